What follows belongs to an exercise in optimizing a design on an open flow for small area, a short achievable clock period and few clock cycles; a production flow would make more cautious choices.
In this exercise RTL edits were held to simulation tests only and were not proved equivalent to the original.
The runs stand in the order in which they began. Some may have run side by side, so a run need not build on the results above it, and the first need not be the original design.
Not every run is shown, and edits may drop behaviour that the tests do not exercise.
Power and IR drop assume default switching activity.

[design/flow/constraint.sdc]
create_clock -name core_clock -period 8.0 [get_ports {clk}]
set_input_delay 1.6000 -clock core_clock [delete_from_list [all_inputs] [get_ports {clk}]]
set_output_delay 1.6000 -clock core_clock [all_outputs]
set_load 0.01 [all_outputs]
[design/flow/config.mk]
export PLATFORM = sky130hd
export DESIGN_NAME = lfu_page_cache_directory
export DESIGN_NICKNAME = lfu_page_cache_directory
export VERILOG_FILES = /design/flow/design.v
export SDC_FILE = /design/flow/constraint.sdc
export NUM_CORES = 4
export LEC_CHECK = 0
export CAP_MARGIN = 20
export CORE_MARGIN = 2
export CORE_UTILIZATION = 40
export SLEW_MARGIN = 20
[design/flow/run.sh]
#!/bin/bash
# synth_recipe.tcl (not shown) runs the flow's synth.tcl, then flattens the netlist and writes it again
# the make line also repeats each setting of config.mk as NAME=value (left out here)
make -C /OpenROAD-flow-scripts/flow DESIGN_CONFIG=/design/flow/config.mk WORK_HOME=/design/flow/orfs CLKGATE_MAP_FILE= SYNTH_SCRIPT=/design/flow/synth_recipe.tcl finish
[design/flow/design.v]
package lfu_pkg;
	localparam int SLOTS      = 16;
	localparam int COUNT_BITS = 16;
	localparam int PAGE_W     = 32;
	localparam int IDX_W      = 4;    
	localparam int NSLOT_W    = 5;    
	typedef struct packed {
		logic             load;         
		logic             track;        
		logic             hit_upd;      
		logic             alloc;        
		logic             flush_take;   
		logic             flush_end;    
		logic [IDX_W-1:0] idx;
	} lfu_cmd_t;
	typedef struct packed {
		logic match;        
		logic dirty_live;   
		logic pend;         
		logic out_free;     
	} lfu_sts_t;
endpackage
module lfu_ctrl (
	input  logic                          clk,
	input  logic                          arst_n,
	input  logic                          req_valid,
	input  logic                          req_func,
	output logic                          req_ready,
	input  logic                          cfg_valid,
	input  logic [lfu_pkg::NSLOT_W-1:0]   cfg_data,
	input  lfu_pkg::lfu_sts_t             sts,
	output lfu_pkg::lfu_cmd_t             cmd
);
	localparam int SLOTS   = lfu_pkg::SLOTS;
	localparam int IDX_W   = lfu_pkg::IDX_W;
	localparam int NSLOT_W = lfu_pkg::NSLOT_W;
	typedef enum logic [2:0] {
		ST_IDLE, ST_ACC, ST_ACC_END, ST_FLUSH, ST_FLUSH_END
	} state_t;
	state_t             state_q;
	logic [IDX_W-1:0]   idx_q;
	logic [NSLOT_W-1:0] active_q;
	logic [NSLOT_W-1:0] n_use;
	logic [IDX_W-1:0]   last_idx;
	logic               at_end;
	logic               step;
	always_comb begin
		if (active_q == '0) begin
			n_use = NSLOT_W'(1);
		end else if (active_q > NSLOT_W'(SLOTS)) begin
			n_use = NSLOT_W'(SLOTS);
		end else begin
			n_use = active_q;
		end
	end
	assign last_idx  = IDX_W'(n_use - NSLOT_W'(1));
	assign at_end    = (idx_q == last_idx);
	assign req_ready = (state_q == ST_IDLE);
	always_comb begin
		cmd      = '0;
		cmd.idx  = idx_q;
		step     = 1'b0;
		case (state_q)
			ST_IDLE: begin
				cmd.load = req_valid;
			end
			ST_ACC: begin
				if (sts.match) begin
					cmd.hit_upd = sts.out_free;
				end else begin
					cmd.track = 1'b1;
					step      = 1'b1;
				end
			end
			ST_ACC_END: begin
				cmd.alloc = sts.out_free;
			end
			ST_FLUSH: begin
				cmd.flush_take = sts.dirty_live && (!sts.pend || sts.out_free);
				step           = !sts.dirty_live || cmd.flush_take;
			end
			ST_FLUSH_END: begin
				cmd.flush_end = sts.out_free;
			end
			default: begin
				cmd = '0;
			end
		endcase
	end
	always_ff @(posedge clk or negedge arst_n) begin
		if (!arst_n) begin
			state_q  <= ST_IDLE;
			idx_q    <= '0;
			active_q <= NSLOT_W'(16);
		end else begin
			if (cfg_valid) begin
				active_q <= cfg_data;
			end
			case (state_q)
				ST_IDLE: begin
					if (req_valid) begin
						idx_q   <= '0;
						state_q <= req_func ? ST_FLUSH : ST_ACC;
					end
				end
				ST_ACC: begin
					if (cmd.hit_upd) begin
						state_q <= ST_IDLE;
					end else if (step) begin
						if (at_end) begin
							state_q <= ST_ACC_END;
						end else begin
							idx_q <= idx_q + IDX_W'(1);
						end
					end
				end
				ST_ACC_END: begin
					if (cmd.alloc) begin
						state_q <= ST_IDLE;
					end
				end
				ST_FLUSH: begin
					if (step) begin
						if (at_end) begin
							state_q <= ST_FLUSH_END;
						end else begin
							idx_q <= idx_q + IDX_W'(1);
						end
					end
				end
				ST_FLUSH_END: begin
					if (cmd.flush_end) begin
						state_q <= ST_IDLE;
					end
				end
				default: begin
					state_q <= ST_IDLE;
				end
			endcase
		end
	end
endmodule
module lfu_dp (
	input  logic                         clk,
	input  logic                         arst_n,
	input  lfu_pkg::lfu_cmd_t            cmd,
	output lfu_pkg::lfu_sts_t            sts,
	input  logic [lfu_pkg::PAGE_W-1:0]   req_page,
	input  logic                         req_write,
	output logic                         out_valid,
	input  logic                         out_ready,
	output logic [lfu_pkg::IDX_W-1:0]    out_slot,
	output logic                         out_hit,
	output logic                         out_fill,
	output logic                         out_wbv,
	output logic [lfu_pkg::IDX_W-1:0]    out_wbs,
	output logic [lfu_pkg::PAGE_W-1:0]   out_wbp,
	output logic                         out_last
);
	localparam int SLOTS      = lfu_pkg::SLOTS;
	localparam int COUNT_BITS = lfu_pkg::COUNT_BITS;
	localparam int PAGE_W     = lfu_pkg::PAGE_W;
	localparam int IDX_W      = lfu_pkg::IDX_W;
	logic [SLOTS-1:0]      valid_q;
	logic [SLOTS-1:0]      dirty_q;
	logic [PAGE_W-1:0]     page_q [SLOTS];
	logic [COUNT_BITS-1:0] cnt_q  [SLOTS];
	logic [PAGE_W-1:0]     rq_page_q;
	logic                  rq_wr_q;
	logic                  have_free_q;
	logic [IDX_W-1:0]      free_q;
	logic                  have_vic_q;
	logic [IDX_W-1:0]      vic_q;
	logic [COUNT_BITS-1:0] min_q;
	logic [PAGE_W-1:0]     vic_page_q;
	logic                  pend_q;
	logic [IDX_W-1:0]      pend_slot_q;
	logic [PAGE_W-1:0]     pend_page_q;
	logic                  o_valid_q;
	logic [IDX_W-1:0]      o_slot_q;
	logic                  o_hit_q;
	logic                  o_fill_q;
	logic                  o_wbv_q;
	logic [IDX_W-1:0]      o_wbs_q;
	logic [PAGE_W-1:0]     o_wbp_q;
	logic                  o_last_q;
	logic [PAGE_W-1:0]     cur_page;
	logic [COUNT_BITS-1:0] cur_cnt;
	logic                  cur_valid;
	logic                  out_free;
	logic [IDX_W-1:0]      tgt;
	logic                  emit;
	logic                  take_vic;
	assign cur_page  = page_q[cmd.idx];
	assign cur_cnt   = cnt_q[cmd.idx];
	assign cur_valid = valid_q[cmd.idx];
	assign out_free  = !o_valid_q || out_ready;
	assign tgt       = have_free_q ? free_q : vic_q;
	assign take_vic  = cur_valid && (!have_vic_q || cur_cnt < min_q);
	assign emit      = cmd.hit_upd || cmd.alloc || cmd.flush_end ||
		(cmd.flush_take && pend_q);
	assign sts.match      = cur_valid && (cur_page == rq_page_q);
	assign sts.dirty_live = cur_valid && dirty_q[cmd.idx];
	assign sts.pend       = pend_q;
	assign sts.out_free   = out_free;
	always_ff @(posedge clk or negedge arst_n) begin
		if (!arst_n) begin
			valid_q     <= '0;
			dirty_q     <= '0;
			have_free_q <= 1'b0;
			have_vic_q  <= 1'b0;
			pend_q      <= 1'b0;
			o_valid_q   <= 1'b0;
		end else begin
			if (cmd.load) begin
				have_free_q <= 1'b0;
				have_vic_q  <= 1'b0;
				pend_q      <= 1'b0;
			end
			if (cmd.track) begin
				if (!cur_valid) begin
					have_free_q <= 1'b1;
				end
				if (take_vic) begin
					have_vic_q <= 1'b1;
				end
			end
			if (cmd.hit_upd && rq_wr_q) begin
				dirty_q[cmd.idx] <= 1'b1;
			end
			if (cmd.alloc) begin
				valid_q[tgt] <= 1'b1;
				dirty_q[tgt] <= rq_wr_q;
			end
			if (cmd.flush_take) begin
				valid_q[cmd.idx] <= 1'b0;
				dirty_q[cmd.idx] <= 1'b0;
				pend_q           <= 1'b1;
			end
			if (cmd.flush_end) begin
				pend_q <= 1'b0;
			end
			if (emit) begin
				o_valid_q <= 1'b1;
			end else if (out_ready) begin
				o_valid_q <= 1'b0;
			end
		end
	end
	always_ff @(posedge clk) begin
		if (cmd.load) begin
			rq_page_q <= req_page;
			rq_wr_q   <= req_write;
		end
		if (cmd.track) begin
			if (!cur_valid && !have_free_q) begin
				free_q <= cmd.idx;
			end
			if (take_vic) begin
				vic_q      <= cmd.idx;
				min_q      <= cur_cnt;
				vic_page_q <= cur_page;
			end
		end
		if (cmd.hit_upd && cur_cnt != '1) begin
			cnt_q[cmd.idx] <= cur_cnt + COUNT_BITS'(1);
		end
		if (cmd.alloc) begin
			page_q[tgt] <= rq_page_q;
			cnt_q[tgt]  <= COUNT_BITS'(1);
		end
		if (cmd.flush_take) begin
			pend_slot_q <= cmd.idx;
			pend_page_q <= cur_page;
		end
		if (emit) begin
			if (cmd.hit_upd) begin
				o_slot_q <= cmd.idx;
				o_hit_q  <= 1'b1;
				o_fill_q <= 1'b0;
				o_wbv_q  <= 1'b0;
				o_wbs_q  <= '0;
				o_wbp_q  <= '0;
				o_last_q <= 1'b1;
			end else if (cmd.alloc) begin
				o_slot_q <= tgt;
				o_hit_q  <= 1'b0;
				o_fill_q <= !rq_wr_q;
				o_wbv_q  <= !have_free_q;
				o_wbs_q  <= have_free_q ? '0 : vic_q;
				o_wbp_q  <= have_free_q ? '0 : vic_page_q;
				o_last_q <= 1'b1;
			end else if (pend_q) begin
				o_slot_q <= pend_slot_q;
				o_hit_q  <= 1'b0;
				o_fill_q <= 1'b0;
				o_wbv_q  <= 1'b1;
				o_wbs_q  <= pend_slot_q;
				o_wbp_q  <= pend_page_q;
				o_last_q <= cmd.flush_end;
			end else begin
				o_slot_q <= '0;
				o_hit_q  <= 1'b0;
				o_fill_q <= 1'b0;
				o_wbv_q  <= 1'b0;
				o_wbs_q  <= '0;
				o_wbp_q  <= '0;
				o_last_q <= 1'b1;
			end
		end
	end
	assign out_valid = o_valid_q;
	assign out_slot  = o_slot_q;
	assign out_hit   = o_hit_q;
	assign out_fill  = o_fill_q;
	assign out_wbv   = o_wbv_q;
	assign out_wbs   = o_wbs_q;
	assign out_wbp   = o_wbp_q;
	assign out_last  = o_last_q;
endmodule
module lfu_page_cache_directory (
	input  logic        clk,
	input  logic        arst_n,
	input  logic        cfg_valid,
	output logic        cfg_ready,
	input  logic [4:0]  cfg_active_slots,
	input  logic        req_valid,
	output logic        req_ready,
	input  logic        req_func,
	input  logic [31:0] req_page_number,
	input  logic        req_is_write,
	output logic        res_valid,
	input  logic        res_ready,
	output logic [3:0]  res_slot,
	output logic        res_hit,
	output logic        res_fill_needed,
	output logic        res_writeback_valid,
	output logic [3:0]  res_writeback_slot,
	output logic [31:0] res_writeback_page,
	output logic        res_last
);
	lfu_pkg::lfu_cmd_t cmd;
	lfu_pkg::lfu_sts_t sts;
	logic     ctl_ready;
	assign cfg_ready = 1'b1;
	assign req_ready = ctl_ready;
	lfu_ctrl u_ctrl (
		.clk       (clk),
		.arst_n    (arst_n),
		.req_valid (req_valid),
		.req_func  (req_func),
		.req_ready (ctl_ready),
		.cfg_valid (cfg_valid),
		.cfg_data  (cfg_active_slots),
		.sts       (sts),
		.cmd       (cmd)
	);
	lfu_dp u_dp (
		.clk       (clk),
		.arst_n    (arst_n),
		.cmd       (cmd),
		.sts       (sts),
		.req_page  (req_page_number),
		.req_write (req_is_write),
		.out_valid (res_valid),
		.out_ready (res_ready),
		.out_slot  (res_slot),
		.out_hit   (res_hit),
		.out_fill  (res_fill_needed),
		.out_wbv   (res_writeback_valid),
		.out_wbs   (res_writeback_slot),
		.out_wbp   (res_writeback_page),
		.out_last  (res_last)
	);
endmodule
==> results of run 1 <==
[metal layers]
layer,GRT usage (%),vias up,wire [um],share of wire (%)
met1,34.4,13464,53700,43
met3,4.93,213,13100,10
met5,0,-,13,0.010
li1,-,11053,-,-
met2,34.8,1491,55700,44
met4,6.82,2,3230,2.6
[power groups by stage]
stage          clock network (uW)  registers (uW)  logic, uW
2_1_floorplan                   0            7260       3450
3_3_place_gp                    0            7420       5620
3_5_place_dp                    0            7430       5700
4_1_cts                      4700            7330       5720
5_1_grt                      4910            7390       6200
6_report                     4650            7340       5820
[logic make-up after synthesis]
kind of cell / after synthesis / share of synthesized area (%)
DFF: 985 / 71.0
AOI/OAI and AO/OA: 659 / 11.2
and+or+nand+nor: 593 / 7.00
buffers and inverters: 248 / 2.93
muxes: 199 / 6.30
xor gates and xnor gates: 37 / 0.784
adders and majority gates: 27 / 0.817
other: 1 / 0.00907
[stage by stage]
| step | util (%) | power [uW] |
|---|---|---|
| 6_report | 46.3 | 17800 |
| 5_1_grt | 46.3 | 18500 |
| 4_1_cts | 46.3 | 17800 |
| 3_5_place_dp | 43.1 | 13100 |
| 3_3_place_gp | 43.1 | 13000 |
| 2_1_floorplan | - | 10700 |
[worst max-delay path, delay by kind of cell, from the launching register on]
kind	cells	cell delay, ns
buf+inv	3	1.05
compound gates	4	1.87
simple gates	6	2.10
flops	1	0.78
xor+xnor	1	0.29
[layout by cell type (no fill, tap or decap), drive strengths merged, types with 21 or more instances in the layout]
cell type / count
a211oi: 48
a21oi: 134
a221oi: 37
a22o: 40
a31oi: 48
and2: 22
and3: 24
buf: 87
clkbuf: 122
clkdlybuf4s50: 88
clkinv: 48
dfrtp: 47
edfxtp: 937
ha: 27
inv: 73
mux2: 43
mux2i: 112
mux4: 44
nand2: 189
nand3: 60
nand4: 26
nor2: 131
nor2b: 35
nor3: 38
o21ai: 94
o22ai: 45
xnor2: 21
[path summary, 6_finish.rpt]
kind | startpoint | depth (start not counted) | endpoint | slack [ns]
min in group asynchronous | arst_n | 2 | u_ctrl.idx_q[1]$_DFFE_PN0P_ | 1.05
max reg2reg | u_ctrl.idx_q[1]$_DFFE_PN0P_ | 14 | u_dp.cnt_q[7][15]$_DFFE_PP_ | 1.23
max | u_ctrl.idx_q[1]$_DFFE_PN0P_ | 14 | u_dp.cnt_q[7][15]$_DFFE_PP_ | 1.23
min | u_dp.valid_q[11]$_DFF_PN0_ | 2 | u_dp.valid_q[11]$_DFF_PN0_ | 0.50
min reg2reg | u_dp.valid_q[11]$_DFF_PN0_ | 2 | u_dp.valid_q[11]$_DFF_PN0_ | 0.50
max in group asynchronous | arst_n | 2 | u_ctrl.idx_q[2]$_DFFE_PN0P_ | 6.43
[layout make-up]
cell class | instances | area (um2)
tap | 1368 | 1710
inverter | 69 | 259
multi-input combinational | 1516 | 11100
timing repair buffer | 175 | 1630
sequential | 985 | 29400
fill | 8925 | 54800
clock buffer | 122 | 2650
clock inverter | 63 | 592
[registers in the layout, indices dropped and copies added, names as in the netlist, 3 cells and up]
| signal | cells |
|---|---|
| u_dp.vic_page_q | 32 |
| u_ctrl.idx_q | 4 |
| u_dp.rq_page_q | 32 |
| u_dp.dirty_q | 16 |
| u_ctrl.active_q | 5 |
| u_dp.o_slot_q | 4 |
| u_dp.o_wbp_q | 32 |
| u_dp.cnt_q | 256 |
| u_dp.valid_q | 16 |
| u_dp.vic_q | 4 |
| u_dp.page_q | 512 |
| u_dp.o_wbs_q | 4 |
| u_dp.free_q | 4 |
| u_dp.min_q | 16 |
| u_dp.pend_slot_q | 4 |
| u_dp.pend_page_q | 32 |
| u_ctrl.state_q | 3 |
==> insert_results.sql, run 1 <==
INSERT INTO impl_metrics (metric_group, metric, value, unit) VALUES
('routing', 'antenna_violating_nets_left', '0', ''),
('final_layout', 'design_area', '47300', 'um2'),
('timing', 'timing.setup.tns', '0', 'ns'),
('worst_setup_path', 'crit_path_cell_trace', 'buf_12 -> nand2b_1 -> buf_4 -> o22ai_1 -> a211o_1 -> a32oi_1 -> xnor2_1 -> nor4b_1 -> and4b_1 -> nand4_2 -> nor3_4 -> buf_4 -> nand3_1 -> o21ai_2', ''),
('grt', 'grt_start_max_net_pins', '145', ''),
('power', 'power_switching', '6470', 'uW'),
('timing', 'final_period_minus_worst_setup_slack', '6.77', 'ns'),
('floorplanning', 'chipWidth', '325', 'um'),
('power', 'clock_network_fraction_of_design_power', '26.1', '%'),
('synth', 'post_synth_main_area_contributors', 'edfxtp_1 (68%), dfrtp_1 (2.8%), mux2i_1 (2.7%)', ''),
('worst_setup_path', 'required_worst_endpoint', '8.29', 'ns'),
('timing', 'final.setup.worst_slack', '1.23', 'ns'),
('worst_setup_path', 'criticalPathCategory', 'reg2reg', ''),
('grt', 'grt_pass1_vias', '25322', ''),
('grt', 'antenna_found_initial', '3', ''),
('clock_network', 'clock_tree.root_cell', 'clkbuf_16', ''),
('clock_network', 'cts.sinks', '985', ''),
('routing', 'remaining_drc_errors', '0', ''),
('synth', 'ys_seq_area_share', '71.0', '%'),
('power', 'combinationalPowerShare', '32.7', '%'),
('routing', 'detail_routed_net_length_per_standard_cell', '29.3', 'um'),
('floorplanning', 'dieHeight', '325', 'um'),
('floorplanning', 'placeableCoreArea', '102000', 'um2'),
('final_layout', 'layoutNonFillerInstCount', '4298', ''),
('power', 'vdd_drop_max', '0.206', 'mV'),
('worst_setup_path', 'cp-end-kind', 'register', ''),
('worst_setup_path', 'timing.critical_path.slowest_cell_delay', '0.93', 'ns'),
('flow_run', 'drv.max_cap_violation_count', '0', ''),
('synth', 'postSynthCellCount', '2749', ''),
('clock_network', 'postCtsSetupRepairBufs', '0', ''),
('place', 'number_of_instances_in_the_placed_design', '4111', ''),
('timing', 'fin_hold_ws', '0.501', 'ns'),
('place', 'placed_cell_area', '44000', 'um2'),
('clock_network', 'clockBufferDepth', '3', ''),
('worst_setup_path', 'critPathMostFrequentCell', 'buf_4', ''),
('place', 'buffer_ports.inserted', '89', ''),
('grt', 'first_pass_grt_wire_length', '182000', 'um'),
('floorplanning', 'io_pins', '91', ''),
('clock_network', 'cts-htree-levels', '3', ''),
('timing', 'timing_worst_slew_pin_value', '1.20', 'ns'),
('synth', 'async_reset_ff_share', '4.87', '%'),
('power', 'p_leak', '0.0154', 'uW'),
('worst_setup_path', 'critical-path-slowest-cell', 'o21ai_2', ''),
('place', 'routabilityCongestion', '0.906', ''),
('timing', 'finalCritPeriodShare', '84.6', '%'),
('final_layout', 'antennaDiodeCount', '0', ''),
('synth', 'synthesized_netlist_net_count', '2820', ''),
('synth', 'synthMostInstantiatedCell', 'edfxtp_1', ''),
('synth', 'yosys_register_bits', '985', ''),
('clock_network', 'cts.repair.resized', '0', ''),
('synth', 'mappedNetlistArea', '41300', 'um2'),
('final_layout', 'layout-drive-gt1-share', '13.7', '%'),
('synth', 'ys_warn_count', '2', ''),
('final_layout', 'area_growth_syn_to_layout', '14.5', '%'),
('synth', 'synth_top_area_cell', 'edfxtp_1', ''),
('routing', 'num_vias', '26223', ''),
('synth', 'synth_top_cell_area_share', '68.1', '%'),
('worst_setup_path', 'cp-start-kind', 'register', ''),
('routing', 'drt_wl_total', '126000', 'um'),
('worst_setup_path', 'timing.critical_path.fanout_max', '144', ''),
('timing', 'relative_slew_margins', '18.3', '%'),
('clock_network', 'cts_buffers', '101', ''),
('hold_path', 'hold_path_class', 'reg2reg', ''),
('place', 'post-dp-hpwl', '74600', 'um'),
('routing', 'vias_per_cell', '6.10', ''),
('timing', 'final_hold_viol_count', '0', ''),
('synth', 'synthTopCellsByCount', 'edfxtp_1 (937), nand2_1 (188), a21oi_1 (132)', ''),
('grt', 'globalRouteTotalUtil', '23.4', '%'),
('floorplanning', 'rows', '117', ''),
('routing', 'drt_iter0_drc', '3607', ''),
('run_status', 'outcome', 'no timing/DRC/antenna violations', '');
Testbench counts, summed over its fixed seeds: cycles 57,959.
==> inputs of run 2 (changes only) <==
==> design/flow/design.v (replaced) <==
package lfu_pkg;
	localparam int SLOTS      = 16;
	localparam int COUNT_BITS = 16;
	localparam int PAGE_W     = 32;
	localparam int IDX_W      = 4;    
	localparam int NSLOT_W    = 5;    
	typedef struct packed {
		logic             load;         
		logic             track;        
		logic             hit_upd;      
		logic             alloc;        
		logic             flush_take;   
		logic             flush_end;    
		logic [IDX_W-1:0] idx;
	} lfu_cmd_t;
	typedef struct packed {
		logic match;        
		logic dirty_live;   
		logic pend;         
		logic out_free;     
	} lfu_sts_t;
endpackage
module lfu_page_cache_directory (
	input  logic        clk,
	input  logic        arst_n,
	input  logic        cfg_valid,
	output logic        cfg_ready,
	input  logic [4:0]  cfg_active_slots,
	input  logic        req_valid,
	output logic        req_ready,
	input  logic        req_func,
	input  logic [31:0] req_page_number,
	input  logic        req_is_write,
	output logic        res_valid,
	input  logic        res_ready,
	output logic [3:0]  res_slot,
	output logic        res_hit,
	output logic        res_fill_needed,
	output logic        res_writeback_valid,
	output logic [3:0]  res_writeback_slot,
	output logic [31:0] res_writeback_page,
	output logic        res_last
);
	localparam int S = 16;
	logic [S-1:0]  valid_q, dirty_q;
	logic [31:0]   page_q [S];
	logic [15:0]   cnt_q  [S];
	logic [4:0]    active_q;
	logic          r_valid_q, r_func_q, r_wr_q;
	logic [31:0]   r_page_q;
	logic [S-1:0]  r_match_q;    
	logic [S-1:0]  r_fix_q;      
	logic          r_feq_q;      
	logic          o_valid_q;
	logic [3:0]    o_slot_q, o_wbs_q;
	logic          o_hit_q, o_fill_q, o_wbv_q, o_last_q;
	logic [31:0]   o_wbp_q;
	logic [7:0]    t1_q;
	logic [3:0]    t2_q;
	logic [1:0]    t3_q;
	logic          t4_q;
	logic [2:0]    settle_q;
	function automatic [S-1:0] lowest(input [S-1:0] v);
		lowest = v & (~v + 16'd1);
	endfunction
	function automatic [3:0] enc(input [S-1:0] oh);
		enc = '0;
		for (int i = 0; i < S; i++)
			if (oh[i]) enc = enc | 4'(i);
	endfunction
	logic [S-1:0]  act;
	always_comb begin
		for (int i = 0; i < S; i++)
			act[i] = (i == 0) || (active_q > 5'd16) || (5'(i) < active_q);
	end
	logic [S-1:0]  match, hit_oh, free, free_oh, dl, dl_oh, one, two, tree_oh, vic_oh, tgt_oh, sel_oh;
	logic          hit, has_free, dl_any, dl_one, vic_ok;
	logic [15:0]   cnt_sel, cnt_inc;
	logic [31:0]   sel_page;
	always_comb begin
		for (int i = 0; i < S; i++) begin
			match[i] = valid_q[i] && act[i] &&
				(r_fix_q[i] ? r_feq_q : r_match_q[i]);
			free[i]  = !valid_q[i] && act[i];
			dl[i]    = valid_q[i] && dirty_q[i] && act[i];
			one[i]   = act[i] && (cnt_q[i] == 16'd1);
			two[i]   = act[i] && (cnt_q[i] == 16'd2);
		end
	end
	assign hit_oh   = lowest(match);
	assign hit      = |match;
	assign free_oh  = lowest(free);
	assign has_free = |free;
	assign dl_oh    = lowest(dl);
	assign dl_any   = |dl;
	assign dl_one   = (dl & ~dl_oh) == '0;
	logic [16:0] k0 [S];
	logic [16:0] k1 [8];
	logic [16:0] k2 [4];
	logic [16:0] k3 [2];
	always_comb begin
		for (int i = 0; i < S; i++) k0[i] = {!act[i], cnt_q[i]};
		for (int i = 0; i < 8; i++) k1[i] = t1_q[i] ? k0[2*i+1] : k0[2*i];
		for (int i = 0; i < 4; i++) k2[i] = t2_q[i] ? k1[2*i+1] : k1[2*i];
		for (int i = 0; i < 2; i++) k3[i] = t3_q[i] ? k2[2*i+1] : k2[2*i];
	end
	logic [3:0] tree_idx;
	assign tree_idx = {t4_q, t4_q ? t3_q[1] : t3_q[0],
		t4_q ? (t3_q[1] ? t2_q[3] : t2_q[2]) : (t3_q[0] ? t2_q[1] : t2_q[0]),
		t1_q[{t4_q, t4_q ? t3_q[1] : t3_q[0],
			t4_q ? (t3_q[1] ? t2_q[3] : t2_q[2]) : (t3_q[0] ? t2_q[1] : t2_q[0])}]};
	always_comb begin
		for (int i = 0; i < S; i++) tree_oh[i] = (tree_idx == 4'(i));
	end
	assign vic_oh = (|one) ? lowest(one) : (|two) ? lowest(two) : tree_oh;
	assign vic_ok = (|one) || (|two) || (settle_q == 3'd4);
	assign tgt_oh = has_free ? free_oh : vic_oh;
	logic out_free, go, do_acc, do_fl, r_done, evict, alloc, take;
	assign out_free  = !o_valid_q || res_ready;
	assign go        = r_valid_q && out_free && (r_func_q || hit || has_free || vic_ok);
	assign do_acc    = go && !r_func_q;
	assign do_fl     = go && r_func_q;
	assign alloc     = do_acc && !hit;
	assign evict     = !hit && !has_free;
	assign r_done    = do_acc || (do_fl && (!dl_any || dl_one));
	assign req_ready = !r_valid_q || r_done;
	assign take      = req_valid && req_ready;
	assign cfg_ready = 1'b1;
	assign sel_oh = r_func_q ? dl_oh : (evict ? vic_oh : '0);
	always_comb begin
		cnt_sel  = '0;
		sel_page = '0;
		for (int i = 0; i < S; i++) begin
			cnt_sel  = cnt_sel  | (cnt_q[i]  & {16{hit_oh[i]}});
			sel_page = sel_page | (page_q[i] & {32{sel_oh[i]}});
		end
	end
	assign cnt_inc = (cnt_sel == 16'hFFFF) ? cnt_sel : cnt_sel + 16'd1;
	always_ff @(posedge clk or negedge arst_n) begin
		if (!arst_n) begin
			valid_q   <= '0;
			dirty_q   <= '0;
			active_q  <= 5'd16;
			r_valid_q <= 1'b0;
			o_valid_q <= 1'b0;
			settle_q  <= '0;
		end else begin
			if (cfg_valid) active_q <= cfg_active_slots;
			if (take)        r_valid_q <= 1'b1;
			else if (r_done) r_valid_q <= 1'b0;
			if (go)             o_valid_q <= 1'b1;
			else if (res_ready) o_valid_q <= 1'b0;
			if (go || cfg_valid)         settle_q <= '0;
			else if (settle_q != 3'd4)   settle_q <= settle_q + 3'd1;
			if (do_acc) begin
				if (hit) begin
					if (r_wr_q) dirty_q <= dirty_q | hit_oh;
				end else begin
					valid_q <= valid_q | tgt_oh;
					dirty_q <= r_wr_q ? (dirty_q | tgt_oh) : (dirty_q & ~tgt_oh);
				end
			end
			if (do_fl) begin
				valid_q <= valid_q & ~dl_oh;
				dirty_q <= dirty_q & ~dl_oh;
			end
		end
	end
	always_ff @(posedge clk) begin
		for (int i = 0; i < 8; i++) t1_q[i] <= k0[2*i+1] < k0[2*i];
		for (int i = 0; i < 4; i++) t2_q[i] <= k1[2*i+1] < k1[2*i];
		for (int i = 0; i < 2; i++) t3_q[i] <= k2[2*i+1] < k2[2*i];
		t4_q <= k3[1] < k3[0];
		if (take) begin
			r_func_q <= req_func;
			r_wr_q   <= req_is_write;
			r_page_q <= req_page_number;
			for (int i = 0; i < S; i++) r_match_q[i] <= (page_q[i] == req_page_number);
			r_fix_q  <= alloc ? tgt_oh : '0;
			r_feq_q  <= (r_page_q == req_page_number);
		end
		for (int i = 0; i < S; i++) begin
			if (do_acc && hit && hit_oh[i])
				cnt_q[i] <= cnt_inc;
			if (alloc && tgt_oh[i]) begin
				cnt_q[i]  <= 16'd1;
				page_q[i] <= r_page_q;
			end
		end
		if (go) begin
			o_slot_q <= r_func_q ? enc(dl_oh) : hit ? enc(hit_oh) : enc(tgt_oh);
			o_hit_q  <= !r_func_q && hit;
			o_fill_q <= !r_func_q && !hit && !r_wr_q;
			o_wbv_q  <= r_func_q ? dl_any : evict;
			o_wbs_q  <= enc(sel_oh);
			o_wbp_q  <= sel_page;
			o_last_q <= !r_func_q || !dl_any || dl_one;
		end
	end
	assign res_valid           = o_valid_q;
	assign res_slot            = o_slot_q;
	assign res_hit             = o_hit_q;
	assign res_fill_needed     = o_fill_q;
	assign res_writeback_valid = o_wbv_q;
	assign res_writeback_slot  = o_wbs_q;
	assign res_writeback_page  = o_wbp_q;
	assign res_last            = o_last_q;
endmodule
==> insert_results.sql, run 2 <==
INSERT INTO impl_metrics (metric_group, metric, value, unit) VALUES
('place', 'routabilityCongestion', '1.02', ''),
('timing', 'timing.setup.tns', '0', 'ns'),
('grt', 'gr-total-overflow', '0', ''),
('synth', 'synth_top_area_cell', 'edfxtp_1', ''),
('synth', 'synthesized_netlist_net_count', '5628', ''),
('synth', 'synth_xor_area_share', '8.86', '%'),
('clock_network', 'cts.repair.resized', '0', ''),
('synth', 'yosys.area_share.simple', '16.2', '%'),
('routing', 'drt_wl_total', '241000', 'um'),
('run_status', 'outcome', 'no timing/DRC/antenna violations', ''),
('timing', 'final_hold_viol_count', '0', ''),
('grt', 'grt_use_met2', '52.8', '%'),
('synth', 'synthMostInstantiatedCell', 'edfxtp_1', ''),
('clock_network', 'cts-htree-levels', '3', ''),
('synth', 'syn_area_per_cell', '10.1', 'um2'),
('floorplanning', 'placeableCoreArea', '134000', 'um2'),
('power', 'total_power', '16500', 'uW'),
('power', 'vdd_drop_max', '0.203', 'mV'),
('synth', 'synth-adder-area-share', '5.64', '%'),
('place', 'buffer_ports.inserted', '89', ''),
('synth', 'async_reset_ff_share', '4.49', '%'),
('synth', 'synth_comb_area_leader', 'compound AO/OA/AOI/OAI gates', ''),
('final_layout', 'post-route-util', '45.3', '%'),
('power', 'p_leak', '0.0222', 'uW'),
('floorplanning', 'rows', '134', ''),
('synth', 'post_synth_main_area_contributors', 'edfxtp_1 (35%), dfxtp_1 (10%), xor2_1 (8.8%)', ''),
('synth', 'synth_enable_flop_cells', '623', ''),
('clock_network', 'cts_tree', 'built', ''),
('timing', 'final_period_minus_worst_setup_slack', '7.06', 'ns'),
('clock_network', 'clock_tree.root_cell', 'clkbuf_16', ''),
('worst_setup_path', 'crit_path_cell_trace', 'a2111oi_4 -> inv_2 -> and3_1 -> nor2_1 -> nand4_1 -> or2_2 -> nor3_1 -> nand2_1 -> o21ai_0 -> a31o_2 -> a21bo_2 -> clkdlybuf4s50_1', ''),
('hold_path', 'hold_path_class', 'reg2reg', ''),
('final_layout', 'final_nets', '5640', ''),
('timing', 'final.setup.worst_slack', '0.939', 'ns'),
('final_layout', 'max_flop_register', 'page_q', ''),
('synth', 'mappedNetlistArea', '54100', 'um2'),
('timing', 'fmax', '142', 'MHz'),
('routing', 'drt_iter0_drc', '7280', ''),
('synth', 'synth_top_cell_area_share', '34.6', '%'),
('worst_setup_path', 'timing.critical_path.slowest_cell_delay', '0.75', 'ns'),
('worst_setup_path', 'cp-start-kind', 'register', ''),
('timing', 'relative_slew_margins', '14.6', '%'),
('floorplanning', 'floorplan.initialDensity', '40.4', '%'),
('grt', 'grt_start_max_net_pins', '49', ''),
('floorplanning', 'dieHeight', '372', 'um'),
('flow_run', 'drv.max_cap_violation_count', '0', ''),
('clock_network', 'cts.sinks', '936', ''),
('worst_setup_path', 'timing.critical_path.fanout_max', '19', ''),
('synth', 'ys_warn_count', '7', ''),
('clock_network', 'clk_transition_reported_paths', '0.06', 'ns'),
('routing', 'detail_routed_net_length_per_standard_cell', '33.4', 'um'),
('synth', 'synthTopCellsByCount', 'edfxtp_1 (623), xor2_1 (544), nand2_1 (399)', ''),
('final_layout', 'layout-drive-gt1-share', '8.57', '%'),
('routing', 'first_drt_pass_iteration_count', '6', ''),
('worst_setup_path', 'required_worst_endpoint', '6.40', 'ns'),
('final_layout', 'antennaDiodeCount', '0', ''),
('floorplanning', 'chipWidth', '372', 'um'),
('routing', 'num_vias', '47269', ''),
('clock_network', 'cts_buffers', '104', ''),
('timing', 'unrepaired_setup_endpoints_after_global_routing', 'no', ''),
('place', 'post-dp-hpwl', '180000', 'um'),
('clock_network', 'later_pin_clock_latency_in_the_skew_report', '0.78', 'ns'),
('floorplanning', 'die_area', '138000', 'um2'),
('synth', 'synth_compound_area_share', '16.7', '%'),
('timing', 'final.setup_skew', '0.0561', 'ns'),
('grt', 'gr-usage-met3', '6.04', '%'),
('grt', 'first_pass_grt_wire_length', '335000', 'um'),
('worst_setup_path', 'cp-end-kind', 'output port', ''),
('grt', 'antenna_found_initial', '7', ''),
('routing', 'remaining_drc_errors', '0', ''),
('synth', 'synth_mux_area_share', '2.15', '%'),
('clock_network', 'clockBufferDepth', '3', ''),
('final_layout', 'largest_register_ffs', '512', ''),
('synth', 'ys_seq_area_share', '46.6', '%'),
('timing', 'final_setup_violation_count', '0', ''),
('floorplanning', 'io_pins', '91', ''),
('final_layout', 'mostFrequentLayoutCell', 'edfxtp_1', ''),
('timing', 'slew_violations', '0', ''),
('grt', 'met1_use_gr', '44.2', '%'),
('timing', 'timing_worst_slew_pin_value', '1.27', 'ns'),
('final_layout', 'mostFrequentLayoutCells', 'edfxtp_1 (623), xor2_1 (544), nand2_1 (398), nor2_1 (325), dfxtp_1 (271)', ''),
('worst_setup_path', 'critical-path-slowest-cell', 'a2111oi_4', ''),
('power', 'cellPowerDensity', '273', 'nW/um2'),
('final_layout', 'area_growth_syn_to_layout', '12.1', '%'),
('synth', 'yosys_register_bits', '936', ''),
('worst_setup_path', 'criticalPathCategory', 'reg2out', ''),
('synth', 'netlist-cell-type-count', '110', ''),
('routing', 'vias_per_cell', '6.56', ''),
('worst_setup_path', 'critPathArrivalTime', '5.46', 'ns'),
('synth', 'postSynthCellCount', '5342', ''),
('place', 'preCtsSetupSlack', '1.67', 'ns'),
('timing', 'finalCritPeriodShare', '88.3', '%'),
('grt', 'globalRouteTotalUtil', '34.0', '%'),
('clock_network', 'postCtsSetupRepairBufs', '0', ''),
('routing', 'antenna_violating_nets_left', '0', ''),
('grt', 'gr-max-usage-layer', 'met2', ''),
('clock_network', 'cts_hold_repair.buffers', '0', ''),
('synth', 'synth_flop_cell', 'edfxtp_1', ''),
('final_layout', 'reg.largest.list', 'page_q: 512 flops, cnt_q: 256 flops', ''),
('grt', 'grt_pass1_vias', '43519', '');
run 2: changes by cell type after synthesis, moves of 200 or more:
cell      change
a22oi_1     +200
nor2_1      +205
xor2_1      +528
dfxtp_1     +271
edfxtp_1    -314
nor4_1      +227
nand2_1     +211
ha_1        +215
run 2: metal layers:
layer	part of all wire, %	routed length, um
met1	39	93100
met4	7.3	17500
met2	45	107000
met3	9.5	22800
met5	0.0091	22
run 2: power breakdown:
| part | switching, uW | internal (uW) | total, uW | leakage, uW |
|---|---|---|---|---|
| Sequential | 435 | 5570 | 6000 | 0.00843 |
| Clock | 2150 | 2610 | 4760 | 0.00159 |
| Combinational | 4010 | 1750 | 5760 | 0.0122 |
run 2: logic make-up (layout without fill, tap and decap cells):
logic type / after synthesis / count (layout)
AO/OA/AOI/OAI: 1300 / 1300
adder cells (fa/ha/maj): 244 / 244
AND/OR/NAND/NOR: 1681 / 1681
other: 1 / 1
flip-flops: 936 / 936
buffers and inverters: 521 / 616
multiplexers: 113 / 113
XOR/XNOR: 546 / 546
run 2: area by class of cell:
type                       count  area [um2]
inverter                     178         677
multi-input combinational   3885       27200
clock inverter                51         463
fill                       12680       73200
timing repair buffer         249        2100
tap                         1768        2210
clock buffer                 138        2810
sequential                   936       25200
run 2: critical path: cells and delay by family, from the launching register on:
kind | cells | cell delay, ns
flip-flops | 1 | 0.67
buffers and inverters | 2 | 0.71
AO/OA/AOI/OAI | 4 | 1.34
AND/OR/NAND/NOR | 6 | 1.99
run 2: through the flow:
| stage | hold WS, ns | cells | cell area, um2 |
|---|---|---|---|
| floorplan | 0.449 | 5342 | 54100 |
| global placement | 0.453 | 7012 | 57200 |
| detailed placement | 0.461 | 7013 | 57300 |
| CTS | 0.469 | 7202 | 60500 |
| global route | 0.494 | 7205 | 60600 |
| finish | 0.476 | 7205 | 60600 |
run 2: final timing paths:
check	start	endpoint	slack (ns)	cells after the start
setup / recovery	active_q[2]$_DFFE_PN0P_	req_ready	0.94	12
max in group asynchronous	arst_n	asynchronous set/reset pin	6.45	2
hold / removal	cnt_q[10][10]$_SDFFE_PP0P_	cnt_q[10][10]$_SDFFE_PP0P_	0.48	2
hold reg to reg	cnt_q[10][10]$_SDFFE_PP0P_	cnt_q[10][10]$_SDFFE_PP0P_	0.48	2
setup reg to reg	active_q[4]$_DFFE_PN1P_	cnt_q[4][3]$_SDFFE_PP0P_	1.60	16
min in group asynchronous	arst_n	settle_q[0]$_DFFE_PN0P_	1.00	2
Testbench counts for the RTL of run 2, summed over its fixed seeds: cycles 4,358.
==> inputs of run 3 (changes only) <==
--- a/design/flow/design.v
+++ b/design/flow/design.v
@@ -47,3 +47,3 @@
 	logic [15:0]   cnt_q  [S];
-	logic [4:0]    active_q;
+	logic [S-1:0]  act_q;        
 	logic          r_valid_q, r_func_q, r_wr_q;
@@ -53,2 +53,4 @@
 	logic          r_feq_q;      
+	logic          q_valid_q, q_func_q, q_wr_q;
+	logic [31:0]   q_page_q;
 	logic          o_valid_q;
@@ -57,9 +59,13 @@
 	logic [31:0]   o_wbp_q;
-	logic [7:0]    t1_q;
-	logic [3:0]    t2_q;
-	logic [1:0]    t3_q;
-	logic          t4_q;
-	logic [2:0]    settle_q;
+	logic          sc_done_q;
+	logic [3:0]    sc_idx_q, sc_vic_q;
+	logic [15:0]   sc_min_q;
 	function automatic [S-1:0] lowest(input [S-1:0] v);
-		lowest = v & (~v + 16'd1);
+		logic [S-1:0] p;
+		p = v;
+		p = p | (p << 1);
+		p = p | (p << 2);
+		p = p | (p << 4);
+		p = p | (p << 8);
+		lowest = v & ~(p << 1);
 	endfunction
@@ -70,8 +76,7 @@
 	endfunction
-	logic [S-1:0]  act;
-	always_comb begin
+	function automatic [S-1:0] act_mask(input [4:0] a);
 		for (int i = 0; i < S; i++)
-			act[i] = (i == 0) || (active_q > 5'd16) || (5'(i) < active_q);
-	end
-	logic [S-1:0]  match, hit_oh, free, free_oh, dl, dl_oh, one, two, tree_oh, vic_oh, tgt_oh, sel_oh;
+			act_mask[i] = (i == 0) || (a > 5'd16) || (5'(i) < a);
+	endfunction
+	logic [S-1:0]  match, hit_oh, free, free_oh, dl, dl_oh, one, vic_oh, tgt_oh, sel_oh;
 	logic          hit, has_free, dl_any, dl_one, vic_ok;
@@ -81,8 +86,7 @@
 		for (int i = 0; i < S; i++) begin
-			match[i] = valid_q[i] && act[i] &&
+			match[i] = valid_q[i] && act_q[i] &&
 				(r_fix_q[i] ? r_feq_q : r_match_q[i]);
-			free[i]  = !valid_q[i] && act[i];
-			dl[i]    = valid_q[i] && dirty_q[i] && act[i];
-			one[i]   = act[i] && (cnt_q[i] == 16'd1);
-			two[i]   = act[i] && (cnt_q[i] == 16'd2);
+			free[i]  = !valid_q[i] && act_q[i];
+			dl[i]    = valid_q[i] && dirty_q[i] && act_q[i];
+			one[i]   = act_q[i] && (cnt_q[i] == 16'd1);
 		end
@@ -96,24 +100,16 @@
 	assign dl_one   = (dl & ~dl_oh) == '0;
-	logic [16:0] k0 [S];
-	logic [16:0] k1 [8];
-	logic [16:0] k2 [4];
-	logic [16:0] k3 [2];
+	logic          scan, sc_take;
+	logic [S-1:0]  ptr_oh, scv_oh;
+	assign scan = r_valid_q && !r_func_q && !hit && !has_free && !(|one) && !sc_done_q;
 	always_comb begin
-		for (int i = 0; i < S; i++) k0[i] = {!act[i], cnt_q[i]};
-		for (int i = 0; i < 8; i++) k1[i] = t1_q[i] ? k0[2*i+1] : k0[2*i];
-		for (int i = 0; i < 4; i++) k2[i] = t2_q[i] ? k1[2*i+1] : k1[2*i];
-		for (int i = 0; i < 2; i++) k3[i] = t3_q[i] ? k2[2*i+1] : k2[2*i];
-	end
-	logic [3:0] tree_idx;
-	assign tree_idx = {t4_q, t4_q ? t3_q[1] : t3_q[0],
-		t4_q ? (t3_q[1] ? t2_q[3] : t2_q[2]) : (t3_q[0] ? t2_q[1] : t2_q[0]),
-		t1_q[{t4_q, t4_q ? t3_q[1] : t3_q[0],
-			t4_q ? (t3_q[1] ? t2_q[3] : t2_q[2]) : (t3_q[0] ? t2_q[1] : t2_q[0])}]};
-	always_comb begin
-		for (int i = 0; i < S; i++) tree_oh[i] = (tree_idx == 4'(i));
-	end
-	assign vic_oh = (|one) ? lowest(one) : (|two) ? lowest(two) : tree_oh;
-	assign vic_ok = (|one) || (|two) || (settle_q == 3'd4);
+		for (int i = 0; i < S; i++) begin
+			ptr_oh[i] = scan && (sc_idx_q == 4'(i));
+			scv_oh[i] = (sc_vic_q == 4'(i));
+		end
+	end
+	assign sc_take = (sc_idx_q == 4'd0) || (act_q[sc_idx_q] && cnt_sel < sc_min_q);
+	assign vic_oh = (|one) ? lowest(one) : scv_oh;
+	assign vic_ok = (|one) || sc_done_q;
 	assign tgt_oh = has_free ? free_oh : vic_oh;
-	logic out_free, go, do_acc, do_fl, r_done, evict, alloc, take;
+	logic out_free, go, do_acc, do_fl, r_done, evict, alloc, take, r_load, from_q;
 	assign out_free  = !o_valid_q || res_ready;
@@ -125,6 +121,13 @@
 	assign r_done    = do_acc || (do_fl && (!dl_any || dl_one));
-	assign req_ready = !r_valid_q || r_done;
-	assign take      = req_valid && req_ready;
+	assign req_ready = !q_valid_q;
+	assign take      = req_valid && !q_valid_q;
+	assign from_q    = q_valid_q;
+	assign r_load    = (!r_valid_q || r_done) && (q_valid_q || take);
 	assign cfg_ready = 1'b1;
-	assign sel_oh = r_func_q ? dl_oh : (evict ? vic_oh : '0);
+	logic          n_func, n_wr;
+	logic [31:0]   n_page;
+	assign n_func = from_q ? q_func_q : req_func;
+	assign n_wr   = from_q ? q_wr_q   : req_is_write;
+	assign n_page = from_q ? q_page_q : req_page_number;
+	assign sel_oh = r_func_q ? dl_oh : vic_oh;
 	always_comb begin
@@ -133,3 +136,3 @@
 		for (int i = 0; i < S; i++) begin
-			cnt_sel  = cnt_sel  | (cnt_q[i]  & {16{hit_oh[i]}});
+			cnt_sel  = cnt_sel  | (cnt_q[i]  & {16{hit_oh[i] | ptr_oh[i]}});
 			sel_page = sel_page | (page_q[i] & {32{sel_oh[i]}});
@@ -142,14 +145,19 @@
 			dirty_q   <= '0;
-			active_q  <= 5'd16;
+			act_q     <= '1;
 			r_valid_q <= 1'b0;
+			q_valid_q <= 1'b0;
 			o_valid_q <= 1'b0;
-			settle_q  <= '0;
+			sc_done_q <= 1'b0;
+			sc_idx_q  <= '0;
 		end else begin
-			if (cfg_valid) active_q <= cfg_active_slots;
-			if (take)        r_valid_q <= 1'b1;
+			if (cfg_valid) act_q <= act_mask(cfg_active_slots);
+			if (r_load)      r_valid_q <= 1'b1;
 			else if (r_done) r_valid_q <= 1'b0;
+			if (take && r_valid_q && !r_done) q_valid_q <= 1'b1;
+			else if (r_load)                  q_valid_q <= 1'b0;
 			if (go)             o_valid_q <= 1'b1;
 			else if (res_ready) o_valid_q <= 1'b0;
-			if (go || cfg_valid)         settle_q <= '0;
-			else if (settle_q != 3'd4)   settle_q <= settle_q + 3'd1;
+			if (go)                             sc_done_q <= 1'b0;
+			else if (scan && sc_idx_q == 4'd15) sc_done_q <= 1'b1;
+			if (scan) sc_idx_q <= sc_idx_q + 4'd1;
 			if (do_acc) begin
@@ -169,13 +177,18 @@
 	always_ff @(posedge clk) begin
-		for (int i = 0; i < 8; i++) t1_q[i] <= k0[2*i+1] < k0[2*i];
-		for (int i = 0; i < 4; i++) t2_q[i] <= k1[2*i+1] < k1[2*i];
-		for (int i = 0; i < 2; i++) t3_q[i] <= k2[2*i+1] < k2[2*i];
-		t4_q <= k3[1] < k3[0];
-		if (take) begin
-			r_func_q <= req_func;
-			r_wr_q   <= req_is_write;
-			r_page_q <= req_page_number;
-			for (int i = 0; i < S; i++) r_match_q[i] <= (page_q[i] == req_page_number);
+		if (scan && sc_take) begin
+			sc_min_q <= cnt_sel;
+			sc_vic_q <= sc_idx_q;
+		end
+		if (take && !from_q) begin
+			q_func_q <= req_func;
+			q_wr_q   <= req_is_write;
+			q_page_q <= req_page_number;
+		end
+		if (r_load) begin
+			r_func_q <= n_func;
+			r_wr_q   <= n_wr;
+			r_page_q <= n_page;
+			for (int i = 0; i < S; i++) r_match_q[i] <= (page_q[i] == n_page);
 			r_fix_q  <= alloc ? tgt_oh : '0;
-			r_feq_q  <= (r_page_q == req_page_number);
+			r_feq_q  <= (r_page_q == n_page);
 		end
@@ -194,4 +207,4 @@
 			o_wbv_q  <= r_func_q ? dl_any : evict;
-			o_wbs_q  <= enc(sel_oh);
-			o_wbp_q  <= sel_page;
+			o_wbs_q  <= (r_func_q || evict) ? enc(sel_oh) : 4'd0;
+			o_wbp_q  <= (r_func_q || evict) ? sel_page : 32'd0;
 			o_last_q <= !r_func_q || !dl_any || dl_one;
==> insert_results.sql, run 3 <==
INSERT INTO impl_metrics (metric_group, metric, value, unit) VALUES
('run_status', 'outcome', 'no timing/DRC/antenna violations', ''),
('floorplanning', 'io_pins', '91', ''),
('worst_setup_path', 'cp-end-kind', 'register', ''),
('routing', 'vias_per_cell', '6.64', ''),
('grt', 'antenna_found_initial', '12', ''),
('timing', 'final_period_minus_worst_setup_slack', '7.21', 'ns'),
('grt', 'first_pass_grt_wire_length', '308000', 'um'),
('worst_setup_path', 'critical-path-slowest-cell', 'nor3_1', ''),
('synth', 'yosys_register_bits', '988', ''),
('floorplanning', 'rows', '126', ''),
('final_layout', 'mostFrequentLayoutCell', 'edfxtp_1', ''),
('synth', 'synth_xor_area_share', '10.1', '%'),
('final_layout', 'max_flop_register', 'page_q', ''),
('timing', 'finalCritPeriodShare', '90.2', '%'),
('clock_network', 'cts_tree', 'built', ''),
('final_layout', 'final_nets', '4454', ''),
('final_layout', 'layout-drive-gt1-share', '11.6', '%'),
('synth', 'synthMostInstantiatedCell', 'edfxtp_1', ''),
('worst_setup_path', 'cp-start-kind', 'register', ''),
('routing', 'drt_iter0_drc', '7102', ''),
('power', 'p_leak', '0.0185', 'uW'),
('synth', 'mappedNetlistArea', '47700', 'um2'),
('routing', 'remaining_drc_errors', '0', ''),
('power', 'cellPowerDensity', '311', 'nW/um2'),
('synth', 'syn_area_per_cell', '11.1', 'um2'),
('clock_network', 'cts_hold_repair.buffers', '0', ''),
('synth', 'netlist-cell-type-count', '98', ''),
('timing', 'timing.setup.tns', '0', 'ns'),
('hold_path', 'hold_path_class', 'reg2reg', ''),
('final_layout', 'reg.largest.list', 'page_q: 512 flops, cnt_q: 256 flops', ''),
('synth', 'synth_comb_area_leader', 'simple AND/OR/NAND/NOR gates', ''),
('worst_setup_path', 'critPathArrivalTime', '7.65', 'ns'),
('grt', 'grt_start_max_net_pins', '56', ''),
('worst_setup_path', 'timing.critical_path.fanout_max', '13', ''),
('floorplanning', 'chipWidth', '349', 'um'),
('worst_setup_path', 'required_worst_endpoint', '8.43', 'ns'),
('synth', 'ys_warn_count', '3', ''),
('worst_setup_path', 'criticalPathCategory', 'reg2reg', ''),
('timing', 'final_setup_violation_count', '0', ''),
('place', 'buffer_ports.inserted', '89', ''),
('timing', 'final.setup_skew', '0.0717', 'ns'),
('floorplanning', 'floorplan.initialDensity', '40.4', '%'),
('routing', 'drt_wl_total', '225000', 'um'),
('final_layout', 'fill_cells', '10822', ''),
('clock_network', 'clock_tree.root_cell', 'clkbuf_16', ''),
('grt', 'gr-total-overflow', '0', ''),
('timing', 'final_hold_viol_count', '0', ''),
('timing', 'unrepaired_setup_endpoints_after_global_routing', 'no', ''),
('clock_network', 'later_pin_clock_latency_in_the_skew_report', '0.79', 'ns'),
('clock_network', 'cts.sinks', '988', ''),
('timing', 'slew_violations', '0', ''),
('synth', 'synth_compound_area_share', '13.5', '%'),
('synth', 'synth_top_cell_area_share', '42.6', '%'),
('grt', 'globalRouteTotalUtil', '36.2', '%'),
('clock_network', 'cts_buffers', '109', ''),
('floorplanning', 'dieHeight', '349', 'um'),
('synth', 'synth_enable_flop_cells', '677', ''),
('synth', 'yosys.area_share.simple', '14.6', '%'),
('floorplanning', 'placeableCoreArea', '118000', 'um2'),
('power', 'vdd_drop_max', '0.235', 'mV'),
('clock_network', 'cts.repair.resized', '0', ''),
('synth', 'synthTopCellsByCount', 'edfxtp_1 (677), xnor2_1 (546), nand2_1 (312)', ''),
('clock_network', 'clk_transition_reported_paths', '0.07', 'ns'),
('synth', 'async_reset_ff_share', '5.57', '%'),
('synth', 'synth_mux_area_share', '1.50', '%'),
('worst_setup_path', 'critPathMostFrequentCell', 'buf_4', ''),
('synth', 'synth_flop_cell', 'edfxtp_1', ''),
('clock_network', 'cts-htree-levels', '3', ''),
('routing', 'num_vias', '40009', ''),
('synth', 'synth-adder-area-share', '0.545', '%'),
('timing', 'timing_worst_slew_pin_value', '1.25', 'ns'),
('timing', 'fmax', '139', 'MHz'),
('final_layout', 'area_growth_syn_to_layout', '15.6', '%'),
('final_layout', 'mostFrequentLayoutCells', 'edfxtp_1 (677), xnor2_1 (546), nand2_1 (312), a22oi_1 (267), dfxtp_1 (256)', ''),
('worst_setup_path', 'crit_path_cell_trace', 'nor4b_1 -> nand4_1 -> nor4_1 -> nor4_1 -> nand4_4 -> buf_4 -> o31ai_2 -> buf_4 -> a22oi_1 -> nand4_1 -> nor3_1 -> inv_1 -> ha_1 -> a21o_1 -> a21oi_1 -> nor2b_1 -> o21ai_0 -> and4b_1 -> o21ai_0 -> a21oi_2 -> buf_4', ''),
('flow_run', 'drv.max_cap_violation_count', '0', ''),
('floorplanning', 'die_area', '122000', 'um2'),
('routing', 'first_drt_pass_iteration_count', '8', ''),
('synth', 'synthesized_netlist_net_count', '4375', ''),
('synth', 'synth_top_area_cell', 'edfxtp_1', ''),
('place', 'routabilityCongestion', '1.04', ''),
('synth', 'ys_seq_area_share', '56.2', '%'),
('clock_network', 'clockBufferDepth', '3', ''),
('synth', 'post_synth_main_area_contributors', 'edfxtp_1 (43%), dfxtp_1 (11%), xnor2_1 (10%)', ''),
('worst_setup_path', 'timing.critical_path.slowest_cell_delay', '0.89', 'ns'),
('final_layout', 'largest_register_ffs', '512', ''),
('routing', 'detail_routed_net_length_per_standard_cell', '37.3', 'um'),
('clock_network', 'postCtsSetupRepairBufs', '0', ''),
('synth', 'postSynthCellCount', '4311', ''),
('place', 'post-dp-hpwl', '160000', 'um'),
('grt', 'grt_pass1_vias', '36753', ''),
('routing', 'antenna_violating_nets_left', '0', ''),
('final_layout', 'post-route-util', '46.7', '%'),
('timing', 'relative_slew_margins', '15.6', '%');
[run 3: cell count changes after synthesis, sizes merged, moves of 72 or more]
cell / change
o22ai: -80
inv: -72
nand2: -86
nor2: -194
a21o: -80
xor2: -542
xnor2: +545
ha: -222
[run 3: through the flow]
stage | hold WS, ns | std cells | total power [uW] | area, um2 | setup WS, ns
after floorplan | 0.423 | 4311 | 9330 | 47700 | 2.21
after global placement | 0.459 | 5814 | 11800 | 51500 | 0.777
after detailed placement | 0.464 | 5815 | 11800 | 51500 | 0.938
after CTS | 0.473 | 6020 | 17000 | 55200 | 0.917
after global routing | 0.494 | 6020 | 17600 | 55200 | 0.654
final | 0.475 | 6026 | 17200 | 55200 | 0.786
[run 3: layout make-up]
| cell class | count | area, um2 | share of cell area, % |
|---|---|---|---|
| Sequential cell | 988 | 26900 | 48.6 |
| Multi-Input combinational cell | 2907 | 20000 | 36.2 |
| Clock buffer | 137 | 2910 | 5.28 |
| Timing Repair Buffer | 262 | 2340 | 4.24 |
| Tap cell | 1536 | 1920 | 3.48 |
| Clock inverter | 68 | 718 | 1.30 |
| Inverter | 122 | 468 | 0.848 |
| Antenna cell | 6 | 15.0 | 0.0272 |
[run 3: path summary, 6_finish.rpt]
check	start	to	slack, ns	depth (start not counted)
min in group asynchronous	arst_n	asynchronous set/reset pin	1.04	2
hold / removal	cnt_q[3][7]$_SDFFE_PP0P_	cnt_q[3][7]$_SDFFE_PP0P_	0.47	2
setup / recovery	act_q[12]$_DFFE_PN1P_	sc_vic_q[0]$_DFFE_PP_	0.79	21
max in group asynchronous	arst_n	q_valid_q$_DFFE_PN0P_	6.37	2
setup reg to reg	act_q[12]$_DFFE_PN1P_	sc_vic_q[0]$_DFFE_PP_	0.79	21
hold reg to reg	cnt_q[3][7]$_SDFFE_PP0P_	cnt_q[3][7]$_SDFFE_PP0P_	0.47	2
[run 3: layer usage]
layer	share of wire (%)	wire length (um)	global-route usage [%]	vias to the layer above
met5	0.030	67	0	-
li1	-	-	-	16391
met3	12	26000	8.19	648
met2	44	98100	54.8	3144
met4	7.2	16300	21.5	10
met1	38	84500	47.6	19816
[run 3: worst max-delay path, delay by kind of cell (launching register included)]
| family | cells | cell delay, ns |
|---|---|---|
| adders and majority gates | 1 | 0.35 |
| and+or+nand+nor | 9 | 3.81 |
| DFF | 1 | 0.65 |
| buffers and inverters | 4 | 0.98 |
| AOI/OAI and AO/OA | 7 | 1.09 |
[run 3: power by group]
group          total (uW)  switching, uW  internal, uW
combinational        5370           3720          1650
sequential           6610            477          6130
clock                5210           2260          2950
total               17200           6460         10700
[run 3: cell families (layout without fill, tap and decap cells)]
family | after synthesis | count (layout)
buffers and inverters | 416 | 589
flip-flops | 988 | 988
other | 1 | 7
AND/OR/NAND/NOR | 1318 | 1318
AO/OA/AOI/OAI | 955 | 955
multiplexers | 63 | 63
adder cells (fa/ha/maj) | 21 | 21
XOR/XNOR | 549 | 549
Testbench counts for the RTL of run 3, summed over its fixed seeds: cycles 4,390.
==> inputs of run 4 (changes only) <==
--- a/design/flow/design.v
+++ b/design/flow/design.v
@@ -59,3 +59,5 @@
 	logic [31:0]   o_wbp_q;
-	logic          sc_done_q;
+	logic [S-1:0]  cw_q;
+	logic          cw_one_q;
+	logic          sc_run_q, sc_done_q;
 	logic [3:0]    sc_idx_q, sc_vic_q;
@@ -90,3 +92,3 @@
 			dl[i]    = valid_q[i] && dirty_q[i] && act_q[i];
-			one[i]   = act_q[i] && (cnt_q[i] == 16'd1);
+			one[i]   = act_q[i] && (cw_q[i] ? cw_one_q : (cnt_q[i] == 16'd1));
 		end
@@ -100,8 +102,8 @@
 	assign dl_one   = (dl & ~dl_oh) == '0;
-	logic          scan, sc_take;
+	logic          sc_need, sc_take;
 	logic [S-1:0]  ptr_oh, scv_oh;
-	assign scan = r_valid_q && !r_func_q && !hit && !has_free && !(|one) && !sc_done_q;
+	assign sc_need = r_valid_q && !r_func_q && !hit && !has_free && !(|one) && !sc_done_q;
 	always_comb begin
 		for (int i = 0; i < S; i++) begin
-			ptr_oh[i] = scan && (sc_idx_q == 4'(i));
+			ptr_oh[i] = sc_run_q && (sc_idx_q == 4'(i));
 			scv_oh[i] = (sc_vic_q == 4'(i));
@@ -136,3 +138,3 @@
 		for (int i = 0; i < S; i++) begin
-			cnt_sel  = cnt_sel  | (cnt_q[i]  & {16{hit_oh[i] | ptr_oh[i]}});
+			cnt_sel  = cnt_sel  | (cnt_q[i]  & {16{cw_q[i] | ptr_oh[i]}});
 			sel_page = sel_page | (page_q[i] & {32{sel_oh[i]}});
@@ -140,3 +142,3 @@
 	end
-	assign cnt_inc = (cnt_sel == 16'hFFFF) ? cnt_sel : cnt_sel + 16'd1;
+	assign cnt_inc = cw_one_q ? 16'd1 : (cnt_sel == 16'hFFFF) ? cnt_sel : cnt_sel + 16'd1;
 	always_ff @(posedge clk or negedge arst_n) begin
@@ -149,4 +151,6 @@
 			o_valid_q <= 1'b0;
+			sc_run_q  <= 1'b0;
 			sc_done_q <= 1'b0;
 			sc_idx_q  <= '0;
+			cw_q      <= '0;
 		end else begin
@@ -159,5 +163,8 @@
 			else if (res_ready) o_valid_q <= 1'b0;
-			if (go)                             sc_done_q <= 1'b0;
-			else if (scan && sc_idx_q == 4'd15) sc_done_q <= 1'b1;
-			if (scan) sc_idx_q <= sc_idx_q + 4'd1;
+			cw_q <= !do_acc ? '0 : hit ? hit_oh : tgt_oh;
+			if (sc_run_q && sc_idx_q == 4'd15) sc_run_q <= 1'b0;
+			else if (sc_need)                  sc_run_q <= 1'b1;
+			if (go)                                 sc_done_q <= 1'b0;
+			else if (sc_run_q && sc_idx_q == 4'd15) sc_done_q <= 1'b1;
+			if (sc_run_q) sc_idx_q <= sc_idx_q + 4'd1;
 			if (do_acc) begin
@@ -177,3 +184,4 @@
 	always_ff @(posedge clk) begin
-		if (scan && sc_take) begin
+		cw_one_q <= !hit;
+		if (sc_run_q && sc_take) begin
 			sc_min_q <= cnt_sel;
@@ -195,8 +203,6 @@
 		for (int i = 0; i < S; i++) begin
-			if (do_acc && hit && hit_oh[i])
+			if (alloc && tgt_oh[i])
+				page_q[i] <= r_page_q;
+			if (cw_q[i])
 				cnt_q[i] <= cnt_inc;
-			if (alloc && tgt_oh[i]) begin
-				cnt_q[i]  <= 16'd1;
-				page_q[i] <= r_page_q;
-			end
 		end
--- a/design/flow/config.mk
+++ b/design/flow/config.mk
@@ -10,2 +10,3 @@
 export CORE_UTILIZATION = 40
+export SETUP_SLACK_MARGIN = 4.5
 export SLEW_MARGIN = 20
==> insert_results.sql, run 4 <==
INSERT INTO impl_metrics (metric_group, metric, value, unit) VALUES
('worst_setup_path', 'criticalPathCategory', 'reg2reg', ''),
('place', 'placed_cell_area', '51900', 'um2'),
('worst_setup_path', 'timing.critical_path.fanout_max', '8', ''),
('routing', 'antenna_violating_nets_left', '0', ''),
('synth', 'synthesized_netlist_net_count', '3779', ''),
('worst_setup_path', 'cp-endpoint', 'page_q[13][10]$_DFFE_PP_', ''),
('clock_network', 'later_pin_clock_latency_in_the_skew_report', '0.76', 'ns'),
('synth', 'ys_seq_area_share', '62.5', '%'),
('synth', 'ys_warn_count', '3', ''),
('floorplanning', 'placeableCoreArea', '118000', 'um2'),
('worst_setup_path', 'crit_path_start', 'cnt_q[3][9]$_DFFE_PP_', ''),
('timing', 'timing.setup.tns', '0', 'ns'),
('final_layout', 'layout-drive-gt1-share', '34.6', '%'),
('timing', 'slew_violations', '0', ''),
('final_layout', 'design_area', '68500', 'um2'),
('routing', 'first_drt_pass_iteration_count', '11', ''),
('clock_network', 'cts_buffers', '110', ''),
('synth', 'synth_enable_flop_cells', '933', ''),
('worst_setup_path', 'critical-path-slowest-cell', 'nor4_2', ''),
('synth', 'async_reset_ff_share', '7.16', '%'),
('grt', 'grt_pass1_vias', '39210', ''),
('clock_network', 'cts_tree', 'built', ''),
('clock_network', 'clockBufferDepth', '3', ''),
('floorplanning', 'rows', '126', ''),
('power', 'cellPowerDensity', '265', 'nW/um2'),
('floorplanning', 'io_pins', '91', ''),
('final_layout', 'max_flop_register', 'page_q', ''),
('floorplanning', 'dieHeight', '350', 'um'),
('routing', 'detail_routed_net_length_per_standard_cell', '44.3', 'um'),
('floorplanning', 'die_area', '122000', 'um2'),
('grt', 'antenna_found_initial', '27', ''),
('routing', 'drt_iter0_drc', '8829', ''),
('place', 'routabilityCongestion', '1.08', ''),
('clock_network', 'clock_tree.root_cell', 'clkbuf_16', ''),
('worst_setup_path', 'critical_path.reg2reg.startpoint', 'cnt_q[3][9]$_DFFE_PP_', ''),
('timing', 'final_hold_viol_count', '0', ''),
('routing', 'num_vias', '43138', ''),
('worst_setup_path', 'worstReg2RegEnd', 'page_q[13][10]$_DFFE_PP_', ''),
('synth', 'yosys_register_bits', '1006', ''),
('clock_network', 'cts-htree-levels', '3', ''),
('flow_run', 'drv.max_cap_violation_count', '0', ''),
('worst_setup_path', 'timing.critical_path.slowest_cell_delay', '0.60', 'ns'),
('synth', 'synthMostInstantiatedCell', 'edfxtp_1', ''),
('synth', 'synthTopCellsByCount', 'edfxtp_1 (933), xnor2_1 (554), o21ai_0 (214)', ''),
('synth', 'netlist-cell-type-count', '92', ''),
('timing', 'relative_slew_margins', '4.07', '%'),
('timing', 'final_period_minus_worst_setup_slack', '4.06', 'ns'),
('timing', 'fmax', '246', 'MHz'),
('synth', 'synth_flop_cell', 'edfxtp_1', ''),
('timing', 'final.setup_skew', '0.0566', 'ns'),
('run_status', 'outcome', 'no timing/DRC/antenna violations', ''),
('worst_setup_path', 'cp-end-kind', 'register', ''),
('synth', 'synth_top_cell_area_share', '58.6', '%'),
('clock_network', 'cts.sinks', '1006', ''),
('worst_setup_path', 'setup.reg_to_reg.worst_slack', '3.94', 'ns'),
('final_layout', 'area_growth_syn_to_layout', '43.3', '%'),
('grt', 'gr-total-overflow', '0', ''),
('worst_setup_path', 'required_worst_endpoint', '8.45', 'ns'),
('worst_setup_path', 'crit_path_cell_trace', 'nor4_2 -> nand3_1 -> o21ai_2 -> nor4_2 -> buf_4 -> nand4_1 -> buf_4 -> nor4_4 -> buf_4 -> a211o_4 -> buf_6 -> buf_12 -> nor2_4 -> and2_4 -> buf_4 -> buf_12', ''),
('timing', 'finalCritPeriodShare', '50.8', '%'),
('grt', 'first_pass_grt_wire_length', '350000', 'um'),
('timing', 'timing_worst_slew_pin_value', '1.43', 'ns'),
('final_layout', 'reg.largest.list', 'page_q: 512 flops, cnt_q: 256 flops', ''),
('synth', 'syn_area_per_cell', '12.9', 'um2'),
('power', 'vdd_drop_max', '0.226', 'mV'),
('routing', 'drt_wl_total', '272000', 'um'),
('timing', 'final_setup_violation_count', '0', ''),
('final_layout', 'mostFrequentLayoutCells', 'edfxtp_1 (933), xnor2_1 (530), buf_4 (377), nand2_1 (177), o21ai_0 (171)', ''),
('grt', 'grt_start_max_net_pins', '73', ''),
('power', 'p_leak', '0.0232', 'uW'),
('final_layout', 'largest_register_ffs', '512', ''),
('synth', 'synth_top_area_cell', 'edfxtp_1', ''),
('clock_network', 'clk_transition_reported_paths', '0.06', 'ns'),
('worst_setup_path', 'critPathArrivalTime', '4.52', 'ns'),
('floorplanning', 'floorplan.initialDensity', '40.4', '%'),
('timing', 'unrepaired_setup_endpoints_after_global_routing', 'yes', ''),
('routing', 'remaining_drc_errors', '0', ''),
('hold_path', 'hold_path_class', 'reg2reg', ''),
('worst_setup_path', 'reg2reg_depth', '16', ''),
('synth', 'mappedNetlistArea', '47800', 'um2'),
('worst_setup_path', 'critPathMostFrequentCell', 'buf_4', ''),
('place', 'buffer_ports.inserted', '89', ''),
('synth', 'post_synth_main_area_contributors', 'edfxtp_1 (59%), xnor2_1 (10%), dfrtp_1 (3.0%)', ''),
('worst_setup_path', 'cp-start-kind', 'register', ''),
('synth', 'postSynthCellCount', '3715', ''),
('final_layout', 'final_nets', '4575', ''),
('final_layout', 'mostFrequentLayoutCell', 'edfxtp_1', ''),
('floorplanning', 'chipWidth', '350', 'um'),
('routing', 'vias_per_cell', '7.01', ''),
('grt', 'globalRouteTotalUtil', '43.0', '%'),
('place', 'post-dp-hpwl', '162000', 'um');
[run 4: how the worst min path moves through the flow]
stage                            start                     to  cells past startpoint
6_report                      register               register                      1
5_1_grt                       register               register                      1
3_3_place_gp                  register               register                      1
3_5_place_dp                  register               register                      1
2_1_floorplan  sc_idx_q[3]$_DFFE_PN0P_  sc_vic_q[3]$_DFFE_PP_                      0
4_1_cts                       register               register                      1
[run 4: metrics by stage]
| step | util, % | hold slack (ns) | std cells | power [uW] | worst slack [ns] |
|---|---|---|---|---|---|
| 2_1_floorplan | - | 0.438 | 3715 | 8600 | 4.16 |
| 5_1_grt | 57.9 | 0.517 | 6141 | 18400 | 3.92 |
| 3_5_place_dp | 43.9 | 0.479 | 5266 | 10400 | 2.52 |
| 4_1_cts | 54.9 | 0.495 | 5963 | 17100 | 4.14 |
| 3_3_place_gp | 43.9 | 0.466 | 5266 | 10400 | 2.61 |
| 6_report | 57.9 | 0.497 | 6152 | 18200 | 3.94 |
[run 4: kinds of logic after synthesis]
logic type                 count (synthesis)  share of synthesized area [%]
adders and majority gates                 22                          0.566
other                                      1                        0.00785
xor gates and xnor gates                 555                           10.2
muxes                                     57                           1.33
DFF                                     1006                           62.5
AOI/OAI and AO/OA                        778                           11.6
and+or+nand+nor                         1002                           11.4
buffers and inverters                    294                           2.40
[run 4: worst max-delay path, delay by kind of cell, from the launching register on]
family	cells	cell delay (ns)
compound gates	2	0.60
flops	1	0.42
simple gates	7	1.68
buf+inv	7	1.08
[run 4: cell type report]
type,instances,area [um2]
Sequential cell,1006,29900
Antenna cell,12,30.0
Multi-Input combinational cell,2423,21300
Clock buffer,133,2860
Inverter,82,343
Clock inverter,72,699
Tap cell,1536,1920
Fill cell,9220,49700
Timing Repair Buffer,884,11300
Timing Repair inverter,4,75.1
[run 4: timing repair]
| action | in CTS | in global routing |
|---|---|---|
| pin swaps | 217 | 201 |
| cloned | 74 | 21 |
| resized for setup | 758 | 364 |
| hold buffers | 0 | 0 |
| setup buffers | 418 | 154 |
| endpoints found under the setup margin | 1029 | 1018 |
[run 4: routing by layer]
layer / share of wire [%] / track usage, %
met5: 0.13 / 2.59
met4: 11 / 33.6
met3: 16 / 19.3
met2: 40 / 61.3
met1: 33 / 50.0
[run 4: power breakdown]
part           total [uW]  switching, uW  internal (uW)
Clock                5200           2270           2930
Combinational        6250           3700           2550
Sequential           6710            361           6350
Total               18200           6330          11800
Testbench counts for the RTL of run 4, summed over its fixed seeds: cycles 4,392.
==> inputs of run 5 (changes only) <==
--- a/design/flow/design.v
+++ b/design/flow/design.v
@@ -61,5 +61,6 @@
 	logic          cw_one_q;
-	logic          sc_run_q, sc_done_q;
-	logic [3:0]    sc_idx_q, sc_vic_q;
-	logic [15:0]   sc_min_q;
+	logic [S-1:0]  one_q;        
+	logic          sc_run_q, sc_done_q, sc_cv_q, sc_ca_q;
+	logic [3:0]    sc_idx_q, sc_vic_q, sc_ci_q;
+	logic [15:0]   sc_min_q, sc_cur_q;
 	function automatic [S-1:0] lowest(input [S-1:0] v);
@@ -92,3 +93,3 @@
 			dl[i]    = valid_q[i] && dirty_q[i] && act_q[i];
-			one[i]   = act_q[i] && (cw_q[i] ? cw_one_q : (cnt_q[i] == 16'd1));
+			one[i]   = act_q[i] && one_q[i];
 		end
@@ -111,3 +112,3 @@
 	end
-	assign sc_take = (sc_idx_q == 4'd0) || (act_q[sc_idx_q] && cnt_sel < sc_min_q);
+	assign sc_take = sc_cv_q && sc_ca_q && ((sc_ci_q == 4'd0) || sc_cur_q < sc_min_q);
 	assign vic_oh = (|one) ? lowest(one) : scv_oh;
@@ -153,4 +154,6 @@
 			sc_done_q <= 1'b0;
+			sc_cv_q   <= 1'b0;
 			sc_idx_q  <= '0;
 			cw_q      <= '0;
+			one_q     <= '0;
 		end else begin
@@ -164,7 +167,9 @@
 			cw_q <= !do_acc ? '0 : hit ? hit_oh : tgt_oh;
+			if (do_acc) one_q <= hit ? (one_q & ~hit_oh) : (one_q | tgt_oh);
 			if (sc_run_q && sc_idx_q == 4'd15) sc_run_q <= 1'b0;
-			else if (sc_need)                  sc_run_q <= 1'b1;
-			if (go)                                 sc_done_q <= 1'b0;
-			else if (sc_run_q && sc_idx_q == 4'd15) sc_done_q <= 1'b1;
+			else if (sc_need && !sc_cv_q)      sc_run_q <= 1'b1;
+			if (go)                                sc_done_q <= 1'b0;
+			else if (sc_cv_q && sc_ci_q == 4'd15)  sc_done_q <= 1'b1;
 			if (sc_run_q) sc_idx_q <= sc_idx_q + 4'd1;
+			sc_cv_q <= sc_run_q;
 			if (do_acc) begin
@@ -185,5 +190,8 @@
 		cw_one_q <= !hit;
-		if (sc_run_q && sc_take) begin
-			sc_min_q <= cnt_sel;
-			sc_vic_q <= sc_idx_q;
+		sc_cur_q <= cnt_sel;
+		sc_ci_q  <= sc_idx_q;
+		sc_ca_q  <= act_q[sc_idx_q];
+		if (sc_take) begin
+			sc_min_q <= sc_cur_q;
+			sc_vic_q <= sc_ci_q;
 		end
==> insert_results.sql, run 5 <==
INSERT INTO impl_metrics (metric_group, metric, value, unit) VALUES
('worst_setup_path', 'cp-start-kind', 'register', ''),
('run_status', 'outcome', 'no timing/DRC/antenna violations', ''),
('synth', 'synth_top_area_cell', 'edfxtp_1', ''),
('routing', 'vias_per_cell', '6.58', ''),
('worst_setup_path', 'critPathArrivalTime', '4.29', 'ns'),
('routing', 'first_drt_pass_iteration_count', '11', ''),
('timing', 'final_period_minus_worst_setup_slack', '3.89', 'ns'),
('routing', 'drt_wl_total', '209000', 'um'),
('worst_setup_path', 'setup.reg_to_reg.worst_slack', '4.11', 'ns'),
('floorplanning', 'io_pins', '91', ''),
('power', 'p_int', '12400', 'uW'),
('routing', 'antenna_violating_nets_left', '0', ''),
('grt', 'globalRouteTotalUtil', '31.9', '%'),
('power', 'cellPowerDensity', '317', 'nW/um2'),
('power', 'power.share.switching', '34.8', '%'),
('synth', 'synthTopCellsByCount', 'edfxtp_1 (933), xnor2_1 (547), o21ai_0 (231)', ''),
('power', 'total_power', '19000', 'uW'),
('routing', 'detail_routed_net_length_per_standard_cell', '38.1', 'um'),
('power', 'power_switching', '6610', 'uW'),
('synth', 'async_reset_ff_share', '8.52', '%'),
('hold_path', 'hold_path_startpoint', 'sc_cur_q[7]$_DFF_P_', ''),
('final_layout', 'area_growth_syn_to_layout', '28.1', '%'),
('synth', 'synthesized_netlist_net_count', '3514', ''),
('timing', 'final_hold_viol_count', '0', ''),
('timing', 'timing_worst_slew_pin_value', '1.20', 'ns'),
('final_layout', 'layout-drive-gt1-share', '22.0', '%'),
('clock_network', 'clk_transition_reported_paths', '0.06', 'ns'),
('power', 'combinationalPowerShare', '32.4', '%'),
('routing', 'remaining_drc_errors', '0', ''),
('power', 'clock_network_fraction_of_design_power', '28.4', '%'),
('grt', 'first_pass_grt_wire_length', '268000', 'um'),
('worst_setup_path', 'crit_cells', '13', ''),
('worst_setup_path', 'cp-end-kind', 'register', ''),
('final_layout', 'largest_register_ffs', '512', ''),
('clock_network', 'cts-htree-levels', '3', ''),
('worst_setup_path', 'cpLargestDelayFamily', 'simple AND/OR/NAND/NOR gates', ''),
('floorplanning', 'placeableCoreArea', '116000', 'um2'),
('synth', 'synth_top_cell_area_share', '59.9', '%'),
('final_layout', 'multiInputGateArea', '16900', 'um2'),
('synth', 'synth_enable_flop_cells', '933', ''),
('timing', 'final.setup_skew', '0.0345', 'ns'),
('timing', 'fin_hold_ws', '0.438', 'ns'),
('final_layout', 'final_nets', '3940', ''),
('worst_setup_path', 'required_worst_endpoint', '8.41', 'ns'),
('hold_path', 'hold_path_class', 'reg2reg', ''),
('clock_network', 'cts.sinks', '1044', ''),
('synth', 'yosys_register_bits', '1044', ''),
('synth', 'ys_seq_area_share', '65.7', '%'),
('final_layout', 'max_flop_register', 'page_q', ''),
('place', 'buffer_ports.inserted', '89', ''),
('clock_network', 'cts_hold_repair.buffers', '0', ''),
('routing', 'drt_iter0_drc', '7090', ''),
('timing', 'slew_violations', '0', ''),
('synth', 'synth_flop_cell', 'edfxtp_1', ''),
('routing', 'num_vias', '36236', ''),
('worst_setup_path', 'crit_path_cell_trace', 'buf_6 -> buf_6 -> mux2_4 -> a222oi_1 -> buf_4 -> nand4_1 -> or3b_4 -> clkinv_8 -> nand4_1 -> buf_12 -> or3_4 -> clkinvlp_4 -> buf_12', ''),
('floorplanning', 'chipWidth', '346', 'um'),
('grt', 'grt_start_max_net_pins', '47', ''),
('timing', 'unrepaired_setup_endpoints_after_global_routing', 'yes', ''),
('final_layout', 'layoutNonFillerInstCount', '5504', ''),
('clock_network', 'clock_tree.root_cell', 'clkbuf_16', ''),
('timing', 'final_setup_violation_count', '0', ''),
('flow_run', 'drv.max_cap_violation_count', '0', ''),
('synth', 'postSynthCellCount', '3450', ''),
('synth', 'ys_warn_count', '3', ''),
('worst_setup_path', 'critical_path.reg2reg.startpoint', 'r_feq_q$_DFFE_PP_', ''),
('synth', 'post_synth_main_area_contributors', 'edfxtp_1 (60%), xnor2_1 (10%), dfrtp_1 (4.0%)', ''),
('clock_network', 'clockBufferDepth', '3', ''),
('final_layout', 'fill_cells', '9705', ''),
('synth', 'synthMostInstantiatedCell', 'edfxtp_1', ''),
('place', 'routabilityCongestion', '1.06', ''),
('timing', 'fmax', '257', 'MHz'),
('worst_setup_path', 'timing.critical_path.fanout_max', '8', ''),
('worst_setup_path', 'worstReg2RegEnd', 'page_q[15][26]$_DFFE_PP_', ''),
('clock_network', 'cts_buffers', '111', ''),
('timing', 'timing.setup.tns', '0', 'ns'),
('clock_network', 'cts_tree', 'built', ''),
('place', 'number_of_instances_in_the_placed_design', '4966', ''),
('synth', 'netlist-cell-type-count', '84', ''),
('final_layout', 'layout.area.seq', '30700', 'um2'),
('power', 'vdd_drop_max', '0.224', 'mV'),
('worst_setup_path', 'critical-path-slowest-cell', 'or3b_4', ''),
('timing', 'finalCritPeriodShare', '48.6', '%'),
('timing', 'relative_slew_margins', '19.3', '%'),
('grt', 'gr-total-overflow', '0', ''),
('hold_path', 'worst_hold_path.num_cells', '0', ''),
('clock_network', 'later_pin_clock_latency_in_the_skew_report', '0.73', 'ns'),
('worst_setup_path', 'timing.critical_path.slowest_cell_delay', '0.52', 'ns'),
('power', 'p_leak', '0.0198', 'uW'),
('synth', 'mappedNetlistArea', '46800', 'um2'),
('synth', 'syn_area_per_cell', '13.6', 'um2'),
('power', 'p_seq_share', '39.3', '%'),
('final_layout', 'mostFrequentLayoutCell', 'edfxtp_1', ''),
('floorplanning', 'dieHeight', '346', 'um'),
('floorplanning', 'floorplan.initialDensity', '40.3', '%'),
('place', 'post-dp-hpwl', '125000', 'um'),
('hold_path', 'whs_endpoint', 'sc_min_q[7]$_DFFE_PP_', ''),
('worst_setup_path', 'reg2reg_depth', '13', ''),
('final_layout', 'mostFrequentLayoutCells', 'edfxtp_1 (933), xnor2_1 (545), buf_4 (226), o21ai_0 (222), nand2_1 (164)', ''),
('worst_setup_path', 'critical_path.n_buffers_inverters', '7', ''),
('final_layout', 'reg.largest.list', 'page_q: 512 flops, cnt_q: 256 flops', ''),
('floorplanning', 'die_area', '120000', 'um2'),
('worst_setup_path', 'criticalPathCategory', 'reg2reg', ''),
('grt', 'antenna_found_initial', '10', ''),
('grt', 'grt_pass1_vias', '32996', ''),
('floorplanning', 'rows', '125', '');
run 5: metal layers:
layer  wire length (um)  global-route usage [%]  share of wire [%]
met5                136                       0              0.065
met4              18300                    19.8                8.8
met3              27300                    8.19                 13
met2              89600                    48.4                 43
met1              74200                    40.9                 35
run 5: kinds of logic after synthesis:
| family | count (synthesis) | share of synthesized area [%] |
|---|---|---|
| XOR/XNOR | 548 | 10.3 |
| adder cells (fa/ha/maj) | 20 | 0.535 |
| AND/OR/NAND/NOR | 820 | 9.73 |
| buffers and inverters | 271 | 2.24 |
| flip-flops | 1044 | 65.7 |
| AO/OA/AOI/OAI | 683 | 10.1 |
| other | 1 | 0.00802 |
| multiplexers | 63 | 1.51 |
run 5: how the worst max path moves through the flow:
stage | slack (ns) | start | endpoint
2_1_floorplan | 4.23 | r_feq_q$_DFFE_PP_ | page_q[12][0]$_DFFE_PP_
3_3_place_gp | 2.81 | sc_idx_q[0]$_DFFE_PN0P_ | cnt_q[1][10]$_DFFE_PP_
3_5_place_dp | 2.76 | r_feq_q$_DFFE_PP_ | page_q[8][8]$_DFFE_PP_
4_1_cts | 4.39 | r_feq_q$_DFFE_PP_ | page_q[15][29]$_DFFE_PP_
5_1_grt | 4.12 | r_feq_q$_DFFE_PP_ | page_q[15][9]$_DFFE_PP_
6_report | 4.11 | r_feq_q$_DFFE_PP_ | page_q[15][26]$_DFFE_PP_
run 5: layout make-up:
class	count	share of cell area [%]
sequential	1044	51.3
clock buffer	138	5.00
clock inverter	71	1.25
antenna	8	0.0334
timing repair inverter	2	0.0313
inverter	74	0.545
timing repair buffer	498	10.4
tap	1524	3.18
multi-input combinational	2145	28.2
run 5: power groups by stage:
stage          Combinational [uW]  Sequential, uW  Clock (uW)
2_1_floorplan                2420            7370           0
3_3_place_gp                 4590            7560           0
3_5_place_dp                 4580            7570           0
4_1_cts                      5460            7430        5410
5_1_grt                      6240            7490        5610
6_report                     6140            7460        5380
run 5: through the flow:
step	setup WS (ns)	util, %	instance area [um2]
floorplan	4.23	-	47000
global placement	2.81	43.4	50400
detailed placement	2.76	43.5	50500
CTS	4.39	49.5	57500
global route	4.12	51.6	59900
finish	4.11	51.6	59900
run 5: what timing repair did:
| item | in CTS | in global routing |
|---|---|---|
| gates cloned | 15 | 48 |
| gates resized for setup | 238 | 148 |
| setup endpoints to repair | 1019 | 895 |
| pin swaps | 30 | 41 |
| setup buffers | 183 | 75 |
Testbench counts for the RTL of run 5, summed over its fixed seeds: cycles 4,394.
==> inputs of run 6 (changes only) <==
--- a/design/flow/design.v
+++ b/design/flow/design.v
@@ -51,4 +51,2 @@
 	logic [S-1:0]  r_match_q;    
-	logic [S-1:0]  r_fix_q;      
-	logic          r_feq_q;      
 	logic          q_valid_q, q_func_q, q_wr_q;
@@ -89,4 +87,3 @@
 		for (int i = 0; i < S; i++) begin
-			match[i] = valid_q[i] && act_q[i] &&
-				(r_fix_q[i] ? r_feq_q : r_match_q[i]);
+			match[i] = r_match_q[i];
 			free[i]  = !valid_q[i] && act_q[i];
@@ -134,3 +131,3 @@
 	assign n_page = from_q ? q_page_q : req_page_number;
-	assign sel_oh = r_func_q ? dl_oh : vic_oh;
+	assign sel_oh = r_func_q ? dl_oh : evict ? vic_oh : '0;
 	always_comb begin
@@ -206,5 +203,5 @@
 			r_page_q <= n_page;
-			for (int i = 0; i < S; i++) r_match_q[i] <= (page_q[i] == n_page);
-			r_fix_q  <= alloc ? tgt_oh : '0;
-			r_feq_q  <= (r_page_q == n_page);
+			for (int i = 0; i < S; i++)
+				r_match_q[i] <= act_q[i] && ((alloc && tgt_oh[i]) ? (r_page_q == n_page) :
+					(valid_q[i] && !(do_fl && dl_oh[i]) && (page_q[i] == n_page)));
 		end
@@ -221,4 +218,4 @@
 			o_wbv_q  <= r_func_q ? dl_any : evict;
-			o_wbs_q  <= (r_func_q || evict) ? enc(sel_oh) : 4'd0;
-			o_wbp_q  <= (r_func_q || evict) ? sel_page : 32'd0;
+			o_wbs_q  <= enc(sel_oh);
+			o_wbp_q  <= sel_page;
 			o_last_q <= !r_func_q || !dl_any || dl_one;
==> insert_results.sql, run 6 <==
INSERT INTO impl_metrics (metric_group, metric, value, unit) VALUES
('worst_setup_path', 'cp-start-kind', 'register', ''),
('routing', 'drt_wl_total', '223000', 'um'),
('grt', 'antenna_found_initial', '18', ''),
('synth', 'synthMostInstantiatedCell', 'edfxtp_1', ''),
('synth', 'synth_top_area_cell', 'edfxtp_1', ''),
('power', 'p_leak', '0.0220', 'uW'),
('synth', 'synth_top_cell_area_share', '58.0', '%'),
('final_layout', 'mostFrequentLayoutCell', 'edfxtp_1', ''),
('routing', 'detail_routed_net_length_per_standard_cell', '37.8', 'um'),
('routing', 'remaining_drc_errors', '0', ''),
('floorplanning', 'dieHeight', '348', 'um'),
('clock_network', 'clock_tree.root_cell', 'clkbuf_16', ''),
('clock_network', 'cts_buffers', '113', ''),
('timing', 'final.setup_skew', '0.0527', 'ns'),
('synth', 'postSynthCellCount', '3630', ''),
('worst_setup_path', 'critPathArrivalTime', '4.04', 'ns'),
('grt', 'gr-total-overflow', '0', ''),
('worst_setup_path', 'timing.critical_path.fanout_max', '25', ''),
('timing', 'slew_violations', '0', ''),
('routing', 'drt_iter0_drc', '7038', ''),
('synth', 'synth_enable_flop_cells', '916', ''),
('power', 'p_int', '10700', 'uW'),
('hold_path', 'hold_path_startpoint', 'sc_cur_q[2]$_DFF_P_', ''),
('hold_path', 'hold_path_class', 'reg2reg', ''),
('power', 'clock_network_fraction_of_design_power', '34.3', '%'),
('synth', 'synthesized_netlist_net_count', '3694', ''),
('routing', 'first_drt_pass_iteration_count', '9', ''),
('worst_setup_path', 'worstReg2RegEnd', 'o_wbp_q[10]$_DFFE_PP_', ''),
('worst_setup_path', 'cpLargestDelayFamily', 'compound AO/OA/AOI/OAI gates', ''),
('power', 'combinationalPowerShare', '22.4', '%'),
('timing', 'finalCritPeriodShare', '45.8', '%'),
('worst_setup_path', 'timing.critical_path.slowest_cell_delay', '0.72', 'ns'),
('timing', 'fmax', '273', 'MHz'),
('final_layout', 'mostFrequentLayoutCells', 'edfxtp_1 (916), buf_4 (430), xnor2_1 (301), o21ai_0 (260), nand2_1 (231)', ''),
('floorplanning', 'rows', '126', ''),
('final_layout', 'max_flop_register', 'page_q', ''),
('synth', 'ys_seq_area_share', '63.7', '%'),
('timing', 'unrepaired_setup_endpoints_after_global_routing', 'yes', ''),
('clock_network', 'cts.sinks', '1027', ''),
('timing', 'relative_slew_margins', '24.7', '%'),
('final_layout', 'layout-drive-gt1-share', '27.3', '%'),
('floorplanning', 'chipWidth', '348', 'um'),
('timing', 'final_setup_violation_count', '0', ''),
('hold_path', 'whs_endpoint', 'sc_min_q[2]$_DFFE_PP_', ''),
('power', 'power.share.switching', '30.3', '%'),
('place', 'routabilityCongestion', '1.05', ''),
('power', 'cellPowerDensity', '247', 'nW/um2'),
('grt', 'globalRouteTotalUtil', '35.1', '%'),
('timing', 'final_hold_viol_count', '0', ''),
('worst_setup_path', 'criticalPathCategory', 'reg2reg', ''),
('routing', 'vias_per_cell', '6.60', ''),
('final_layout', 'area_growth_syn_to_layout', '31.9', '%'),
('place', 'placed_cell_area', '51000', 'um2'),
('synth', 'synthTopCellsByCount', 'edfxtp_1 (916), xnor2_1 (303), o21ai_0 (283)', ''),
('worst_setup_path', 'critical-path-slowest-cell', 'dfstp_4', ''),
('synth', 'synth_flop_cell', 'edfxtp_1', ''),
('final_layout', 'final_nets', '4320', ''),
('floorplanning', 'die_area', '121000', 'um2'),
('grt', 'grt_pass1_vias', '34965', ''),
('floorplanning', 'floorplan.initialDensity', '40.2', '%'),
('power', 'vdd_drop_max', '0.206', 'mV'),
('routing', 'antenna_violating_nets_left', '0', ''),
('floorplanning', 'placeableCoreArea', '118000', 'um2'),
('clock_network', 'clockBufferDepth', '3', ''),
('run_status', 'outcome', 'no timing/DRC/antenna violations', ''),
('timing', 'final_period_minus_worst_setup_slack', '3.66', 'ns'),
('worst_setup_path', 'setup.reg_to_reg.worst_slack', '4.34', 'ns'),
('clock_network', 'cts-htree-levels', '3', ''),
('clock_network', 'later_pin_clock_latency_in_the_skew_report', '0.78', 'ns'),
('floorplanning', 'io_pins', '91', ''),
('synth', 'ys_warn_count', '3', ''),
('grt', 'first_pass_grt_wire_length', '294000', 'um'),
('final_layout', 'largest_register_ffs', '512', ''),
('synth', 'mappedNetlistArea', '47400', 'um2'),
('flow_run', 'drv.max_cap_violation_count', '0', ''),
('grt', 'grt_start_max_net_pins', '57', ''),
('final_layout', 'reg.largest.list', 'page_q: 512 flops, cnt_q: 256 flops', ''),
('worst_setup_path', 'reg2reg_depth', '10', ''),
('clock_network', 'clk_transition_reported_paths', '0.06', 'ns'),
('worst_setup_path', 'crit_path_cell_trace', 'a222oi_1 -> buf_4 -> and3_1 -> nand3_2 -> o21ai_2 -> a21o_4 -> buf_6 -> a22o_1 -> a221oi_1 -> nand4_1', ''),
('power', 'power_switching', '4680', 'uW'),
('worst_setup_path', 'critical_path.reg2reg.startpoint', 'act_q[10]$_DFFE_PN1P_', ''),
('place', 'post-dp-hpwl', '143000', 'um'),
('routing', 'num_vias', '38906', ''),
('final_layout', 'design_area', '62500', 'um2'),
('place', 'buffer_ports.inserted', '89', ''),
('clock_network', 'cts_tree', 'built', ''),
('worst_setup_path', 'required_worst_endpoint', '8.37', 'ns'),
('worst_setup_path', 'cp-end-kind', 'register', ''),
('hold_path', 'worst_hold_path.num_cells', '0', ''),
('synth', 'syn_area_per_cell', '13.1', 'um2'),
('synth', 'post_synth_main_area_contributors', 'edfxtp_1 (58%), xnor2_1 (5.6%), xor2_1 (4.5%)', ''),
('worst_setup_path', 'critical_path.n_buffers_inverters', '2', ''),
('timing', 'timing_worst_slew_pin_value', '1.12', 'ns'),
('synth', 'yosys_register_bits', '1027', ''),
('synth', 'async_reset_ff_share', '8.67', '%'),
('power', 'p_seq_share', '43.3', '%'),
('synth', 'netlist-cell-type-count', '90', ''),
('timing', 'timing.setup.tns', '0', 'ns');
run 6: metal layers:
metal	global-route usage [%]	vias up	part of all wire, %
met5	0	-	0.059
met4	19.2	20	7.5
met3	11.8	724	14
met2	50.1	3356	41
li1	-	15346	-
met1	47.0	19460	37
run 6: layout make-up:
| type | count | area (um2) |
|---|---|---|
| Antenna cell | 10 | 25.0 |
| Clock buffer | 141 | 3030 |
| Clock inverter | 71 | 673 |
| Fill cell | 9843 | 55200 |
| Inverter | 88 | 417 |
| Multi-Input combinational cell | 2351 | 19200 |
| Sequential cell | 1027 | 30300 |
| Tap cell | 1536 | 1920 |
| Timing Repair Buffer | 674 | 6960 |
| Timing Repair inverter | 1 | 8.76 |
run 6: cells by family (layout without fill, tap and decap cells):
logic type	after synthesis	in the layout	share of synthesized area, %
DFF	1027	1027	63.7
and+or+nand+nor	945	951	10.8
muxes	49	54	1.38
buffers and inverters	265	975	2.29
other	1	11	0.00791
AOI/OAI and AO/OA	774	776	11.1
xor gates and xnor gates	547	547	10.1
adders and majority gates	22	22	0.570
run 6: power groups by stage:
stage          registers, uW  logic, uW  clock network (uW)
2_1_floorplan           6680       1200                   0
5_1_grt                 6680       3490                5520
6_report                6670       3450                5290
3_5_place_dp            6780       2310                   0
3_3_place_gp            6780       2320                   0
4_1_cts                 6660       2870                5320
run 6: worst max path at each step:
stage / startpoint / end / slack, ns / cells past startpoint
4_1_cts: req_page_number[9] / r_match_q[12]$_DFFE_PP_ / 4.41 / 9
6_report: act_q[10]$_DFFE_PN1P_ / o_wbp_q[10]$_DFFE_PP_ / 4.34 / 10
2_1_floorplan: res_ready / r_func_q$_DFFE_PP_ / 4.42 / 7
3_3_place_gp: req_page_number[23] / r_match_q[6]$_DFFE_PP_ / 2.79 / 8
3_5_place_dp: req_page_number[10] / r_match_q[13]$_DFFE_PP_ / 2.78 / 10
5_1_grt: sc_idx_q[0]$_DFFE_PN0P_ / cnt_q[2][9]$_DFFE_PP_ / 4.32 / 12
run 6: stage by stage:
stage          power (uW)  std cells  util (%)  hold slack (ns)  worst slack (ns)
5_1_grt             15700       5889      53.1            0.445              4.32
6_report            15400       5899      53.1            0.436              4.34
2_1_floorplan        7890       3630         -            0.342              4.42
3_5_place_dp         9090       5195      43.3            0.420              2.78
4_1_cts             14900       5638      50.3            0.434              4.41
3_3_place_gp         9100       5195      43.3            0.417              2.79
run 6: what timing repair did:
| action | in CTS | in global routing |
|---|---|---|
| pin swaps | 69 | 108 |
| gates resized for setup | 462 | 198 |
| setup buffers | 215 | 238 |
| hold buffers | 0 | 0 |
| endpoints found under the setup margin | 931 | 622 |
| gates cloned | 16 | 12 |
run 6: worst reg2reg max path, stage by stage (launching register included):
cell	delay, ns
dfstp_4	0.72
a222oi_1	0.17
buf_4	0.18
and3_1	0.21
nand3_2	0.17
o21ai_2	0.14
a21o_4	0.36
buf_6	0.25
a22o_1	0.33
a221oi_1	0.40
nand4_1	0.37
Testbench counts for the RTL of run 6, summed over its fixed seeds: cycles 4,394.
==> inputs of run 7 (changes only) <==
--- a/design/flow/config.mk
+++ b/design/flow/config.mk
@@ -10,3 +10,3 @@
 export CORE_UTILIZATION = 40
-export SETUP_SLACK_MARGIN = 4.5
+export SETUP_SLACK_MARGIN = 4.0
 export SLEW_MARGIN = 20
==> insert_results.sql, run 7 <==
INSERT INTO impl_metrics (metric_group, metric, value, unit) VALUES
('worst_setup_path', 'cp-start-kind', 'primary input', ''),
('clock_network', 'later_pin_clock_latency_in_the_skew_report', '0.74', 'ns'),
('final_layout', 'mostFrequentLayoutCell', 'edfxtp_1', ''),
('worst_setup_path', 'cp-end-kind', 'register', ''),
('run_status', 'outcome', 'no timing/DRC/antenna violations', ''),
('timing', 'final_period_minus_worst_setup_slack', '4.13', 'ns'),
('power', 'vdd_drop_max', '0.175', 'mV'),
('floorplanning', 'dieHeight', '348', 'um'),
('power', 'p_seq_share', '44.7', '%'),
('final_layout', 'max_flop_register', 'page_q', ''),
('clock_network', 'cts_hold_repair.buffers', '0', ''),
('clock_network', 'cts_buffers', '111', ''),
('worst_setup_path', 'critPathArrivalTime', '4.71', 'ns'),
('timing', 'fin_hold_ws', '0.437', 'ns'),
('synth', 'synth_enable_flop_cells', '916', ''),
('routing', 'antenna_violating_nets_left', '0', ''),
('synth', 'yosys_register_bits', '1027', ''),
('grt', 'grt_pass1_vias', '34039', ''),
('place', 'post-dp-hpwl', '144000', 'um'),
('synth', 'mappedNetlistArea', '47400', 'um2'),
('final_layout', 'largest_register_ffs', '512', ''),
('synth', 'synthMostInstantiatedCell', 'edfxtp_1', ''),
('routing', 'drt_iter0_drc', '6470', ''),
('power', 'total_power', '14800', 'uW'),
('worst_setup_path', 'criticalPathCategory', 'in2reg', ''),
('power', 'power.share.switching', '29.2', '%'),
('grt', 'globalRouteTotalUtil', '33.7', '%'),
('final_layout', 'final_nets', '3942', ''),
('timing', 'final.setup_skew', '0.0434', 'ns'),
('synth', 'ys_seq_area_share', '63.7', '%'),
('synth', 'synth_top_area_cell', 'edfxtp_1', ''),
('worst_setup_path', 'required_worst_endpoint', '8.58', 'ns'),
('final_layout', 'area_growth_syn_to_layout', '19.2', '%'),
('routing', 'top_layer_used', 'met5', ''),
('synth', 'synth_top_cell_area_share', '58.0', '%'),
('power', 'p_int', '10500', 'uW'),
('grt', 'first_pass_grt_wire_length', '284000', 'um'),
('power', 'power_switching', '4330', 'uW'),
('floorplanning', 'die_area', '121000', 'um2'),
('timing', 'unrepaired_setup_endpoints_after_global_routing', 'yes', ''),
('clock_network', 'clockBufferDepth', '3', ''),
('clock_network', 'cts_tree', 'built', ''),
('synth', 'synthTopCellsByCount', 'edfxtp_1 (916), xnor2_1 (303), o21ai_0 (283)', ''),
('timing', 'timing.setup.tns', '0', 'ns'),
('synth', 'postSynthCellCount', '3630', ''),
('synth', 'post_synth_main_area_contributors', 'edfxtp_1 (58%), xnor2_1 (5.6%), xor2_1 (4.5%)', ''),
('hold_path', 'hold_path_class', 'reg2reg', ''),
('synth', 'netlist-cell-type-count', '90', ''),
('place', 'routabilityCongestion', '1.03', ''),
('flow_run', 'drv.max_cap_violation_count', '0', ''),
('routing', 'met2_wirelength', '88300', 'um'),
('routing', 'detail_routed_net_length_per_standard_cell', '37.9', 'um'),
('timing', 'timing_worst_slew_pin_value', '1.23', 'ns'),
('final_layout', 'reg.largest.list', 'page_q: 512 flops, cnt_q: 256 flops', ''),
('synth', 'ys_warn_count', '3', ''),
('final_layout', 'mostFrequentLayoutCells', 'edfxtp_1 (916), xnor2_1 (303), o21ai_0 (279), nand2_1 (238), xor2_1 (236)', ''),
('power', 'combinationalPowerShare', '17.8', '%'),
('routing', 'vias_per_cell', '6.66', ''),
('power', 'clock_network_fraction_of_design_power', '37.5', '%'),
('routing', 'num_vias', '36727', ''),
('floorplanning', 'placeableCoreArea', '118000', 'um2'),
('power', 'cellPowerDensity', '263', 'nW/um2'),
('grt', 'gr-total-overflow', '0', ''),
('grt', 'grt_start_max_net_pins', '67', ''),
('worst_setup_path', 'timing.critical_path.fanout_max', '18', ''),
('timing', 'relative_slew_margins', '17.2', '%'),
('synth', 'async_reset_ff_share', '8.67', '%'),
('synth', 'synthesized_netlist_net_count', '3694', ''),
('routing', 'remaining_drc_errors', '0', ''),
('clock_network', 'clock_tree.root_cell', 'clkbuf_16', ''),
('clock_network', 'cts-htree-levels', '3', ''),
('floorplanning', 'rows', '126', ''),
('floorplanning', 'chipWidth', '348', 'um'),
('grt', 'antenna_found_initial', '11', ''),
('floorplanning', 'io_pins', '91', ''),
('timing', 'final_setup_violation_count', '0', ''),
('clock_network', 'cts.sinks', '1027', ''),
('place', 'placed_cell_area', '51000', 'um2'),
('timing', 'slew_violations', '0', ''),
('final_layout', 'layout-drive-gt1-share', '14.6', '%'),
('routing', 'met3WireLength', '27700', 'um'),
('routing', 'drt_wl_total', '209000', 'um'),
('timing', 'final_hold_viol_count', '0', ''),
('timing', 'fmax', '242', 'MHz'),
('final_layout', 'design_area', '56500', 'um2'),
('synth', 'synth_flop_cell', 'edfxtp_1', ''),
('power', 'p_leak', '0.0192', 'uW'),
('clock_network', 'clk_transition_reported_paths', '0.06', 'ns'),
('synth', 'syn_area_per_cell', '13.1', 'um2'),
('timing', 'finalCritPeriodShare', '51.6', '%'),
('routing', 'first_drt_pass_iteration_count', '10', ''),
('routing', 'wl_met1', '78200', 'um'),
('floorplanning', 'floorplan.initialDensity', '40.2', '%'),
('place', 'buffer_ports.inserted', '89', '');
==> run 7: cell count changes in the layout (fill, tap and decap cells not counted), sizes merged, moves of 4 or more <==
cell	delta
diode	-6
clkbuf	-18
mux2	-4
bufinv	+13
dlygate4sd2	-12
dlymetal6s2s	-16
buf	-351
clkinv	-13
clkdlybuf4s50	+30
==> run 7: critical path, stage by stage <==
cell             delay [ns]
clkdlybuf4s50_1        0.46
mux2i_4                0.15
buf_4                  0.36
xnor2_1                0.21
nor4_1                 0.74
nand4_1                0.49
or4_1                  0.54
a21boi_1               0.15
==> run 7: cell type report <==
type / count / area, um2
sequential: 1027 / 30200
antenna: 4 / 10.0
timing repair buffer: 310 / 2950
clock inverter: 73 / 1030
tap: 1536 / 1920
fill: 10331 / 61300
inverter: 88 / 354
clock buffer: 135 / 2890
multi-input combinational: 2340 / 17100
==> run 7: power groups by stage <==
stage | Sequential, uW | Clock (uW) | Combinational, uW
final | 6630 | 5570 | 2650
after global routing | 6650 | 5800 | 2700
after CTS | 6620 | 5590 | 2510
after detailed placement | 6750 | 0 | 2350
after global placement | 6750 | 0 | 2340
after floorplan | 6680 | 0 | 1140
==> run 7: worst paths after layout <==
check,end,startpoint,cells after the start,slack [ns]
worst max register to register,o_wbp_q[16]$_DFFE_PP_,r_match_q[8]$_DFFE_PP_,11,3.89
max in group asynchronous,sc_idx_q[2]$_DFFE_PN0P_,arst_n,2,5.90
worst min-delay path,sc_min_q[3]$_DFFE_PP_,sc_cur_q[3]$_DFF_P_,0,0.44
worst max-delay path,r_match_q[1]$_DFFE_PP_,req_page_number[10],8,3.87
min in group asynchronous,asynchronous set/reset pin,arst_n,1,0.79
worst min register to register,sc_min_q[3]$_DFFE_PP_,sc_cur_q[3]$_DFF_P_,0,0.44
==> run 7: stage by stage <==
stage / utilization (%) / std cells / worst slack, ns
3_5_place_dp: 43.3 / 5214 / 2.87
2_1_floorplan: - / 3630 / 4.02
4_1_cts: 47.6 / 5489 / 4.00
3_3_place_gp: 43.2 / 5210 / 2.50
6_report: 48.0 / 5513 / 3.87
5_1_grt: 48.0 / 5509 / 3.92
==> run 7: repair_timing <==
action | CTS | global route
setup endpoints to repair | 858 | 469
resized for setup | 94 | 53
endpoints found under the hold margin | 0 | 0
setup buffers | 67 | 17
cloned | 0 | 2
pin swaps | 9 | 14
==> run 7: logic make-up after synthesis <==
family | Yosys count | synth area share (%)
AND/OR/NAND/NOR | 945 | 10.8
multiplexers | 49 | 1.38
flip-flops | 1027 | 63.7
adder cells (fa/ha/maj) | 22 | 0.570
other | 1 | 0.00791
AO/OA/AOI/OAI | 774 | 11.1
XOR/XNOR | 547 | 10.1
buffers and inverters | 265 | 2.29
==> run 7: metal layers <==
metal | global-route usage, % | vias up
met5 | 0 | -
met4 | 18.9 | 8
met3 | 9.98 | 694
met2 | 49.4 | 3048
met1 | 44.8 | 18396
li1 | - | 14581
==> inputs of run 8 (changes only) <==
--- a/design/flow/design.v
+++ b/design/flow/design.v
@@ -51,4 +51,6 @@
 	logic [S-1:0]  r_match_q;    
-	logic          q_valid_q, q_func_q, q_wr_q;
-	logic [31:0]   q_page_q;
+	logic          a_valid_q, a_func_q, a_wr_q;
+	logic [31:0]   a_page_q;
+	logic          b_valid_q, b_func_q, b_wr_q;
+	logic [31:0]   b_page_q;
 	logic          o_valid_q;
@@ -113,3 +115,3 @@
 	assign tgt_oh = has_free ? free_oh : vic_oh;
-	logic out_free, go, do_acc, do_fl, r_done, evict, alloc, take, r_load, from_q;
+	logic out_free, go, do_acc, do_fl, r_done, evict, alloc, take, r_load, a_load;
 	assign out_free  = !o_valid_q || res_ready;
@@ -121,6 +123,6 @@
 	assign r_done    = do_acc || (do_fl && (!dl_any || dl_one));
-	assign req_ready = !q_valid_q;
-	assign take      = req_valid && !q_valid_q;
-	assign from_q    = q_valid_q;
-	assign r_load    = (!r_valid_q || r_done) && (q_valid_q || take);
+	assign req_ready = !b_valid_q;
+	assign take      = req_valid && !b_valid_q;
+	assign r_load    = (!r_valid_q || r_done) && a_valid_q;
+	assign a_load    = r_load || !a_valid_q;
 	assign cfg_ready = 1'b1;
@@ -128,5 +130,5 @@
 	logic [31:0]   n_page;
-	assign n_func = from_q ? q_func_q : req_func;
-	assign n_wr   = from_q ? q_wr_q   : req_is_write;
-	assign n_page = from_q ? q_page_q : req_page_number;
+	assign n_func = a_func_q;
+	assign n_wr   = a_wr_q;
+	assign n_page = a_page_q;
 	assign sel_oh = r_func_q ? dl_oh : evict ? vic_oh : '0;
@@ -147,3 +149,4 @@
 			r_valid_q <= 1'b0;
-			q_valid_q <= 1'b0;
+			a_valid_q <= 1'b0;
+			b_valid_q <= 1'b0;
 			o_valid_q <= 1'b0;
@@ -159,4 +162,4 @@
 			else if (r_done) r_valid_q <= 1'b0;
-			if (take && r_valid_q && !r_done) q_valid_q <= 1'b1;
-			else if (r_load)                  q_valid_q <= 1'b0;
+			if (a_load) a_valid_q <= b_valid_q || take;
+			b_valid_q <= !a_load && (b_valid_q || take);
 			if (go)             o_valid_q <= 1'b1;
@@ -194,6 +197,11 @@
 		end
-		if (take && !from_q) begin
-			q_func_q <= req_func;
-			q_wr_q   <= req_is_write;
-			q_page_q <= req_page_number;
+		if (take) begin
+			b_func_q <= req_func;
+			b_wr_q   <= req_is_write;
+			b_page_q <= req_page_number;
+		end
+		if (a_load) begin
+			a_func_q <= b_valid_q ? b_func_q : req_func;
+			a_wr_q   <= b_valid_q ? b_wr_q   : req_is_write;
+			a_page_q <= b_valid_q ? b_page_q : req_page_number;
 		end
--- a/design/flow/config.mk
+++ b/design/flow/config.mk
@@ -9,4 +9,6 @@
 export CORE_MARGIN = 2
-export CORE_UTILIZATION = 40
-export SETUP_SLACK_MARGIN = 4.0
+export CORE_UTILIZATION = 55
+export CTS_BUF_LIST = sky130_fd_sc_hd__clkbuf_4 sky130_fd_sc_hd__clkbuf_8
+export PLACE_DENSITY = 0.65
+export SETUP_SLACK_MARGIN = 4.5
 export SLEW_MARGIN = 20
==> insert_results.sql, run 8 <==
INSERT INTO impl_metrics (metric_group, metric, value, unit) VALUES
('floorplanning', 'dieHeight', '303', 'um'),
('synth', 'async_reset_ff_share', '8.47', '%'),
('clock_network', 'clock_tree.root_cell', 'clkbuf_8', ''),
('synth', 'yosys_register_bits', '1062', ''),
('floorplanning', 'rows', '109', ''),
('synth', 'postSynthCellCount', '3775', ''),
('place', 'routabilityCongestion', '1.10', ''),
('synth', 'synthMostInstantiatedCell', 'edfxtp_1', ''),
('clock_network', 'cts_buffers', '172', ''),
('synth', 'synthTopCellsByCount', 'edfxtp_1 (950), xor2_1 (394), o21ai_0 (271)', ''),
('run_status', 'firstError', '[ERROR GRT-0232] Routing congestion too high. Check the congestion heatmap in the GUI.', ''),
('floorplanning', 'chipWidth', '303', 'um'),
('clock_network', 'cts_hold_repair.buffers', '0', ''),
('grt', 'globalRouteTotalUtil', '64.9', '%'),
('synth', 'netlist-cell-type-count', '87', ''),
('synth', 'syn_area_per_cell', '13.0', 'um2'),
('synth', 'ys_warn_count', '3', ''),
('grt', 'grt_start_max_net_pins', '50', ''),
('synth', 'synth_flop_cell', 'edfxtp_1', ''),
('synth', 'mappedNetlistArea', '49200', 'um2'),
('synth', 'synth_top_area_cell', 'edfxtp_1', ''),
('synth', 'ys_seq_area_share', '63.5', '%'),
('synth', 'synth_top_cell_area_share', '58.0', '%'),
('synth', 'synthesized_netlist_net_count', '3839', ''),
('clock_network', 'cts-htree-levels', '4', ''),
('place', 'buffer_ports.inserted', '89', ''),
('floorplanning', 'floorplan.initialDensity', '55.6', '%'),
('place', 'post-dp-hpwl', '152000', 'um'),
('run_status', 'outcome', 'aborted with a tool error', ''),
('floorplanning', 'io_pins', '91', ''),
('synth', 'post_synth_main_area_contributors', 'edfxtp_1 (58%), xor2_1 (7.0%), dfrtp_1 (3.8%)', ''),
('run_status', 'last-stage-reached', '5_1_grt', ''),
('clock_network', 'cts.sinks', '1062', ''),
('synth', 'synth_enable_flop_cells', '950', ''),
('clock_network', 'clockBufferDepth', '3', ''),
('grt', 'gr-total-overflow', '2', '');
==> run 8: cell types whose count changed after synthesis, sizes merged, moves of 16 or more <==
cell | before | now
a222oi | 63 | 81
a22oi | 122 | 140
buf | 64 | 45
clkbuf | 113 | 179
edfxtp | 916 | 950
inv | 88 | 65
mux2 | 10 | 39
mux2i | 35 | 8
nand2 | 240 | 256
nor2 | 104 | 71
nor4 | 114 | 148
xnor2 | 303 | 150
xor2 | 244 | 394
==> run 8: worst max-delay path by stage <==
stage | end | slack (ns) | from | cells past startpoint
CTS | cnt_q[12][10]$_DFFE_PP_ | 4.46 | sc_idx_q[0]$_DFFE_PN0P_ | 13
detailed placement | cnt_q[12][9]$_DFFE_PP_ | 2.85 | sc_idx_q[0]$_DFFE_PN0P_ | 11
global placement | r_match_q[3]$_DFFE_PP_ | 2.92 | r_match_q[6]$_DFFE_PP_ | 8
floorplan | a_func_q$_DFFE_PP_ | 3.50 | res_ready | 7
==> run 8: power by group through the flow <==
stage          clock network (uW)  registers (uW)  logic [uW]
2_1_floorplan                   0            7370        1600
3_3_place_gp                    0            7490        3230
3_5_place_dp                    0            7510        3260
4_1_cts                      4810            7400        3760
==> run 8: what timing repair did <==
item                                    CTS
gates resized for setup                 274
pin swaps                                63
setup endpoints to repair              1033
endpoints found under the hold margin     0
setup buffers                           150
cloned                                   12
==> run 8: cells by family after synthesis <==
group,count (synthesis),share of synthesized area [%]
AO/OA/AOI/OAI,820,11.7
XOR/XNOR,544,9.68
adder cells (fa/ha/maj),23,0.569
buffers and inverters,290,2.35
flip-flops,1062,63.5
multiplexers,51,1.24
other,1,0.00762
AND/OR/NAND/NOR,984,11.0
==> run 8: metrics by stage <==
stage               total power, uW  cell area (um2)  instances  worst slack, ns  hold slack [ns]
CTS                           16000            58100       5405             4.46            0.426
detailed placement            10800            52100       4931             2.85            0.412
global placement              10700            52000       4931             2.92            0.405
floorplan                      8960            49600       3775             3.50            0.342
==> run 8: metal layers <==
metal	overflow	global-route usage (%)
met1	0	67.8
met2	1	79.3
met3	0	50.5
met4	1	58.7
met5	0	28.0
Testbench counts for the RTL of run 8, summed over its fixed seeds: cycles 4,402.
==> inputs of run 9 (changes only) <==
--- a/design/flow/config.mk
+++ b/design/flow/config.mk
@@ -9,5 +9,4 @@
 export CORE_MARGIN = 2
-export CORE_UTILIZATION = 55
+export CORE_UTILIZATION = 40
 export CTS_BUF_LIST = sky130_fd_sc_hd__clkbuf_4 sky130_fd_sc_hd__clkbuf_8
-export PLACE_DENSITY = 0.65
 export SETUP_SLACK_MARGIN = 4.5
==> insert_results.sql, run 9 <==
INSERT INTO impl_metrics (metric_group, metric, value, unit) VALUES
('clock_network', 'clk_transition_reported_paths', '0.06', 'ns'),
('clock_network', 'later_pin_clock_latency_in_the_skew_report', '0.98', 'ns'),
('final_layout', 'max_flop_register', 'page_q', ''),
('synth', 'post_synth_main_area_contributors', 'edfxtp_1 (58%), xor2_1 (7.0%), dfrtp_1 (3.8%)', ''),
('timing', 'timing.setup.tns', '0', 'ns'),
('routing', 'drt_wl_total', '238000', 'um'),
('floorplanning', 'floorplan.initialDensity', '40.4', '%'),
('synth', 'async_reset_ff_share', '8.47', '%'),
('timing', 'final_setup_violation_count', '0', ''),
('grt', 'antenna_found_initial', '21', ''),
('routing', 'num_vias', '40605', ''),
('timing', 'unrepaired_setup_endpoints_after_global_routing', 'yes', ''),
('clock_network', 'cts.sinks', '1062', ''),
('final_layout', 'area_growth_syn_to_layout', '22.5', '%'),
('hold_path', 'hold_path_class', 'reg2reg', ''),
('power', 'combinationalPowerShare', '24.7', '%'),
('clock_network', 'cts_tree', 'built', ''),
('synth', 'synthTopCellsByCount', 'edfxtp_1 (950), xor2_1 (394), o21ai_0 (271)', ''),
('power', 'p_leak', '0.0213', 'uW'),
('final_layout', 'final_nets', '4235', ''),
('worst_setup_path', 'worstReg2RegEnd', 'r_match_q[6]$_DFFE_PP_', ''),
('power', 'p_int', '11000', 'uW'),
('synth', 'ys_warn_count', '3', ''),
('timing', 'slew_violations', '0', ''),
('routing', 'detail_routed_net_length_per_standard_cell', '40.0', 'um'),
('grt', 'globalRouteTotalUtil', '36.5', '%'),
('power', 'clock_network_fraction_of_design_power', '31.7', '%'),
('place', 'post-dp-hpwl', '156000', 'um'),
('synth', 'yosys_register_bits', '1062', ''),
('worst_setup_path', 'timing.critical_path.slowest_cell_delay', '0.91', 'ns'),
('place', 'preCtsSetupSlack', '2.80', 'ns'),
('power', 'cellPowerDensity', '279', 'nW/um2'),
('timing', 'final_hold_viol_count', '0', ''),
('synth', 'mappedNetlistArea', '49200', 'um2'),
('worst_setup_path', 'cp-start-kind', 'register', ''),
('floorplanning', 'chipWidth', '355', 'um'),
('place', 'placed_cell_area', '52800', 'um2'),
('floorplanning', 'placeableCoreArea', '122000', 'um2'),
('worst_setup_path', 'timing.critical_path.fanout_max', '17', ''),
('final_layout', 'fill_cells', '10626', ''),
('synth', 'synthMostInstantiatedCell', 'edfxtp_1', ''),
('timing', 'fmax', '274', 'MHz'),
('grt', 'gr-total-overflow', '0', ''),
('power', 'power_switching', '5800', 'uW'),
('run_status', 'outcome', 'no timing/DRC/antenna violations', ''),
('place', 'buffer_ports.inserted', '89', ''),
('worst_setup_path', 'cp-end-kind', 'register', ''),
('synth', 'netlist-cell-type-count', '87', ''),
('synth', 'synth_top_area_cell', 'edfxtp_1', ''),
('routing', 'drt_iter0_drc', '8100', ''),
('routing', 'first_drt_pass_iteration_count', '10', ''),
('hold_path', 'hold_path_startpoint', 'sc_cur_q[7]$_DFF_P_', ''),
('timing', 'final_period_minus_worst_setup_slack', '3.65', 'ns'),
('worst_setup_path', 'critical_path.reg2reg.startpoint', 'r_page_q[27]$_DFFE_PP_', ''),
('routing', 'remaining_drc_errors', '0', ''),
('synth', 'postSynthCellCount', '3775', ''),
('worst_setup_path', 'setup.reg_to_reg.worst_slack', '4.35', 'ns'),
('power', 'power.share.switching', '34.5', '%'),
('floorplanning', 'io_pins', '91', ''),
('final_layout', 'reg.largest.list', 'page_q: 512 flops, cnt_q: 256 flops', ''),
('power', 'total_power', '16800', 'uW'),
('grt', 'grt_pass1_vias', '37039', ''),
('final_layout', 'design_area', '60300', 'um2'),
('flow_run', 'drv.max_cap_violation_count', '0', ''),
('final_layout', 'layout.area.seq', '31300', 'um2'),
('worst_setup_path', 'crit_path_start', 'r_page_q[27]$_DFFE_PP_', ''),
('hold_path', 'worst_hold_path.num_cells', '0', ''),
('hold_path', 'whs_endpoint', 'sc_min_q[7]$_DFFE_PP_', ''),
('clock_network', 'cts-htree-levels', '4', ''),
('routing', 'antenna_violating_nets_left', '0', ''),
('worst_setup_path', 'cpLargestDelayFamily', 'simple AND/OR/NAND/NOR gates', ''),
('clock_network', 'clockBufferDepth', '3', ''),
('synth', 'syn_area_per_cell', '13.0', 'um2'),
('clock_network', 'clock_tree.root_cell', 'clkbuf_8', ''),
('floorplanning', 'rows', '128', ''),
('power', 'vdd_drop_max', '0.207', 'mV'),
('floorplanning', 'die_area', '126000', 'um2'),
('power', 'p_seq_share', '43.6', '%'),
('floorplanning', 'dieHeight', '355', 'um'),
('timing', 'relative_slew_margins', '12.7', '%'),
('worst_setup_path', 'crit_path_cell_trace', 'xor2_1 -> nor4_1 -> nand4_1 -> nor2_1 -> buf_4 -> mux2i_1 -> nor2b_1', ''),
('synth', 'ys_seq_area_share', '63.5', '%'),
('final_layout', 'mostFrequentLayoutCells', 'edfxtp_1 (950), xor2_1 (393), nand2_1 (252), buf_4 (248), o21ai_0 (242)', ''),
('grt', 'grt_start_max_net_pins', '49', ''),
('routing', 'vias_per_cell', '6.82', ''),
('final_layout', 'largest_register_ffs', '512', ''),
('synth', 'synth_flop_cell', 'edfxtp_1', ''),
('timing', 'final.setup.worst_slack', '4.35', 'ns'),
('place', 'routabilityCongestion', '1.06', ''),
('worst_setup_path', 'required_worst_endpoint', '8.80', 'ns'),
('final_layout', 'multiInputGateArea', '18600', 'um2'),
('worst_setup_path', 'critical-path-slowest-cell', 'edfxtp_1', ''),
('final_layout', 'layout-drive-gt1-share', '21.9', '%'),
('worst_setup_path', 'critPathArrivalTime', '4.46', 'ns'),
('worst_setup_path', 'criticalPathCategory', 'reg2reg', ''),
('worst_setup_path', 'critical_path.n_buffers_inverters', '1', ''),
('synth', 'synth_top_cell_area_share', '58.0', '%'),
('timing', 'finalCritPeriodShare', '45.7', '%'),
('timing', 'final.setup_skew', '0.0560', 'ns'),
('final_layout', 'mostFrequentLayoutCell', 'edfxtp_1', ''),
('clock_network', 'cts_buffers', '182', ''),
('grt', 'first_pass_grt_wire_length', '315000', 'um'),
('worst_setup_path', 'reg2reg_depth', '7', ''),
('synth', 'synthesized_netlist_net_count', '3839', ''),
('synth', 'synth_enable_flop_cells', '950', ''),
('timing', 'timing_worst_slew_pin_value', '1.30', 'ns');
==> run 9: cell counts after synthesis <==
No cell type changed its count.
==> run 9: worst max path at each step <==
stage / to / slack, ns / cells after the start
final: r_match_q[6]$_DFFE_PP_ / 4.35 / 7
after global routing: cnt_q[2][12]$_DFFE_PP_ / 4.30 / 17
after CTS: cnt_q[11][13]$_DFFE_PP_ / 4.38 / 10
after detailed placement: a_page_q[7]$_DFFE_PP_ / 2.80 / 11
after global placement: r_page_q[6]$_DFFE_PP_ / 2.85 / 9
after floorplan: a_func_q$_DFFE_PP_ / 3.50 / 7
==> run 9: area by class of cell <==
class	count	area share, %
Clock buffer	242	5.03
Antenna cell	13	0.0540
Timing Repair Buffer	424	7.03
Timing Repair inverter	1	0.0125
Sequential cell	1062	51.8
Inverter	66	0.496
Tap cell	1625	3.37
Multi-Input combinational cell	2434	30.8
Clock inverter	91	1.38
==> run 9: layer usage <==
layer  wire (um)  share of wire [%]  GRT usage (%)  vias to the layer above
met2       98200                 41           51.8                     3817
li1            -                  -              -                    15647
met3       33000                 14           12.3                      894
met4       19600                8.2           24.3                       16
met5         157              0.066          0.415                        -
met1       87200                 37           47.5                    20231
==> run 9: power groups by stage <==
| stage | registers [uW] | clock network [uW] | logic [uW] |
|---|---|---|---|
| 3_3_place_gp | 7410 | 0 | 3450 |
| 4_1_cts | 7310 | 5350 | 3780 |
| 3_5_place_dp | 7420 | 0 | 3430 |
| 2_1_floorplan | 7370 | 0 | 1600 |
| 5_1_grt | 7360 | 5590 | 4160 |
| 6_report | 7330 | 5320 | 4150 |
==> run 9: repair_timing <==
item / in CTS / in global routing
gates resized for setup: 272 / 141
setup endpoints to repair: 1043 / 615
setup buffers: 100 / 76
pin swaps: 42 / 52
hold buffers: 0 / 0
cloned: 11 / 9
==> run 9: kinds of logic after synthesis <==
family	Yosys count	share of synthesized area, %
AO/OA/AOI/OAI	820	11.7
buffers and inverters	290	2.35
flip-flops	1062	63.5
XOR/XNOR	544	9.68
AND/OR/NAND/NOR	984	11.0
other	1	0.00762
adder cells (fa/ha/maj)	23	0.569
multiplexers	51	1.24
==> run 9: stage by stage <==
step / instances / util, % / hold slack (ns)
after detailed placement: 5415 / 43.3 / 0.422
after CTS: 5859 / 48.3 / 0.437
final: 5958 / 49.5 / 0.436
after global placement: 5414 / 43.3 / 0.417
after global routing: 5946 / 49.4 / 0.440
after floorplan: 3775 / - / 0.342
==> inputs of run 10 (changes only) <==
--- a/design/flow/design.v
+++ b/design/flow/design.v
@@ -61,2 +61,3 @@
 	logic          cw_one_q;
+	logic [15:0]   csel_q;       
 	logic [S-1:0]  one_q;        
@@ -64,3 +65,3 @@
 	logic [3:0]    sc_idx_q, sc_vic_q, sc_ci_q;
-	logic [15:0]   sc_min_q, sc_cur_q;
+	logic [15:0]   sc_min_q;
 	function automatic [S-1:0] lowest(input [S-1:0] v);
@@ -111,3 +112,3 @@
 	end
-	assign sc_take = sc_cv_q && sc_ca_q && ((sc_ci_q == 4'd0) || sc_cur_q < sc_min_q);
+	assign sc_take = sc_cv_q && sc_ca_q && ((sc_ci_q == 4'd0) || csel_q < sc_min_q);
 	assign vic_oh = (|one) ? lowest(one) : scv_oh;
@@ -138,3 +139,3 @@
 		for (int i = 0; i < S; i++) begin
-			cnt_sel  = cnt_sel  | (cnt_q[i]  & {16{cw_q[i] | ptr_oh[i]}});
+			cnt_sel  = cnt_sel  | (cnt_q[i]  & {16{hit_oh[i] | ptr_oh[i]}});
 			sel_page = sel_page | (page_q[i] & {32{sel_oh[i]}});
@@ -142,3 +143,3 @@
 	end
-	assign cnt_inc = cw_one_q ? 16'd1 : (cnt_sel == 16'hFFFF) ? cnt_sel : cnt_sel + 16'd1;
+	assign cnt_inc = cw_one_q ? 16'd1 : (csel_q == 16'hFFFF) ? csel_q : csel_q + 16'd1;
 	always_ff @(posedge clk or negedge arst_n) begin
@@ -190,3 +191,3 @@
 		cw_one_q <= !hit;
-		sc_cur_q <= cnt_sel;
+		csel_q   <= (|(cw_q & hit_oh)) ? cnt_inc : cnt_sel;
 		sc_ci_q  <= sc_idx_q;
@@ -194,3 +195,3 @@
 		if (sc_take) begin
-			sc_min_q <= sc_cur_q;
+			sc_min_q <= csel_q;
 			sc_vic_q <= sc_ci_q;
--- a/design/flow/config.mk
+++ b/design/flow/config.mk
@@ -10,3 +10,2 @@
 export CORE_UTILIZATION = 40
-export CTS_BUF_LIST = sky130_fd_sc_hd__clkbuf_4 sky130_fd_sc_hd__clkbuf_8
 export SETUP_SLACK_MARGIN = 4.5
==> insert_results.sql, run 10 <==
INSERT INTO impl_metrics (metric_group, metric, value, unit) VALUES
('clock_network', 'clk_transition_reported_paths', '0.06', 'ns'),
('power', 'total_power', '16600', 'uW'),
('floorplanning', 'chipWidth', '350', 'um'),
('grt', 'grt_start_max_net_pins', '69', ''),
('timing', 'relative_slew_margins', '7.73', '%'),
('routing', 'wl_met1', '77600', 'um'),
('synth', 'netlist-cell-type-count', '85', ''),
('synth', 'synthTopCellsByCount', 'edfxtp_1 (950), xor2_1 (490), nand2_1 (193)', ''),
('place', 'placed_cell_area', '51500', 'um2'),
('grt', 'antenna_found_initial', '12', ''),
('clock_network', 'clock_tree.root_cell', 'clkbuf_16', ''),
('timing', 'fmax', '271', 'MHz'),
('final_layout', 'layout-drive-gt1-share', '16.7', '%'),
('floorplanning', 'placeableCoreArea', '119000', 'um2'),
('synth', 'yosys.area_share.simple', '10.2', '%'),
('clock_network', 'cts_tree', 'built', ''),
('place', 'post-dp-hpwl', '151000', 'um'),
('power', 'vdd_drop_max', '0.195', 'mV'),
('timing', 'final_hold_viol_count', '0', ''),
('routing', 'detail_routed_net_length_per_standard_cell', '40.1', 'um'),
('worst_setup_path', 'timing.critical_path.slowest_cell_delay', '1.11', 'ns'),
('place', 'preCtsSetupSlack', '2.87', 'ns'),
('routing', 'drt_wl_total', '220000', 'um'),
('routing', 'met3WireLength', '25300', 'um'),
('synth', 'yosys_register_bits', '1062', ''),
('timing', 'final.setup_skew', '0.0465', 'ns'),
('routing', 'met2_wirelength', '96500', 'um'),
('routing', 'drt_iter0_drc', '6824', ''),
('grt', 'grt_pass1_vias', '33643', ''),
('routing', 'first_drt_pass_iteration_count', '11', ''),
('floorplanning', 'io_pins', '91', ''),
('synth', 'synthMostInstantiatedCell', 'edfxtp_1', ''),
('synth', 'synth-adder-area-share', '0.584', '%'),
('final_layout', 'reg.largest.list', 'page_q: 512 flops, cnt_q: 256 flops', ''),
('power', 'combinationalPowerShare', '23.2', '%'),
('run_status', 'outcome', 'no timing/DRC/antenna violations', ''),
('power', 'p_int', '11100', 'uW'),
('synth', 'synth_top_cell_area_share', '59.4', '%'),
('worst_setup_path', 'timing.critical_path.fanout_max', '18', ''),
('final_layout', 'max_flop_register', 'page_q', ''),
('routing', 'remaining_drc_errors', '0', ''),
('power', 'power_switching', '5540', 'uW'),
('timing', 'finalCritPeriodShare', '46.2', '%'),
('synth', 'synthesized_netlist_net_count', '3569', ''),
('synth', 'syn_area_per_cell', '13.7', 'um2'),
('flow_run', 'drv.max_cap_violation_count', '0', ''),
('hold_path', 'hold_path_class', 'reg2reg', ''),
('clock_network', 'cts.sinks', '1062', ''),
('worst_setup_path', 'required_worst_endpoint', '8.57', 'ns'),
('synth', 'synth_compound_area_share', '10.6', '%'),
('clock_network', 'later_pin_clock_latency_in_the_skew_report', '0.75', 'ns'),
('routing', 'antenna_violating_nets_left', '0', ''),
('power', 'clock_network_fraction_of_design_power', '32.3', '%'),
('routing', 'vias_per_cell', '6.56', ''),
('power', 'cellPowerDensity', '293', 'nW/um2'),
('timing', 'final.setup.worst_slack', '4.31', 'ns'),
('final_layout', 'mostFrequentLayoutCell', 'edfxtp_1', ''),
('final_layout', 'mostFrequentLayoutCells', 'edfxtp_1 (950), xor2_1 (490), buf_4 (209), nand2_1 (186), a22oi_1 (152)', ''),
('synth', 'ys_seq_area_share', '65.1', '%'),
('final_layout', 'design_area', '56800', 'um2'),
('place', 'routabilityCongestion', '1.04', ''),
('synth', 'async_reset_ff_share', '8.47', '%'),
('routing', 'top_layer_used', 'met5', ''),
('clock_network', 'cts-htree-levels', '3', ''),
('synth', 'mappedNetlistArea', '48000', 'um2'),
('synth', 'post_synth_main_area_contributors', 'edfxtp_1 (59%), xor2_1 (8.9%), dfrtp_1 (3.9%)', ''),
('synth', 'synth_flop_cell', 'edfxtp_1', ''),
('timing', 'final_period_minus_worst_setup_slack', '3.69', 'ns'),
('synth', 'ys_warn_count', '3', ''),
('worst_setup_path', 'crit_path_cell_trace', 'buf_4 -> xor2_1 -> nor4_1 -> nand4_1 -> or4_1 -> a21boi_1', ''),
('timing', 'timing_worst_slew_pin_value', '1.37', 'ns'),
('power', 'p_leak', '0.0197', 'uW'),
('power', 'p_seq_share', '44.6', '%'),
('worst_setup_path', 'cp-start-kind', 'register', ''),
('timing', 'unrepaired_setup_endpoints_after_global_routing', 'yes', ''),
('grt', 'globalRouteTotalUtil', '34.8', '%'),
('synth', 'synth_comb_area_leader', 'compound AO/OA/AOI/OAI gates', ''),
('final_layout', 'area_growth_syn_to_layout', '18.4', '%'),
('final_layout', 'largest_register_ffs', '512', ''),
('worst_setup_path', 'critical-path-slowest-cell', 'nor4_1', ''),
('synth', 'synth_enable_flop_cells', '950', ''),
('floorplanning', 'rows', '127', ''),
('synth', 'postSynthCellCount', '3505', ''),
('floorplanning', 'die_area', '123000', 'um2'),
('floorplanning', 'floorplan.initialDensity', '40.2', '%'),
('floorplanning', 'dieHeight', '350', 'um'),
('worst_setup_path', 'critPathArrivalTime', '4.27', 'ns'),
('synth', 'synth_xor_area_share', '10.1', '%'),
('routing', 'num_vias', '36000', ''),
('grt', 'first_pass_grt_wire_length', '290000', 'um'),
('synth', 'synth_top_area_cell', 'edfxtp_1', ''),
('clock_network', 'clockBufferDepth', '3', ''),
('clock_network', 'cts_hold_repair.buffers', '0', ''),
('grt', 'gr-total-overflow', '0', ''),
('synth', 'synth_mux_area_share', '1.53', '%'),
('power', 'power.share.switching', '33.3', '%'),
('clock_network', 'cts_buffers', '114', ''),
('timing', 'timing.setup.tns', '0', 'ns'),
('place', 'buffer_ports.inserted', '89', ''),
('timing', 'slew_violations', '0', ''),
('final_layout', 'final_nets', '3836', ''),
('worst_setup_path', 'cp-end-kind', 'register', ''),
('worst_setup_path', 'criticalPathCategory', 'reg2reg', ''),
('timing', 'final_setup_violation_count', '0', '');
==> run 10: cell count changes after synthesis, sizes merged, moves of 14 or more <==
cell	before	now
nand3	80	113
clkbuf	179	154
xor2	394	490
nand2	256	194
a222oi	81	99
and3	41	62
nor2	71	85
or2	12	26
xnor2	150	63
inv	65	43
o21ai	271	114
nand4	203	101
==> run 10: what timing repair did <==
action,4_1_cts,5_1_grt
cloned,6,5
pin swaps,20,18
setup buffers,56,41
resized for setup,99,60
hold endpoints to repair,0,0
setup endpoints to repair,769,330
==> run 10: area by class of cell <==
type | count | area [um2]
inverters | 43 | 169
clock buffers | 138 | 3010
repair inverters | 1 | 7.51
diodes | 7 | 17.5
repair buffers | 335 | 3030
fillers | 10674 | 62700
multi-input cells | 2215 | 16600
flip-flops and latches | 1062 | 31200
clock inverters | 75 | 713
well taps | 1612 | 2020
==> run 10: cells by family after synthesis <==
| logic type | count (synthesis) |
|---|---|
| compound gates | 668 |
| simple gates | 900 |
| fa+ha+maj | 23 |
| xor+xnor | 553 |
| flops | 1062 |
| buf+inv | 236 |
| mux | 62 |
| other cells | 1 |
==> run 10: critical path: cells and delay by family, from the launching register on <==
family | cells | cell delay [ns]
XOR/XNOR | 1 | 0.24
AO/OA/AOI/OAI | 1 | 0.18
AND/OR/NAND/NOR | 3 | 2.44
flip-flops | 1 | 0.32
buffers and inverters | 1 | 0.33
==> run 10: final timing paths <==
path / startpoint / to / slack (ns) / cells past startpoint
setup / recovery: a_page_q[4]$_DFFE_PP_ / r_match_q[3]$_DFFE_PP_ / 4.31 / 6
hold / removal: a_func_q$_DFFE_PP_ / r_func_q$_DFFE_PP_ / 0.42 / 0
setup reg to reg: a_page_q[4]$_DFFE_PP_ / r_match_q[3]$_DFFE_PP_ / 4.31 / 6
hold reg to reg: a_func_q$_DFFE_PP_ / r_func_q$_DFFE_PP_ / 0.42 / 0
max in group asynchronous: arst_n / sc_idx_q[1]$_DFFE_PN0P_ / 5.79 / 2
min in group asynchronous: arst_n / o_valid_q$_DFFE_PN0P_ / 0.77 / 1
==> run 10: per-layer routing <==
metal  GRT usage [%]  vias up
met1            42.8    17951
li1                -    14360
met5               0        -
met2            53.5     2883
met3            9.05      794
met4            24.5       12
==> run 10: per-stage QoR <==
step           util [%]  std cells  hold WS, ns
4_1_cts            47.0       5434        0.425
2_1_floorplan         -       3505        0.345
5_1_grt            47.5       5481        0.439
3_3_place_gp       43.1       5158        0.413
3_5_place_dp       43.1       5159        0.405
6_report           47.6       5488        0.423
==> run 10: power by group through the flow <==
stage               sequential, uW  combinational, uW  clock [uW]
CTS                           7410               3710        5400
global route                  7460               3910        5600
finish                        7420               3860        5370
floorplan                     7450               1630           0
global placement              7520               3580           0
detailed placement            7530               3580           0
Testbench counts for the RTL of run 10, summed over its fixed seeds: cycles 4,402.
==> inputs of run 11 (changes only) <==
--- a/design/flow/config.mk
+++ b/design/flow/config.mk
@@ -10,3 +10,3 @@
 export CORE_UTILIZATION = 40
-export SETUP_SLACK_MARGIN = 4.5
+export SETUP_SLACK_MARGIN = 5.0
 export SLEW_MARGIN = 20
==> insert_results.sql, run 11 <==
INSERT INTO impl_metrics (metric_group, metric, value, unit) VALUES
('worst_setup_path', 'timing.critical_path.fanout_max', '18', ''),
('synth', 'synth_flop_cell', 'edfxtp_1', ''),
('synth', 'post_synth_main_area_contributors', 'edfxtp_1 (59%), xor2_1 (8.9%), dfrtp_1 (3.9%)', ''),
('floorplanning', 'die_area', '123000', 'um2'),
('final_layout', 'post-route-util', '53.3', '%'),
('clock_network', 'clock_tree.root_cell', 'clkbuf_16', ''),
('power', 'vdd_drop_max', '0.206', 'mV'),
('clock_network', 'clk_transition_reported_paths', '0.07', 'ns'),
('final_layout', 'layout-drive-gt1-share', '30.0', '%'),
('timing', 'unrepaired_setup_endpoints_after_global_routing', 'yes', ''),
('synth', 'synth_mux_area_share', '1.53', '%'),
('final_layout', 'reg.largest.list', 'page_q: 512 flops, cnt_q: 256 flops', ''),
('clock_network', 'later_pin_clock_latency_in_the_skew_report', '0.77', 'ns'),
('synth', 'synth_enable_flop_cells', '950', ''),
('synth', 'synth_xor_area_share', '10.1', '%'),
('place', 'preCtsSetupSlack', '2.84', 'ns'),
('worst_setup_path', 'criticalPathCategory', 'reg2reg', ''),
('grt', 'grt_start_max_net_pins', '67', ''),
('power', 'p_int', '11400', 'uW'),
('final_layout', 'largest_register_ffs', '512', ''),
('grt', 'antenna_found_initial', '26', ''),
('routing', 'vias_per_cell', '6.78', ''),
('flow_run', 'drv.max_cap_violation_count', '0', ''),
('floorplanning', 'floorplan.initialDensity', '40.2', '%'),
('worst_setup_path', 'cp-start-kind', 'register', ''),
('synth', 'yosys_register_bits', '1062', ''),
('synth', 'synth-adder-area-share', '0.584', '%'),
('synth', 'synthesized_netlist_net_count', '3569', ''),
('final_layout', 'mostFrequentLayoutCell', 'edfxtp_1', ''),
('synth', 'synth_top_cell_area_share', '59.4', '%'),
('power', 'cellPowerDensity', '274', 'nW/um2'),
('floorplanning', 'rows', '127', ''),
('grt', 'grt_pass1_vias', '35853', ''),
('routing', 'drt_iter0_drc', '7777', ''),
('hold_path', 'hold_path_class', 'reg2reg', ''),
('synth', 'synth_compound_area_share', '10.6', '%'),
('routing', 'detail_routed_net_length_per_standard_cell', '42.7', 'um'),
('place', 'placed_cell_area', '51600', 'um2'),
('final_layout', 'multiInputGateArea', '18200', 'um2'),
('synth', 'synthTopCellsByCount', 'edfxtp_1 (950), xor2_1 (490), nand2_1 (193)', ''),
('timing', 'final_hold_viol_count', '0', ''),
('final_layout', 'area_growth_syn_to_layout', '32.5', '%'),
('final_layout', 'mostFrequentLayoutCells', 'edfxtp_1 (950), xor2_1 (478), buf_4 (382), nand2_1 (174), a22oi_1 (138)', ''),
('final_layout', 'layout.area.seq', '31300', 'um2'),
('timing', 'finalCritPeriodShare', '47.6', '%'),
('worst_setup_path', 'required_worst_endpoint', '8.59', 'ns'),
('synth', 'synth_comb_area_leader', 'compound AO/OA/AOI/OAI gates', ''),
('floorplanning', 'io_pins', '91', ''),
('synth', 'netlist-cell-type-count', '85', ''),
('power', 'combinationalPowerShare', '25.8', '%'),
('synth', 'synth_top_area_cell', 'edfxtp_1', ''),
('timing', 'timing_worst_slew_pin_value', '1.30', 'ns'),
('place', 'routabilityCongestion', '1.07', ''),
('power', 'power.share.switching', '34.3', '%'),
('timing', 'slew_violations', '0', ''),
('timing', 'timing.setup.tns', '0', 'ns'),
('power', 'p_seq_share', '42.8', '%'),
('synth', 'postSynthCellCount', '3505', ''),
('grt', 'first_pass_grt_wire_length', '315000', 'um'),
('timing', 'final.setup.worst_slack', '4.19', 'ns'),
('timing', 'fin_hold_ws', '0.405', 'ns'),
('timing', 'final.setup_skew', '0.0549', 'ns'),
('synth', 'mappedNetlistArea', '48000', 'um2'),
('worst_setup_path', 'critPathArrivalTime', '4.41', 'ns'),
('place', 'post-dp-hpwl', '149000', 'um'),
('synth', 'async_reset_ff_share', '8.47', '%'),
('clock_network', 'cts_buffers', '114', ''),
('final_layout', 'design_area', '63600', 'um2'),
('timing', 'final_period_minus_worst_setup_slack', '3.81', 'ns'),
('floorplanning', 'dieHeight', '350', 'um'),
('routing', 'antenna_violating_nets_left', '0', ''),
('clock_network', 'cts-htree-levels', '3', ''),
('final_layout', 'final_nets', '4233', ''),
('timing', 'final_setup_violation_count', '0', ''),
('run_status', 'outcome', 'no timing/DRC/antenna violations', ''),
('synth', 'synthMostInstantiatedCell', 'edfxtp_1', ''),
('place', 'buffer_ports.inserted', '89', ''),
('synth', 'ys_seq_area_share', '65.1', '%'),
('synth', 'ys_warn_count', '3', ''),
('clock_network', 'clockBufferDepth', '3', ''),
('worst_setup_path', 'cp-end-kind', 'register', ''),
('timing', 'fmax', '262', 'MHz'),
('grt', 'gr-total-overflow', '0', ''),
('final_layout', 'fill_cells', '10092', ''),
('clock_network', 'cts.sinks', '1062', ''),
('synth', 'yosys.area_share.simple', '10.2', '%'),
('final_layout', 'max_flop_register', 'page_q', ''),
('timing', 'relative_slew_margins', '12.2', '%'),
('power', 'p_leak', '0.0229', 'uW'),
('routing', 'first_drt_pass_iteration_count', '10', ''),
('floorplanning', 'placeableCoreArea', '119000', 'um2'),
('routing', 'drt_wl_total', '252000', 'um'),
('clock_network', 'cts_tree', 'built', ''),
('routing', 'num_vias', '40002', ''),
('floorplanning', 'chipWidth', '350', 'um'),
('synth', 'syn_area_per_cell', '13.7', 'um2'),
('power', 'clock_network_fraction_of_design_power', '31.4', '%'),
('power', 'power_switching', '5980', 'uW'),
('routing', 'remaining_drc_errors', '0', ''),
('grt', 'globalRouteTotalUtil', '38.2', '%');
[run 11: kinds of logic after synthesis]
kind of cell,after synthesis
mux,62
buf+inv,236
xor+xnor,553
compound gates,668
flops,1062
simple gates,900
other cells,1
fa+ha+maj,23
[run 11: through the flow]
step	power [uW]	std cells
after floorplan	9090	3505
after global placement	11100	5151
after detailed placement	11100	5151
after CTS	16800	5636
after global routing	17700	5879
final	17400	5896
[run 11: area by class of cell]
| class | instances | share of cell area [%] |
|---|---|---|
| sequential | 1062 | 49.1 |
| multi-input combinational | 2227 | 28.6 |
| timing repair buffer | 719 | 12.8 |
| clock buffer | 135 | 4.64 |
| tap | 1612 | 3.17 |
| clock inverter | 77 | 1.27 |
| inverter | 43 | 0.289 |
| antenna | 19 | 0.0747 |
| timing repair inverter | 2 | 0.0236 |
[run 11: power groups by stage]
stage                     Combinational (uW)  Sequential (uW)  Clock [uW]
after floorplan                         1650             7450           0
after global placement                  3530             7560           0
after detailed placement                3540             7570           0
after CTS                               3870             7430        5470
after global routing                    4520             7480        5690
final                                   4500             7460        5470
[run 11: per-layer routing]
metal | global-route usage, % | share of wire (%) | vias up
li1 | - | - | 15172
met1 | 44.4 | 33 | 19767
met2 | 55.8 | 41 | 3787
met3 | 15.7 | 15 | 1250
met4 | 29.8 | 11 | 26
met5 | 0.903 | 0.21 | -
[run 11: path summary, 6_finish.rpt]
path	slack (ns)	cells past startpoint	from	to
max reg2reg	4.19	6	a_page_q[16]$_DFFE_PP_	r_match_q[12]$_DFFE_PP_
max	4.19	6	a_page_q[16]$_DFFE_PP_	r_match_q[12]$_DFFE_PP_
min in group asynchronous	0.78	1	arst_n	o_valid_q$_DFFE_PN0P_
min reg2reg	0.40	0	a_wr_q$_DFFE_PP_	r_wr_q$_DFFE_PP_
min	0.40	0	a_wr_q$_DFFE_PP_	r_wr_q$_DFFE_PP_
max in group asynchronous	5.77	2	arst_n	cw_q[0]$_DFF_PN0_
[run 11: worst max-delay path, cell delays in order, from the launching register on]
cell	delay, ns
edfxtp_1	0.32
buf_4	0.36
xor2_1	0.23
nor4_2	0.91
nand4_1	0.81
or4_4	0.75
a21boi_2	0.18
[run 11: what timing repair did]
item	in CTS	in global routing
setup buffers	239	201
resized for setup	472	329
hold buffers	0	0
cloned	34	39
pin swaps	81	145
setup endpoints to repair	975	761
==> inputs of run 12 (changes only) <==
--- a/design/flow/design.v
+++ b/design/flow/design.v
@@ -47,3 +47,4 @@
 	logic [15:0]   cnt_q  [S];
-	logic [S-1:0]  act_q;        
+	logic [S-1:0]  off_q;        
+	logic [S-1:0]  act_q;
 	logic          r_valid_q, r_func_q, r_wr_q;
@@ -80,6 +81,7 @@
 	endfunction
-	function automatic [S-1:0] act_mask(input [4:0] a);
+	function automatic [S-1:0] off_mask(input [4:0] a);
 		for (int i = 0; i < S; i++)
-			act_mask[i] = (i == 0) || (a > 5'd16) || (5'(i) < a);
+			off_mask[i] = !((i == 0) || (a > 5'd16) || (5'(i) < a));
 	endfunction
+	assign act_q = ~off_q;
 	logic [S-1:0]  match, hit_oh, free, free_oh, dl, dl_oh, one, vic_oh, tgt_oh, sel_oh;
@@ -148,3 +150,3 @@
 			dirty_q   <= '0;
-			act_q     <= '1;
+			off_q     <= '0;
 			r_valid_q <= 1'b0;
@@ -160,3 +162,3 @@
 		end else begin
-			if (cfg_valid) act_q <= act_mask(cfg_active_slots);
+			if (cfg_valid) off_q <= off_mask(cfg_active_slots);
 			if (r_load)      r_valid_q <= 1'b1;
--- a/design/flow/config.mk
+++ b/design/flow/config.mk
@@ -10,3 +10,3 @@
 export CORE_UTILIZATION = 40
-export SETUP_SLACK_MARGIN = 5.0
+export SETUP_SLACK_MARGIN = 4.5
 export SLEW_MARGIN = 20
==> insert_results.sql, run 12 <==
INSERT INTO impl_metrics (metric_group, metric, value, unit) VALUES
('power', 'power.share.switching', '35.7', '%'),
('timing', 'unrepaired_setup_endpoints_after_global_routing', 'yes', ''),
('hold_path', 'whs_endpoint', 'r_wr_q$_DFFE_PP_', ''),
('routing', 'antenna_violating_nets_left', '0', ''),
('power', 'p_leak', '0.0189', 'uW'),
('synth', 'async_reset_ff_share', '8.47', '%'),
('synth', 'netlist-cell-type-count', '92', ''),
('clock_network', 'clock_tree.root_cell', 'clkbuf_16', ''),
('clock_network', 'cts_tree', 'built', ''),
('synth', 'post_synth_main_area_contributors', 'edfxtp_1 (60%), xor2_1 (9.0%), dfrtp_1 (4.8%)', ''),
('run_status', 'outcome', 'no timing/DRC/antenna violations', ''),
('clock_network', 'cts_buffers', '112', ''),
('grt', 'gr-max-usage-layer', 'met2', ''),
('synth', 'synthMostInstantiatedCell', 'edfxtp_1', ''),
('worst_setup_path', 'reg2reg_depth', '13', ''),
('synth', 'synth_top_cell_area_share', '60.4', '%'),
('grt', 'grt_use_met2', '43.7', '%'),
('grt', 'grt_start_max_net_pins', '48', ''),
('hold_path', 'hold_path_class', 'reg2reg', ''),
('place', 'routabilityCongestion', '0.953', ''),
('grt', 'globalRouteTotalUtil', '28.2', '%'),
('routing', 'first_drt_pass_iteration_count', '9', ''),
('floorplanning', 'chipWidth', '348', 'um'),
('timing', 'relative_slew_margins', '15.8', '%'),
('hold_path', 'hold_path_startpoint', 'a_wr_q$_DFFE_PP_', ''),
('final_layout', 'antennaDiodeCount', '0', ''),
('synth', 'synth_top_area_cell', 'edfxtp_1', ''),
('timing', 'timing_worst_slew_pin_value', '1.25', 'ns'),
('worst_setup_path', 'criticalPathCategory', 'in2reg', ''),
('timing', 'final_period_minus_worst_setup_slack', '3.49', 'ns'),
('synth', 'postSynthCellCount', '3362', ''),
('clock_network', 'clk_transition_reported_paths', '0.06', 'ns'),
('clock_network', 'cts.sinks', '1062', ''),
('place', 'post-dp-hpwl', '118000', 'um'),
('synth', 'synthesized_netlist_net_count', '3426', ''),
('grt', 'first_pass_grt_wire_length', '243000', 'um'),
('synth', 'syn_area_per_cell', '14.1', 'um2'),
('routing', 'detail_routed_net_length_per_standard_cell', '33.5', 'um'),
('routing', 'drt_iter0_drc', '5160', ''),
('grt', 'antenna_found_initial', '1', ''),
('timing', 'final_setup_violation_count', '0', ''),
('final_layout', 'area_growth_syn_to_layout', '16.7', '%'),
('power', 'p_int', '11700', 'uW'),
('power', 'total_power', '18200', 'uW'),
('floorplanning', 'placeableCoreArea', '118000', 'um2'),
('timing', 'slew_violations', '0', ''),
('synth', 'ys_warn_count', '3', ''),
('worst_setup_path', 'critical_path.reg2reg.startpoint', 'r_match_q[8]$_DFFE_PP_', ''),
('clock_network', 'cts_hold_repair.buffers', '0', ''),
('final_layout', 'max_flop_register', 'page_q', ''),
('worst_setup_path', 'cp-start-kind', 'primary input', ''),
('synth', 'synth_enable_flop_cells', '950', ''),
('synth', 'yosys_register_bits', '1062', ''),
('timing', 'timing.setup.tns', '0', 'ns'),
('routing', 'drt_wl_total', '174000', 'um'),
('timing', 'fmax', '287', 'MHz'),
('final_layout', 'final_nets', '3625', ''),
('timing', 'final.setup_skew', '0.0754', 'ns'),
('synth', 'mappedNetlistArea', '47300', 'um2'),
('power', 'p_seq_share', '44.1', '%'),
('worst_setup_path', 'required_worst_endpoint', '8.65', 'ns'),
('worst_setup_path', 'timing.critical_path.fanout_max', '14', ''),
('grt', 'grt_pass1_vias', '31259', ''),
('grt', 'gr-usage-met3', '5.83', '%'),
('clock_network', 'later_pin_clock_latency_in_the_skew_report', '0.75', 'ns'),
('synth', 'ys_seq_area_share', '66.1', '%'),
('power', 'clock_network_fraction_of_design_power', '28.4', '%'),
('worst_setup_path', 'critPathArrivalTime', '4.13', 'ns'),
('timing', 'fin_hold_ws', '0.423', 'ns'),
('routing', 'num_vias', '32588', ''),
('timing', 'final_hold_viol_count', '0', ''),
('final_layout', 'design_area', '55200', 'um2'),
('floorplanning', 'io_pins', '91', ''),
('floorplanning', 'die_area', '121000', 'um2'),
('synth', 'synth_flop_cell', 'edfxtp_1', ''),
('place', 'buffer_ports.inserted', '89', ''),
('routing', 'vias_per_cell', '6.27', ''),
('final_layout', 'largest_register_ffs', '512', ''),
('worst_setup_path', 'cp-end-kind', 'register', ''),
('final_layout', 'mostFrequentLayoutCells', 'edfxtp_1 (950), xor2_1 (487), a22oi_1 (217), nand2_1 (159), nor4_1 (134)', ''),
('power', 'vdd_drop_max', '0.209', 'mV'),
('synth', 'synthTopCellsByCount', 'edfxtp_1 (950), xor2_1 (487), a22oi_1 (217)', ''),
('floorplanning', 'floorplan.initialDensity', '40.2', '%'),
('clock_network', 'cts-htree-levels', '3', ''),
('clock_network', 'clockBufferDepth', '3', ''),
('floorplanning', 'rows', '126', ''),
('grt', 'gr-total-overflow', '0', ''),
('final_layout', 'layout-drive-gt1-share', '14.2', '%'),
('floorplanning', 'dieHeight', '348', 'um'),
('flow_run', 'drv.max_cap_violation_count', '0', ''),
('routing', 'remaining_drc_errors', '0', ''),
('power', 'combinationalPowerShare', '27.5', '%'),
('timing', 'finalCritPeriodShare', '43.6', '%'),
('final_layout', 'reg.largest.list', 'page_q: 512 flops, cnt_q: 256 flops', ''),
('final_layout', 'mostFrequentLayoutCell', 'edfxtp_1', ''),
('power', 'power_switching', '6490', 'uW'),
('hold_path', 'worst_hold_path.num_cells', '0', ''),
('place', 'placed_cell_area', '50300', 'um2'),
('power', 'cellPowerDensity', '330', 'nW/um2'),
('worst_setup_path', 'setup.reg_to_reg.worst_slack', '4.51', 'ns'),
('worst_setup_path', 'worstReg2RegEnd', 'o_wbp_q[21]$_DFFE_PP_', ''),
('grt', 'met1_use_gr', '38.5', '%');
run 12: changes by cell type after synthesis, sizes merged, moves of 16 or more:
cell / before / now
a222oi: 99 / 61
a22oi: 153 / 217
nand3: 113 / 50
nand2: 194 / 176
and3: 62 / 15
nor4: 156 / 140
nor2: 85 / 102
or2: 26 / 7
buf: 39 / 62
clkbuf: 154 / 116
o21ai: 114 / 78
run 12: per-stage QoR:
step | worst slack (ns) | util, % | std cells
floorplan | 4.18 | - | 3362
global placement | 2.88 | 42.7 | 4905
detailed placement | 2.83 | 42.7 | 4907
CTS | 4.26 | 46.6 | 5178
global route | 4.49 | 46.9 | 5194
finish | 4.51 | 46.9 | 5194
run 12: repair_timing:
item	CTS	global route
pin swaps	10	6
cloned	12	1
setup endpoints to repair	820	482
gates resized for setup	99	65
setup buffers	48	13
run 12: layer usage:
layer,routed length [um],vias up,share of wire [%]
li1,-,13586,-
met1,68600,16483,39
met2,78500,2131,45
met3,18400,388,11
met4,8690,0,5.0
met5,0,-,0
run 12: worst max path at each step:
stage                      startpoint                      to  slack (ns)
6_report                    res_ready                register        4.51
5_1_grt          off_q[2]$_DFFE_PN0P_   o_wbp_q[23]$_DFFE_PP_        4.49
2_1_floorplan               res_ready      r_func_q$_DFFE_PP_        4.18
3_5_place_dp                res_ready  r_page_q[30]$_DFFE_PP_        2.83
4_1_cts        r_match_q[8]$_DFFE_PP_   o_wbp_q[23]$_DFFE_PP_        4.26
3_3_place_gp                res_ready  r_page_q[30]$_DFFE_PP_        2.88
run 12: area by class of cell:
class	count	area (um2)
Clock buffer	144	2950
Fill cell	10398	62400
Timing Repair inverter	11	82.6
Clock inverter	67	666
Multi-Input combinational cell	2064	15600
Timing Repair Buffer	251	2430
Inverter	59	293
Tap cell	1536	1920
Sequential cell	1062	31200
run 12: power by group through the flow:
stage                     sequential (uW)  clock [uW]  combinational [uW]
final                                8030        5170                5010
after floorplan                      7930           0                2500
after global routing                 8070        5440                5220
after global placement               8140           0                4750
after CTS                            8030        5210                4870
after detailed placement             8140           0                4750
run 12: worst max-delay path, stage by stage:
cell	delay, ns
clkdlybuf4s50_1	0.46
nand2b_4	0.19
nand2_1	0.20
nor2_1	0.06
buf_4	0.23
nor2_1	0.78
o21ai_0	0.27
o21ai_0	0.16
a22o_1	0.16
run 12: kinds of logic after synthesis:
logic type                 count (synthesis)  share of synthesized area, %
muxes                                     57                          1.42
adders and majority gates                 20                         0.530
xor gates and xnor gates                 555                          10.3
and+or+nand+nor                          784                          9.21
buffers and inverters                    237                          2.12
AOI/OAI and AO/OA                        646                          10.4
DFF                                     1062                          66.1
other                                      1                       0.00794
Testbench counts for the RTL of run 12, summed over its fixed seeds: cycles 4,402.
==> inputs of run 13 (changes only) <==
--- a/design/flow/config.mk
+++ b/design/flow/config.mk
@@ -10,2 +10,4 @@
 export CORE_UTILIZATION = 40
+export CTS_CLUSTER_DIAMETER = 100
+export CTS_CLUSTER_SIZE = 20
 export SETUP_SLACK_MARGIN = 4.5
==> insert_results.sql, run 13 <==
INSERT INTO impl_metrics (metric_group, metric, value, unit) VALUES
('clock_network', 'cts.sinks', '1062', ''),
('worst_setup_path', 'critical_path.reg2reg.startpoint', 'r_match_q[4]$_DFFE_PP_', ''),
('grt', 'globalRouteTotalUtil', '27.9', '%'),
('synth', 'synth_enable_flop_cells', '950', ''),
('floorplanning', 'floorplan.initialDensity', '40.2', '%'),
('synth', 'ys_seq_area_share', '66.1', '%'),
('grt', 'grt_start_max_net_pins', '48', ''),
('synth', 'mappedNetlistArea', '47300', 'um2'),
('synth', 'postSynthCellCount', '3362', ''),
('final_layout', 'area_growth_syn_to_layout', '13.1', '%'),
('timing', 'final_setup_violation_count', '0', ''),
('worst_setup_path', 'reg2reg_depth', '11', ''),
('final_layout', 'mostFrequentLayoutCell', 'edfxtp_1', ''),
('floorplanning', 'chipWidth', '348', 'um'),
('timing', 'timing.setup.tns', '0', 'ns'),
('worst_setup_path', 'cpLargestDelayFamily', 'simple AND/OR/NAND/NOR gates', ''),
('worst_setup_path', 'crit_path_start', 'r_match_q[4]$_DFFE_PP_', ''),
('hold_path', 'hold_path_startpoint', 'a_wr_q$_DFFE_PP_', ''),
('floorplanning', 'die_area', '121000', 'um2'),
('synth', 'synthesized_netlist_net_count', '3426', ''),
('routing', 'num_vias', '32348', ''),
('clock_network', 'clock_tree.root_cell', 'clkbuf_16', ''),
('routing', 'drt_iter0_drc', '5468', ''),
('floorplanning', 'rows', '126', ''),
('hold_path', 'worst_hold_path.num_cells', '0', ''),
('clock_network', 'cts-htree-levels', '2', ''),
('power', 'vdd_drop_max', '0.205', 'mV'),
('synth', 'netlist-cell-type-count', '92', ''),
('floorplanning', 'io_pins', '91', ''),
('timing', 'fin_hold_ws', '0.430', 'ns'),
('run_status', 'outcome', 'no timing/DRC/antenna violations', ''),
('synth', 'synth_top_cell_area_share', '60.4', '%'),
('worst_setup_path', 'cp-start-kind', 'register', ''),
('worst_setup_path', 'required_worst_endpoint', '8.58', 'ns'),
('grt', 'first_pass_grt_wire_length', '240000', 'um'),
('timing', 'finalCritPeriodShare', '44.2', '%'),
('final_layout', 'largest_register_ffs', '512', ''),
('timing', 'unrepaired_setup_endpoints_after_global_routing', 'yes', ''),
('flow_run', 'drv.max_cap_violation_count', '0', ''),
('final_layout', 'mostFrequentLayoutCells', 'edfxtp_1 (950), xor2_1 (487), a22oi_1 (217), nand2_1 (163), nor4_1 (133)', ''),
('final_layout', 'reg.largest.list', 'page_q: 512 flops, cnt_q: 256 flops', ''),
('worst_setup_path', 'critical_path.n_buffers_inverters', '3', ''),
('synth', 'synth_top_area_cell', 'edfxtp_1', ''),
('synth', 'synthTopCellsByCount', 'edfxtp_1 (950), xor2_1 (487), a22oi_1 (217)', ''),
('worst_setup_path', 'timing.critical_path.fanout_max', '34', ''),
('routing', 'remaining_drc_errors', '0', ''),
('synth', 'async_reset_ff_share', '8.47', '%'),
('timing', 'final_hold_viol_count', '0', ''),
('power', 'p_leak', '0.0181', 'uW'),
('synth', 'synth_flop_cell', 'edfxtp_1', ''),
('routing', 'drt_wl_total', '175000', 'um'),
('final_layout', 'layout.area.seq', '31200', 'um2'),
('grt', 'antenna_found_initial', '7', ''),
('worst_setup_path', 'critical-path-slowest-cell', 'or4_1', ''),
('power', 'cellPowerDensity', '306', 'nW/um2'),
('clock_network', 'clockBufferDepth', '3', ''),
('grt', 'grt_pass1_vias', '30645', ''),
('routing', 'first_drt_pass_iteration_count', '7', ''),
('hold_path', 'hold_path_class', 'reg2reg', ''),
('timing', 'final_period_minus_worst_setup_slack', '3.53', 'ns'),
('timing', 'fmax', '283', 'MHz'),
('final_layout', 'max_flop_register', 'page_q', ''),
('worst_setup_path', 'cp-end-kind', 'register', ''),
('synth', 'yosys_register_bits', '1062', ''),
('place', 'routabilityCongestion', '0.953', ''),
('floorplanning', 'placeableCoreArea', '118000', 'um2'),
('final_layout', 'layout-drive-gt1-share', '11.9', '%'),
('worst_setup_path', 'timing.critical_path.slowest_cell_delay', '0.60', 'ns'),
('timing', 'final.setup_skew', '0.0530', 'ns'),
('clock_network', 'later_pin_clock_latency_in_the_skew_report', '0.72', 'ns'),
('timing', 'slew_violations', '0', ''),
('synth', 'synthMostInstantiatedCell', 'edfxtp_1', ''),
('synth', 'ys_warn_count', '3', ''),
('place', 'post-dp-hpwl', '118000', 'um'),
('timing', 'timing_worst_slew_pin_value', '1.20', 'ns'),
('clock_network', 'clk_transition_reported_paths', '0.10', 'ns'),
('routing', 'antenna_violating_nets_left', '0', ''),
('floorplanning', 'dieHeight', '348', 'um'),
('routing', 'detail_routed_net_length_per_standard_cell', '34.3', 'um'),
('worst_setup_path', 'criticalPathCategory', 'reg2reg', ''),
('synth', 'post_synth_main_area_contributors', 'edfxtp_1 (60%), xor2_1 (9.0%), dfrtp_1 (4.8%)', ''),
('final_layout', 'multiInputGateArea', '15600', 'um2'),
('clock_network', 'cts_tree', 'built', ''),
('worst_setup_path', 'crit_path_cell_trace', 'or4_1 -> nor3b_4 -> buf_4 -> nand2_2 -> inv_4 -> nand3_2 -> o22ai_4 -> buf_12 -> a222oi_1 -> and4_1 -> nand4_1', ''),
('timing', 'relative_slew_margins', '19.5', '%'),
('clock_network', 'cts_hold_repair.buffers', '0', ''),
('place', 'buffer_ports.inserted', '89', ''),
('worst_setup_path', 'crit_cells', '11', ''),
('clock_network', 'cts_buffers', '60', ''),
('final_layout', 'final_nets', '3579', ''),
('worst_setup_path', 'critPathArrivalTime', '4.12', 'ns'),
('grt', 'gr-total-overflow', '0', ''),
('synth', 'syn_area_per_cell', '14.1', 'um2'),
('final_layout', 'fill_cells', '10516', ''),
('routing', 'vias_per_cell', '6.35', '');
## run 13: stage by stage
stage | total power, uW | cells | instance area, um2 | setup WS [ns] | util [%]
after floorplan | 10400 | 3362 | 47400 | 4.18 | -
after global placement | 12900 | 4905 | 50200 | 2.88 | 42.7
after detailed placement | 12900 | 4907 | 50300 | 2.83 | 42.7
after CTS | 16200 | 5071 | 52900 | 4.34 | 45.0
after global routing | 16800 | 5091 | 53500 | 4.41 | 45.5
final | 16400 | 5092 | 53500 | 4.47 | 45.5
## run 13: logic make-up after synthesis
family	share of synthesized area [%]
DFF	66.1
AOI/OAI and AO/OA	10.4
and+or+nand+nor	9.21
xor gates and xnor gates	10.3
other	0.00794
adders and majority gates	0.530
buffers and inverters	2.12
muxes	1.42
## run 13: worst reg2reg max path, delay by kind of cell (launching register included)
| kind | cells | cell delay [ns] |
|---|---|---|
| and+or+nand+nor | 6 | 1.84 |
| buffers and inverters | 3 | 0.69 |
| AOI/OAI and AO/OA | 2 | 0.43 |
| DFF | 1 | 0.43 |
## run 13: where the power goes
part           switching, uW  total (uW)  internal [uW]
clock                   1880        3320           1430
combinational           3540        5020           1480
sequential               681        8020           7340
total                   6100       16400          10300
## run 13: final cells by class
cell class | count | share of cell area, %
diodes | 1 | 0.00468
clock buffers | 96 | 3.10
clock inverters | 6 | 0.157
inverters | 59 | 0.527
multi-input cells | 2066 | 29.2
flip-flops and latches | 1062 | 58.4
well taps | 1536 | 3.60
repair buffers | 255 | 4.84
repair inverters | 11 | 0.154
## run 13: worst paths after layout
kind / end / slack, ns
setup reg to reg: o_wbp_q[18]$_DFFE_PP_ / 4.47
max in group asynchronous: asynchronous set/reset pin / 5.97
hold / removal: r_wr_q$_DFFE_PP_ / 0.43
setup / recovery: o_wbp_q[18]$_DFFE_PP_ / 4.47
hold reg to reg: r_wr_q$_DFFE_PP_ / 0.43
min in group asynchronous: off_q[11]$_DFFE_PN0P_ / 0.92
## run 13: layer usage
metal / wire, um / vias up / global-route usage [%] / part of all wire (%)
met5: 70 / - / 0 / 0.040
met4: 9150 / 10 / 12.0 / 5.2
met3: 18500 / 391 / 4.92 / 11
met2: 78400 / 2156 / 43.5 / 45
met1: 68500 / 16387 / 38.3 / 39
li1: - / 13404 / - / -
## run 13: timing repair
item / 4_1_cts / 5_1_grt
setup buffers: 50 / 12
gates resized for setup: 87 / 75
pin swaps: 6 / 5
hold endpoints to repair: 0 / 0
endpoints found under the setup margin: 815 / 555
gates cloned: 12 / 6
==> inputs of run 14 (changes only) <==
--- a/design/flow/config.mk
+++ b/design/flow/config.mk
@@ -10,5 +10,3 @@
 export CORE_UTILIZATION = 40
-export CTS_CLUSTER_DIAMETER = 100
-export CTS_CLUSTER_SIZE = 20
-export SETUP_SLACK_MARGIN = 4.5
+export SETUP_SLACK_MARGIN = 4.7
 export SLEW_MARGIN = 20
==> insert_results.sql, run 14 <==
INSERT INTO impl_metrics (metric_group, metric, value, unit) VALUES
('synth', 'post_synth_main_area_contributors', 'edfxtp_1 (60%), xor2_1 (9.0%), dfrtp_1 (4.8%)', ''),
('clock_network', 'clockBufferDepth', '3', ''),
('routing', 'drt_wl_total', '171000', 'um'),
('run_status', 'outcome', 'no timing/DRC/antenna violations', ''),
('timing', 'finalCritPeriodShare', '41.4', '%'),
('timing', 'final_hold_viol_count', '0', ''),
('synth', 'ys_seq_area_share', '66.1', '%'),
('floorplanning', 'floorplan.initialDensity', '40.2', '%'),
('worst_setup_path', 'required_worst_endpoint', '8.54', 'ns'),
('synth', 'postSynthCellCount', '3362', ''),
('synth', 'ys_warn_count', '3', ''),
('synth', 'synthMostInstantiatedCell', 'edfxtp_1', ''),
('power', 'clock_network_fraction_of_design_power', '29.0', '%'),
('worst_setup_path', 'timing.critical_path.fanout_max', '34', ''),
('synth', 'synth_enable_flop_cells', '950', ''),
('floorplanning', 'dieHeight', '348', 'um'),
('routing', 'remaining_drc_errors', '0', ''),
('timing', 'final.setup_skew', '0.0594', 'ns'),
('routing', 'detail_routed_net_length_per_standard_cell', '32.6', 'um'),
('routing', 'antenna_violating_nets_left', '0', ''),
('power', 'p_int', '12000', 'uW'),
('floorplanning', 'die_area', '121000', 'um2'),
('clock_network', 'cts.sinks', '1062', ''),
('final_layout', 'mostFrequentLayoutCell', 'edfxtp_1', ''),
('power', 'vdd_drop_max', '0.199', 'mV'),
('flow_run', 'drv.max_cap_violation_count', '0', ''),
('final_layout', 'layout-drive-gt1-share', '16.6', '%'),
('final_layout', 'reg.largest.list', 'page_q: 512 flops, cnt_q: 256 flops', ''),
('routing', 'vias_per_cell', '6.30', ''),
('place', 'routabilityCongestion', '1.01', ''),
('clock_network', 'clk_transition_reported_paths', '0.07', 'ns'),
('grt', 'gr-total-overflow', '0', ''),
('synth', 'synth_flop_cell', 'edfxtp_1', ''),
('timing', 'fmax', '302', 'MHz'),
('synth', 'async_reset_ff_share', '8.47', '%'),
('synth', 'mappedNetlistArea', '47300', 'um2'),
('final_layout', 'largest_register_ffs', '512', ''),
('power', 'p_seq_share', '43.2', '%'),
('timing', 'final_period_minus_worst_setup_slack', '3.31', 'ns'),
('timing', 'timing_worst_slew_pin_value', '1.16', 'ns'),
('worst_setup_path', 'cp-end-kind', 'register', ''),
('power', 'combinationalPowerShare', '27.8', '%'),
('routing', 'drt_iter0_drc', '5356', ''),
('synth', 'yosys_register_bits', '1062', ''),
('power', 'power.share.switching', '34.9', '%'),
('final_layout', 'max_flop_register', 'page_q', ''),
('place', 'number_of_instances_in_the_placed_design', '4899', ''),
('timing', 'timing.setup.tns', '0', 'ns'),
('timing', 'relative_slew_margins', '22.8', '%'),
('grt', 'grt_pass1_vias', '31432', ''),
('worst_setup_path', 'criticalPathCategory', 'reg2reg', ''),
('final_layout', 'area_growth_syn_to_layout', '18.7', '%'),
('routing', 'num_vias', '33031', ''),
('worst_setup_path', 'critPathArrivalTime', '3.85', 'ns'),
('synth', 'netlist-cell-type-count', '92', ''),
('synth', 'synth_top_cell_area_share', '60.4', '%'),
('place', 'preCtsSetupSlack', '2.94', 'ns'),
('timing', 'final.setup.worst_slack', '4.69', 'ns'),
('final_layout', 'post-route-util', '47.7', '%'),
('power', 'p_leak', '0.0193', 'uW'),
('hold_path', 'hold_path_class', 'reg2reg', ''),
('floorplanning', 'chipWidth', '348', 'um'),
('grt', 'grt_start_max_net_pins', '53', ''),
('floorplanning', 'rows', '126', ''),
('clock_network', 'later_pin_clock_latency_in_the_skew_report', '0.72', 'ns'),
('routing', 'first_drt_pass_iteration_count', '10', ''),
('final_layout', 'final_nets', '3677', ''),
('grt', 'antenna_found_initial', '7', ''),
('grt', 'globalRouteTotalUtil', '27.5', '%'),
('timing', 'slew_violations', '0', ''),
('synth', 'synthTopCellsByCount', 'edfxtp_1 (950), xor2_1 (487), a22oi_1 (217)', ''),
('floorplanning', 'io_pins', '91', ''),
('timing', 'final_setup_violation_count', '0', ''),
('power', 'power_switching', '6440', 'uW'),
('final_layout', 'layoutNonFillerInstCount', '5245', ''),
('clock_network', 'cts_tree', 'built', ''),
('clock_network', 'cts_buffers', '111', ''),
('floorplanning', 'placeableCoreArea', '118000', 'um2'),
('place', 'post-dp-hpwl', '113000', 'um'),
('timing', 'unrepaired_setup_endpoints_after_global_routing', 'yes', ''),
('clock_network', 'clock_tree.root_cell', 'clkbuf_16', ''),
('worst_setup_path', 'cp-start-kind', 'register', ''),
('place', 'buffer_ports.inserted', '89', ''),
('power', 'cellPowerDensity', '329', 'nW/um2'),
('final_layout', 'fill_cells', '10230', ''),
('synth', 'synth_top_area_cell', 'edfxtp_1', ''),
('worst_setup_path', 'setup.reg_to_reg.worst_slack', '4.69', 'ns'),
('clock_network', 'cts-htree-levels', '3', ''),
('synth', 'synthesized_netlist_net_count', '3426', ''),
('final_layout', 'mostFrequentLayoutCells', 'edfxtp_1 (950), xor2_1 (487), a22oi_1 (211), buf_4 (169), nand2_1 (160)', ''),
('grt', 'first_pass_grt_wire_length', '238000', 'um'),
('synth', 'syn_area_per_cell', '14.1', 'um2');
run 14: changes by cell type in the layout (fill, tap and decap cells not counted), moves of 12 or more:
| cell | change |
|---|---|
| clkbuf_8 | +12 |
| clkbuf_16 | +48 |
| dfrtp_2 | +16 |
| bufinv_16 | +13 |
| clkinv_2 | +12 |
| buf_4 | +45 |
| dfrtp_1 | -16 |
| clkinv_1 | +17 |
run 14: layout make-up:
class,count,area [um2],area share [%]
Sequential cell,1062,31200,55.7
Timing Repair inverter,12,90.1,0.161
Antenna cell,2,5.00,0.00892
Tap cell,1536,1920,3.43
Clock inverter,55,701,1.25
Timing Repair Buffer,299,2880,5.13
Clock buffer,152,3060,5.46
Inverter,59,299,0.533
Multi-Input combinational cell,2068,15900,28.3
run 14: worst paths after layout:
| kind | end | startpoint | depth (start not counted) |
|---|---|---|---|
| worst max-delay path | o_wbp_q[28]$_DFFE_PP_ | off_q[6]$_DFFE_PN0P_ | 9 |
| worst min-delay path | r_wr_q$_DFFE_PP_ | a_wr_q$_DFFE_PP_ | 0 |
| worst max register to register | o_wbp_q[28]$_DFFE_PP_ | off_q[6]$_DFFE_PN0P_ | 9 |
| worst min register to register | r_wr_q$_DFFE_PP_ | a_wr_q$_DFFE_PP_ | 0 |
| max in group asynchronous | sc_idx_q[0]$_DFFE_PN0P_ | arst_n | 2 |
| min in group asynchronous | asynchronous set/reset pin | arst_n | 1 |
run 14: cells by family (layout without fill, tap and decap cells):
| group | Yosys count | in the layout | share of synthesized area, % |
|---|---|---|---|
| compound gates | 646 | 649 | 10.4 |
| xor+xnor | 555 | 555 | 10.3 |
| fa+ha+maj | 20 | 20 | 0.530 |
| buf+inv | 237 | 577 | 2.12 |
| flops | 1062 | 1062 | 66.1 |
| mux | 57 | 57 | 1.42 |
| other cells | 1 | 3 | 0.00794 |
| simple gates | 784 | 786 | 9.21 |
run 14: power by group through the flow:
stage               combinational, uW  sequential [uW]  clock [uW]
floorplan                        2500             7930           0
global placement                 4770             8080           0
detailed placement               4790             8090           0
CTS                              4940             7970        5410
global route                     5380             8020        5620
finish                           5140             7970        5340
run 14: per-stage QoR:
stage	power (uW)	hold slack, ns	instance area (um2)
5_1_grt	19000	0.446	56100
3_5_place_dp	12900	0.415	50200
6_report	18500	0.441	56100
3_3_place_gp	12900	0.433	50200
2_1_floorplan	10400	0.345	47400
4_1_cts	18300	0.457	55300
run 14: timing repair:
item	CTS	global route
setup endpoints to repair	918	578
hold buffers	0	0
pin swaps	16	23
gates resized for setup	130	95
cloned	14	4
setup buffers	75	42
run 14: worst max-delay path, stage by stage (launching register included):
cell and delay, ns:
dfrtp_2 0.51, and3b_2 0.31, nor4_4 0.43, nand4_4 0.23, or3b_4 0.50, o2bb2ai_4 0.19
buf_12 0.25, a22oi_1 0.22, and4_1 0.32, nand4_1 0.19
run 14: per-layer routing:
| layer | GRT usage, % | part of all wire, % | vias up |
|---|---|---|---|
| met3 | 5.93 | 11 | 489 |
| met4 | 13.6 | 6.2 | 10 |
| li1 | - | - | 13716 |
| met5 | 0 | 0.039 | - |
| met2 | 41.9 | 44 | 2263 |
| met1 | 37.4 | 39 | 16553 |
==> inputs of run 15 (changes only) <==
--- a/design/flow/config.mk
+++ b/design/flow/config.mk
@@ -10,2 +10,4 @@
 export CORE_UTILIZATION = 40
+export CTS_CLUSTER_DIAMETER = 100
+export CTS_CLUSTER_SIZE = 20
 export SETUP_SLACK_MARGIN = 4.7
==> insert_results.sql, run 15 <==
INSERT INTO impl_metrics (metric_group, metric, value, unit) VALUES
('run_status', 'outcome', 'no timing/DRC/antenna violations', ''),
('timing', 'relative_slew_margins', '18.8', '%'),
('final_layout', 'reg.largest.list', 'page_q: 512 flops, cnt_q: 256 flops', ''),
('routing', 'detail_routed_net_length_per_standard_cell', '33.3', 'um'),
('clock_network', 'clk_transition_reported_paths', '0.09', 'ns'),
('power', 'combinationalPowerShare', '32.0', '%'),
('power', 'p_leak', '0.0184', 'uW'),
('synth', 'ys_seq_area_share', '66.1', '%'),
('floorplanning', 'placeableCoreArea', '118000', 'um2'),
('floorplanning', 'dieHeight', '348', 'um'),
('final_layout', 'mostFrequentLayoutCells', 'edfxtp_1 (950), xor2_1 (487), a22oi_1 (213), buf_4 (158), nand2_1 (155)', ''),
('grt', 'globalRouteTotalUtil', '27.5', '%'),
('floorplanning', 'rows', '126', ''),
('worst_setup_path', 'setup.reg_to_reg.worst_slack', '4.57', 'ns'),
('power', 'power.share.switching', '37.1', '%'),
('synth', 'ys_warn_count', '3', ''),
('synth', 'synth_flop_cell', 'edfxtp_1', ''),
('synth', 'postSynthCellCount', '3362', ''),
('grt', 'grt_start_max_net_pins', '53', ''),
('final_layout', 'layout-drive-gt1-share', '14.9', '%'),
('timing', 'timing.setup.tns', '0', 'ns'),
('final_layout', 'final_nets', '3630', ''),
('synth', 'syn_area_per_cell', '14.1', 'um2'),
('hold_path', 'worst_hold_path.num_cells', '0', ''),
('routing', 'num_vias', '32750', ''),
('power', 'p_int', '10400', 'uW'),
('final_layout', 'design_area', '54300', 'um2'),
('power', 'vdd_drop_max', '0.223', 'mV'),
('synth', 'netlist-cell-type-count', '92', ''),
('synth', 'mappedNetlistArea', '47300', 'um2'),
('worst_setup_path', 'timing.critical_path.fanout_max', '15', ''),
('power', 'power_switching', '6150', 'uW'),
('hold_path', 'whs_endpoint', 'r_wr_q$_DFFE_PP_', ''),
('routing', 'antenna_violating_nets_left', '0', ''),
('clock_network', 'later_pin_clock_latency_in_the_skew_report', '0.74', 'ns'),
('clock_network', 'cts-htree-levels', '2', ''),
('synth', 'synthTopCellsByCount', 'edfxtp_1 (950), xor2_1 (487), a22oi_1 (217)', ''),
('floorplanning', 'die_area', '121000', 'um2'),
('synth', 'synth_enable_flop_cells', '950', ''),
('worst_setup_path', 'crit_path_start', 'r_match_q[9]$_DFFE_PP_', ''),
('floorplanning', 'chipWidth', '348', 'um'),
('timing', 'finalCritPeriodShare', '42.8', '%'),
('timing', 'final_setup_violation_count', '0', ''),
('clock_network', 'clock_tree.root_cell', 'clkbuf_16', ''),
('power', 'p_seq_share', '48.1', '%'),
('final_layout', 'area_growth_syn_to_layout', '15.0', '%'),
('timing', 'slew_violations', '0', ''),
('worst_setup_path', 'criticalPathCategory', 'reg2reg', ''),
('power', 'clock_network_fraction_of_design_power', '19.9', '%'),
('clock_network', 'cts.sinks', '1062', ''),
('timing', 'timing_worst_slew_pin_value', '1.22', 'ns'),
('worst_setup_path', 'worstReg2RegEnd', 'o_wbp_q[5]$_DFFE_PP_', ''),
('place', 'routabilityCongestion', '1.01', ''),
('synth', 'synth_top_cell_area_share', '60.4', '%'),
('place', 'post-dp-hpwl', '113000', 'um'),
('timing', 'fmax', '292', 'MHz'),
('final_layout', 'largest_register_ffs', '512', ''),
('floorplanning', 'floorplan.initialDensity', '40.2', '%'),
('worst_setup_path', 'critPathArrivalTime', '3.89', 'ns'),
('final_layout', 'mostFrequentLayoutCell', 'edfxtp_1', ''),
('routing', 'first_drt_pass_iteration_count', '9', ''),
('flow_run', 'drv.max_cap_violation_count', '0', ''),
('worst_setup_path', 'critical_path.reg2reg.startpoint', 'r_match_q[9]$_DFFE_PP_', ''),
('timing', 'unrepaired_setup_endpoints_after_global_routing', 'yes', ''),
('synth', 'synthMostInstantiatedCell', 'edfxtp_1', ''),
('synth', 'yosys_register_bits', '1062', ''),
('worst_setup_path', 'cp-end-kind', 'register', ''),
('clock_network', 'clockBufferDepth', '3', ''),
('final_layout', 'fill_cells', '10406', ''),
('grt', 'first_pass_grt_wire_length', '238000', 'um'),
('power', 'cellPowerDensity', '305', 'nW/um2'),
('synth', 'synthesized_netlist_net_count', '3426', ''),
('routing', 'remaining_drc_errors', '0', ''),
('routing', 'drt_iter0_drc', '5442', ''),
('final_layout', 'max_flop_register', 'page_q', ''),
('timing', 'final_period_minus_worst_setup_slack', '3.43', 'ns'),
('timing', 'final.setup_skew', '0.0570', 'ns'),
('power', 'total_power', '16600', 'uW'),
('synth', 'async_reset_ff_share', '8.47', '%'),
('worst_setup_path', 'reg2reg_depth', '14', ''),
('hold_path', 'hold_path_startpoint', 'a_wr_q$_DFFE_PP_', ''),
('timing', 'final_hold_viol_count', '0', ''),
('clock_network', 'cts_hold_repair.buffers', '0', ''),
('floorplanning', 'io_pins', '91', ''),
('worst_setup_path', 'required_worst_endpoint', '8.46', 'ns'),
('hold_path', 'hold_path_class', 'reg2reg', ''),
('synth', 'synth_top_area_cell', 'edfxtp_1', ''),
('grt', 'gr-total-overflow', '0', ''),
('clock_network', 'cts_buffers', '60', ''),
('worst_setup_path', 'cp-start-kind', 'register', ''),
('place', 'placed_cell_area', '50200', 'um2'),
('synth', 'post_synth_main_area_contributors', 'edfxtp_1 (60%), xor2_1 (9.0%), dfrtp_1 (4.8%)', ''),
('routing', 'drt_wl_total', '171000', 'um'),
('clock_network', 'cts_tree', 'built', ''),
('grt', 'antenna_found_initial', '6', ''),
('routing', 'vias_per_cell', '6.37', ''),
('place', 'buffer_ports.inserted', '89', ''),
('grt', 'grt_pass1_vias', '31025', '');
==> run 15: cell counts after synthesis <==
No cell type changed its count.
==> run 15: cells by family (layout without fill, tap and decap cells) <==
| group | Yosys count | after routing | share of synthesized area, % |
|---|---|---|---|
| AOI/OAI and AO/OA | 646 | 648 | 10.4 |
| other | 1 | 2 | 0.00794 |
| and+or+nand+nor | 784 | 789 | 9.21 |
| xor gates and xnor gates | 555 | 555 | 10.3 |
| DFF | 1062 | 1062 | 66.1 |
| buffers and inverters | 237 | 473 | 2.12 |
| muxes | 57 | 57 | 1.42 |
| adders and majority gates | 20 | 20 | 0.530 |
==> run 15: power by group through the flow <==
stage / registers, uW / logic [uW] / clock network (uW)
final: 7970 / 5300 / 3300
after floorplan: 7930 / 2500 / 0
after detailed placement: 8090 / 4790 / 0
after global placement: 8080 / 4770 / 0
after CTS: 7960 / 5090 / 3340
after global routing: 8020 / 5540 / 3520
==> run 15: timing repair <==
| action | 4_1_cts | 5_1_grt |
|---|---|---|
| pin swaps | 17 | 21 |
| endpoints found under the setup margin | 950 | 613 |
| resized for setup | 169 | 86 |
| endpoints found under the hold margin | 0 | 0 |
| cloned | 18 | 5 |
| setup buffers | 83 | 32 |
==> run 15: worst max path at each step <==
stage / endpoint / slack (ns) / cells after the start
finish: o_wbp_q[5]$_DFFE_PP_ / 4.57 / 14
floorplan: r_func_q$_DFFE_PP_ / 4.18 / 6
global route: o_wbp_q[23]$_DFFE_PP_ / 4.57 / 12
global placement: r_match_q[3]$_DFFE_PP_ / 2.94 / 8
detailed placement: r_match_q[3]$_DFFE_PP_ / 2.94 / 8
CTS: r_match_q[3]$_DFFE_PP_ / 4.41 / 12
==> run 15: metrics by stage <==
stage | hold WS, ns | cells | util (%) | worst slack, ns
5_1_grt | 0.458 | 5141 | 46.2 | 4.57
6_report | 0.447 | 5142 | 46.2 | 4.57
4_1_cts | 0.456 | 5101 | 45.6 | 4.41
3_3_place_gp | 0.433 | 4898 | 42.7 | 2.94
2_1_floorplan | 0.345 | 3362 | - | 4.18
3_5_place_dp | 0.415 | 4899 | 42.7 | 2.94
==> run 15: area by class of cell <==
class,instances,area [um2],area share [%]
tap,1536,1920,3.54
inverter,59,312,0.574
clock buffer,94,1650,3.04
antenna,1,2.50,0.00461
clock inverter,7,87.6,0.161
multi-input combinational,2070,16000,29.4
timing repair buffer,300,3030,5.59
timing repair inverter,13,98.8,0.182
sequential,1062,31200,57.5
==> run 15: critical path, cell delays in order, from the launching register on <==
cell	delay [ns]
edfxtp_1	0.44
nor3_1	0.09
nor3b_4	0.16
buf_6	0.12
buf_4	0.14
buf_4	0.13
nand3_4	0.10
nor2_4	0.06
buf_6	0.15
and2_4	0.15
buf_4	0.16
clkbuf_16	0.19
a222oi_1	0.39
nand4_1	0.41
or3_1	0.44
==> run 15: routing by layer <==
layer	share of wire [%]	GRT usage, %	vias to the layer above
li1	-	-	13537
met1	39	37.5	16547
met2	44	42.3	2224
met3	11	5.59	438
met4	5.9	12.9	4
met5	0.016	0	-
==> inputs of run 16 (changes only) <==
--- a/design/flow/config.mk
+++ b/design/flow/config.mk
@@ -12,3 +12,3 @@
 export CTS_CLUSTER_SIZE = 20
-export SETUP_SLACK_MARGIN = 4.7
+export SETUP_SLACK_MARGIN = 4.9
 export SLEW_MARGIN = 20
==> insert_results.sql, run 16 <==
INSERT INTO impl_metrics (metric_group, metric, value, unit) VALUES
('worst_setup_path', 'required_worst_endpoint', '8.44', 'ns'),
('worst_setup_path', 'cpLargestDelayFamily', 'simple AND/OR/NAND/NOR gates', ''),
('clock_network', 'cts.sinks', '1062', ''),
('timing', 'relative_slew_margins', '22.3', '%'),
('routing', 'vias_per_cell', '6.36', ''),
('final_layout', 'layoutNonFillerInstCount', '5227', ''),
('synth', 'synthesized_netlist_net_count', '3426', ''),
('floorplanning', 'placeableCoreArea', '118000', 'um2'),
('grt', 'grt_pass1_vias', '31679', ''),
('routing', 'first_drt_pass_iteration_count', '9', ''),
('grt', 'grt_start_max_net_pins', '74', ''),
('final_layout', 'fill_cells', '10430', ''),
('final_layout', 'mostFrequentLayoutCell', 'edfxtp_1', ''),
('timing', 'final_hold_viol_count', '0', ''),
('final_layout', 'reg.largest.list', 'page_q: 512 flops, cnt_q: 256 flops', ''),
('synth', 'post_synth_main_area_contributors', 'edfxtp_1 (60%), xor2_1 (9.0%), dfrtp_1 (4.8%)', ''),
('synth', 'postSynthCellCount', '3362', ''),
('clock_network', 'clockBufferDepth', '3', ''),
('timing', 'finalCritPeriodShare', '41.0', '%'),
('worst_setup_path', 'timing.critical_path.fanout_max', '8', ''),
('floorplanning', 'floorplan.initialDensity', '40.2', '%'),
('clock_network', 'cts_buffers', '60', ''),
('synth', 'ys_warn_count', '3', ''),
('floorplanning', 'dieHeight', '348', 'um'),
('grt', 'globalRouteTotalUtil', '28.3', '%'),
('synth', 'syn_area_per_cell', '14.1', 'um2'),
('clock_network', 'clock_tree.root_cell', 'clkbuf_16', ''),
('hold_path', 'hold_path_class', 'reg2reg', ''),
('final_layout', 'mostFrequentLayoutCells', 'edfxtp_1 (950), xor2_1 (487), buf_4 (192), a22oi_1 (186), nand2_1 (153)', ''),
('worst_setup_path', 'criticalPathCategory', 'reg2reg', ''),
('worst_setup_path', 'critPathArrivalTime', '3.72', 'ns'),
('final_layout', 'layout-drive-gt1-share', '18.7', '%'),
('routing', 'drt_wl_total', '176000', 'um'),
('clock_network', 'cts_tree', 'built', ''),
('routing', 'drt_iter0_drc', '5271', ''),
('worst_setup_path', 'critical-path-slowest-cell', 'or4_1', ''),
('worst_setup_path', 'critical_path.reg2reg.startpoint', 'off_q[9]$_DFFE_PN0P_', ''),
('routing', 'num_vias', '33244', ''),
('power', 'p_leak', '0.0191', 'uW'),
('floorplanning', 'die_area', '121000', 'um2'),
('grt', 'antenna_found_initial', '7', ''),
('timing', 'final.setup_skew', '0.0682', 'ns'),
('final_layout', 'largest_register_ffs', '512', ''),
('flow_run', 'drv.max_cap_violation_count', '0', ''),
('power', 'cellPowerDensity', '300', 'nW/um2'),
('hold_path', 'hold_path_startpoint', 'a_func_q$_DFFE_PP_', ''),
('floorplanning', 'io_pins', '91', ''),
('worst_setup_path', 'crit_path_cell_trace', 'nor2b_2 -> nand4b_1 -> buf_4 -> buf_4 -> nand2b_2 -> o32ai_4 -> buf_6 -> clkbuf_16 -> a22oi_2 -> nand4_1 -> or4_1', ''),
('timing', 'fmax', '305', 'MHz'),
('power', 'vdd_drop_max', '0.192', 'mV'),
('final_layout', 'area_growth_syn_to_layout', '17.8', '%'),
('worst_setup_path', 'crit_path_start', 'off_q[9]$_DFFE_PN0P_', ''),
('timing', 'slew_violations', '0', ''),
('worst_setup_path', 'critPathMostFrequentCell', 'buf_4', ''),
('timing', 'unrepaired_setup_endpoints_after_global_routing', 'yes', ''),
('routing', 'antenna_violating_nets_left', '0', ''),
('grt', 'first_pass_grt_wire_length', '244000', 'um'),
('worst_setup_path', 'cp-end-kind', 'register', ''),
('timing', 'timing_worst_slew_pin_value', '1.16', 'ns'),
('place', 'buffer_ports.inserted', '89', ''),
('synth', 'async_reset_ff_share', '8.47', '%'),
('synth', 'synth_enable_flop_cells', '950', ''),
('synth', 'netlist-cell-type-count', '92', ''),
('routing', 'remaining_drc_errors', '0', ''),
('grt', 'gr-total-overflow', '0', ''),
('worst_setup_path', 'cp-start-kind', 'register', ''),
('final_layout', 'final_nets', '3702', ''),
('place', 'routabilityCongestion', '0.999', ''),
('synth', 'synth_top_area_cell', 'edfxtp_1', ''),
('final_layout', 'max_flop_register', 'page_q', ''),
('place', 'number_of_instances_in_the_placed_design', '4899', ''),
('worst_setup_path', 'timing.critical_path.slowest_cell_delay', '0.52', 'ns'),
('synth', 'synthTopCellsByCount', 'edfxtp_1 (950), xor2_1 (487), a22oi_1 (217)', ''),
('clock_network', 'clk_transition_reported_paths', '0.08', 'ns'),
('synth', 'yosys_register_bits', '1062', ''),
('place', 'post-dp-hpwl', '115000', 'um'),
('run_status', 'outcome', 'no timing/DRC/antenna violations', ''),
('synth', 'synthMostInstantiatedCell', 'edfxtp_1', ''),
('clock_network', 'later_pin_clock_latency_in_the_skew_report', '0.74', 'ns'),
('floorplanning', 'rows', '126', ''),
('synth', 'synth_top_cell_area_share', '60.4', '%'),
('clock_network', 'cts_hold_repair.buffers', '0', ''),
('synth', 'mappedNetlistArea', '47300', 'um2'),
('timing', 'timing.setup.tns', '0', 'ns'),
('synth', 'synth_flop_cell', 'edfxtp_1', ''),
('floorplanning', 'chipWidth', '348', 'um'),
('routing', 'detail_routed_net_length_per_standard_cell', '33.7', 'um'),
('synth', 'ys_seq_area_share', '66.1', '%'),
('timing', 'final_setup_violation_count', '0', ''),
('worst_setup_path', 'critical_path.n_buffers_inverters', '4', ''),
('clock_network', 'cts-htree-levels', '2', ''),
('timing', 'final_period_minus_worst_setup_slack', '3.28', 'ns');
-- run 16: cell counts after synthesis --
No cell type changed its count.
-- run 16: what timing repair did --
item	in CTS	in global routing
cloned	33	8
pin swaps	56	54
hold endpoints to repair	0	0
gates resized for setup	371	85
setup buffers	135	36
endpoints found under the setup margin	989	795
-- run 16: path summary, 6_finish.rpt --
path / to / slack, ns / cells after the start
worst min-delay path: r_func_q$_DFFE_PP_ / 0.43 / 0
max in group asynchronous: valid_q[3]$_DFFE_PN0P_ / 6.16 / 2
min in group asynchronous: cw_q[8]$_DFF_PN0_ / 0.79 / 1
worst max register to register: o_wbp_q[23]$_DFFE_PP_ / 4.72 / 11
worst max-delay path: o_wbp_q[23]$_DFFE_PP_ / 4.72 / 11
worst min register to register: r_func_q$_DFFE_PP_ / 0.43 / 0
-- run 16: report_power, final --
part / total [uW] / switching, uW / internal, uW
clock: 3340 / 1880 / 1460
sequential: 7950 / 614 / 7340
combinational: 5400 / 3780 / 1610
total: 16700 / 6270 / 10400
-- run 16: per-layer routing --
layer  vias up  routed length (um)  track usage, %
met5         -                  57               0
li1      13705                   -               -
met4         8               10500            13.3
met3       450               18300            5.41
met2      2255               80300            45.0
met1     16826               67100            37.4
-- run 16: stage by stage --
stage | area (um2) | hold WS (ns) | worst slack (ns) | total power (uW) | util (%)
global route | 55700 | 0.447 | 4.76 | 17200 | 47.3
detailed placement | 50200 | 0.416 | 3.43 | 12900 | 42.7
finish | 55700 | 0.431 | 4.72 | 16700 | 47.3
floorplan | 47400 | 0.345 | 4.18 | 10400 | -
CTS | 54900 | 0.437 | 4.68 | 16600 | 46.6
global placement | 50200 | 0.409 | 3.44 | 12900 | 42.7
-- run 16: final cells by class --
cell class	count	area [um2]	area share, %
Antenna cell	1	2.50	0.00450
Clock buffer	107	1700	3.05
Inverter	59	308	0.553
Timing Repair Buffer	367	3830	6.88
Timing Repair inverter	14	108	0.193
Tap cell	1536	1920	3.45
Multi-Input combinational cell	2074	16400	29.6
Clock inverter	7	87.6	0.157
Sequential cell	1062	31200	56.1
-- run 16: kinds of logic (layout without fill, tap and decap cells) --
kind of cell	after synthesis	in the layout	synth area share [%]
adder cells (fa/ha/maj)	20	20	0.530
flip-flops	1062	1062	66.1
AND/OR/NAND/NOR	784	791	9.21
AO/OA/AOI/OAI	646	650	10.4
XOR/XNOR	555	555	10.3
buffers and inverters	237	554	2.12
other	1	2	0.00794
multiplexers	57	57	1.42
==> inputs of run 17 (changes only) <==
--- a/design/flow/config.mk
+++ b/design/flow/config.mk
@@ -12,2 +12,3 @@
 export CTS_CLUSTER_SIZE = 20
+export PLACE_DENSITY = 0.7
 export SETUP_SLACK_MARGIN = 4.9
==> insert_results.sql, run 17 <==
INSERT INTO impl_metrics (metric_group, metric, value, unit) VALUES
('clock_network', 'cts.sinks', '1062', ''),
('timing', 'final_hold_viol_count', '0', ''),
('power', 'power_switching', '6290', 'uW'),
('timing', 'finalCritPeriodShare', '44.8', '%'),
('grt', 'grt_start_max_net_pins', '60', ''),
('final_layout', 'final_nets', '3846', ''),
('synth', 'synth_top_cell_area_share', '60.4', '%'),
('final_layout', 'fill_cells', '9694', ''),
('final_layout', 'max_flop_register', 'page_q', ''),
('floorplanning', 'chipWidth', '348', 'um'),
('synth', 'mappedNetlistArea', '47300', 'um2'),
('worst_setup_path', 'cp-endpoint', 'o_wbp_q[10]$_DFFE_PP_', ''),
('worst_setup_path', 'setup.reg_to_reg.worst_slack', '4.41', 'ns'),
('synth', 'postSynthCellCount', '3362', ''),
('routing', 'first_drt_pass_iteration_count', '9', ''),
('worst_setup_path', 'crit_cells', '13', ''),
('power', 'clock_network_fraction_of_design_power', '19.7', '%'),
('synth', 'async_reset_ff_share', '8.47', '%'),
('worst_setup_path', 'cp-end-kind', 'register', ''),
('timing', 'relative_slew_margins', '23.5', '%'),
('clock_network', 'cts_tree', 'built', ''),
('floorplanning', 'placeableCoreArea', '118000', 'um2'),
('timing', 'final_period_minus_worst_setup_slack', '3.59', 'ns'),
('final_layout', 'reg.largest.list', 'page_q: 512 flops, cnt_q: 256 flops', ''),
('routing', 'remaining_drc_errors', '0', ''),
('worst_setup_path', 'timing.critical_path.slowest_cell_delay', '0.59', 'ns'),
('power', 'cellPowerDensity', '289', 'nW/um2'),
('place', 'routabilityCongestion', '1.03', ''),
('timing', 'final.setup_skew', '0.0944', 'ns'),
('clock_network', 'cts_hold_repair.buffers', '0', ''),
('worst_setup_path', 'required_worst_endpoint', '8.49', 'ns'),
('synth', 'ys_seq_area_share', '66.1', '%'),
('timing', 'final.setup.worst_slack', '4.41', 'ns'),
('worst_setup_path', 'reg2reg_depth', '13', ''),
('synth', 'syn_area_per_cell', '14.1', 'um2'),
('synth', 'post_synth_main_area_contributors', 'edfxtp_1 (60%), xor2_1 (9.0%), dfrtp_1 (4.8%)', ''),
('floorplanning', 'floorplan.initialDensity', '40.2', '%'),
('worst_setup_path', 'critical_path.reg2reg.startpoint', 'off_q[5]$_DFFE_PN0P_', ''),
('place', 'preCtsSetupSlack', '2.92', 'ns'),
('final_layout', 'mostFrequentLayoutCell', 'edfxtp_1', ''),
('place', 'post-dp-hpwl', '107000', 'um'),
('synth', 'synth_flop_cell', 'edfxtp_1', ''),
('grt', 'globalRouteTotalUtil', '28.2', '%'),
('power', 'vdd_drop_max', '0.238', 'mV'),
('hold_path', 'hold_path_class', 'reg2reg', ''),
('routing', 'drt_wl_total', '180000', 'um'),
('timing', 'fmax', '279', 'MHz'),
('worst_setup_path', 'crit_path_start', 'off_q[5]$_DFFE_PN0P_', ''),
('worst_setup_path', 'worstReg2RegEnd', 'o_wbp_q[10]$_DFFE_PP_', ''),
('worst_setup_path', 'cpLargestDelayFamily', 'simple AND/OR/NAND/NOR gates', ''),
('clock_network', 'cts_buffers', '60', ''),
('timing', 'unrepaired_setup_endpoints_after_global_routing', 'yes', ''),
('power', 'p_seq_share', '49.2', '%'),
('synth', 'netlist-cell-type-count', '92', ''),
('floorplanning', 'dieHeight', '348', 'um'),
('routing', 'num_vias', '35362', ''),
('timing', 'timing.setup.tns', '0', 'ns'),
('final_layout', 'area_growth_syn_to_layout', '23.3', '%'),
('worst_setup_path', 'critical-path-slowest-cell', 'nand4_1', ''),
('routing', 'detail_routed_net_length_per_standard_cell', '33.5', 'um'),
('synth', 'synth_top_area_cell', 'edfxtp_1', ''),
('clock_network', 'clockBufferDepth', '3', ''),
('place', 'buffer_ports.inserted', '89', ''),
('worst_setup_path', 'critical_path.n_buffers_inverters', '5', ''),
('floorplanning', 'die_area', '121000', 'um2'),
('flow_run', 'drv.max_cap_violation_count', '0', ''),
('final_layout', 'layout-drive-gt1-share', '22.9', '%'),
('floorplanning', 'io_pins', '91', ''),
('clock_network', 'cts-htree-levels', '2', ''),
('power', 'total_power', '16900', 'uW'),
('timing', 'final_setup_violation_count', '0', ''),
('grt', 'gr-total-overflow', '0', ''),
('hold_path', 'hold_path_startpoint', 'sc_ci_q[3]$_DFF_P_', ''),
('worst_setup_path', 'cp-start-kind', 'register', ''),
('synth', 'synthesized_netlist_net_count', '3426', ''),
('synth', 'yosys_register_bits', '1062', ''),
('power', 'power.share.switching', '37.3', '%'),
('run_status', 'outcome', 'no timing/DRC/antenna violations', ''),
('grt', 'grt_pass1_vias', '32974', ''),
('timing', 'slew_violations', '0', ''),
('timing', 'timing_worst_slew_pin_value', '1.14', 'ns'),
('power', 'combinationalPowerShare', '31.1', '%'),
('grt', 'antenna_found_initial', '10', ''),
('worst_setup_path', 'timing.critical_path.fanout_max', '8', ''),
('synth', 'synthMostInstantiatedCell', 'edfxtp_1', ''),
('timing', 'fin_hold_ws', '0.463', 'ns'),
('final_layout', 'largest_register_ffs', '512', ''),
('grt', 'first_pass_grt_wire_length', '245000', 'um'),
('routing', 'vias_per_cell', '6.59', ''),
('worst_setup_path', 'crit_path_cell_trace', 'nor2b_2 -> nor3_4 -> nand4b_1 -> buf_6 -> buf_12 -> nand2b_4 -> buf_6 -> o32ai_4 -> buf_12 -> buf_4 -> a22oi_2 -> nand4_1 -> or3_4', ''),
('final_layout', 'mostFrequentLayoutCells', 'edfxtp_1 (950), xor2_1 (487), buf_4 (237), a22oi_1 (188), nand2_1 (151)', ''),
('floorplanning', 'rows', '126', ''),
('clock_network', 'clock_tree.root_cell', 'clkbuf_16', ''),
('worst_setup_path', 'criticalPathCategory', 'reg2reg', ''),
('power', 'p_leak', '0.0203', 'uW'),
('synth', 'ys_warn_count', '3', ''),
('power', 'p_int', '10600', 'uW'),
('routing', 'drt_iter0_drc', '6679', ''),
('synth', 'synthTopCellsByCount', 'edfxtp_1 (950), xor2_1 (487), a22oi_1 (217)', ''),
('worst_setup_path', 'critPathArrivalTime', '4.08', 'ns'),
('clock_network', 'later_pin_clock_latency_in_the_skew_report', '0.75', 'ns'),
('routing', 'antenna_violating_nets_left', '0', ''),
('clock_network', 'clk_transition_reported_paths', '0.10', 'ns'),
('synth', 'synth_enable_flop_cells', '950', '');
[run 17: cell count changes in the layout (fill, tap and decap cells not counted), moves of 7 or more]
cell           delta
a221oi_2         +14
a221oi_1         -15
o21ai_2           +8
clkbuf_1         -15
buf_16           +22
buf_4            +45
dlygate4sd2_1     +7
o21ai_0          -19
o21ai_1          +10
buf_12           +47
buf_6            +30
[run 17: worst register-to-register path, cell delays in order, from the launching register on]
cell and delay [ns]:
dfrtp_2 0.48, nor2b_2 0.20, nor3_4 0.09, nand4b_1 0.16, buf_6 0.16, buf_12 0.12
nand2b_4 0.16, buf_6 0.12, o32ai_4 0.11, buf_12 0.18, buf_4 0.14, a22oi_2 0.27
nand4_1 0.59, or3_4 0.58
[run 17: worst min-delay path by stage]
stage,end,slack (ns),cells past startpoint
2_1_floorplan,sc_ci_q[2]$_DFF_P_,0.35,0
3_3_place_gp,sc_vic_q[0]$_DFFE_PP_,0.43,0
3_5_place_dp,sc_vic_q[1]$_DFFE_PP_,0.45,0
4_1_cts,sc_vic_q[3]$_DFFE_PP_,0.46,0
5_1_grt,sc_vic_q[1]$_DFFE_PP_,0.47,0
6_report,sc_vic_q[3]$_DFFE_PP_,0.46,0
[run 17: cell type report]
type                    instances  area (um2)  area share [%]
repair inverters               15         115           0.198
inverters                      59         308           0.528
flip-flops and latches       1062       31200            53.6
diodes                          6        15.0          0.0258
clock inverters                 8         121           0.208
clock buffers                  92        1640            2.82
repair buffers                508        6060            10.4
multi-input cells            2076       16800            28.9
well taps                    1536        1920            3.30
[run 17: stage by stage]
stage / utilization, % / cells / cell area, um2
floorplan: - / 3362 / 47400
global placement: 42.5 / 4870 / 50000
detailed placement: 42.5 / 4870 / 50000
CTS: 47.8 / 5240 / 56300
global route: 49.5 / 5356 / 58300
finish: 49.5 / 5362 / 58300
[run 17: what timing repair did]
item	in CTS	in global routing
setup buffers	214	102
pin swaps	91	104
cloned	56	12
setup endpoints to repair	966	834
gates resized for setup	433	184
endpoints found under the hold margin	0	0
[run 17: power by group through the flow]
stage	registers, uW	clock network [uW]	logic, uW
after detailed placement	8400	0	4200
after global routing	8310	3530	5390
after CTS	8230	3330	4780
final	8290	3330	5230
after global placement	8370	0	4190
after floorplan	7940	0	2500
[run 17: cell families after synthesis]
group / after synthesis / share of synthesized area, %
flip-flops: 1062 / 66.1
AND/OR/NAND/NOR: 784 / 9.21
AO/OA/AOI/OAI: 646 / 10.4
XOR/XNOR: 555 / 10.3
buffers and inverters: 237 / 2.12
multiplexers: 57 / 1.42
adder cells (fa/ha/maj): 20 / 0.530
other: 1 / 0.00794
[run 17: per-layer routing]
| metal | vias to the layer above | part of all wire, % | wire, um | GRT usage, % |
|---|---|---|---|---|
| li1 | 14016 | - | - | - |
| met1 | 17233 | 34 | 60300 | 34.9 |
| met2 | 3244 | 43 | 76900 | 42.2 |
| met3 | 855 | 14 | 25900 | 9.14 |
| met4 | 14 | 9.1 | 16300 | 19.1 |
| met5 | - | 0.083 | 149 | 0.320 |
==> inputs of run 18 (changes only) <==
--- a/design/flow/config.mk
+++ b/design/flow/config.mk
@@ -9,6 +9,5 @@
 export CORE_MARGIN = 2
-export CORE_UTILIZATION = 40
+export CORE_UTILIZATION = 45
 export CTS_CLUSTER_DIAMETER = 100
 export CTS_CLUSTER_SIZE = 20
-export PLACE_DENSITY = 0.7
 export SETUP_SLACK_MARGIN = 4.9
==> insert_results.sql, run 18 <==
INSERT INTO impl_metrics (metric_group, metric, value, unit) VALUES
('place', 'placed_cell_area', '50000', 'um2'),
('floorplanning', 'floorplan.initialDensity', '45.5', '%'),
('synth', 'netlist-cell-type-count', '92', ''),
('worst_setup_path', 'cpLargestDelayFamily', 'simple AND/OR/NAND/NOR gates', ''),
('synth', 'synth_top_area_cell', 'edfxtp_1', ''),
('worst_setup_path', 'critical_path.reg2reg.startpoint', 'off_q[5]$_DFFE_PN0P_', ''),
('floorplanning', 'die_area', '108000', 'um2'),
('timing', 'fin_hold_ws', '0.439', 'ns'),
('timing', 'slew_violations', '5', ''),
('timing', 'timing.setup.tns', '0', 'ns'),
('hold_path', 'whs_endpoint', 'r_func_q$_DFFE_PP_', ''),
('synth', 'mappedNetlistArea', '47300', 'um2'),
('worst_setup_path', 'critical-path-slowest-cell', 'or4_1', ''),
('grt', 'grt_pass1_vias', '33091', ''),
('synth', 'synth_enable_flop_cells', '950', ''),
('final_layout', 'design_area', '58200', 'um2'),
('synth', 'yosys_register_bits', '1062', ''),
('synth', 'async_reset_ff_share', '8.47', '%'),
('floorplanning', 'placeableCoreArea', '104000', 'um2'),
('final_layout', 'multiInputGateArea', '16800', 'um2'),
('final_layout', 'max_flop_register', 'page_q', ''),
('routing', 'drt_iter0_drc', '6292', ''),
('floorplanning', 'io_pins', '91', ''),
('floorplanning', 'chipWidth', '328', 'um'),
('timing', 'final_setup_violation_count', '0', ''),
('run_status', 'outcome', 'failed layout checks', ''),
('final_layout', 'layout-drive-gt1-share', '22.7', '%'),
('place', 'post-dp-hpwl', '122000', 'um'),
('worst_setup_path', 'cp-end-kind', 'register', ''),
('final_layout', 'final_nets', '3837', ''),
('grt', 'globalRouteTotalUtil', '35.3', '%'),
('routing', 'drt_wl_total', '196000', 'um'),
('synth', 'synth_flop_cell', 'edfxtp_1', ''),
('worst_setup_path', 'required_worst_endpoint', '8.46', 'ns'),
('floorplanning', 'dieHeight', '328', 'um'),
('final_layout', 'mostFrequentLayoutCell', 'edfxtp_1', ''),
('clock_network', 'clockBufferDepth', '3', ''),
('synth', 'synth_top_cell_area_share', '60.4', '%'),
('clock_network', 'cts_hold_repair.buffers', '0', ''),
('synth', 'synthMostInstantiatedCell', 'edfxtp_1', ''),
('power', 'vdd_drop_max', '0.234', 'mV'),
('clock_network', 'cts-htree-levels', '2', ''),
('place', 'routabilityCongestion', '1.03', ''),
('synth', 'ys_warn_count', '3', ''),
('timing', 'final.setup_skew', '0.0403', 'ns'),
('grt', 'first_pass_grt_wire_length', '265000', 'um'),
('run_status', 'check.faults', 'max-capacitance violations, max-slew violations', ''),
('timing', 'relative_slew_margins', '-2.39', '%'),
('routing', 'num_vias', '34812', ''),
('routing', 'detail_routed_net_length_per_standard_cell', '37.7', 'um'),
('clock_network', 'cts_buffers', '59', ''),
('synth', 'post_synth_main_area_contributors', 'edfxtp_1 (60%), xor2_1 (9.0%), dfrtp_1 (4.8%)', ''),
('power', 'cellPowerDensity', '292', 'nW/um2'),
('grt', 'grt_start_max_net_pins', '67', ''),
('synth', 'synthTopCellsByCount', 'edfxtp_1 (950), xor2_1 (487), a22oi_1 (217)', ''),
('clock_network', 'cts_tree', 'built', ''),
('worst_setup_path', 'criticalPathCategory', 'reg2reg', ''),
('final_layout', 'area_growth_syn_to_layout', '23.1', '%'),
('clock_network', 'cts.sinks', '1062', ''),
('flow_run', 'drv.max_cap_violation_count', '1', ''),
('routing', 'met2_wirelength', '85600', 'um'),
('hold_path', 'worst_hold_path.num_cells', '0', ''),
('routing', 'wl_met1', '71300', 'um'),
('final_layout', 'largest_register_ffs', '512', ''),
('synth', 'synthesized_netlist_net_count', '3426', ''),
('worst_setup_path', 'critPathArrivalTime', '3.87', 'ns'),
('timing', 'timing_worst_slew_pin_value', '1.53', 'ns'),
('timing', 'finalCritPeriodShare', '42.6', '%'),
('synth', 'ys_seq_area_share', '66.1', '%'),
('timing', 'final_period_minus_worst_setup_slack', '3.41', 'ns'),
('clock_network', 'clock_tree.root_cell', 'clkbuf_16', ''),
('place', 'buffer_ports.inserted', '89', ''),
('routing', 'vias_per_cell', '6.70', ''),
('routing', 'top_layer_used', 'met5', ''),
('floorplanning', 'rows', '118', ''),
('worst_setup_path', 'worstReg2RegEnd', 'o_wbp_q[23]$_DFFE_PP_', ''),
('worst_setup_path', 'critical_path.n_buffers_inverters', '3', ''),
('routing', 'antenna_violating_nets_left', '0', ''),
('final_layout', 'fill_cells', '8314', ''),
('clock_network', 'clk_transition_reported_paths', '0.09', 'ns'),
('worst_setup_path', 'cp-start-kind', 'register', ''),
('worst_setup_path', 'timing.critical_path.fanout_max', '17', ''),
('routing', 'met3WireLength', '24100', 'um'),
('power', 'p_leak', '0.0202', 'uW'),
('worst_setup_path', 'crit_path_cell_trace', 'and3b_2 -> nor4_4 -> buf_4 -> and3_1 -> nand4_1 -> o32ai_4 -> buf_12 -> buf_16 -> a22oi_2 -> nand4_1 -> or4_1', ''),
('hold_path', 'hold_path_class', 'reg2reg', ''),
('worst_setup_path', 'setup.reg_to_reg.worst_slack', '4.59', 'ns'),
('final_layout', 'reg.largest.list', 'page_q: 512 flops, cnt_q: 256 flops', ''),
('worst_setup_path', 'critPathMostFrequentCell', 'nand4_1', ''),
('final_layout', 'mostFrequentLayoutCells', 'edfxtp_1 (950), xor2_1 (487), buf_4 (203), a22oi_1 (180), nand2_1 (149)', ''),
('timing', 'fmax', '293', 'MHz'),
('grt', 'gr-total-overflow', '0', ''),
('worst_setup_path', 'timing.critical_path.slowest_cell_delay', '0.60', 'ns'),
('routing', 'remaining_drc_errors', '0', ''),
('clock_network', 'later_pin_clock_latency_in_the_skew_report', '0.74', 'ns'),
('worst_setup_path', 'reg2reg_depth', '11', ''),
('grt', 'antenna_found_initial', '12', ''),
('synth', 'postSynthCellCount', '3362', ''),
('timing', 'unrepaired_setup_endpoints_after_global_routing', 'yes', ''),
('routing', 'first_drt_pass_iteration_count', '7', ''),
('timing', 'final_hold_viol_count', '0', ''),
('hold_path', 'hold_path_startpoint', 'a_func_q$_DFFE_PP_', ''),
('final_layout', 'layout.area.seq', '31200', 'um2'),
('synth', 'syn_area_per_cell', '14.1', 'um2');
==> run 18: cell types whose count changed in the layout (fill, tap and decap cells not counted), moves of 6 or more <==
cell | before | now
buf_4 | 237 | 203
buf_8 | 4 | 20
a221oi_1 | 38 | 52
a221oi_2 | 18 | 4
dlygate4sd2_1 | 38 | 29
a22oi_1 | 188 | 180
a22oi_2 | 29 | 37
buf_12 | 85 | 93
buf_2 | 1 | 9
clkbuf_16 | 67 | 74
nor2_1 | 83 | 77
o21ai_2 | 8 | 2
==> run 18: logic make-up after synthesis <==
group | share of synthesized area (%)
compound gates | 10.4
fa+ha+maj | 0.530
other cells | 0.00794
simple gates | 9.21
flops | 66.1
buf+inv | 2.12
mux | 1.42
xor+xnor | 10.3
==> run 18: final cells by class <==
| cell class | count | area share (%) |
|---|---|---|
| clock inverter | 3 | 0.0710 |
| sequential | 1062 | 53.7 |
| tap | 1380 | 2.97 |
| antenna | 2 | 0.00860 |
| timing repair buffer | 502 | 10.8 |
| multi-input combinational | 2075 | 28.8 |
| timing repair inverter | 14 | 0.194 |
| inverter | 59 | 0.548 |
| clock buffer | 97 | 2.86 |
==> run 18: worst max path at each step <==
stage                                 startpoint                  endpoint  depth (start not counted)
after CTS                 r_match_q[4]$_DFFE_PP_    a_page_q[22]$_DFFE_PP_                         11
after detailed placement  r_match_q[0]$_DFFE_PP_  page_q[15][22]$_DFFE_PP_                          7
final                       off_q[5]$_DFFE_PN0P_     o_wbp_q[23]$_DFFE_PP_                         11
after floorplan                        res_ready        r_func_q$_DFFE_PP_                          6
after global routing      r_match_q[1]$_DFFE_PP_    r_page_q[10]$_DFFE_PP_                         13
after global placement    r_match_q[0]$_DFFE_PP_  page_q[15][31]$_DFFE_PP_                          7
==> run 18: power breakdown <==
group	internal [uW]	leakage, uW	switching, uW
Combinational	1760	0.00929	4020
Sequential	7340	0.0101	590
Clock	1430	0.000815	1870
Total	10500	0.0202	6470
==> run 18: per-stage QoR <==
stage / instances / utilization [%] / setup slack [ns] / total power [uW]
3_3_place_gp: 4744 / 48.2 / 3.28 / 12900
5_1_grt: 5192 / 56.0 / 4.54 / 17400
6_report: 5194 / 56.0 / 4.59 / 17000
3_5_place_dp: 4745 / 48.2 / 3.19 / 12900
2_1_floorplan: 3362 / - / 4.18 / 10400
4_1_cts: 5103 / 54.3 / 4.65 / 16600
==> run 18: routing by layer <==
metal / vias to the layer above / track usage (%)
met1: 17405 / 46.1
met4: 20 / 18.9
met2: 2722 / 53.9
met3: 678 / 9.41
met5: - / 0.311
li1: 13987 / -
==> run 18: repair_timing <==
action / in CTS / in global routing
resized for setup: 525 / 168
setup buffers: 206 / 71
cloned: 52 / 17
endpoints found under the setup margin: 954 / 746
pin swaps: 59 / 73
==> inputs of run 19 (changes only) <==
--- a/design/flow/design.v
+++ b/design/flow/design.v
@@ -57,3 +57,3 @@
 	logic          o_valid_q;
-	logic [3:0]    o_slot_q, o_wbs_q;
+	logic [3:0]    o_slot_q;
 	logic          o_hit_q, o_fill_q, o_wbv_q, o_last_q;
@@ -65,3 +65,3 @@
 	logic          sc_run_q, sc_done_q, sc_cv_q, sc_ca_q;
-	logic [3:0]    sc_idx_q, sc_vic_q, sc_ci_q;
+	logic [3:0]    sc_idx_q, sc_vic_q;    
 	logic [15:0]   sc_min_q;
@@ -114,3 +114,3 @@
 	end
-	assign sc_take = sc_cv_q && sc_ca_q && ((sc_ci_q == 4'd0) || csel_q < sc_min_q);
+	assign sc_take = sc_cv_q && sc_ca_q && ((sc_idx_q == 4'd1) || csel_q < sc_min_q);
 	assign vic_oh = (|one) ? lowest(one) : scv_oh;
@@ -174,3 +174,3 @@
 			if (go)                                sc_done_q <= 1'b0;
-			else if (sc_cv_q && sc_ci_q == 4'd15)  sc_done_q <= 1'b1;
+			else if (sc_cv_q && sc_idx_q == 4'd0)  sc_done_q <= 1'b1;
 			if (sc_run_q) sc_idx_q <= sc_idx_q + 4'd1;
@@ -194,3 +194,2 @@
 		csel_q   <= (|(cw_q & hit_oh)) ? cnt_inc : cnt_sel;
-		sc_ci_q  <= sc_idx_q;
 		sc_ca_q  <= act_q[sc_idx_q];
@@ -198,3 +197,3 @@
 			sc_min_q <= csel_q;
-			sc_vic_q <= sc_ci_q;
+			sc_vic_q <= sc_idx_q - 4'd1;
 		end
@@ -229,3 +228,2 @@
 			o_wbv_q  <= r_func_q ? dl_any : evict;
-			o_wbs_q  <= enc(sel_oh);
 			o_wbp_q  <= sel_page;
@@ -239,3 +237,3 @@
 	assign res_writeback_valid = o_wbv_q;
-	assign res_writeback_slot  = o_wbs_q;
+	assign res_writeback_slot  = o_wbv_q ? o_slot_q : 4'd0;
 	assign res_writeback_page  = o_wbp_q;
--- a/design/flow/config.mk
+++ b/design/flow/config.mk
@@ -9,3 +9,3 @@
 export CORE_MARGIN = 2
-export CORE_UTILIZATION = 45
+export CORE_UTILIZATION = 40
 export CTS_CLUSTER_DIAMETER = 100
==> insert_results.sql, run 19 <==
INSERT INTO impl_metrics (metric_group, metric, value, unit) VALUES
('synth', 'synth_enable_flop_cells', '946', ''),
('routing', 'drt_iter0_drc', '8061', ''),
('timing', 'fmax', '296', 'MHz'),
('floorplanning', 'io_pins', '91', ''),
('place', 'post-dp-hpwl', '145000', 'um'),
('floorplanning', 'chipWidth', '353', 'um'),
('timing', 'finalCritPeriodShare', '42.2', '%'),
('place', 'number_of_instances_in_the_placed_design', '5240', ''),
('routing', 'drt_wl_total', '233000', 'um'),
('timing', 'final.setup_skew', '0.0592', 'ns'),
('synth', 'ys_warn_count', '3', ''),
('final_layout', 'max_flop_register', 'page_q', ''),
('floorplanning', 'dieHeight', '353', 'um'),
('routing', 'met2_wirelength', '97500', 'um'),
('synth', 'synthTopCellsByCount', 'edfxtp_1 (946), xor2_1 (488), nand2_1 (230)', ''),
('flow_run', 'drv.max_cap_violation_count', '0', ''),
('timing', 'final_period_minus_worst_setup_slack', '3.38', 'ns'),
('clock_network', 'cts-htree-levels', '2', ''),
('synth', 'synth_top_cell_area_share', '58.4', '%'),
('final_layout', 'mostFrequentLayoutCell', 'edfxtp_1', ''),
('clock_network', 'cts.sinks', '1054', ''),
('routing', 'detail_routed_net_length_per_standard_cell', '40.8', 'um'),
('routing', 'first_drt_pass_iteration_count', '12', ''),
('routing', 'antenna_violating_nets_left', '0', ''),
('grt', 'grt_pass1_vias', '35672', ''),
('worst_setup_path', 'crit_path_cell_trace', 'buf_12 -> xor2_4 -> nor4_4 -> nand4_1 -> or4_4 -> a21oi_2', ''),
('synth', 'synth_mux_area_share', '1.17', '%'),
('place', 'routabilityCongestion', '1.07', ''),
('worst_setup_path', 'critPathArrivalTime', '3.96', 'ns'),
('grt', 'first_pass_grt_wire_length', '303000', 'um'),
('synth', 'post_synth_main_area_contributors', 'edfxtp_1 (58%), xor2_1 (8.8%), dfrtp_1 (4.6%)', ''),
('clock_network', 'clock_tree.root_cell', 'clkbuf_16', ''),
('power', 'vdd_drop_max', '0.230', 'mV'),
('timing', 'relative_slew_margins', '16.2', '%'),
('synth', 'synth-adder-area-share', '0.561', '%'),
('final_layout', 'layoutNonFillerInstCount', '5720', ''),
('timing', 'timing.setup.tns', '0', 'ns'),
('grt', 'globalRouteTotalUtil', '35.2', '%'),
('clock_network', 'clk_transition_reported_paths', '0.09', 'ns'),
('place', 'buffer_ports.inserted', '89', ''),
('synth', 'yosys_register_bits', '1054', ''),
('final_layout', 'layout-drive-gt1-share', '23.6', '%'),
('routing', 'met3WireLength', '32800', 'um'),
('routing', 'vias_per_cell', '6.83', ''),
('synth', 'synth_compound_area_share', '12.5', '%'),
('final_layout', 'area_growth_syn_to_layout', '23.6', '%'),
('routing', 'top_layer_used', 'met5', ''),
('clock_network', 'cts_hold_repair.buffers', '0', ''),
('worst_setup_path', 'timing.critical_path.slowest_cell_delay', '0.82', 'ns'),
('timing', 'final_setup_violation_count', '0', ''),
('clock_network', 'clockBufferDepth', '3', ''),
('floorplanning', 'placeableCoreArea', '120000', 'um2'),
('synth', 'synthMostInstantiatedCell', 'edfxtp_1', ''),
('final_layout', 'multiInputGateArea', '18900', 'um2'),
('power', 'p_leak', '0.0206', 'uW'),
('final_layout', 'mostFrequentLayoutCells', 'edfxtp_1 (946), xor2_1 (485), buf_4 (331), nand2_1 (202), a22oi_1 (177)', ''),
('grt', 'grt_start_max_net_pins', '52', ''),
('synth', 'synth_xor_area_share', '10.0', '%'),
('final_layout', 'fill_cells', '10383', ''),
('final_layout', 'reg.largest.list', 'page_q: 512 flops, cnt_q: 256 flops', ''),
('clock_network', 'cts_tree', 'built', ''),
('timing', 'timing_worst_slew_pin_value', '1.25', 'ns'),
('clock_network', 'cts_buffers', '60', ''),
('hold_path', 'hold_path_class', 'reg2reg', ''),
('synth', 'synth_top_area_cell', 'edfxtp_1', ''),
('synth', 'synthesized_netlist_net_count', '3686', ''),
('synth', 'ys_seq_area_share', '63.8', '%'),
('routing', 'wl_met1', '79000', 'um'),
('floorplanning', 'rows', '127', ''),
('synth', 'syn_area_per_cell', '13.4', 'um2'),
('run_status', 'outcome', 'no timing/DRC/antenna violations', ''),
('worst_setup_path', 'criticalPathCategory', 'reg2reg', ''),
('synth', 'postSynthCellCount', '3621', ''),
('worst_setup_path', 'cp-start-kind', 'register', ''),
('synth', 'synth_flop_cell', 'edfxtp_1', ''),
('worst_setup_path', 'required_worst_endpoint', '8.58', 'ns'),
('final_layout', 'final_nets', '4138', ''),
('synth', 'synth_comb_area_leader', 'compound AO/OA/AOI/OAI gates', ''),
('grt', 'gr-total-overflow', '0', ''),
('clock_network', 'later_pin_clock_latency_in_the_skew_report', '0.75', 'ns'),
('grt', 'antenna_found_initial', '16', ''),
('routing', 'num_vias', '39056', ''),
('floorplanning', 'die_area', '124000', 'um2'),
('synth', 'netlist-cell-type-count', '88', ''),
('synth', 'mappedNetlistArea', '48600', 'um2'),
('power', 'total_power', '17900', 'uW'),
('final_layout', 'layout.area.seq', '31000', 'um2'),
('timing', 'final_hold_viol_count', '0', ''),
('floorplanning', 'floorplan.initialDensity', '40.4', '%'),
('worst_setup_path', 'cp-end-kind', 'register', ''),
('synth', 'async_reset_ff_share', '8.54', '%'),
('final_layout', 'largest_register_ffs', '512', ''),
('timing', 'unrepaired_setup_endpoints_after_global_routing', 'yes', ''),
('timing', 'slew_violations', '0', ''),
('power', 'cellPowerDensity', '298', 'nW/um2'),
('synth', 'yosys.area_share.simple', '9.73', '%'),
('worst_setup_path', 'critical-path-slowest-cell', 'nor4_4', ''),
('worst_setup_path', 'timing.critical_path.fanout_max', '5', ''),
('routing', 'remaining_drc_errors', '0', '');
## run 19: changes by cell type in the layout (fill, tap and decap cells not counted), moves of 18 or more
cell,previous run,this run
a21oi_1,48,80
a221oi_1,52,29
a222oi_1,61,84
a22o_1,36,62
a22oi_2,37,19
and4_4,22,4
buf_12,93,71
buf_16,30,9
buf_4,203,331
nand2_1,149,202
o21ai_0,59,80
## run 19: layout make-up
type,instances,area share (%)
Clock inverter,5,0.142
Timing Repair inverter,11,0.162
Clock buffer,84,2.77
Multi-Input combinational cell,2321,31.4
Antenna cell,8,0.0333
Tap cell,1612,3.36
Sequential cell,1054,51.7
Inverter,63,0.623
Timing Repair Buffer,562,9.85
## run 19: final timing paths
path | from | end | cells past startpoint | slack (ns)
max in group asynchronous | arst_n | valid_q[0]$_DFFE_PN0P_ | 2 | 5.86
min reg2reg | a_wr_q$_DFFE_PP_ | r_wr_q$_DFFE_PP_ | 0 | 0.42
min | a_wr_q$_DFFE_PP_ | r_wr_q$_DFFE_PP_ | 0 | 0.42
max | a_page_q[6]$_DFFE_PP_ | r_match_q[14]$_DFFE_PP_ | 6 | 4.62
min in group asynchronous | arst_n | cw_q[14]$_DFF_PN0_ | 1 | 0.87
max reg2reg | a_page_q[6]$_DFFE_PP_ | r_match_q[14]$_DFFE_PP_ | 6 | 4.62
## run 19: per-layer routing
metal  vias up  track usage (%)
li1      15142                -
met1     19316             42.5
met2      3529             52.1
met3      1051             13.0
met4        18             24.7
met5         -            0.115
## run 19: where the power goes
group	internal, uW	total, uW	switching (uW)
clock	1460	3360	1900
sequential	7290	8070	787
combinational	1990	6460	4470
## run 19: cell families (layout without fill, tap and decap cells)
| kind of cell | count (synthesis) | in the layout |
|---|---|---|
| compound gates | 808 | 808 |
| fa+ha+maj | 22 | 22 |
| other cells | 1 | 9 |
| buf+inv | 257 | 725 |
| simple gates | 876 | 887 |
| flops | 1054 | 1054 |
| mux | 47 | 47 |
| xor+xnor | 556 | 556 |
## run 19: critical path, delay by kind of cell, from the launching register on
kind | cells | cell delay (ns)
compound gates | 1 | 0.12
xor+xnor | 1 | 0.16
buf+inv | 1 | 0.18
flops | 1 | 0.44
simple gates | 3 | 2.28
## run 19: timing repair
action                     in CTS  in global routing
gates cloned                   29                 20
setup endpoints to repair     939                616
setup buffers                 199                131
gates resized for setup       468                208
pin swaps                      67                 80
## run 19: through the flow
step	hold slack, ns	setup slack [ns]	utilization, %	instance area, um2
finish	0.425	4.62	49.9	60100
global route	0.443	4.63	49.9	60100
CTS	0.429	4.73	47.8	57500
detailed placement	0.408	2.84	43.2	52000
global placement	0.407	2.96	43.2	52000
floorplan	0.400	4.41	-	48800
Testbench counts for the RTL of run 19, summed over its fixed seeds: cycles 4,402.
==> inputs of run 20 (changes only) <==
--- a/design/flow/design.v
+++ b/design/flow/design.v
@@ -57,3 +57,3 @@
 	logic          o_valid_q;
-	logic [3:0]    o_slot_q;
+	logic [3:0]    o_slot_q, o_wbs_q;
 	logic          o_hit_q, o_fill_q, o_wbv_q, o_last_q;
@@ -65,3 +65,3 @@
 	logic          sc_run_q, sc_done_q, sc_cv_q, sc_ca_q;
-	logic [3:0]    sc_idx_q, sc_vic_q;    
+	logic [3:0]    sc_idx_q, sc_vic_q, sc_ci_q;
 	logic [15:0]   sc_min_q;
@@ -114,3 +114,3 @@
 	end
-	assign sc_take = sc_cv_q && sc_ca_q && ((sc_idx_q == 4'd1) || csel_q < sc_min_q);
+	assign sc_take = sc_cv_q && sc_ca_q && ((sc_ci_q == 4'd0) || csel_q < sc_min_q);
 	assign vic_oh = (|one) ? lowest(one) : scv_oh;
@@ -174,3 +174,3 @@
 			if (go)                                sc_done_q <= 1'b0;
-			else if (sc_cv_q && sc_idx_q == 4'd0)  sc_done_q <= 1'b1;
+			else if (sc_cv_q && sc_ci_q == 4'd15)  sc_done_q <= 1'b1;
 			if (sc_run_q) sc_idx_q <= sc_idx_q + 4'd1;
@@ -194,2 +194,3 @@
 		csel_q   <= (|(cw_q & hit_oh)) ? cnt_inc : cnt_sel;
+		sc_ci_q  <= sc_idx_q;
 		sc_ca_q  <= act_q[sc_idx_q];
@@ -197,3 +198,3 @@
 			sc_min_q <= csel_q;
-			sc_vic_q <= sc_idx_q - 4'd1;
+			sc_vic_q <= sc_ci_q;
 		end
@@ -228,2 +229,3 @@
 			o_wbv_q  <= r_func_q ? dl_any : evict;
+			o_wbs_q  <= enc(sel_oh);
 			o_wbp_q  <= sel_page;
@@ -237,3 +239,3 @@
 	assign res_writeback_valid = o_wbv_q;
-	assign res_writeback_slot  = o_wbv_q ? o_slot_q : 4'd0;
+	assign res_writeback_slot  = o_wbs_q;
 	assign res_writeback_page  = o_wbp_q;
--- a/design/flow/config.mk
+++ b/design/flow/config.mk
@@ -7,3 +7,3 @@
 export LEC_CHECK = 0
-export CAP_MARGIN = 20
+export CAP_MARGIN = 30
 export CORE_MARGIN = 2
@@ -12,3 +12,3 @@
 export CTS_CLUSTER_SIZE = 20
-export SETUP_SLACK_MARGIN = 4.9
-export SLEW_MARGIN = 20
+export SETUP_SLACK_MARGIN = 5.0
+export SLEW_MARGIN = 30
==> insert_results.sql, run 20 <==
INSERT INTO impl_metrics (metric_group, metric, value, unit) VALUES
('clock_network', 'cts.sinks', '1062', ''),
('place', 'buffer_ports.inserted', '89', ''),
('clock_network', 'cts_buffers', '61', ''),
('final_layout', 'layout.area.seq', '31300', 'um2'),
('power', 'p_int', '10700', 'uW'),
('floorplanning', 'io_pins', '91', ''),
('final_layout', 'largest_register_ffs', '512', ''),
('floorplanning', 'floorplan.initialDensity', '40.2', '%'),
('worst_setup_path', 'cp-end-kind', 'register', ''),
('place', 'routabilityCongestion', '0.931', ''),
('final_layout', 'final_nets', '3809', ''),
('timing', 'final.setup_skew', '0.0396', 'ns'),
('timing', 'final.setup.worst_slack', '4.72', 'ns'),
('grt', 'antenna_found_initial', '5', ''),
('routing', 'drt_wl_total', '182000', 'um'),
('flow_run', 'drv.max_cap_violation_count', '0', ''),
('worst_setup_path', 'reg2reg_depth', '14', ''),
('timing', 'timing.setup.tns', '0', 'ns'),
('timing', 'fmax', '304', 'MHz'),
('synth', 'post_synth_main_area_contributors', 'edfxtp_1 (60%), xor2_1 (9.0%), dfrtp_1 (4.8%)', ''),
('grt', 'gr-total-overflow', '0', ''),
('synth', 'async_reset_ff_share', '8.47', '%'),
('synth', 'mappedNetlistArea', '47300', 'um2'),
('timing', 'final_setup_violation_count', '0', ''),
('synth', 'synth_top_cell_area_share', '60.4', '%'),
('grt', 'first_pass_grt_wire_length', '246000', 'um'),
('floorplanning', 'chipWidth', '348', 'um'),
('power', 'p_seq_share', '46.3', '%'),
('power', 'power.share.switching', '37.7', '%'),
('final_layout', 'antennaDiodeCount', '0', ''),
('worst_setup_path', 'required_worst_endpoint', '8.45', 'ns'),
('clock_network', 'clk_transition_reported_paths', '0.09', 'ns'),
('power', 'power_switching', '6460', 'uW'),
('clock_network', 'clockBufferDepth', '3', ''),
('final_layout', 'area_growth_syn_to_layout', '22.3', '%'),
('floorplanning', 'dieHeight', '348', 'um'),
('floorplanning', 'die_area', '121000', 'um2'),
('timing', 'relative_slew_margins', '7.98', '%'),
('place', 'post-dp-hpwl', '119000', 'um'),
('power', 'vdd_drop_max', '0.215', 'mV'),
('final_layout', 'mostFrequentLayoutCells', 'edfxtp_1 (950), xor2_1 (487), buf_4 (222), a22oi_1 (194), nand2_1 (151)', ''),
('run_status', 'outcome', 'no timing/DRC/antenna violations', ''),
('synth', 'ys_warn_count', '3', ''),
('clock_network', 'cts_hold_repair.buffers', '0', ''),
('timing', 'unrepaired_setup_endpoints_after_global_routing', 'yes', ''),
('timing', 'final_hold_viol_count', '0', ''),
('synth', 'synthMostInstantiatedCell', 'edfxtp_1', ''),
('final_layout', 'reg.largest.list', 'page_q: 512 flops, cnt_q: 256 flops', ''),
('hold_path', 'hold_path_class', 'reg2reg', ''),
('routing', 'drt_iter0_drc', '5670', ''),
('synth', 'synthesized_netlist_net_count', '3426', ''),
('routing', 'detail_routed_net_length_per_standard_cell', '34.2', 'um'),
('clock_network', 'cts_tree', 'built', ''),
('hold_path', 'worst_hold_path.num_cells', '0', ''),
('grt', 'grt_pass1_vias', '31584', ''),
('grt', 'gr-max-usage-layer', 'met2', ''),
('timing', 'finalCritPeriodShare', '41.1', '%'),
('worst_setup_path', 'critPathArrivalTime', '3.74', 'ns'),
('synth', 'postSynthCellCount', '3362', ''),
('final_layout', 'fill_cells', '10117', ''),
('place', 'preCtsSetupSlack', '2.98', 'ns'),
('synth', 'ys_seq_area_share', '66.1', '%'),
('synth', 'syn_area_per_cell', '14.1', 'um2'),
('floorplanning', 'rows', '126', ''),
('power', 'p_leak', '0.0199', 'uW'),
('worst_setup_path', 'cp-start-kind', 'register', ''),
('synth', 'synth_enable_flop_cells', '950', ''),
('grt', 'gr-usage-met3', '5.38', '%'),
('timing', 'timing_worst_slew_pin_value', '1.38', 'ns'),
('worst_setup_path', 'timing.critical_path.fanout_max', '5', ''),
('grt', 'met1_use_gr', '38.2', '%'),
('timing', 'slew_violations', '0', ''),
('synth', 'synthTopCellsByCount', 'edfxtp_1 (950), xor2_1 (487), a22oi_1 (217)', ''),
('clock_network', 'clock_tree.root_cell', 'clkbuf_16', ''),
('routing', 'antenna_violating_nets_left', '0', ''),
('synth', 'synth_top_area_cell', 'edfxtp_1', ''),
('timing', 'final_period_minus_worst_setup_slack', '3.28', 'ns'),
('synth', 'netlist-cell-type-count', '92', ''),
('power', 'cellPowerDensity', '297', 'nW/um2'),
('floorplanning', 'placeableCoreArea', '118000', 'um2'),
('routing', 'vias_per_cell', '6.41', ''),
('clock_network', 'later_pin_clock_latency_in_the_skew_report', '0.73', 'ns'),
('routing', 'num_vias', '34084', ''),
('synth', 'synth_flop_cell', 'edfxtp_1', ''),
('final_layout', 'mostFrequentLayoutCell', 'edfxtp_1', ''),
('grt', 'globalRouteTotalUtil', '28.6', '%'),
('power', 'combinationalPowerShare', '33.9', '%'),
('grt', 'grt_start_max_net_pins', '72', ''),
('final_layout', 'max_flop_register', 'page_q', ''),
('clock_network', 'cts-htree-levels', '2', ''),
('final_layout', 'layout-drive-gt1-share', '23.8', '%'),
('grt', 'grt_use_met2', '45.1', '%'),
('worst_setup_path', 'criticalPathCategory', 'reg2reg', ''),
('synth', 'yosys_register_bits', '1062', ''),
('power', 'clock_network_fraction_of_design_power', '19.8', '%'),
('routing', 'remaining_drc_errors', '0', ''),
('routing', 'first_drt_pass_iteration_count', '8', ''),
('final_layout', 'multiInputGateArea', '16900', 'um2');
==> run 20: changes by cell type in the layout (fill, tap and decap cells not counted), moves of 18 or more <==
| cell | previous run | this run |
|---|---|---|
| dlygate4sd2_1 | 20 | 1 |
| buf_4 | 331 | 222 |
| a22o_1 | 62 | 38 |
| a21oi_1 | 80 | 49 |
| dfrtp_1 | 72 | 54 |
| buf_2 | 16 | 37 |
| a222oi_1 | 84 | 61 |
| nand2_1 | 202 | 151 |
==> run 20: metal layers <==
| metal | up-vias | routed length, um |
|---|---|---|
| met5 | - | 21 |
| met4 | 4 | 11000 |
| met2 | 2454 | 82200 |
| met1 | 17182 | 69000 |
| li1 | 13945 | - |
| met3 | 499 | 20000 |
==> run 20: area by class of cell <==
cell class                      instances  share of cell area (%)
Tap cell                             1536                    3.33
Clock inverter                          9                   0.236
Timing Repair inverter                 12                   0.165
Clock buffer                           94                    2.91
Multi-Input combinational cell       2072                    29.2
Sequential cell                      1062                    54.1
Timing Repair Buffer                  477                    9.46
Inverter                               59                   0.569
==> run 20: metrics by stage <==
stage	hold WS [ns]	util, %	area, um2	total power, uW	cells
finish	0.427	49.1	57800	17100	5321
global route	0.439	49.1	57800	17600	5321
CTS	0.428	47.2	55600	16800	5207
detailed placement	0.406	42.9	50500	13000	4913
global placement	0.406	42.8	50300	13000	4906
floorplan	0.345	-	47400	10400	3362
==> run 20: cell families (layout without fill, tap and decap cells) <==
logic type / Yosys count / after routing / share of synthesized area (%)
flops: 1062 / 1062 / 66.1
simple gates: 784 / 792 / 9.21
compound gates: 646 / 647 / 10.4
xor+xnor: 555 / 555 / 10.3
buf+inv: 237 / 651 / 2.12
mux: 57 / 57 / 1.42
fa+ha+maj: 20 / 20 / 0.530
other cells: 1 / 1 / 0.00794
==> run 20: path summary, 6_finish.rpt <==
check,endpoint,slack [ns],from
setup / recovery,o_wbp_q[21]$_DFFE_PP_,4.72,off_q[5]$_DFFE_PN0P_
hold / removal,r_wr_q$_DFFE_PP_,0.43,a_wr_q$_DFFE_PP_
hold reg to reg,r_wr_q$_DFFE_PP_,0.43,a_wr_q$_DFFE_PP_
setup reg to reg,o_wbp_q[21]$_DFFE_PP_,4.72,off_q[5]$_DFFE_PN0P_
min in group asynchronous,valid_q[9]$_DFFE_PN0P_,0.77,arst_n
max in group asynchronous,cw_q[14]$_DFF_PN0_,6.11,arst_n
==> run 20: worst max-delay path, stage by stage (launching register included) <==
cell and delay (ns):
dfrtp_2 0.50, buf_6 0.15, o22ai_4 0.14, nor4_4 0.09, nand4_1 0.19, nor2_4 0.07
buf_6 0.13, buf_6 0.11, o2bb2ai_4 0.18, buf_12 0.16, buf_8 0.12, buf_12 0.12
a222oi_1 0.26, nand4_1 0.35, or3_1 0.43
==> run 20: timing repair <==
| action | 4_1_cts | 5_1_grt |
|---|---|---|
| pin swaps | 50 | 81 |
| setup buffers | 160 | 95 |
| resized for setup | 499 | 220 |
| endpoints found under the hold margin | 0 | 0 |
| endpoints found under the setup margin | 980 | 732 |
| cloned | 31 | 18 |
==> run 20: power by group through the flow <==
| stage | clock (uW) | sequential, uW | combinational (uW) |
|---|---|---|---|
| after floorplan | 0 | 7940 | 2510 |
| after global placement | 0 | 8050 | 4900 |
| after detailed placement | 0 | 8050 | 4920 |
| after CTS | 3430 | 7920 | 5480 |
| after global routing | 3610 | 7980 | 6020 |
| final | 3390 | 7930 | 5820 |
Testbench counts for the RTL of run 20, summed over its fixed seeds: cycles 4,402.
==> inputs of run 21 (changes only) <==
--- a/design/flow/config.mk
+++ b/design/flow/config.mk
@@ -7,3 +7,3 @@
 export LEC_CHECK = 0
-export CAP_MARGIN = 30
+export CAP_MARGIN = 20
 export CORE_MARGIN = 2
@@ -12,3 +12,3 @@
 export CTS_CLUSTER_SIZE = 20
-export SETUP_SLACK_MARGIN = 5.0
-export SLEW_MARGIN = 30
+export SETUP_SLACK_MARGIN = 4.8
+export SLEW_MARGIN = 20
==> insert_results.sql, run 21 <==
INSERT INTO impl_metrics (metric_group, metric, value, unit) VALUES
('worst_setup_path', 'crit_path_cell_trace', 'and3b_2 -> nor4_4 -> buf_4 -> and3_4 -> nand4_1 -> o32ai_4 -> buf_12 -> buf_12 -> a22oi_2 -> nand4_1 -> or3_1', ''),
('synth', 'yosys_register_bits', '1062', ''),
('final_layout', 'mostFrequentLayoutCell', 'edfxtp_1', ''),
('clock_network', 'later_pin_clock_latency_in_the_skew_report', '0.74', 'ns'),
('power', 'p_leak', '0.0191', 'uW'),
('clock_network', 'cts_buffers', '60', ''),
('synth', 'synth_top_cell_area_share', '60.4', '%'),
('floorplanning', 'io_pins', '91', ''),
('synth', 'synth_xor_area_share', '10.3', '%'),
('timing', 'finalCritPeriodShare', '43.0', '%'),
('worst_setup_path', 'cp-start-kind', 'register', ''),
('routing', 'vias_per_cell', '6.42', ''),
('final_layout', 'max_flop_register', 'page_q', ''),
('floorplanning', 'chipWidth', '348', 'um'),
('timing', 'final.setup_skew', '0.0749', 'ns'),
('place', 'post-dp-hpwl', '115000', 'um'),
('final_layout', 'mostFrequentLayoutCells', 'edfxtp_1 (950), xor2_1 (487), a22oi_1 (203), buf_4 (186), nand2_1 (156)', ''),
('final_layout', 'layout.area.seq', '31200', 'um2'),
('flow_run', 'drv.max_cap_violation_count', '0', ''),
('place', 'preCtsSetupSlack', '2.99', 'ns'),
('run_status', 'outcome', 'no timing/DRC/antenna violations', ''),
('timing', 'relative_slew_margins', '13.5', '%'),
('place', 'routabilityCongestion', '0.997', ''),
('timing', 'fin_hold_ws', '0.441', 'ns'),
('synth', 'synth_enable_flop_cells', '950', ''),
('clock_network', 'cts-htree-levels', '2', ''),
('worst_setup_path', 'critical_path.n_buffers_inverters', '3', ''),
('synth', 'synth-adder-area-share', '0.530', '%'),
('power', 'cellPowerDensity', '299', 'nW/um2'),
('synth', 'ys_warn_count', '3', ''),
('final_layout', 'post-route-util', '47.2', '%'),
('power', 'vdd_drop_max', '0.210', 'mV'),
('final_layout', 'final_nets', '3697', ''),
('synth', 'syn_area_per_cell', '14.1', 'um2'),
('grt', 'first_pass_grt_wire_length', '239000', 'um'),
('power', 'power_switching', '6190', 'uW'),
('synth', 'synth_comb_area_leader', 'compound AO/OA/AOI/OAI gates', ''),
('timing', 'fmax', '291', 'MHz'),
('worst_setup_path', 'critPathArrivalTime', '3.89', 'ns'),
('synth', 'synth_mux_area_share', '1.42', '%'),
('hold_path', 'hold_path_class', 'reg2reg', ''),
('routing', 'num_vias', '33534', ''),
('synth', 'synthMostInstantiatedCell', 'edfxtp_1', ''),
('grt', 'globalRouteTotalUtil', '27.7', '%'),
('synth', 'ys_seq_area_share', '66.1', '%'),
('grt', 'antenna_found_initial', '7', ''),
('synth', 'async_reset_ff_share', '8.47', '%'),
('grt', 'grt_start_max_net_pins', '51', ''),
('power', 'p_int', '10400', 'uW'),
('final_layout', 'antennaDiodeCount', '0', ''),
('worst_setup_path', 'required_worst_endpoint', '8.45', 'ns'),
('synth', 'netlist-cell-type-count', '92', ''),
('routing', 'remaining_drc_errors', '0', ''),
('floorplanning', 'dieHeight', '348', 'um'),
('place', 'buffer_ports.inserted', '89', ''),
('synth', 'synthTopCellsByCount', 'edfxtp_1 (950), xor2_1 (487), a22oi_1 (217)', ''),
('place', 'number_of_instances_in_the_placed_design', '4906', ''),
('timing', 'final_setup_violation_count', '0', ''),
('routing', 'detail_routed_net_length_per_standard_cell', '34.0', 'um'),
('routing', 'drt_iter0_drc', '5931', ''),
('clock_network', 'clockBufferDepth', '3', ''),
('final_layout', 'layout-drive-gt1-share', '17.4', '%'),
('power', 'p_seq_share', '47.6', '%'),
('timing', 'slew_violations', '0', ''),
('synth', 'mappedNetlistArea', '47300', 'um2'),
('worst_setup_path', 'timing.critical_path.slowest_cell_delay', '0.49', 'ns'),
('final_layout', 'layoutNonFillerInstCount', '5221', ''),
('floorplanning', 'rows', '126', ''),
('power', 'combinationalPowerShare', '32.1', '%'),
('routing', 'antenna_violating_nets_left', '0', ''),
('worst_setup_path', 'critical_path.reg2reg.startpoint', 'off_q[3]$_DFFE_PN0P_', ''),
('timing', 'final.setup.worst_slack', '4.56', 'ns'),
('synth', 'yosys.area_share.simple', '9.21', '%'),
('worst_setup_path', 'cp-end-kind', 'register', ''),
('final_layout', 'area_growth_syn_to_layout', '17.5', '%'),
('synth', 'postSynthCellCount', '3362', ''),
('final_layout', 'fill_cells', '10299', ''),
('timing', 'final_period_minus_worst_setup_slack', '3.44', 'ns'),
('worst_setup_path', 'crit_path_start', 'off_q[3]$_DFFE_PN0P_', ''),
('final_layout', 'multiInputGateArea', '16100', 'um2'),
('worst_setup_path', 'criticalPathCategory', 'reg2reg', ''),
('timing', 'timing.setup.tns', '0', 'ns'),
('floorplanning', 'die_area', '121000', 'um2'),
('floorplanning', 'floorplan.initialDensity', '40.2', '%'),
('worst_setup_path', 'timing.critical_path.fanout_max', '6', ''),
('synth', 'synth_top_area_cell', 'edfxtp_1', ''),
('worst_setup_path', 'critical-path-slowest-cell', 'dfrtp_2', ''),
('synth', 'synthesized_netlist_net_count', '3426', ''),
('synth', 'synth_flop_cell', 'edfxtp_1', ''),
('floorplanning', 'placeableCoreArea', '118000', 'um2'),
('synth', 'synth_compound_area_share', '10.4', '%'),
('timing', 'final_hold_viol_count', '0', ''),
('final_layout', 'largest_register_ffs', '512', ''),
('timing', 'timing_worst_slew_pin_value', '1.29', 'ns'),
('worst_setup_path', 'cpLargestDelayFamily', 'simple AND/OR/NAND/NOR gates', ''),
('grt', 'grt_pass1_vias', '31088', ''),
('timing', 'unrepaired_setup_endpoints_after_global_routing', 'yes', ''),
('clock_network', 'cts_tree', 'built', ''),
('routing', 'first_drt_pass_iteration_count', '9', ''),
('clock_network', 'clock_tree.root_cell', 'clkbuf_16', ''),
('clock_network', 'clk_transition_reported_paths', '0.09', 'ns'),
('power', 'clock_network_fraction_of_design_power', '20.3', '%'),
('routing', 'drt_wl_total', '178000', 'um'),
('final_layout', 'reg.largest.list', 'page_q: 512 flops, cnt_q: 256 flops', ''),
('clock_network', 'cts_hold_repair.buffers', '0', ''),
('grt', 'gr-total-overflow', '0', ''),
('synth', 'post_synth_main_area_contributors', 'edfxtp_1 (60%), xor2_1 (9.0%), dfrtp_1 (4.8%)', ''),
('power', 'power.share.switching', '37.3', '%'),
('clock_network', 'cts.sinks', '1062', ''),
('hold_path', 'hold_path_startpoint', 'a_wr_q$_DFFE_PP_', '');
[run 21: cell counts after synthesis]
Identical to the previous run, type by type.
[run 21: cells by family (layout without fill, tap and decap cells)]
| family | after synthesis | in the layout |
|---|---|---|
| AO/OA/AOI/OAI | 646 | 652 |
| XOR/XNOR | 555 | 555 |
| multiplexers | 57 | 57 |
| buffers and inverters | 237 | 552 |
| flip-flops | 1062 | 1062 |
| adder cells (fa/ha/maj) | 20 | 20 |
| other | 1 | 1 |
| AND/OR/NAND/NOR | 784 | 786 |
[run 21: repair_timing]
item,CTS,global route
gates resized for setup,235,133
endpoints found under the setup margin,999,647
gates cloned,20,20
setup buffers,93,68
pin swaps,33,41
[run 21: per-stage QoR]
stage          instance area, um2  power, uW
2_1_floorplan               47400      10400
3_3_place_gp                50200      12900
3_5_place_dp                50300      12900
4_1_cts                     54000      16300
5_1_grt                     55500      17100
6_report                    55500      16600
[run 21: layer usage]
| metal | routed length [um] | GRT usage, % | vias up | share of wire (%) |
|---|---|---|---|---|
| met5 | 64 | 0 | - | 0.036 |
| met4 | 10500 | 12.8 | 10 | 5.9 |
| met3 | 21500 | 5.71 | 500 | 12 |
| met2 | 78800 | 43.3 | 2519 | 44 |
| met1 | 66700 | 37.0 | 16816 | 38 |
| li1 | - | - | 13689 | - |
[run 21: path summary, 6_finish.rpt]
check                                          to  slack [ns]  cells past startpoint
hold / removal                   r_wr_q$_DFFE_PP_        0.44                      0
max in group asynchronous  valid_q[6]$_DFFE_PN0P_        5.94                      2
hold reg to reg                  r_wr_q$_DFFE_PP_        0.44                      0
min in group asynchronous    one_q[9]$_DFFE_PN0P_        0.88                      1
setup reg to reg             o_wbp_q[2]$_DFFE_PP_        4.56                     11
setup / recovery             o_wbp_q[2]$_DFFE_PP_        4.56                     11
[run 21: layout make-up]
class	count	area share, %
flip-flops and latches	1062	56.3
multi-input cells	2071	29.0
repair buffers	367	7.28
well taps	1536	3.46
clock buffers	108	3.07
inverters	59	0.538
clock inverters	6	0.191
repair inverters	12	0.162
[run 21: power groups by stage]
stage | Sequential [uW] | Combinational (uW) | Clock [uW]
floorplan | 7940 | 2500 | 0
global placement | 8020 | 4850 | 0
detailed placement | 8030 | 4860 | 0
CTS | 7900 | 5020 | 3400
global route | 7950 | 5520 | 3590
finish | 7900 | 5320 | 3370
==> inputs of run 22 (changes only) <==
--- a/design/flow/config.mk
+++ b/design/flow/config.mk
@@ -10,5 +10,5 @@
 export CORE_UTILIZATION = 40
-export CTS_CLUSTER_DIAMETER = 100
-export CTS_CLUSTER_SIZE = 20
-export SETUP_SLACK_MARGIN = 4.8
+export CTS_CLUSTER_DIAMETER = 90
+export CTS_CLUSTER_SIZE = 24
+export SETUP_SLACK_MARGIN = 4.9
 export SLEW_MARGIN = 20
==> insert_results.sql, run 22 <==
INSERT INTO impl_metrics (metric_group, metric, value, unit) VALUES
('synth', 'synthesized_netlist_net_count', '3426', ''),
('final_layout', 'mostFrequentLayoutCells', 'edfxtp_1 (950), xor2_1 (487), a22oi_1 (198), buf_4 (187), nand2_1 (152)', ''),
('timing', 'final_hold_viol_count', '0', ''),
('power', 'cellPowerDensity', '298', 'nW/um2'),
('worst_setup_path', 'critical_path.reg2reg.startpoint', 'off_q[3]$_DFFE_PN0P_', ''),
('routing', 'detail_routed_net_length_per_standard_cell', '33.8', 'um'),
('synth', 'synthTopCellsByCount', 'edfxtp_1 (950), xor2_1 (487), a22oi_1 (217)', ''),
('place', 'buffer_ports.inserted', '89', ''),
('grt', 'first_pass_grt_wire_length', '243000', 'um'),
('clock_network', 'cts.sinks', '1062', ''),
('worst_setup_path', 'cp-start-kind', 'register', ''),
('synth', 'synth_top_cell_area_share', '60.4', '%'),
('final_layout', 'mostFrequentLayoutCell', 'edfxtp_1', ''),
('grt', 'grt_start_max_net_pins', '74', ''),
('clock_network', 'clockBufferDepth', '3', ''),
('routing', 'antenna_violating_nets_left', '0', ''),
('worst_setup_path', 'worstReg2RegEnd', 'o_wbp_q[5]$_DFFE_PP_', ''),
('clock_network', 'cts_hold_repair.buffers', '0', ''),
('timing', 'slew_violations', '0', ''),
('final_layout', 'layout-drive-gt1-share', '19.3', '%'),
('grt', 'globalRouteTotalUtil', '28.2', '%'),
('floorplanning', 'io_pins', '91', ''),
('synth', 'post_synth_main_area_contributors', 'edfxtp_1 (60%), xor2_1 (9.0%), dfrtp_1 (4.8%)', ''),
('synth', 'ys_warn_count', '3', ''),
('hold_path', 'worst_hold_path.num_cells', '0', ''),
('worst_setup_path', 'crit_path_cell_trace', 'and3b_2 -> nor4_4 -> buf_4 -> and3_4 -> nand4_1 -> o32ai_4 -> buf_6 -> buf_12 -> a22oi_2 -> nand4_1 -> or3_1', ''),
('synth', 'netlist-cell-type-count', '92', ''),
('clock_network', 'clk_transition_reported_paths', '0.10', 'ns'),
('final_layout', 'max_flop_register', 'page_q', ''),
('floorplanning', 'rows', '126', ''),
('synth', 'syn_area_per_cell', '14.1', 'um2'),
('grt', 'gr-max-usage-layer', 'met2', ''),
('timing', 'fin_hold_ws', '0.434', 'ns'),
('synth', 'synth_top_area_cell', 'edfxtp_1', ''),
('place', 'routabilityCongestion', '0.999', ''),
('floorplanning', 'chipWidth', '348', 'um'),
('hold_path', 'hold_path_startpoint', 'a_func_q$_DFFE_PP_', ''),
('timing', 'final_period_minus_worst_setup_slack', '3.37', 'ns'),
('final_layout', 'antennaDiodeCount', '0', ''),
('worst_setup_path', 'critical-path-slowest-cell', 'dfrtp_2', ''),
('routing', 'remaining_drc_errors', '0', ''),
('timing', 'finalCritPeriodShare', '42.2', '%'),
('worst_setup_path', 'timing.critical_path.slowest_cell_delay', '0.47', 'ns'),
('grt', 'antenna_found_initial', '7', ''),
('worst_setup_path', 'criticalPathCategory', 'reg2reg', ''),
('grt', 'grt_use_met2', '44.9', '%'),
('timing', 'relative_slew_margins', '10.2', '%'),
('routing', 'drt_wl_total', '177000', 'um'),
('routing', 'first_drt_pass_iteration_count', '9', ''),
('worst_setup_path', 'cp-end-kind', 'register', ''),
('synth', 'async_reset_ff_share', '8.47', '%'),
('synth', 'synth_enable_flop_cells', '950', ''),
('final_layout', 'reg.largest.list', 'page_q: 512 flops, cnt_q: 256 flops', ''),
('clock_network', 'cts-htree-levels', '2', ''),
('synth', 'mappedNetlistArea', '47300', 'um2'),
('synth', 'postSynthCellCount', '3362', ''),
('timing', 'unrepaired_setup_endpoints_after_global_routing', 'yes', ''),
('place', 'post-dp-hpwl', '115000', 'um'),
('hold_path', 'whs_endpoint', 'r_func_q$_DFFE_PP_', ''),
('floorplanning', 'die_area', '121000', 'um2'),
('worst_setup_path', 'reg2reg_depth', '11', ''),
('routing', 'num_vias', '33273', ''),
('clock_network', 'later_pin_clock_latency_in_the_skew_report', '0.73', 'ns'),
('power', 'p_leak', '0.0193', 'uW'),
('routing', 'vias_per_cell', '6.36', ''),
('worst_setup_path', 'timing.critical_path.fanout_max', '17', ''),
('timing', 'fmax', '296', 'MHz'),
('floorplanning', 'placeableCoreArea', '118000', 'um2'),
('synth', 'synth_flop_cell', 'edfxtp_1', ''),
('synth', 'yosys_register_bits', '1062', ''),
('clock_network', 'clock_tree.root_cell', 'clkbuf_16', ''),
('floorplanning', 'floorplan.initialDensity', '40.2', '%'),
('timing', 'timing.setup.tns', '0', 'ns'),
('power', 'vdd_drop_max', '0.199', 'mV'),
('timing', 'final.setup_skew', '0.0600', 'ns'),
('routing', 'drt_iter0_drc', '5370', ''),
('run_status', 'outcome', 'no timing/DRC/antenna violations', ''),
('clock_network', 'cts_buffers', '54', ''),
('final_layout', 'area_growth_syn_to_layout', '18.9', '%'),
('worst_setup_path', 'critPathArrivalTime', '3.80', 'ns'),
('flow_run', 'drv.max_cap_violation_count', '0', ''),
('worst_setup_path', 'critPathMostFrequentCell', 'nand4_1', ''),
('floorplanning', 'dieHeight', '348', 'um'),
('timing', 'final_setup_violation_count', '0', ''),
('synth', 'ys_seq_area_share', '66.1', '%'),
('grt', 'met1_use_gr', '37.6', '%'),
('hold_path', 'hold_path_class', 'reg2reg', ''),
('worst_setup_path', 'setup.reg_to_reg.worst_slack', '4.63', 'ns'),
('final_layout', 'final_nets', '3722', ''),
('grt', 'grt_pass1_vias', '31474', ''),
('grt', 'gr-total-overflow', '0', ''),
('timing', 'timing_worst_slew_pin_value', '1.35', 'ns'),
('synth', 'synthMostInstantiatedCell', 'edfxtp_1', ''),
('grt', 'gr-usage-met3', '4.66', '%'),
('final_layout', 'largest_register_ffs', '512', ''),
('clock_network', 'cts_tree', 'built', ''),
('worst_setup_path', 'required_worst_endpoint', '8.43', 'ns');
## run 22: cell count changes in the layout (fill, tap and decap cells not counted), moves of 5 or more
cell             change
a22oi_2              +5
clkdlybuf4s15_1      +6
clkbuf_1            -24
clkbuf_16           -13
nand2_8             +10
buf_6               +27
a22oi_1              -5
dlygate4sd2_1       -13
buf_16               +8
mux2i_1              -7
## run 22: power breakdown
part           switching (uW)  internal (uW)  leakage, uW  total [uW]
registers                 618           7340       0.0101        7950
clock network            1890           1410     0.000822        3300
logic                    3800           1660      0.00836        5470
## run 22: cells by family (layout without fill, tap and decap cells)
| group | Yosys count | count (layout) | synth area share [%] |
|---|---|---|---|
| AND/OR/NAND/NOR | 784 | 791 | 9.21 |
| buffers and inverters | 237 | 560 | 2.12 |
| XOR/XNOR | 555 | 555 | 10.3 |
| adder cells (fa/ha/maj) | 20 | 20 | 0.530 |
| AO/OA/AOI/OAI | 646 | 650 | 10.4 |
| other | 1 | 1 | 0.00794 |
| multiplexers | 57 | 57 | 1.42 |
| flip-flops | 1062 | 1062 | 66.1 |
## run 22: timing repair
item	in CTS	in global routing
gates resized for setup	346	140
pin swaps	46	46
cloned	29	12
setup endpoints to repair	990	858
setup buffers	134	63
## run 22: metal layers
metal  vias to the layer above  share of wire (%)
li1                      13720                  -
met1                     16805                 38
met2                      2285                 46
met3                       453                 10
met4                        10                6.1
met5                         -              0.036
## run 22: area by class of cell
cell class | count | area (um2)
flip-flops and latches | 1062 | 31200
inverters | 59 | 318
well taps | 1536 | 1920
fillers | 10359 | 61400
clock buffers | 79 | 1500
repair inverters | 14 | 108
multi-input cells | 2074 | 16500
repair buffers | 393 | 4330
clock inverters | 15 | 223
## run 22: worst max path at each step
stage	to	cells past startpoint	start	slack (ns)
4_1_cts	o_wbp_q[5]$_DFFE_PP_	13	r_match_q[8]$_DFFE_PP_	4.64
5_1_grt	o_wbp_q[5]$_DFFE_PP_	13	off_q[10]$_DFFE_PN0P_	4.65
2_1_floorplan	r_func_q$_DFFE_PP_	6	res_ready	4.18
3_3_place_gp	page_q[15][29]$_DFFE_PP_	6	res_ready	3.44
6_report	o_wbp_q[5]$_DFFE_PP_	11	off_q[3]$_DFFE_PN0P_	4.63
3_5_place_dp	page_q[15][18]$_DFFE_PP_	6	res_ready	3.43
## run 22: through the flow
stage	total power [uW]	utilization (%)	cells	instance area (um2)	setup slack, ns
4_1_cts	16500	46.5	5156	54700	4.64
3_3_place_gp	12900	42.7	4899	50200	3.44
5_1_grt	17200	47.8	5232	56200	4.65
3_5_place_dp	12900	42.7	4899	50200	3.43
6_report	16700	47.8	5232	56200	4.63
2_1_floorplan	10400	-	3362	47400	4.18
## run 22: critical path: cells and delay by family, from the launching register on
family                 cells  cell delay [ns]
and+or+nand+nor            6             1.71
AOI/OAI and AO/OA          2             0.45
DFF                        1             0.47
buffers and inverters      3             0.47
==> inputs of run 23 (changes only) <==
--- a/design/flow/config.mk
+++ b/design/flow/config.mk
@@ -10,5 +10,6 @@
 export CORE_UTILIZATION = 40
-export CTS_CLUSTER_DIAMETER = 90
-export CTS_CLUSTER_SIZE = 24
+export CTS_CLUSTER_DIAMETER = 100
+export CTS_CLUSTER_SIZE = 20
 export SETUP_SLACK_MARGIN = 4.9
 export SLEW_MARGIN = 20
+export TNS_END_PERCENT = 20
==> insert_results.sql, run 23 <==
INSERT INTO impl_metrics (metric_group, metric, value, unit) VALUES
('final_layout', 'max_flop_register', 'page_q', ''),
('synth', 'async_reset_ff_share', '8.47', '%'),
('floorplanning', 'die_area', '121000', 'um2'),
('timing', 'timing.setup.tns', '0', 'ns'),
('final_layout', 'mostFrequentLayoutCells', 'edfxtp_1 (950), xor2_1 (487), a22oi_1 (202), buf_4 (176), nand2_1 (155)', ''),
('power', 'p_leak', '0.0191', 'uW'),
('synth', 'synth_top_cell_area_share', '60.4', '%'),
('synth', 'syn_area_per_cell', '14.1', 'um2'),
('routing', 'drt_wl_total', '179000', 'um'),
('synth', 'postSynthCellCount', '3362', ''),
('routing', 'antenna_violating_nets_left', '0', ''),
('final_layout', 'fill_cells', '10394', ''),
('clock_network', 'clockBufferDepth', '3', ''),
('worst_setup_path', 'timing.critical_path.fanout_max', '1', ''),
('worst_setup_path', 'timing.critical_path.slowest_cell_delay', '0.58', 'ns'),
('place', 'buffer_ports.inserted', '89', ''),
('clock_network', 'cts.sinks', '1062', ''),
('grt', 'antenna_found_initial', '4', ''),
('power', 'power.share.switching', '37.6', '%'),
('synth', 'synth_flop_cell', 'edfxtp_1', ''),
('run_status', 'outcome', 'no timing/DRC/antenna violations', ''),
('power', 'power_switching', '6280', 'uW'),
('power', 'combinationalPowerShare', '32.2', '%'),
('synth', 'post_synth_main_area_contributors', 'edfxtp_1 (60%), xor2_1 (9.0%), dfrtp_1 (4.8%)', ''),
('final_layout', 'layout-drive-gt1-share', '16.8', '%'),
('power', 'cellPowerDensity', '301', 'nW/um2'),
('timing', 'final_hold_viol_count', '0', ''),
('synth', 'mappedNetlistArea', '47300', 'um2'),
('clock_network', 'clk_transition_reported_paths', '0.09', 'ns'),
('worst_setup_path', 'cpLargestDelayFamily', 'buffers and inverters', ''),
('worst_setup_path', 'critical_path.n_buffers_inverters', '1', ''),
('synth', 'ys_warn_count', '3', ''),
('routing', 'first_drt_pass_iteration_count', '9', ''),
('power', 'vdd_drop_max', '0.221', 'mV'),
('clock_network', 'cts_buffers', '61', ''),
('worst_setup_path', 'cp-end-kind', 'output port', ''),
('timing', 'slew_violations', '0', ''),
('floorplanning', 'rows', '126', ''),
('final_layout', 'largest_register_ffs', '512', ''),
('final_layout', 'area_growth_syn_to_layout', '17.2', '%'),
('floorplanning', 'dieHeight', '348', 'um'),
('routing', 'vias_per_cell', '6.42', ''),
('synth', 'synthMostInstantiatedCell', 'edfxtp_1', ''),
('worst_setup_path', 'critPathArrivalTime', '1.75', 'ns'),
('place', 'post-dp-hpwl', '117000', 'um'),
('synth', 'synthTopCellsByCount', 'edfxtp_1 (950), xor2_1 (487), a22oi_1 (217)', ''),
('grt', 'gr-total-overflow', '0', ''),
('timing', 'finalCritPeriodShare', '41.9', '%'),
('place', 'preCtsSetupSlack', '3.35', 'ns'),
('clock_network', 'cts_hold_repair.buffers', '0', ''),
('synth', 'synthesized_netlist_net_count', '3426', ''),
('worst_setup_path', 'cp-start-kind', 'register', ''),
('routing', 'detail_routed_net_length_per_standard_cell', '34.6', 'um'),
('synth', 'netlist-cell-type-count', '92', ''),
('clock_network', 'cts-htree-levels', '2', ''),
('grt', 'grt_start_max_net_pins', '53', ''),
('worst_setup_path', 'criticalPathCategory', 'reg2out', ''),
('floorplanning', 'floorplan.initialDensity', '40.2', '%'),
('timing', 'fin_hold_ws', '0.445', 'ns'),
('timing', 'relative_slew_margins', '12.4', '%'),
('power', 'clock_network_fraction_of_design_power', '20.1', '%'),
('synth', 'ys_seq_area_share', '66.1', '%'),
('clock_network', 'clock_tree.root_cell', 'clkbuf_16', ''),
('routing', 'remaining_drc_errors', '0', ''),
('routing', 'num_vias', '33289', ''),
('clock_network', 'cts_tree', 'built', ''),
('synth', 'yosys_register_bits', '1062', ''),
('flow_run', 'drv.max_cap_violation_count', '0', ''),
('synth', 'synth_enable_flop_cells', '950', ''),
('timing', 'final.setup.worst_slack', '4.65', 'ns'),
('place', 'routabilityCongestion', '0.996', ''),
('grt', 'grt_pass1_vias', '31124', ''),
('hold_path', 'hold_path_class', 'reg2reg', ''),
('worst_setup_path', 'required_worst_endpoint', '6.40', 'ns'),
('grt', 'globalRouteTotalUtil', '28.3', '%'),
('final_layout', 'reg.largest.list', 'page_q: 512 flops, cnt_q: 256 flops', ''),
('power', 'p_int', '10400', 'uW'),
('timing', 'final.setup_skew', '0.0423', 'ns'),
('final_layout', 'final_nets', '3670', ''),
('timing', 'timing_worst_slew_pin_value', '1.30', 'ns'),
('clock_network', 'later_pin_clock_latency_in_the_skew_report', '0.73', 'ns'),
('floorplanning', 'placeableCoreArea', '118000', 'um2'),
('timing', 'fmax', '298', 'MHz'),
('floorplanning', 'io_pins', '91', ''),
('routing', 'drt_iter0_drc', '6111', ''),
('final_layout', 'mostFrequentLayoutCell', 'edfxtp_1', ''),
('floorplanning', 'chipWidth', '348', 'um'),
('grt', 'first_pass_grt_wire_length', '244000', 'um'),
('synth', 'synth_top_area_cell', 'edfxtp_1', ''),
('power', 'p_seq_share', '47.7', '%'),
('timing', 'final_period_minus_worst_setup_slack', '3.35', 'ns'),
('timing', 'final_setup_violation_count', '0', ''),
('worst_setup_path', 'critical-path-slowest-cell', 'clkdlybuf4s50_1', ''),
('worst_setup_path', 'crit_path_cell_trace', 'clkdlybuf4s50_1', ''),
('timing', 'unrepaired_setup_endpoints_after_global_routing', 'yes', '');
==> run 23: cell count changes in the layout (fill, tap and decap cells not counted), moves of 11 or more <==
cell / change
clkinvlp_4: -18
clkdlybuf4s50_1: +28
buf_4: -11
buf_12: -14
dlygate4sd2_1: -17
buf_6: -25
==> run 23: power groups by stage <==
stage	Sequential, uW	Combinational [uW]	Clock [uW]
finish	7970	5370	3350
floorplan	7940	2500	0
global placement	8120	4820	0
global route	8010	5550	3570
CTS	7960	5180	3390
detailed placement	8120	4820	0
==> run 23: path summary, 6_finish.rpt <==
kind / cells past startpoint / slack, ns / endpoint / from
max in group asynchronous: 2 / 5.89 / sc_idx_q[0]$_DFFE_PN0P_ / arst_n
min in group asynchronous: 1 / 0.87 / valid_q[13]$_DFFE_PN0P_ / arst_n
worst max register to register: 13 / 4.66 / o_wbp_q[10]$_DFFE_PP_ / off_q[5]$_DFFE_PN0P_
worst min-delay path: 0 / 0.44 / r_func_q$_DFFE_PP_ / a_func_q$_DFFE_PP_
worst max-delay path: 1 / 4.65 / res_writeback_page[2] / o_wbp_q[2]$_DFFE_PP_
worst min register to register: 0 / 0.44 / r_func_q$_DFFE_PP_ / a_func_q$_DFFE_PP_
==> run 23: metal layers <==
layer,GRT usage [%],vias to the layer above,wire [um]
met5,0,-,69
met4,11.6,2,8950
met3,5.54,395,20100
met2,43.9,2333,80100
met1,39.0,16925,69900
li1,-,13634,-
==> run 23: cell type report <==
cell class                 count  area [um2]  area share [%]
inverter                      59         274           0.495
timing repair inverter         3        25.0          0.0452
tap                         1536        1920            3.47
timing repair buffer         352        3930            7.09
clock buffer                  94        1670            3.02
clock inverter                10         114           0.206
sequential                  1062       31300            56.4
antenna                        2        5.00         0.00904
multi-input combinational   2067       16200            29.2
==> run 23: per-stage QoR <==
stage | cells | power [uW] | area [um2] | util, %
2_1_floorplan | 3362 | 10400 | 47300 | -
3_3_place_gp | 4911 | 12900 | 50200 | 42.7
3_5_place_dp | 4911 | 12900 | 50200 | 42.7
4_1_cts | 5127 | 16500 | 54300 | 46.2
5_1_grt | 5183 | 17100 | 55400 | 47.1
6_report | 5185 | 16700 | 55400 | 47.1
==> run 23: logic make-up (layout without fill, tap and decap cells) <==
group,count (synthesis),in the layout,synth area share (%)
XOR/XNOR,555,555,10.3
other,1,3,0.00794
adder cells (fa/ha/maj),20,20,0.530
buffers and inverters,237,518,2.12
flip-flops,1062,1062,66.1
AND/OR/NAND/NOR,784,785,9.21
AO/OA/AOI/OAI,646,649,10.4
multiplexers,57,57,1.42
==> run 23: what timing repair did <==
item | CTS | global route
setup buffers | 98 | 41
pin swaps | 32 | 35
endpoints found under the setup margin | 967 | 951
resized for setup | 291 | 95
gates cloned | 14 | 12
==> inputs of run 24 (changes only) <==
--- a/design/flow/config.mk
+++ b/design/flow/config.mk
@@ -14,2 +14,2 @@
 export SLEW_MARGIN = 20
-export TNS_END_PERCENT = 20
+export TNS_END_PERCENT = 50
==> insert_results.sql, run 24 <==
INSERT INTO impl_metrics (metric_group, metric, value, unit) VALUES
('synth', 'netlist-cell-type-count', '92', ''),
('timing', 'final_setup_violation_count', '0', ''),
('power', 'vdd_drop_max', '0.223', 'mV'),
('worst_setup_path', 'critPathArrivalTime', '3.82', 'ns'),
('timing', 'relative_slew_margins', '22.8', '%'),
('place', 'buffer_ports.inserted', '89', ''),
('clock_network', 'clock_tree.root_cell', 'clkbuf_16', ''),
('clock_network', 'cts.sinks', '1062', ''),
('timing', 'final_period_minus_worst_setup_slack', '3.36', 'ns'),
('synth', 'mappedNetlistArea', '47300', 'um2'),
('synth', 'synthTopCellsByCount', 'edfxtp_1 (950), xor2_1 (487), a22oi_1 (217)', ''),
('synth', 'synth_top_cell_area_share', '60.4', '%'),
('synth', 'synth_flop_cell', 'edfxtp_1', ''),
('final_layout', 'fill_cells', '10249', ''),
('final_layout', 'mostFrequentLayoutCells', 'edfxtp_1 (950), xor2_1 (487), buf_4 (239), a22oi_1 (205), nand2_1 (155)', ''),
('floorplanning', 'rows', '126', ''),
('hold_path', 'worst_hold_path.num_cells', '0', ''),
('routing', 'num_vias', '34048', ''),
('routing', 'remaining_drc_errors', '0', ''),
('final_layout', 'layout.area.seq', '31200', 'um2'),
('synth', 'synth_top_area_cell', 'edfxtp_1', ''),
('final_layout', 'max_flop_register', 'page_q', ''),
('floorplanning', 'chipWidth', '348', 'um'),
('timing', 'fin_hold_ws', '0.425', 'ns'),
('grt', 'grt_start_max_net_pins', '71', ''),
('timing', 'fmax', '298', 'MHz'),
('final_layout', 'layout-drive-gt1-share', '18.8', '%'),
('worst_setup_path', 'required_worst_endpoint', '8.46', 'ns'),
('clock_network', 'cts_tree', 'built', ''),
('floorplanning', 'placeableCoreArea', '118000', 'um2'),
('synth', 'ys_warn_count', '3', ''),
('clock_network', 'cts_buffers', '60', ''),
('final_layout', 'design_area', '56400', 'um2'),
('synth', 'synth_enable_flop_cells', '950', ''),
('floorplanning', 'floorplan.initialDensity', '40.2', '%'),
('grt', 'grt_pass1_vias', '31657', ''),
('routing', 'vias_per_cell', '6.45', ''),
('place', 'placed_cell_area', '50300', 'um2'),
('synth', 'synthesized_netlist_net_count', '3426', ''),
('grt', 'antenna_found_initial', '8', ''),
('worst_setup_path', 'critical_path.reg2reg.startpoint', 'off_q[2]$_DFFE_PN0P_', ''),
('final_layout', 'multiInputGateArea', '16300', 'um2'),
('worst_setup_path', 'criticalPathCategory', 'reg2reg', ''),
('run_status', 'outcome', 'no timing/DRC/antenna violations', ''),
('synth', 'yosys_register_bits', '1062', ''),
('clock_network', 'clk_transition_reported_paths', '0.09', 'ns'),
('final_layout', 'mostFrequentLayoutCell', 'edfxtp_1', ''),
('worst_setup_path', 'timing.critical_path.fanout_max', '5', ''),
('timing', 'slew_violations', '0', ''),
('floorplanning', 'io_pins', '91', ''),
('timing', 'timing_worst_slew_pin_value', '1.16', 'ns'),
('routing', 'detail_routed_net_length_per_standard_cell', '34.0', 'um'),
('grt', 'globalRouteTotalUtil', '28.4', '%'),
('worst_setup_path', 'worstReg2RegEnd', 'o_wbp_q[26]$_DFFE_PP_', ''),
('power', 'cellPowerDensity', '299', 'nW/um2'),
('worst_setup_path', 'cp-start-kind', 'register', ''),
('clock_network', 'clockBufferDepth', '3', ''),
('routing', 'drt_iter0_drc', '6205', ''),
('synth', 'postSynthCellCount', '3362', ''),
('worst_setup_path', 'setup.reg_to_reg.worst_slack', '4.64', 'ns'),
('synth', 'syn_area_per_cell', '14.1', 'um2'),
('worst_setup_path', 'cp-end-kind', 'register', ''),
('synth', 'synthMostInstantiatedCell', 'edfxtp_1', ''),
('clock_network', 'later_pin_clock_latency_in_the_skew_report', '0.74', 'ns'),
('worst_setup_path', 'cp-endpoint', 'o_wbp_q[26]$_DFFE_PP_', ''),
('grt', 'gr-total-overflow', '0', ''),
('worst_setup_path', 'reg2reg_depth', '12', ''),
('place', 'post-dp-hpwl', '115000', 'um'),
('hold_path', 'hold_path_class', 'reg2reg', ''),
('clock_network', 'cts-htree-levels', '2', ''),
('routing', 'antenna_violating_nets_left', '0', ''),
('routing', 'first_drt_pass_iteration_count', '10', ''),
('final_layout', 'largest_register_ffs', '512', ''),
('timing', 'finalCritPeriodShare', '42.0', '%'),
('clock_network', 'cts_hold_repair.buffers', '0', ''),
('final_layout', 'reg.largest.list', 'page_q: 512 flops, cnt_q: 256 flops', ''),
('routing', 'drt_wl_total', '180000', 'um'),
('timing', 'final.setup_skew', '0.0723', 'ns'),
('final_layout', 'final_nets', '3766', ''),
('floorplanning', 'dieHeight', '348', 'um'),
('timing', 'unrepaired_setup_endpoints_after_global_routing', 'yes', ''),
('worst_setup_path', 'crit_path_start', 'off_q[2]$_DFFE_PN0P_', ''),
('synth', 'post_synth_main_area_contributors', 'edfxtp_1 (60%), xor2_1 (9.0%), dfrtp_1 (4.8%)', ''),
('power', 'p_leak', '0.0198', 'uW'),
('timing', 'final_hold_viol_count', '0', ''),
('hold_path', 'hold_path_startpoint', 'a_wr_q$_DFFE_PP_', ''),
('flow_run', 'drv.max_cap_violation_count', '0', ''),
('place', 'routabilityCongestion', '1.01', ''),
('final_layout', 'area_growth_syn_to_layout', '19.3', '%'),
('final_layout', 'post-route-util', '47.9', '%'),
('synth', 'ys_seq_area_share', '66.1', '%'),
('timing', 'timing.setup.tns', '0', 'ns'),
('synth', 'async_reset_ff_share', '8.47', '%'),
('grt', 'first_pass_grt_wire_length', '245000', 'um'),
('floorplanning', 'die_area', '121000', 'um2');
-- run 24: cell counts after synthesis --
Identical to the previous run, type by type.
-- run 24: kinds of logic (layout without fill, tap and decap cells) --
| family | after synthesis | after routing | share of synthesized area, % |
|---|---|---|---|
| flip-flops | 1062 | 1062 | 66.1 |
| AND/OR/NAND/NOR | 784 | 790 | 9.21 |
| AO/OA/AOI/OAI | 646 | 649 | 10.4 |
| XOR/XNOR | 555 | 555 | 10.3 |
| buffers and inverters | 237 | 608 | 2.12 |
| multiplexers | 57 | 57 | 1.42 |
| adder cells (fa/ha/maj) | 20 | 20 | 0.530 |
| other | 1 | 3 | 0.00794 |
-- run 24: layer usage --
metal / wire length [um] / track usage [%]
met1: 67800 / 38.6
met4: 10900 / 12.9
met3: 21800 / 6.17
met2: 79000 / 43.6
met5: 43 / 0
-- run 24: where the power goes --
part	switching, uW	total [uW]	leakage [uW]	internal (uW)
Combinational	3800	5560	0.00890	1760
Clock	1870	3310	0.000833	1440
Sequential	626	7960	0.0101	7340
-- run 24: cell type report --
class / instances / share of cell area, %
clock buffers: 96 / 2.94
well taps: 1536 / 3.41
repair inverters: 8 / 0.111
inverters: 59 / 0.520
diodes: 2 / 0.00888
clock inverters: 6 / 0.153
repair buffers: 439 / 8.55
multi-input cells: 2072 / 28.9
flip-flops and latches: 1062 / 55.4
-- run 24: timing repair --
action                                  in CTS  in global routing
pin swaps                                   58                 43
gates cloned                                26                 14
setup buffers                              167                 61
resized for setup                          227                171
endpoints found under the setup margin     991                947
-- run 24: critical path, stage by stage, from the launching register on --
cell,delay [ns]
dfrtp_2,0.48
buf_6,0.15
o221ai_4,0.24
nor3_4,0.09
nand4_1,0.19
nor2_4,0.08
buf_12,0.14
and2_4,0.17
buf_12,0.12
buf_4,0.16
a222oi_1,0.43
nand4_1,0.43
or3_1,0.46
-- run 24: worst min-delay path by stage --
stage	endpoint	slack (ns)
floorplan	sc_ci_q[2]$_DFF_P_	0.35
global placement	r_wr_q$_DFFE_PP_	0.41
detailed placement	r_wr_q$_DFFE_PP_	0.41
CTS	r_wr_q$_DFFE_PP_	0.43
global route	r_wr_q$_DFFE_PP_	0.44
finish	r_wr_q$_DFFE_PP_	0.43
-- run 24: per-stage QoR --
| step | cells | power (uW) | setup slack (ns) |
|---|---|---|---|
| final | 5280 | 16800 | 4.64 |
| after global routing | 5278 | 17300 | 4.62 |
| after CTS | 5203 | 16600 | 4.56 |
| after detailed placement | 4908 | 12900 | 2.55 |
| after global placement | 4906 | 12900 | 2.60 |
| after floorplan | 3362 | 10400 | 4.18 |
==> inputs of run 25 (changes only) <==
--- a/design/flow/config.mk
+++ b/design/flow/config.mk
@@ -12,4 +12,4 @@
 export CTS_CLUSTER_SIZE = 20
+export GPL_ROUTABILITY_DRIVEN = 0
 export SETUP_SLACK_MARGIN = 4.9
 export SLEW_MARGIN = 20
-export TNS_END_PERCENT = 50
==> insert_results.sql, run 25 <==
INSERT INTO impl_metrics (metric_group, metric, value, unit) VALUES
('synth', 'syn_area_per_cell', '14.1', 'um2'),
('synth', 'synthesized_netlist_net_count', '3426', ''),
('synth', 'synth_flop_cell', 'edfxtp_1', ''),
('timing', 'finalCritPeriodShare', '42.3', '%'),
('routing', 'antenna_violating_nets_left', '0', ''),
('synth', 'async_reset_ff_share', '8.47', '%'),
('grt', 'antenna_found_initial', '7', ''),
('power', 'vdd_drop_max', '0.243', 'mV'),
('clock_network', 'later_pin_clock_latency_in_the_skew_report', '0.75', 'ns'),
('worst_setup_path', 'cp-start-kind', 'register', ''),
('grt', 'grt_pass1_vias', '32095', ''),
('synth', 'ys_warn_count', '3', ''),
('place', 'buffer_ports.inserted', '89', ''),
('final_layout', 'reg.largest.list', 'page_q: 512 flops, cnt_q: 256 flops', ''),
('final_layout', 'mostFrequentLayoutCells', 'edfxtp_1 (950), xor2_1 (487), buf_4 (223), a22oi_1 (202), nand2_1 (153)', ''),
('floorplanning', 'chipWidth', '348', 'um'),
('clock_network', 'cts_hold_repair.buffers', '0', ''),
('worst_setup_path', 'cp-end-kind', 'register', ''),
('worst_setup_path', 'critical_path.reg2reg.startpoint', 'off_q[9]$_DFFE_PN0P_', ''),
('timing', 'final_setup_violation_count', '0', ''),
('worst_setup_path', 'cp-endpoint', 'o_wbp_q[2]$_DFFE_PP_', ''),
('timing', 'timing.setup.tns', '0', 'ns'),
('grt', 'gr-total-overflow', '0', ''),
('routing', 'first_drt_pass_iteration_count', '8', ''),
('floorplanning', 'die_area', '121000', 'um2'),
('power', 'p_leak', '0.0196', 'uW'),
('place', 'post-dp-hpwl', '113000', 'um'),
('worst_setup_path', 'crit_path_start', 'off_q[9]$_DFFE_PN0P_', ''),
('clock_network', 'cts-htree-levels', '2', ''),
('timing', 'fin_hold_ws', '0.442', 'ns'),
('synth', 'synth_enable_flop_cells', '950', ''),
('synth', 'synth_top_cell_area_share', '60.4', '%'),
('final_layout', 'design_area', '56700', 'um2'),
('clock_network', 'clockBufferDepth', '3', ''),
('floorplanning', 'io_pins', '91', ''),
('floorplanning', 'placeableCoreArea', '118000', 'um2'),
('worst_setup_path', 'required_worst_endpoint', '8.48', 'ns'),
('synth', 'postSynthCellCount', '3362', ''),
('place', 'placed_cell_area', '50200', 'um2'),
('grt', 'first_pass_grt_wire_length', '244000', 'um'),
('run_status', 'check.faults', 'max-capacitance violations, max-slew violations', ''),
('grt', 'grt_start_max_net_pins', '51', ''),
('synth', 'synthMostInstantiatedCell', 'edfxtp_1', ''),
('floorplanning', 'rows', '126', ''),
('synth', 'synthTopCellsByCount', 'edfxtp_1 (950), xor2_1 (487), a22oi_1 (217)', ''),
('routing', 'detail_routed_net_length_per_standard_cell', '33.7', 'um'),
('timing', 'relative_slew_margins', '-7.67', '%'),
('clock_network', 'cts_tree', 'built', ''),
('floorplanning', 'floorplan.initialDensity', '40.2', '%'),
('synth', 'post_synth_main_area_contributors', 'edfxtp_1 (60%), xor2_1 (9.0%), dfrtp_1 (4.8%)', ''),
('power', 'cellPowerDensity', '301', 'nW/um2'),
('synth', 'yosys_register_bits', '1062', ''),
('timing', 'final_hold_viol_count', '0', ''),
('grt', 'grt_use_met2', '44.1', '%'),
('run_status', 'outcome', 'failed layout checks', ''),
('routing', 'num_vias', '34036', ''),
('grt', 'gr-usage-met3', '6.64', '%'),
('hold_path', 'hold_path_class', 'reg2reg', ''),
('routing', 'remaining_drc_errors', '0', ''),
('flow_run', 'drv.max_cap_violation_count', '1', ''),
('grt', 'gr-max-usage-layer', 'met2', ''),
('routing', 'drt_iter0_drc', '5729', ''),
('worst_setup_path', 'setup.reg_to_reg.worst_slack', '4.61', 'ns'),
('routing', 'drt_wl_total', '178000', 'um'),
('synth', 'netlist-cell-type-count', '92', ''),
('timing', 'unrepaired_setup_endpoints_after_global_routing', 'yes', ''),
('worst_setup_path', 'timing.critical_path.fanout_max', '8', ''),
('worst_setup_path', 'criticalPathCategory', 'reg2reg', ''),
('clock_network', 'cts_buffers', '60', ''),
('synth', 'ys_seq_area_share', '66.1', '%'),
('final_layout', 'mostFrequentLayoutCell', 'edfxtp_1', ''),
('synth', 'synth_top_area_cell', 'edfxtp_1', ''),
('routing', 'vias_per_cell', '6.43', ''),
('final_layout', 'area_growth_syn_to_layout', '20.0', '%'),
('clock_network', 'clock_tree.root_cell', 'clkbuf_16', ''),
('timing', 'fmax', '295', 'MHz'),
('timing', 'slew_violations', '6', ''),
('final_layout', 'layout-drive-gt1-share', '20.1', '%'),
('floorplanning', 'dieHeight', '348', 'um'),
('worst_setup_path', 'critPathArrivalTime', '3.87', 'ns'),
('final_layout', 'final_nets', '3771', ''),
('clock_network', 'cts.sinks', '1062', ''),
('timing', 'final.setup_skew', '0.0638', 'ns'),
('worst_setup_path', 'reg2reg_depth', '11', ''),
('synth', 'mappedNetlistArea', '47300', 'um2'),
('timing', 'timing_worst_slew_pin_value', '1.61', 'ns'),
('worst_setup_path', 'worstReg2RegEnd', 'o_wbp_q[2]$_DFFE_PP_', ''),
('clock_network', 'clk_transition_reported_paths', '0.09', 'ns'),
('grt', 'met1_use_gr', '36.6', '%'),
('timing', 'final_period_minus_worst_setup_slack', '3.39', 'ns'),
('final_layout', 'max_flop_register', 'page_q', ''),
('grt', 'globalRouteTotalUtil', '28.2', '%'),
('final_layout', 'largest_register_ffs', '512', '');
run 25: changes by cell type in the layout (fill, tap and decap cells not counted), sizes merged, moves of 9 or more:
cell / previous run / this run
clkinvlp: 15 / 27
clkdlybuf4s50: 53 / 41
dlygate4sd2: 2 / 28
dlymetal6s2s: 33 / 0
clkbuf: 106 / 119
clkdlybuf4s15: 0 / 9
run 25: cell type report:
class	instances	area [um2]
antenna	2	5.00
timing repair buffer	432	4810
timing repair inverter	14	110
sequential	1062	31300
fill	10214	60900
multi-input combinational	2078	16400
tap	1536	1920
clock buffer	107	1730
inverter	59	315
clock inverter	7	83.8
run 25: report_power, final:
| group | total, uW | switching, uW | leakage [uW] | internal [uW] |
|---|---|---|---|---|
| Clock | 3380 | 1890 | 0.000863 | 1480 |
| Combinational | 5780 | 3950 | 0.00869 | 1830 |
| Sequential | 7900 | 567 | 0.0101 | 7330 |
run 25: how the worst min path moves through the flow:
stage | from | end | slack [ns] | depth (start not counted)
floorplan | sc_idx_q[2]$_DFFE_PN0P_ | sc_ci_q[2]$_DFF_P_ | 0.35 | 0
global placement | a_wr_q$_DFFE_PP_ | r_wr_q$_DFFE_PP_ | 0.41 | 0
detailed placement | a_wr_q$_DFFE_PP_ | r_wr_q$_DFFE_PP_ | 0.42 | 0
CTS | a_wr_q$_DFFE_PP_ | r_wr_q$_DFFE_PP_ | 0.44 | 0
global route | a_func_q$_DFFE_PP_ | r_func_q$_DFFE_PP_ | 0.47 | 0
finish | a_wr_q$_DFFE_PP_ | r_wr_q$_DFFE_PP_ | 0.44 | 0
run 25: logic make-up (layout without fill, tap and decap cells):
| family | count (synthesis) | count (layout) | share of synthesized area (%) |
|---|---|---|---|
| AO/OA/AOI/OAI | 646 | 651 | 10.4 |
| XOR/XNOR | 555 | 555 | 10.3 |
| adder cells (fa/ha/maj) | 20 | 20 | 0.530 |
| buffers and inverters | 237 | 619 | 2.12 |
| flip-flops | 1062 | 1062 | 66.1 |
| multiplexers | 57 | 57 | 1.42 |
| other | 1 | 3 | 0.00794 |
| AND/OR/NAND/NOR | 784 | 794 | 9.21 |
run 25: worst max-delay path, stage by stage, from the launching register on:
cell and delay [ns]:
dfrtp_2 0.52, nor2b_4 0.29, nand4b_1 0.19, buf_4 0.19, nand2b_2 0.23, o32ai_4 0.13, buf_6 0.15, buf_12 0.11
buf_6 0.14, a22oi_2 0.32, nand4_1 0.35, or3_4 0.52
run 25: layer usage:
metal,vias up,share of wire (%)
met1,17019,37
li1,13867,-
met5,-,0.038
met2,2515,44
met3,625,12
met4,10,7.2
run 25: through the flow:
| step | utilization [%] | cells | worst slack [ns] | power, uW |
|---|---|---|---|---|
| 2_1_floorplan | - | 3362 | 4.18 | 10400 |
| 3_3_place_gp | 42.7 | 4895 | 3.40 | 12900 |
| 3_5_place_dp | 42.7 | 4897 | 3.40 | 12900 |
| 4_1_cts | 47.3 | 5229 | 4.69 | 16600 |
| 5_1_grt | 48.2 | 5296 | 4.65 | 17500 |
| 6_report | 48.2 | 5297 | 4.61 | 17100 |
run 25: what timing repair did:
action                                  CTS  global route
resized for setup                       410           108
pin swaps                                53            48
endpoints found under the setup margin  945           867
setup buffers                           176            51
cloned                                   42            14

## re-timing with driven ports
No port has a modelled driver above. Below, the same layouts with a new extraction and two added sets of constraints. Step 1: set_driving_cell puts a clkbuf_16 on clk and a buf_2 on each other input, an assumption about the parent block. Step 2 moves the port delays by t, midway between the first and last clock arrival at a register: inputs arrive t later, outputs are due t later. That takes back most of the time a late clock gives input paths. a / b / c = ideal / step 1 / step 2; a / b = the first two.
run | shift t [ns] | setup slack, ns | worst setup path at the end | latest minus earliest clock arrival (ns) | pins driven straight from the clock port
run 1 | 0.757 | 1.235 / 1.235 / 1.235 | register to register | 0.036 / 0.036 | 1
run 2 | 0.831 | 0.939 / 0.859 / 1.597 | register to register | 0.056 / 0.056 | 1
run 3 | 0.820 | 0.786 / 0.786 / 0.786 | register to register | 0.072 / 0.072 | 1
run 4 | 0.816 | 3.936 / 3.936 / 3.410 | input to register | 0.056 / 0.056 | 1
run 5 | 0.784 | 4.114 / 4.114 / 3.504 | input to register | 0.034 / 0.035 | 1
run 6 | 0.820 | 4.335 / 4.335 / 3.562 | input to register | 0.054 / 0.055 | 1
run 7 | 0.788 | 3.873 / 3.891 / 3.133 | input to register | 0.051 / 0.051 | 1
run 9 | 1.025 | 4.346 / 4.346 / 3.681 | input to register | 0.059 / 0.058 | 1
run 10 | 0.803 | 4.306 / 4.306 / 3.820 | input to register | 0.048 / 0.047 | 1
run 11 | 0.821 | 4.189 / 4.189 / 4.128 | input to register | 0.055 / 0.056 | 1
run 12 | 0.781 | 4.513 / 4.506 / 3.776 | input to register | 0.076 / 0.076 | 1
run 13 | 0.775 | 4.467 / 4.467 / 3.767 | input to register | 0.061 / 0.060 | 1
run 14 | 0.770 | 4.690 / 4.667 / 3.982 | input to register | 0.060 / 0.061 | 1
run 15 | 0.784 | 4.573 / 4.573 / 3.954 | input to register | 0.057 / 0.057 | 1
run 16 | 0.775 | 4.719 / 4.719 / 4.193 | input to register | 0.076 / 0.076 | 1
run 17 | 0.771 | 4.413 / 4.413 / 4.124 | input to register | 0.106 / 0.106 | 1
run 18 | 0.784 | 4.592 / 4.592 / 3.961 | input to register | 0.045 / 0.045 | 1
run 19 | 0.811 | 4.620 / 4.620 / 4.369 | input to register | 0.061 / 0.062 | 1
run 20 | 0.776 | 4.715 / 4.715 / 4.215 | input to register | 0.044 / 0.044 | 1
run 21 | 0.771 | 4.562 / 4.562 / 4.137 | input to register | 0.078 / 0.078 | 1
run 22 | 0.772 | 4.627 / 4.627 / 4.242 | input to register | 0.071 / 0.070 | 1
run 23 | 0.786 | 4.647 / 4.575 / 4.096 | input to register | 0.045 / 0.045 | 1
run 24 | 0.778 | 4.640 / 4.640 / 3.997 | input to register | 0.073 / 0.072 | 1
run 25 | 0.794 | 4.614 / 4.614 / 4.105 | input to register | 0.067 / 0.066 | 1
For run 6, which loses most, drivers alone change the setup slack by 0.000 ns; drivers and shift together by -0.773 ns.
